This is an optimization exercise on Yosys and OpenROAD, whose aim is small area, a short achievable clock period and few clock cycles per item, not a production implementation.
In this exercise RTL edits were held to simulation tests only and were not proved equivalent to the original.
The runs stand in the order in which they began. Some may have run side by side, so a run need not build on the results above it, and the first need not be the original design.
Some runs may be left out. An edit can pass the tests and still lose a function that they never use.

==> flow/run.sh <==
#!/bin/bash
# synth_recipe.tcl (not shown) runs the flow's synth.tcl, then flattens the netlist and writes it again
# the make line also repeats each setting of config.mk as NAME=value (left out here)
make -C /OpenROAD-flow-scripts/flow DESIGN_CONFIG=/design/flow/config.mk WORK_HOME=/design/flow/orfs CLKGATE_MAP_FILE= SYNTH_SCRIPT=/design/flow/synth_recipe.tcl finish
==> flow/constraint.sdc <==
create_clock -name core_clock -period 7.0 [get_ports {clk}]
set_input_delay 1.4000 -clock core_clock [delete_from_list [all_inputs] [get_ports {clk}]]
set_output_delay 1.4000 -clock core_clock [all_outputs]
set_load 0.01 [all_outputs]
==> flow/config.mk <==
export PLATFORM = sky130hd
export DESIGN_NAME = ec_scalar_mul
export DESIGN_NICKNAME = ec_scalar_mul
export VERILOG_FILES = /design/flow/design.v
export SDC_FILE = /design/flow/constraint.sdc
export NUM_CORES = 4
export LEC_CHECK = 0
export CAP_MARGIN = 20
export CORE_MARGIN = 2
export CORE_UTILIZATION = 40
export SLEW_MARGIN = 20
==> flow/design.v <==
`default_nettype none
package ec_pkg;
	localparam int num_regs = 8;  
	localparam int rom_depth = 65;  
	typedef logic [2:0] reg_idx_t;
	typedef logic [6:0] pc_t;
	localparam reg_idx_t reg_px = 3'd0;  
	localparam reg_idx_t reg_py = 3'd1;  
	localparam reg_idx_t reg_qx = 3'd2;
	localparam reg_idx_t reg_qy = 3'd3;
	localparam reg_idx_t reg_t4 = 3'd4;  
	localparam reg_idx_t reg_t5 = 3'd5;  
	localparam reg_idx_t reg_neg_a = 3'd6;  
	localparam reg_idx_t reg_zero = 3'd7;  
	localparam logic [1:0] cls_load = 2'b00;
	localparam logic [1:0] cls_arith = 2'b01;
	localparam logic [1:0] cls_jz = 2'b10;  
	localparam logic [1:0] cls_jnz = 2'b11;  
	typedef enum logic [2:0] {
		op_sub = 3'd0,  
		op_mul = 3'd1,
		op_inv = 3'd2,
		op_mov = 3'd3,
		op_tstz = 3'd4  
	} arith_op_t;
	typedef struct packed {
		logic [1:0] cls;
		reg_idx_t a;  
		reg_idx_t b;  
	} ld_word_t;
	typedef struct packed {
		logic [1:0] cls;
		arith_op_t op;
		reg_idx_t dest;  
	} arith_word_t;
	typedef struct packed {
		logic [1:0] cls;
		logic [5:0] offset;  
	} jump_word_t;
	typedef union packed {
		ld_word_t ld;
		arith_word_t ar;
		jump_word_t jmp;
	} instr_t;
endpackage
`default_nettype wire
`timescale 1ns/1ps
`default_nettype none
module field_inverter #(
	parameter int unsigned field_bits = 16,
	parameter logic [field_bits-1:0] modulus = 16'hfff1
) (
	input wire logic clk,
	input wire logic reset,
	input wire logic inv_start,
	input wire logic [field_bits-1:0] inv_a,
	output logic inv_done,
	output logic [field_bits-1:0] inv_result
);
	logic running;
	logic [field_bits-1:0] u, v, x1, x2;  
	logic finish;
	logic [field_bits:0] h1_t, h2_t, d12, d21;
	logic [field_bits-1:0] x1_half, x2_half, x1_sub, x2_sub;
	assign h1_t = x1[0] ? {1'b0, x1} + {1'b0, modulus} : {1'b0, x1};
	assign h2_t = x2[0] ? {1'b0, x2} + {1'b0, modulus} : {1'b0, x2};
	assign x1_half = h1_t[field_bits:1];
	assign x2_half = h2_t[field_bits:1];
	assign d12 = {1'b0, x1} - {1'b0, x2};
	assign d21 = {1'b0, x2} - {1'b0, x1};
	assign x1_sub = d12[field_bits] ? d12[field_bits-1:0] + modulus : d12[field_bits-1:0];
	assign x2_sub = d21[field_bits] ? d21[field_bits-1:0] + modulus : d21[field_bits-1:0];
	assign finish = running && (u == 1 || v == 1);
	always_ff @(posedge clk or posedge reset) begin
		if (reset) begin
			running <= 1'b0;
			inv_done <= 1'b0;
		end else begin
			inv_done <= finish;
			if (inv_start)
				running <= 1'b1;
			else if (finish)
				running <= 1'b0;
		end
	end
	always_ff @(posedge clk) begin
		if (inv_start) begin
			u <= inv_a;
			v <= modulus;
			x1 <= 1;
			x2 <= '0;
		end else if (finish)
			inv_result <= (u == 1) ? x1 : x2;
		else if (running) begin
			if (!u[0]) begin  
				u <= u >> 1;
				x1 <= x1_half;
			end else if (!v[0]) begin
				v <= v >> 1;
				x2 <= x2_half;
			end else if (u >= v) begin
				u <= u - v;
				x1 <= x1_sub;
			end else begin
				v <= v - u;
				x2 <= x2_sub;
			end
		end
	end
endmodule
`default_nettype wire
`timescale 1ns/1ps
`default_nettype none
module field_arith_unit #(
	parameter int unsigned field_bits = 16,
	parameter logic [field_bits-1:0] modulus = 16'hfff1
) (
	input wire logic clk,
	input wire logic reset,
	input wire logic ld_en,
	input wire logic [field_bits-1:0] opnd_a,
	input wire logic [field_bits-1:0] opnd_b,
	input wire ec_pkg::arith_op_t op,
	input wire logic op_start,
	output logic op_done,
	output logic [field_bits-1:0] result,
	output logic zero_flag,
	output logic inv_start,
	output logic [field_bits-1:0] inv_a,
	input wire logic inv_done,
	input wire logic [field_bits-1:0] inv_result
);
	localparam int cnt_w = $clog2(field_bits + 1);
	localparam logic [1:0] md_idle = 2'd0;
	localparam logic [1:0] md_mul = 2'd1;
	localparam logic [1:0] md_inv = 2'd2;
	logic [1:0] mode;
	logic [cnt_w-1:0] cnt;  
	logic [field_bits-1:0] lat_a, lat_b, sub_val, m_acc, m_b, dbl_red, mul_next;
	logic [field_bits:0] diff, dbl, dbl_sub, sum_w, sum_sub;
	assign diff = {1'b0, lat_a} - {1'b0, lat_b};
	assign sub_val = diff[field_bits] ? diff[field_bits-1:0] + modulus : diff[field_bits-1:0];
	assign dbl = {m_acc, 1'b0};
	assign dbl_sub = dbl - {1'b0, modulus};
	assign dbl_red = dbl_sub[field_bits] ? dbl[field_bits-1:0] : dbl_sub[field_bits-1:0];
	assign sum_w = {1'b0, dbl_red} + (m_b[field_bits-1] ? {1'b0, lat_a} : '0);
	assign sum_sub = sum_w - {1'b0, modulus};
	assign mul_next = sum_sub[field_bits] ? sum_w[field_bits-1:0] : sum_sub[field_bits-1:0];
	assign inv_a = lat_a;
	always_ff @(posedge clk or posedge reset) begin
		if (reset) begin
			mode <= md_idle;
			cnt <= '0;
			op_done <= 1'b0;
			inv_start <= 1'b0;
			zero_flag <= 1'b0;
		end else begin
			op_done <= 1'b0;
			inv_start <= 1'b0;
			if (op_start) begin
				case (op)
					ec_pkg::op_mul: begin
						mode <= md_mul;
						cnt <= cnt_w'(field_bits - 1);
					end
					ec_pkg::op_inv: begin
						mode <= md_inv;
						inv_start <= 1'b1;
					end
					ec_pkg::op_tstz: begin
						zero_flag <= (opnd_a == '0);  
						op_done <= 1'b1;
					end
					default: op_done <= 1'b1;  
				endcase
			end else if (mode == md_mul) begin
				if (cnt == '0) begin
					mode <= md_idle;
					op_done <= 1'b1;
				end else
					cnt <= cnt - 1'b1;
			end else if (mode == md_inv && inv_done) begin
				mode <= md_idle;
				op_done <= 1'b1;
			end
		end
	end
	always_ff @(posedge clk) begin
		if (ld_en) begin
			lat_a <= opnd_a;
			lat_b <= opnd_b;
		end else if (op_start) begin
			case (op)
				ec_pkg::op_sub: begin
					result <= sub_val;
					lat_a <= sub_val;
				end
				ec_pkg::op_mov: result <= lat_a;
				ec_pkg::op_mul: begin
					m_acc <= '0;
					m_b <= lat_b;
				end
				default: ;
			endcase
		end else if (mode == md_mul) begin
			m_acc <= mul_next;
			m_b <= m_b << 1;
			if (cnt == '0) begin
				result <= mul_next;
				lat_a <= mul_next;
			end
		end else if (mode == md_inv && inv_done) begin
			result <= inv_result;
			lat_a <= inv_result;
		end
	end
endmodule
`default_nettype wire
`timescale 1ns/1ps
`default_nettype none
module field_reg_file #(
	parameter int unsigned field_bits = 16,
	parameter logic [field_bits-1:0] modulus = 16'hfff1,
	parameter int unsigned curve_a = 2
) (
	input wire logic clk,
	input wire logic reset,
	input wire logic load,
	input wire logic [field_bits-1:0] acc_x,
	input wire logic [field_bits-1:0] acc_y,
	input wire logic acc_inf,
	input wire logic [field_bits-1:0] q_x,
	input wire logic [field_bits-1:0] q_y,
	input wire logic q_inf,
	input wire ec_pkg::reg_idx_t rd_a,
	input wire ec_pkg::reg_idx_t rd_b,
	output logic [field_bits-1:0] rd_data_a,
	output logic [field_bits-1:0] rd_data_b,
	input wire logic wr_en,
	input wire ec_pkg::reg_idx_t wr_idx,
	input wire logic [field_bits-1:0] wr_data,
	output logic [field_bits-1:0] sum_x,
	output logic [field_bits-1:0] sum_y
);
	localparam logic [field_bits-1:0] a_red = field_bits'(curve_a % modulus);
	localparam logic [field_bits-1:0] neg_a = (a_red == '0) ? '0 : modulus - a_red;
	localparam int num_wr = ec_pkg::num_regs - 2;  
	logic [field_bits-1:0] regs [num_wr];  
	assign rd_data_a = (rd_a == ec_pkg::reg_neg_a) ? neg_a :
		(rd_a == ec_pkg::reg_zero) ? '0 : regs[rd_a];
	assign rd_data_b = (rd_b == ec_pkg::reg_neg_a) ? neg_a :
		(rd_b == ec_pkg::reg_zero) ? '0 : regs[rd_b];
	assign sum_x = regs[ec_pkg::reg_px];  
	assign sum_y = regs[ec_pkg::reg_py];
	always_ff @(posedge clk) begin
		if (load) begin
			regs[ec_pkg::reg_px] <= acc_x;
			regs[ec_pkg::reg_py] <= acc_y;
			regs[ec_pkg::reg_qx] <= q_x;
			regs[ec_pkg::reg_qy] <= q_y;
			regs[ec_pkg::reg_t4] <= field_bits'(acc_inf);  
			regs[ec_pkg::reg_t5] <= field_bits'(q_inf);
		end else if (wr_en)
			regs[wr_idx] <= wr_data;
	end
endmodule
`default_nettype wire
`timescale 1ns/1ps
`default_nettype none
module point_add_microcode (
	input wire ec_pkg::pc_t pc,
	output ec_pkg::instr_t instr
);
	always_comb begin
		case (pc)
			7'd0: instr = 8'b01100100;  
			7'd1: instr = 8'b10001001;  
			7'd2: instr = 8'b01100101;  
			7'd3: instr = 8'b11000110;  
			7'd4: instr = 8'b00010000;  
			7'd5: instr = 8'b01011000;  
			7'd6: instr = 8'b00011000;  
			7'd7: instr = 8'b01011001;  
			7'd8: instr = 8'b11000000;  
			7'd9: instr = 8'b10000000;  
			7'd10: instr = 8'b01100101;  
			7'd11: instr = 8'b10000010;  
			7'd12: instr = 8'b11000000;  
			7'd13: instr = 8'b00000010;  
			7'd14: instr = 8'b01000100;  
			7'd15: instr = 8'b01100100;  
			7'd16: instr = 8'b10001000;  
			7'd17: instr = 8'b00100000;  
			7'd18: instr = 8'b01010100;  
			7'd19: instr = 8'b00001011;  
			7'd20: instr = 8'b01000101;  
			7'd21: instr = 8'b00100101;  
			7'd22: instr = 8'b01001100;  
			7'd23: instr = 8'b11011001;  
			7'd24: instr = 8'b00001011;  
			7'd25: instr = 8'b01000100;  
			7'd26: instr = 8'b01100100;  
			7'd27: instr = 8'b10000010;  
			7'd28: instr = 8'b10000000;  
			7'd29: instr = 8'b00111011;  
			7'd30: instr = 8'b01000100;  
			7'd31: instr = 8'b00011100;  
			7'd32: instr = 8'b01000011;  
			7'd33: instr = 8'b01100011;  
			7'd34: instr = 8'b11000010;  
			7'd35: instr = 8'b10000000;  
			7'd36: instr = 8'b01010011;  
			7'd37: instr = 8'b00010010;  
			7'd38: instr = 8'b01001101;  
			7'd39: instr = 8'b00111101;  
			7'd40: instr = 8'b01000100;  
			7'd41: instr = 8'b00101100;  
			7'd42: instr = 8'b01000101;  
			7'd43: instr = 8'b01000101;  
			7'd44: instr = 8'b00101110;  
			7'd45: instr = 8'b01000100;  
			7'd46: instr = 8'b00011100;  
			7'd47: instr = 8'b01001100;  
			7'd48: instr = 8'b00100100;  
			7'd49: instr = 8'b01001101;  
			7'd50: instr = 8'b00101000;  
			7'd51: instr = 8'b01000101;  
			7'd52: instr = 8'b00101010;  
			7'd53: instr = 8'b01000010;  
			7'd54: instr = 8'b00010000;  
			7'd55: instr = 8'b01000011;  
			7'd56: instr = 8'b00011100;  
			7'd57: instr = 8'b01001011;  
			7'd58: instr = 8'b00111001;  
			7'd59: instr = 8'b01000001;  
			7'd60: instr = 8'b00001011;  
			7'd61: instr = 8'b01000001;  
			7'd62: instr = 8'b00010000;  
			7'd63: instr = 8'b01011000;  
			7'd64: instr = 8'b11000000;  
			default: instr = 8'b10000000;  
		endcase
	end
endmodule
`default_nettype wire
`timescale 1ns/1ps
`default_nettype none
module point_add_sequencer (
	input wire logic clk,
	input wire logic reset,
	input wire logic add_start,
	output logic add_done,
	output logic add_ok,
	output ec_pkg::pc_t pc,
	input wire ec_pkg::instr_t instr,
	output ec_pkg::reg_idx_t rd_a,
	output ec_pkg::reg_idx_t rd_b,
	output logic wr_en,
	output ec_pkg::reg_idx_t wr_idx,
	output logic ld_en,
	output ec_pkg::arith_op_t op,
	output logic op_start,
	input wire logic op_done,
	input wire logic zero_flag
);
	localparam logic [1:0] st_idle = 2'd0;
	localparam logic [1:0] st_run = 2'd1;  
	localparam logic [1:0] st_wait = 2'd2;  
	logic [1:0] state;
	logic running, waiting, is_load, is_arith, is_term, take_jump;
	assign running = (state == st_run);
	assign waiting = (state == st_wait);
	assign is_load = (instr.ld.cls == ec_pkg::cls_load);
	assign is_arith = (instr.ar.cls == ec_pkg::cls_arith);
	assign is_term = (instr.jmp.offset == 6'd0);  
	assign take_jump = (instr.jmp.cls == ec_pkg::cls_jz) ? zero_flag : !zero_flag;
	assign rd_a = is_load ? instr.ld.a : instr.ar.dest;
	assign rd_b = instr.ld.b;  
	assign ld_en = running && is_load;
	assign op = instr.ar.op;
	assign op_start = running && is_arith;
	assign wr_idx = instr.ar.dest;  
	assign wr_en = waiting && op_done && (instr.ar.op != ec_pkg::op_tstz);
	always_ff @(posedge clk or posedge reset) begin
		if (reset) begin
			state <= st_idle;
			pc <= '0;
			add_done <= 1'b0;
			add_ok <= 1'b0;
		end else begin
			add_done <= 1'b0;
			case (state)
				st_idle: if (add_start) begin
					pc <= '0;
					state <= st_run;
				end
				st_run: begin
					if (is_load)
						pc <= pc + 1'b1;
					else if (is_arith)
						state <= st_wait;
					else if (is_term) begin
						add_done <= 1'b1;
						add_ok <= (instr.jmp.cls == ec_pkg::cls_jnz);  
						state <= st_idle;
					end else if (take_jump)
						pc <= pc + instr.jmp.offset;
					else
						pc <= pc + 1'b1;
				end
				st_wait: if (op_done) begin
					pc <= pc + 1'b1;
					state <= st_run;
				end
				default: state <= st_idle;
			endcase
		end
	end
endmodule
`default_nettype wire
`timescale 1ns/1ps
`default_nettype none
module scalar_mul_loop #(
	parameter int unsigned field_bits = 16,
	parameter int unsigned scalar_bits = 8
) (
	input wire logic clk,
	input wire logic reset,
	input wire logic start,
	input wire logic [scalar_bits-1:0] k,
	input wire logic [field_bits-1:0] p_x,
	input wire logic [field_bits-1:0] p_y,
	input wire logic p_inf,
	output logic busy,
	output logic done,
	output logic [field_bits-1:0] r_x,
	output logic [field_bits-1:0] r_y,
	output logic r_inf,
	output logic add_start,
	output logic [field_bits-1:0] acc_x,
	output logic [field_bits-1:0] acc_y,
	output logic acc_inf,
	output logic [field_bits-1:0] q_x,
	output logic [field_bits-1:0] q_y,
	output logic q_inf,
	input wire logic add_done,
	input wire logic add_ok,
	input wire logic [field_bits-1:0] sum_x,
	input wire logic [field_bits-1:0] sum_y
);
	localparam int idx_w = (scalar_bits > 1) ? $clog2(scalar_bits) : 1;
	logic [scalar_bits-1:0] k_q;  
	logic [field_bits-1:0] px_q, py_q;
	logic pinf_q;
	logic [idx_w-1:0] idx;  
	logic phase_add;  
	logic pending;  
	assign q_x = phase_add ? px_q : acc_x;
	assign q_y = phase_add ? py_q : acc_y;
	assign q_inf = phase_add ? (pinf_q | ~k_q[idx]) : acc_inf;
	assign r_x = acc_x;  
	assign r_y = acc_y;
	assign r_inf = acc_inf;
	always_ff @(posedge clk or posedge reset) begin
		if (reset) begin
			busy <= 1'b0;
			done <= 1'b0;
			add_start <= 1'b0;
			acc_inf <= 1'b1;
			phase_add <= 1'b0;
			idx <= '0;
			pending <= 1'b0;
		end else begin
			done <= 1'b0;
			add_start <= 1'b0;
			if (add_start)
				pending <= 1'b1;
			if (start && !busy) begin
				busy <= 1'b1;
				acc_inf <= 1'b1;  
				idx <= idx_w'(scalar_bits - 1);
				phase_add <= 1'b0;
				add_start <= 1'b1;
			end else if (add_done) begin
				pending <= 1'b0;
				acc_inf <= ~add_ok;  
				if (!phase_add) begin
					phase_add <= 1'b1;
					add_start <= 1'b1;
				end else if (idx == '0) begin
					busy <= 1'b0;  
					done <= 1'b1;
				end else begin
					idx <= idx - 1'b1;
					phase_add <= 1'b0;
					add_start <= 1'b1;
				end
			end
		end
	end
	always_ff @(posedge clk) begin
		if (start && !busy) begin
			k_q <= k;
			px_q <= p_x;
			py_q <= p_y;
			pinf_q <= p_inf;
		end else if (add_done) begin
			acc_x <= sum_x;
			acc_y <= sum_y;
		end
	end
endmodule
`default_nettype wire
`timescale 1ns/1ps
`default_nettype none
module ec_scalar_mul #(
	parameter int unsigned field_bits = 16,
	parameter logic [field_bits-1:0] modulus = 16'hfff1,  
	parameter int unsigned curve_a = 2,
	parameter int unsigned scalar_bits = 8
) (
	input wire logic clk,
	input wire logic reset,
	input wire logic start,
	input wire logic [scalar_bits-1:0] k,
	input wire logic [field_bits-1:0] p_x,
	input wire logic [field_bits-1:0] p_y,
	input wire logic p_inf,
	output logic busy,
	output logic done,
	output logic [field_bits-1:0] r_x,
	output logic [field_bits-1:0] r_y,
	output logic r_inf
);
	logic add_start, add_done, add_ok, acc_inf, q_inf;
	logic [field_bits-1:0] acc_x, acc_y, q_x, q_y, sum_x, sum_y;
	ec_pkg::pc_t pc;
	ec_pkg::instr_t instr;
	ec_pkg::reg_idx_t rd_a, rd_b, wr_idx;
	logic wr_en, ld_en, op_start, op_done, zero_flag;
	ec_pkg::arith_op_t op;
	logic [field_bits-1:0] rd_data_a, rd_data_b, result;
	logic inv_start, inv_done;
	logic [field_bits-1:0] inv_a, inv_result;
	scalar_mul_loop #(.field_bits(field_bits), .scalar_bits(scalar_bits)) u_loop (
		.clk(clk), .reset(reset), .start(start), .k(k), .p_x(p_x), .p_y(p_y),
		.p_inf(p_inf), .busy(busy), .done(done), .r_x(r_x), .r_y(r_y), .r_inf(r_inf),
		.add_start(add_start), .acc_x(acc_x), .acc_y(acc_y), .acc_inf(acc_inf),
		.q_x(q_x), .q_y(q_y), .q_inf(q_inf), .add_done(add_done), .add_ok(add_ok),
		.sum_x(sum_x), .sum_y(sum_y));
	point_add_sequencer u_seq (
		.clk(clk), .reset(reset), .add_start(add_start), .add_done(add_done),
		.add_ok(add_ok), .pc(pc), .instr(instr), .rd_a(rd_a), .rd_b(rd_b),
		.wr_en(wr_en), .wr_idx(wr_idx), .ld_en(ld_en), .op(op), .op_start(op_start),
		.op_done(op_done), .zero_flag(zero_flag));
	point_add_microcode u_rom (.pc(pc), .instr(instr));
	field_reg_file #(.field_bits(field_bits), .modulus(modulus), .curve_a(curve_a)) u_regs (
		.clk(clk), .reset(reset), .load(add_start), .acc_x(acc_x), .acc_y(acc_y),
		.acc_inf(acc_inf), .q_x(q_x), .q_y(q_y), .q_inf(q_inf), .rd_a(rd_a),
		.rd_b(rd_b), .rd_data_a(rd_data_a), .rd_data_b(rd_data_b), .wr_en(wr_en),
		.wr_idx(wr_idx), .wr_data(result), .sum_x(sum_x), .sum_y(sum_y));
	field_arith_unit #(.field_bits(field_bits), .modulus(modulus)) u_alu (
		.clk(clk), .reset(reset), .ld_en(ld_en), .opnd_a(rd_data_a),
		.opnd_b(rd_data_b), .op(op), .op_start(op_start), .op_done(op_done),
		.result(result), .zero_flag(zero_flag), .inv_start(inv_start), .inv_a(inv_a),
		.inv_done(inv_done), .inv_result(inv_result));
	field_inverter #(.field_bits(field_bits), .modulus(modulus)) u_inv (
		.clk(clk), .reset(reset), .inv_start(inv_start), .inv_a(inv_a),
		.inv_done(inv_done), .inv_result(inv_result));
endmodule
`default_nettype wire
==> results of run 1 <==
-- synthesized netlist by cell type, types with 30 or more instances --
cell	count
dfxtp_1	48
a31oi_1	31
nand3_1	81
a21o_1	46
clkbuf_1	116
mux2_2	45
o211ai_1	40
o21a_1	33
nor4_1	30
a211oi_1	50
nand2_1	217
nor3_1	75
dfrtp_1	30
inv_1	161
edfxtp_1	281
a21oi_1	239
o21ai_0	181
nor2_1	214
and2_1	73
xor2_1	47
mux2i_1	101
ha_1	124
xnor2_1	97
-- through the flow --
step / hold slack, ns / worst slack [ns] / cells
3_5_place_dp: 0.480 / 1.45 / 3676
4_1_cts: 0.498 / 1.43 / 3758
5_1_grt: 0.513 / 0.875 / 3759
2_1_floorplan: 0.444 / 2.05 / 2864
6_report: 0.499 / 1.36 / 3759
3_3_place_gp: 0.482 / 1.51 / 3675
-- per-layer routing --
metal | GRT usage | routed length (um)
met1 | 0.347 | 37800
met2 | 0.382 | 38200
met3 | 0.0351 | 5790
met4 | 0.0769 | 2590
met5 | 0 | 13
-- final cells by class --
type	instances	area [um^2]
fill	6145	35200
multi-input combinational	2177	14800
sequential	360	10200
clock buffer	52	1160
timing repair buffer	118	1100
tap	855	1070
inverter	167	627
clock inverter	30	408
-- sequential cells by signal, summed over array words and instances (netlist names), 5 cells and up --
name and flops:
u_loop.px_q 16, u_loop.k_q 8, u_alu.cnt 5, u_alu.lat_b 16
u_inv.x2 16, u_inv.v 16, u_inv.u 16, u_alu.lat_a 16
u_alu.m_acc 16, u_inv.x1 16, u_loop.acc_x 16, u_alu.m_b 16
u_loop.acc_y 16, u_loop.py_q 16, u_alu.result 16, u_inv.inv_result 16
u_seq.pc 7, u_regs.regs 96
-- worst max-delay path, delay by kind of cell, from the launching register on --
family,cells,cell delay (ns)
adders and majority gates,1,0.35
xor gates and xnor gates,2,0.66
and+or+nand+nor,6,1.58
AOI/OAI and AO/OA,10,2.15
buffers and inverters,1,0.22
DFF,1,0.40
-- logic make-up after synthesis --
group / after synthesis
AND/OR/NAND/NOR: 882
multiplexers: 153
flip-flops: 360
adder cells (fa/ha/maj): 131
XOR/XNOR: 145
AO/OA/AOI/OAI: 866
buffers and inverters: 327
-- how the worst max path moves through the flow --
stage / startpoint / endpoint / slack, ns / depth (start not counted)
floorplan: u_alu.m_acc[3] / u_alu.lat_a[2] / 2.05 / 20
global placement: u_alu.m_acc[3] / u_alu.lat_a[2] / 1.51 / 20
detailed placement: u_alu.m_acc[3] / u_alu.lat_a[2] / 1.45 / 20
CTS: u_alu.m_acc[3] / u_alu.lat_a[2] / 1.43 / 20
global route: u_alu.m_acc[3] / u_alu.lat_a[2] / 0.87 / 20
finish: u_alu.m_acc[3] / u_alu.lat_a[2] / 1.36 / 20
==> impl_metrics.ini, run 1 <==
[yosys]
synthCells = 2864
synth_edf_count = 281
synth.avg_cell_area_um2 = 9.16
synth-async-reset-ratio = 0.0861
synth_comb_area_leader = compound AO/OA/AOI/OAI gates
synth-simple-area-share = 0.169
netlist_top_cells_area = edfxtp_1 (32%), ha_1 (5.9%), a21oi_1 (4.6%)
synth-xor-area-share = 0.0490
synth-compound-area-share = 0.216
synth_area_leader_cell = edfxtp_1
synthMuxAreaShare = 0.0628
yosysTopAreaCellShare = 0.322
ys_types = 112
synthAdderAreaFrac = 0.0645
synth.yosys.warnings = 6
syn_nets = 3039
ys_seq_area_frac = 0.388
syn_area_mm2 = 0.0262
ys.flop_type = edfxtp_1
synth-seq-cells = 360

[die]
core_area_mm2 = 0.0646
start_util = 0.406
die-height_um = 260
die_w_um = 260
die_area_mm2 = 0.0676
pin_count = 79
rows = 93

[global_routing]
grt_use_total = 0.244
grt_pass1_vias = 21800
grt_pass1_wl_mm = 130
antenna_found_initial = 1
grt_overflow = 0
grt_max_degree = 64

[drt]
vias = 23000
routed_via_density = 6.12
ant_nets = 0
drt-initial-drc-count = 2429
drc = 0
wirelength_mm = 84.4
wl_per_cell_um = 22.4
drtPass1Iterations = 6

[sta]
tns_ns = 0
clock_skew_ns = 0.0323
worst_pin_slew_ns = 1.08
period_share = 0.805
fmax_mhz = 177
fin_crit_ns = 5.64
slew_viol_final = 0
setup_violations = 0
rsz0062_at_grt = no
slew_headroom = 0.283
hold_viol = 0

[worst_setup_path]
critPathMaxFanout = 20
crit_chain = and3_1 -> o311ai_0 -> nor3_1 -> xor2_1 -> a21boi_0 -> nand2_1 -> nor2_1 -> xor2_1 -> ha_1 -> a21o_1 -> a21o_1 -> a21oi_1 -> a21oi_2 -> o21a_1 -> nor4_4 -> a21oi_1 -> buf_4 -> or4_1 -> a311oi_1 -> a211oi_1
worstPathArrival_ns = 5.95
worstSetupStartpointType = flip-flop
worstPathRequired_ns = 7.31
r2r_slack_ns = 1.36
end_kind = flip-flop
max_stage_delay_ns = 0.53
reg2reg_to = u_alu.lat_a[2]
slowest_stage = or4_1
worst-setup-path-type = flip-flop to flip-flop
r2r_start = u_alu.m_acc[3]
r2r_cells = 20

[run_status]
run_status = complete, no violations

[clocking]
path_clk_slew_ns = 0.06
cts_buffer_depth = 3
cts_tree = built
cts.sinks = 360
cts.hold.buffers_added = 0
h-tree-depth = 2
root_buffer = clkbuf_16
worstSkewPairLatency_ns = 0.60
cts_setup_buffers = 0
cts_resized = 0
numCtsBuffers = 44

[finish]
finalNetCount = 3043
final_area_mm2 = 0.0293
final_common_cell = edfxtp_1
finalCoreUtilization = 0.454
diodes = 0
final_cell_mix = edfxtp_1 (281), a21oi_1 (238), nand2_1 (217), nor2_1 (212), o21ai_0 (181)
drive_gt1_frac = 0.0764
area_delta_synth_final_pct = 11.9

[flow_run]
cap_violations = 0

[hold_path]
hold-path-endpoint = u_loop.acc_x[10]
min_path_type = flip-flop to flip-flop
whs_path_depth = 0
worstHoldStart = u_regs.regs[0][10]

[place]
place_hpwl_mm = 62.8
postPlaceCellArea_mm2 = 0.0277
portBuffers = 78
place.gp.congestion = 0.946
Testbench counts, summed over its fixed seeds: cycles 282,972, items 192.
Power of run 1 is not shown: the default activity estimate is doubtful for this run.
==> run 2: changes to the inputs <==
==> flow/design.v (replaced) <==
`timescale 1ns/1ps
`default_nettype none
module ec_scalar_mul (
	input wire clk,
	input wire reset,
	input wire start,
	input wire [7:0] k,
	input wire [15:0] p_x,
	input wire [15:0] p_y,
	input wire p_inf,
	output reg busy,
	output reg done,
	output wire [15:0] r_x,
	output wire [15:0] r_y,
	output wire r_inf
);
	localparam [15:0] PM = 16'd65521;
	localparam [1:0] ST_IDLE = 2'd0, ST_RUN = 2'd1, ST_LOADP = 2'd2;
	localparam [5:0] U_D0 = 6'd0, U_D1 = 6'd1, U_D9 = 6'd9;
	localparam [5:0] U_A0 = 6'd10, U_A1 = 6'd11, U_A5 = 6'd15, U_A12 = 6'd22;
	localparam [5:0] U_F0 = 6'd23, U_F1 = 6'd24, U_F24 = 6'd47;
	localparam [5:0] U_A3 = 6'd13, U_A4 = 6'd14;
	reg [1:0] st;
	reg [5:0] upc;
	reg [6:0] kreg;  
	reg [2:0] cnt;  
	reg cur_bit;  
	reg dbl_add;  
	reg ldp_dbl;  
	reg hz, rz;  
	reg rinf;
	reg [15:0] X, Y, Z, T1, T2, T3, T4, PX, PY;
	assign r_x = X;
	assign r_y = Y;
	assign r_inf = rinf;
	localparam [2:0] MA_X = 3'd0, MA_Y = 3'd1, MA_Z = 3'd2, MA_T1 = 3'd3, MA_T2 = 3'd4,
		MA_T3 = 3'd5, MA_PX = 3'd6, MA_PY = 3'd7;
	localparam [2:0] MB_Y = 3'd0, MB_Z = 3'd1, MB_T1 = 3'd2, MB_T2 = 3'd3, MB_T3 = 3'd4;
	localparam [2:0] AA_X = 3'd0, AA_T1 = 3'd1, AA_T2 = 3'd2, AA_T3 = 3'd3, AA_T4 = 3'd4;
	localparam [2:0] AB_X = 3'd0, AB_Y = 3'd1, AB_T1 = 3'd2, AB_T2 = 3'd3, AB_T3 = 3'd4;
	localparam [2:0] D_NO = 3'd0, D_X = 3'd1, D_Y = 3'd2, D_Z = 3'd3, D_T1 = 3'd4,
		D_T2 = 3'd5, D_T3 = 3'd6, D_T4 = 3'd7;
	reg [2:0] ma, mb, md, aa, ab, ad;
	reg msh;  
	reg asub, adbl;
	always @(*) begin
		ma = MA_T1; mb = MB_T1; md = D_NO; msh = 1'b0;
		aa = AA_T4; ab = AB_T3; ad = D_NO; asub = 1'b1; adbl = 1'b0;
		case (upc)
			6'd0: begin ma = MA_Z; mb = MB_Z; md = D_T1; end  
			6'd1: begin ma = MA_T1; mb = MB_T1; md = D_T1; msh = 1'b1;  
				aa = AA_X; ab = AB_X; ad = D_T2; asub = 1'b0; adbl = 1'b1; end  
			6'd2: begin ma = MA_X; mb = MB_T2; md = D_T2; end  
			6'd3: begin ma = MA_Y; mb = MB_Y; md = D_T3; msh = 1'b1;  
				aa = AA_T2; ab = AB_T1; ad = D_T1; asub = 1'b0; end  
			6'd4: begin ma = MA_T1; mb = MB_T1; md = D_T4; end  
			6'd5: begin ma = MA_X; mb = MB_T3; md = D_T2; msh = 1'b1; end  
			6'd6: begin ma = MA_T3; mb = MB_T3; md = D_T3; msh = 1'b1;  
				aa = AA_T4; ab = AB_T2; ad = D_X; adbl = 1'b1; end  
			6'd7: begin ma = MA_Z; mb = MB_Y; md = D_Z; msh = 1'b1;  
				aa = AA_T2; ab = AB_X; ad = D_T2; end  
			6'd8: begin ma = MA_T1; mb = MB_T2; md = D_T4; end  
			6'd9: begin ma = MA_Z; mb = MB_Z; md = D_T1;  
				aa = AA_T4; ab = AB_T3; ad = D_Y; end  
			6'd10: begin ma = MA_Z; mb = MB_Z; md = D_T1; end  
			6'd11: begin ma = MA_Z; mb = MB_T1; md = D_T2; end  
			6'd12: begin ma = MA_PX; mb = MB_T1; md = D_T1; end  
			6'd13: begin ma = MA_PY; mb = MB_T2; md = D_T2;  
				aa = AA_T1; ab = AB_X; ad = D_T1; end  
			6'd14: begin ma = MA_Z; mb = MB_T1; md = D_Z;  
				aa = AA_T2; ab = AB_Y; ad = D_T2; end  
			6'd15: begin ma = MA_T1; mb = MB_T1; md = D_T3; end  
			6'd16: begin ma = MA_T2; mb = MB_T2; md = D_T4; end  
			6'd17: begin ma = MA_T1; mb = MB_T3; md = D_T1; end  
			6'd18: begin ma = MA_X; mb = MB_T3; md = D_T3;  
				aa = AA_T4; ab = AB_T1; ad = D_T4; end  
			6'd19: begin ma = MA_Y; mb = MB_T1; md = D_Y;  
				aa = AA_T4; ab = AB_T3; ad = D_X; adbl = 1'b1; end  
			6'd20: begin aa = AA_T3; ab = AB_X; ad = D_T3; end  
			6'd21: begin ma = MA_T2; mb = MB_T3; md = D_T2; end  
			6'd22: begin ma = MA_Z; mb = MB_Z; md = D_T1;  
				aa = AA_T2; ab = AB_Y; ad = D_Y; end  
			6'd23: begin ma = MA_Z; mb = MB_Z; md = D_T1; end  
			6'd24: begin ma = MA_Z; mb = MB_T1; md = D_T2; end  
			6'd25: begin ma = MA_T2; mb = MB_T2; md = D_T1; end  
			6'd26: begin ma = MA_T1; mb = MB_T1; md = D_T1; end  
			6'd27: begin ma = MA_T1; mb = MB_T2; md = D_T3; end  
			6'd28: begin ma = MA_T3; mb = MB_T3; md = D_T1; end  
			6'd29, 6'd30, 6'd31: begin ma = MA_T1; mb = MB_T1; md = D_T1; end  
			6'd32: begin ma = MA_T1; mb = MB_T3; md = D_T1; end  
			6'd33, 6'd34: begin ma = MA_T1; mb = MB_T1; md = D_T1; end  
			6'd35: begin ma = MA_T1; mb = MB_T2; md = D_T1; end  
			6'd36: begin ma = MA_T1; mb = MB_T1; md = D_T1; end  
			6'd37: begin ma = MA_Z; mb = MB_T1; md = D_T1; end  
			6'd38, 6'd39, 6'd40, 6'd41, 6'd42: begin ma = MA_T1; mb = MB_T1; md = D_T1; end  
			6'd43: begin ma = MA_T1; mb = MB_T3; md = D_T1; end  
			6'd44: begin ma = MA_T1; mb = MB_T1; md = D_T2; end  
			6'd45: begin ma = MA_X; mb = MB_T2; md = D_X; end  
			6'd46: begin ma = MA_T1; mb = MB_T2; md = D_T1; end  
			6'd47: begin ma = MA_Y; mb = MB_T1; md = D_Y; end  
			default: ;
		endcase
	end
	reg [15:0] opa, opb, ada, adb;
	always @(*) begin
		case (ma)
			MA_X: opa = X;
			MA_Y: opa = Y;
			MA_Z: opa = Z;
			MA_T1: opa = T1;
			MA_T2: opa = T2;
			MA_T3: opa = T3;
			MA_PX: opa = PX;
			default: opa = PY;
		endcase
		case (mb)
			MB_Y: opb = Y;
			MB_Z: opb = Z;
			MB_T1: opb = T1;
			MB_T2: opb = T2;
			default: opb = T3;
		endcase
		case (aa)
			AA_X: ada = X;
			AA_T1: ada = T1;
			AA_T2: ada = T2;
			AA_T3: ada = T3;
			default: ada = T4;
		endcase
		case (ab)
			AB_X: adb = X;
			AB_Y: adb = Y;
			AB_T1: adb = T1;
			AB_T2: adb = T2;
			default: adb = T3;
		endcase
	end
	wire [31:0] prod = opa * opb;
	wire [32:0] prod_s = msh ? {prod, 1'b0} : {1'b0, prod};
	wire [16:0] mh1 = prod_s[32:16];
	wire [21:0] mt1 = {1'b0, mh1, 4'd0} - {5'd0, mh1} + {6'd0, prod_s[15:0]};
	wire [5:0] mh2 = mt1[21:16];
	wire [16:0] mt2 = {1'b0, mt1[15:0]} + {7'd0, mh2, 4'd0} - {11'd0, mh2};
	wire [16:0] mt3 = mt2 - {1'b0, PM};
	wire [15:0] mres = mt3[16] ? mt2[15:0] : mt3[15:0];
	wire [16:0] bb = adbl ? {adb, 1'b0} : {1'b0, adb};
	wire [18:0] as0 = asub ? ({3'd0, ada} - {2'd0, bb}) : ({3'd0, ada} + {2'd0, bb});
	wire [18:0] as1 = asub ? (as0 + {3'd0, PM}) : (as0 - {3'd0, PM});
	wire [18:0] as2 = asub ? (as0 + {2'd0, PM, 1'b0}) : (as0 - {2'd0, PM, 1'b0});
	reg [15:0] ares;
	always @(*) begin
		if (asub) begin
			if (!as0[18]) ares = as0[15:0];
			else if (!as1[18]) ares = as1[15:0];
			else ares = as2[15:0];
		end else begin
			if (as2[18] == 1'b0) ares = as2[15:0];
			else if (as1[18] == 1'b0) ares = as1[15:0];
			else ares = as0[15:0];
		end
	end
	wire azero = (ares == 16'd0);
	wire run = (st == ST_RUN);
	wire ldp = (st == ST_LOADP);
	wire [2:0] mdw = run ? md : D_NO;
	wire [2:0] adw = run ? ad : D_NO;
	always @(posedge clk) begin
		if (ldp) X <= PX;
		else if (adw == D_X) X <= ares;
		else if (mdw == D_X) X <= mres;
		if (ldp) Y <= PY;
		else if (adw == D_Y) Y <= ares;
		else if (mdw == D_Y) Y <= mres;
		if (ldp) Z <= 16'd1;
		else if (mdw == D_Z) Z <= mres;
		if (adw == D_T1) T1 <= ares;
		else if (mdw == D_T1) T1 <= mres;
		if (adw == D_T2) T2 <= ares;
		else if (mdw == D_T2) T2 <= mres;
		if (adw == D_T3) T3 <= ares;
		else if (mdw == D_T3) T3 <= mres;
		if (adw == D_T4) T4 <= ares;
		else if (mdw == D_T4) T4 <= mres;
		if (start && !busy) begin
			PX <= p_x;
			PY <= p_y;
		end
	end
	reg [6:0] k_rest;
	reg [2:0] k_cnt;
	always @(*) begin
		casez (k)
			8'b1???????: begin k_rest = k[6:0]; k_cnt = 3'd7; end
			8'b01??????: begin k_rest = {k[5:0], 1'b0}; k_cnt = 3'd6; end
			8'b001?????: begin k_rest = {k[4:0], 2'b0}; k_cnt = 3'd5; end
			8'b0001????: begin k_rest = {k[3:0], 3'b0}; k_cnt = 3'd4; end
			8'b00001???: begin k_rest = {k[2:0], 4'b0}; k_cnt = 3'd3; end
			8'b000001??: begin k_rest = {k[1:0], 5'b0}; k_cnt = 3'd2; end
			8'b0000001?: begin k_rest = {k[0], 6'b0}; k_cnt = 3'd1; end
			default: begin k_rest = 7'd0; k_cnt = 3'd0; end
		endcase
	end
	wire zz = (Z == 16'd0);
	wire more = (cnt != 3'd0);
	always @(posedge clk or posedge reset) begin
		if (reset) begin
			st <= ST_IDLE;
			busy <= 1'b0;
			done <= 1'b0;
		end else begin
			done <= 1'b0;
			case (st)
				ST_IDLE: if (start) begin
					if (p_inf || k == 8'd0) begin
						done <= 1'b1;
					end else begin
						busy <= 1'b1;
						st <= ST_LOADP;
					end
				end
				ST_LOADP: st <= ST_RUN;
				default: begin  
					if (upc == U_A1 && zz)
						st <= ST_LOADP;  
					else if (upc == U_A5 && hz && rz)
						st <= ST_LOADP;  
					else if ((upc == U_F1 && zz) || upc == U_F24) begin
						st <= ST_IDLE;
						busy <= 1'b0;
						done <= 1'b1;
					end
				end
			endcase
		end
	end
	reg go_full, go_fast;
	always @(*) begin
		go_full = 1'b0;
		go_fast = 1'b0;
		if (st == ST_LOADP)
			go_full = !ldp_dbl;
		else if (st == ST_RUN) begin
			if (upc == U_A5 && hz && !rz)
				go_full = 1'b1;  
			else if (upc == U_D9)
				go_fast = !(cur_bit && !dbl_add);
			else if (upc == U_A12)
				go_fast = 1'b1;
		end
	end
	always @(posedge clk) begin
		if (upc == U_A3) hz <= azero;
		if (upc == U_A4) rz <= azero;
		if (go_full || go_fast) begin
			if (more) begin
				upc <= go_full ? U_D0 : U_D1;
				cur_bit <= kreg[6];
				kreg <= {kreg[5:0], 1'b0};
				cnt <= cnt - 3'd1;
				dbl_add <= 1'b0;
			end else
				upc <= go_full ? U_F0 : U_F1;
		end else begin
			case (st)
				ST_IDLE: if (start) begin
					kreg <= k_rest;
					cnt <= k_cnt;
					ldp_dbl <= 1'b0;
					rinf <= p_inf || k == 8'd0;
				end
				ST_LOADP: begin  
					upc <= U_D0;
					dbl_add <= 1'b1;
				end
				default: begin
					if (upc == U_A1 && zz)
						ldp_dbl <= 1'b0;
					else if (upc == U_A5 && hz)
						ldp_dbl <= 1'b1;
					else if (upc == U_D9)
						upc <= U_A1;
					else if (upc == U_F1 && zz)
						rinf <= 1'b1;
					else if (upc == U_F24)
						rinf <= 1'b0;
					else
						upc <= upc + 6'd1;
				end
			endcase
		end
	end
endmodule
`default_nettype wire
==> run 2 against run 1 <==
  * The layout now fails its checks (negative setup slack)
  * Wire length up 30%
  * Global-route usage up 7.6 points
  * Utilization up 13 points
  * Final cell count up 32%
  * Maximum frequency down 61%
  * Hold slack worse by 0.070 ns
  * Synthesized cell count up 9.9%
  * Count of clock-buffer cells in the layout down 33
  * Non-clock buffer count up 975
  * Worst setup slack worse by 8.9 ns
  * First-iteration DRC count up 28%
  * Design area up 30%
  * Critical path type unchanged
  * Critical endpoint is now X[5]
  * Highest routed layer unchanged
==> impl_metrics.ini, run 2 <==
[run_status]
run_status = finished with violations
so.violations = negative setup slack

[clocking]
h-tree-depth = 4
cts.sinks = 170
path_clk_slew_ns = 0.08
root_buffer = clkbuf_16
cts_tree = built
cts.hold.buffers_added = 0
worstSkewPairLatency_ns = 0.47
cts_buffer_depth = 2
numCtsBuffers = 17

[global_routing]
grt_max_degree = 42
grt_pass1_vias = 27600
grt_overflow = 0
grt_use_total = 0.320
grt_pass1_wl_mm = 165
antenna_found_initial = 2

[finish]
finalNetCount = 4573
diodes = 0
final_common_cell = buf_4
final_cell_mix = buf_4 (940), nand2_1 (368), inv_1 (330), nor2_1 (252), fa_1 (198)
area_delta_synth_final_pct = 44.6
drive_gt1_frac = 0.335

[drt]
vias = 28200
drtPass1Iterations = 7
drt-initial-drc-count = 3119
ant_nets = 0
drc = 0
wirelength_mm = 110
routed_via_density = 5.66
wl_per_cell_um = 22.0

[worst_setup_path]
max_stage_delay_ns = 0.57
worstSetupStartpointType = flip-flop
r2r_cells = 68
critPathMaxFanout = 7
r2r_start = upc[1]
r2r_slack_ns = -7.55
reg2reg_to = X[5]
worstPathRequired_ns = 7.17
slowest_stage = fa_2
worst-setup-path-type = flip-flop to flip-flop
end_kind = flip-flop
worstPathArrival_ns = 14.72
cp_common_cell = fa_1

[die]
die_w_um = 261
start_util = 0.402
rows = 94
die-height_um = 261
pin_count = 79
core_area_mm2 = 0.0655
die_area_mm2 = 0.0680

[sta]
slew_viol_final = 0
fin_crit_ns = 14.55
fmax_mhz = 68.7
hold_viol = 0
holdWs_ns = 0.429
worst_pin_slew_ns = 1.10
period_share = 2.08
setup_violations = 114
slew_headroom = 0.264
clock_skew_ns = 0.0176
final.setup.worst_slack_ns = -7.55
rsz0062_at_grt = yes

[yosys]
syn_area_mm2 = 0.0264
synth-async-reset-ratio = 0.0235
synthCells = 3148
synth_area_leader_cell = edfxtp_1
yosysTopAreaCellShare = 0.171
ys.flop_type = edfxtp_1
ys_top_cells_by_count = nand2_1 (379), inv_1 (347), nor2_1 (274)
ys_types = 104
synth-seq-cells = 170
synthMostInstantiatedCell = nand2_1
ys_seq_area_frac = 0.187
synth.yosys.warnings = 1
syn_nets = 3618
netlist_top_cells_area = edfxtp_1 (17%), fa_1 (16%), ha_1 (10%)
synth_edf_count = 150
synth.avg_cell_area_um2 = 8.37

[place]
place.gp.congestion = 0.994
place_hpwl_mm = 88.2
portBuffers = 78

[hold_path]
hold-path-endpoint = cur_bit
min_path_type = flip-flop to flip-flop
whs_path_depth = 0
worstHoldStart = kreg[6]

[flow_run]
cap_violations = 0
## run 2: cell types whose count changed in the layout (fill, tap and decap cells not counted), sizes merged, moves of 62 or more
cell,delta
ha,+92
fa,+203
buf,+974
nand2,+163
edfxtp,-131
inv,+190
nor2,+62
## run 2: repair_timing
item	CTS	global route
endpoints found under the setup margin	114	114
resized for setup	129	74
cloned	1	1
pin swaps	95	65
hold endpoints to repair	0	0
setup buffers	54	27
## run 2: worst max path at each step
stage	endpoint	cells past startpoint	slack (ns)	start
6_report	X[5]	68	-7.55	upc[1]
5_1_grt	X[5]	70	-8.10	upc[1]
4_1_cts	X[5]	70	-7.32	upc[1]
3_5_place_dp	Y[10]	62	-7.89	upc[0]
3_3_place_gp	Y[10]	62	-7.75	upc[0]
2_1_floorplan	Y[5]	65	-7.12	upc[0]
## run 2: critical path, delay by kind of cell (launching register included)
| kind | cells | cell delay [ns] |
|---|---|---|
| AO/OA/AOI/OAI | 24 | 4.50 |
| AND/OR/NAND/NOR | 10 | 1.47 |
| XOR/XNOR | 5 | 0.71 |
| multiplexers | 1 | 0.16 |
| buffers and inverters | 15 | 1.73 |
| flip-flops | 1 | 0.47 |
| adder cells (fa/ha/maj) | 13 | 5.19 |
## run 2: through the flow
step / cell area, um^2 / utilization / worst slack, ns / setup TNS, ns / std cells
final: 38100 / 0.582 / -7.55 / -828.55 / 4980
after global routing: 38100 / 0.582 / -8.10 / -888.63 / 4980
after CTS: 37600 / 0.573 / -7.32 / -806.34 / 4952
after detailed placement: 35900 / 0.547 / -7.89 / -867.32 / 4865
after global placement: 35900 / 0.547 / -7.75 / -851.78 / 4865
after floorplan: 27300 / - / -7.12 / -785.87 / 3148
## run 2: kinds of logic (layout without fill, tap and decap cells)
logic type      after synthesis  in the layout  synth area share
simple gates               1017           1017             0.178
compound gates              746            746             0.190
buf+inv                     507           1475            0.0736
fa+ha+maj                   427            427             0.262
flops                       170            170             0.187
mux                         151            151            0.0665
xor+xnor                    130            130            0.0435
## run 2: area by class of cell
type	instances	area, um^2
timing repair buffer	1093	9190
fill	5770	27400
sequential	170	4920
multi-input combinational	2471	21000
tap	864	1080
clock inverter	13	134
clock buffer	19	443
inverter	350	1320
## run 2: metal layers
layer	track usage	wire length, um	vias to the layer above
li1	-	-	12900
met1	0.445	46200	13500
met2	0.490	47700	1455
met3	0.0628	11300	272
met4	0.121	4570	2
met5	0	13	-
Testbench counts for the RTL of run 2, summed over its fixed seeds: cycles 22,606, items 192.
Power of run 2 is left out: the tool's default activity adds up to more than one toggle a clock period on the data nets, which glitch-free logic cannot reach.
==> run 3: changes to the inputs <==
==> flow/design.v (replaced) <==
`timescale 1ns/1ps
`default_nettype none
module ec_scalar_mul (
	input wire clk,
	input wire reset,
	input wire start,
	input wire [7:0] k,
	input wire [15:0] p_x,
	input wire [15:0] p_y,
	input wire p_inf,
	output reg busy,
	output reg done,
	output wire [15:0] r_x,
	output wire [15:0] r_y,
	output wire r_inf
);
	localparam [15:0] PM = 16'd65521;
	localparam [1:0] ST_IDLE = 2'd0, ST_RUN = 2'd1, ST_LOADP = 2'd2;
	localparam [1:0] LP_NEXT = 2'd0, LP_DBL = 2'd1, LP_INF = 2'd2;
	reg [6:0] upc, nupc;
	reg [1:0] st, nst, ldk;
	reg [6:0] kreg;  
	reg [2:0] cnt;  
	reg cur_bit;  
	reg dbl_add;  
	reg hz, rz;  
	reg rinf;
	reg [15:0] X, Y, Z, PX, PY, T1, T2, T3, T4, T5, T6;
	assign r_x = X;
	assign r_y = Y;
	assign r_inf = rinf;
	reg c_m_en, r_m_en;
	reg [2:0] c_m_a, r_m_a;
	reg [2:0] c_m_b, r_m_b;
	reg c_m_sh, r_m_sh;
	reg [3:0] c_m_d, r_m_d;
	reg c_a_en, r_a_en;
	reg [2:0] c_a_a, r_a_a;
	reg [2:0] c_a_b, r_a_b;
	reg c_a_sub, r_a_sub;
	reg c_a_dbl, r_a_dbl;
	reg [3:0] c_a_d, r_a_d;
	reg c_f_h, r_f_h;
	reg c_f_r, r_f_r;
	always @(*) begin
		r_m_en = 1'd0;
		r_m_a = 3'd0;
		r_m_b = 3'd0;
		r_m_sh = 1'd0;
		r_m_d = 4'd0;
		r_a_en = 1'd0;
		r_a_a = 3'd0;
		r_a_b = 3'd0;
		r_a_sub = 1'd0;
		r_a_dbl = 1'd0;
		r_a_d = 4'd0;
		r_f_h = 1'd0;
		r_f_r = 1'd0;
		case (nupc)
			7'd0: begin r_m_en = 1'b1; r_m_a = 3'd0; r_m_b = 3'd0; r_m_sh = 1'b0; r_m_d = 4'd4; r_a_en = 1'b1; r_a_a = 3'd0; r_a_b = 3'd0; r_a_sub = 1'b0; r_a_dbl = 1'b1; r_a_d = 4'd4; end  
			7'd1: begin r_m_en = 1'b1; r_m_a = 3'd1; r_m_b = 3'd1; r_m_sh = 1'b0; r_m_d = 4'd4; end  
			7'd2: begin r_m_en = 1'b1; r_m_a = 3'd2; r_m_b = 3'd1; r_m_sh = 1'b1; r_m_d = 4'd5; end  
			7'd3: begin r_m_en = 1'b1; r_m_a = 3'd3; r_m_b = 3'd2; r_m_sh = 1'b1; r_m_d = 4'd5; end  
			7'd4: begin r_m_en = 1'b1; r_m_a = 3'd3; r_m_b = 3'd0; r_m_sh = 1'b1; r_m_d = 4'd3; r_a_en = 1'b1; r_a_a = 3'd1; r_a_b = 3'd1; r_a_sub = 1'b0; r_a_dbl = 1'b0; r_a_d = 4'd4; end  
			7'd5: begin r_m_en = 1'b1; r_m_a = 3'd1; r_m_b = 3'd3; r_m_sh = 1'b1; r_m_d = 4'd6; end  
			7'd6: begin r_m_en = 1'b1; r_m_a = 3'd2; r_m_b = 3'd1; r_m_sh = 1'b0; r_m_d = 4'd5; end  
			7'd7: begin r_m_en = 1'b1; r_m_a = 3'd4; r_m_b = 3'd3; r_m_sh = 1'b1; r_m_d = 4'd8; r_a_en = 1'b1; r_a_a = 3'd2; r_a_b = 3'd2; r_a_sub = 1'b0; r_a_dbl = 1'b1; r_a_d = 4'd7; end  
			7'd8: begin r_a_en = 1'b1; r_a_a = 3'd3; r_a_b = 3'd1; r_a_sub = 1'b1; r_a_dbl = 1'b0; r_a_d = 4'd7; end  
			7'd9: begin r_m_en = 1'b1; r_m_a = 3'd2; r_m_b = 3'd4; r_m_sh = 1'b0; r_m_d = 4'd9; r_a_en = 1'b1; r_a_a = 3'd4; r_a_b = 3'd2; r_a_sub = 1'b1; r_a_dbl = 1'b1; r_a_d = 4'd1; end  
			7'd11: begin r_a_en = 1'b1; r_a_a = 3'd5; r_a_b = 3'd3; r_a_sub = 1'b1; r_a_dbl = 1'b0; r_a_d = 4'd2; end  
			7'd12: begin r_m_en = 1'b1; r_m_a = 3'd0; r_m_b = 3'd0; r_m_sh = 1'b0; r_m_d = 4'd4; end  
			7'd14: begin r_m_en = 1'b1; r_m_a = 3'd0; r_m_b = 3'd1; r_m_sh = 1'b0; r_m_d = 4'd4; end  
			7'd15: begin r_m_en = 1'b1; r_m_a = 3'd5; r_m_b = 3'd1; r_m_sh = 1'b0; r_m_d = 4'd4; end  
			7'd16: begin r_m_en = 1'b1; r_m_a = 3'd6; r_m_b = 3'd1; r_m_sh = 1'b0; r_m_d = 4'd4; end  
			7'd17: begin r_a_en = 1'b1; r_a_a = 3'd1; r_a_b = 3'd0; r_a_sub = 1'b1; r_a_dbl = 1'b0; r_a_d = 4'd5; r_f_h = 1'b1; end  
			7'd18: begin r_m_en = 1'b1; r_m_a = 3'd4; r_m_b = 3'd3; r_m_sh = 1'b0; r_m_d = 4'd6; r_a_en = 1'b1; r_a_a = 3'd1; r_a_b = 3'd4; r_a_sub = 1'b1; r_a_dbl = 1'b0; r_a_d = 4'd4; r_f_r = 1'b1; end  
			7'd19: begin r_m_en = 1'b1; r_m_a = 3'd2; r_m_b = 3'd1; r_m_sh = 1'b0; r_m_d = 4'd7; end  
			7'd20: begin r_m_en = 1'b1; r_m_a = 3'd4; r_m_b = 3'd5; r_m_sh = 1'b0; r_m_d = 4'd6; end  
			7'd21: begin r_m_en = 1'b1; r_m_a = 3'd1; r_m_b = 3'd5; r_m_sh = 1'b0; r_m_d = 4'd6; end  
			7'd22: begin r_m_en = 1'b1; r_m_a = 3'd3; r_m_b = 3'd5; r_m_sh = 1'b0; r_m_d = 4'd5; r_a_en = 1'b1; r_a_a = 3'd3; r_a_b = 3'd2; r_a_sub = 1'b1; r_a_dbl = 1'b0; r_a_d = 4'd7; end  
			7'd23: begin r_m_en = 1'b1; r_m_a = 3'd0; r_m_b = 3'd3; r_m_sh = 1'b0; r_m_d = 4'd3; r_a_en = 1'b1; r_a_a = 3'd3; r_a_b = 3'd2; r_a_sub = 1'b1; r_a_dbl = 1'b1; r_a_d = 4'd1; end  
			7'd24: begin r_a_en = 1'b1; r_a_a = 3'd2; r_a_b = 3'd0; r_a_sub = 1'b1; r_a_dbl = 1'b0; r_a_d = 4'd6; end  
			7'd25: begin r_m_en = 1'b1; r_m_a = 3'd2; r_m_b = 3'd5; r_m_sh = 1'b0; r_m_d = 4'd9; end  
			7'd27: begin r_a_en = 1'b1; r_a_a = 3'd5; r_a_b = 3'd1; r_a_sub = 1'b1; r_a_dbl = 1'b0; r_a_d = 4'd2; end  
			7'd28: begin r_m_en = 1'b1; r_m_a = 3'd0; r_m_b = 3'd0; r_m_sh = 1'b0; r_m_d = 4'd4; end  
			7'd30: begin r_m_en = 1'b1; r_m_a = 3'd2; r_m_b = 3'd0; r_m_sh = 1'b0; r_m_d = 4'd4; end  
			7'd32: begin r_m_en = 1'b1; r_m_a = 3'd2; r_m_b = 3'd1; r_m_sh = 1'b0; r_m_d = 4'd5; end  
			7'd34: begin r_m_en = 1'b1; r_m_a = 3'd4; r_m_b = 3'd3; r_m_sh = 1'b0; r_m_d = 4'd5; end  
			7'd36: begin r_m_en = 1'b1; r_m_a = 3'd4; r_m_b = 3'd1; r_m_sh = 1'b0; r_m_d = 4'd5; end  
			7'd38: begin r_m_en = 1'b1; r_m_a = 3'd4; r_m_b = 3'd3; r_m_sh = 1'b0; r_m_d = 4'd6; end  
			7'd40: begin r_m_en = 1'b1; r_m_a = 3'd7; r_m_b = 3'd5; r_m_sh = 1'b0; r_m_d = 4'd6; end  
			7'd42: begin r_m_en = 1'b1; r_m_a = 3'd7; r_m_b = 3'd5; r_m_sh = 1'b0; r_m_d = 4'd6; end  
			7'd44: begin r_m_en = 1'b1; r_m_a = 3'd7; r_m_b = 3'd5; r_m_sh = 1'b0; r_m_d = 4'd6; end  
			7'd46: begin r_m_en = 1'b1; r_m_a = 3'd7; r_m_b = 3'd3; r_m_sh = 1'b0; r_m_d = 4'd6; end  
			7'd48: begin r_m_en = 1'b1; r_m_a = 3'd7; r_m_b = 3'd5; r_m_sh = 1'b0; r_m_d = 4'd6; end  
			7'd50: begin r_m_en = 1'b1; r_m_a = 3'd7; r_m_b = 3'd5; r_m_sh = 1'b0; r_m_d = 4'd6; end  
			7'd52: begin r_m_en = 1'b1; r_m_a = 3'd7; r_m_b = 3'd1; r_m_sh = 1'b0; r_m_d = 4'd4; end  
			7'd54: begin r_m_en = 1'b1; r_m_a = 3'd2; r_m_b = 3'd1; r_m_sh = 1'b0; r_m_d = 4'd4; end  
			7'd56: begin r_m_en = 1'b1; r_m_a = 3'd2; r_m_b = 3'd0; r_m_sh = 1'b0; r_m_d = 4'd4; end  
			7'd58: begin r_m_en = 1'b1; r_m_a = 3'd2; r_m_b = 3'd1; r_m_sh = 1'b0; r_m_d = 4'd4; end  
			7'd60: begin r_m_en = 1'b1; r_m_a = 3'd2; r_m_b = 3'd1; r_m_sh = 1'b0; r_m_d = 4'd4; end  
			7'd62: begin r_m_en = 1'b1; r_m_a = 3'd2; r_m_b = 3'd1; r_m_sh = 1'b0; r_m_d = 4'd4; end  
			7'd64: begin r_m_en = 1'b1; r_m_a = 3'd2; r_m_b = 3'd1; r_m_sh = 1'b0; r_m_d = 4'd4; end  
			7'd66: begin r_m_en = 1'b1; r_m_a = 3'd2; r_m_b = 3'd1; r_m_sh = 1'b0; r_m_d = 4'd4; end  
			7'd68: begin r_m_en = 1'b1; r_m_a = 3'd2; r_m_b = 3'd3; r_m_sh = 1'b0; r_m_d = 4'd4; end  
			7'd70: begin r_m_en = 1'b1; r_m_a = 3'd2; r_m_b = 3'd1; r_m_sh = 1'b0; r_m_d = 4'd5; end  
			7'd72: begin r_m_en = 1'b1; r_m_a = 3'd4; r_m_b = 3'd1; r_m_sh = 1'b0; r_m_d = 4'd4; end  
			7'd73: begin r_m_en = 1'b1; r_m_a = 3'd1; r_m_b = 3'd3; r_m_sh = 1'b0; r_m_d = 4'd1; end  
			7'd74: begin r_m_en = 1'b1; r_m_a = 3'd3; r_m_b = 3'd1; r_m_sh = 1'b0; r_m_d = 4'd2; end  
			7'd76: begin r_m_en = 1'b1; r_m_a = 3'd0; r_m_b = 3'd0; r_m_sh = 1'b0; r_m_d = 4'd4; r_a_en = 1'b1; r_a_a = 3'd0; r_a_b = 3'd0; r_a_sub = 1'b0; r_a_dbl = 1'b1; r_a_d = 4'd4; end  
			7'd77: begin r_m_en = 1'b1; r_m_a = 3'd1; r_m_b = 3'd1; r_m_sh = 1'b0; r_m_d = 4'd4; r_a_en = 1'b1; r_a_a = 3'd5; r_a_b = 3'd3; r_a_sub = 1'b1; r_a_dbl = 1'b0; r_a_d = 4'd2; end  
			7'd78: begin r_m_en = 1'b1; r_m_a = 3'd0; r_m_b = 3'd0; r_m_sh = 1'b0; r_m_d = 4'd4; r_a_en = 1'b1; r_a_a = 3'd3; r_a_b = 3'd1; r_a_sub = 1'b1; r_a_dbl = 1'b0; r_a_d = 4'd7; end  
			7'd79: begin r_m_en = 1'b1; r_m_a = 3'd2; r_m_b = 3'd4; r_m_sh = 1'b0; r_m_d = 4'd9; r_a_en = 1'b1; r_a_a = 3'd4; r_a_b = 3'd2; r_a_sub = 1'b1; r_a_dbl = 1'b1; r_a_d = 4'd1; end  
			7'd80: begin r_m_en = 1'b1; r_m_a = 3'd0; r_m_b = 3'd1; r_m_sh = 1'b0; r_m_d = 4'd4; end  
			7'd81: begin r_m_en = 1'b1; r_m_a = 3'd5; r_m_b = 3'd1; r_m_sh = 1'b0; r_m_d = 4'd4; r_a_en = 1'b1; r_a_a = 3'd5; r_a_b = 3'd3; r_a_sub = 1'b1; r_a_dbl = 1'b0; r_a_d = 4'd2; end  
			7'd82: begin r_m_en = 1'b1; r_m_a = 3'd0; r_m_b = 3'd0; r_m_sh = 1'b0; r_m_d = 4'd4; r_a_en = 1'b1; r_a_a = 3'd3; r_a_b = 3'd1; r_a_sub = 1'b1; r_a_dbl = 1'b0; r_a_d = 4'd7; end  
			7'd83: begin r_m_en = 1'b1; r_m_a = 3'd2; r_m_b = 3'd4; r_m_sh = 1'b0; r_m_d = 4'd9; r_a_en = 1'b1; r_a_a = 3'd4; r_a_b = 3'd2; r_a_sub = 1'b1; r_a_dbl = 1'b1; r_a_d = 4'd1; end  
			7'd84: begin r_m_en = 1'b1; r_m_a = 3'd2; r_m_b = 3'd0; r_m_sh = 1'b0; r_m_d = 4'd4; end  
			7'd85: begin r_a_en = 1'b1; r_a_a = 3'd5; r_a_b = 3'd3; r_a_sub = 1'b1; r_a_dbl = 1'b0; r_a_d = 4'd2; end  
			7'd86: begin r_m_en = 1'b1; r_m_a = 3'd0; r_m_b = 3'd0; r_m_sh = 1'b0; r_m_d = 4'd4; r_a_en = 1'b1; r_a_a = 3'd0; r_a_b = 3'd0; r_a_sub = 1'b0; r_a_dbl = 1'b1; r_a_d = 4'd4; end  
			7'd87: begin r_m_en = 1'b1; r_m_a = 3'd1; r_m_b = 3'd1; r_m_sh = 1'b0; r_m_d = 4'd4; r_a_en = 1'b1; r_a_a = 3'd5; r_a_b = 3'd1; r_a_sub = 1'b1; r_a_dbl = 1'b0; r_a_d = 4'd2; end  
			7'd88: begin r_m_en = 1'b1; r_m_a = 3'd0; r_m_b = 3'd0; r_m_sh = 1'b0; r_m_d = 4'd4; end  
			7'd89: begin r_a_en = 1'b1; r_a_a = 3'd5; r_a_b = 3'd1; r_a_sub = 1'b1; r_a_dbl = 1'b0; r_a_d = 4'd2; end  
			default: ;
		endcase
	end
	always @(posedge clk or posedge reset) begin
		if (reset) begin
			c_m_en <= 1'd0;
			c_m_a <= 3'd0;
			c_m_b <= 3'd0;
			c_m_sh <= 1'd0;
			c_m_d <= 4'd0;
			c_a_en <= 1'd0;
			c_a_a <= 3'd0;
			c_a_b <= 3'd0;
			c_a_sub <= 1'd0;
			c_a_dbl <= 1'd0;
			c_a_d <= 4'd0;
			c_f_h <= 1'd0;
			c_f_r <= 1'd0;
		end else if (nst == ST_RUN) begin
			c_m_en <= r_m_en;
			c_m_a <= r_m_a;
			c_m_b <= r_m_b;
			c_m_sh <= r_m_sh;
			c_m_d <= r_m_d;
			c_a_en <= r_a_en;
			c_a_a <= r_a_a;
			c_a_b <= r_a_b;
			c_a_sub <= r_a_sub;
			c_a_dbl <= r_a_dbl;
			c_a_d <= r_a_d;
			c_f_h <= r_f_h;
			c_f_r <= r_f_r;
		end else begin
			c_m_en <= 1'd0;
			c_m_a <= 3'd0;
			c_m_b <= 3'd0;
			c_m_sh <= 1'd0;
			c_m_d <= 4'd0;
			c_a_en <= 1'd0;
			c_a_a <= 3'd0;
			c_a_b <= 3'd0;
			c_a_sub <= 1'd0;
			c_a_dbl <= 1'd0;
			c_a_d <= 4'd0;
			c_f_h <= 1'd0;
			c_f_r <= 1'd0;
		end
	end
	reg [15:0] opa;
	always @(*) begin
		case (c_m_a)
			3'd0: opa = Z;
			3'd1: opa = X;
			3'd2: opa = T1;
			3'd3: opa = Y;
			3'd4: opa = T2;
			3'd5: opa = PX;
			3'd6: opa = PY;
			default: opa = T3;
		endcase
	end
	reg [15:0] opb;
	always @(*) begin
		case (c_m_b)
			3'd0: opb = Z;
			3'd1: opb = T1;
			3'd2: opb = Y;
			3'd3: opb = T2;
			3'd4: opb = T4;
			default: opb = T3;
		endcase
	end
	reg [15:0] ada;
	always @(*) begin
		case (c_a_a)
			3'd0: ada = X;
			3'd1: ada = T1;
			3'd2: ada = T3;
			3'd3: ada = T4;
			3'd4: ada = T2;
			default: ada = T6;
		endcase
	end
	reg [15:0] adb;
	always @(*) begin
		case (c_a_b)
			3'd0: adb = X;
			3'd1: adb = T2;
			3'd2: adb = T3;
			3'd3: adb = T5;
			default: adb = Y;
		endcase
	end
	wire [255:0] pp;
	genvar gi, gj;
	generate
		for (gi = 0; gi < 16; gi = gi + 1) begin : g_pp
			for (gj = 0; gj < 16; gj = gj + 1) begin : g_ppj
				assign pp[gi*16+gj] = opb[gi] & opa[gj];
			end
		end
	endgenerate
	wire [31:0] ms, mc;
	wire mt_s1 = pp[13] ^ pp[28];
	wire mt_c2 = pp[13] & pp[28];
	wire mt_s3 = pp[14] ^ pp[29] ^ pp[44];
	wire mt_c4 = (pp[14] & pp[29]) | (pp[14] & pp[44]) | (pp[29] & pp[44]);
	wire mt_s5 = pp[59] ^ pp[74];
	wire mt_c6 = pp[59] & pp[74];
	wire mt_s7 = pp[15] ^ pp[30] ^ pp[45];
	wire mt_c8 = (pp[15] & pp[30]) | (pp[15] & pp[45]) | (pp[30] & pp[45]);
	wire mt_s9 = pp[60] ^ pp[75] ^ pp[90];
	wire mt_c10 = (pp[60] & pp[75]) | (pp[60] & pp[90]) | (pp[75] & pp[90]);
	wire mt_s11 = pp[105] ^ pp[120];
	wire mt_c12 = pp[105] & pp[120];
	wire mt_s13 = pp[31] ^ pp[46] ^ pp[61];
	wire mt_c14 = (pp[31] & pp[46]) | (pp[31] & pp[61]) | (pp[46] & pp[61]);
	wire mt_s15 = pp[76] ^ pp[91] ^ pp[106];
	wire mt_c16 = (pp[76] & pp[91]) | (pp[76] & pp[106]) | (pp[91] & pp[106]);
	wire mt_s17 = pp[121] ^ pp[136];
	wire mt_c18 = pp[121] & pp[136];
	wire mt_s19 = pp[47] ^ pp[62] ^ pp[77];
	wire mt_c20 = (pp[47] & pp[62]) | (pp[47] & pp[77]) | (pp[62] & pp[77]);
	wire mt_s21 = pp[92] ^ pp[107] ^ pp[122];
	wire mt_c22 = (pp[92] & pp[107]) | (pp[92] & pp[122]) | (pp[107] & pp[122]);
	wire mt_s23 = pp[63] ^ pp[78] ^ pp[93];
	wire mt_c24 = (pp[63] & pp[78]) | (pp[63] & pp[93]) | (pp[78] & pp[93]);
	wire mt_s25 = pp[9] ^ pp[24];
	wire mt_c26 = pp[9] & pp[24];
	wire mt_s27 = pp[10] ^ pp[25] ^ pp[40];
	wire mt_c28 = (pp[10] & pp[25]) | (pp[10] & pp[40]) | (pp[25] & pp[40]);
	wire mt_s29 = pp[55] ^ pp[70];
	wire mt_c30 = pp[55] & pp[70];
	wire mt_s31 = pp[11] ^ pp[26] ^ pp[41];
	wire mt_c32 = (pp[11] & pp[26]) | (pp[11] & pp[41]) | (pp[26] & pp[41]);
	wire mt_s33 = pp[56] ^ pp[71] ^ pp[86];
	wire mt_c34 = (pp[56] & pp[71]) | (pp[56] & pp[86]) | (pp[71] & pp[86]);
	wire mt_s35 = pp[101] ^ pp[116];
	wire mt_c36 = pp[101] & pp[116];
	wire mt_s37 = pp[12] ^ pp[27] ^ pp[42];
	wire mt_c38 = (pp[12] & pp[27]) | (pp[12] & pp[42]) | (pp[27] & pp[42]);
	wire mt_s39 = pp[57] ^ pp[72] ^ pp[87];
	wire mt_c40 = (pp[57] & pp[72]) | (pp[57] & pp[87]) | (pp[72] & pp[87]);
	wire mt_s41 = pp[102] ^ pp[117] ^ pp[132];
	wire mt_c42 = (pp[102] & pp[117]) | (pp[102] & pp[132]) | (pp[117] & pp[132]);
	wire mt_s43 = pp[147] ^ pp[162];
	wire mt_c44 = pp[147] & pp[162];
	wire mt_s45 = mt_s1 ^ pp[43] ^ pp[58];
	wire mt_c46 = (mt_s1 & pp[43]) | (mt_s1 & pp[58]) | (pp[43] & pp[58]);
	wire mt_s47 = pp[73] ^ pp[88] ^ pp[103];
	wire mt_c48 = (pp[73] & pp[88]) | (pp[73] & pp[103]) | (pp[88] & pp[103]);
	wire mt_s49 = pp[118] ^ pp[133] ^ pp[148];
	wire mt_c50 = (pp[118] & pp[133]) | (pp[118] & pp[148]) | (pp[133] & pp[148]);
	wire mt_s51 = pp[163] ^ pp[178] ^ pp[193];
	wire mt_c52 = (pp[163] & pp[178]) | (pp[163] & pp[193]) | (pp[178] & pp[193]);
	wire mt_s53 = mt_s3 ^ mt_s5 ^ pp[89];
	wire mt_c54 = (mt_s3 & mt_s5) | (mt_s3 & pp[89]) | (mt_s5 & pp[89]);
	wire mt_s55 = pp[104] ^ pp[119] ^ pp[134];
	wire mt_c56 = (pp[104] & pp[119]) | (pp[104] & pp[134]) | (pp[119] & pp[134]);
	wire mt_s57 = pp[149] ^ pp[164] ^ pp[179];
	wire mt_c58 = (pp[149] & pp[164]) | (pp[149] & pp[179]) | (pp[164] & pp[179]);
	wire mt_s59 = pp[194] ^ pp[209] ^ pp[224];
	wire mt_c60 = (pp[194] & pp[209]) | (pp[194] & pp[224]) | (pp[209] & pp[224]);
	wire mt_s61 = mt_s7 ^ mt_s9 ^ mt_s11;
	wire mt_c62 = (mt_s7 & mt_s9) | (mt_s7 & mt_s11) | (mt_s9 & mt_s11);
	wire mt_s63 = pp[135] ^ pp[150] ^ pp[165];
	wire mt_c64 = (pp[135] & pp[150]) | (pp[135] & pp[165]) | (pp[150] & pp[165]);
	wire mt_s65 = pp[180] ^ pp[195] ^ pp[210];
	wire mt_c66 = (pp[180] & pp[195]) | (pp[180] & pp[210]) | (pp[195] & pp[210]);
	wire mt_s67 = pp[225] ^ pp[240] ^ mt_c4;
	wire mt_c68 = (pp[225] & pp[240]) | (pp[225] & mt_c4) | (pp[240] & mt_c4);
	wire mt_s69 = mt_s13 ^ mt_s15 ^ mt_s17;
	wire mt_c70 = (mt_s13 & mt_s15) | (mt_s13 & mt_s17) | (mt_s15 & mt_s17);
	wire mt_s71 = pp[151] ^ pp[166] ^ pp[181];
	wire mt_c72 = (pp[151] & pp[166]) | (pp[151] & pp[181]) | (pp[166] & pp[181]);
	wire mt_s73 = pp[196] ^ pp[211] ^ pp[226];
	wire mt_c74 = (pp[196] & pp[211]) | (pp[196] & pp[226]) | (pp[211] & pp[226]);
	wire mt_s75 = pp[241] ^ mt_c8 ^ mt_c10;
	wire mt_c76 = (pp[241] & mt_c8) | (pp[241] & mt_c10) | (mt_c8 & mt_c10);
	wire mt_s77 = mt_s19 ^ mt_s21 ^ pp[137];
	wire mt_c78 = (mt_s19 & mt_s21) | (mt_s19 & pp[137]) | (mt_s21 & pp[137]);
	wire mt_s79 = pp[152] ^ pp[167] ^ pp[182];
	wire mt_c80 = (pp[152] & pp[167]) | (pp[152] & pp[182]) | (pp[167] & pp[182]);
	wire mt_s81 = pp[197] ^ pp[212] ^ pp[227];
	wire mt_c82 = (pp[197] & pp[212]) | (pp[197] & pp[227]) | (pp[212] & pp[227]);
	wire mt_s83 = pp[242] ^ mt_c14 ^ mt_c16;
	wire mt_c84 = (pp[242] & mt_c14) | (pp[242] & mt_c16) | (mt_c14 & mt_c16);
	wire mt_s85 = mt_s23 ^ pp[108] ^ pp[123];
	wire mt_c86 = (mt_s23 & pp[108]) | (mt_s23 & pp[123]) | (pp[108] & pp[123]);
	wire mt_s87 = pp[138] ^ pp[153] ^ pp[168];
	wire mt_c88 = (pp[138] & pp[153]) | (pp[138] & pp[168]) | (pp[153] & pp[168]);
	wire mt_s89 = pp[183] ^ pp[198] ^ pp[213];
	wire mt_c90 = (pp[183] & pp[198]) | (pp[183] & pp[213]) | (pp[198] & pp[213]);
	wire mt_s91 = pp[228] ^ pp[243] ^ mt_c20;
	wire mt_c92 = (pp[228] & pp[243]) | (pp[228] & mt_c20) | (pp[243] & mt_c20);
	wire mt_s93 = pp[79] ^ pp[94] ^ pp[109];
	wire mt_c94 = (pp[79] & pp[94]) | (pp[79] & pp[109]) | (pp[94] & pp[109]);
	wire mt_s95 = pp[124] ^ pp[139] ^ pp[154];
	wire mt_c96 = (pp[124] & pp[139]) | (pp[124] & pp[154]) | (pp[139] & pp[154]);
	wire mt_s97 = pp[169] ^ pp[184] ^ pp[199];
	wire mt_c98 = (pp[169] & pp[184]) | (pp[169] & pp[199]) | (pp[184] & pp[199]);
	wire mt_s99 = pp[214] ^ pp[229] ^ pp[244];
	wire mt_c100 = (pp[214] & pp[229]) | (pp[214] & pp[244]) | (pp[229] & pp[244]);
	wire mt_s101 = pp[95] ^ pp[110] ^ pp[125];
	wire mt_c102 = (pp[95] & pp[110]) | (pp[95] & pp[125]) | (pp[110] & pp[125]);
	wire mt_s103 = pp[140] ^ pp[155] ^ pp[170];
	wire mt_c104 = (pp[140] & pp[155]) | (pp[140] & pp[170]) | (pp[155] & pp[170]);
	wire mt_s105 = pp[185] ^ pp[200] ^ pp[215];
	wire mt_c106 = (pp[185] & pp[200]) | (pp[185] & pp[215]) | (pp[200] & pp[215]);
	wire mt_s107 = pp[111] ^ pp[126] ^ pp[141];
	wire mt_c108 = (pp[111] & pp[126]) | (pp[111] & pp[141]) | (pp[126] & pp[141]);
	wire mt_s109 = pp[156] ^ pp[171] ^ pp[186];
	wire mt_c110 = (pp[156] & pp[171]) | (pp[156] & pp[186]) | (pp[171] & pp[186]);
	wire mt_s111 = pp[127] ^ pp[142] ^ pp[157];
	wire mt_c112 = (pp[127] & pp[142]) | (pp[127] & pp[157]) | (pp[142] & pp[157]);
	wire mt_s113 = pp[6] ^ pp[21];
	wire mt_c114 = pp[6] & pp[21];
	wire mt_s115 = pp[7] ^ pp[22] ^ pp[37];
	wire mt_c116 = (pp[7] & pp[22]) | (pp[7] & pp[37]) | (pp[22] & pp[37]);
	wire mt_s117 = pp[52] ^ pp[67];
	wire mt_c118 = pp[52] & pp[67];
	wire mt_s119 = pp[8] ^ pp[23] ^ pp[38];
	wire mt_c120 = (pp[8] & pp[23]) | (pp[8] & pp[38]) | (pp[23] & pp[38]);
	wire mt_s121 = pp[53] ^ pp[68] ^ pp[83];
	wire mt_c122 = (pp[53] & pp[68]) | (pp[53] & pp[83]) | (pp[68] & pp[83]);
	wire mt_s123 = pp[98] ^ pp[113];
	wire mt_c124 = pp[98] & pp[113];
	wire mt_s125 = mt_s25 ^ pp[39] ^ pp[54];
	wire mt_c126 = (mt_s25 & pp[39]) | (mt_s25 & pp[54]) | (pp[39] & pp[54]);
	wire mt_s127 = pp[69] ^ pp[84] ^ pp[99];
	wire mt_c128 = (pp[69] & pp[84]) | (pp[69] & pp[99]) | (pp[84] & pp[99]);
	wire mt_s129 = pp[114] ^ pp[129] ^ pp[144];
	wire mt_c130 = (pp[114] & pp[129]) | (pp[114] & pp[144]) | (pp[129] & pp[144]);
	wire mt_s131 = mt_s27 ^ mt_s29 ^ pp[85];
	wire mt_c132 = (mt_s27 & mt_s29) | (mt_s27 & pp[85]) | (mt_s29 & pp[85]);
	wire mt_s133 = pp[100] ^ pp[115] ^ pp[130];
	wire mt_c134 = (pp[100] & pp[115]) | (pp[100] & pp[130]) | (pp[115] & pp[130]);
	wire mt_s135 = pp[145] ^ pp[160] ^ mt_c26;
	wire mt_c136 = (pp[145] & pp[160]) | (pp[145] & mt_c26) | (pp[160] & mt_c26);
	wire mt_s137 = mt_s31 ^ mt_s33 ^ mt_s35;
	wire mt_c138 = (mt_s31 & mt_s33) | (mt_s31 & mt_s35) | (mt_s33 & mt_s35);
	wire mt_s139 = pp[131] ^ pp[146] ^ pp[161];
	wire mt_c140 = (pp[131] & pp[146]) | (pp[131] & pp[161]) | (pp[146] & pp[161]);
	wire mt_s141 = pp[176] ^ mt_c28 ^ mt_c30;
	wire mt_c142 = (pp[176] & mt_c28) | (pp[176] & mt_c30) | (mt_c28 & mt_c30);
	wire mt_s143 = mt_s37 ^ mt_s39 ^ mt_s41;
	wire mt_c144 = (mt_s37 & mt_s39) | (mt_s37 & mt_s41) | (mt_s39 & mt_s41);
	wire mt_s145 = mt_s43 ^ pp[177] ^ pp[192];
	wire mt_c146 = (mt_s43 & pp[177]) | (mt_s43 & pp[192]) | (pp[177] & pp[192]);
	wire mt_s147 = mt_c32 ^ mt_c34 ^ mt_c36;
	wire mt_c148 = (mt_c32 & mt_c34) | (mt_c32 & mt_c36) | (mt_c34 & mt_c36);
	wire mt_s149 = mt_s45 ^ mt_s47 ^ mt_s49;
	wire mt_c150 = (mt_s45 & mt_s47) | (mt_s45 & mt_s49) | (mt_s47 & mt_s49);
	wire mt_s151 = mt_s51 ^ pp[208] ^ mt_c38;
	wire mt_c152 = (mt_s51 & pp[208]) | (mt_s51 & mt_c38) | (pp[208] & mt_c38);
	wire mt_s153 = mt_c40 ^ mt_c42 ^ mt_c44;
	wire mt_c154 = (mt_c40 & mt_c42) | (mt_c40 & mt_c44) | (mt_c42 & mt_c44);
	wire mt_s155 = mt_s53 ^ mt_s55 ^ mt_s57;
	wire mt_c156 = (mt_s53 & mt_s55) | (mt_s53 & mt_s57) | (mt_s55 & mt_s57);
	wire mt_s157 = mt_s59 ^ mt_c2 ^ mt_c46;
	wire mt_c158 = (mt_s59 & mt_c2) | (mt_s59 & mt_c46) | (mt_c2 & mt_c46);
	wire mt_s159 = mt_c48 ^ mt_c50 ^ mt_c52;
	wire mt_c160 = (mt_c48 & mt_c50) | (mt_c48 & mt_c52) | (mt_c50 & mt_c52);
	wire mt_s161 = mt_s61 ^ mt_s63 ^ mt_s65;
	wire mt_c162 = (mt_s61 & mt_s63) | (mt_s61 & mt_s65) | (mt_s63 & mt_s65);
	wire mt_s163 = mt_s67 ^ mt_c6 ^ mt_c54;
	wire mt_c164 = (mt_s67 & mt_c6) | (mt_s67 & mt_c54) | (mt_c6 & mt_c54);
	wire mt_s165 = mt_c56 ^ mt_c58 ^ mt_c60;
	wire mt_c166 = (mt_c56 & mt_c58) | (mt_c56 & mt_c60) | (mt_c58 & mt_c60);
	wire mt_s167 = mt_s69 ^ mt_s71 ^ mt_s73;
	wire mt_c168 = (mt_s69 & mt_s71) | (mt_s69 & mt_s73) | (mt_s71 & mt_s73);
	wire mt_s169 = mt_s75 ^ mt_c12 ^ mt_c62;
	wire mt_c170 = (mt_s75 & mt_c12) | (mt_s75 & mt_c62) | (mt_c12 & mt_c62);
	wire mt_s171 = mt_c64 ^ mt_c66 ^ mt_c68;
	wire mt_c172 = (mt_c64 & mt_c66) | (mt_c64 & mt_c68) | (mt_c66 & mt_c68);
	wire mt_s173 = mt_s77 ^ mt_s79 ^ mt_s81;
	wire mt_c174 = (mt_s77 & mt_s79) | (mt_s77 & mt_s81) | (mt_s79 & mt_s81);
	wire mt_s175 = mt_s83 ^ mt_c18 ^ mt_c70;
	wire mt_c176 = (mt_s83 & mt_c18) | (mt_s83 & mt_c70) | (mt_c18 & mt_c70);
	wire mt_s177 = mt_c72 ^ mt_c74 ^ mt_c76;
	wire mt_c178 = (mt_c72 & mt_c74) | (mt_c72 & mt_c76) | (mt_c74 & mt_c76);
	wire mt_s179 = mt_s85 ^ mt_s87 ^ mt_s89;
	wire mt_c180 = (mt_s85 & mt_s87) | (mt_s85 & mt_s89) | (mt_s87 & mt_s89);
	wire mt_s181 = mt_s91 ^ mt_c22 ^ mt_c78;
	wire mt_c182 = (mt_s91 & mt_c22) | (mt_s91 & mt_c78) | (mt_c22 & mt_c78);
	wire mt_s183 = mt_c80 ^ mt_c82 ^ mt_c84;
	wire mt_c184 = (mt_c80 & mt_c82) | (mt_c80 & mt_c84) | (mt_c82 & mt_c84);
	wire mt_s185 = mt_s93 ^ mt_s95 ^ mt_s97;
	wire mt_c186 = (mt_s93 & mt_s95) | (mt_s93 & mt_s97) | (mt_s95 & mt_s97);
	wire mt_s187 = mt_s99 ^ mt_c24 ^ mt_c86;
	wire mt_c188 = (mt_s99 & mt_c24) | (mt_s99 & mt_c86) | (mt_c24 & mt_c86);
	wire mt_s189 = mt_c88 ^ mt_c90 ^ mt_c92;
	wire mt_c190 = (mt_c88 & mt_c90) | (mt_c88 & mt_c92) | (mt_c90 & mt_c92);
	wire mt_s191 = mt_s101 ^ mt_s103 ^ mt_s105;
	wire mt_c192 = (mt_s101 & mt_s103) | (mt_s101 & mt_s105) | (mt_s103 & mt_s105);
	wire mt_s193 = pp[230] ^ pp[245] ^ mt_c94;
	wire mt_c194 = (pp[230] & pp[245]) | (pp[230] & mt_c94) | (pp[245] & mt_c94);
	wire mt_s195 = mt_c96 ^ mt_c98 ^ mt_c100;
	wire mt_c196 = (mt_c96 & mt_c98) | (mt_c96 & mt_c100) | (mt_c98 & mt_c100);
	wire mt_s197 = mt_s107 ^ mt_s109 ^ pp[201];
	wire mt_c198 = (mt_s107 & mt_s109) | (mt_s107 & pp[201]) | (mt_s109 & pp[201]);
	wire mt_s199 = pp[216] ^ pp[231] ^ pp[246];
	wire mt_c200 = (pp[216] & pp[231]) | (pp[216] & pp[246]) | (pp[231] & pp[246]);
	wire mt_s201 = mt_c102 ^ mt_c104 ^ mt_c106;
	wire mt_c202 = (mt_c102 & mt_c104) | (mt_c102 & mt_c106) | (mt_c104 & mt_c106);
	wire mt_s203 = mt_s111 ^ pp[172] ^ pp[187];
	wire mt_c204 = (mt_s111 & pp[172]) | (mt_s111 & pp[187]) | (pp[172] & pp[187]);
	wire mt_s205 = pp[202] ^ pp[217] ^ pp[232];
	wire mt_c206 = (pp[202] & pp[217]) | (pp[202] & pp[232]) | (pp[217] & pp[232]);
	wire mt_s207 = pp[247] ^ mt_c108 ^ mt_c110;
	wire mt_c208 = (pp[247] & mt_c108) | (pp[247] & mt_c110) | (mt_c108 & mt_c110);
	wire mt_s209 = pp[143] ^ pp[158] ^ pp[173];
	wire mt_c210 = (pp[143] & pp[158]) | (pp[143] & pp[173]) | (pp[158] & pp[173]);
	wire mt_s211 = pp[188] ^ pp[203] ^ pp[218];
	wire mt_c212 = (pp[188] & pp[203]) | (pp[188] & pp[218]) | (pp[203] & pp[218]);
	wire mt_s213 = pp[233] ^ pp[248] ^ mt_c112;
	wire mt_c214 = (pp[233] & pp[248]) | (pp[233] & mt_c112) | (pp[248] & mt_c112);
	wire mt_s215 = pp[159] ^ pp[174] ^ pp[189];
	wire mt_c216 = (pp[159] & pp[174]) | (pp[159] & pp[189]) | (pp[174] & pp[189]);
	wire mt_s217 = pp[204] ^ pp[219] ^ pp[234];
	wire mt_c218 = (pp[204] & pp[219]) | (pp[204] & pp[234]) | (pp[219] & pp[234]);
	wire mt_s219 = pp[175] ^ pp[190] ^ pp[205];
	wire mt_c220 = (pp[175] & pp[190]) | (pp[175] & pp[205]) | (pp[190] & pp[205]);
	wire mt_s221 = pp[4] ^ pp[19];
	wire mt_c222 = pp[4] & pp[19];
	wire mt_s223 = pp[5] ^ pp[20] ^ pp[35];
	wire mt_c224 = (pp[5] & pp[20]) | (pp[5] & pp[35]) | (pp[20] & pp[35]);
	wire mt_s225 = pp[50] ^ pp[65];
	wire mt_c226 = pp[50] & pp[65];
	wire mt_s227 = mt_s113 ^ pp[36] ^ pp[51];
	wire mt_c228 = (mt_s113 & pp[36]) | (mt_s113 & pp[51]) | (pp[36] & pp[51]);
	wire mt_s229 = pp[66] ^ pp[81] ^ pp[96];
	wire mt_c230 = (pp[66] & pp[81]) | (pp[66] & pp[96]) | (pp[81] & pp[96]);
	wire mt_s231 = mt_s115 ^ mt_s117 ^ pp[82];
	wire mt_c232 = (mt_s115 & mt_s117) | (mt_s115 & pp[82]) | (mt_s117 & pp[82]);
	wire mt_s233 = pp[97] ^ pp[112] ^ mt_c114;
	wire mt_c234 = (pp[97] & pp[112]) | (pp[97] & mt_c114) | (pp[112] & mt_c114);
	wire mt_s235 = mt_s119 ^ mt_s121 ^ mt_s123;
	wire mt_c236 = (mt_s119 & mt_s121) | (mt_s119 & mt_s123) | (mt_s121 & mt_s123);
	wire mt_s237 = pp[128] ^ mt_c116 ^ mt_c118;
	wire mt_c238 = (pp[128] & mt_c116) | (pp[128] & mt_c118) | (mt_c116 & mt_c118);
	wire mt_s239 = mt_s125 ^ mt_s127 ^ mt_s129;
	wire mt_c240 = (mt_s125 & mt_s127) | (mt_s125 & mt_s129) | (mt_s127 & mt_s129);
	wire mt_s241 = mt_c120 ^ mt_c122 ^ mt_c124;
	wire mt_c242 = (mt_c120 & mt_c122) | (mt_c120 & mt_c124) | (mt_c122 & mt_c124);
	wire mt_s243 = mt_s131 ^ mt_s133 ^ mt_s135;
	wire mt_c244 = (mt_s131 & mt_s133) | (mt_s131 & mt_s135) | (mt_s133 & mt_s135);
	wire mt_s245 = mt_c126 ^ mt_c128 ^ mt_c130;
	wire mt_c246 = (mt_c126 & mt_c128) | (mt_c126 & mt_c130) | (mt_c128 & mt_c130);
	wire mt_s247 = mt_s137 ^ mt_s139 ^ mt_s141;
	wire mt_c248 = (mt_s137 & mt_s139) | (mt_s137 & mt_s141) | (mt_s139 & mt_s141);
	wire mt_s249 = mt_c132 ^ mt_c134 ^ mt_c136;
	wire mt_c250 = (mt_c132 & mt_c134) | (mt_c132 & mt_c136) | (mt_c134 & mt_c136);
	wire mt_s251 = mt_s143 ^ mt_s145 ^ mt_s147;
	wire mt_c252 = (mt_s143 & mt_s145) | (mt_s143 & mt_s147) | (mt_s145 & mt_s147);
	wire mt_s253 = mt_c138 ^ mt_c140 ^ mt_c142;
	wire mt_c254 = (mt_c138 & mt_c140) | (mt_c138 & mt_c142) | (mt_c140 & mt_c142);
	wire mt_s255 = mt_s149 ^ mt_s151 ^ mt_s153;
	wire mt_c256 = (mt_s149 & mt_s151) | (mt_s149 & mt_s153) | (mt_s151 & mt_s153);
	wire mt_s257 = mt_c144 ^ mt_c146 ^ mt_c148;
	wire mt_c258 = (mt_c144 & mt_c146) | (mt_c144 & mt_c148) | (mt_c146 & mt_c148);
	wire mt_s259 = mt_s155 ^ mt_s157 ^ mt_s159;
	wire mt_c260 = (mt_s155 & mt_s157) | (mt_s155 & mt_s159) | (mt_s157 & mt_s159);
	wire mt_s261 = mt_c150 ^ mt_c152 ^ mt_c154;
	wire mt_c262 = (mt_c150 & mt_c152) | (mt_c150 & mt_c154) | (mt_c152 & mt_c154);
	wire mt_s263 = mt_s161 ^ mt_s163 ^ mt_s165;
	wire mt_c264 = (mt_s161 & mt_s163) | (mt_s161 & mt_s165) | (mt_s163 & mt_s165);
	wire mt_s265 = mt_c156 ^ mt_c158 ^ mt_c160;
	wire mt_c266 = (mt_c156 & mt_c158) | (mt_c156 & mt_c160) | (mt_c158 & mt_c160);
	wire mt_s267 = mt_s167 ^ mt_s169 ^ mt_s171;
	wire mt_c268 = (mt_s167 & mt_s169) | (mt_s167 & mt_s171) | (mt_s169 & mt_s171);
	wire mt_s269 = mt_c162 ^ mt_c164 ^ mt_c166;
	wire mt_c270 = (mt_c162 & mt_c164) | (mt_c162 & mt_c166) | (mt_c164 & mt_c166);
	wire mt_s271 = mt_s173 ^ mt_s175 ^ mt_s177;
	wire mt_c272 = (mt_s173 & mt_s175) | (mt_s173 & mt_s177) | (mt_s175 & mt_s177);
	wire mt_s273 = mt_c168 ^ mt_c170 ^ mt_c172;
	wire mt_c274 = (mt_c168 & mt_c170) | (mt_c168 & mt_c172) | (mt_c170 & mt_c172);
	wire mt_s275 = mt_s179 ^ mt_s181 ^ mt_s183;
	wire mt_c276 = (mt_s179 & mt_s181) | (mt_s179 & mt_s183) | (mt_s181 & mt_s183);
	wire mt_s277 = mt_c174 ^ mt_c176 ^ mt_c178;
	wire mt_c278 = (mt_c174 & mt_c176) | (mt_c174 & mt_c178) | (mt_c176 & mt_c178);
	wire mt_s279 = mt_s185 ^ mt_s187 ^ mt_s189;
	wire mt_c280 = (mt_s185 & mt_s187) | (mt_s185 & mt_s189) | (mt_s187 & mt_s189);
	wire mt_s281 = mt_c180 ^ mt_c182 ^ mt_c184;
	wire mt_c282 = (mt_c180 & mt_c182) | (mt_c180 & mt_c184) | (mt_c182 & mt_c184);
	wire mt_s283 = mt_s191 ^ mt_s193 ^ mt_s195;
	wire mt_c284 = (mt_s191 & mt_s193) | (mt_s191 & mt_s195) | (mt_s193 & mt_s195);
	wire mt_s285 = mt_c186 ^ mt_c188 ^ mt_c190;
	wire mt_c286 = (mt_c186 & mt_c188) | (mt_c186 & mt_c190) | (mt_c188 & mt_c190);
	wire mt_s287 = mt_s197 ^ mt_s199 ^ mt_s201;
	wire mt_c288 = (mt_s197 & mt_s199) | (mt_s197 & mt_s201) | (mt_s199 & mt_s201);
	wire mt_s289 = mt_c192 ^ mt_c194 ^ mt_c196;
	wire mt_c290 = (mt_c192 & mt_c194) | (mt_c192 & mt_c196) | (mt_c194 & mt_c196);
	wire mt_s291 = mt_s203 ^ mt_s205 ^ mt_s207;
	wire mt_c292 = (mt_s203 & mt_s205) | (mt_s203 & mt_s207) | (mt_s205 & mt_s207);
	wire mt_s293 = mt_c198 ^ mt_c200 ^ mt_c202;
	wire mt_c294 = (mt_c198 & mt_c200) | (mt_c198 & mt_c202) | (mt_c200 & mt_c202);
	wire mt_s295 = mt_s209 ^ mt_s211 ^ mt_s213;
	wire mt_c296 = (mt_s209 & mt_s211) | (mt_s209 & mt_s213) | (mt_s211 & mt_s213);
	wire mt_s297 = mt_c204 ^ mt_c206 ^ mt_c208;
	wire mt_c298 = (mt_c204 & mt_c206) | (mt_c204 & mt_c208) | (mt_c206 & mt_c208);
	wire mt_s299 = mt_s215 ^ mt_s217 ^ pp[249];
	wire mt_c300 = (mt_s215 & mt_s217) | (mt_s215 & pp[249]) | (mt_s217 & pp[249]);
	wire mt_s301 = mt_c210 ^ mt_c212 ^ mt_c214;
	wire mt_c302 = (mt_c210 & mt_c212) | (mt_c210 & mt_c214) | (mt_c212 & mt_c214);
	wire mt_s303 = mt_s219 ^ pp[220] ^ pp[235];
	wire mt_c304 = (mt_s219 & pp[220]) | (mt_s219 & pp[235]) | (pp[220] & pp[235]);
	wire mt_s305 = pp[250] ^ mt_c216 ^ mt_c218;
	wire mt_c306 = (pp[250] & mt_c216) | (pp[250] & mt_c218) | (mt_c216 & mt_c218);
	wire mt_s307 = pp[191] ^ pp[206] ^ pp[221];
	wire mt_c308 = (pp[191] & pp[206]) | (pp[191] & pp[221]) | (pp[206] & pp[221]);
	wire mt_s309 = pp[236] ^ pp[251] ^ mt_c220;
	wire mt_c310 = (pp[236] & pp[251]) | (pp[236] & mt_c220) | (pp[251] & mt_c220);
	wire mt_s311 = pp[207] ^ pp[222] ^ pp[237];
	wire mt_c312 = (pp[207] & pp[222]) | (pp[207] & pp[237]) | (pp[222] & pp[237]);
	wire mt_s313 = pp[3] ^ pp[18];
	wire mt_c314 = pp[3] & pp[18];
	wire mt_s315 = mt_s221 ^ pp[34] ^ pp[49];
	wire mt_c316 = (mt_s221 & pp[34]) | (mt_s221 & pp[49]) | (pp[34] & pp[49]);
	wire mt_s317 = mt_s223 ^ mt_s225 ^ pp[80];
	wire mt_c318 = (mt_s223 & mt_s225) | (mt_s223 & pp[80]) | (mt_s225 & pp[80]);
	wire mt_s319 = mt_s227 ^ mt_s229 ^ mt_c224;
	wire mt_c320 = (mt_s227 & mt_s229) | (mt_s227 & mt_c224) | (mt_s229 & mt_c224);
	wire mt_s321 = mt_s231 ^ mt_s233 ^ mt_c228;
	wire mt_c322 = (mt_s231 & mt_s233) | (mt_s231 & mt_c228) | (mt_s233 & mt_c228);
	wire mt_s323 = mt_s235 ^ mt_s237 ^ mt_c232;
	wire mt_c324 = (mt_s235 & mt_s237) | (mt_s235 & mt_c232) | (mt_s237 & mt_c232);
	wire mt_s325 = mt_s239 ^ mt_s241 ^ mt_c236;
	wire mt_c326 = (mt_s239 & mt_s241) | (mt_s239 & mt_c236) | (mt_s241 & mt_c236);
	wire mt_s327 = mt_s243 ^ mt_s245 ^ mt_c240;
	wire mt_c328 = (mt_s243 & mt_s245) | (mt_s243 & mt_c240) | (mt_s245 & mt_c240);
	wire mt_s329 = mt_s247 ^ mt_s249 ^ mt_c244;
	wire mt_c330 = (mt_s247 & mt_s249) | (mt_s247 & mt_c244) | (mt_s249 & mt_c244);
	wire mt_s331 = mt_s251 ^ mt_s253 ^ mt_c248;
	wire mt_c332 = (mt_s251 & mt_s253) | (mt_s251 & mt_c248) | (mt_s253 & mt_c248);
	wire mt_s333 = mt_s255 ^ mt_s257 ^ mt_c252;
	wire mt_c334 = (mt_s255 & mt_s257) | (mt_s255 & mt_c252) | (mt_s257 & mt_c252);
	wire mt_s335 = mt_s259 ^ mt_s261 ^ mt_c256;
	wire mt_c336 = (mt_s259 & mt_s261) | (mt_s259 & mt_c256) | (mt_s261 & mt_c256);
	wire mt_s337 = mt_s263 ^ mt_s265 ^ mt_c260;
	wire mt_c338 = (mt_s263 & mt_s265) | (mt_s263 & mt_c260) | (mt_s265 & mt_c260);
	wire mt_s339 = mt_s267 ^ mt_s269 ^ mt_c264;
	wire mt_c340 = (mt_s267 & mt_s269) | (mt_s267 & mt_c264) | (mt_s269 & mt_c264);
	wire mt_s341 = mt_s271 ^ mt_s273 ^ mt_c268;
	wire mt_c342 = (mt_s271 & mt_s273) | (mt_s271 & mt_c268) | (mt_s273 & mt_c268);
	wire mt_s343 = mt_s275 ^ mt_s277 ^ mt_c272;
	wire mt_c344 = (mt_s275 & mt_s277) | (mt_s275 & mt_c272) | (mt_s277 & mt_c272);
	wire mt_s345 = mt_s279 ^ mt_s281 ^ mt_c276;
	wire mt_c346 = (mt_s279 & mt_s281) | (mt_s279 & mt_c276) | (mt_s281 & mt_c276);
	wire mt_s347 = mt_s283 ^ mt_s285 ^ mt_c280;
	wire mt_c348 = (mt_s283 & mt_s285) | (mt_s283 & mt_c280) | (mt_s285 & mt_c280);
	wire mt_s349 = mt_s287 ^ mt_s289 ^ mt_c284;
	wire mt_c350 = (mt_s287 & mt_s289) | (mt_s287 & mt_c284) | (mt_s289 & mt_c284);
	wire mt_s351 = mt_s291 ^ mt_s293 ^ mt_c288;
	wire mt_c352 = (mt_s291 & mt_s293) | (mt_s291 & mt_c288) | (mt_s293 & mt_c288);
	wire mt_s353 = mt_s295 ^ mt_s297 ^ mt_c292;
	wire mt_c354 = (mt_s295 & mt_s297) | (mt_s295 & mt_c292) | (mt_s297 & mt_c292);
	wire mt_s355 = mt_s299 ^ mt_s301 ^ mt_c296;
	wire mt_c356 = (mt_s299 & mt_s301) | (mt_s299 & mt_c296) | (mt_s301 & mt_c296);
	wire mt_s357 = mt_s303 ^ mt_s305 ^ mt_c300;
	wire mt_c358 = (mt_s303 & mt_s305) | (mt_s303 & mt_c300) | (mt_s305 & mt_c300);
	wire mt_s359 = mt_s307 ^ mt_s309 ^ mt_c304;
	wire mt_c360 = (mt_s307 & mt_s309) | (mt_s307 & mt_c304) | (mt_s309 & mt_c304);
	wire mt_s361 = mt_s311 ^ pp[252] ^ mt_c308;
	wire mt_c362 = (mt_s311 & pp[252]) | (mt_s311 & mt_c308) | (pp[252] & mt_c308);
	wire mt_s363 = pp[223] ^ pp[238] ^ pp[253];
	wire mt_c364 = (pp[223] & pp[238]) | (pp[223] & pp[253]) | (pp[238] & pp[253]);
	wire mt_s365 = pp[2] ^ pp[17];
	wire mt_c366 = pp[2] & pp[17];
	wire mt_s367 = mt_s313 ^ pp[33] ^ pp[48];
	wire mt_c368 = (mt_s313 & pp[33]) | (mt_s313 & pp[48]) | (pp[33] & pp[48]);
	wire mt_s369 = mt_s315 ^ pp[64] ^ mt_c314;
	wire mt_c370 = (mt_s315 & pp[64]) | (mt_s315 & mt_c314) | (pp[64] & mt_c314);
	wire mt_s371 = mt_s317 ^ mt_c222 ^ mt_c316;
	wire mt_c372 = (mt_s317 & mt_c222) | (mt_s317 & mt_c316) | (mt_c222 & mt_c316);
	wire mt_s373 = mt_s319 ^ mt_c226 ^ mt_c318;
	wire mt_c374 = (mt_s319 & mt_c226) | (mt_s319 & mt_c318) | (mt_c226 & mt_c318);
	wire mt_s375 = mt_s321 ^ mt_c230 ^ mt_c320;
	wire mt_c376 = (mt_s321 & mt_c230) | (mt_s321 & mt_c320) | (mt_c230 & mt_c320);
	wire mt_s377 = mt_s323 ^ mt_c234 ^ mt_c322;
	wire mt_c378 = (mt_s323 & mt_c234) | (mt_s323 & mt_c322) | (mt_c234 & mt_c322);
	wire mt_s379 = mt_s325 ^ mt_c238 ^ mt_c324;
	wire mt_c380 = (mt_s325 & mt_c238) | (mt_s325 & mt_c324) | (mt_c238 & mt_c324);
	wire mt_s381 = mt_s327 ^ mt_c242 ^ mt_c326;
	wire mt_c382 = (mt_s327 & mt_c242) | (mt_s327 & mt_c326) | (mt_c242 & mt_c326);
	wire mt_s383 = mt_s329 ^ mt_c246 ^ mt_c328;
	wire mt_c384 = (mt_s329 & mt_c246) | (mt_s329 & mt_c328) | (mt_c246 & mt_c328);
	wire mt_s385 = mt_s331 ^ mt_c250 ^ mt_c330;
	wire mt_c386 = (mt_s331 & mt_c250) | (mt_s331 & mt_c330) | (mt_c250 & mt_c330);
	wire mt_s387 = mt_s333 ^ mt_c254 ^ mt_c332;
	wire mt_c388 = (mt_s333 & mt_c254) | (mt_s333 & mt_c332) | (mt_c254 & mt_c332);
	wire mt_s389 = mt_s335 ^ mt_c258 ^ mt_c334;
	wire mt_c390 = (mt_s335 & mt_c258) | (mt_s335 & mt_c334) | (mt_c258 & mt_c334);
	wire mt_s391 = mt_s337 ^ mt_c262 ^ mt_c336;
	wire mt_c392 = (mt_s337 & mt_c262) | (mt_s337 & mt_c336) | (mt_c262 & mt_c336);
	wire mt_s393 = mt_s339 ^ mt_c266 ^ mt_c338;
	wire mt_c394 = (mt_s339 & mt_c266) | (mt_s339 & mt_c338) | (mt_c266 & mt_c338);
	wire mt_s395 = mt_s341 ^ mt_c270 ^ mt_c340;
	wire mt_c396 = (mt_s341 & mt_c270) | (mt_s341 & mt_c340) | (mt_c270 & mt_c340);
	wire mt_s397 = mt_s343 ^ mt_c274 ^ mt_c342;
	wire mt_c398 = (mt_s343 & mt_c274) | (mt_s343 & mt_c342) | (mt_c274 & mt_c342);
	wire mt_s399 = mt_s345 ^ mt_c278 ^ mt_c344;
	wire mt_c400 = (mt_s345 & mt_c278) | (mt_s345 & mt_c344) | (mt_c278 & mt_c344);
	wire mt_s401 = mt_s347 ^ mt_c282 ^ mt_c346;
	wire mt_c402 = (mt_s347 & mt_c282) | (mt_s347 & mt_c346) | (mt_c282 & mt_c346);
	wire mt_s403 = mt_s349 ^ mt_c286 ^ mt_c348;
	wire mt_c404 = (mt_s349 & mt_c286) | (mt_s349 & mt_c348) | (mt_c286 & mt_c348);
	wire mt_s405 = mt_s351 ^ mt_c290 ^ mt_c350;
	wire mt_c406 = (mt_s351 & mt_c290) | (mt_s351 & mt_c350) | (mt_c290 & mt_c350);
	wire mt_s407 = mt_s353 ^ mt_c294 ^ mt_c352;
	wire mt_c408 = (mt_s353 & mt_c294) | (mt_s353 & mt_c352) | (mt_c294 & mt_c352);
	wire mt_s409 = mt_s355 ^ mt_c298 ^ mt_c354;
	wire mt_c410 = (mt_s355 & mt_c298) | (mt_s355 & mt_c354) | (mt_c298 & mt_c354);
	wire mt_s411 = mt_s357 ^ mt_c302 ^ mt_c356;
	wire mt_c412 = (mt_s357 & mt_c302) | (mt_s357 & mt_c356) | (mt_c302 & mt_c356);
	wire mt_s413 = mt_s359 ^ mt_c306 ^ mt_c358;
	wire mt_c414 = (mt_s359 & mt_c306) | (mt_s359 & mt_c358) | (mt_c306 & mt_c358);
	wire mt_s415 = mt_s361 ^ mt_c310 ^ mt_c360;
	wire mt_c416 = (mt_s361 & mt_c310) | (mt_s361 & mt_c360) | (mt_c310 & mt_c360);
	wire mt_s417 = mt_s363 ^ mt_c312 ^ mt_c362;
	wire mt_c418 = (mt_s363 & mt_c312) | (mt_s363 & mt_c362) | (mt_c312 & mt_c362);
	wire mt_s419 = pp[239] ^ pp[254] ^ mt_c364;
	wire mt_c420 = (pp[239] & pp[254]) | (pp[239] & mt_c364) | (pp[254] & mt_c364);
	assign ms = {1'b0, pp[255], mt_s419, mt_s417, mt_s415, mt_s413, mt_s411, mt_s409, mt_s407, mt_s405, mt_s403, mt_s401, mt_s399, mt_s397, mt_s395, mt_s393, mt_s391, mt_s389, mt_s387, mt_s385, mt_s383, mt_s381, mt_s379, mt_s377, mt_s375, mt_s373, mt_s371, mt_s369, mt_s367, mt_s365, pp[1], pp[0]};
	assign mc = {1'b0, mt_c420, mt_c418, mt_c416, mt_c414, mt_c412, mt_c410, mt_c408, mt_c406, mt_c404, mt_c402, mt_c400, mt_c398, mt_c396, mt_c394, mt_c392, mt_c390, mt_c388, mt_c386, mt_c384, mt_c382, mt_c380, mt_c378, mt_c376, mt_c374, mt_c372, mt_c370, mt_c368, mt_c366, pp[32], pp[16], 1'b0};
	reg [32:0] m2s, m2c;  
	reg [3:0] m2d;  
	always @(posedge clk) begin
		m2s <= c_m_sh ? {ms, 1'b0} : {1'b0, ms};
		m2c <= c_m_sh ? {mc, 1'b0} : {1'b0, mc};
	end
	always @(posedge clk or posedge reset) begin
		if (reset)
			m2d <= 4'd0;
		else
			m2d <= c_m_en ? c_m_d : 4'd0;
	end
	wire mf_s1 = m2s[4] ^ m2c[4] ^ m2s[16];
	wire mf_c2 = (m2s[4] & m2c[4]) | (m2s[4] & m2s[16]) | (m2c[4] & m2s[16]);
	wire mf_s3 = m2s[5] ^ m2c[5] ^ m2s[17];
	wire mf_c4 = (m2s[5] & m2c[5]) | (m2s[5] & m2s[17]) | (m2c[5] & m2s[17]);
	wire mf_s5 = m2c[17] ^ ~m2s[21];
	wire mf_c6 = m2c[17] & ~m2s[21];
	wire mf_s7 = m2s[6] ^ m2c[6] ^ m2s[18];
	wire mf_c8 = (m2s[6] & m2c[6]) | (m2s[6] & m2s[18]) | (m2c[6] & m2s[18]);
	wire mf_s9 = m2c[18] ^ ~m2s[22] ^ ~m2c[22];
	wire mf_c10 = (m2c[18] & ~m2s[22]) | (m2c[18] & ~m2c[22]) | (~m2s[22] & ~m2c[22]);
	wire mf_s11 = m2s[7] ^ m2c[7] ^ m2s[19];
	wire mf_c12 = (m2s[7] & m2c[7]) | (m2s[7] & m2s[19]) | (m2c[7] & m2s[19]);
	wire mf_s13 = m2c[19] ^ ~m2s[23] ^ ~m2c[23];
	wire mf_c14 = (m2c[19] & ~m2s[23]) | (m2c[19] & ~m2c[23]) | (~m2s[23] & ~m2c[23]);
	wire mf_s15 = m2s[8] ^ m2c[8] ^ m2s[20];
	wire mf_c16 = (m2s[8] & m2c[8]) | (m2s[8] & m2s[20]) | (m2c[8] & m2s[20]);
	wire mf_s17 = m2c[20] ^ ~m2s[24] ^ ~m2c[24];
	wire mf_c18 = (m2c[20] & ~m2s[24]) | (m2c[20] & ~m2c[24]) | (~m2s[24] & ~m2c[24]);
	wire mf_s19 = m2s[9] ^ m2c[9] ^ m2s[21];
	wire mf_c20 = (m2s[9] & m2c[9]) | (m2s[9] & m2s[21]) | (m2c[9] & m2s[21]);
	wire mf_s21 = m2c[21] ^ ~m2s[25] ^ ~m2c[25];
	wire mf_c22 = (m2c[21] & ~m2s[25]) | (m2c[21] & ~m2c[25]) | (~m2s[25] & ~m2c[25]);
	wire mf_s23 = m2s[10] ^ m2c[10] ^ m2s[22];
	wire mf_c24 = (m2s[10] & m2c[10]) | (m2s[10] & m2s[22]) | (m2c[10] & m2s[22]);
	wire mf_s25 = m2c[22] ^ ~m2s[26] ^ ~m2c[26];
	wire mf_c26 = (m2c[22] & ~m2s[26]) | (m2c[22] & ~m2c[26]) | (~m2s[26] & ~m2c[26]);
	wire mf_s27 = m2s[11] ^ m2c[11] ^ m2s[23];
	wire mf_c28 = (m2s[11] & m2c[11]) | (m2s[11] & m2s[23]) | (m2c[11] & m2s[23]);
	wire mf_s29 = m2c[23] ^ ~m2s[27] ^ ~m2c[27];
	wire mf_c30 = (m2c[23] & ~m2s[27]) | (m2c[23] & ~m2c[27]) | (~m2s[27] & ~m2c[27]);
	wire mf_s31 = m2s[12] ^ m2c[12] ^ m2s[24];
	wire mf_c32 = (m2s[12] & m2c[12]) | (m2s[12] & m2s[24]) | (m2c[12] & m2s[24]);
	wire mf_s33 = m2c[24] ^ ~m2s[28] ^ ~m2c[28];
	wire mf_c34 = (m2c[24] & ~m2s[28]) | (m2c[24] & ~m2c[28]) | (~m2s[28] & ~m2c[28]);
	wire mf_s35 = m2s[13] ^ m2c[13] ^ m2s[25];
	wire mf_c36 = (m2s[13] & m2c[13]) | (m2s[13] & m2s[25]) | (m2c[13] & m2s[25]);
	wire mf_s37 = m2c[25] ^ ~m2s[29] ^ ~m2c[29];
	wire mf_c38 = (m2c[25] & ~m2s[29]) | (m2c[25] & ~m2c[29]) | (~m2s[29] & ~m2c[29]);
	wire mf_s39 = m2s[14] ^ m2c[14] ^ m2s[26];
	wire mf_c40 = (m2s[14] & m2c[14]) | (m2s[14] & m2s[26]) | (m2c[14] & m2s[26]);
	wire mf_s41 = m2c[26] ^ ~m2s[30] ^ ~m2c[30];
	wire mf_c42 = (m2c[26] & ~m2s[30]) | (m2c[26] & ~m2c[30]) | (~m2s[30] & ~m2c[30]);
	wire mf_s43 = m2s[15] ^ m2c[15] ^ m2s[27];
	wire mf_c44 = (m2s[15] & m2c[15]) | (m2s[15] & m2s[27]) | (m2c[15] & m2s[27]);
	wire mf_s45 = m2c[27] ^ ~m2s[31] ^ ~m2c[31];
	wire mf_c46 = (m2c[27] & ~m2s[31]) | (m2c[27] & ~m2c[31]) | (~m2s[31] & ~m2c[31]);
	wire mf_s47 = m2s[28] ^ m2c[28] ^ ~m2s[32];
	wire mf_c48 = (m2s[28] & m2c[28]) | (m2s[28] & ~m2s[32]) | (m2c[28] & ~m2s[32]);
	wire mf_s49 = m2s[0] ^ m2c[0];
	wire mf_c50 = m2s[0] & m2c[0];
	wire mf_s51 = m2s[1] ^ m2c[1] ^ ~m2s[17];
	wire mf_c52 = (m2s[1] & m2c[1]) | (m2s[1] & ~m2s[17]) | (m2c[1] & ~m2s[17]);
	wire mf_s53 = m2s[2] ^ m2c[2] ^ ~m2s[18];
	wire mf_c54 = (m2s[2] & m2c[2]) | (m2s[2] & ~m2s[18]) | (m2c[2] & ~m2s[18]);
	wire mf_s55 = m2s[3] ^ m2c[3] ^ ~m2s[19];
	wire mf_c56 = (m2s[3] & m2c[3]) | (m2s[3] & ~m2s[19]) | (m2c[3] & ~m2s[19]);
	wire mf_s57 = mf_s1 ^ m2c[16] ^ ~m2s[20];
	wire mf_c58 = (mf_s1 & m2c[16]) | (mf_s1 & ~m2s[20]) | (m2c[16] & ~m2s[20]);
	wire mf_s59 = mf_s3 ^ mf_s5 ^ ~m2c[21];
	wire mf_c60 = (mf_s3 & mf_s5) | (mf_s3 & ~m2c[21]) | (mf_s5 & ~m2c[21]);
	wire mf_s61 = mf_s7 ^ mf_s9 ^ mf_c4;
	wire mf_c62 = (mf_s7 & mf_s9) | (mf_s7 & mf_c4) | (mf_s9 & mf_c4);
	wire mf_s63 = mf_s11 ^ mf_s13 ^ mf_c8;
	wire mf_c64 = (mf_s11 & mf_s13) | (mf_s11 & mf_c8) | (mf_s13 & mf_c8);
	wire mf_s65 = mf_s15 ^ mf_s17 ^ mf_c12;
	wire mf_c66 = (mf_s15 & mf_s17) | (mf_s15 & mf_c12) | (mf_s17 & mf_c12);
	wire mf_s67 = mf_s19 ^ mf_s21 ^ mf_c16;
	wire mf_c68 = (mf_s19 & mf_s21) | (mf_s19 & mf_c16) | (mf_s21 & mf_c16);
	wire mf_s69 = mf_s23 ^ mf_s25 ^ mf_c20;
	wire mf_c70 = (mf_s23 & mf_s25) | (mf_s23 & mf_c20) | (mf_s25 & mf_c20);
	wire mf_s71 = mf_s27 ^ mf_s29 ^ mf_c24;
	wire mf_c72 = (mf_s27 & mf_s29) | (mf_s27 & mf_c24) | (mf_s29 & mf_c24);
	wire mf_s73 = mf_s31 ^ mf_s33 ^ mf_c28;
	wire mf_c74 = (mf_s31 & mf_s33) | (mf_s31 & mf_c28) | (mf_s33 & mf_c28);
	wire mf_s75 = mf_s35 ^ mf_s37 ^ mf_c32;
	wire mf_c76 = (mf_s35 & mf_s37) | (mf_s35 & mf_c32) | (mf_s37 & mf_c32);
	wire mf_s77 = mf_s39 ^ mf_s41 ^ mf_c36;
	wire mf_c78 = (mf_s39 & mf_s41) | (mf_s39 & mf_c36) | (mf_s41 & mf_c36);
	wire mf_s79 = mf_s43 ^ mf_s45 ^ mf_c40;
	wire mf_c80 = (mf_s43 & mf_s45) | (mf_s43 & mf_c40) | (mf_s45 & mf_c40);
	wire mf_s81 = mf_s47 ^ ~m2c[32] ^ mf_c44;
	wire mf_c82 = (mf_s47 & ~m2c[32]) | (mf_s47 & mf_c44) | (~m2c[32] & mf_c44);
	wire mf_s83 = m2s[29] ^ m2c[29];
	wire mf_c84 = m2s[29] & m2c[29];
	wire mf_s85 = mf_s49 ^ ~m2s[16];
	wire mf_c86 = mf_s49 & ~m2s[16];
	wire mf_s87 = mf_s51 ^ ~m2c[17] ^ mf_c50;
	wire mf_c88 = (mf_s51 & ~m2c[17]) | (mf_s51 & mf_c50) | (~m2c[17] & mf_c50);
	wire mf_s89 = mf_s53 ^ ~m2c[18] ^ mf_c52;
	wire mf_c90 = (mf_s53 & ~m2c[18]) | (mf_s53 & mf_c52) | (~m2c[18] & mf_c52);
	wire mf_s91 = mf_s55 ^ ~m2c[19] ^ mf_c54;
	wire mf_c92 = (mf_s55 & ~m2c[19]) | (mf_s55 & mf_c54) | (~m2c[19] & mf_c54);
	wire mf_s93 = mf_s57 ^ ~m2c[20] ^ mf_c56;
	wire mf_c94 = (mf_s57 & ~m2c[20]) | (mf_s57 & mf_c56) | (~m2c[20] & mf_c56);
	wire mf_s95 = mf_s59 ^ mf_c2 ^ mf_c58;
	wire mf_c96 = (mf_s59 & mf_c2) | (mf_s59 & mf_c58) | (mf_c2 & mf_c58);
	wire mf_s97 = mf_s61 ^ mf_c6 ^ mf_c60;
	wire mf_c98 = (mf_s61 & mf_c6) | (mf_s61 & mf_c60) | (mf_c6 & mf_c60);
	wire mf_s99 = mf_s63 ^ mf_c10 ^ mf_c62;
	wire mf_c100 = (mf_s63 & mf_c10) | (mf_s63 & mf_c62) | (mf_c10 & mf_c62);
	wire mf_s101 = mf_s65 ^ mf_c14 ^ mf_c64;
	wire mf_c102 = (mf_s65 & mf_c14) | (mf_s65 & mf_c64) | (mf_c14 & mf_c64);
	wire mf_s103 = mf_s67 ^ mf_c18 ^ mf_c66;
	wire mf_c104 = (mf_s67 & mf_c18) | (mf_s67 & mf_c66) | (mf_c18 & mf_c66);
	wire mf_s105 = mf_s69 ^ mf_c22 ^ mf_c68;
	wire mf_c106 = (mf_s69 & mf_c22) | (mf_s69 & mf_c68) | (mf_c22 & mf_c68);
	wire mf_s107 = mf_s71 ^ mf_c26 ^ mf_c70;
	wire mf_c108 = (mf_s71 & mf_c26) | (mf_s71 & mf_c70) | (mf_c26 & mf_c70);
	wire mf_s109 = mf_s73 ^ mf_c30 ^ mf_c72;
	wire mf_c110 = (mf_s73 & mf_c30) | (mf_s73 & mf_c72) | (mf_c30 & mf_c72);
	wire mf_s111 = mf_s75 ^ mf_c34 ^ mf_c74;
	wire mf_c112 = (mf_s75 & mf_c34) | (mf_s75 & mf_c74) | (mf_c34 & mf_c74);
	wire mf_s113 = mf_s77 ^ mf_c38 ^ mf_c76;
	wire mf_c114 = (mf_s77 & mf_c38) | (mf_s77 & mf_c76) | (mf_c38 & mf_c76);
	wire mf_s115 = mf_s79 ^ mf_c42 ^ mf_c78;
	wire mf_c116 = (mf_s79 & mf_c42) | (mf_s79 & mf_c78) | (mf_c42 & mf_c78);
	wire mf_s117 = mf_s81 ^ mf_c46 ^ mf_c80;
	wire mf_c118 = (mf_s81 & mf_c46) | (mf_s81 & mf_c80) | (mf_c46 & mf_c80);
	wire mf_s119 = mf_s83 ^ mf_c48 ^ mf_c82;
	wire mf_c120 = (mf_s83 & mf_c48) | (mf_s83 & mf_c82) | (mf_c48 & mf_c82);
	wire mf_s121 = m2s[30] ^ m2c[30] ^ mf_c84;
	wire mf_c122 = (m2s[30] & m2c[30]) | (m2s[30] & mf_c84) | (m2c[30] & mf_c84);
	wire mf_s123 = m2s[31] ^ m2c[31];
	wire mf_c124 = m2s[31] & m2c[31];
	wire mf_s125 = m2s[32] ^ m2c[32];
	wire mf_c126 = m2s[32] & m2c[32];
	wire [22:0] fa = {1'b0, mf_c126, mf_s125, mf_s123, mf_s121, mf_s119, mf_s117, mf_s115, mf_s113, mf_s111, mf_s109, mf_s107, mf_s105, mf_s103, mf_s101, mf_s99, mf_s97, mf_s95, mf_s93, mf_s91, mf_s89, mf_s87, mf_s85};
	wire [22:0] fb = {1'b0, 1'b0, mf_c124, mf_c122, mf_c120, mf_c118, mf_c116, mf_c114, mf_c112, mf_c110, mf_c108, mf_c106, mf_c104, mf_c102, mf_c100, mf_c98, mf_c96, mf_c94, mf_c92, mf_c90, mf_c88, mf_c86, ~m2c[16]};
	wire mg_s1 = fa[4] ^ fb[4] ^ fa[16];
	wire mg_c2 = (fa[4] & fb[4]) | (fa[4] & fa[16]) | (fb[4] & fa[16]);
	wire mg_s3 = fa[5] ^ fb[5] ^ fa[17];
	wire mg_c4 = (fa[5] & fb[5]) | (fa[5] & fa[17]) | (fb[5] & fa[17]);
	wire mg_s5 = fb[17] ^ ~fa[21];
	wire mg_c6 = fb[17] & ~fa[21];
	wire mg_s7 = fa[6] ^ fb[6] ^ fa[18];
	wire mg_c8 = (fa[6] & fb[6]) | (fa[6] & fa[18]) | (fb[6] & fa[18]);
	wire mg_s9 = fb[18] ^ ~fa[22] ^ ~fb[22];
	wire mg_c10 = (fb[18] & ~fa[22]) | (fb[18] & ~fb[22]) | (~fa[22] & ~fb[22]);
	wire mg_s11 = fa[7] ^ fb[7] ^ fa[19];
	wire mg_c12 = (fa[7] & fb[7]) | (fa[7] & fa[19]) | (fb[7] & fa[19]);
	wire mg_s13 = fa[8] ^ fb[8];
	wire mg_c14 = fa[8] & fb[8];
	wire mg_s15 = fa[9] ^ fb[9];
	wire mg_c16 = fa[9] & fb[9];
	wire mg_s17 = fa[10] ^ fb[10];
	wire mg_c18 = fa[10] & fb[10];
	wire mg_s19 = fa[0] ^ fb[0];
	wire mg_c20 = fa[0] & fb[0];
	wire mg_s21 = fa[1] ^ fb[1] ^ ~fa[17];
	wire mg_c22 = (fa[1] & fb[1]) | (fa[1] & ~fa[17]) | (fb[1] & ~fa[17]);
	wire mg_s23 = fa[2] ^ fb[2] ^ ~fa[18];
	wire mg_c24 = (fa[2] & fb[2]) | (fa[2] & ~fa[18]) | (fb[2] & ~fa[18]);
	wire mg_s25 = fa[3] ^ fb[3] ^ ~fa[19];
	wire mg_c26 = (fa[3] & fb[3]) | (fa[3] & ~fa[19]) | (fb[3] & ~fa[19]);
	wire mg_s27 = mg_s1 ^ fb[16] ^ ~fa[20];
	wire mg_c28 = (mg_s1 & fb[16]) | (mg_s1 & ~fa[20]) | (fb[16] & ~fa[20]);
	wire mg_s29 = mg_s3 ^ mg_s5 ^ ~fb[21];
	wire mg_c30 = (mg_s3 & mg_s5) | (mg_s3 & ~fb[21]) | (mg_s5 & ~fb[21]);
	wire mg_s31 = mg_s7 ^ mg_s9 ^ mg_c4;
	wire mg_c32 = (mg_s7 & mg_s9) | (mg_s7 & mg_c4) | (mg_s9 & mg_c4);
	wire mg_s33 = mg_s11 ^ fb[19] ^ mg_c8;
	wire mg_c34 = (mg_s11 & fb[19]) | (mg_s11 & mg_c8) | (fb[19] & mg_c8);
	wire mg_s35 = mg_s13 ^ fa[20] ^ fb[20];
	wire mg_c36 = (mg_s13 & fa[20]) | (mg_s13 & fb[20]) | (fa[20] & fb[20]);
	wire mg_s37 = mg_s15 ^ fa[21] ^ fb[21];
	wire mg_c38 = (mg_s15 & fa[21]) | (mg_s15 & fb[21]) | (fa[21] & fb[21]);
	wire mg_s39 = mg_s17 ^ fa[22] ^ fb[22];
	wire mg_c40 = (mg_s17 & fa[22]) | (mg_s17 & fb[22]) | (fa[22] & fb[22]);
	wire mg_s41 = fa[11] ^ fb[11];
	wire mg_c42 = fa[11] & fb[11];
	wire mg_s43 = mg_s19 ^ ~fa[16];
	wire mg_c44 = mg_s19 & ~fa[16];
	wire mg_s45 = mg_s21 ^ ~fb[17] ^ mg_c20;
	wire mg_c46 = (mg_s21 & ~fb[17]) | (mg_s21 & mg_c20) | (~fb[17] & mg_c20);
	wire mg_s47 = mg_s23 ^ ~fb[18] ^ mg_c22;
	wire mg_c48 = (mg_s23 & ~fb[18]) | (mg_s23 & mg_c22) | (~fb[18] & mg_c22);
	wire mg_s49 = mg_s25 ^ ~fb[19] ^ mg_c24;
	wire mg_c50 = (mg_s25 & ~fb[19]) | (mg_s25 & mg_c24) | (~fb[19] & mg_c24);
	wire mg_s51 = mg_s27 ^ ~fb[20] ^ mg_c26;
	wire mg_c52 = (mg_s27 & ~fb[20]) | (mg_s27 & mg_c26) | (~fb[20] & mg_c26);
	wire mg_s53 = mg_s29 ^ mg_c2 ^ mg_c28;
	wire mg_c54 = (mg_s29 & mg_c2) | (mg_s29 & mg_c28) | (mg_c2 & mg_c28);
	wire mg_s55 = mg_s31 ^ mg_c6 ^ mg_c30;
	wire mg_c56 = (mg_s31 & mg_c6) | (mg_s31 & mg_c30) | (mg_c6 & mg_c30);
	wire mg_s57 = mg_s33 ^ mg_c10 ^ mg_c32;
	wire mg_c58 = (mg_s33 & mg_c10) | (mg_s33 & mg_c32) | (mg_c10 & mg_c32);
	wire mg_s59 = mg_s35 ^ mg_c12 ^ mg_c34;
	wire mg_c60 = (mg_s35 & mg_c12) | (mg_s35 & mg_c34) | (mg_c12 & mg_c34);
	wire mg_s61 = mg_s37 ^ mg_c14 ^ mg_c36;
	wire mg_c62 = (mg_s37 & mg_c14) | (mg_s37 & mg_c36) | (mg_c14 & mg_c36);
	wire mg_s63 = mg_s39 ^ mg_c16 ^ mg_c38;
	wire mg_c64 = (mg_s39 & mg_c16) | (mg_s39 & mg_c38) | (mg_c16 & mg_c38);
	wire mg_s65 = mg_s41 ^ mg_c18 ^ mg_c40;
	wire mg_c66 = (mg_s41 & mg_c18) | (mg_s41 & mg_c40) | (mg_c18 & mg_c40);
	wire mg_s67 = fa[12] ^ fb[12] ^ mg_c42;
	wire mg_c68 = (fa[12] & fb[12]) | (fa[12] & mg_c42) | (fb[12] & mg_c42);
	wire mg_s69 = fa[13] ^ fb[13];
	wire mg_c70 = fa[13] & fb[13];
	wire mg_s71 = fa[14] ^ fb[14];
	wire mg_c72 = fa[14] & fb[14];
	wire mg_s73 = fa[15] ^ fb[15];
	wire mg_c74 = fa[15] & fb[15];
	wire [18:0] ga = {1'b0, 1'b0, mg_c74, mg_s73, mg_s71, mg_s69, mg_s67, mg_s65, mg_s63, mg_s61, mg_s59, mg_s57, mg_s55, mg_s53, mg_s51, mg_s49, mg_s47, mg_s45, mg_s43};
	wire [18:0] gb = {1'b0, 1'b0, 1'b0, mg_c72, mg_c70, mg_c68, mg_c66, mg_c64, mg_c62, mg_c60, mg_c58, mg_c56, mg_c54, mg_c52, mg_c50, mg_c48, mg_c46, mg_c44, ~fb[16]};
	localparam [18:0] MK0 = 19'd262144 - 19'd312;  
	wire [18:0] mc0 = ga + gb + MK0;  
	wire [18:0] mcm1 = ga + gb + (MK0 + {3'd0, PM});
	wire [18:0] mc1 = ga + gb + (MK0 - {3'd0, PM});
	wire [18:0] mc2 = ga + gb + (MK0 - {2'd0, PM, 1'b0});
	wire [15:0] mres = mc2[18] ? mc2[15:0] : (mc1[18] ? mc1[15:0] : (mc0[18] ? mc0[15:0] : mcm1[15:0]));
	wire [16:0] bb = c_a_dbl ? {adb, 1'b0} : {1'b0, adb};
	wire [18:0] as0 = c_a_sub ? ({3'd0, ada} - {2'd0, bb}) : ({3'd0, ada} + {2'd0, bb});
	wire [18:0] as1 = c_a_sub ? (as0 + {3'd0, PM}) : (as0 - {3'd0, PM});
	wire [18:0] as2 = c_a_sub ? (as0 + {2'd0, PM, 1'b0}) : (as0 - {2'd0, PM, 1'b0});
	reg [15:0] ares;
	always @(*) begin
		if (c_a_sub) begin
			if (!as0[18]) ares = as0[15:0];
			else if (!as1[18]) ares = as1[15:0];
			else ares = as2[15:0];
		end else begin
			if (!as2[18]) ares = as2[15:0];
			else if (!as1[18]) ares = as1[15:0];
			else ares = as0[15:0];
		end
	end
	wire azero = (ares == 16'd0);
	wire run = (st == ST_RUN);
	wire ldp = (st == ST_LOADP);
	wire [3:0] awr = c_a_en ? c_a_d : 4'd0;
	wire [3:0] mwr = run ? m2d : 4'd0;
	always @(posedge clk) begin
		if (mwr == 4'd1) X <= mres;
		else if (awr == 4'd1) X <= ares;
		else if (ldp && ldk != LP_INF) X <= PX;
	end
	always @(posedge clk) begin
		if (mwr == 4'd2) Y <= mres;
		else if (awr == 4'd2) Y <= ares;
		else if (ldp && ldk != LP_INF) Y <= PY;
	end
	always @(posedge clk) begin
		if (mwr == 4'd3) Z <= mres;
		else if (awr == 4'd3) Z <= ares;
		else if (ldp) Z <= (ldk == LP_INF) ? 16'd0 : 16'd1;
	end
	always @(posedge clk) begin
		if (mwr == 4'd4) T1 <= mres;
		else if (awr == 4'd4) T1 <= ares;
	end
	always @(posedge clk) begin
		if (mwr == 4'd5) T2 <= mres;
		else if (awr == 4'd5) T2 <= ares;
	end
	always @(posedge clk) begin
		if (mwr == 4'd6) T3 <= mres;
		else if (awr == 4'd6) T3 <= ares;
	end
	always @(posedge clk) begin
		if (mwr == 4'd7) T4 <= mres;
		else if (awr == 4'd7) T4 <= ares;
	end
	always @(posedge clk) begin
		if (mwr == 4'd8) T5 <= mres;
		else if (awr == 4'd8) T5 <= ares;
	end
	always @(posedge clk) begin
		if (mwr == 4'd9) T6 <= mres;
		else if (awr == 4'd9) T6 <= ares;
	end
	always @(posedge clk) begin
		if (st == ST_IDLE && start) begin
			PX <= p_x;
			PY <= p_y;
		end
	end
	reg [6:0] k_rest;
	reg [2:0] k_cnt;
	always @(*) begin
		casez (k)
			8'b1???????: begin k_rest = k[6:0]; k_cnt = 3'd7; end
			8'b01??????: begin k_rest = {k[5:0], 1'b0}; k_cnt = 3'd6; end
			8'b001?????: begin k_rest = {k[4:0], 2'b0}; k_cnt = 3'd5; end
			8'b0001????: begin k_rest = {k[3:0], 3'b0}; k_cnt = 3'd4; end
			8'b00001???: begin k_rest = {k[2:0], 4'b0}; k_cnt = 3'd3; end
			8'b000001??: begin k_rest = {k[1:0], 5'b0}; k_cnt = 3'd2; end
			8'b0000001?: begin k_rest = {k[0], 6'b0}; k_cnt = 3'd1; end
			default: begin k_rest = 7'd0; k_cnt = 3'd0; end
		endcase
	end
	wire zz = (Z == 16'd0);
	wire more = (cnt != 3'd0);
	wire [1:0] succ_d = (cur_bit && !dbl_add) ? 2'd1 : (more ? 2'd0 : 2'd2);
	wire [1:0] succ_a = more ? 2'd0 : 2'd2;
	reg consume, fin_done, exc;
	reg [1:0] exc_k;
	always @(*) begin
		nupc = upc + 1'b1;
		nst = st;
		consume = 1'b0;
		fin_done = 1'b0;
		exc = 1'b0;
		exc_k = LP_NEXT;
		case (st)
			ST_IDLE: begin
				nupc = upc;
				if (start && !p_inf && k != 8'd0) nst = ST_LOADP;
			end
			ST_LOADP: begin
				nst = ST_RUN;
				if (ldk == LP_DBL) nupc = 7'd0;
				else if (more) begin nupc = 7'd0; consume = 1'b1; end
				else nupc = 7'd28;
			end
			default: begin
				if (upc == 7'd9 && succ_d == 2'd0) begin nupc = 7'd76; consume = 1'b1; end
				else if (upc == 7'd7 && succ_d == 2'd1) begin nupc = 7'd78; end
				else if (upc == 7'd7 && succ_d == 2'd2) begin nupc = 7'd82; end
				else if (upc == 7'd25 && succ_a == 2'd0) begin nupc = 7'd86; consume = 1'b1; end
				else if (upc == 7'd25 && succ_a == 2'd2) begin nupc = 7'd88; end
				else if (upc == 7'd77) nupc = 7'd2;
				else if (upc == 7'd81) nupc = 7'd16;
				else if (upc == 7'd85) nupc = 7'd32;
				else if (upc == 7'd87) nupc = 7'd2;
				else if (upc == 7'd89) nupc = 7'd30;
				else if (upc == 7'd19 && (zz || hz)) begin
					exc = 1'b1;
					nst = ST_LOADP;
					exc_k = zz ? LP_NEXT : (rz ? LP_DBL : LP_INF);
				end
				else if (upc == 7'd75) begin
					fin_done = 1'b1;
					nst = ST_IDLE;
				end
			end
		endcase
	end
	always @(posedge clk or posedge reset) begin
		if (reset) begin
			st <= ST_IDLE;
			busy <= 1'b0;
			done <= 1'b0;
		end else begin
			st <= nst;
			done <= 1'b0;
			if (st == ST_IDLE && start) begin
				if (p_inf || k == 8'd0)
					done <= 1'b1;
				else
					busy <= 1'b1;
			end
			if (fin_done) begin
				busy <= 1'b0;
				done <= 1'b1;
			end
		end
	end
	always @(posedge clk) begin
		upc <= nupc;
		if (c_f_h) hz <= azero;
		if (c_f_r) rz <= azero;
		if (st == ST_IDLE && start) begin
			kreg <= k_rest;
			cnt <= k_cnt;
			ldk <= LP_NEXT;
			rinf <= 1'b1;
		end
		if (exc)
			ldk <= exc_k;
		if (consume) begin
			cur_bit <= kreg[6];
			kreg <= {kreg[5:0], 1'b0};
			cnt <= cnt - 3'd1;
			dbl_add <= 1'b0;
		end else if (st == ST_LOADP && ldk == LP_DBL)
			dbl_add <= 1'b1;
		if (fin_done)
			rinf <= zz;
	end
endmodule
`default_nettype wire
==> run 3 against run 2 <==
  * Now clean on timing, DRC and antenna
  * Register-to-register slack gained 7.7 ns
  * Maximum frequency is 110% higher
  * Hold slack worse by 0.013 ns
  * Utilization down 10 points
  * Sequential share of layout area is 8.3 points higher
  * Synthesized cell count grew 14%
  * Die area up 20%
==> impl_metrics.ini, run 3 <==
[clocking]
worstSkewPairLatency_ns = 0.58
numCtsBuffers = 37
cts.sinks = 296
h-tree-depth = 2
cts.hold.buffers_added = 0
cts_tree = built
cts_buffer_depth = 3
root_buffer = clkbuf_16
path_clk_slew_ns = 0.06

[sta]
fin_crit_ns = 6.85
fmax_mhz = 146
setup_violations = 0
clock_skew_ns = 0.0253
final.setup.worst_slack_ns = 0.154
hold_viol = 0
tns_ns = 0
slew_headroom = 0.175
slew_viol_final = 0
period_share = 0.978
worst_pin_slew_ns = 1.23

[finish]
finalCoreUtilization = 0.479
drive_gt1_frac = 0.184
num-fill-cells = 7561
final_common_cell = inv_1
largest_reg_flops = 32
area_delta_synth_final_pct = 18.8
final_cell_mix = inv_1 (383), buf_4 (376), nand2_1 (354), nor2_1 (321), fa_1 (268)
top_register = m2s
finalNetCount = 4301
reg.largest.list = m2s (32), m2c (31)

[worst_setup_path]
worstSetupStartpointType = flip-flop
worstPathArrival_ns = 7.16
critPathMaxFanout = 6
worst-setup-path-type = flip-flop to flip-flop
worstPathRequired_ns = 7.31
end_kind = flip-flop

[global_routing]
grt_max_degree = 68
grt_pass1_vias = 28900
grt_overflow = 0
grt_pass1_wl_mm = 181
antenna_found_initial = 9
grt_use_total = 0.291

[yosys]
ys.flop_type = edfxtp_1
synth_edf_count = 191
ys_top_cells_by_count = inv_1 (385), nand2_1 (355), nor2_1 (322)
synth.avg_cell_area_um2 = 8.89
ys_types = 106
syn_nets = 4014
synth_area_leader_cell = edfxtp_1
synth-seq-cells = 296
synthCells = 3574
syn_area_mm2 = 0.0318
synth-async-reset-ratio = 0.111
netlist_top_cells_area = edfxtp_1 (18%), fa_1 (17%), ha_1 (5.0%)
synthMostInstantiatedCell = inv_1
yosysTopAreaCellShare = 0.180
ys_seq_area_frac = 0.252
synth.yosys.warnings = 1

[flow_run]
cap_violations = 0

[run_status]
run_status = complete, no violations

[drt]
vias = 29700
drc = 0
ant_nets = 0
drt-initial-drc-count = 4158
wirelength_mm = 120
drtPass1Iterations = 6
routed_via_density = 6.00
wl_per_cell_um = 24.4

[place]
place_hpwl_mm = 93.0
portBuffers = 78
pre_cts_slack_ns = -0.184
place.gp.congestion = 0.998

[die]
start_util = 0.403
die_area_mm2 = 0.0817
core_area_mm2 = 0.0789
rows = 103
die_w_um = 286
die-height_um = 286
pin_count = 79

[hold_path]
min_path_type = flip-flop to flip-flop
## run 3: changes by cell type in the layout (fill, tap and decap cells not counted), sizes merged, moves of 41 or more
cell    previous run  this run
edfxtp           150       191
dfxtp             16        72
fa               210       270
ha               216       126
buf             1014       388
mux2              30        83
nor2             276       323
## run 3: through the flow
step	instances	area (um^2)	hold slack, ns
3_5_place_dp	4851	35900	0.406
4_1_cts	4916	37200	0.419
5_1_grt	4937	37800	0.428
2_1_floorplan	3574	31800	0.400
6_report	4940	37800	0.416
3_3_place_gp	4851	35900	0.411
## run 3: cells by family after synthesis
kind of cell	share of synthesized area
DFF	0.252
xor gates and xnor gates	0.0195
and+or+nand+nor	0.162
AOI/OAI and AO/OA	0.185
adders and majority gates	0.220
buffers and inverters	0.0727
muxes	0.0886
## run 3: critical path: stages, from the launching register on
cell      delay [ns]
dfrtp_2         0.44
buf_4           0.15
mux4_2          0.51
mux2i_4         0.18
buf_4           0.15
nand2_1         0.04
a21boi_0        0.16
ha_1            0.40
a21o_1          0.19
a22o_1          0.27
buf_4           0.15
o211ai_1        0.16
a21oi_1         0.09
a31oi_1         0.22
xor2_1          0.21
buf_4           0.17
inv_1           0.09
ha_4            0.31
nand4_1         0.18
or4_1           0.62
a21oi_1         0.28
buf_4           0.18
nor3_2          0.05
nand2_1         0.19
o211a_1         0.15
or4b_2          0.67
a311oi_1        0.30
nand2_1         0.08
## run 3: final timing paths
| path | start | end | slack (ns) | depth (start not counted) |
|---|---|---|---|---|
| hold / removal | kreg[6] | cur_bit | 0.42 | 0 |
| setup / recovery | c_a_b[0] | X[9] | 0.15 | 27 |
| max in group asynchronous | reset | c_m_a[0] | 5.44 | 3 |
| min in group asynchronous | reset | done | 1.22 | 3 |
| setup reg to reg | c_a_b[0] | X[9] | 0.15 | 27 |
| hold reg to reg | kreg[6] | cur_bit | 0.42 | 0 |
## run 3: cell type report
cell class | instances | area, um^2 | share of cell area
multi-input combinational | 2672 | 21900 | 0.580
sequential | 296 | 8010 | 0.212
timing repair buffer | 466 | 3830 | 0.101
inverter | 388 | 1460 | 0.0386
tap | 1050 | 1310 | 0.0348
clock buffer | 54 | 1130 | 0.0298
clock inverter | 11 | 123 | 0.00325
antenna | 3 | 7.51 | 0.000199
## run 3: repair_timing
item / CTS / global route
pin swaps: 3 / 33
resized for setup: 7 / 97
setup buffers: 0 / 22
setup endpoints to repair: 12 / 146
## run 3: routing by layer
layer	share of wire	GRT usage
met5	0.0011	0
met4	0.043	0.111
met3	0.11	0.0635
met2	0.42	0.431
met1	0.42	0.415
Testbench counts for the RTL of run 3, summed over its fixed seeds: cycles 27,965, items 192.
Power of run 3 is left out for the same reason.
--- run 4: outline of the changes from run 3 ---
flow/design.v: 1041 -> 1128 lines; modules unchanged: 0
  ec_scalar_mul: edited, 1038 -> 1125 lines, shown in part
==> module ec_scalar_mul, changes in run 4, first 19 of 516 lines <==
@@ -81,44 +81,52 @@
 			7'd25: begin r_m_en = 1'b1; r_m_a = 3'd2; r_m_b = 3'd5; r_m_sh = 1'b0; r_m_d = 4'd9; end  
 			7'd27: begin r_a_en = 1'b1; r_a_a = 3'd5; r_a_b = 3'd1; r_a_sub = 1'b1; r_a_dbl = 1'b0; r_a_d = 4'd2; end  
 			7'd28: begin r_m_en = 1'b1; r_m_a = 3'd0; r_m_b = 3'd0; r_m_sh = 1'b0; r_m_d = 4'd4; end  
-			7'd30: begin r_m_en = 1'b1; r_m_a = 3'd2; r_m_b = 3'd0; r_m_sh = 1'b0; r_m_d = 4'd4; end  
-			7'd32: begin r_m_en = 1'b1; r_m_a = 3'd2; r_m_b = 3'd1; r_m_sh = 1'b0; r_m_d = 4'd5; end  
-			7'd34: begin r_m_en = 1'b1; r_m_a = 3'd4; r_m_b = 3'd3; r_m_sh = 1'b0; r_m_d = 4'd5; end  
-			7'd36: begin r_m_en = 1'b1; r_m_a = 3'd4; r_m_b = 3'd1; r_m_sh = 1'b0; r_m_d = 4'd5; end  
-			7'd38: begin r_m_en = 1'b1; r_m_a = 3'd4; r_m_b = 3'd3; r_m_sh = 1'b0; r_m_d = 4'd6; end  
-			7'd40: begin r_m_en = 1'b1; r_m_a = 3'd7; r_m_b = 3'd5; r_m_sh = 1'b0; r_m_d = 4'd6; end  
-			7'd42: begin r_m_en = 1'b1; r_m_a = 3'd7; r_m_b = 3'd5; r_m_sh = 1'b0; r_m_d = 4'd6; end  
-			7'd44: begin r_m_en = 1'b1; r_m_a = 3'd7; r_m_b = 3'd5; r_m_sh = 1'b0; r_m_d = 4'd6; end  
-			7'd46: begin r_m_en = 1'b1; r_m_a = 3'd7; r_m_b = 3'd3; r_m_sh = 1'b0; r_m_d = 4'd6; end  
-			7'd48: begin r_m_en = 1'b1; r_m_a = 3'd7; r_m_b = 3'd5; r_m_sh = 1'b0; r_m_d = 4'd6; end  
-			7'd50: begin r_m_en = 1'b1; r_m_a = 3'd7; r_m_b = 3'd5; r_m_sh = 1'b0; r_m_d = 4'd6; end  
-			7'd52: begin r_m_en = 1'b1; r_m_a = 3'd7; r_m_b = 3'd1; r_m_sh = 1'b0; r_m_d = 4'd4; end  
+			7'd30: begin r_m_en = 1'b1; r_m_a = 3'd2; r_m_b = 3'd1; r_m_sh = 1'b0; r_m_d = 4'd4; end  
+			7'd31: begin r_m_en = 1'b1; r_m_a = 3'd0; r_m_b = 3'd1; r_m_sh = 1'b0; r_m_d = 4'd5; end  
+			7'd32: begin r_m_en = 1'b1; r_m_a = 3'd2; r_m_b = 3'd1; r_m_sh = 1'b0; r_m_d = 4'd4; end  
==> run 4 against run 3 <==
  * Design area shrank 5.2%
  * Utilization decreased by 1.7 points
  * First-iteration DRC count down 15%
  * Still clean
  * Register-to-register slack improved by 0.02 ns
  * Non-clock buffer count decreased by 169
  * Highest routed layer unchanged
  * Critical path type unchanged
  * Critical path depth is 3 lower
  * Via count fell by 5.5%
==> impl_metrics.ini, run 4 <==
[sta]
holdWs_ns = 0.416
fin_crit_ns = 6.82
hold_viol = 0
fmax_mhz = 147
period_share = 0.975
setup_violations = 0
tns_ns = 0
worst_pin_slew_ns = 1.21
clock_skew_ns = 0.0199
slew_viol_final = 0
rsz0062_at_grt = yes
slew_headroom = 0.191

[clocking]
cts.sinks = 306
h-tree-depth = 2
cts.hold.buffers_added = 0
root_buffer = clkbuf_16
worstSkewPairLatency_ns = 0.57
cts_buffer_depth = 3
numCtsBuffers = 38
cts_tree = built
path_clk_slew_ns = 0.06

[yosys]
synth.yosys.warnings = 1
synth.avg_cell_area_um2 = 9.16
syn_nets = 3846
yosysTopAreaCellShare = 0.183
ys_types = 118
ys_seq_area_frac = 0.262
synth-seq-cells = 306
synth_area_leader_cell = edfxtp_1
syn_area_mm2 = 0.0313
ys_top_cells_by_count = nor2_1 (369), inv_1 (334), fa_1 (268)
synthMostInstantiatedCell = nor2_1
netlist_top_cells_area = edfxtp_1 (18%), fa_1 (17%), dfxtp_1 (5.2%)
ys.flop_type = edfxtp_1
synthCells = 3417
synth_edf_count = 191
synth-async-reset-ratio = 0.108

[global_routing]
grt_max_degree = 75
grt_pass1_vias = 26800
grt_use_total = 0.284
grt_overflow = 0
antenna_found_initial = 3
grt_pass1_wl_mm = 174

[hold_path]
min_path_type = flip-flop to flip-flop

[finish]
final_common_cell = nor2_1
finalNetCount = 3992
finalCoreUtilization = 0.462
area_delta_synth_final_pct = 14.4
top_register = m2f
drive_gt1_frac = 0.152
largest_reg_flops = 73
final_cell_mix = nor2_1 (364), inv_1 (333), fa_1 (268), o21ai_0 (225), nand2_1 (221)

[drt]
vias = 28000
ant_nets = 0
routed_via_density = 6.05
drtPass1Iterations = 7
wirelength_mm = 116
drc = 0
drt-initial-drc-count = 3533
wl_per_cell_um = 25.1

[worst_setup_path]
worstPathRequired_ns = 7.27
crit_chain = buf_4 -> mux4_2 -> mux2_2 -> mux2i_1 -> xnor2_1 -> ha_1 -> a21o_1 -> a221o_1 -> a2111oi_1 -> a311oi_2 -> ha_1 -> and4_2 -> and3_2 -> o211ai_1 -> a41o_1 -> mux2i_4 -> buf_6 -> xnor2_4 -> or2_2 -> a311oi_2 -> a31oi_2 -> buf_4 -> a211oi_1 -> a21oi_1
worstSetupStartpointType = flip-flop
end_kind = flip-flop
crit_buf_inv = 3
cp_top_family = compound AO/OA/AOI/OAI gates
critPathMaxFanout = 9
slowest_stage = dfrtp_1
max_stage_delay_ns = 0.58
worstPathArrival_ns = 7.10
worst-setup-path-type = flip-flop to flip-flop

[die]
core_area_mm2 = 0.0775
start_util = 0.404
die_w_um = 284
pin_count = 79
rows = 102
die-height_um = 284
die_area_mm2 = 0.0805

[place]
place.gp.congestion = 1.01
place_hpwl_mm = 89.7
portBuffers = 78

[flow_run]
cap_violations = 0

[run_status]
run_status = complete, no violations
## run 4: changes by cell type after synthesis, moves of 31 or more
cell,change
o21ai_0,+58
clkbuf_1,-43
nor2_1,+47
nand2b_1,+39
and2_1,-31
xnor2_1,+34
nand2_1,-134
inv_1,-51
## run 4: worst paths after layout
check | from | to | slack (ns) | depth (start not counted)
setup / recovery | c_a_b[1] | Y[4] | 0.18 | 24
hold / removal | kreg[6] | cur_bit | 0.42 | 0
setup reg to reg | c_a_b[1] | Y[4] | 0.18 | 24
hold reg to reg | kreg[6] | cur_bit | 0.42 | 0
max in group asynchronous | reset | c_m_a[0] | 5.37 | 3
min in group asynchronous | reset | c_a_sub | 1.24 | 3
## run 4: layout make-up
cell class / count / area, um^2
antenna: 1 / 2.50
clock buffer: 53 / 1060
clock inverter: 16 / 103
fill: 7463 / 41700
inverter: 338 / 1270
multi-input combinational: 2582 / 21300
sequential: 306 / 8210
tap: 1040 / 1300
timing repair buffer: 297 / 2570
## run 4: metal layers
layer	global-route usage	vias up	wire length (um)
met3	0.0483	354	12900
met5	0	-	55
met1	0.392	13600	46100
li1	-	12300	-
met2	0.437	1789	50700
met4	0.129	8	6670
## run 4: stage by stage
| step | cell area, um^2 | setup slack (ns) | instances |
|---|---|---|---|
| 2_1_floorplan | 31300 | 0.0787 | 3417 |
| 3_3_place_gp | 34400 | -0.0731 | 4555 |
| 3_5_place_dp | 34400 | -0.113 | 4555 |
| 4_1_cts | 35600 | 0.0678 | 4624 |
| 5_1_grt | 35800 | -0.0433 | 4632 |
| 6_report | 35800 | 0.178 | 4633 |
## run 4: cell families (layout without fill, tap and decap cells)
| family | Yosys count | in the layout | synth area share |
|---|---|---|---|
| AND/OR/NAND/NOR | 1011 | 1011 | 0.154 |
| AO/OA/AOI/OAI | 832 | 832 | 0.176 |
| buffers and inverters | 529 | 704 | 0.0651 |
| adder cells (fa/ha/maj) | 385 | 385 | 0.218 |
| flip-flops | 306 | 306 | 0.262 |
| multiplexers | 241 | 241 | 0.0916 |
| XOR/XNOR | 113 | 113 | 0.0334 |
| other | 0 | 1 | 0 |
## run 4: worst register-to-register path, stage by stage, from the launching register on
cell and delay (ns):
dfrtp_1 0.58, buf_4 0.30, mux4_2 0.34, mux2_2 0.34, mux2i_1 0.19, xnor2_1 0.15
ha_1 0.27, a21o_1 0.22, a221o_1 0.44, a2111oi_1 0.47, a311oi_2 0.09, ha_1 0.35
and4_2 0.27, and3_2 0.25, o211ai_1 0.13, a41o_1 0.31, mux2i_4 0.25, buf_6 0.18
xnor2_4 0.11, or2_2 0.34, a311oi_2 0.32, a31oi_2 0.09, buf_4 0.24, a211oi_1 0.25
a21oi_1 0.07
## run 4: repair_timing
action | CTS | global route
setup buffers | 0 | 8
cloned | 0 | 0
hold endpoints to repair | 0 | 0
pin swaps | 0 | 6
gates resized for setup | 1 | 33
setup endpoints to repair | 9 | 140
Testbench counts for the RTL of run 4, summed over its fixed seeds: cycles 26,246, items 192.
Power of run 4 is left out for the same reason.
==> run 5: changes to the inputs <==
--- a/flow/design.v
+++ b/flow/design.v
@@ -25,7 +25,7 @@
 	reg dbl_add;  
 	reg hz, rz;  
 	reg rinf;
-	reg [15:0] X, Y, Z, PX, PY, T1, T2, T3, T4, T5, T6;
+	reg [15:0] X, Y, Z, PX, PY, T1, T2, T3, T4;
 	assign r_x = X;
 	assign r_y = Y;
 	assign r_inf = rinf;
@@ -36,7 +36,7 @@
 	reg [3:0] c_m_d, r_m_d;
 	reg c_a_en, r_a_en;
 	reg [2:0] c_a_a, r_a_a;
-	reg [2:0] c_a_b, r_a_b;
+	reg [1:0] c_a_b, r_a_b;
 	reg c_a_sub, r_a_sub;
 	reg c_a_dbl, r_a_dbl;
 	reg [3:0] c_a_d, r_a_d;
@@ -50,38 +50,38 @@
 		r_m_d = 4'd0;
 		r_a_en = 1'd0;
 		r_a_a = 3'd0;
-		r_a_b = 3'd0;
+		r_a_b = 2'd0;
 		r_a_sub = 1'd0;
 		r_a_dbl = 1'd0;
 		r_a_d = 4'd0;
 		r_f_h = 1'd0;
 		r_f_r = 1'd0;
 		case (nupc)
-			7'd0: begin r_m_en = 1'b1; r_m_a = 3'd0; r_m_b = 3'd0; r_m_sh = 1'b0; r_m_d = 4'd4; r_a_en = 1'b1; r_a_a = 3'd0; r_a_b = 3'd0; r_a_sub = 1'b0; r_a_dbl = 1'b1; r_a_d = 4'd4; end  
+			7'd0: begin r_m_en = 1'b1; r_m_a = 3'd0; r_m_b = 3'd0; r_m_sh = 1'b0; r_m_d = 4'd4; r_a_en = 1'b1; r_a_a = 3'd0; r_a_b = 2'd0; r_a_sub = 1'b0; r_a_dbl = 1'b1; r_a_d = 4'd4; end  
 			7'd1: begin r_m_en = 1'b1; r_m_a = 3'd1; r_m_b = 3'd1; r_m_sh = 1'b0; r_m_d = 4'd4; end  
 			7'd2: begin r_m_en = 1'b1; r_m_a = 3'd2; r_m_b = 3'd1; r_m_sh = 1'b1; r_m_d = 4'd5; end  
 			7'd3: begin r_m_en = 1'b1; r_m_a = 3'd3; r_m_b = 3'd2; r_m_sh = 1'b1; r_m_d = 4'd5; end  
-			7'd4: begin r_m_en = 1'b1; r_m_a = 3'd3; r_m_b = 3'd0; r_m_sh = 1'b1; r_m_d = 4'd3; r_a_en = 1'b1; r_a_a = 3'd1; r_a_b = 3'd1; r_a_sub = 1'b0; r_a_dbl = 1'b0; r_a_d = 4'd4; end  
+			7'd4: begin r_m_en = 1'b1; r_m_a = 3'd3; r_m_b = 3'd0; r_m_sh = 1'b1; r_m_d = 4'd3; r_a_en = 1'b1; r_a_a = 3'd1; r_a_b = 2'd1; r_a_sub = 1'b0; r_a_dbl = 1'b0; r_a_d = 4'd4; end  
 			7'd5: begin r_m_en = 1'b1; r_m_a = 3'd1; r_m_b = 3'd3; r_m_sh = 1'b1; r_m_d = 4'd6; end  
 			7'd6: begin r_m_en = 1'b1; r_m_a = 3'd2; r_m_b = 3'd1; r_m_sh = 1'b0; r_m_d = 4'd5; end  
-			7'd7: begin r_m_en = 1'b1; r_m_a = 3'd4; r_m_b = 3'd3; r_m_sh = 1'b1; r_m_d = 4'd8; r_a_en = 1'b1; r_a_a = 3'd2; r_a_b = 3'd2; r_a_sub = 1'b0; r_a_dbl = 1'b1; r_a_d = 4'd7; end  
-			7'd8: begin r_a_en = 1'b1; r_a_a = 3'd3; r_a_b = 3'd1; r_a_sub = 1'b1; r_a_dbl = 1'b0; r_a_d = 4'd7; end  
-			7'd9: begin r_m_en = 1'b1; r_m_a = 3'd2; r_m_b = 3'd4; r_m_sh = 1'b0; r_m_d = 4'd9; r_a_en = 1'b1; r_a_a = 3'd4; r_a_b = 3'd2; r_a_sub = 1'b1; r_a_dbl = 1'b1; r_a_d = 4'd1; end  
-			7'd11: begin r_a_en = 1'b1; r_a_a = 3'd5; r_a_b = 3'd3; r_a_sub = 1'b1; r_a_dbl = 1'b0; r_a_d = 4'd2; end  
+			7'd7: begin r_m_en = 1'b1; r_m_a = 3'd4; r_m_b = 3'd3; r_m_sh = 1'b1; r_m_d = 4'd2; r_a_en = 1'b1; r_a_a = 3'd2; r_a_b = 2'd2; r_a_sub = 1'b0; r_a_dbl = 1'b1; r_a_d = 4'd7; end  
+			7'd8: begin r_a_en = 1'b1; r_a_a = 3'd3; r_a_b = 2'd1; r_a_sub = 1'b1; r_a_dbl = 1'b0; r_a_d = 4'd7; end  
+			7'd9: begin r_m_en = 1'b1; r_m_a = 3'd2; r_m_b = 3'd4; r_m_sh = 1'b0; r_m_d = 4'd7; r_a_en = 1'b1; r_a_a = 3'd4; r_a_b = 2'd2; r_a_sub = 1'b1; r_a_dbl = 1'b1; r_a_d = 4'd1; end  
+			7'd11: begin r_a_en = 1'b1; r_a_a = 3'd3; r_a_b = 2'd3; r_a_sub = 1'b1; r_a_dbl = 1'b0; r_a_d = 4'd2; end  
 			7'd12: begin r_m_en = 1'b1; r_m_a = 3'd0; r_m_b = 3'd0; r_m_sh = 1'b0; r_m_d = 4'd4; end  
 			7'd14: begin r_m_en = 1'b1; r_m_a = 3'd0; r_m_b = 3'd1; r_m_sh = 1'b0; r_m_d = 4'd4; end  
 			7'd15: begin r_m_en = 1'b1; r_m_a = 3'd5; r_m_b = 3'd1; r_m_sh = 1'b0; r_m_d = 4'd4; end  
 			7'd16: begin r_m_en = 1'b1; r_m_a = 3'd6; r_m_b = 3'd1; r_m_sh = 1'b0; r_m_d = 4'd4; end  
-			7'd17: begin r_a_en = 1'b1; r_a_a = 3'd1; r_a_b = 3'd0; r_a_sub = 1'b1; r_a_dbl = 1'b0; r_a_d = 4'd5; r_f_h = 1'b1; end  
-			7'd18: begin r_m_en = 1'b1; r_m_a = 3'd4; r_m_b = 3'd3; r_m_sh = 1'b0; r_m_d = 4'd6; r_a_en = 1'b1; r_a_a = 3'd1; r_a_b = 3'd4; r_a_sub = 1'b1; r_a_dbl = 1'b0; r_a_d = 4'd4; r_f_r = 1'b1; end  
+			7'd17: begin r_a_en = 1'b1; r_a_a = 3'd1; r_a_b = 2'd0; r_a_sub = 1'b1; r_a_dbl = 1'b0; r_a_d = 4'd5; r_f_h = 1'b1; end  
+			7'd18: begin r_m_en = 1'b1; r_m_a = 3'd4; r_m_b = 3'd3; r_m_sh = 1'b0; r_m_d = 4'd6; r_a_en = 1'b1; r_a_a = 3'd1; r_a_b = 2'd3; r_a_sub = 1'b1; r_a_dbl = 1'b0; r_a_d = 4'd4; r_f_r = 1'b1; end  
 			7'd19: begin r_m_en = 1'b1; r_m_a = 3'd2; r_m_b = 3'd1; r_m_sh = 1'b0; r_m_d = 4'd7; end  
 			7'd20: begin r_m_en = 1'b1; r_m_a = 3'd4; r_m_b = 3'd5; r_m_sh = 1'b0; r_m_d = 4'd6; end  
 			7'd21: begin r_m_en = 1'b1; r_m_a = 3'd1; r_m_b = 3'd5; r_m_sh = 1'b0; r_m_d = 4'd6; end  
-			7'd22: begin r_m_en = 1'b1; r_m_a = 3'd3; r_m_b = 3'd5; r_m_sh = 1'b0; r_m_d = 4'd5; r_a_en = 1'b1; r_a_a = 3'd3; r_a_b = 3'd2; r_a_sub = 1'b1; r_a_dbl = 1'b0; r_a_d = 4'd7; end  
-			7'd23: begin r_m_en = 1'b1; r_m_a = 3'd0; r_m_b = 3'd3; r_m_sh = 1'b0; r_m_d = 4'd3; r_a_en = 1'b1; r_a_a = 3'd3; r_a_b = 3'd2; r_a_sub = 1'b1; r_a_dbl = 1'b1; r_a_d = 4'd1; end  
-			7'd24: begin r_a_en = 1'b1; r_a_a = 3'd2; r_a_b = 3'd0; r_a_sub = 1'b1; r_a_dbl = 1'b0; r_a_d = 4'd6; end  
-			7'd25: begin r_m_en = 1'b1; r_m_a = 3'd2; r_m_b = 3'd5; r_m_sh = 1'b0; r_m_d = 4'd9; end  
-			7'd27: begin r_a_en = 1'b1; r_a_a = 3'd5; r_a_b = 3'd1; r_a_sub = 1'b1; r_a_dbl = 1'b0; r_a_d = 4'd2; end  
+			7'd22: begin r_m_en = 1'b1; r_m_a = 3'd3; r_m_b = 3'd5; r_m_sh = 1'b0; r_m_d = 4'd5; r_a_en = 1'b1; r_a_a = 3'd3; r_a_b = 2'd2; r_a_sub = 1'b1; r_a_dbl = 1'b0; r_a_d = 4'd7; end  
+			7'd23: begin r_m_en = 1'b1; r_m_a = 3'd0; r_m_b = 3'd3; r_m_sh = 1'b0; r_m_d = 4'd3; r_a_en = 1'b1; r_a_a = 3'd3; r_a_b = 2'd2; r_a_sub = 1'b1; r_a_dbl = 1'b1; r_a_d = 4'd1; end  
+			7'd24: begin r_a_en = 1'b1; r_a_a = 3'd2; r_a_b = 2'd0; r_a_sub = 1'b1; r_a_dbl = 1'b0; r_a_d = 4'd6; end  
+			7'd25: begin r_m_en = 1'b1; r_m_a = 3'd2; r_m_b = 3'd5; r_m_sh = 1'b0; r_m_d = 4'd7; end  
+			7'd27: begin r_a_en = 1'b1; r_a_a = 3'd3; r_a_b = 2'd1; r_a_sub = 1'b1; r_a_dbl = 1'b0; r_a_d = 4'd2; end  
 			7'd28: begin r_m_en = 1'b1; r_m_a = 3'd0; r_m_b = 3'd0; r_m_sh = 1'b0; r_m_d = 4'd4; end  
 			7'd30: begin r_m_en = 1'b1; r_m_a = 3'd2; r_m_b = 3'd1; r_m_sh = 1'b0; r_m_d = 4'd4; end  
 			7'd31: begin r_m_en = 1'b1; r_m_a = 3'd0; r_m_b = 3'd1; r_m_sh = 1'b0; r_m_d = 4'd5; end  
@@ -115,20 +115,20 @@
 			7'd63: begin r_m_en = 1'b1; r_m_a = 3'd4; r_m_b = 3'd1; r_m_sh = 1'b0; r_m_d = 4'd4; end  
 			7'd64: begin r_m_en = 1'b1; r_m_a = 3'd1; r_m_b = 3'd3; r_m_sh = 1'b0; r_m_d = 4'd1; end  
 			7'd65: begin r_m_en = 1'b1; r_m_a = 3'd3; r_m_b = 3'd1; r_m_sh = 1'b0; r_m_d = 4'd2; end  
-			7'd67: begin r_m_en = 1'b1; r_m_a = 3'd0; r_m_b = 3'd0; r_m_sh = 1'b0; r_m_d = 4'd4; r_a_en = 1'b1; r_a_a = 3'd0; r_a_b = 3'd0; r_a_sub = 1'b0; r_a_dbl = 1'b1; r_a_d = 4'd4; end  
-			7'd68: begin r_m_en = 1'b1; r_m_a = 3'd1; r_m_b = 3'd1; r_m_sh = 1'b0; r_m_d = 4'd4; r_a_en = 1'b1; r_a_a = 3'd5; r_a_b = 3'd3; r_a_sub = 1'b1; r_a_dbl = 1'b0; r_a_d = 4'd2; end  
-			7'd69: begin r_m_en = 1'b1; r_m_a = 3'd0; r_m_b = 3'd0; r_m_sh = 1'b0; r_m_d = 4'd4; r_a_en = 1'b1; r_a_a = 3'd3; r_a_b = 3'd1; r_a_sub = 1'b1; r_a_dbl = 1'b0; r_a_d = 4'd7; end  
-			7'd70: begin r_m_en = 1'b1; r_m_a = 3'd2; r_m_b = 3'd4; r_m_sh = 1'b0; r_m_d = 4'd9; r_a_en = 1'b1; r_a_a = 3'd4; r_a_b = 3'd2; r_a_sub = 1'b1; r_a_dbl = 1'b1; r_a_d = 4'd1; end  
+			7'd67: begin r_m_en = 1'b1; r_m_a = 3'd0; r_m_b = 3'd0; r_m_sh = 1'b0; r_m_d = 4'd4; r_a_en = 1'b1; r_a_a = 3'd0; r_a_b = 2'd0; r_a_sub = 1'b0; r_a_dbl = 1'b1; r_a_d = 4'd4; end  
+			7'd68: begin r_m_en = 1'b1; r_m_a = 3'd1; r_m_b = 3'd1; r_m_sh = 1'b0; r_m_d = 4'd4; r_a_en = 1'b1; r_a_a = 3'd3; r_a_b = 2'd3; r_a_sub = 1'b1; r_a_dbl = 1'b0; r_a_d = 4'd2; end  
+			7'd69: begin r_m_en = 1'b1; r_m_a = 3'd0; r_m_b = 3'd0; r_m_sh = 1'b0; r_m_d = 4'd4; r_a_en = 1'b1; r_a_a = 3'd3; r_a_b = 2'd1; r_a_sub = 1'b1; r_a_dbl = 1'b0; r_a_d = 4'd7; end  
+			7'd70: begin r_m_en = 1'b1; r_m_a = 3'd2; r_m_b = 3'd4; r_m_sh = 1'b0; r_m_d = 4'd7; r_a_en = 1'b1; r_a_a = 3'd4; r_a_b = 2'd2; r_a_sub = 1'b1; r_a_dbl = 1'b1; r_a_d = 4'd1; end  
 			7'd71: begin r_m_en = 1'b1; r_m_a = 3'd0; r_m_b = 3'd1; r_m_sh = 1'b0; r_m_d = 4'd4; end  
-			7'd72: begin r_m_en = 1'b1; r_m_a = 3'd5; r_m_b = 3'd1; r_m_sh = 1'b0; r_m_d = 4'd4; r_a_en = 1'b1; r_a_a = 3'd5; r_a_b = 3'd3; r_a_sub = 1'b1; r_a_dbl = 1'b0; r_a_d = 4'd2; end  
-			7'd73: begin r_m_en = 1'b1; r_m_a = 3'd0; r_m_b = 3'd0; r_m_sh = 1'b0; r_m_d = 4'd4; r_a_en = 1'b1; r_a_a = 3'd3; r_a_b = 3'd1; r_a_sub = 1'b1; r_a_dbl = 1'b0; r_a_d = 4'd7; end  
-			7'd74: begin r_m_en = 1'b1; r_m_a = 3'd2; r_m_b = 3'd4; r_m_sh = 1'b0; r_m_d = 4'd9; r_a_en = 1'b1; r_a_a = 3'd4; r_a_b = 3'd2; r_a_sub = 1'b1; r_a_dbl = 1'b1; r_a_d = 4'd1; end  
+			7'd72: begin r_m_en = 1'b1; r_m_a = 3'd5; r_m_b = 3'd1; r_m_sh = 1'b0; r_m_d = 4'd4; r_a_en = 1'b1; r_a_a = 3'd3; r_a_b = 2'd3; r_a_sub = 1'b1; r_a_dbl = 1'b0; r_a_d = 4'd2; end  
+			7'd73: begin r_m_en = 1'b1; r_m_a = 3'd0; r_m_b = 3'd0; r_m_sh = 1'b0; r_m_d = 4'd4; r_a_en = 1'b1; r_a_a = 3'd3; r_a_b = 2'd1; r_a_sub = 1'b1; r_a_dbl = 1'b0; r_a_d = 4'd7; end  
+			7'd74: begin r_m_en = 1'b1; r_m_a = 3'd2; r_m_b = 3'd4; r_m_sh = 1'b0; r_m_d = 4'd7; r_a_en = 1'b1; r_a_a = 3'd4; r_a_b = 2'd2; r_a_sub = 1'b1; r_a_dbl = 1'b1; r_a_d = 4'd1; end  
 			7'd75: begin r_m_en = 1'b1; r_m_a = 3'd2; r_m_b = 3'd1; r_m_sh = 1'b0; r_m_d = 4'd4; end  
-			7'd76: begin r_m_en = 1'b1; r_m_a = 3'd0; r_m_b = 3'd1; r_m_sh = 1'b0; r_m_d = 4'd5; r_a_en = 1'b1; r_a_a = 3'd5; r_a_b = 3'd3; r_a_sub = 1'b1; r_a_dbl = 1'b0; r_a_d = 4'd2; end  
-			7'd77: begin r_m_en = 1'b1; r_m_a = 3'd0; r_m_b = 3'd0; r_m_sh = 1'b0; r_m_d = 4'd4; r_a_en = 1'b1; r_a_a = 3'd0; r_a_b = 3'd0; r_a_sub = 1'b0; r_a_dbl = 1'b1; r_a_d = 4'd4; end  
-			7'd78: begin r_m_en = 1'b1; r_m_a = 3'd1; r_m_b = 3'd1; r_m_sh = 1'b0; r_m_d = 4'd4; r_a_en = 1'b1; r_a_a = 3'd5; r_a_b = 3'd1; r_a_sub = 1'b1; r_a_dbl = 1'b0; r_a_d = 4'd2; end  
+			7'd76: begin r_m_en = 1'b1; r_m_a = 3'd0; r_m_b = 3'd1; r_m_sh = 1'b0; r_m_d = 4'd5; r_a_en = 1'b1; r_a_a = 3'd3; r_a_b = 2'd3; r_a_sub = 1'b1; r_a_dbl = 1'b0; r_a_d = 4'd2; end  
+			7'd77: begin r_m_en = 1'b1; r_m_a = 3'd0; r_m_b = 3'd0; r_m_sh = 1'b0; r_m_d = 4'd4; r_a_en = 1'b1; r_a_a = 3'd0; r_a_b = 2'd0; r_a_sub = 1'b0; r_a_dbl = 1'b1; r_a_d = 4'd4; end  
+			7'd78: begin r_m_en = 1'b1; r_m_a = 3'd1; r_m_b = 3'd1; r_m_sh = 1'b0; r_m_d = 4'd4; r_a_en = 1'b1; r_a_a = 3'd3; r_a_b = 2'd1; r_a_sub = 1'b1; r_a_dbl = 1'b0; r_a_d = 4'd2; end  
 			7'd79: begin r_m_en = 1'b1; r_m_a = 3'd0; r_m_b = 3'd0; r_m_sh = 1'b0; r_m_d = 4'd4; end  
-			7'd80: begin r_a_en = 1'b1; r_a_a = 3'd5; r_a_b = 3'd1; r_a_sub = 1'b1; r_a_dbl = 1'b0; r_a_d = 4'd2; end  
+			7'd80: begin r_a_en = 1'b1; r_a_a = 3'd3; r_a_b = 2'd1; r_a_sub = 1'b1; r_a_dbl = 1'b0; r_a_d = 4'd2; end  
 			default: ;
 		endcase
 	end
@@ -141,7 +141,7 @@
 			c_m_d <= 4'd0;
 			c_a_en <= 1'd0;
 			c_a_a <= 3'd0;
-			c_a_b <= 3'd0;
+			c_a_b <= 2'd0;
 			c_a_sub <= 1'd0;
 			c_a_dbl <= 1'd0;
 			c_a_d <= 4'd0;
@@ -169,7 +169,7 @@
 			c_m_d <= 4'd0;
 			c_a_en <= 1'd0;
 			c_a_a <= 3'd0;
-			c_a_b <= 3'd0;
+			c_a_b <= 2'd0;
 			c_a_sub <= 1'd0;
 			c_a_dbl <= 1'd0;
 			c_a_d <= 4'd0;
@@ -207,17 +207,15 @@
 			3'd1: ada = T1;
 			3'd2: ada = T3;
 			3'd3: ada = T4;
-			3'd4: ada = T2;
-			default: ada = T6;
+			default: ada = T2;
 		endcase
 	end
 	reg [15:0] adb;
 	always @(*) begin
 		case (c_a_b)
-			3'd0: adb = X;
-			3'd1: adb = T2;
-			3'd2: adb = T3;
-			3'd3: adb = T5;
+			2'd0: adb = X;
+			2'd1: adb = T2;
+			2'd2: adb = T3;
 			default: adb = Y;
 		endcase
 	end
@@ -1008,14 +1006,6 @@
 		else if (awr == 4'd7) T4 <= ares;
 	end
 	always @(posedge clk) begin
-		if (mwr == 4'd8) T5 <= mres;
-		else if (awr == 4'd8) T5 <= ares;
-	end
-	always @(posedge clk) begin
-		if (mwr == 4'd9) T6 <= mres;
-		else if (awr == 4'd9) T6 <= ares;
-	end
-	always @(posedge clk) begin
 		if (st == ST_IDLE && start) begin
 			PX <= p_x;
 			PY <= p_y;
==> run 5 against run 4 <==
  * Wire length shrank 13%
  * Clock skew grew 0.0040 ns
  * Synthesized area shrank 8.5%
  * Utilization shrank 0.40 points
  * Critical endpoint is now m2f[16]
  * Sequential share of layout area shrank 0.87 points
  * Global-route usage shrank 1.1 points
  * Still clean
  * Worst setup slack gained 0.064 ns
  * First-iteration DRC count shrank 16%
  * Register-to-register slack gained 0.06 ns
  * Via count shrank 12%
==> impl_metrics.ini, run 5 <==
[run_status]
run_status = complete, no violations

[drt]
drc = 0
wirelength_mm = 101
ant_nets = 0
drtPass1Iterations = 8
vias = 24700
routed_via_density = 5.86
drt-initial-drc-count = 2961
wl_per_cell_um = 24.1

[global_routing]
grt_overflow = 0
grt_pass1_vias = 24400
grt_max_degree = 76
grt_use_total = 0.273
grt_pass1_wl_mm = 154
antenna_found_initial = 0

[flow_run]
cap_violations = 0

[clocking]
cts_buffer_depth = 3
path_clk_slew_ns = 0.07
h-tree-depth = 1
cts.sinks = 272
numCtsBuffers = 30
root_buffer = clkbuf_16
cts_tree = built
worstSkewPairLatency_ns = 0.59
cts.hold.buffers_added = 0

[finish]
diodes = 0
area_delta_synth_final_pct = 13.9
top_register = m2f
drive_gt1_frac = 0.143
seq_area_mm2 = 0.00720
final_cell_mix = inv_1 (329), nor2_1 (324), fa_1 (268), nand2_1 (219), buf_4 (178)
num-fill-cells = 6878
final_common_cell = inv_1
multi_input_area_mm2 = 0.0197
finalNetCount = 3659
largest_reg_flops = 73

[yosys]
synthMostInstantiatedCell = inv_1
syn_area_mm2 = 0.0287
ys_seq_area_frac = 0.251
ys.flop_type = edfxtp_1
synthCells = 3098
netlist_top_cells_area = fa_1 (19%), edfxtp_1 (17%), dfxtp_1 (5.7%)
synth-async-reset-ratio = 0.114
synth_edf_count = 159
synth_area_leader_cell = fa_1
ys_top_cells_by_count = inv_1 (329), nor2_1 (325), fa_1 (268)
yosysTopAreaCellShare = 0.187
synth.avg_cell_area_um2 = 9.25
synth.yosys.warnings = 1
synth-seq-cells = 272
syn_nets = 3527
ys_types = 106

[sta]
clock_skew_ns = 0.0239
period_share = 0.965
worst_pin_slew_ns = 1.05
fin_crit_ns = 6.76
rsz0062_at_grt = no
slew_headroom = 0.302
hold_viol = 0
fmax_mhz = 148
tns_ns = 0
setup_violations = 0
slew_viol_final = 0

[die]
core_area_mm2 = 0.0712
rows = 98
die_area_mm2 = 0.0738
die-height_um = 272
pin_count = 79
start_util = 0.402
die_w_um = 272

[place]
portBuffers = 78
place.gp.congestion = 0.981
place_hpwl_mm = 78.7

[worst_setup_path]
max_stage_delay_ns = 0.65
cp_common_cell = fa_1
crit_buf_inv = 7
end_kind = flip-flop
crit_chain = buf_4 -> nor2_1 -> a221oi_1 -> nor2_1 -> o221ai_1 -> buf_4 -> nor2_1 -> fa_1 -> inv_1 -> fa_1 -> inv_1 -> fa_1 -> inv_1 -> fa_1 -> inv_1 -> fa_1 -> fa_1 -> mux2i_1 -> fa_1 -> inv_1
cp_top_family = adder cells
worstPathRequired_ns = 7.47
worstPathArrival_ns = 7.23
slowest_stage = fa_1
worstSetupStartpointType = flip-flop
worst-setup-path-type = flip-flop to flip-flop
critPathMaxFanout = 16

[hold_path]
min_path_type = flip-flop to flip-flop
[run 5: cell types whose count changed after synthesis, moves of 14 or more]
cell	previous run	this run
nor2_1	369	325
mux2i_1	136	119
mux2_2	74	60
edfxtp_1	191	159
nor3_1	64	41
mux4_2	27	43
nand3_1	61	76
o21ai_0	233	175
a21oi_1	194	171
a211oi_1	43	20
nand2b_1	80	57
[run 5: kinds of logic (layout without fill, tap and decap cells)]
group	count (synthesis)	after routing	share of synthesized area
buffers and inverters	497	653	0.0663
and+or+nand+nor	931	931	0.155
adders and majority gates	385	385	0.238
AOI/OAI and AO/OA	688	688	0.158
xor gates and xnor gates	102	102	0.0327
muxes	223	223	0.0993
DFF	272	272	0.251
[run 5: path summary, 6_finish.rpt]
path                            cells after the start      from       end  slack, ns
max in group asynchronous                           3     reset   c_a_sub       5.47
worst max register to register                     20  c_m_b[0]   m2f[16]       0.24
worst min-delay path                                0   kreg[6]   cur_bit       0.42
min in group asynchronous                           3     reset  c_m_d[0]       1.19
worst min register to register                      0   kreg[6]   cur_bit       0.42
worst max-delay path                               20  c_m_b[0]   m2f[16]       0.24
[run 5: repair_timing]
item	CTS	global route
resized for setup	0	15
endpoints found under the hold margin	0	0
setup buffers	0	0
setup endpoints to repair	0	85
[run 5: layout make-up]
class,instances,share of cell area
clock buffer,42,0.0279
tap,950,0.0364
sequential,272,0.220
inverter,333,0.0383
timing repair buffer,264,0.0698
clock inverter,14,0.00448
multi-input combinational,2329,0.603
[run 5: metrics by stage]
step / utilization / setup WS [ns] / cells / cell area, um^2 / hold WS (ns)
after floorplan: - / 0.0127 / 3098 / 28700 / 0.400
after global placement: 0.442 / 0.314 / 4148 / 31500 / 0.420
after detailed placement: 0.442 / 0.189 / 4148 / 31500 / 0.408
after CTS: 0.457 / 0.174 / 4204 / 32600 / 0.422
after global routing: 0.458 / 0.0344 / 4204 / 32600 / 0.422
final: 0.458 / 0.242 / 4204 / 32600 / 0.421
[run 5: per-layer routing]
metal | GRT usage | wire length (um) | vias up
li1 | - | - | 11000
met1 | 0.375 | 41400 | 12000
met2 | 0.426 | 44800 | 1354
met3 | 0.0466 | 9930 | 239
met4 | 0.114 | 5010 | 0
met5 | 0 | 0 | -
Testbench counts for the RTL of run 5, summed over its fixed seeds: cycles 26,246, items 192.
Power of run 5 is left out for the same reason.
## Run 6: large edit since run 5, in outline
flow/design.v: 1118 -> 1099 lines; modules unchanged: 0
  ec_scalar_mul: edited, 1115 -> 1096 lines, shown in part
==> module ec_scalar_mul as of run 6, first 61 of 1096 lines <==
module ec_scalar_mul (
	input wire clk,
	input wire reset,
	input wire start,
	input wire [7:0] k,
	input wire [15:0] p_x,
	input wire [15:0] p_y,
	input wire p_inf,
	output reg busy,
	output reg done,
	output wire [15:0] r_x,
	output wire [15:0] r_y,
	output wire r_inf
);
	localparam [15:0] PM = 16'd65521;
	localparam [1:0] ST_IDLE = 2'd0, ST_RUN = 2'd1, ST_LOADP = 2'd2;
	localparam [1:0] LP_NEXT = 2'd0, LP_DBL = 2'd1, LP_INF = 2'd2;
	reg [6:0] upc, nupc;
	reg [1:0] st, nst, ldk;
	reg [6:0] kreg;  
	reg [2:0] cnt;  
	reg cur_bit;  
	reg dbl_add;  
	reg hz, rz;  
	reg rinf;
	reg [15:0] X, Y, Z, PX, PY, T1, T2, T3, T4;
	assign r_x = X;
	assign r_y = Y;
	assign r_inf = rinf;
	reg c_m_en, r_m_en;
	reg [2:0] c_m_a, r_m_a;
	reg [2:0] c_m_b, r_m_b;
	reg c_m_sh, r_m_sh;
	reg [3:0] c_m_d, r_m_d;
	reg c_a_en, r_a_en;
	reg [2:0] c_a_a, r_a_a;
	reg [1:0] c_a_b, r_a_b;
	reg c_a_sub, r_a_sub;
	reg c_a_dbl, r_a_dbl;
	reg [3:0] c_a_d, r_a_d;
	reg c_f_h, r_f_h;
	reg c_f_r, r_f_r;
	always @(*) begin
		r_m_en = 1'd0;
		r_m_a = 3'd0;
		r_m_b = 3'd0;
		r_m_sh = 1'd0;
		r_m_d = 4'd0;
		r_a_en = 1'd0;
		r_a_a = 3'd0;
		r_a_b = 2'd0;
		r_a_sub = 1'd0;
		r_a_dbl = 1'd0;
		r_a_d = 4'd0;
		r_f_h = 1'd0;
		r_f_r = 1'd0;
		case (nupc)
			7'd0: begin r_m_en = 1'b1; r_m_a = 3'd0; r_m_b = 3'd0; r_m_sh = 1'b0; r_m_d = 4'd4; r_a_en = 1'b1; r_a_a = 3'd0; r_a_b = 2'd0; r_a_sub = 1'b0; r_a_dbl = 1'b1; r_a_d = 4'd4; end  
			7'd1: begin r_m_en = 1'b1; r_m_a = 3'd1; r_m_b = 3'd1; r_m_sh = 1'b0; r_m_d = 4'd4; end  
			7'd2: begin r_m_en = 1'b1; r_m_a = 3'd2; r_m_b = 3'd1; r_m_sh = 1'b1; r_m_d = 4'd5; end  
			7'd3: begin r_m_en = 1'b1; r_m_a = 3'd3; r_m_b = 3'd2; r_m_sh = 1'b1; r_m_d = 4'd5; end  
==> run 6 against run 5 <==
  * Clock skew increased by 0.0065 ns
  * Global-route usage increased by 0.43 points
  * First-iteration DRC count increased by 2.6%
  * Sequential cell count decreased by 28
  * Highest routed layer is now met5
  * Die area increased by 1.5%
  * Worst setup slack got worse by 0.043 ns
  * Design area increased by 1.9%
  * Count of clock-buffer cells in the layout decreased by 2
  * Final cell count increased by 2.8%
  * Wire length increased by 3.2%
  * Largest cell class unchanged
  * Critical path type unchanged
  * Non-clock buffer count increased by 20
  * Sequential share of layout area decreased by 2.1 points
==> impl_metrics.ini, run 6 <==
[run_status]
run_status = complete, no violations

[clocking]
worstSkewPairLatency_ns = 0.61
cts_tree = built
cts.sinks = 244
root_buffer = clkbuf_16
h-tree-depth = 1
numCtsBuffers = 29
cts_buffer_depth = 3
path_clk_slew_ns = 0.06

[finish]
area_delta_synth_final_pct = 14.3
final_cell_mix = inv_1 (314), nor2_1 (217), nand2_1 (209), fa_1 (190), buf_4 (188)
finalNetCount = 3724
largest_reg_flops = 44
finalCoreUtilization = 0.464
top_register = m2f
final_common_cell = inv_1
drive_gt1_frac = 0.148

[place]
portBuffers = 78
place_hpwl_mm = 80.6
place.gp.congestion = 1.01

[yosys]
syn_area_mm2 = 0.0291
synth.yosys.warnings = 1
synth_area_leader_cell = edfxtp_1
ys_top_cells_by_count = inv_1 (315), nor2_1 (221), nand2_1 (211)
ys_seq_area_frac = 0.228
synthMostInstantiatedCell = inv_1
synthCells = 3229
synth_edf_count = 159
netlist_top_cells_area = edfxtp_1 (16%), fa_1 (13%), ha_1 (6.2%)
ys.flop_type = edfxtp_1
synth-seq-cells = 244
yosysTopAreaCellShare = 0.164
synth.avg_cell_area_um2 = 9.01
syn_nets = 3606
synth-async-reset-ratio = 0.127
ys_types = 116

[drt]
routed_via_density = 6.07
drt-initial-drc-count = 3039
drc = 0
wirelength_mm = 104
drtPass1Iterations = 7
ant_nets = 0
vias = 26200
wl_per_cell_um = 24.1

[worst_setup_path]
end_kind = flip-flop
worstPathArrival_ns = 7.27
worstSetupStartpointType = flip-flop
worst-setup-path-type = flip-flop to flip-flop
worstPathRequired_ns = 7.47
critPathMaxFanout = 14
reg2reg_to = m2f[18]
r2r_cells = 24
r2r_start = c_m_b[0]
r2r_slack_ns = 0.20

[global_routing]
grt_pass1_vias = 25700
antenna_found_initial = 5
grt_use_total = 0.277
grt_pass1_wl_mm = 160
grt_max_degree = 68
grt_overflow = 0

[hold_path]
whs_path_depth = 0
worstHoldStart = kreg[6]
min_path_type = flip-flop to flip-flop
hold-path-endpoint = cur_bit

[die]
start_util = 0.405
die-height_um = 274
pin_count = 79
die_w_um = 274
die_area_mm2 = 0.0749
core_area_mm2 = 0.0717
rows = 98

[sta]
setup_violations = 0
rsz0062_at_grt = yes
hold_viol = 0
clock_skew_ns = 0.0304
fmax_mhz = 147
fin_crit_ns = 6.80
period_share = 0.972
slew_viol_final = 0
slew_headroom = 0.244
worst_pin_slew_ns = 1.13

[flow_run]
cap_violations = 0
## run 6: cell count changes after synthesis, sizes merged, moves of 19 or more
| cell | previous run | this run |
|---|---|---|
| xnor2 | 75 | 184 |
| mux2 | 61 | 80 |
| ha | 117 | 143 |
| fa | 268 | 190 |
| nor2 | 325 | 223 |
| buf | 31 | 59 |
| xor2 | 27 | 58 |
| dfxtp | 82 | 54 |
| or2 | 60 | 7 |
| nand2b | 57 | 28 |
| nor3 | 43 | 63 |
| a22oi | 19 | 127 |
| a2111oi | 1 | 20 |
## run 6: per-layer routing
metal / track usage / routed length, um / up-vias
met2: 0.434 / 46100 / 1390
met1: 0.394 / 44600 / 12800
met3: 0.0494 / 10200 / 207
li1: - / - / 11800
met4: 0.0722 / 3420 / 2
met5: 0 / 12 / -
## run 6: worst max-delay path, stage by stage, from the launching register on
cell and delay (ns):
dfrtp_2 0.39, buf_12 0.16, buf_4 0.18, mux2_2 0.33
o21ai_0 0.15, o21ai_0 0.13, o21ai_2 0.14, buf_6 0.17
inv_1 0.07, or3_1 0.42, o21ai_4 0.13, a22oi_1 0.12
xor2_1 0.17, fa_1 0.48, inv_1 0.05, fa_1 0.53
inv_1 0.07, fa_1 0.53, inv_1 0.05, fa_1 0.48
mux2_4 0.30, fa_1 0.55, inv_1 0.06, fa_1 0.52
fa_1 0.49
## run 6: through the flow
| step | TNS, ns | setup slack [ns] | cells | area, um^2 | hold slack [ns] |
|---|---|---|---|---|---|
| 6_report | 0 | 0.199 | 4320 | 33300 | 0.436 |
| 2_1_floorplan | 0 | 0.0324 | 3229 | 29100 | 0.384 |
| 3_3_place_gp | -0.280 | -0.0768 | 4262 | 32000 | 0.410 |
| 5_1_grt | -0.204 | -0.0466 | 4320 | 33300 | 0.452 |
| 4_1_cts | 0 | 0.00608 | 4315 | 33000 | 0.439 |
| 3_5_place_dp | -0.629 | -0.142 | 4262 | 32000 | 0.410 |
## run 6: repair_timing
item,CTS,global route
endpoints found under the setup margin,12,113
gates cloned,0,1
pin swaps,0,3
hold buffers,0,0
setup buffers,0,3
gates resized for setup,1,55
## run 6: logic make-up after synthesis
family                   share of synthesized area
AO/OA/AOI/OAI                                0.199
AND/OR/NAND/NOR                              0.133
buffers and inverters                       0.0693
adder cells (fa/ha/maj)                      0.192
flip-flops                                   0.228
XOR/XNOR                                    0.0734
multiplexers                                 0.105
## run 6: worst max-delay path by stage
stage	start	to	slack [ns]
final	c_m_b[0]	m2f[18]	0.20
after global routing	c_m_b[0]	m2f[18]	-0.05
after floorplan	c_a_sub	X[3]	0.03
after detailed placement	c_m_b[0]	m2f[18]	-0.14
after CTS	c_m_b[0]	m2f[18]	0.006
after global placement	c_m_b[0]	m2f[18]	-0.08
## run 6: area by class of cell
type	instances	area, um^2
inverter	324	1220
tap	950	1190
sequential	244	6640
antenna	1	2.50
clock inverter	13	130
multi-input combinational	2464	20700
timing repair buffer	284	2510
fill	6844	38500
clock buffer	40	852
Testbench counts for the RTL of run 6, summed over its fixed seeds: cycles 26,246, items 192.
Power of run 6 is left out for the same reason.
==> run 7: changes to the inputs <==
--- a/flow/design.v
+++ b/flow/design.v
@@ -16,12 +16,13 @@
 );
 	localparam [15:0] PM = 16'd65521;
 	localparam [1:0] ST_IDLE = 2'd0, ST_RUN = 2'd1, ST_LOADP = 2'd2;
-	localparam [1:0] LP_NEXT = 2'd0, LP_DBL = 2'd1, LP_INF = 2'd2;
+	localparam [2:0] LP_NEXT = 3'd0, LP_DBL = 3'd1, LP_INF = 3'd2, LP_NEXTN = 3'd4, LP_DBLN = 3'd5;
 	reg [6:0] upc, nupc;
-	reg [1:0] st, nst, ldk;
-	reg [6:0] kreg;  
-	reg [2:0] cnt;  
-	reg cur_bit;  
+	reg [1:0] st, nst;
+	reg [2:0] ldk;
+	reg [7:0] kpos, kneg;  
+	reg [3:0] cnt;  
+	reg cur_pos, cur_neg;  
 	reg dbl_add;  
 	reg hz, rz;  
 	reg rinf;
@@ -83,52 +84,74 @@
 			7'd25: begin r_m_en = 1'b1; r_m_a = 3'd2; r_m_b = 3'd5; r_m_sh = 1'b0; r_m_d = 4'd7; end  
 			7'd27: begin r_a_en = 1'b1; r_a_a = 3'd3; r_a_b = 2'd1; r_a_sub = 1'b1; r_a_dbl = 1'b0; r_a_d = 4'd2; end  
 			7'd28: begin r_m_en = 1'b1; r_m_a = 3'd0; r_m_b = 3'd0; r_m_sh = 1'b0; r_m_d = 4'd4; end  
-			7'd30: begin r_m_en = 1'b1; r_m_a = 3'd2; r_m_b = 3'd1; r_m_sh = 1'b0; r_m_d = 4'd4; end  
-			7'd31: begin r_m_en = 1'b1; r_m_a = 3'd0; r_m_b = 3'd1; r_m_sh = 1'b0; r_m_d = 4'd5; end  
-			7'd32: begin r_m_en = 1'b1; r_m_a = 3'd2; r_m_b = 3'd1; r_m_sh = 1'b0; r_m_d = 4'd4; end  
-			7'd33: begin r_m_en = 1'b1; r_m_a = 3'd4; r_m_b = 3'd1; r_m_sh = 1'b0; r_m_d = 4'd5; end  
-			7'd34: begin r_m_en = 1'b1; r_m_a = 3'd2; r_m_b = 3'd1; r_m_sh = 1'b0; r_m_d = 4'd4; end  
-			7'd35: begin r_m_en = 1'b1; r_m_a = 3'd4; r_m_b = 3'd1; r_m_sh = 1'b0; r_m_d = 4'd4; end  
-			7'd36: begin r_m_en = 1'b1; r_m_a = 3'd2; r_m_b = 3'd1; r_m_sh = 1'b0; r_m_d = 4'd5; end  
-			7'd38: begin r_m_en = 1'b1; r_m_a = 3'd4; r_m_b = 3'd3; r_m_sh = 1'b0; r_m_d = 4'd4; end  
-			7'd39: begin r_m_en = 1'b1; r_m_a = 3'd2; r_m_b = 3'd3; r_m_sh = 1'b0; r_m_d = 4'd5; end  
-			7'd40: begin r_m_en = 1'b1; r_m_a = 3'd2; r_m_b = 3'd1; r_m_sh = 1'b0; r_m_d = 4'd4; end  
-			7'd41: begin r_m_en = 1'b1; r_m_a = 3'd4; r_m_b = 3'd1; r_m_sh = 1'b0; r_m_d = 4'd5; end  
-			7'd42: begin r_m_en = 1'b1; r_m_a = 3'd2; r_m_b = 3'd1; r_m_sh = 1'b0; r_m_d = 4'd4; end  
-			7'd43: begin r_m_en = 1'b1; r_m_a = 3'd4; r_m_b = 3'd1; r_m_sh = 1'b0; r_m_d = 4'd5; end  
-			7'd44: begin r_m_en = 1'b1; r_m_a = 3'd2; r_m_b = 3'd1; r_m_sh = 1'b0; r_m_d = 4'd4; end  
-			7'd45: begin r_m_en = 1'b1; r_m_a = 3'd4; r_m_b = 3'd1; r_m_sh = 1'b0; r_m_d = 4'd5; end  
+			7'd30: begin r_m_en = 1'b1; r_m_a = 3'd0; r_m_b = 3'd1; r_m_sh = 1'b0; r_m_d = 4'd4; end  
+			7'd31: begin r_m_en = 1'b1; r_m_a = 3'd5; r_m_b = 3'd1; r_m_sh = 1'b0; r_m_d = 4'd4; end  
+			7'd32: begin r_m_en = 1'b1; r_m_a = 3'd6; r_m_b = 3'd1; r_m_sh = 1'b0; r_m_d = 4'd4; end  
+			7'd33: begin r_a_en = 1'b1; r_a_a = 3'd1; r_a_b = 2'd0; r_a_sub = 1'b1; r_a_dbl = 1'b0; r_a_d = 4'd5; r_f_h = 1'b1; end  
+			7'd34: begin r_m_en = 1'b1; r_m_a = 3'd4; r_m_b = 3'd3; r_m_sh = 1'b0; r_m_d = 4'd6; r_a_en = 1'b1; r_a_a = 3'd1; r_a_b = 2'd3; r_a_sub = 1'b0; r_a_dbl = 1'b0; r_a_d = 4'd4; r_f_r = 1'b1; end  
+			7'd35: begin r_m_en = 1'b1; r_m_a = 3'd2; r_m_b = 3'd1; r_m_sh = 1'b0; r_m_d = 4'd7; end  
+			7'd36: begin r_m_en = 1'b1; r_m_a = 3'd4; r_m_b = 3'd5; r_m_sh = 1'b0; r_m_d = 4'd6; end  
+			7'd37: begin r_m_en = 1'b1; r_m_a = 3'd1; r_m_b = 3'd5; r_m_sh = 1'b0; r_m_d = 4'd6; end  
+			7'd38: begin r_m_en = 1'b1; r_m_a = 3'd3; r_m_b = 3'd5; r_m_sh = 1'b0; r_m_d = 4'd5; r_a_en = 1'b1; r_a_a = 3'd3; r_a_b = 2'd2; r_a_sub = 1'b1; r_a_dbl = 1'b0; r_a_d = 4'd7; end  
+			7'd39: begin r_m_en = 1'b1; r_m_a = 3'd0; r_m_b = 3'd3; r_m_sh = 1'b0; r_m_d = 4'd3; r_a_en = 1'b1; r_a_a = 3'd3; r_a_b = 2'd2; r_a_sub = 1'b1; r_a_dbl = 1'b1; r_a_d = 4'd1; end  
+			7'd40: begin r_a_en = 1'b1; r_a_a = 3'd0; r_a_b = 2'd2; r_a_sub = 1'b1; r_a_dbl = 1'b0; r_a_d = 4'd6; end  
+			7'd41: begin r_m_en = 1'b1; r_m_a = 3'd2; r_m_b = 3'd5; r_m_sh = 1'b0; r_m_d = 4'd7; end  
+			7'd43: begin r_a_en = 1'b1; r_a_a = 3'd3; r_a_b = 2'd1; r_a_sub = 1'b1; r_a_dbl = 1'b0; r_a_d = 4'd2; end  
+			7'd44: begin r_m_en = 1'b1; r_m_a = 3'd0; r_m_b = 3'd0; r_m_sh = 1'b0; r_m_d = 4'd4; end  
 			7'd46: begin r_m_en = 1'b1; r_m_a = 3'd2; r_m_b = 3'd1; r_m_sh = 1'b0; r_m_d = 4'd4; end  
-			7'd47: begin r_m_en = 1'b1; r_m_a = 3'd4; r_m_b = 3'd1; r_m_sh = 1'b0; r_m_d = 4'd5; end  
+			7'd47: begin r_m_en = 1'b1; r_m_a = 3'd0; r_m_b = 3'd1; r_m_sh = 1'b0; r_m_d = 4'd5; end  
 			7'd48: begin r_m_en = 1'b1; r_m_a = 3'd2; r_m_b = 3'd1; r_m_sh = 1'b0; r_m_d = 4'd4; end  
 			7'd49: begin r_m_en = 1'b1; r_m_a = 3'd4; r_m_b = 3'd1; r_m_sh = 1'b0; r_m_d = 4'd5; end  
 			7'd50: begin r_m_en = 1'b1; r_m_a = 3'd2; r_m_b = 3'd1; r_m_sh = 1'b0; r_m_d = 4'd4; end  
-			7'd51: begin r_m_en = 1'b1; r_m_a = 3'd4; r_m_b = 3'd1; r_m_sh = 1'b0; r_m_d = 4'd5; end  
-			7'd52: begin r_m_en = 1'b1; r_m_a = 3'd2; r_m_b = 3'd1; r_m_sh = 1'b0; r_m_d = 4'd4; end  
-			7'd53: begin r_m_en = 1'b1; r_m_a = 3'd4; r_m_b = 3'd1; r_m_sh = 1'b0; r_m_d = 4'd5; end  
-			7'd54: begin r_m_en = 1'b1; r_m_a = 3'd2; r_m_b = 3'd1; r_m_sh = 1'b0; r_m_d = 4'd4; end  
-			7'd55: begin r_m_en = 1'b1; r_m_a = 3'd4; r_m_b = 3'd1; r_m_sh = 1'b0; r_m_d = 4'd5; end  
+			7'd51: begin r_m_en = 1'b1; r_m_a = 3'd4; r_m_b = 3'd1; r_m_sh = 1'b0; r_m_d = 4'd4; end  
+			7'd52: begin r_m_en = 1'b1; r_m_a = 3'd2; r_m_b = 3'd1; r_m_sh = 1'b0; r_m_d = 4'd5; end  
+			7'd54: begin r_m_en = 1'b1; r_m_a = 3'd4; r_m_b = 3'd3; r_m_sh = 1'b0; r_m_d = 4'd4; end  
+			7'd55: begin r_m_en = 1'b1; r_m_a = 3'd2; r_m_b = 3'd3; r_m_sh = 1'b0; r_m_d = 4'd5; end  
 			7'd56: begin r_m_en = 1'b1; r_m_a = 3'd2; r_m_b = 3'd1; r_m_sh = 1'b0; r_m_d = 4'd4; end  
 			7'd57: begin r_m_en = 1'b1; r_m_a = 3'd4; r_m_b = 3'd1; r_m_sh = 1'b0; r_m_d = 4'd5; end  
-			7'd59: begin r_m_en = 1'b1; r_m_a = 3'd4; r_m_b = 3'd1; r_m_sh = 1'b0; r_m_d = 4'd4; end  
-			7'd61: begin r_m_en = 1'b1; r_m_a = 3'd2; r_m_b = 3'd1; r_m_sh = 1'b0; r_m_d = 4'd5; end  
-			7'd63: begin r_m_en = 1'b1; r_m_a = 3'd4; r_m_b = 3'd1; r_m_sh = 1'b0; r_m_d = 4'd4; end  
-			7'd64: begin r_m_en = 1'b1; r_m_a = 3'd1; r_m_b = 3'd3; r_m_sh = 1'b0; r_m_d = 4'd1; end  
-			7'd65: begin r_m_en = 1'b1; r_m_a = 3'd3; r_m_b = 3'd1; r_m_sh = 1'b0; r_m_d = 4'd2; end  
-			7'd67: begin r_m_en = 1'b1; r_m_a = 3'd0; r_m_b = 3'd0; r_m_sh = 1'b0; r_m_d = 4'd4; r_a_en = 1'b1; r_a_a = 3'd0; r_a_b = 2'd0; r_a_sub = 1'b0; r_a_dbl = 1'b1; r_a_d = 4'd4; end  
-			7'd68: begin r_m_en = 1'b1; r_m_a = 3'd1; r_m_b = 3'd1; r_m_sh = 1'b0; r_m_d = 4'd4; r_a_en = 1'b1; r_a_a = 3'd3; r_a_b = 2'd3; r_a_sub = 1'b1; r_a_dbl = 1'b0; r_a_d = 4'd2; end  
-			7'd69: begin r_m_en = 1'b1; r_m_a = 3'd0; r_m_b = 3'd0; r_m_sh = 1'b0; r_m_d = 4'd4; r_a_en = 1'b1; r_a_a = 3'd3; r_a_b = 2'd1; r_a_sub = 1'b1; r_a_dbl = 1'b0; r_a_d = 4'd7; end  
-			7'd70: begin r_m_en = 1'b1; r_m_a = 3'd2; r_m_b = 3'd4; r_m_sh = 1'b0; r_m_d = 4'd7; r_a_en = 1'b1; r_a_a = 3'd4; r_a_b = 2'd2; r_a_sub = 1'b1; r_a_dbl = 1'b1; r_a_d = 4'd1; end  
-			7'd71: begin r_m_en = 1'b1; r_m_a = 3'd0; r_m_b = 3'd1; r_m_sh = 1'b0; r_m_d = 4'd4; end  
-			7'd72: begin r_m_en = 1'b1; r_m_a = 3'd5; r_m_b = 3'd1; r_m_sh = 1'b0; r_m_d = 4'd4; r_a_en = 1'b1; r_a_a = 3'd3; r_a_b = 2'd3; r_a_sub = 1'b1; r_a_dbl = 1'b0; r_a_d = 4'd2; end  
-			7'd73: begin r_m_en = 1'b1; r_m_a = 3'd0; r_m_b = 3'd0; r_m_sh = 1'b0; r_m_d = 4'd4; r_a_en = 1'b1; r_a_a = 3'd3; r_a_b = 2'd1; r_a_sub = 1'b1; r_a_dbl = 1'b0; r_a_d = 4'd7; end  
-			7'd74: begin r_m_en = 1'b1; r_m_a = 3'd2; r_m_b = 3'd4; r_m_sh = 1'b0; r_m_d = 4'd7; r_a_en = 1'b1; r_a_a = 3'd4; r_a_b = 2'd2; r_a_sub = 1'b1; r_a_dbl = 1'b1; r_a_d = 4'd1; end  
-			7'd75: begin r_m_en = 1'b1; r_m_a = 3'd2; r_m_b = 3'd1; r_m_sh = 1'b0; r_m_d = 4'd4; end  
-			7'd76: begin r_m_en = 1'b1; r_m_a = 3'd0; r_m_b = 3'd1; r_m_sh = 1'b0; r_m_d = 4'd5; r_a_en = 1'b1; r_a_a = 3'd3; r_a_b = 2'd3; r_a_sub = 1'b1; r_a_dbl = 1'b0; r_a_d = 4'd2; end  
-			7'd77: begin r_m_en = 1'b1; r_m_a = 3'd0; r_m_b = 3'd0; r_m_sh = 1'b0; r_m_d = 4'd4; r_a_en = 1'b1; r_a_a = 3'd0; r_a_b = 2'd0; r_a_sub = 1'b0; r_a_dbl = 1'b1; r_a_d = 4'd4; end  
-			7'd78: begin r_m_en = 1'b1; r_m_a = 3'd1; r_m_b = 3'd1; r_m_sh = 1'b0; r_m_d = 4'd4; r_a_en = 1'b1; r_a_a = 3'd3; r_a_b = 2'd1; r_a_sub = 1'b1; r_a_dbl = 1'b0; r_a_d = 4'd2; end  
-			7'd79: begin r_m_en = 1'b1; r_m_a = 3'd0; r_m_b = 3'd0; r_m_sh = 1'b0; r_m_d = 4'd4; end  
-			7'd80: begin r_a_en = 1'b1; r_a_a = 3'd3; r_a_b = 2'd1; r_a_sub = 1'b1; r_a_dbl = 1'b0; r_a_d = 4'd2; end  
+			7'd58: begin r_m_en = 1'b1; r_m_a = 3'd2; r_m_b = 3'd1; r_m_sh = 1'b0; r_m_d = 4'd4; end  
+			7'd59: begin r_m_en = 1'b1; r_m_a = 3'd4; r_m_b = 3'd1; r_m_sh = 1'b0; r_m_d = 4'd5; end  
+			7'd60: begin r_m_en = 1'b1; r_m_a = 3'd2; r_m_b = 3'd1; r_m_sh = 1'b0; r_m_d = 4'd4; end  
+			7'd61: begin r_m_en = 1'b1; r_m_a = 3'd4; r_m_b = 3'd1; r_m_sh = 1'b0; r_m_d = 4'd5; end  
+			7'd62: begin r_m_en = 1'b1; r_m_a = 3'd2; r_m_b = 3'd1; r_m_sh = 1'b0; r_m_d = 4'd4; end  
+			7'd63: begin r_m_en = 1'b1; r_m_a = 3'd4; r_m_b = 3'd1; r_m_sh = 1'b0; r_m_d = 4'd5; end  
+			7'd64: begin r_m_en = 1'b1; r_m_a = 3'd2; r_m_b = 3'd1; r_m_sh = 1'b0; r_m_d = 4'd4; end  
+			7'd65: begin r_m_en = 1'b1; r_m_a = 3'd4; r_m_b = 3'd1; r_m_sh = 1'b0; r_m_d = 4'd5; end  
+			7'd66: begin r_m_en = 1'b1; r_m_a = 3'd2; r_m_b = 3'd1; r_m_sh = 1'b0; r_m_d = 4'd4; end  
+			7'd67: begin r_m_en = 1'b1; r_m_a = 3'd4; r_m_b = 3'd1; r_m_sh = 1'b0; r_m_d = 4'd5; end  
+			7'd68: begin r_m_en = 1'b1; r_m_a = 3'd2; r_m_b = 3'd1; r_m_sh = 1'b0; r_m_d = 4'd4; end  
+			7'd69: begin r_m_en = 1'b1; r_m_a = 3'd4; r_m_b = 3'd1; r_m_sh = 1'b0; r_m_d = 4'd5; end  
+			7'd70: begin r_m_en = 1'b1; r_m_a = 3'd2; r_m_b = 3'd1; r_m_sh = 1'b0; r_m_d = 4'd4; end  
+			7'd71: begin r_m_en = 1'b1; r_m_a = 3'd4; r_m_b = 3'd1; r_m_sh = 1'b0; r_m_d = 4'd5; end  
+			7'd72: begin r_m_en = 1'b1; r_m_a = 3'd2; r_m_b = 3'd1; r_m_sh = 1'b0; r_m_d = 4'd4; end  
+			7'd73: begin r_m_en = 1'b1; r_m_a = 3'd4; r_m_b = 3'd1; r_m_sh = 1'b0; r_m_d = 4'd5; end  
+			7'd75: begin r_m_en = 1'b1; r_m_a = 3'd4; r_m_b = 3'd1; r_m_sh = 1'b0; r_m_d = 4'd4; end  
+			7'd77: begin r_m_en = 1'b1; r_m_a = 3'd2; r_m_b = 3'd1; r_m_sh = 1'b0; r_m_d = 4'd5; end  
+			7'd79: begin r_m_en = 1'b1; r_m_a = 3'd4; r_m_b = 3'd1; r_m_sh = 1'b0; r_m_d = 4'd4; end  
+			7'd80: begin r_m_en = 1'b1; r_m_a = 3'd1; r_m_b = 3'd3; r_m_sh = 1'b0; r_m_d = 4'd1; end  
+			7'd81: begin r_m_en = 1'b1; r_m_a = 3'd3; r_m_b = 3'd1; r_m_sh = 1'b0; r_m_d = 4'd2; end  
+			7'd83: begin r_m_en = 1'b1; r_m_a = 3'd0; r_m_b = 3'd0; r_m_sh = 1'b0; r_m_d = 4'd4; r_a_en = 1'b1; r_a_a = 3'd0; r_a_b = 2'd0; r_a_sub = 1'b0; r_a_dbl = 1'b1; r_a_d = 4'd4; end  
+			7'd84: begin r_m_en = 1'b1; r_m_a = 3'd1; r_m_b = 3'd1; r_m_sh = 1'b0; r_m_d = 4'd4; r_a_en = 1'b1; r_a_a = 3'd3; r_a_b = 2'd3; r_a_sub = 1'b1; r_a_dbl = 1'b0; r_a_d = 4'd2; end  
+			7'd85: begin r_m_en = 1'b1; r_m_a = 3'd0; r_m_b = 3'd0; r_m_sh = 1'b0; r_m_d = 4'd4; r_a_en = 1'b1; r_a_a = 3'd3; r_a_b = 2'd1; r_a_sub = 1'b1; r_a_dbl = 1'b0; r_a_d = 4'd7; end  
+			7'd86: begin r_m_en = 1'b1; r_m_a = 3'd2; r_m_b = 3'd4; r_m_sh = 1'b0; r_m_d = 4'd7; r_a_en = 1'b1; r_a_a = 3'd4; r_a_b = 2'd2; r_a_sub = 1'b1; r_a_dbl = 1'b1; r_a_d = 4'd1; end  
+			7'd87: begin r_m_en = 1'b1; r_m_a = 3'd0; r_m_b = 3'd1; r_m_sh = 1'b0; r_m_d = 4'd4; end  
+			7'd88: begin r_m_en = 1'b1; r_m_a = 3'd5; r_m_b = 3'd1; r_m_sh = 1'b0; r_m_d = 4'd4; r_a_en = 1'b1; r_a_a = 3'd3; r_a_b = 2'd3; r_a_sub = 1'b1; r_a_dbl = 1'b0; r_a_d = 4'd2; end  
+			7'd89: begin r_m_en = 1'b1; r_m_a = 3'd0; r_m_b = 3'd0; r_m_sh = 1'b0; r_m_d = 4'd4; r_a_en = 1'b1; r_a_a = 3'd3; r_a_b = 2'd1; r_a_sub = 1'b1; r_a_dbl = 1'b0; r_a_d = 4'd7; end  
+			7'd90: begin r_m_en = 1'b1; r_m_a = 3'd2; r_m_b = 3'd4; r_m_sh = 1'b0; r_m_d = 4'd7; r_a_en = 1'b1; r_a_a = 3'd4; r_a_b = 2'd2; r_a_sub = 1'b1; r_a_dbl = 1'b1; r_a_d = 4'd1; end  
+			7'd91: begin r_m_en = 1'b1; r_m_a = 3'd0; r_m_b = 3'd1; r_m_sh = 1'b0; r_m_d = 4'd4; end  
+			7'd92: begin r_m_en = 1'b1; r_m_a = 3'd5; r_m_b = 3'd1; r_m_sh = 1'b0; r_m_d = 4'd4; r_a_en = 1'b1; r_a_a = 3'd3; r_a_b = 2'd3; r_a_sub = 1'b1; r_a_dbl = 1'b0; r_a_d = 4'd2; end  
+			7'd93: begin r_m_en = 1'b1; r_m_a = 3'd0; r_m_b = 3'd0; r_m_sh = 1'b0; r_m_d = 4'd4; r_a_en = 1'b1; r_a_a = 3'd3; r_a_b = 2'd1; r_a_sub = 1'b1; r_a_dbl = 1'b0; r_a_d = 4'd7; end  
+			7'd94: begin r_m_en = 1'b1; r_m_a = 3'd2; r_m_b = 3'd4; r_m_sh = 1'b0; r_m_d = 4'd7; r_a_en = 1'b1; r_a_a = 3'd4; r_a_b = 2'd2; r_a_sub = 1'b1; r_a_dbl = 1'b1; r_a_d = 4'd1; end  
+			7'd95: begin r_m_en = 1'b1; r_m_a = 3'd2; r_m_b = 3'd1; r_m_sh = 1'b0; r_m_d = 4'd4; end  
+			7'd96: begin r_m_en = 1'b1; r_m_a = 3'd0; r_m_b = 3'd1; r_m_sh = 1'b0; r_m_d = 4'd5; r_a_en = 1'b1; r_a_a = 3'd3; r_a_b = 2'd3; r_a_sub = 1'b1; r_a_dbl = 1'b0; r_a_d = 4'd2; end  
+			7'd97: begin r_m_en = 1'b1; r_m_a = 3'd0; r_m_b = 3'd0; r_m_sh = 1'b0; r_m_d = 4'd4; r_a_en = 1'b1; r_a_a = 3'd0; r_a_b = 2'd0; r_a_sub = 1'b0; r_a_dbl = 1'b1; r_a_d = 4'd4; end  
+			7'd98: begin r_m_en = 1'b1; r_m_a = 3'd1; r_m_b = 3'd1; r_m_sh = 1'b0; r_m_d = 4'd4; r_a_en = 1'b1; r_a_a = 3'd3; r_a_b = 2'd1; r_a_sub = 1'b1; r_a_dbl = 1'b0; r_a_d = 4'd2; end  
+			7'd99: begin r_m_en = 1'b1; r_m_a = 3'd0; r_m_b = 3'd0; r_m_sh = 1'b0; r_m_d = 4'd4; end  
+			7'd100: begin r_a_en = 1'b1; r_a_a = 3'd3; r_a_b = 2'd1; r_a_sub = 1'b1; r_a_dbl = 1'b0; r_a_d = 4'd2; end  
+			7'd101: begin r_m_en = 1'b1; r_m_a = 3'd0; r_m_b = 3'd0; r_m_sh = 1'b0; r_m_d = 4'd4; r_a_en = 1'b1; r_a_a = 3'd0; r_a_b = 2'd0; r_a_sub = 1'b0; r_a_dbl = 1'b1; r_a_d = 4'd4; end  
+			7'd102: begin r_m_en = 1'b1; r_m_a = 3'd1; r_m_b = 3'd1; r_m_sh = 1'b0; r_m_d = 4'd4; r_a_en = 1'b1; r_a_a = 3'd3; r_a_b = 2'd1; r_a_sub = 1'b1; r_a_dbl = 1'b0; r_a_d = 4'd2; end  
+			7'd103: begin r_m_en = 1'b1; r_m_a = 3'd0; r_m_b = 3'd0; r_m_sh = 1'b0; r_m_d = 4'd4; end  
+			7'd104: begin r_a_en = 1'b1; r_a_a = 3'd3; r_a_b = 2'd1; r_a_sub = 1'b1; r_a_dbl = 1'b0; r_a_d = 4'd2; end  
 			default: ;
 		endcase
 	end
@@ -950,7 +973,7 @@
 			else ares = as0[15:0];
 		end
 	end
-	wire azero = (ada == adb);  
+	wire azero = c_a_sub ? (ada == adb) : (as0 == 19'd0 || as1 == 19'd0);
 	wire run = (st == ST_RUN);
 	wire ldp = (st == ST_LOADP);
 	wire [3:0] awr = c_a_en ? c_a_d : 4'd0;
@@ -968,7 +991,7 @@
 	always @(posedge clk) begin
 		if (mwr == 4'd3) Z <= mres;
 		else if (awr == 4'd3) Z <= ares;
-		else if (ldp) Z <= (ldk == LP_INF) ? 16'd0 : 16'd1;
+		else if (ldp) Z <= (ldk == LP_INF) ? 16'd0 : (ldk[2] ? 16'd65520 : 16'd1);  
 	end
 	always @(posedge clk) begin
 		if (mwr == 4'd4) T1 <= mres;
@@ -992,26 +1015,33 @@
 			PY <= p_y;
 		end
 	end
-	reg [6:0] k_rest;
-	reg [2:0] k_cnt;
+	wire [9:0] k3 = {2'b0, k} + {1'b0, k, 1'b0};
+	wire [8:0] np = k3[9:1] & ~{2'b0, k[7:1]};
+	wire [8:0] nn = ~k3[9:1] & {2'b0, k[7:1]};
+	wire [8:0] nz = np | nn;
+	reg [7:0] k_pos, k_neg;
+	reg [3:0] k_cnt;
 	always @(*) begin
-		casez (k)
-			8'b1???????: begin k_rest = k[6:0]; k_cnt = 3'd7; end
-			8'b01??????: begin k_rest = {k[5:0], 1'b0}; k_cnt = 3'd6; end
-			8'b001?????: begin k_rest = {k[4:0], 2'b0}; k_cnt = 3'd5; end
-			8'b0001????: begin k_rest = {k[3:0], 3'b0}; k_cnt = 3'd4; end
-			8'b00001???: begin k_rest = {k[2:0], 4'b0}; k_cnt = 3'd3; end
-			8'b000001??: begin k_rest = {k[1:0], 5'b0}; k_cnt = 3'd2; end
-			8'b0000001?: begin k_rest = {k[0], 6'b0}; k_cnt = 3'd1; end
-			default: begin k_rest = 7'd0; k_cnt = 3'd0; end
+		k_pos = 8'd0; k_neg = 8'd0; k_cnt = 4'd0;
+		casez (nz)
+			9'b1????????: begin k_pos = np[7:0]; k_neg = nn[7:0]; k_cnt = 4'd8; end
+			9'b01???????: begin k_pos = {np[6:0], 1'd0}; k_neg = {nn[6:0], 1'd0}; k_cnt = 4'd7; end
+			9'b001??????: begin k_pos = {np[5:0], 2'd0}; k_neg = {nn[5:0], 2'd0}; k_cnt = 4'd6; end
+			9'b0001?????: begin k_pos = {np[4:0], 3'd0}; k_neg = {nn[4:0], 3'd0}; k_cnt = 4'd5; end
+			9'b00001????: begin k_pos = {np[3:0], 4'd0}; k_neg = {nn[3:0], 4'd0}; k_cnt = 4'd4; end
+			9'b000001???: begin k_pos = {np[2:0], 5'd0}; k_neg = {nn[2:0], 5'd0}; k_cnt = 4'd3; end
+			9'b0000001??: begin k_pos = {np[1:0], 6'd0}; k_neg = {nn[1:0], 6'd0}; k_cnt = 4'd2; end
+			9'b00000001?: begin k_pos = {np[0:0], 7'd0}; k_neg = {nn[0:0], 7'd0}; k_cnt = 4'd1; end
+			9'b000000001: begin k_cnt = 4'd0; end
+			default: ;
 		endcase
 	end
 	wire zz = (Z == 16'd0);
-	wire more = (cnt != 3'd0);
-	wire [1:0] succ_d = (cur_bit && !dbl_add) ? 2'd1 : (more ? 2'd0 : 2'd2);
+	wire more = (cnt != 4'd0);
+	wire [1:0] succ_d = (cur_pos && !dbl_add) ? 2'd1 : ((cur_neg && !dbl_add) ? 2'd3 : (more ? 2'd0 : 2'd2));
 	wire [1:0] succ_a = more ? 2'd0 : 2'd2;
 	reg consume, fin_done, exc;
-	reg [1:0] exc_k;
+	reg [2:0] exc_k;
 	always @(*) begin
 		nupc = upc + 1'b1;
 		nst = st;
@@ -1026,27 +1056,38 @@
 			end
 			ST_LOADP: begin
 				nst = ST_RUN;
-				if (ldk == LP_DBL) nupc = 7'd0;
+				if (ldk == LP_DBL || ldk == LP_DBLN) nupc = 7'd0;
 				else if (more) begin nupc = 7'd0; consume = 1'b1; end
-				else nupc = 7'd28;
+				else nupc = 7'd44;
 			end
 			default: begin
-				if (upc == 7'd9 && succ_d == 2'd0) begin nupc = 7'd67; consume = 1'b1; end
-				else if (upc == 7'd7 && succ_d == 2'd1) begin nupc = 7'd69; end
-				else if (upc == 7'd7 && succ_d == 2'd2) begin nupc = 7'd73; end
-				else if (upc == 7'd25 && succ_a == 2'd0) begin nupc = 7'd77; consume = 1'b1; end
-				else if (upc == 7'd25 && succ_a == 2'd2) begin nupc = 7'd79; end
-				else if (upc == 7'd68) nupc = 7'd2;
-				else if (upc == 7'd72) nupc = 7'd16;
-				else if (upc == 7'd76) nupc = 7'd32;
-				else if (upc == 7'd78) nupc = 7'd2;
-				else if (upc == 7'd80) nupc = 7'd30;
+				if (upc == 7'd9 && succ_d == 2'd0) begin nupc = 7'd83; consume = 1'b1; end
+				else if (upc == 7'd7 && succ_d == 2'd1) begin nupc = 7'd85; end
+				else if (upc == 7'd7 && succ_d == 2'd3) begin nupc = 7'd89; end
+				else if (upc == 7'd7 && succ_d == 2'd2) begin nupc = 7'd93; end
+				else if (upc == 7'd25 && succ_a == 2'd0) begin nupc = 7'd97; consume = 1'b1; end
+				else if (upc == 7'd25 && succ_a == 2'd2) begin nupc = 7'd99; end
+				else if (upc == 7'd41 && succ_a == 2'd0) begin nupc = 7'd101; consume = 1'b1; end
+				else if (upc == 7'd41 && succ_a == 2'd2) begin nupc = 7'd103; end
+				else if (upc == 7'd84) nupc = 7'd2;
+				else if (upc == 7'd88) nupc = 7'd16;
+				else if (upc == 7'd92) nupc = 7'd32;
+				else if (upc == 7'd96) nupc = 7'd48;
+				else if (upc == 7'd98) nupc = 7'd2;
+				else if (upc == 7'd100) nupc = 7'd46;
+				else if (upc == 7'd102) nupc = 7'd2;
+				else if (upc == 7'd104) nupc = 7'd46;
 				else if (upc == 7'd19 && (zz || hz)) begin
 					exc = 1'b1;
 					nst = ST_LOADP;
 					exc_k = zz ? LP_NEXT : (rz ? LP_DBL : LP_INF);
 				end
-				else if (upc == 7'd66) begin
+				else if (upc == 7'd35 && (zz || hz)) begin
+					exc = 1'b1;
+					nst = ST_LOADP;
+					exc_k = zz ? LP_NEXTN : (rz ? LP_DBLN : LP_INF);
+				end
+				else if (upc == 7'd82) begin
 					fin_done = 1'b1;
 					nst = ST_IDLE;
 				end
@@ -1078,7 +1119,8 @@
 		if (c_f_h) hz <= azero;
 		if (c_f_r) rz <= azero;
 		if (st == ST_IDLE && start) begin
-			kreg <= k_rest;
+			kpos <= k_pos;
+			kneg <= k_neg;
 			cnt <= k_cnt;
 			ldk <= LP_NEXT;
 			rinf <= 1'b1;
@@ -1086,11 +1128,13 @@
 		if (exc)
 			ldk <= exc_k;
 		if (consume) begin
-			cur_bit <= kreg[6];
-			kreg <= {kreg[5:0], 1'b0};
-			cnt <= cnt - 3'd1;
+			cur_pos <= kpos[7];
+			cur_neg <= kneg[7];
+			kpos <= {kpos[6:0], 1'b0};
+			kneg <= {kneg[6:0], 1'b0};
+			cnt <= cnt - 4'd1;
 			dbl_add <= 1'b0;
-		end else if (st == ST_LOADP && ldk == LP_DBL)
+		end else if (st == ST_LOADP && (ldk == LP_DBL || ldk == LP_DBLN))
 			dbl_add <= 1'b1;
 		if (fin_done)
 			rinf <= zz;
--- a/flow/config.mk
+++ b/flow/config.mk
@@ -8,4 +8,5 @@
 export CAP_MARGIN = 20
 export CORE_MARGIN = 2
 export CORE_UTILIZATION = 40
+export SETUP_SLACK_MARGIN = 0.1
 export SLEW_MARGIN = 20
==> run 7 against run 6 <==
  * Maximum frequency is 1.1% higher
  * Synthesized area is 4.8% higher
  * Worst setup slack better by 0.072 ns
  * Final cell count is 5.7% higher
  * Utilization is 0.15 points higher
  * Sequential cell count is 12 higher
  * Register-to-register slack better by 0.07 ns
  * Hold slack worse by 0.016 ns
  * Highest routed layer unchanged
  * Largest cell class unchanged
==> impl_metrics.ini, run 7 <==
[drt]
vias = 27700
routed_via_density = 6.05
drtPass1Iterations = 6
wl_per_cell_um = 23.9
wirelength_mm = 109
drc = 0
drt-initial-drc-count = 3280
ant_nets = 0

[die]
start_util = 0.403
rows = 101
die-height_um = 280
pin_count = 79
core_area_mm2 = 0.0757
die_w_um = 280
die_area_mm2 = 0.0785

[run_status]
run_status = complete, no violations

[finish]
finalNetCount = 3965
num-fill-cells = 7286
final_common_cell = inv_1
finalNonFillerCells = 4567
top_register = m2f
drive_gt1_frac = 0.155
area_delta_synth_final_pct = 15.5
final_cell_mix = inv_1 (332), nand2_1 (249), nor2_1 (232), buf_4 (220), o21ai_0 (215)
largest_reg_flops = 44

[yosys]
ys.flop_type = edfxtp_1
synth-async-reset-ratio = 0.121
ys_top_cells_by_count = inv_1 (333), nand2_1 (251), nor2_1 (237)
syn_nets = 3824
synthMostInstantiatedCell = inv_1
syn_area_mm2 = 0.0305
ys_seq_area_frac = 0.229
synth.avg_cell_area_um2 = 8.90
ys_types = 113
synth_area_leader_cell = edfxtp_1
synthCells = 3424
synth.yosys.warnings = 1
synth-seq-cells = 256
synth_edf_count = 170
yosysTopAreaCellShare = 0.167
netlist_top_cells_area = edfxtp_1 (17%), fa_1 (13%), ha_1 (6.8%)

[sta]
period_share = 0.961
hold_viol = 0
slew_headroom = 0.256
setup_violations = 0
fin_crit_ns = 6.73
worst_pin_slew_ns = 1.10
slew_viol_final = 0
fmax_mhz = 149
clock_skew_ns = 0.0283
rsz0062_at_grt = yes

[global_routing]
grt_use_total = 0.274
grt_overflow = 0
grt_pass1_vias = 26300
antenna_found_initial = 7
grt_max_degree = 44
grt_pass1_wl_mm = 166

[place]
dp.cells = 4489
portBuffers = 78
place_hpwl_mm = 85.8
place.gp.congestion = 1.04

[worst_setup_path]
worstSetupStartpointType = flip-flop
worstPathArrival_ns = 7.18
critPathMaxFanout = 6
worst-setup-path-type = flip-flop to flip-flop
end_kind = flip-flop
worstPathRequired_ns = 7.45

[flow_run]
cap_violations = 0

[clocking]
cts.sinks = 256
cts_tree = built
cts.hold.buffers_added = 0
path_clk_slew_ns = 0.07
root_buffer = clkbuf_16
cts_buffer_depth = 3
numCtsBuffers = 29
h-tree-depth = 1
worstSkewPairLatency_ns = 0.60

[hold_path]
min_path_type = flip-flop to flip-flop
## run 7: cell types whose count changed in the layout (fill, tap and decap cells not counted), moves of 14 or more
cell | previous run | this run
a21o_1 | 23 | 41
nand2_1 | 209 | 249
inv_1 | 314 | 332
and3_1 | 28 | 14
a21oi_1 | 187 | 203
o21ai_0 | 170 | 215
buf_4 | 188 | 220
nor2_1 | 217 | 232
ha_1 | 140 | 161
nand3_1 | 61 | 80
nand2b_1 | 24 | 41
and2_1 | 30 | 13
## run 7: worst paths after layout
| check | cells past startpoint | from | endpoint | slack [ns] |
|---|---|---|---|---|
| worst max-delay path | 24 | c_m_b[0] | m2f[14] | 0.27 |
| worst min-delay path | 0 | kpos[7] | cur_pos | 0.42 |
| worst max register to register | 24 | c_m_b[0] | m2f[14] | 0.27 |
| worst min register to register | 0 | kpos[7] | cur_pos | 0.42 |
| max in group asynchronous | 3 | reset | c_m_sh | 5.43 |
| min in group asynchronous | 3 | reset | c_m_a[2] | 1.21 |
## run 7: cell type report
type / instances / area [um^2] / area share
clock inverters: 19 / 193 / 0.00547
repair buffers: 320 / 2800 / 0.0796
multi-input cells: 2617 / 21900 / 0.621
inverters: 341 / 1280 / 0.0365
well taps: 978 / 1220 / 0.0348
flip-flops and latches: 256 / 6990 / 0.199
diodes: 1 / 2.50 / 0.0000711
clock buffers: 35 / 853 / 0.0242
## run 7: metrics by stage
| step | TNS, ns | hold WS (ns) | cell area (um^2) | util | worst slack [ns] |
|---|---|---|---|---|---|
| after global routing | 0 | 0.429 | 35200 | 0.465 | 0.0935 |
| after floorplan | 0 | 0.345 | 30500 | - | 0.116 |
| after detailed placement | -0.0680 | 0.405 | 33600 | 0.443 | -0.0441 |
| after CTS | 0 | 0.421 | 34700 | 0.458 | 0.106 |
| final | 0 | 0.420 | 35200 | 0.465 | 0.271 |
| after global placement | -0.0138 | 0.402 | 33600 | 0.443 | -0.0138 |
## run 7: critical path, stage by stage, from the launching register on
cell and delay (ns):
dfrtp_2 0.47, buf_6 0.16, buf_4 0.14, buf_4 0.14, mux2i_1 0.17, o21ai_1 0.07
o21ai_0 0.08, a21oi_1 0.11, buf_4 0.18, buf_4 0.14, ha_4 0.14, or2_2 0.39
xnor2_1 0.18, fa_1 0.55, inv_1 0.09, fa_1 0.50, fa_1 0.55, inv_1 0.05
fa_1 0.50, mux2i_1 0.23, inv_1 0.11, fa_1 0.54, inv_1 0.05, fa_1 0.52
fa_1 0.51
## run 7: metal layers
layer	GRT usage	vias up	wire length, um
met5	0	-	79
met2	0.410	1479	46400
met3	0.0567	180	11600
met4	0.0683	12	3120
met1	0.403	13500	47800
li1	-	12500	-
## run 7: kinds of logic after synthesis
logic type               count (synthesis)  share of synthesized area
AO/OA/AOI/OAI                          943                      0.208
XOR/XNOR                               251                     0.0751
adder cells (fa/ha/maj)                356                      0.193
buffers and inverters                  551                     0.0700
flip-flops                             256                      0.229
multiplexers                           228                     0.0938
AND/OR/NAND/NOR                        839                      0.131
## run 7: repair_timing
| action | in CTS | in global routing |
|---|---|---|
| gates resized for setup | 11 | 88 |
| setup endpoints to repair | 31 | 110 |
| setup buffers | 4 | 19 |
| pin swaps | 1 | 27 |
Testbench counts for the RTL of run 7, summed over its fixed seeds: cycles 25,300, items 192.
Power of run 7 is left out for the same reason.
==> run 8: too many edits to list; what changed since run 7 <==
flow/design.v: 1143 -> 1443 lines; modules unchanged: 0
  ec_scalar_mul: edited, 1140 -> 1440 lines, shown in part
==> module ec_scalar_mul as of run 8, first 62 of 1440 lines <==
module ec_scalar_mul (
	input wire clk,
	input wire reset,
	input wire start,
	input wire [7:0] k,
	input wire [15:0] p_x,
	input wire [15:0] p_y,
	input wire p_inf,
	output reg busy,
	output reg done,
	output wire [15:0] r_x,
	output wire [15:0] r_y,
	output wire r_inf
);
	localparam [15:0] PM = 16'd65521;
	localparam [1:0] ST_IDLE = 2'd0, ST_RUN = 2'd1, ST_LOADP = 2'd2;
	localparam [2:0] LP_NEXT = 3'd0, LP_DBL = 3'd1, LP_INF = 3'd2, LP_NEXTN = 3'd4, LP_DBLN = 3'd5;
	reg [6:0] upc, nupc;
	reg [1:0] st, nst;
	reg [2:0] ldk;
	reg [7:0] kpos, kneg;  
	reg [3:0] cnt;  
	reg cur_pos, cur_neg;  
	reg dbl_add;  
	reg hz, rz;  
	reg rinf;
	reg [15:0] X, Y, Z, PX, PY, T1, T2, T3, T4;
	assign r_x = X;
	assign r_y = Y;
	assign r_inf = rinf;
	reg c_m_en, r_m_en;
	reg [2:0] c_m_a, r_m_a;
	reg [2:0] c_m_b, r_m_b;
	reg c_m_sh, r_m_sh;
	reg [3:0] c_m_d, r_m_d;
	reg c_a_en, r_a_en;
	reg [2:0] c_a_a, r_a_a;
	reg [1:0] c_a_b, r_a_b;
	reg c_a_sub, r_a_sub;
	reg c_a_dbl, r_a_dbl;
	reg [3:0] c_a_d, r_a_d;
	reg c_f_h, r_f_h;
	reg c_f_r, r_f_r;
	always @(*) begin
		r_m_en = 1'd0;
		r_m_a = 3'd0;
		r_m_b = 3'd0;
		r_m_sh = 1'd0;
		r_m_d = 4'd0;
		r_a_en = 1'd0;
		r_a_a = 3'd0;
		r_a_b = 2'd0;
		r_a_sub = 1'd0;
		r_a_dbl = 1'd0;
		r_a_d = 4'd0;
		r_f_h = 1'd0;
		r_f_r = 1'd0;
		case (nupc)
			7'd0: begin r_m_en = 1'b1; r_m_a = 3'd0; r_m_b = 3'd0; r_m_sh = 1'b0; r_m_d = 4'd4; r_a_en = 1'b1; r_a_a = 3'd0; r_a_b = 2'd0; r_a_sub = 1'b0; r_a_dbl = 1'b1; r_a_d = 4'd4; end  
			7'd1: begin r_m_en = 1'b1; r_m_a = 3'd1; r_m_b = 3'd1; r_m_sh = 1'b0; r_m_d = 4'd4; end  
			7'd2: begin r_m_en = 1'b1; r_m_a = 3'd2; r_m_b = 3'd1; r_m_sh = 1'b1; r_m_d = 4'd5; end  
			7'd3: begin r_m_en = 1'b1; r_m_a = 3'd3; r_m_b = 3'd2; r_m_sh = 1'b1; r_m_d = 4'd5; end  
--- a/flow/config.mk
+++ b/flow/config.mk
@@ -8,5 +8,5 @@
 export CAP_MARGIN = 20
 export CORE_MARGIN = 2
 export CORE_UTILIZATION = 40
-export SETUP_SLACK_MARGIN = 0.1
+export SETUP_SLACK_MARGIN = 0.05
 export SLEW_MARGIN = 20
==> run 8 against run 7 <==
  * Final cell count grew 4.4%
  * Maximum frequency shrank 1.5%
  * Global-route usage shrank 0.22 points
  * Design area grew 3.8%
  * Critical path depth is the same
  * Worst setup slack lost 0.11 ns
  * Synthesized area grew 3.6%
  * Utilization is essentially flat
  * Synthesized cell count grew 2.8%
  * Sequential share of layout area grew 0.92 points
  * Highest routed layer unchanged
==> impl_metrics.ini, run 8 <==
[finish]
final_common_cell = inv_1
largest_reg_flops = 75
top_register = m2f
final_cell_mix = inv_1 (397), nor2_1 (362), fa_1 (272), buf_4 (238), nand2_1 (225)
num-fill-cells = 7598
diodes = 0
drive_gt1_frac = 0.156
area_delta_synth_final_pct = 15.7
final_area_mm2 = 0.0365
finalNetCount = 4169

[place]
pre_cts_slack_ns = -0.0569
place_hpwl_mm = 85.6
postPlaceCellArea_mm2 = 0.0348
place.gp.congestion = 0.980
portBuffers = 78

[die]
die_area_mm2 = 0.0812
core_area_mm2 = 0.0786
die_w_um = 285
die-height_um = 285
pin_count = 79
start_util = 0.402
rows = 103

[worst_setup_path]
r2r_start = m2f[17]
worstPathRequired_ns = 7.28
r2r_cells = 24
startpoint = m2f[17]
r2r_slack_ns = 0.17
end_kind = flip-flop
worst-setup-path-type = flip-flop to flip-flop
worstSetupStartpointType = flip-flop
worstPathArrival_ns = 7.12
critPathMaxFanout = 7

[yosys]
yosysTopAreaCellShare = 0.172
synth-compound-area-share = 0.180
synthCells = 3521
synthMuxAreaShare = 0.0804
synth.avg_cell_area_um2 = 8.97
ys_seq_area_frac = 0.240
synth_edf_count = 170
synth.yosys.warnings = 1
synth-xor-area-share = 0.0338
ys_top_cells_by_count = inv_1 (398), nor2_1 (364), fa_1 (272)
synth-seq-cells = 286
synth_area_leader_cell = fa_1
synthMostInstantiatedCell = inv_1
syn_nets = 3997
ys_types = 116
syn_area_mm2 = 0.0316
ys.flop_type = edfxtp_1
synthAdderAreaFrac = 0.236
synth_comb_area_leader = adder cells
synth-simple-area-share = 0.157
netlist_top_cells_area = fa_1 (17%), edfxtp_1 (16%), ha_1 (6.3%)
synth-async-reset-ratio = 0.108

[sta]
setup_violations = 0
holdWs_ns = 0.429
slew_headroom = 0.196
hold_viol = 0
clock_skew_ns = 0.0550
fin_crit_ns = 6.83
slew_viol_final = 0
period_share = 0.976
fmax_mhz = 146
rsz0062_at_grt = yes
final.setup.worst_slack_ns = 0.166
worst_pin_slew_ns = 1.17

[clocking]
cts.hold.buffers_added = 0
cts_tree = built
cts.sinks = 286
numCtsBuffers = 34
root_buffer = clkbuf_16
h-tree-depth = 2
path_clk_slew_ns = 0.06
worstSkewPairLatency_ns = 0.59
cts_buffer_depth = 3

[drt]
routed_via_density = 5.97
wl_per_cell_um = 23.4
drtPass1Iterations = 6
vias = 28500
ant_nets = 0
wirelength_mm = 112
drt-initial-drc-count = 3753
drc = 0

[global_routing]
grt_pass1_wl_mm = 171
grt_use_total = 0.272
grt_max_degree = 60
grt_pass1_vias = 27300
antenna_found_initial = 2
grt_overflow = 0

[run_status]
run_status = complete, no violations

[hold_path]
worstHoldStart = kpos[7]
min_path_type = flip-flop to flip-flop
whs_path_depth = 0

[flow_run]
cap_violations = 0
run 8: cell types whose count changed after synthesis, sizes merged, moves of 16 or more:
cell / before / now
or2: 8 / 77
a21oi: 214 / 192
a22oi: 124 / 33
and3: 14 / 30
inv: 338 / 400
nor2: 237 / 364
xnor2: 189 / 76
a31oi: 18 / 38
xor2: 62 / 44
nand2: 251 / 228
fa: 191 / 272
mux2: 70 / 51
dfxtp: 55 / 85
run 8: cell families (layout without fill, tap and decap cells):
kind of cell	after synthesis	after routing
xor+xnor	120	120
fa+ha+maj	432	432
simple gates	1027	1027
buf+inv	600	798
flops	286	286
compound gates	855	855
mux	201	201
run 8: per-stage QoR:
| stage | utilization | std cells | TNS, ns |
|---|---|---|---|
| 2_1_floorplan | - | 3521 | 0 |
| 3_3_place_gp | 0.443 | 4693 | 0 |
| 3_5_place_dp | 0.443 | 4693 | -0.283 |
| 4_1_cts | 0.459 | 4755 | 0 |
| 5_1_grt | 0.465 | 4769 | -0.417 |
| 6_report | 0.465 | 4769 | 0 |
run 8: per-layer routing:
layer  GRT usage  vias to the layer above  share of wire
met3      0.0619                      226           0.11
met5           0                        -       0.000089
met4      0.0688                        2          0.028
met1       0.403                    13900           0.43
met2       0.400                     1654           0.43
li1            -                    12700              -
run 8: critical path, stage by stage (launching register included):
cell	delay (ns)
dfxtp_1	0.31
inv_1	0.05
fa_1	0.55
fa_1	0.45
fa_1	0.51
inv_1	0.05
fa_1	0.47
inv_1	0.05
fa_1	0.44
ha_1	0.30
inv_1	0.06
ha_2	0.26
and2_1	0.17
a31o_2	0.23
a221o_1	0.41
a31oi_4	0.31
xor2_4	0.14
o41a_1	0.58
buf_6	0.19
nand4_1	0.12
o311ai_2	0.15
mux2i_2	0.22
xor2_1	0.20
buf_4	0.22
a22oi_1	0.10
run 8: area by class of cell:
class                           count  area (um^2)  share of cell area
Clock buffer                       46          978              0.0268
Clock inverter                     16          228             0.00623
Timing Repair Buffer              332         2840              0.0777
Tap cell                         1050         1310              0.0360
Inverter                          404         1520              0.0415
Multi-Input combinational cell   2635        22100               0.604
Sequential cell                   286         7590               0.208
run 8: final timing paths:
kind | to
min in group asynchronous | done
worst min register to register | cur_pos
worst max-delay path | Z[11]
max in group asynchronous | c_a_sub
worst min-delay path | cur_pos
worst max register to register | Z[11]
run 8: repair_timing:
| action | CTS | global route |
|---|---|---|
| endpoints found under the setup margin | 13 | 111 |
| pin swaps | 0 | 23 |
| setup buffers | 0 | 13 |
| gates resized for setup | 2 | 69 |
Testbench counts for the RTL of run 8, summed over its fixed seeds: cycles 24,918, items 192.
Power of run 8 is left out for the same reason.
--- run 9: outline of the changes from run 8 ---
flow/design.v: 1443 -> 1116 lines; modules unchanged: 0
  ec_scalar_mul: edited, 1440 -> 1113 lines, shown in part
==> module ec_scalar_mul, changes in run 9, first 31 of 1485 lines <==
@@ -14,13 +14,12 @@
 );
 	localparam [15:0] PM = 16'd65521;
 	localparam [1:0] ST_IDLE = 2'd0, ST_RUN = 2'd1, ST_LOADP = 2'd2;
-	localparam [2:0] LP_NEXT = 3'd0, LP_DBL = 3'd1, LP_INF = 3'd2, LP_NEXTN = 3'd4, LP_DBLN = 3'd5;
+	localparam [1:0] LP_NEXT = 2'd0, LP_DBL = 2'd1, LP_INF = 2'd2;
 	reg [6:0] upc, nupc;
-	reg [1:0] st, nst;
-	reg [2:0] ldk;
-	reg [7:0] kpos, kneg;  
-	reg [3:0] cnt;  
-	reg cur_pos, cur_neg;  
+	reg [1:0] st, nst, ldk;
+	reg [6:0] kreg;  
+	reg [2:0] cnt;  
+	reg cur_bit;  
 	reg dbl_add;  
 	reg hz, rz;  
 	reg rinf;
@@ -82,72 +81,50 @@
 			7'd25: begin r_m_en = 1'b1; r_m_a = 3'd2; r_m_b = 3'd5; r_m_sh = 1'b0; r_m_d = 4'd7; end  
 			7'd27: begin r_a_en = 1'b1; r_a_a = 3'd3; r_a_b = 2'd1; r_a_sub = 1'b1; r_a_dbl = 1'b0; r_a_d = 4'd2; end  
 			7'd28: begin r_m_en = 1'b1; r_m_a = 3'd0; r_m_b = 3'd0; r_m_sh = 1'b0; r_m_d = 4'd4; end  
-			7'd30: begin r_m_en = 1'b1; r_m_a = 3'd0; r_m_b = 3'd1; r_m_sh = 1'b0; r_m_d = 4'd4; end  
-			7'd31: begin r_m_en = 1'b1; r_m_a = 3'd5; r_m_b = 3'd1; r_m_sh = 1'b0; r_m_d = 4'd4; end  
-			7'd32: begin r_m_en = 1'b1; r_m_a = 3'd6; r_m_b = 3'd1; r_m_sh = 1'b0; r_m_d = 4'd4; end  
-			7'd33: begin r_a_en = 1'b1; r_a_a = 3'd1; r_a_b = 2'd0; r_a_sub = 1'b1; r_a_dbl = 1'b0; r_a_d = 4'd5; r_f_h = 1'b1; end  
-			7'd34: begin r_m_en = 1'b1; r_m_a = 3'd4; r_m_b = 3'd3; r_m_sh = 1'b0; r_m_d = 4'd6; r_a_en = 1'b1; r_a_a = 3'd1; r_a_b = 2'd3; r_a_sub = 1'b0; r_a_dbl = 1'b0; r_a_d = 4'd4; r_f_r = 1'b1; end  
-			7'd35: begin r_m_en = 1'b1; r_m_a = 3'd2; r_m_b = 3'd1; r_m_sh = 1'b0; r_m_d = 4'd7; end  
-			7'd36: begin r_m_en = 1'b1; r_m_a = 3'd4; r_m_b = 3'd5; r_m_sh = 1'b0; r_m_d = 4'd6; end  
-			7'd37: begin r_m_en = 1'b1; r_m_a = 3'd1; r_m_b = 3'd5; r_m_sh = 1'b0; r_m_d = 4'd6; end  
--- a/flow/config.mk
+++ b/flow/config.mk
@@ -8,5 +8,4 @@
 export CAP_MARGIN = 20
 export CORE_MARGIN = 2
 export CORE_UTILIZATION = 40
-export SETUP_SLACK_MARGIN = 0.05
 export SLEW_MARGIN = 20
==> run 9 against run 8 <==
  * Die area decreased by 9.2%
  * Final cell count decreased by 12%
  * Worst setup slack improved by 0.11 ns
  * Critical path type unchanged
  * Highest routed layer unchanged
==> impl_metrics.ini, run 9 <==
[die]
die_area_mm2 = 0.0738
start_util = 0.402
core_area_mm2 = 0.0712
rows = 98
die_w_um = 272
die-height_um = 272
pin_count = 79

[worst_setup_path]
worst-setup-path-type = flip-flop to flip-flop
r2r_slack_ns = 0.27
slowest_stage = fa_1
worstPathRequired_ns = 7.48
r2r_cells = 19
r2r_start = c_m_b[0]
max_stage_delay_ns = 0.68
worstSetupStartpointType = flip-flop
worstPathArrival_ns = 7.21
cp_common_cell = fa_1
end_kind = flip-flop
critPathMaxFanout = 16
reg2reg_to = m2f[24]
crit_chain = buf_4 -> mux2_2 -> a221oi_1 -> nor2_1 -> o221ai_1 -> buf_12 -> or2_2 -> fa_1 -> fa_1 -> inv_1 -> fa_1 -> inv_1 -> fa_1 -> inv_1 -> fa_1 -> fa_1 -> mux2i_1 -> fa_1 -> inv_1

[place]
place_hpwl_mm = 77.3
place.gp.congestion = 0.981
postPlaceCellArea_mm2 = 0.0313
pre_cts_slack_ns = 0.281
portBuffers = 78

[finish]
final_common_cell = inv_1
multi_input_area_mm2 = 0.0196
largest_reg_flops = 73
final_cell_mix = inv_1 (330), nor2_1 (317), fa_1 (268), nand2_1 (246), o21ai_0 (187)
num-fill-cells = 6889
finalNetCount = 3660
seq_area_mm2 = 0.00720
final_area_mm2 = 0.0323
area_delta_synth_final_pct = 12.8
top_register = m2f
drive_gt1_frac = 0.130

[drt]
wl_per_cell_um = 23.5
wirelength_mm = 98.8
ant_nets = 0
drtPass1Iterations = 6
drc = 0
routed_via_density = 5.81
drt-initial-drc-count = 2837
vias = 24400

[clocking]
cts_setup_buffers = 0
numCtsBuffers = 31
h-tree-depth = 1
cts_tree = built
cts.sinks = 272
path_clk_slew_ns = 0.06
cts_buffer_depth = 3
worstSkewPairLatency_ns = 0.59
root_buffer = clkbuf_16

[yosys]
ys_types = 102
ys_seq_area_frac = 0.251
ys.flop_type = edfxtp_1
synth_edf_count = 159
ys_top_cells_by_count = inv_1 (331), nor2_1 (318), fa_1 (268)
synthCells = 3126
synth_area_leader_cell = fa_1
yosysTopAreaCellShare = 0.187
synth-seq-cells = 272
synthMostInstantiatedCell = inv_1
netlist_top_cells_area = fa_1 (19%), edfxtp_1 (17%), dfxtp_1 (5.7%)
syn_area_mm2 = 0.0286
syn_nets = 3554
synth-async-reset-ratio = 0.114
synth.avg_cell_area_um2 = 9.16
synth.yosys.warnings = 1

[sta]
hold_viol = 0
slew_headroom = 0.190
period_share = 0.961
fmax_mhz = 149
tns_ns = 0
rsz0062_at_grt = no
setup_violations = 0
clock_skew_ns = 0.0126
fin_crit_ns = 6.73
final.setup.worst_slack_ns = 0.273
worst_pin_slew_ns = 1.20
slew_viol_final = 0

[flow_run]
cap_violations = 0

[hold_path]
min_path_type = flip-flop to flip-flop
worstHoldStart = c_f_h
hold-path-endpoint = hz
whs_path_depth = 0

[global_routing]
antenna_found_initial = 1
grt_use_total = 0.266
grt_pass1_vias = 23900
grt_overflow = 0
grt_max_degree = 63
grt_pass1_wl_mm = 151

[run_status]
run_status = complete, no violations
==> run 9: changes by cell type after synthesis, sizes merged, moves of 15 or more <==
cell and change:
o211ai -15, a211oi -18, inv -68, nor2 -45, nand3 -29, nand2b +31, or2 -28, ha -44
nand2 +19, o21ai -15
==> run 9: worst max-delay path by stage <==
stage,startpoint,slack (ns),cells past startpoint,end
5_1_grt,m2f[16],0.008,23,Z[9]
4_1_cts,T2[0],0.23,26,Y[11]
2_1_floorplan,c_a_sub,0.01,25,X[5]
3_5_place_dp,c_a_b[0],0.28,26,Y[11]
3_3_place_gp,T2[0],0.33,26,Y[11]
6_report,c_m_b[0],0.27,19,m2f[24]
==> run 9: what timing repair did <==
action                                  in CTS  in global routing
resized for setup                            0                  8
endpoints found under the setup margin       0                 47
hold buffers                                 0                  0
==> run 9: metrics by stage <==
step	instances	hold WS (ns)	utilization
6_report	4207	0.439	0.454
5_1_grt	4206	0.456	0.454
4_1_cts	4206	0.443	0.453
3_5_place_dp	4149	0.443	0.439
3_3_place_gp	4149	0.431	0.439
2_1_floorplan	3126	0.400	-
==> run 9: critical path, delay by kind of cell (launching register included) <==
kind | cells | cell delay (ns)
adders and majority gates | 7 | 3.81
AOI/OAI and AO/OA | 2 | 0.68
DFF | 1 | 0.64
buffers and inverters | 6 | 0.69
and+or+nand+nor | 2 | 0.22
muxes | 2 | 0.55
==> run 9: cell families (layout without fill, tap and decap cells) <==
kind of cell	Yosys count	after routing	synth area share
xor+xnor	125	125	0.0394
compound gates	706	706	0.156
flops	272	272	0.251
mux	228	228	0.101
buf+inv	506	636	0.0670
other cells	0	1	0
fa+ha+maj	384	384	0.238
simple gates	905	905	0.147
==> run 9: layer usage <==
layer,global-route usage,up-vias,part of all wire
met5,0,-,0.00020
met4,0.0789,2,0.033
met3,0.0484,195,0.092
met2,0.397,1241,0.43
met1,0.391,12000,0.45
li1,-,11000,-
==> run 9: cell type report <==
class,count,area share
Antenna cell,1,0.0000774
Clock buffer,46,0.0290
Clock inverter,11,0.00201
Inverter,334,0.0388
Multi-Input combinational cell,2348,0.606
Sequential cell,272,0.223
Tap cell,950,0.0368
Timing Repair Buffer,245,0.0641
Testbench counts for the RTL of run 9, summed over its fixed seeds: cycles 25,864, items 192.
Power of run 9 is left out for the same reason.
==> run 10: changes to the inputs <==
--- a/flow/config.mk
+++ b/flow/config.mk
@@ -7,5 +7,5 @@
 export LEC_CHECK = 0
 export CAP_MARGIN = 20
 export CORE_MARGIN = 2
-export CORE_UTILIZATION = 40
+export CORE_UTILIZATION = 60
 export SLEW_MARGIN = 20
==> run 10 against run 9 <==
  * Still clean
  * Synthesized cell count is the same
  * Highest routed layer is now met4
  * Sequential share of layout area grew 0.37 points
  * Via count grew 5.3%
==> impl_metrics.ini, run 10 <==
[yosys]
syn_nets = 3554
syn_area_mm2 = 0.0286
synth.avg_cell_area_um2 = 9.16
ys_top_cells_by_count = inv_1 (331), nor2_1 (318), fa_1 (268)
ys_seq_area_frac = 0.251
yosysTopAreaCellShare = 0.187
netlist_top_cells_area = fa_1 (19%), edfxtp_1 (17%), dfxtp_1 (5.7%)
synth_area_leader_cell = fa_1
ys.flop_type = edfxtp_1
synthMostInstantiatedCell = inv_1
synth_edf_count = 159
synth-seq-cells = 272
ys_types = 102
synth.yosys.warnings = 1
synthCells = 3126
synth-async-reset-ratio = 0.114

[drt]
routed_via_density = 6.69
drt-initial-drc-count = 3558
ant_nets = 0
drtPass1Iterations = 8
drc = 0
wirelength_mm = 101
wl_per_cell_um = 26.3
vias = 25700

[place]
place.gp.congestion = 1.05
place_hpwl_mm = 77.8
portBuffers = 78
postPlaceCellArea_mm2 = 0.0306

[die]
die_w_um = 222
die-height_um = 222
rows = 80
start_util = 0.604
pin_count = 79
die_area_mm2 = 0.0495
core_area_mm2 = 0.0474

[sta]
slew_viol_final = 0
clock_skew_ns = 0.0351
worst_pin_slew_ns = 1.22
fin_crit_ns = 6.89
fmax_mhz = 145
hold_viol = 0
setup_violations = 0
period_share = 0.984
slew_headroom = 0.182

[worst_setup_path]
worstPathRequired_ns = 7.52
r2r_cells = 19
worstSetupStartpointType = flip-flop
critPathMaxFanout = 11
startpoint = c_m_b[1]
r2r_slack_ns = 0.11
crit_chain = nor2_1 -> buf_4 -> a221oi_1 -> nor2_1 -> o221ai_2 -> inv_1 -> nand2_1 -> fa_1 -> fa_1 -> inv_1 -> fa_1 -> inv_1 -> fa_1 -> inv_1 -> fa_1 -> fa_1 -> mux2i_1 -> fa_1 -> inv_1
r2r_start = c_m_b[1]
end_kind = flip-flop
max_stage_delay_ns = 0.68
cp-endpoint = m2f[24]
cp_common_cell = fa_1
worst-setup-path-type = flip-flop to flip-flop
reg2reg_to = m2f[24]
worstPathArrival_ns = 7.41
slowest_stage = dfrtp_1

[clocking]
cts.hold.buffers_added = 0
path_clk_slew_ns = 0.06
cts_buffer_depth = 3
root_buffer = clkbuf_16
cts_tree = built
cts.sinks = 272
numCtsBuffers = 29
worstSkewPairLatency_ns = 0.60
h-tree-depth = 1

[global_routing]
grt_pass1_vias = 25500
grt_pass1_wl_mm = 154
grt_use_total = 0.408
antenna_found_initial = 3
grt_overflow = 0
grt_max_degree = 63

[finish]
final_common_cell = inv_1
largest_reg_flops = 73
final_cell_mix = inv_1 (331), nor2_1 (315), fa_1 (268), nand2_1 (245), o21ai_0 (187)
finalNetCount = 3633
seq_area_mm2 = 0.00720
multi_input_area_mm2 = 0.0197
area_delta_synth_final_pct = 11.0
drive_gt1_frac = 0.125
num-fill-cells = 3872
top_register = m2f
finalCoreUtilization = 0.670
final_area_mm2 = 0.0318

[run_status]
run_status = complete, no violations

[hold_path]
min_path_type = flip-flop to flip-flop

[flow_run]
cap_violations = 0
run 10: routing by layer:
metal | up-vias | GRT usage | part of all wire
li1 | 11000 | - | -
met1 | 12500 | 0.587 | 0.39
met2 | 1934 | 0.590 | 0.42
met3 | 311 | 0.124 | 0.15
met4 | 0 | 0.133 | 0.039
met5 | - | 0 | 0
run 10: cell families after synthesis:
| group | Yosys count | synth area share |
|---|---|---|
| multiplexers | 228 | 0.101 |
| flip-flops | 272 | 0.251 |
| AND/OR/NAND/NOR | 905 | 0.147 |
| adder cells (fa/ha/maj) | 384 | 0.238 |
| buffers and inverters | 506 | 0.0670 |
| AO/OA/AOI/OAI | 706 | 0.156 |
| XOR/XNOR | 125 | 0.0394 |
run 10: area by class of cell:
class / instances / share of cell area
clock buffers: 35 / 0.0252
flip-flops and latches: 272 / 0.226
inverters: 334 / 0.0394
multi-input cells: 2348 / 0.619
repair buffers: 220 / 0.0602
diodes: 2 / 0.000157
clock inverters: 18 / 0.00488
well taps: 615 / 0.0242
run 10: critical path, delay by kind of cell (launching register included):
kind	cells	cell delay, ns
adders and majority gates	7	3.71
buffers and inverters	6	0.77
AOI/OAI and AO/OA	2	0.70
DFF	1	0.68
and+or+nand+nor	3	0.54
muxes	1	0.41
run 10: per-stage QoR:
step           setup TNS, ns  hold WS, ns  instances  setup slack, ns
5_1_grt              -0.0908        0.434       3844          -0.0294
3_3_place_gp               0        0.412       3778           0.0563
3_5_place_dp          -0.129        0.413       3779          -0.0828
6_report                   0        0.432       3844            0.112
4_1_cts                    0        0.428       3832           0.0233
2_1_floorplan              0        0.400       3126          0.00997
run 10: timing repair:
action,CTS,global route
setup buffers,0,10
gates resized for setup,1,22
endpoints found under the setup margin,3,103
pin swaps,0,5
run 10: worst min path at each step:
stage / startpoint / endpoint / slack [ns] / cells after the start
after CTS: kreg[6] / cur_bit / 0.43 / 0
after floorplan: kreg[6] / cur_bit / 0.40 / 0
final: kreg[6] / cur_bit / 0.43 / 0
after global routing: kreg[6] / cur_bit / 0.43 / 0
after detailed placement: kreg[6] / cur_bit / 0.41 / 0
after global placement: kreg[6] / cur_bit / 0.41 / 0
Power of run 10 is left out for the same reason.
==> run 11: changes to the inputs <==
--- a/flow/config.mk
+++ b/flow/config.mk
@@ -5,7 +5,8 @@
 export SDC_FILE = /design/flow/constraint.sdc
 export NUM_CORES = 4
 export LEC_CHECK = 0
+export ABC_AREA = 1
 export CAP_MARGIN = 20
 export CORE_MARGIN = 2
-export CORE_UTILIZATION = 60
+export CORE_UTILIZATION = 40
 export SLEW_MARGIN = 20
==> run 11 against run 10 <==
  * Critical path depth up 2
  * Design area up 3.7%
  * Global-route usage down 12 points
  * Largest cell class unchanged
  * Critical endpoint is now m2f[28]
  * Synthesized area up 3.8%
  * Highest routed layer is now met5
==> impl_metrics.ini, run 11 <==
[run_status]
run_status = complete, no violations

[yosys]
syn_area_mm2 = 0.0297
synthMostInstantiatedCell = nand2_1
synth_edf_count = 159
ys.flop_type = edfxtp_1
netlist_top_cells_area = fa_1 (18%), edfxtp_1 (16%), nand2_1 (16%)
synth.yosys.warnings = 1
synth-seq-cells = 272
syn_nets = 4552
ys_seq_area_frac = 0.242
synth_area_leader_cell = fa_1
yosysTopAreaCellShare = 0.180
ys_types = 63
synth.avg_cell_area_um2 = 7.21
synthCells = 4124
ys_top_cells_by_count = nand2_1 (1,233), inv_1 (655), nor2_1 (376)
synth-async-reset-ratio = 0.114

[clocking]
cts.sinks = 272
h-tree-depth = 1
path_clk_slew_ns = 0.06
cts.hold.buffers_added = 0
root_buffer = clkbuf_16
numCtsBuffers = 30
cts_resized = 0
cts_setup_buffers = 0
cts_tree = built
cts_buffer_depth = 3
worstSkewPairLatency_ns = 0.59

[worst_setup_path]
slowest_stage = fa_1
worstSetupStartpointType = flip-flop
worst-setup-path-type = flip-flop to flip-flop
max_stage_delay_ns = 0.62
worstPathArrival_ns = 7.06
r2r_cells = 21
cp_top_family = adder cells
end_kind = flip-flop
critPathMaxFanout = 9
crit_buf_inv = 5
crit_chain = nor2_1 -> inv_1 -> nor2_1 -> clkinv_1 -> o22ai_1 -> a21oi_1 -> o211ai_1 -> o21a_1 -> nand2_1 -> fa_1 -> fa_1 -> fa_1 -> fa_1 -> inv_1 -> fa_1 -> fa_1 -> inv_1 -> nand2_1 -> o21ai_0 -> fa_1 -> inv_1
worstSetupPathDepth = 21
worstPathRequired_ns = 7.48
cp_common_cell = fa_1

[drt]
routed_via_density = 5.46
wl_per_cell_um = 21.6
ant_nets = 0
drtPass1Iterations = 6
wl_met3_mm = 10.7
wirelength_mm = 112
met2_length_mm = 48.8
vias = 28400
highest_layer = met5
drc = 0
wl_met1_mm = 48.2
drt-initial-drc-count = 3033

[finish]
finalNetCount = 4644
area_delta_synth_final_pct = 10.9
diodes = 0
final_common_cell = nand2_1
drive_gt1_frac = 0.0672
final_cell_mix = nand2_1 (1,232), inv_1 (655), nor2_1 (373), fa_1 (268), nand3_1 (256)
largest_reg_flops = 73
top_register = m2f

[global_routing]
grt_pass1_vias = 27300
grt_max_degree = 78
grt_use_total = 0.288
antenna_found_initial = 3
grt_overflow = 0
grt_pass1_wl_mm = 168

[place]
pre_cts_slack_ns = 0.478
place.gp.congestion = 0.997
place_hpwl_mm = 91.6
portBuffers = 78

[sta]
rsz0062_at_grt = no
slew_viol_final = 0
slew_headroom = 0.211
final.setup.worst_slack_ns = 0.429
fin_crit_ns = 6.57
setup_violations = 0
worst_pin_slew_ns = 1.18
hold_viol = 0
clock_skew_ns = 0.0120
tns_ns = 0
fmax_mhz = 152
period_share = 0.939

[hold_path]
min_path_type = flip-flop to flip-flop
whs_path_depth = 0

[flow_run]
cap_violations = 0

[die]
start_util = 0.405
die_w_um = 277
pin_count = 79
die_area_mm2 = 0.0765
rows = 99
die-height_um = 277
core_area_mm2 = 0.0733
[run 11: layer usage]
metal / global-route usage / vias up
li1: - / 13200
met1: 0.402 / 13500
met2: 0.451 / 1371
met3: 0.0569 / 256
met4: 0.0921 / 6
met5: 0 / -
[run 11: logic make-up after synthesis]
logic type | share of synthesized area
xor gates and xnor gates | 0.0274
buffers and inverters | 0.104
muxes | 0.00404
DFF | 0.242
AOI/OAI and AO/OA | 0.102
adders and majority gates | 0.229
and+or+nand+nor | 0.292
[run 11: area by class of cell]
class                   count  area, um^2
flip-flops and latches    272        7200
clock buffers              39         856
clock inverters            17         146
fillers                  7588       40400
inverters                 680        2550
multi-input cells        3053       19500
repair buffers            179        1540
well taps                 959        1200
[run 11: worst register-to-register path, stage by stage, from the launching register on]
cell	delay, ns
dfrtp_1	0.43
nor2_1	0.19
inv_1	0.12
nor2_1	0.15
clkinv_1	0.27
o22ai_1	0.25
a21oi_1	0.06
o211ai_1	0.09
o21a_1	0.47
nand2_1	0.15
fa_1	0.52
fa_1	0.55
fa_1	0.53
fa_1	0.54
inv_1	0.05
fa_1	0.52
fa_1	0.62
inv_1	0.08
nand2_1	0.06
o21ai_0	0.19
fa_1	0.60
inv_1	0.04
[run 11: final timing paths]
check | startpoint | to | slack (ns)
hold / removal | kreg[6] | cur_bit | 0.42
setup reg to reg | c_m_b[0] | m2f[28] | 0.43
hold reg to reg | kreg[6] | cur_bit | 0.42
setup / recovery | c_m_b[0] | m2f[28] | 0.43
min in group asynchronous | reset | busy | 1.23
max in group asynchronous | reset | c_a_b[0] | 5.38
[run 11: metrics by stage]
| stage | area (um^2) | instances | hold WS, ns | util |
|---|---|---|---|---|
| 6_report | 33000 | 5199 | 0.422 | 0.450 |
| 3_3_place_gp | 32000 | 5143 | 0.410 | 0.436 |
| 3_5_place_dp | 32000 | 5143 | 0.411 | 0.436 |
| 2_1_floorplan | 29700 | 4124 | 0.400 | - |
| 4_1_cts | 33000 | 5199 | 0.425 | 0.450 |
| 5_1_grt | 33000 | 5199 | 0.426 | 0.450 |
Power of run 11 is left out for the same reason.
==> run 12: changes to the inputs <==
--- a/flow/design.v
+++ b/flow/design.v
@@ -113,20 +113,22 @@
 			7'd61: begin r_m_en = 1'b1; r_m_a = 3'd0; r_m_b = 3'd1; r_m_sh = 1'b0; r_m_d = 4'd4; end  
 			7'd62: begin r_m_en = 1'b1; r_m_a = 3'd3; r_m_b = 3'd1; r_m_sh = 1'b0; r_m_d = 4'd2; end  
 			7'd63: begin r_m_en = 1'b1; r_m_a = 3'd1; r_m_b = 3'd1; r_m_sh = 1'b0; r_m_d = 4'd1; end  
-			7'd65: begin r_m_en = 1'b1; r_m_a = 3'd0; r_m_b = 3'd0; r_m_sh = 1'b0; r_m_d = 4'd4; r_a_en = 1'b1; r_a_a = 3'd0; r_a_b = 2'd0; r_a_sub = 1'b0; r_a_dbl = 1'b1; r_a_d = 4'd4; end  
-			7'd66: begin r_m_en = 1'b1; r_m_a = 3'd1; r_m_b = 3'd1; r_m_sh = 1'b0; r_m_d = 4'd4; r_a_en = 1'b1; r_a_a = 3'd3; r_a_b = 2'd3; r_a_sub = 1'b1; r_a_dbl = 1'b0; r_a_d = 4'd2; end  
-			7'd67: begin r_m_en = 1'b1; r_m_a = 3'd0; r_m_b = 3'd0; r_m_sh = 1'b0; r_m_d = 4'd4; r_a_en = 1'b1; r_a_a = 3'd3; r_a_b = 2'd1; r_a_sub = 1'b1; r_a_dbl = 1'b0; r_a_d = 4'd7; end  
-			7'd68: begin r_m_en = 1'b1; r_m_a = 3'd2; r_m_b = 3'd4; r_m_sh = 1'b0; r_m_d = 4'd7; r_a_en = 1'b1; r_a_a = 3'd4; r_a_b = 2'd2; r_a_sub = 1'b1; r_a_dbl = 1'b1; r_a_d = 4'd1; end  
-			7'd69: begin r_m_en = 1'b1; r_m_a = 3'd0; r_m_b = 3'd1; r_m_sh = 1'b0; r_m_d = 4'd4; end  
-			7'd70: begin r_m_en = 1'b1; r_m_a = 3'd5; r_m_b = 3'd1; r_m_sh = 1'b0; r_m_d = 4'd4; r_a_en = 1'b1; r_a_a = 3'd3; r_a_b = 2'd3; r_a_sub = 1'b1; r_a_dbl = 1'b0; r_a_d = 4'd2; end  
-			7'd71: begin r_m_en = 1'b1; r_m_a = 3'd0; r_m_b = 3'd0; r_m_sh = 1'b0; r_m_d = 4'd4; r_a_en = 1'b1; r_a_a = 3'd3; r_a_b = 2'd1; r_a_sub = 1'b1; r_a_dbl = 1'b0; r_a_d = 4'd7; end  
-			7'd72: begin r_m_en = 1'b1; r_m_a = 3'd2; r_m_b = 3'd4; r_m_sh = 1'b0; r_m_d = 4'd7; r_a_en = 1'b1; r_a_a = 3'd4; r_a_b = 2'd2; r_a_sub = 1'b1; r_a_dbl = 1'b1; r_a_d = 4'd1; end  
-			7'd73: begin r_m_en = 1'b1; r_m_a = 3'd2; r_m_b = 3'd1; r_m_sh = 1'b0; r_m_d = 4'd4; end  
-			7'd74: begin r_a_en = 1'b1; r_a_a = 3'd3; r_a_b = 2'd3; r_a_sub = 1'b1; r_a_dbl = 1'b0; r_a_d = 4'd2; end  
-			7'd75: begin r_m_en = 1'b1; r_m_a = 3'd0; r_m_b = 3'd0; r_m_sh = 1'b0; r_m_d = 4'd4; r_a_en = 1'b1; r_a_a = 3'd0; r_a_b = 2'd0; r_a_sub = 1'b0; r_a_dbl = 1'b1; r_a_d = 4'd4; end  
-			7'd76: begin r_m_en = 1'b1; r_m_a = 3'd1; r_m_b = 3'd1; r_m_sh = 1'b0; r_m_d = 4'd4; r_a_en = 1'b1; r_a_a = 3'd3; r_a_b = 2'd1; r_a_sub = 1'b1; r_a_dbl = 1'b0; r_a_d = 4'd2; end  
-			7'd77: begin r_m_en = 1'b1; r_m_a = 3'd0; r_m_b = 3'd0; r_m_sh = 1'b0; r_m_d = 4'd4; end  
-			7'd78: begin r_a_en = 1'b1; r_a_a = 3'd3; r_a_b = 2'd1; r_a_sub = 1'b1; r_a_dbl = 1'b0; r_a_d = 4'd2; end  
+			7'd65: begin r_m_en = 1'b1; r_m_a = 3'd0; r_m_b = 3'd0; r_m_sh = 1'b0; r_m_d = 4'd4; r_a_en = 1'b1; r_a_a = 3'd3; r_a_b = 2'd1; r_a_sub = 1'b1; r_a_dbl = 1'b0; r_a_d = 4'd7; end  
+			7'd66: begin r_m_en = 1'b1; r_m_a = 3'd2; r_m_b = 3'd4; r_m_sh = 1'b0; r_m_d = 4'd7; r_a_en = 1'b1; r_a_a = 3'd4; r_a_b = 2'd2; r_a_sub = 1'b1; r_a_dbl = 1'b1; r_a_d = 4'd1; end  
+			7'd67: begin r_m_en = 1'b1; r_m_a = 3'd2; r_m_b = 3'd1; r_m_sh = 1'b1; r_m_d = 4'd5; r_a_en = 1'b1; r_a_a = 3'd0; r_a_b = 2'd0; r_a_sub = 1'b0; r_a_dbl = 1'b1; r_a_d = 4'd4; end  
+			7'd68: begin r_m_en = 1'b1; r_m_a = 3'd1; r_m_b = 3'd1; r_m_sh = 1'b0; r_m_d = 4'd4; r_a_en = 1'b1; r_a_a = 3'd3; r_a_b = 2'd3; r_a_sub = 1'b1; r_a_dbl = 1'b0; r_a_d = 4'd2; end  
+			7'd69: begin r_m_en = 1'b1; r_m_a = 3'd0; r_m_b = 3'd0; r_m_sh = 1'b0; r_m_d = 4'd4; r_a_en = 1'b1; r_a_a = 3'd3; r_a_b = 2'd1; r_a_sub = 1'b1; r_a_dbl = 1'b0; r_a_d = 4'd7; end  
+			7'd70: begin r_m_en = 1'b1; r_m_a = 3'd2; r_m_b = 3'd4; r_m_sh = 1'b0; r_m_d = 4'd7; r_a_en = 1'b1; r_a_a = 3'd4; r_a_b = 2'd2; r_a_sub = 1'b1; r_a_dbl = 1'b1; r_a_d = 4'd1; end  
+			7'd71: begin r_m_en = 1'b1; r_m_a = 3'd0; r_m_b = 3'd1; r_m_sh = 1'b0; r_m_d = 4'd4; end  
+			7'd72: begin r_m_en = 1'b1; r_m_a = 3'd5; r_m_b = 3'd1; r_m_sh = 1'b0; r_m_d = 4'd4; r_a_en = 1'b1; r_a_a = 3'd3; r_a_b = 2'd3; r_a_sub = 1'b1; r_a_dbl = 1'b0; r_a_d = 4'd2; end  
+			7'd73: begin r_m_en = 1'b1; r_m_a = 3'd0; r_m_b = 3'd0; r_m_sh = 1'b0; r_m_d = 4'd4; r_a_en = 1'b1; r_a_a = 3'd3; r_a_b = 2'd1; r_a_sub = 1'b1; r_a_dbl = 1'b0; r_a_d = 4'd7; end  
+			7'd74: begin r_m_en = 1'b1; r_m_a = 3'd2; r_m_b = 3'd4; r_m_sh = 1'b0; r_m_d = 4'd7; r_a_en = 1'b1; r_a_a = 3'd4; r_a_b = 2'd2; r_a_sub = 1'b1; r_a_dbl = 1'b1; r_a_d = 4'd1; end  
+			7'd75: begin r_m_en = 1'b1; r_m_a = 3'd2; r_m_b = 3'd1; r_m_sh = 1'b0; r_m_d = 4'd4; end  
+			7'd76: begin r_a_en = 1'b1; r_a_a = 3'd3; r_a_b = 2'd3; r_a_sub = 1'b1; r_a_dbl = 1'b0; r_a_d = 4'd2; end  
+			7'd77: begin r_m_en = 1'b1; r_m_a = 3'd0; r_m_b = 3'd0; r_m_sh = 1'b0; r_m_d = 4'd4; r_a_en = 1'b1; r_a_a = 3'd0; r_a_b = 2'd0; r_a_sub = 1'b0; r_a_dbl = 1'b1; r_a_d = 4'd4; end  
+			7'd78: begin r_m_en = 1'b1; r_m_a = 3'd1; r_m_b = 3'd1; r_m_sh = 1'b0; r_m_d = 4'd4; r_a_en = 1'b1; r_a_a = 3'd3; r_a_b = 2'd1; r_a_sub = 1'b1; r_a_dbl = 1'b0; r_a_d = 4'd2; end  
+			7'd79: begin r_m_en = 1'b1; r_m_a = 3'd0; r_m_b = 3'd0; r_m_sh = 1'b0; r_m_d = 4'd4; end  
+			7'd80: begin r_a_en = 1'b1; r_a_a = 3'd3; r_a_b = 2'd1; r_a_sub = 1'b1; r_a_dbl = 1'b0; r_a_d = 4'd2; end  
 			default: ;
 		endcase
 	end
@@ -1048,16 +1050,16 @@
 				else nupc = 7'd28;
 			end
 			default: begin
-				if (upc == 7'd9 && succ_d == 2'd0) begin nupc = 7'd65; consume = 1'b1; end
-				else if (upc == 7'd7 && succ_d == 2'd1) begin nupc = 7'd67; end
-				else if (upc == 7'd7 && succ_d == 2'd2) begin nupc = 7'd71; end
-				else if (upc == 7'd25 && succ_a == 2'd0) begin nupc = 7'd75; consume = 1'b1; end
-				else if (upc == 7'd25 && succ_a == 2'd2) begin nupc = 7'd77; end
-				else if (upc == 7'd66) nupc = 7'd2;
-				else if (upc == 7'd70) nupc = 7'd16;
-				else if (upc == 7'd74) nupc = 7'd32;
-				else if (upc == 7'd76) nupc = 7'd2;
-				else if (upc == 7'd78) nupc = 7'd30;
+				if (upc == 7'd7 && succ_d == 2'd0) begin nupc = 7'd65; consume = 1'b1; end
+				else if (upc == 7'd7 && succ_d == 2'd1) begin nupc = 7'd69; end
+				else if (upc == 7'd7 && succ_d == 2'd2) begin nupc = 7'd73; end
+				else if (upc == 7'd25 && succ_a == 2'd0) begin nupc = 7'd77; consume = 1'b1; end
+				else if (upc == 7'd25 && succ_a == 2'd2) begin nupc = 7'd79; end
+				else if (upc == 7'd68) nupc = 7'd3;
+				else if (upc == 7'd72) nupc = 7'd16;
+				else if (upc == 7'd76) nupc = 7'd32;
+				else if (upc == 7'd78) nupc = 7'd2;
+				else if (upc == 7'd80) nupc = 7'd30;
 				else if (upc == 7'd19 && (zz || hz)) begin
 					exc = 1'b1;
 					nst = ST_LOADP;
--- a/flow/config.mk
+++ b/flow/config.mk
@@ -5,7 +5,6 @@
 export SDC_FILE = /design/flow/constraint.sdc
 export NUM_CORES = 4
 export LEC_CHECK = 0
-export ABC_AREA = 1
 export CAP_MARGIN = 20
 export CORE_MARGIN = 2
 export CORE_UTILIZATION = 40
==> run 12 against run 11 <==
  * Still clean on timing, DRC and antenna
  * Hold slack better by 0.0050 ns
  * Synthesized cell count is 23% lower
  * Sequential share of layout area down 0.22 points
  * Final cell count fell by 18%
  * Critical path depth up 1
  * Worst setup slack got worse by 0.13 ns
  * Global-route usage down 2.7 points
==> impl_metrics.ini, run 12 <==
[clocking]
numCtsBuffers = 37
cts_tree = built
root_buffer = clkbuf_16
cts.sinks = 272
h-tree-depth = 2
path_clk_slew_ns = 0.06
cts.hold.buffers_added = 0
worstSkewPairLatency_ns = 0.57
cts_buffer_depth = 3

[sta]
slew_viol_final = 0
fmax_mhz = 149
clock_skew_ns = 0.0379
fin_crit_ns = 6.70
slew_headroom = 0.339
worst_pin_slew_ns = 0.990
rsz0062_at_grt = no
tns_ns = 0
period_share = 0.957
setup_violations = 0
hold_viol = 0

[worst_setup_path]
worst-setup-path-type = flip-flop to flip-flop
r2r_start = c_a_b[0]
cp_top_family = compound AO/OA/AOI/OAI gates
reg2reg_to = Z[7]
cp-endpoint = Z[7]
crit_buf_inv = 4
slowest_stage = a221oi_1
r2r_cells = 22
end_kind = flip-flop
r2r_slack_ns = 0.30
max_stage_delay_ns = 0.59
critPathMaxFanout = 11
worstSetupStartpointType = flip-flop
worstPathRequired_ns = 7.27
crit_chain = buf_4 -> buf_6 -> mux4_2 -> mux2i_1 -> xnor2_1 -> ha_1 -> o211ai_1 -> or2_2 -> a221oi_1 -> inv_1 -> ha_1 -> and4_1 -> o2111ai_1 -> nand3_1 -> a221oi_2 -> a22oi_1 -> buf_4 -> or4_1 -> nand4_1 -> mux2i_1 -> o21ai_2 -> o22ai_1
worstSetupPathDepth = 22
startpoint = c_a_b[0]
worstPathArrival_ns = 6.97

[global_routing]
grt_pass1_vias = 24700
grt_overflow = 0
antenna_found_initial = 3
grt_pass1_wl_mm = 151
grt_use_total = 0.261
grt_max_degree = 76

[drt]
routed_via_density = 5.87
wirelength_mm = 99.1
drt-initial-drc-count = 2669
drc = 0
vias = 25000
drtPass1Iterations = 6
wl_per_cell_um = 23.3
ant_nets = 0

[flow_run]
cap_violations = 0

[die]
rows = 99
die-height_um = 275
die_w_um = 275
start_util = 0.404
die_area_mm2 = 0.0757
pin_count = 79
core_area_mm2 = 0.0728

[yosys]
synthMostInstantiatedCell = inv_1
synth-seq-cells = 272
synth-async-reset-ratio = 0.114
ys.flop_type = edfxtp_1
netlist_top_cells_area = fa_1 (18%), edfxtp_1 (16%), dfxtp_1 (5.6%)
ys_types = 110
ys_seq_area_frac = 0.244
synthCells = 3177
syn_nets = 3606
ys_top_cells_by_count = inv_1 (339), nor2_1 (333), fa_1 (268)
synth_edf_count = 159
synth.avg_cell_area_um2 = 9.26
syn_area_mm2 = 0.0294
yosysTopAreaCellShare = 0.182
synth.yosys.warnings = 1
synth_area_leader_cell = fa_1

[finish]
area_delta_synth_final_pct = 13.3
top_register = m2f
final_common_cell = inv_1
largest_reg_flops = 73
finalNetCount = 3697
diodes = 0
drive_gt1_frac = 0.144
final_cell_mix = inv_1 (338), nor2_1 (330), fa_1 (268), nand2_1 (197), a21oi_1 (173)

[place]
portBuffers = 78
place.gp.congestion = 0.947
place_hpwl_mm = 76.4

[hold_path]
min_path_type = flip-flop to flip-flop

[run_status]
run_status = complete, no violations
[run 12: changes by cell type in the layout (fill, tap and decap cells not counted), sizes merged, moves of 53 or more]
cell    change
a21oi      +65
o21ai      -53
or2        +54
xor2       -62
mux2i     +139
inv       -324
nand2b     +59
nand2    -1089
mux2       +70
nand3     -239
xnor2      +73
[run 12: layout make-up]
cell class | instances | area [um^2]
Clock buffer | 45 | 1020
Inverter | 340 | 1280
Tap cell | 959 | 1200
Sequential cell | 272 | 7200
Multi-Input combinational cell | 2386 | 20400
Fill cell | 7047 | 39500
Clock inverter | 23 | 327
Timing Repair Buffer | 231 | 1930
[run 12: through the flow]
step	cell area (um^2)	setup slack, ns	cells	utilization	hold slack, ns
finish	33300	0.303	4256	0.458	0.427
CTS	33200	0.0219	4255	0.456	0.425
detailed placement	31900	0.128	4187	0.437	0.415
global route	33300	0.00641	4256	0.458	0.427
global placement	31800	0.116	4187	0.437	0.409
floorplan	29400	0.120	3177	-	0.400
[run 12: what timing repair did]
action / 4_1_cts / 5_1_grt
setup endpoints to repair: 0 / 84
gates resized for setup: 0 / 25
setup buffers: 0 / 1
[run 12: worst min path at each step]
stage / end / from / slack (ns) / depth (start not counted)
finish: cur_bit / kreg[6] / 0.43 / 0
global route: cur_bit / kreg[6] / 0.43 / 0
CTS: cur_bit / kreg[6] / 0.43 / 0
detailed placement: cur_bit / kreg[6] / 0.42 / 0
global placement: cur_bit / kreg[6] / 0.41 / 0
floorplan: cur_bit / kreg[6] / 0.40 / 0
[run 12: routing by layer]
metal  global-route usage  up-vias  wire length (um)
li1                     -    11300                 -
met5                    0        -                25
met4               0.0946        4              4110
met1                0.351    12300             41400
met2                0.421     1146             45100
met3               0.0488      220              8520
[run 12: kinds of logic (layout without fill, tap and decap cells)]
kind of cell             after synthesis  after routing  synth area share
flip-flops                           272            272             0.244
adder cells (fa/ha/maj)              385            385             0.232
XOR/XNOR                             101            101            0.0311
AO/OA/AOI/OAI                        724            724             0.161
multiplexers                         268            268             0.115
buffers and inverters                519            639            0.0691
AND/OR/NAND/NOR                      908            908             0.147
Testbench counts for the RTL of run 12, summed over its fixed seeds: cycles 25,395, items 192.
Power of run 12 is left out for the same reason.
==> run 13: changes to the inputs <==
--- a/flow/design.v
+++ b/flow/design.v
@@ -30,13 +30,13 @@
 	assign r_y = Y;
 	assign r_inf = rinf;
 	reg c_m_en, r_m_en;
-	reg [2:0] c_m_a, r_m_a;
-	reg [2:0] c_m_b, r_m_b;
+	reg [6:0] c_m_a, r_m_a;
+	reg [5:0] c_m_b, r_m_b;
 	reg c_m_sh, r_m_sh;
 	reg [3:0] c_m_d, r_m_d;
 	reg c_a_en, r_a_en;
-	reg [2:0] c_a_a, r_a_a;
-	reg [1:0] c_a_b, r_a_b;
+	reg [4:0] c_a_a, r_a_a;
+	reg [3:0] c_a_b, r_a_b;
 	reg c_a_sub, r_a_sub;
 	reg c_a_dbl, r_a_dbl;
 	reg [3:0] c_a_d, r_a_d;
@@ -44,104 +44,127 @@
 	reg c_f_r, r_f_r;
 	always @(*) begin
 		r_m_en = 1'd0;
-		r_m_a = 3'd0;
-		r_m_b = 3'd0;
+		r_m_a = 7'd0;
+		r_m_b = 6'd0;
 		r_m_sh = 1'd0;
 		r_m_d = 4'd0;
+		case (nupc)
+			7'd0: begin r_m_en = 1'b1; r_m_a = 7'd1; r_m_b = 6'd1; r_m_sh = 1'b0; r_m_d = 4'd4; end  
+			7'd1: begin r_m_en = 1'b1; r_m_a = 7'd2; r_m_b = 6'd2; r_m_sh = 1'b0; r_m_d = 4'd4; end  
+			7'd2: begin r_m_en = 1'b1; r_m_a = 7'd4; r_m_b = 6'd2; r_m_sh = 1'b1; r_m_d = 4'd5; end  
+			7'd3: begin r_m_en = 1'b1; r_m_a = 7'd8; r_m_b = 6'd4; r_m_sh = 1'b1; r_m_d = 4'd5; end  
+			7'd4: begin r_m_en = 1'b1; r_m_a = 7'd8; r_m_b = 6'd1; r_m_sh = 1'b1; r_m_d = 4'd3; end  
+			7'd5: begin r_m_en = 1'b1; r_m_a = 7'd2; r_m_b = 6'd8; r_m_sh = 1'b1; r_m_d = 4'd6; end  
+			7'd6: begin r_m_en = 1'b1; r_m_a = 7'd4; r_m_b = 6'd2; r_m_sh = 1'b0; r_m_d = 4'd5; end  
+			7'd7: begin r_m_en = 1'b1; r_m_a = 7'd16; r_m_b = 6'd8; r_m_sh = 1'b1; r_m_d = 4'd2; end  
+			7'd9: begin r_m_en = 1'b1; r_m_a = 7'd4; r_m_b = 6'd16; r_m_sh = 1'b0; r_m_d = 4'd7; end  
+			7'd12: begin r_m_en = 1'b1; r_m_a = 7'd1; r_m_b = 6'd1; r_m_sh = 1'b0; r_m_d = 4'd4; end  
+			7'd14: begin r_m_en = 1'b1; r_m_a = 7'd1; r_m_b = 6'd2; r_m_sh = 1'b0; r_m_d = 4'd4; end  
+			7'd15: begin r_m_en = 1'b1; r_m_a = 7'd32; r_m_b = 6'd2; r_m_sh = 1'b0; r_m_d = 4'd4; end  
+			7'd16: begin r_m_en = 1'b1; r_m_a = 7'd64; r_m_b = 6'd2; r_m_sh = 1'b0; r_m_d = 4'd4; end  
+			7'd18: begin r_m_en = 1'b1; r_m_a = 7'd16; r_m_b = 6'd8; r_m_sh = 1'b0; r_m_d = 4'd6; end  
+			7'd19: begin r_m_en = 1'b1; r_m_a = 7'd4; r_m_b = 6'd2; r_m_sh = 1'b0; r_m_d = 4'd7; end  
+			7'd20: begin r_m_en = 1'b1; r_m_a = 7'd16; r_m_b = 6'd32; r_m_sh = 1'b0; r_m_d = 4'd6; end  
+			7'd21: begin r_m_en = 1'b1; r_m_a = 7'd2; r_m_b = 6'd32; r_m_sh = 1'b0; r_m_d = 4'd6; end  
+			7'd22: begin r_m_en = 1'b1; r_m_a = 7'd8; r_m_b = 6'd32; r_m_sh = 1'b0; r_m_d = 4'd5; end  
+			7'd23: begin r_m_en = 1'b1; r_m_a = 7'd1; r_m_b = 6'd8; r_m_sh = 1'b0; r_m_d = 4'd3; end  
+			7'd25: begin r_m_en = 1'b1; r_m_a = 7'd4; r_m_b = 6'd32; r_m_sh = 1'b0; r_m_d = 4'd7; end  
+			7'd28: begin r_m_en = 1'b1; r_m_a = 7'd1; r_m_b = 6'd1; r_m_sh = 1'b0; r_m_d = 4'd4; end  
+			7'd30: begin r_m_en = 1'b1; r_m_a = 7'd4; r_m_b = 6'd2; r_m_sh = 1'b0; r_m_d = 4'd4; end  
+			7'd32: begin r_m_en = 1'b1; r_m_a = 7'd4; r_m_b = 6'd2; r_m_sh = 1'b0; r_m_d = 4'd4; end  
+			7'd33: begin r_m_en = 1'b1; r_m_a = 7'd1; r_m_b = 6'd2; r_m_sh = 1'b0; r_m_d = 4'd5; end  
+			7'd34: begin r_m_en = 1'b1; r_m_a = 7'd4; r_m_b = 6'd2; r_m_sh = 1'b0; r_m_d = 4'd4; end  
+			7'd35: begin r_m_en = 1'b1; r_m_a = 7'd16; r_m_b = 6'd2; r_m_sh = 1'b0; r_m_d = 4'd4; end  
+			7'd36: begin r_m_en = 1'b1; r_m_a = 7'd4; r_m_b = 6'd2; r_m_sh = 1'b0; r_m_d = 4'd5; end  
+			7'd38: begin r_m_en = 1'b1; r_m_a = 7'd16; r_m_b = 6'd8; r_m_sh = 1'b0; r_m_d = 4'd4; end  
+			7'd39: begin r_m_en = 1'b1; r_m_a = 7'd4; r_m_b = 6'd8; r_m_sh = 1'b0; r_m_d = 4'd5; end  
+			7'd40: begin r_m_en = 1'b1; r_m_a = 7'd4; r_m_b = 6'd2; r_m_sh = 1'b0; r_m_d = 4'd4; end  
+			7'd41: begin r_m_en = 1'b1; r_m_a = 7'd16; r_m_b = 6'd2; r_m_sh = 1'b0; r_m_d = 4'd5; end  
+			7'd42: begin r_m_en = 1'b1; r_m_a = 7'd4; r_m_b = 6'd2; r_m_sh = 1'b0; r_m_d = 4'd4; end  
+			7'd43: begin r_m_en = 1'b1; r_m_a = 7'd16; r_m_b = 6'd2; r_m_sh = 1'b0; r_m_d = 4'd5; end  
+			7'd44: begin r_m_en = 1'b1; r_m_a = 7'd4; r_m_b = 6'd2; r_m_sh = 1'b0; r_m_d = 4'd4; end  
+			7'd45: begin r_m_en = 1'b1; r_m_a = 7'd16; r_m_b = 6'd2; r_m_sh = 1'b0; r_m_d = 4'd5; end  
+			7'd46: begin r_m_en = 1'b1; r_m_a = 7'd4; r_m_b = 6'd2; r_m_sh = 1'b0; r_m_d = 4'd4; end  
+			7'd47: begin r_m_en = 1'b1; r_m_a = 7'd16; r_m_b = 6'd2; r_m_sh = 1'b0; r_m_d = 4'd5; end  
+			7'd48: begin r_m_en = 1'b1; r_m_a = 7'd4; r_m_b = 6'd2; r_m_sh = 1'b0; r_m_d = 4'd4; end  
+			7'd49: begin r_m_en = 1'b1; r_m_a = 7'd16; r_m_b = 6'd2; r_m_sh = 1'b0; r_m_d = 4'd5; end  
+			7'd50: begin r_m_en = 1'b1; r_m_a = 7'd4; r_m_b = 6'd2; r_m_sh = 1'b0; r_m_d = 4'd4; end  
+			7'd51: begin r_m_en = 1'b1; r_m_a = 7'd16; r_m_b = 6'd2; r_m_sh = 1'b0; r_m_d = 4'd5; end  
+			7'd52: begin r_m_en = 1'b1; r_m_a = 7'd4; r_m_b = 6'd2; r_m_sh = 1'b0; r_m_d = 4'd4; end  
+			7'd53: begin r_m_en = 1'b1; r_m_a = 7'd16; r_m_b = 6'd2; r_m_sh = 1'b0; r_m_d = 4'd5; end  
+			7'd54: begin r_m_en = 1'b1; r_m_a = 7'd4; r_m_b = 6'd2; r_m_sh = 1'b0; r_m_d = 4'd4; end  
+			7'd55: begin r_m_en = 1'b1; r_m_a = 7'd16; r_m_b = 6'd2; r_m_sh = 1'b0; r_m_d = 4'd5; end  
+			7'd56: begin r_m_en = 1'b1; r_m_a = 7'd4; r_m_b = 6'd2; r_m_sh = 1'b0; r_m_d = 4'd4; end  
+			7'd57: begin r_m_en = 1'b1; r_m_a = 7'd16; r_m_b = 6'd2; r_m_sh = 1'b0; r_m_d = 4'd5; end  
+			7'd59: begin r_m_en = 1'b1; r_m_a = 7'd16; r_m_b = 6'd2; r_m_sh = 1'b0; r_m_d = 4'd4; end  
+			7'd61: begin r_m_en = 1'b1; r_m_a = 7'd1; r_m_b = 6'd2; r_m_sh = 1'b0; r_m_d = 4'd4; end  
+			7'd62: begin r_m_en = 1'b1; r_m_a = 7'd8; r_m_b = 6'd2; r_m_sh = 1'b0; r_m_d = 4'd2; end  
+			7'd63: begin r_m_en = 1'b1; r_m_a = 7'd2; r_m_b = 6'd2; r_m_sh = 1'b0; r_m_d = 4'd1; end  
+			7'd65: begin r_m_en = 1'b1; r_m_a = 7'd1; r_m_b = 6'd1; r_m_sh = 1'b0; r_m_d = 4'd4; end  
+			7'd66: begin r_m_en = 1'b1; r_m_a = 7'd4; r_m_b = 6'd16; r_m_sh = 1'b0; r_m_d = 4'd7; end  
+			7'd67: begin r_m_en = 1'b1; r_m_a = 7'd4; r_m_b = 6'd2; r_m_sh = 1'b1; r_m_d = 4'd5; end  
+			7'd68: begin r_m_en = 1'b1; r_m_a = 7'd2; r_m_b = 6'd2; r_m_sh = 1'b0; r_m_d = 4'd4; end  
+			7'd69: begin r_m_en = 1'b1; r_m_a = 7'd1; r_m_b = 6'd1; r_m_sh = 1'b0; r_m_d = 4'd4; end  
+			7'd70: begin r_m_en = 1'b1; r_m_a = 7'd4; r_m_b = 6'd16; r_m_sh = 1'b0; r_m_d = 4'd7; end  
+			7'd71: begin r_m_en = 1'b1; r_m_a = 7'd1; r_m_b = 6'd2; r_m_sh = 1'b0; r_m_d = 4'd4; end  
+			7'd72: begin r_m_en = 1'b1; r_m_a = 7'd32; r_m_b = 6'd2; r_m_sh = 1'b0; r_m_d = 4'd4; end  
+			7'd73: begin r_m_en = 1'b1; r_m_a = 7'd1; r_m_b = 6'd1; r_m_sh = 1'b0; r_m_d = 4'd4; end  
+			7'd74: begin r_m_en = 1'b1; r_m_a = 7'd4; r_m_b = 6'd16; r_m_sh = 1'b0; r_m_d = 4'd7; end  
+			7'd75: begin r_m_en = 1'b1; r_m_a = 7'd4; r_m_b = 6'd2; r_m_sh = 1'b0; r_m_d = 4'd4; end  
+			7'd77: begin r_m_en = 1'b1; r_m_a = 7'd1; r_m_b = 6'd1; r_m_sh = 1'b0; r_m_d = 4'd4; end  
+			7'd78: begin r_m_en = 1'b1; r_m_a = 7'd2; r_m_b = 6'd2; r_m_sh = 1'b0; r_m_d = 4'd4; end  
+			7'd79: begin r_m_en = 1'b1; r_m_a = 7'd1; r_m_b = 6'd1; r_m_sh = 1'b0; r_m_d = 4'd4; end  
+			default: ;
+		endcase
+	end
+	always @(*) begin
 		r_a_en = 1'd0;
-		r_a_a = 3'd0;
-		r_a_b = 2'd0;
+		r_a_a = 5'd0;
+		r_a_b = 4'd0;
 		r_a_sub = 1'd0;
 		r_a_dbl = 1'd0;
 		r_a_d = 4'd0;
 		r_f_h = 1'd0;
 		r_f_r = 1'd0;
 		case (nupc)
-			7'd0: begin r_m_en = 1'b1; r_m_a = 3'd0; r_m_b = 3'd0; r_m_sh = 1'b0; r_m_d = 4'd4; r_a_en = 1'b1; r_a_a = 3'd0; r_a_b = 2'd0; r_a_sub = 1'b0; r_a_dbl = 1'b1; r_a_d = 4'd4; end  
-			7'd1: begin r_m_en = 1'b1; r_m_a = 3'd1; r_m_b = 3'd1; r_m_sh = 1'b0; r_m_d = 4'd4; end  
-			7'd2: begin r_m_en = 1'b1; r_m_a = 3'd2; r_m_b = 3'd1; r_m_sh = 1'b1; r_m_d = 4'd5; end  
-			7'd3: begin r_m_en = 1'b1; r_m_a = 3'd3; r_m_b = 3'd2; r_m_sh = 1'b1; r_m_d = 4'd5; end  
-			7'd4: begin r_m_en = 1'b1; r_m_a = 3'd3; r_m_b = 3'd0; r_m_sh = 1'b1; r_m_d = 4'd3; r_a_en = 1'b1; r_a_a = 3'd1; r_a_b = 2'd1; r_a_sub = 1'b0; r_a_dbl = 1'b0; r_a_d = 4'd4; end  
-			7'd5: begin r_m_en = 1'b1; r_m_a = 3'd1; r_m_b = 3'd3; r_m_sh = 1'b1; r_m_d = 4'd6; end  
-			7'd6: begin r_m_en = 1'b1; r_m_a = 3'd2; r_m_b = 3'd1; r_m_sh = 1'b0; r_m_d = 4'd5; end  
-			7'd7: begin r_m_en = 1'b1; r_m_a = 3'd4; r_m_b = 3'd3; r_m_sh = 1'b1; r_m_d = 4'd2; r_a_en = 1'b1; r_a_a = 3'd2; r_a_b = 2'd2; r_a_sub = 1'b0; r_a_dbl = 1'b1; r_a_d = 4'd7; end  
-			7'd8: begin r_a_en = 1'b1; r_a_a = 3'd3; r_a_b = 2'd1; r_a_sub = 1'b1; r_a_dbl = 1'b0; r_a_d = 4'd7; end  
-			7'd9: begin r_m_en = 1'b1; r_m_a = 3'd2; r_m_b = 3'd4; r_m_sh = 1'b0; r_m_d = 4'd7; r_a_en = 1'b1; r_a_a = 3'd4; r_a_b = 2'd2; r_a_sub = 1'b1; r_a_dbl = 1'b1; r_a_d = 4'd1; end  
-			7'd11: begin r_a_en = 1'b1; r_a_a = 3'd3; r_a_b = 2'd3; r_a_sub = 1'b1; r_a_dbl = 1'b0; r_a_d = 4'd2; end  
-			7'd12: begin r_m_en = 1'b1; r_m_a = 3'd0; r_m_b = 3'd0; r_m_sh = 1'b0; r_m_d = 4'd4; end  
-			7'd14: begin r_m_en = 1'b1; r_m_a = 3'd0; r_m_b = 3'd1; r_m_sh = 1'b0; r_m_d = 4'd4; end  
-			7'd15: begin r_m_en = 1'b1; r_m_a = 3'd5; r_m_b = 3'd1; r_m_sh = 1'b0; r_m_d = 4'd4; end  
-			7'd16: begin r_m_en = 1'b1; r_m_a = 3'd6; r_m_b = 3'd1; r_m_sh = 1'b0; r_m_d = 4'd4; end  
-			7'd17: begin r_a_en = 1'b1; r_a_a = 3'd1; r_a_b = 2'd0; r_a_sub = 1'b1; r_a_dbl = 1'b0; r_a_d = 4'd5; r_f_h = 1'b1; end  
-			7'd18: begin r_m_en = 1'b1; r_m_a = 3'd4; r_m_b = 3'd3; r_m_sh = 1'b0; r_m_d = 4'd6; r_a_en = 1'b1; r_a_a = 3'd1; r_a_b = 2'd3; r_a_sub = 1'b1; r_a_dbl = 1'b0; r_a_d = 4'd4; r_f_r = 1'b1; end  
-			7'd19: begin r_m_en = 1'b1; r_m_a = 3'd2; r_m_b = 3'd1; r_m_sh = 1'b0; r_m_d = 4'd7; end  
-			7'd20: begin r_m_en = 1'b1; r_m_a = 3'd4; r_m_b = 3'd5; r_m_sh = 1'b0; r_m_d = 4'd6; end  
-			7'd21: begin r_m_en = 1'b1; r_m_a = 3'd1; r_m_b = 3'd5; r_m_sh = 1'b0; r_m_d = 4'd6; end  
-			7'd22: begin r_m_en = 1'b1; r_m_a = 3'd3; r_m_b = 3'd5; r_m_sh = 1'b0; r_m_d = 4'd5; r_a_en = 1'b1; r_a_a = 3'd3; r_a_b = 2'd2; r_a_sub = 1'b1; r_a_dbl = 1'b0; r_a_d = 4'd7; end  
-			7'd23: begin r_m_en = 1'b1; r_m_a = 3'd0; r_m_b = 3'd3; r_m_sh = 1'b0; r_m_d = 4'd3; r_a_en = 1'b1; r_a_a = 3'd3; r_a_b = 2'd2; r_a_sub = 1'b1; r_a_dbl = 1'b1; r_a_d = 4'd1; end  
-			7'd24: begin r_a_en = 1'b1; r_a_a = 3'd2; r_a_b = 2'd0; r_a_sub = 1'b1; r_a_dbl = 1'b0; r_a_d = 4'd6; end  
-			7'd25: begin r_m_en = 1'b1; r_m_a = 3'd2; r_m_b = 3'd5; r_m_sh = 1'b0; r_m_d = 4'd7; end  
-			7'd27: begin r_a_en = 1'b1; r_a_a = 3'd3; r_a_b = 2'd1; r_a_sub = 1'b1; r_a_dbl = 1'b0; r_a_d = 4'd2; end  
-			7'd28: begin r_m_en = 1'b1; r_m_a = 3'd0; r_m_b = 3'd0; r_m_sh = 1'b0; r_m_d = 4'd4; end  
-			7'd30: begin r_m_en = 1'b1; r_m_a = 3'd2; r_m_b = 3'd1; r_m_sh = 1'b0; r_m_d = 4'd4; end  
-			7'd32: begin r_m_en = 1'b1; r_m_a = 3'd2; r_m_b = 3'd1; r_m_sh = 1'b0; r_m_d = 4'd4; end  
-			7'd33: begin r_m_en = 1'b1; r_m_a = 3'd0; r_m_b = 3'd1; r_m_sh = 1'b0; r_m_d = 4'd5; end  
-			7'd34: begin r_m_en = 1'b1; r_m_a = 3'd2; r_m_b = 3'd1; r_m_sh = 1'b0; r_m_d = 4'd4; end  
-			7'd35: begin r_m_en = 1'b1; r_m_a = 3'd4; r_m_b = 3'd1; r_m_sh = 1'b0; r_m_d = 4'd4; end  
-			7'd36: begin r_m_en = 1'b1; r_m_a = 3'd2; r_m_b = 3'd1; r_m_sh = 1'b0; r_m_d = 4'd5; end  
-			7'd38: begin r_m_en = 1'b1; r_m_a = 3'd4; r_m_b = 3'd3; r_m_sh = 1'b0; r_m_d = 4'd4; end  
-			7'd39: begin r_m_en = 1'b1; r_m_a = 3'd2; r_m_b = 3'd3; r_m_sh = 1'b0; r_m_d = 4'd5; end  
-			7'd40: begin r_m_en = 1'b1; r_m_a = 3'd2; r_m_b = 3'd1; r_m_sh = 1'b0; r_m_d = 4'd4; end  
-			7'd41: begin r_m_en = 1'b1; r_m_a = 3'd4; r_m_b = 3'd1; r_m_sh = 1'b0; r_m_d = 4'd5; end  
-			7'd42: begin r_m_en = 1'b1; r_m_a = 3'd2; r_m_b = 3'd1; r_m_sh = 1'b0; r_m_d = 4'd4; end  
-			7'd43: begin r_m_en = 1'b1; r_m_a = 3'd4; r_m_b = 3'd1; r_m_sh = 1'b0; r_m_d = 4'd5; end  
-			7'd44: begin r_m_en = 1'b1; r_m_a = 3'd2; r_m_b = 3'd1; r_m_sh = 1'b0; r_m_d = 4'd4; end  
-			7'd45: begin r_m_en = 1'b1; r_m_a = 3'd4; r_m_b = 3'd1; r_m_sh = 1'b0; r_m_d = 4'd5; end  
-			7'd46: begin r_m_en = 1'b1; r_m_a = 3'd2; r_m_b = 3'd1; r_m_sh = 1'b0; r_m_d = 4'd4; end  
-			7'd47: begin r_m_en = 1'b1; r_m_a = 3'd4; r_m_b = 3'd1; r_m_sh = 1'b0; r_m_d = 4'd5; end  
-			7'd48: begin r_m_en = 1'b1; r_m_a = 3'd2; r_m_b = 3'd1; r_m_sh = 1'b0; r_m_d = 4'd4; end  
-			7'd49: begin r_m_en = 1'b1; r_m_a = 3'd4; r_m_b = 3'd1; r_m_sh = 1'b0; r_m_d = 4'd5; end  
-			7'd50: begin r_m_en = 1'b1; r_m_a = 3'd2; r_m_b = 3'd1; r_m_sh = 1'b0; r_m_d = 4'd4; end  
-			7'd51: begin r_m_en = 1'b1; r_m_a = 3'd4; r_m_b = 3'd1; r_m_sh = 1'b0; r_m_d = 4'd5; end  
-			7'd52: begin r_m_en = 1'b1; r_m_a = 3'd2; r_m_b = 3'd1; r_m_sh = 1'b0; r_m_d = 4'd4; end  
-			7'd53: begin r_m_en = 1'b1; r_m_a = 3'd4; r_m_b = 3'd1; r_m_sh = 1'b0; r_m_d = 4'd5; end  
-			7'd54: begin r_m_en = 1'b1; r_m_a = 3'd2; r_m_b = 3'd1; r_m_sh = 1'b0; r_m_d = 4'd4; end  
-			7'd55: begin r_m_en = 1'b1; r_m_a = 3'd4; r_m_b = 3'd1; r_m_sh = 1'b0; r_m_d = 4'd5; end  
-			7'd56: begin r_m_en = 1'b1; r_m_a = 3'd2; r_m_b = 3'd1; r_m_sh = 1'b0; r_m_d = 4'd4; end  
-			7'd57: begin r_m_en = 1'b1; r_m_a = 3'd4; r_m_b = 3'd1; r_m_sh = 1'b0; r_m_d = 4'd5; end  
-			7'd59: begin r_m_en = 1'b1; r_m_a = 3'd4; r_m_b = 3'd1; r_m_sh = 1'b0; r_m_d = 4'd4; end  
-			7'd61: begin r_m_en = 1'b1; r_m_a = 3'd0; r_m_b = 3'd1; r_m_sh = 1'b0; r_m_d = 4'd4; end  
-			7'd62: begin r_m_en = 1'b1; r_m_a = 3'd3; r_m_b = 3'd1; r_m_sh = 1'b0; r_m_d = 4'd2; end  
-			7'd63: begin r_m_en = 1'b1; r_m_a = 3'd1; r_m_b = 3'd1; r_m_sh = 1'b0; r_m_d = 4'd1; end  
-			7'd65: begin r_m_en = 1'b1; r_m_a = 3'd0; r_m_b = 3'd0; r_m_sh = 1'b0; r_m_d = 4'd4; r_a_en = 1'b1; r_a_a = 3'd3; r_a_b = 2'd1; r_a_sub = 1'b1; r_a_dbl = 1'b0; r_a_d = 4'd7; end  
-			7'd66: begin r_m_en = 1'b1; r_m_a = 3'd2; r_m_b = 3'd4; r_m_sh = 1'b0; r_m_d = 4'd7; r_a_en = 1'b1; r_a_a = 3'd4; r_a_b = 2'd2; r_a_sub = 1'b1; r_a_dbl = 1'b1; r_a_d = 4'd1; end  
-			7'd67: begin r_m_en = 1'b1; r_m_a = 3'd2; r_m_b = 3'd1; r_m_sh = 1'b1; r_m_d = 4'd5; r_a_en = 1'b1; r_a_a = 3'd0; r_a_b = 2'd0; r_a_sub = 1'b0; r_a_dbl = 1'b1; r_a_d = 4'd4; end  
-			7'd68: begin r_m_en = 1'b1; r_m_a = 3'd1; r_m_b = 3'd1; r_m_sh = 1'b0; r_m_d = 4'd4; r_a_en = 1'b1; r_a_a = 3'd3; r_a_b = 2'd3; r_a_sub = 1'b1; r_a_dbl = 1'b0; r_a_d = 4'd2; end  
-			7'd69: begin r_m_en = 1'b1; r_m_a = 3'd0; r_m_b = 3'd0; r_m_sh = 1'b0; r_m_d = 4'd4; r_a_en = 1'b1; r_a_a = 3'd3; r_a_b = 2'd1; r_a_sub = 1'b1; r_a_dbl = 1'b0; r_a_d = 4'd7; end  
-			7'd70: begin r_m_en = 1'b1; r_m_a = 3'd2; r_m_b = 3'd4; r_m_sh = 1'b0; r_m_d = 4'd7; r_a_en = 1'b1; r_a_a = 3'd4; r_a_b = 2'd2; r_a_sub = 1'b1; r_a_dbl = 1'b1; r_a_d = 4'd1; end  
-			7'd71: begin r_m_en = 1'b1; r_m_a = 3'd0; r_m_b = 3'd1; r_m_sh = 1'b0; r_m_d = 4'd4; end  
-			7'd72: begin r_m_en = 1'b1; r_m_a = 3'd5; r_m_b = 3'd1; r_m_sh = 1'b0; r_m_d = 4'd4; r_a_en = 1'b1; r_a_a = 3'd3; r_a_b = 2'd3; r_a_sub = 1'b1; r_a_dbl = 1'b0; r_a_d = 4'd2; end  
-			7'd73: begin r_m_en = 1'b1; r_m_a = 3'd0; r_m_b = 3'd0; r_m_sh = 1'b0; r_m_d = 4'd4; r_a_en = 1'b1; r_a_a = 3'd3; r_a_b = 2'd1; r_a_sub = 1'b1; r_a_dbl = 1'b0; r_a_d = 4'd7; end  
-			7'd74: begin r_m_en = 1'b1; r_m_a = 3'd2; r_m_b = 3'd4; r_m_sh = 1'b0; r_m_d = 4'd7; r_a_en = 1'b1; r_a_a = 3'd4; r_a_b = 2'd2; r_a_sub = 1'b1; r_a_dbl = 1'b1; r_a_d = 4'd1; end  
-			7'd75: begin r_m_en = 1'b1; r_m_a = 3'd2; r_m_b = 3'd1; r_m_sh = 1'b0; r_m_d = 4'd4; end  
-			7'd76: begin r_a_en = 1'b1; r_a_a = 3'd3; r_a_b = 2'd3; r_a_sub = 1'b1; r_a_dbl = 1'b0; r_a_d = 4'd2; end  
-			7'd77: begin r_m_en = 1'b1; r_m_a = 3'd0; r_m_b = 3'd0; r_m_sh = 1'b0; r_m_d = 4'd4; r_a_en = 1'b1; r_a_a = 3'd0; r_a_b = 2'd0; r_a_sub = 1'b0; r_a_dbl = 1'b1; r_a_d = 4'd4; end  
-			7'd78: begin r_m_en = 1'b1; r_m_a = 3'd1; r_m_b = 3'd1; r_m_sh = 1'b0; r_m_d = 4'd4; r_a_en = 1'b1; r_a_a = 3'd3; r_a_b = 2'd1; r_a_sub = 1'b1; r_a_dbl = 1'b0; r_a_d = 4'd2; end  
-			7'd79: begin r_m_en = 1'b1; r_m_a = 3'd0; r_m_b = 3'd0; r_m_sh = 1'b0; r_m_d = 4'd4; end  
-			7'd80: begin r_a_en = 1'b1; r_a_a = 3'd3; r_a_b = 2'd1; r_a_sub = 1'b1; r_a_dbl = 1'b0; r_a_d = 4'd2; end  
+			7'd0: begin r_a_en = 1'b1; r_a_a = 5'd1; r_a_b = 4'd1; r_a_sub = 1'b0; r_a_dbl = 1'b1; r_a_d = 4'd4; end  
+			7'd4: begin r_a_en = 1'b1; r_a_a = 5'd2; r_a_b = 4'd2; r_a_sub = 1'b0; r_a_dbl = 1'b0; r_a_d = 4'd4; end  
+			7'd7: begin r_a_en = 1'b1; r_a_a = 5'd4; r_a_b = 4'd4; r_a_sub = 1'b0; r_a_dbl = 1'b1; r_a_d = 4'd7; end  
+			7'd8: begin r_a_en = 1'b1; r_a_a = 5'd8; r_a_b = 4'd2; r_a_sub = 1'b1; r_a_dbl = 1'b0; r_a_d = 4'd7; end  
+			7'd9: begin r_a_en = 1'b1; r_a_a = 5'd16; r_a_b = 4'd4; r_a_sub = 1'b1; r_a_dbl = 1'b1; r_a_d = 4'd1; end  
+			7'd11: begin r_a_en = 1'b1; r_a_a = 5'd8; r_a_b = 4'd8; r_a_sub = 1'b1; r_a_dbl = 1'b0; r_a_d = 4'd2; end  
+			7'd17: begin r_a_en = 1'b1; r_a_a = 5'd2; r_a_b = 4'd1; r_a_sub = 1'b1; r_a_dbl = 1'b0; r_a_d = 4'd5; r_f_h = 1'b1; end  
+			7'd18: begin r_a_en = 1'b1; r_a_a = 5'd2; r_a_b = 4'd8; r_a_sub = 1'b1; r_a_dbl = 1'b0; r_a_d = 4'd4; r_f_r = 1'b1; end  
+			7'd22: begin r_a_en = 1'b1; r_a_a = 5'd8; r_a_b = 4'd4; r_a_sub = 1'b1; r_a_dbl = 1'b0; r_a_d = 4'd7; end  
+			7'd23: begin r_a_en = 1'b1; r_a_a = 5'd8; r_a_b = 4'd4; r_a_sub = 1'b1; r_a_dbl = 1'b1; r_a_d = 4'd1; end  
+			7'd24: begin r_a_en = 1'b1; r_a_a = 5'd4; r_a_b = 4'd1; r_a_sub = 1'b1; r_a_dbl = 1'b0; r_a_d = 4'd6; end  
+			7'd27: begin r_a_en = 1'b1; r_a_a = 5'd8; r_a_b = 4'd2; r_a_sub = 1'b1; r_a_dbl = 1'b0; r_a_d = 4'd2; end  
+			7'd65: begin r_a_en = 1'b1; r_a_a = 5'd8; r_a_b = 4'd2; r_a_sub = 1'b1; r_a_dbl = 1'b0; r_a_d = 4'd7; end  
+			7'd66: begin r_a_en = 1'b1; r_a_a = 5'd16; r_a_b = 4'd4; r_a_sub = 1'b1; r_a_dbl = 1'b1; r_a_d = 4'd1; end  
+			7'd67: begin r_a_en = 1'b1; r_a_a = 5'd1; r_a_b = 4'd1; r_a_sub = 1'b0; r_a_dbl = 1'b1; r_a_d = 4'd4; end  
+			7'd68: begin r_a_en = 1'b1; r_a_a = 5'd8; r_a_b = 4'd8; r_a_sub = 1'b1; r_a_dbl = 1'b0; r_a_d = 4'd2; end  
+			7'd69: begin r_a_en = 1'b1; r_a_a = 5'd8; r_a_b = 4'd2; r_a_sub = 1'b1; r_a_dbl = 1'b0; r_a_d = 4'd7; end  
+			7'd70: begin r_a_en = 1'b1; r_a_a = 5'd16; r_a_b = 4'd4; r_a_sub = 1'b1; r_a_dbl = 1'b1; r_a_d = 4'd1; end  
+			7'd72: begin r_a_en = 1'b1; r_a_a = 5'd8; r_a_b = 4'd8; r_a_sub = 1'b1; r_a_dbl = 1'b0; r_a_d = 4'd2; end  
+			7'd73: begin r_a_en = 1'b1; r_a_a = 5'd8; r_a_b = 4'd2; r_a_sub = 1'b1; r_a_dbl = 1'b0; r_a_d = 4'd7; end  
+			7'd74: begin r_a_en = 1'b1; r_a_a = 5'd16; r_a_b = 4'd4; r_a_sub = 1'b1; r_a_dbl = 1'b1; r_a_d = 4'd1; end  
+			7'd76: begin r_a_en = 1'b1; r_a_a = 5'd8; r_a_b = 4'd8; r_a_sub = 1'b1; r_a_dbl = 1'b0; r_a_d = 4'd2; end  
+			7'd77: begin r_a_en = 1'b1; r_a_a = 5'd1; r_a_b = 4'd1; r_a_sub = 1'b0; r_a_dbl = 1'b1; r_a_d = 4'd4; end  
+			7'd78: begin r_a_en = 1'b1; r_a_a = 5'd8; r_a_b = 4'd2; r_a_sub = 1'b1; r_a_dbl = 1'b0; r_a_d = 4'd2; end  
+			7'd80: begin r_a_en = 1'b1; r_a_a = 5'd8; r_a_b = 4'd2; r_a_sub = 1'b1; r_a_dbl = 1'b0; r_a_d = 4'd2; end  
 			default: ;
 		endcase
 	end
 	always @(posedge clk or posedge reset) begin
 		if (reset) begin
 			c_m_en <= 1'd0;
-			c_m_a <= 3'd0;
-			c_m_b <= 3'd0;
+			c_m_a <= 7'd0;
+			c_m_b <= 6'd0;
 			c_m_sh <= 1'd0;
 			c_m_d <= 4'd0;
 			c_a_en <= 1'd0;
-			c_a_a <= 3'd0;
-			c_a_b <= 2'd0;
+			c_a_a <= 5'd0;
+			c_a_b <= 4'd0;
 			c_a_sub <= 1'd0;
 			c_a_dbl <= 1'd0;
 			c_a_d <= 4'd0;
@@ -163,13 +186,13 @@
 			c_f_r <= r_f_r;
 		end else begin
 			c_m_en <= 1'd0;
-			c_m_a <= 3'd0;
-			c_m_b <= 3'd0;
+			c_m_a <= 7'd0;
+			c_m_b <= 6'd0;
 			c_m_sh <= 1'd0;
 			c_m_d <= 4'd0;
 			c_a_en <= 1'd0;
-			c_a_a <= 3'd0;
-			c_a_b <= 2'd0;
+			c_a_a <= 5'd0;
+			c_a_b <= 4'd0;
 			c_a_sub <= 1'd0;
 			c_a_dbl <= 1'd0;
 			c_a_d <= 4'd0;
@@ -177,48 +200,28 @@
 			c_f_r <= 1'd0;
 		end
 	end
-	reg [15:0] opa;
-	always @(*) begin
-		case (c_m_a)
-			3'd0: opa = Z;
-			3'd1: opa = X;
-			3'd2: opa = T1;
-			3'd3: opa = Y;
-			3'd4: opa = T2;
-			3'd5: opa = PX;
-			default: opa = PY;
-		endcase
-	end
-	reg [15:0] opb;
-	always @(*) begin
-		case (c_m_b)
-			3'd0: opb = Z;
-			3'd1: opb = T1;
-			3'd2: opb = Y;
-			3'd3: opb = T2;
-			3'd4: opb = T4;
-			default: opb = T3;
-		endcase
-	end
-	reg [15:0] ada;
-	always @(*) begin
-		case (c_a_a)
-			3'd0: ada = X;
-			3'd1: ada = T1;
-			3'd2: ada = T3;
-			3'd3: ada = T4;
-			default: ada = T2;
-		endcase
-	end
-	reg [15:0] adb;
-	always @(*) begin
-		case (c_a_b)
-			2'd0: adb = X;
-			2'd1: adb = T2;
-			2'd2: adb = T3;
-			default: adb = Y;
-		endcase
-	end
+	wire [15:0] opa = ({16{c_m_a[0]}} & Z)
+		| ({16{c_m_a[1]}} & X)
+		| ({16{c_m_a[2]}} & T1)
+		| ({16{c_m_a[3]}} & Y)
+		| ({16{c_m_a[4]}} & T2)
+		| ({16{c_m_a[5]}} & PX)
+		| ({16{c_m_a[6]}} & PY);
+	wire [15:0] opb = ({16{c_m_b[0]}} & Z)
+		| ({16{c_m_b[1]}} & T1)
+		| ({16{c_m_b[2]}} & Y)
+		| ({16{c_m_b[3]}} & T2)
+		| ({16{c_m_b[4]}} & T4)
+		| ({16{c_m_b[5]}} & T3);
+	wire [15:0] ada = ({16{c_a_a[0]}} & X)
+		| ({16{c_a_a[1]}} & T1)
+		| ({16{c_a_a[2]}} & T3)
+		| ({16{c_a_a[3]}} & T4)
+		| ({16{c_a_a[4]}} & T2);
+	wire [15:0] adb = ({16{c_a_b[0]}} & X)
+		| ({16{c_a_b[1]}} & T2)
+		| ({16{c_a_b[2]}} & T3)
+		| ({16{c_a_b[3]}} & Y);
 	wire [255:0] pp;
 	genvar gi, gj;
 	generate
==> run 13 against run 12 <==
  * Still clean on timing, DRC and antenna
  * Worst setup slack gained 0.11 ns
  * Sequential share of layout area up 1.6 points
  * Utilization up 0.25 points
  * Largest cell class unchanged
==> impl_metrics.ini, run 13 <==
[die]
die_w_um = 270
core_area_mm2 = 0.0700
start_util = 0.404
pin_count = 79
die-height_um = 270
die_area_mm2 = 0.0729
rows = 97

[drt]
drtPass1Iterations = 10
routed_via_density = 6.09
drc = 0
drt-initial-drc-count = 3903
wl_per_cell_um = 25.3
vias = 26000
ant_nets = 0
wirelength_mm = 108

[sta]
slew_viol_final = 0
worst_pin_slew_ns = 1.14
clock_skew_ns = 0.0354
hold_viol = 0
slew_headroom = 0.243
tns_ns = 0
period_share = 0.942
rsz0062_at_grt = no
holdWs_ns = 0.427
setup_violations = 0
fin_crit_ns = 6.59
fmax_mhz = 152

[run_status]
run_status = complete, no violations

[yosys]
ys_seq_area_frac = 0.264
synth-async-reset-ratio = 0.148
synth_area_leader_cell = fa_1
synth-seq-cells = 283
ys_top_cells_by_count = nor2_1 (325), inv_1 (324), nand2_1 (286)
syn_nets = 3620
yosysTopAreaCellShare = 0.189
synthMostInstantiatedCell = nor2_1
synth_edf_count = 159
netlist_top_cells_area = fa_1 (19%), edfxtp_1 (17%), dfxtp_1 (5.8%)
synthCells = 3192
synth.yosys.warnings = 1
ys_types = 101
synth.avg_cell_area_um2 = 8.87
ys.flop_type = edfxtp_1
syn_area_mm2 = 0.0283

[place]
portBuffers = 78
dp.cells = 4198
place_hpwl_mm = 83.2
place.gp.congestion = 1.01

[clocking]
numCtsBuffers = 36
cts_tree = built
path_clk_slew_ns = 0.06
h-tree-depth = 2
root_buffer = clkbuf_16
cts.hold.buffers_added = 0
cts.sinks = 283
worstSkewPairLatency_ns = 0.57
cts_buffer_depth = 3

[finish]
finalNonFillerCells = 4268
finalNetCount = 3727
largest_reg_flops = 73
top_register = m2f
num-fill-cells = 6827
drive_gt1_frac = 0.101
final_common_cell = inv_1
final_cell_mix = inv_1 (322), nor2_1 (321), nand2_1 (286), fa_1 (268), buf_4 (173)
area_delta_synth_final_pct = 13.7
finalCoreUtilization = 0.460

[worst_setup_path]
worstPathRequired_ns = 7.25
end_kind = flip-flop
reg2reg_to = Y[11]
cp-endpoint = Y[11]
r2r_cells = 21
r2r_slack_ns = 0.41
worst-setup-path-type = flip-flop to flip-flop
critPathMaxFanout = 7
worstPathArrival_ns = 6.84
startpoint = m2f[16]
r2r_start = m2f[16]
worstSetupStartpointType = flip-flop

[hold_path]
min_path_type = flip-flop to flip-flop

[global_routing]
grt_overflow = 0
antenna_found_initial = 1
grt_pass1_vias = 25300
grt_pass1_wl_mm = 161
grt_max_degree = 66
grt_use_total = 0.292

[flow_run]
cap_violations = 0
==> run 13: changes by cell type in the layout (fill, tap and decap cells not counted), sizes merged, moves of 23 or more <==
cell | before | now
mux2i | 151 | 48
or2 | 64 | 20
nand3 | 44 | 114
mux2 | 70 | 29
nand2 | 198 | 286
nand2b | 59 | 25
mux4 | 47 | 0
a222oi | 0 | 32
a22oi | 22 | 141
and3 | 26 | 51
buf | 153 | 176
==> run 13: timing repair <==
item                       4_1_cts  5_1_grt
setup endpoints to repair        0       37
gates resized for setup          0        6
hold endpoints to repair         0        0
setup buffers                    0        3
==> run 13: critical path, cell delays in order, from the launching register on <==
cell     delay (ns)
dfxtp_1        0.32
fa_1           0.52
inv_1          0.05
fa_1           0.49
inv_1          0.05
fa_1           0.48
inv_1          0.04
ha_1           0.27
inv_1          0.07
fa_1           0.42
ha_1           0.41
o21ai_0        0.14
a21oi_1        0.30
o32a_2         0.28
a41o_1         0.26
xor2_1         0.55
nor2_1         0.18
a21o_1         0.31
a31oi_1        0.19
nand3_1        0.12
xnor2_1        0.64
a22oi_1        0.19
==> run 13: worst min-delay path by stage <==
stage,from,slack [ns],endpoint,cells past startpoint
floorplan,kreg[6],0.40,cur_bit,0
global placement,kreg[6],0.41,cur_bit,0
detailed placement,kreg[6],0.42,cur_bit,0
CTS,kreg[6],0.43,cur_bit,0
global route,kreg[6],0.45,cur_bit,0
finish,kreg[6],0.43,cur_bit,0
==> run 13: area by class of cell <==
cell class | count | area (um^2) | share of cell area
Multi-Input combinational cell | 2395 | 19000 | 0.589
Sequential cell | 283 | 7470 | 0.232
Timing Repair Buffer | 254 | 2140 | 0.0664
Inverter | 329 | 1230 | 0.0383
Tap cell | 940 | 1180 | 0.0365
Clock buffer | 43 | 978 | 0.0304
Clock inverter | 22 | 223 | 0.00691
Antenna cell | 2 | 5.00 | 0.000155
==> run 13: per-layer routing <==
layer | GRT usage | vias up | wire, um
met2 | 0.442 | 1697 | 46600
li1 | - | 11500 | -
met1 | 0.405 | 12500 | 44000
met5 | 0 | - | 0
met4 | 0.110 | 0 | 4840
met3 | 0.0682 | 314 | 12600
==> run 13: cells by family (layout without fill, tap and decap cells) <==
kind of cell	Yosys count	after routing	share of synthesized area
AND/OR/NAND/NOR	1010	1010	0.165
AO/OA/AOI/OAI	798	798	0.194
buffers and inverters	514	648	0.0690
adder cells (fa/ha/maj)	384	384	0.241
flip-flops	283	283	0.264
XOR/XNOR	126	126	0.0390
multiplexers	77	77	0.0285
other	0	2	0
==> run 13: through the flow <==
step	instance area (um^2)	setup slack, ns
CTS	32200	0.359
finish	32200	0.409
detailed placement	31000	0.438
global placement	31000	0.464
floorplan	28300	0.296
global route	32200	0.0107
Testbench counts for the RTL of run 13, summed over its fixed seeds: cycles 25,395, items 192.
Power of run 13 is left out for the same reason.
==> run 14: changes to the inputs <==
--- a/flow/config.mk
+++ b/flow/config.mk
@@ -5,6 +5,7 @@
 export SDC_FILE = /design/flow/constraint.sdc
 export NUM_CORES = 4
 export LEC_CHECK = 0
+export ABC_AREA = 1
 export CAP_MARGIN = 20
 export CORE_MARGIN = 2
 export CORE_UTILIZATION = 40
==> run 14 against run 13 <==
  * Still clean on timing, DRC and antenna
  * Count of clock-buffer cells in the layout up 4
  * First-iteration DRC count down 20%
  * Non-clock buffer count down 102
  * Sequential cell count unchanged
  * Maximum frequency up 1.5%
  * Via count up 9.4%
  * Synthesized area up 6.0%
  * Sequential share of layout area down 0.69 points
  * Hold slack better by 0.013 ns
  * Critical path type unchanged
==> impl_metrics.ini, run 14 <==
[run_status]
run_status = complete, no violations

[sta]
slew_viol_final = 0
slew_headroom = 0.215
fin_crit_ns = 6.49
fmax_mhz = 154
clock_skew_ns = 0.0213
hold_viol = 0
worst_pin_slew_ns = 1.17
setup_violations = 0
period_share = 0.927
rsz0062_at_grt = no
final.setup.worst_slack_ns = 0.509
tns_ns = 0

[yosys]
netlist_top_cells_area = nand2_1 (18%), fa_1 (18%), edfxtp_1 (16%)
synthMostInstantiatedCell = nand2_1
ys_seq_area_frac = 0.249
ys.flop_type = edfxtp_1
syn_nets = 4597
synth.avg_cell_area_um2 = 7.20
synthCells = 4169
synth-seq-cells = 283
syn_area_mm2 = 0.0300
ys_top_cells_by_count = nand2_1 (1,436), inv_1 (763), fa_1 (268)
synth_area_leader_cell = nand2_1
yosysTopAreaCellShare = 0.180
synth_edf_count = 159
ys_types = 67
synth.yosys.warnings = 1
synth-async-reset-ratio = 0.148

[worst_setup_path]
worstPathArrival_ns = 6.95
worstPathRequired_ns = 7.46
end_kind = flip-flop
worst-setup-path-type = flip-flop to flip-flop
critPathMaxFanout = 15
worstSetupStartpointType = flip-flop

[clocking]
path_clk_slew_ns = 0.07
h-tree-depth = 2
cts.sinks = 283
numCtsBuffers = 35
cts_tree = built
worstSkewPairLatency_ns = 0.56
root_buffer = clkbuf_16
cts_buffer_depth = 3

[global_routing]
grt_overflow = 0
grt_max_degree = 77
antenna_found_initial = 4
grt_pass1_vias = 27500
grt_use_total = 0.295
grt_pass1_wl_mm = 172

[drt]
vias = 28400
drtPass1Iterations = 7
drt-initial-drc-count = 3134
wl_met1_mm = 47.3
highest_layer = met5
ant_nets = 0
drc = 0
wl_per_cell_um = 21.9
met2_length_mm = 51.4
routed_via_density = 5.44
wirelength_mm = 115
wl_met3_mm = 11.0

[finish]
largest_reg_flops = 73
final_common_cell = nand2_1
area_delta_synth_final_pct = 10.6
final_area_mm2 = 0.0332
finalNetCount = 4659
seq_area_mm2 = 0.00747
finalNonFillerCells = 5230
final_cell_mix = nand2_1 (1,435), inv_1 (761), fa_1 (268), nand3_1 (236), nor2_1 (205)
num-fill-cells = 7638
drive_gt1_frac = 0.0580
multi_input_area_mm2 = 0.0191
top_register = m2f

[place]
dp.cells = 5163
place_hpwl_mm = 90.2
place.gp.congestion = 1.01
portBuffers = 78
pre_cts_slack_ns = 0.646
postPlaceCellArea_mm2 = 0.0320

[die]
die-height_um = 278
start_util = 0.404
die_area_mm2 = 0.0772
rows = 100
core_area_mm2 = 0.0743
pin_count = 79
die_w_um = 278

[hold_path]
min_path_type = flip-flop to flip-flop

[flow_run]
cap_violations = 0
[run 14: cell types whose count changed after synthesis, sizes merged, moves of 42 or more]
cell    change
nand2    +1201
inv       +448
a22oi     -138
nand3     +132
nor2      -107
xnor2      -81
a21oi      -70
clkbuf     -62
xor2       +58
and3       -42
[run 14: timing repair]
| action | CTS | global route |
|---|---|---|
| resized for setup | 0 | 1 |
| setup buffers | 0 | 0 |
| endpoints found under the setup margin | 0 | 8 |
| hold buffers | 0 | 0 |
[run 14: final cells by class]
cell class	count	area share
Clock buffer	47	0.0305
Sequential cell	283	0.225
Timing Repair Buffer	152	0.0403
Tap cell	969	0.0365
Inverter	782	0.0884
Multi-Input combinational cell	2977	0.575
Clock inverter	17	0.00366
Antenna cell	3	0.000226
[run 14: worst max-delay path: stages, from the launching register on]
cell and delay [ns]:
dfrtp_1 0.59, inv_1 0.41, o22ai_1 0.16, a221oi_1 0.31
nand3_1 0.31, buf_4 0.31, nand2_1 0.12, fa_1 0.44
fa_1 0.55, inv_1 0.05, fa_1 0.52, inv_1 0.05
fa_1 0.53, inv_1 0.06, fa_1 0.43, fa_1 0.59
inv_1 0.07, nand2_1 0.06, o21ai_0 0.17, fa_1 0.59
inv_1 0.04
[run 14: cells by family (layout without fill, tap and decap cells)]
| group | count (synthesis) | in the layout | share of synthesized area |
|---|---|---|---|
| other | 0 | 3 | 0 |
| multiplexers | 8 | 8 | 0.00267 |
| AO/OA/AOI/OAI | 434 | 434 | 0.0900 |
| adder cells (fa/ha/maj) | 384 | 384 | 0.227 |
| buffers and inverters | 909 | 998 | 0.117 |
| flip-flops | 283 | 283 | 0.249 |
| XOR/XNOR | 103 | 103 | 0.0309 |
| AND/OR/NAND/NOR | 2048 | 2048 | 0.284 |
[run 14: final timing paths]
path / start / end / slack, ns / cells past startpoint
hold reg to reg: c_m_d[2] / m2d[2] / 0.44 / 2
hold / removal: c_m_d[2] / m2d[2] / 0.44 / 2
max in group asynchronous: reset / c_m_sh / 5.23 / 3
setup / recovery: c_m_b[0] / m2f[28] / 0.51 / 20
setup reg to reg: c_m_b[0] / m2f[28] / 0.51 / 20
min in group asynchronous: reset / done / 1.31 / 3
[run 14: metrics by stage]
stage,hold WS (ns),utilization
detailed placement,0.430,0.431
global route,0.460,0.447
finish,0.439,0.447
global placement,0.417,0.431
floorplan,0.400,-
CTS,0.442,0.446
[run 14: layer usage]
metal | vias to the layer above | track usage
met5 | - | 0
met4 | 2 | 0.115
met3 | 270 | 0.0566
met2 | 1427 | 0.463
met1 | 13600 | 0.401
li1 | 13200 | -
Power of run 14 is left out for the same reason.
==> run 15: changes to the inputs <==
--- a/flow/config.mk
+++ b/flow/config.mk
@@ -5,8 +5,8 @@
 export SDC_FILE = /design/flow/constraint.sdc
 export NUM_CORES = 4
 export LEC_CHECK = 0
-export ABC_AREA = 1
 export CAP_MARGIN = 20
 export CORE_MARGIN = 2
 export CORE_UTILIZATION = 40
+export SETUP_SLACK_MARGIN = 0.3
 export SLEW_MARGIN = 20
==> run 15 against run 14 <==
  * Synthesized cell count decreased by 23%
  * First-iteration DRC count increased by 26%
  * Final cell count decreased by 18%
  * Design area decreased by 2.0%
  * Utilization increased by 1.8 points
  * Non-clock buffer count increased by 113
  * Critical path type unchanged
  * Critical endpoint is now m2f[16]
==> impl_metrics.ini, run 15 <==
[clocking]
cts.sinks = 283
cts.hold.buffers_added = 0
cts_tree = built
cts_buffer_depth = 3
worstSkewPairLatency_ns = 0.60
root_buffer = clkbuf_16
path_clk_slew_ns = 0.06
h-tree-depth = 2
numCtsBuffers = 38

[yosys]
ys_types = 101
synth.yosys.warnings = 1
syn_area_mm2 = 0.0283
synthMostInstantiatedCell = nor2_1
netlist_top_cells_area = fa_1 (19%), edfxtp_1 (17%), dfxtp_1 (5.8%)
synth_edf_count = 159
ys_seq_area_frac = 0.264
ys_top_cells_by_count = nor2_1 (325), inv_1 (324), nand2_1 (286)
ys.flop_type = edfxtp_1
synth-async-reset-ratio = 0.148
yosysTopAreaCellShare = 0.189
syn_nets = 3620
synth.avg_cell_area_um2 = 8.87
synth-seq-cells = 283
synthCells = 3192
synth_area_leader_cell = fa_1

[global_routing]
grt_pass1_vias = 25700
grt_pass1_wl_mm = 163
grt_overflow = 0
antenna_found_initial = 2
grt_use_total = 0.295
grt_max_degree = 66

[drt]
ant_nets = 0
vias = 26300
wl_per_cell_um = 25.5
wirelength_mm = 109
drc = 0
drtPass1Iterations = 10
routed_via_density = 6.13
drt-initial-drc-count = 3945

[run_status]
run_status = complete, no violations

[sta]
fin_crit_ns = 6.57
clock_skew_ns = 0.0397
slew_viol_final = 0
tns_ns = 0
setup_violations = 0
slew_headroom = 0.227
worst_pin_slew_ns = 1.15
rsz0062_at_grt = yes
fmax_mhz = 152
hold_viol = 0
period_share = 0.938

[finish]
finalNonFillerCells = 4283
drive_gt1_frac = 0.114
top_register = m2f
finalNetCount = 3740
largest_reg_flops = 73
final_area_mm2 = 0.0325
final_cell_mix = nor2_1 (322), inv_1 (322), nand2_1 (285), fa_1 (268), buf_4 (186)
area_delta_synth_final_pct = 14.8

[worst_setup_path]
crit_chain = a22oi_1 -> and3_1 -> nor2_1 -> fa_1 -> inv_1 -> fa_1 -> inv_1 -> fa_1 -> inv_1 -> fa_1 -> inv_1 -> fa_1 -> fa_1 -> mux2i_1 -> fa_1 -> inv_1
max_stage_delay_ns = 0.69
worstSetupStartpointType = flip-flop
cp_common_cell = fa_1
worst-setup-path-type = flip-flop to flip-flop
crit_buf_inv = 5
slowest_stage = and3_1
worstPathArrival_ns = 7.08
cp_top_family = adder cells
worstPathRequired_ns = 7.52
critPathMaxFanout = 11
end_kind = flip-flop

[die]
die-height_um = 270
core_area_mm2 = 0.0700
pin_count = 79
rows = 97
start_util = 0.404
die_area_mm2 = 0.0729
die_w_um = 270

[place]
place_hpwl_mm = 83.2
place.gp.congestion = 0.967
dp.cells = 4203
postPlaceCellArea_mm2 = 0.0310
portBuffers = 78

[hold_path]
min_path_type = flip-flop to flip-flop

[flow_run]
cap_violations = 0
-- run 15: changes by cell type after synthesis, moves of 57 or more --
cell,change
nand2_1,-1150
inv_1,-439
a22oi_1,+139
nand3_1,-122
nor2_1,+118
xnor2_1,+82
a21oi_1,+70
clkbuf_1,+63
xor2_1,-57
-- run 15: final timing paths --
| path | from | slack [ns] | end | cells past startpoint |
|---|---|---|---|---|
| setup / recovery | c_m_b[2] | 0.43 | m2f[16] | 16 |
| hold / removal | kreg[6] | 0.42 | cur_bit | 0 |
| setup reg to reg | c_m_b[2] | 0.43 | m2f[16] | 16 |
| hold reg to reg | kreg[6] | 0.42 | cur_bit | 0 |
| max in group asynchronous | reset | 5.36 | c_m_sh | 3 |
| min in group asynchronous | reset | 1.23 | busy | 3 |
-- run 15: worst reg2reg max path, delay by kind of cell (launching register included) --
family | cells | cell delay, ns
AOI/OAI and AO/OA | 1 | 0.38
and+or+nand+nor | 2 | 0.87
muxes | 1 | 0.48
adders and majority gates | 7 | 3.79
buffers and inverters | 5 | 0.30
DFF | 1 | 0.68
-- run 15: cell type report --
class / count / area [um^2]
fillers: 6807 / 37500
multi-input cells: 2395 / 19100
flip-flops and latches: 283 / 7470
repair buffers: 265 / 2200
inverters: 329 / 1230
well taps: 940 / 1180
clock buffers: 51 / 1070
clock inverters: 19 / 233
diodes: 1 / 2.50
-- run 15: stage by stage --
| stage | setup slack (ns) | hold WS [ns] | util |
|---|---|---|---|
| floorplan | 0.410 | 0.400 | - |
| global placement | 0.231 | 0.406 | 0.442 |
| detailed placement | 0.222 | 0.414 | 0.442 |
| CTS | 0.241 | 0.428 | 0.461 |
| global route | 0.260 | 0.436 | 0.464 |
| finish | 0.435 | 0.423 | 0.464 |
-- run 15: per-layer routing --
metal | global-route usage | part of all wire | vias to the layer above
li1 | - | - | 11500
met4 | 0.123 | 0.050 | 0
met1 | 0.399 | 0.40 | 12600
met5 | 0 | 0 | -
met2 | 0.446 | 0.43 | 1814
met3 | 0.0775 | 0.12 | 357
-- run 15: logic make-up (layout without fill, tap and decap cells) --
family / after synthesis / count (layout) / synth area share
AND/OR/NAND/NOR: 1010 / 1010 / 0.165
adder cells (fa/ha/maj): 384 / 384 / 0.241
XOR/XNOR: 126 / 126 / 0.0390
AO/OA/AOI/OAI: 798 / 798 / 0.194
other: 0 / 1 / 0
multiplexers: 77 / 77 / 0.0285
flip-flops: 283 / 283 / 0.264
buffers and inverters: 514 / 664 / 0.0690
-- run 15: what timing repair did --
item,4_1_cts,5_1_grt
setup endpoints to repair,12,112
pin swaps,0,5
gates cloned,0,0
resized for setup,2,42
setup buffers,0,9
Power of run 15 is left out for the same reason.
==> run 16: changes to the inputs <==
--- a/flow/design.v
+++ b/flow/design.v
@@ -19,9 +19,10 @@
 	localparam [1:0] LP_NEXT = 2'd0, LP_DBL = 2'd1, LP_INF = 2'd2;
 	reg [6:0] upc, nupc;
 	reg [1:0] st, nst, ldk;
-	reg [6:0] kreg;  
-	reg [2:0] cnt;  
-	reg cur_bit;  
+	reg [7:0] kpos, kneg;  
+	reg [3:0] cnt;  
+	reg cur_pos, cur_neg;  
+	reg py_neg;  
 	reg dbl_add;  
 	reg hz, rz;  
 	reg rinf;
@@ -30,146 +31,152 @@
 	assign r_y = Y;
 	assign r_inf = rinf;
 	reg c_m_en, r_m_en;
-	reg [6:0] c_m_a, r_m_a;
+	reg [7:0] c_m_a, r_m_a;
 	reg [5:0] c_m_b, r_m_b;
 	reg c_m_sh, r_m_sh;
 	reg [3:0] c_m_d, r_m_d;
 	reg c_a_en, r_a_en;
 	reg [4:0] c_a_a, r_a_a;
-	reg [3:0] c_a_b, r_a_b;
+	reg [4:0] c_a_b, r_a_b;
 	reg c_a_sub, r_a_sub;
 	reg c_a_dbl, r_a_dbl;
 	reg [3:0] c_a_d, r_a_d;
 	reg c_f_h, r_f_h;
 	reg c_f_r, r_f_r;
+	reg c_a_cond, r_a_cond;
 	always @(*) begin
 		r_m_en = 1'd0;
-		r_m_a = 7'd0;
+		r_m_a = 8'd0;
 		r_m_b = 6'd0;
 		r_m_sh = 1'd0;
 		r_m_d = 4'd0;
 		case (nupc)
-			7'd0: begin r_m_en = 1'b1; r_m_a = 7'd1; r_m_b = 6'd1; r_m_sh = 1'b0; r_m_d = 4'd4; end  
-			7'd1: begin r_m_en = 1'b1; r_m_a = 7'd2; r_m_b = 6'd2; r_m_sh = 1'b0; r_m_d = 4'd4; end  
-			7'd2: begin r_m_en = 1'b1; r_m_a = 7'd4; r_m_b = 6'd2; r_m_sh = 1'b1; r_m_d = 4'd5; end  
-			7'd3: begin r_m_en = 1'b1; r_m_a = 7'd8; r_m_b = 6'd4; r_m_sh = 1'b1; r_m_d = 4'd5; end  
-			7'd4: begin r_m_en = 1'b1; r_m_a = 7'd8; r_m_b = 6'd1; r_m_sh = 1'b1; r_m_d = 4'd3; end  
-			7'd5: begin r_m_en = 1'b1; r_m_a = 7'd2; r_m_b = 6'd8; r_m_sh = 1'b1; r_m_d = 4'd6; end  
-			7'd6: begin r_m_en = 1'b1; r_m_a = 7'd4; r_m_b = 6'd2; r_m_sh = 1'b0; r_m_d = 4'd5; end  
-			7'd7: begin r_m_en = 1'b1; r_m_a = 7'd16; r_m_b = 6'd8; r_m_sh = 1'b1; r_m_d = 4'd2; end  
-			7'd9: begin r_m_en = 1'b1; r_m_a = 7'd4; r_m_b = 6'd16; r_m_sh = 1'b0; r_m_d = 4'd7; end  
-			7'd12: begin r_m_en = 1'b1; r_m_a = 7'd1; r_m_b = 6'd1; r_m_sh = 1'b0; r_m_d = 4'd4; end  
-			7'd14: begin r_m_en = 1'b1; r_m_a = 7'd1; r_m_b = 6'd2; r_m_sh = 1'b0; r_m_d = 4'd4; end  
-			7'd15: begin r_m_en = 1'b1; r_m_a = 7'd32; r_m_b = 6'd2; r_m_sh = 1'b0; r_m_d = 4'd4; end  
-			7'd16: begin r_m_en = 1'b1; r_m_a = 7'd64; r_m_b = 6'd2; r_m_sh = 1'b0; r_m_d = 4'd4; end  
-			7'd18: begin r_m_en = 1'b1; r_m_a = 7'd16; r_m_b = 6'd8; r_m_sh = 1'b0; r_m_d = 4'd6; end  
-			7'd19: begin r_m_en = 1'b1; r_m_a = 7'd4; r_m_b = 6'd2; r_m_sh = 1'b0; r_m_d = 4'd7; end  
-			7'd20: begin r_m_en = 1'b1; r_m_a = 7'd16; r_m_b = 6'd32; r_m_sh = 1'b0; r_m_d = 4'd6; end  
-			7'd21: begin r_m_en = 1'b1; r_m_a = 7'd2; r_m_b = 6'd32; r_m_sh = 1'b0; r_m_d = 4'd6; end  
-			7'd22: begin r_m_en = 1'b1; r_m_a = 7'd8; r_m_b = 6'd32; r_m_sh = 1'b0; r_m_d = 4'd5; end  
-			7'd23: begin r_m_en = 1'b1; r_m_a = 7'd1; r_m_b = 6'd8; r_m_sh = 1'b0; r_m_d = 4'd3; end  
-			7'd25: begin r_m_en = 1'b1; r_m_a = 7'd4; r_m_b = 6'd32; r_m_sh = 1'b0; r_m_d = 4'd7; end  
-			7'd28: begin r_m_en = 1'b1; r_m_a = 7'd1; r_m_b = 6'd1; r_m_sh = 1'b0; r_m_d = 4'd4; end  
-			7'd30: begin r_m_en = 1'b1; r_m_a = 7'd4; r_m_b = 6'd2; r_m_sh = 1'b0; r_m_d = 4'd4; end  
-			7'd32: begin r_m_en = 1'b1; r_m_a = 7'd4; r_m_b = 6'd2; r_m_sh = 1'b0; r_m_d = 4'd4; end  
-			7'd33: begin r_m_en = 1'b1; r_m_a = 7'd1; r_m_b = 6'd2; r_m_sh = 1'b0; r_m_d = 4'd5; end  
-			7'd34: begin r_m_en = 1'b1; r_m_a = 7'd4; r_m_b = 6'd2; r_m_sh = 1'b0; r_m_d = 4'd4; end  
-			7'd35: begin r_m_en = 1'b1; r_m_a = 7'd16; r_m_b = 6'd2; r_m_sh = 1'b0; r_m_d = 4'd4; end  
-			7'd36: begin r_m_en = 1'b1; r_m_a = 7'd4; r_m_b = 6'd2; r_m_sh = 1'b0; r_m_d = 4'd5; end  
-			7'd38: begin r_m_en = 1'b1; r_m_a = 7'd16; r_m_b = 6'd8; r_m_sh = 1'b0; r_m_d = 4'd4; end  
-			7'd39: begin r_m_en = 1'b1; r_m_a = 7'd4; r_m_b = 6'd8; r_m_sh = 1'b0; r_m_d = 4'd5; end  
-			7'd40: begin r_m_en = 1'b1; r_m_a = 7'd4; r_m_b = 6'd2; r_m_sh = 1'b0; r_m_d = 4'd4; end  
-			7'd41: begin r_m_en = 1'b1; r_m_a = 7'd16; r_m_b = 6'd2; r_m_sh = 1'b0; r_m_d = 4'd5; end  
-			7'd42: begin r_m_en = 1'b1; r_m_a = 7'd4; r_m_b = 6'd2; r_m_sh = 1'b0; r_m_d = 4'd4; end  
-			7'd43: begin r_m_en = 1'b1; r_m_a = 7'd16; r_m_b = 6'd2; r_m_sh = 1'b0; r_m_d = 4'd5; end  
-			7'd44: begin r_m_en = 1'b1; r_m_a = 7'd4; r_m_b = 6'd2; r_m_sh = 1'b0; r_m_d = 4'd4; end  
-			7'd45: begin r_m_en = 1'b1; r_m_a = 7'd16; r_m_b = 6'd2; r_m_sh = 1'b0; r_m_d = 4'd5; end  
-			7'd46: begin r_m_en = 1'b1; r_m_a = 7'd4; r_m_b = 6'd2; r_m_sh = 1'b0; r_m_d = 4'd4; end  
-			7'd47: begin r_m_en = 1'b1; r_m_a = 7'd16; r_m_b = 6'd2; r_m_sh = 1'b0; r_m_d = 4'd5; end  
-			7'd48: begin r_m_en = 1'b1; r_m_a = 7'd4; r_m_b = 6'd2; r_m_sh = 1'b0; r_m_d = 4'd4; end  
-			7'd49: begin r_m_en = 1'b1; r_m_a = 7'd16; r_m_b = 6'd2; r_m_sh = 1'b0; r_m_d = 4'd5; end  
-			7'd50: begin r_m_en = 1'b1; r_m_a = 7'd4; r_m_b = 6'd2; r_m_sh = 1'b0; r_m_d = 4'd4; end  
-			7'd51: begin r_m_en = 1'b1; r_m_a = 7'd16; r_m_b = 6'd2; r_m_sh = 1'b0; r_m_d = 4'd5; end  
-			7'd52: begin r_m_en = 1'b1; r_m_a = 7'd4; r_m_b = 6'd2; r_m_sh = 1'b0; r_m_d = 4'd4; end  
-			7'd53: begin r_m_en = 1'b1; r_m_a = 7'd16; r_m_b = 6'd2; r_m_sh = 1'b0; r_m_d = 4'd5; end  
-			7'd54: begin r_m_en = 1'b1; r_m_a = 7'd4; r_m_b = 6'd2; r_m_sh = 1'b0; r_m_d = 4'd4; end  
-			7'd55: begin r_m_en = 1'b1; r_m_a = 7'd16; r_m_b = 6'd2; r_m_sh = 1'b0; r_m_d = 4'd5; end  
-			7'd56: begin r_m_en = 1'b1; r_m_a = 7'd4; r_m_b = 6'd2; r_m_sh = 1'b0; r_m_d = 4'd4; end  
-			7'd57: begin r_m_en = 1'b1; r_m_a = 7'd16; r_m_b = 6'd2; r_m_sh = 1'b0; r_m_d = 4'd5; end  
-			7'd59: begin r_m_en = 1'b1; r_m_a = 7'd16; r_m_b = 6'd2; r_m_sh = 1'b0; r_m_d = 4'd4; end  
-			7'd61: begin r_m_en = 1'b1; r_m_a = 7'd1; r_m_b = 6'd2; r_m_sh = 1'b0; r_m_d = 4'd4; end  
-			7'd62: begin r_m_en = 1'b1; r_m_a = 7'd8; r_m_b = 6'd2; r_m_sh = 1'b0; r_m_d = 4'd2; end  
-			7'd63: begin r_m_en = 1'b1; r_m_a = 7'd2; r_m_b = 6'd2; r_m_sh = 1'b0; r_m_d = 4'd1; end  
-			7'd65: begin r_m_en = 1'b1; r_m_a = 7'd1; r_m_b = 6'd1; r_m_sh = 1'b0; r_m_d = 4'd4; end  
-			7'd66: begin r_m_en = 1'b1; r_m_a = 7'd4; r_m_b = 6'd16; r_m_sh = 1'b0; r_m_d = 4'd7; end  
-			7'd67: begin r_m_en = 1'b1; r_m_a = 7'd4; r_m_b = 6'd2; r_m_sh = 1'b1; r_m_d = 4'd5; end  
-			7'd68: begin r_m_en = 1'b1; r_m_a = 7'd2; r_m_b = 6'd2; r_m_sh = 1'b0; r_m_d = 4'd4; end  
-			7'd69: begin r_m_en = 1'b1; r_m_a = 7'd1; r_m_b = 6'd1; r_m_sh = 1'b0; r_m_d = 4'd4; end  
-			7'd70: begin r_m_en = 1'b1; r_m_a = 7'd4; r_m_b = 6'd16; r_m_sh = 1'b0; r_m_d = 4'd7; end  
-			7'd71: begin r_m_en = 1'b1; r_m_a = 7'd1; r_m_b = 6'd2; r_m_sh = 1'b0; r_m_d = 4'd4; end  
-			7'd72: begin r_m_en = 1'b1; r_m_a = 7'd32; r_m_b = 6'd2; r_m_sh = 1'b0; r_m_d = 4'd4; end  
-			7'd73: begin r_m_en = 1'b1; r_m_a = 7'd1; r_m_b = 6'd1; r_m_sh = 1'b0; r_m_d = 4'd4; end  
-			7'd74: begin r_m_en = 1'b1; r_m_a = 7'd4; r_m_b = 6'd16; r_m_sh = 1'b0; r_m_d = 4'd7; end  
-			7'd75: begin r_m_en = 1'b1; r_m_a = 7'd4; r_m_b = 6'd2; r_m_sh = 1'b0; r_m_d = 4'd4; end  
-			7'd77: begin r_m_en = 1'b1; r_m_a = 7'd1; r_m_b = 6'd1; r_m_sh = 1'b0; r_m_d = 4'd4; end  
-			7'd78: begin r_m_en = 1'b1; r_m_a = 7'd2; r_m_b = 6'd2; r_m_sh = 1'b0; r_m_d = 4'd4; end  
-			7'd79: begin r_m_en = 1'b1; r_m_a = 7'd1; r_m_b = 6'd1; r_m_sh = 1'b0; r_m_d = 4'd4; end  
+			7'd0: begin r_m_en = 1'b1; r_m_a = 8'd1; r_m_b = 6'd1; r_m_sh = 1'b0; r_m_d = 4'd4; end  
+			7'd1: begin r_m_en = 1'b1; r_m_a = 8'd2; r_m_b = 6'd2; r_m_sh = 1'b0; r_m_d = 4'd4; end  
+			7'd2: begin r_m_en = 1'b1; r_m_a = 8'd4; r_m_b = 6'd2; r_m_sh = 1'b1; r_m_d = 4'd5; end  
+			7'd3: begin r_m_en = 1'b1; r_m_a = 8'd8; r_m_b = 6'd4; r_m_sh = 1'b1; r_m_d = 4'd5; end  
+			7'd4: begin r_m_en = 1'b1; r_m_a = 8'd8; r_m_b = 6'd1; r_m_sh = 1'b1; r_m_d = 4'd3; end  
+			7'd5: begin r_m_en = 1'b1; r_m_a = 8'd2; r_m_b = 6'd8; r_m_sh = 1'b1; r_m_d = 4'd6; end  
+			7'd6: begin r_m_en = 1'b1; r_m_a = 8'd4; r_m_b = 6'd2; r_m_sh = 1'b0; r_m_d = 4'd5; end  
+			7'd7: begin r_m_en = 1'b1; r_m_a = 8'd16; r_m_b = 6'd8; r_m_sh = 1'b1; r_m_d = 4'd2; end  
+			7'd9: begin r_m_en = 1'b1; r_m_a = 8'd4; r_m_b = 6'd16; r_m_sh = 1'b0; r_m_d = 4'd7; end  
+			7'd12: begin r_m_en = 1'b1; r_m_a = 8'd1; r_m_b = 6'd1; r_m_sh = 1'b0; r_m_d = 4'd4; end  
+			7'd14: begin r_m_en = 1'b1; r_m_a = 8'd1; r_m_b = 6'd2; r_m_sh = 1'b0; r_m_d = 4'd4; end  
+			7'd15: begin r_m_en = 1'b1; r_m_a = 8'd32; r_m_b = 6'd2; r_m_sh = 1'b0; r_m_d = 4'd4; end  
+			7'd16: begin r_m_en = 1'b1; r_m_a = 8'd64; r_m_b = 6'd2; r_m_sh = 1'b0; r_m_d = 4'd4; end  
+			7'd18: begin r_m_en = 1'b1; r_m_a = 8'd16; r_m_b = 6'd8; r_m_sh = 1'b0; r_m_d = 4'd6; end  
+			7'd19: begin r_m_en = 1'b1; r_m_a = 8'd4; r_m_b = 6'd2; r_m_sh = 1'b0; r_m_d = 4'd7; end  
+			7'd20: begin r_m_en = 1'b1; r_m_a = 8'd16; r_m_b = 6'd32; r_m_sh = 1'b0; r_m_d = 4'd6; end  
+			7'd21: begin r_m_en = 1'b1; r_m_a = 8'd2; r_m_b = 6'd32; r_m_sh = 1'b0; r_m_d = 4'd6; end  
+			7'd22: begin r_m_en = 1'b1; r_m_a = 8'd8; r_m_b = 6'd32; r_m_sh = 1'b0; r_m_d = 4'd5; end  
+			7'd23: begin r_m_en = 1'b1; r_m_a = 8'd1; r_m_b = 6'd8; r_m_sh = 1'b0; r_m_d = 4'd3; end  
+			7'd25: begin r_m_en = 1'b1; r_m_a = 8'd4; r_m_b = 6'd32; r_m_sh = 1'b0; r_m_d = 4'd7; end  
+			7'd28: begin r_m_en = 1'b1; r_m_a = 8'd1; r_m_b = 6'd1; r_m_sh = 1'b0; r_m_d = 4'd4; end  
+			7'd29: begin r_m_en = 1'b1; r_m_a = 8'd2; r_m_b = 6'd1; r_m_sh = 1'b0; r_m_d = 4'd4; end  
+			7'd30: begin r_m_en = 1'b1; r_m_a = 8'd4; r_m_b = 6'd2; r_m_sh = 1'b0; r_m_d = 4'd5; end  
+			7'd32: begin r_m_en = 1'b1; r_m_a = 8'd16; r_m_b = 6'd8; r_m_sh = 1'b0; r_m_d = 4'd5; end  
+			7'd33: begin r_m_en = 1'b1; r_m_a = 8'd1; r_m_b = 6'd8; r_m_sh = 1'b0; r_m_d = 4'd6; end  
+			7'd34: begin r_m_en = 1'b1; r_m_a = 8'd16; r_m_b = 6'd8; r_m_sh = 1'b0; r_m_d = 4'd5; end  
+			7'd35: begin r_m_en = 1'b1; r_m_a = 8'd128; r_m_b = 6'd8; r_m_sh = 1'b0; r_m_d = 4'd5; end  
+			7'd36: begin r_m_en = 1'b1; r_m_a = 8'd16; r_m_b = 6'd8; r_m_sh = 1'b0; r_m_d = 4'd6; end  
+			7'd38: begin r_m_en = 1'b1; r_m_a = 8'd128; r_m_b = 6'd32; r_m_sh = 1'b0; r_m_d = 4'd5; end  
+			7'd39: begin r_m_en = 1'b1; r_m_a = 8'd16; r_m_b = 6'd32; r_m_sh = 1'b0; r_m_d = 4'd6; end  
+			7'd40: begin r_m_en = 1'b1; r_m_a = 8'd16; r_m_b = 6'd8; r_m_sh = 1'b0; r_m_d = 4'd5; end  
+			7'd41: begin r_m_en = 1'b1; r_m_a = 8'd128; r_m_b = 6'd8; r_m_sh = 1'b0; r_m_d = 4'd6; end  
+			7'd42: begin r_m_en = 1'b1; r_m_a = 8'd16; r_m_b = 6'd8; r_m_sh = 1'b0; r_m_d = 4'd5; end  
+			7'd43: begin r_m_en = 1'b1; r_m_a = 8'd128; r_m_b = 6'd8; r_m_sh = 1'b0; r_m_d = 4'd6; end  
+			7'd44: begin r_m_en = 1'b1; r_m_a = 8'd16; r_m_b = 6'd8; r_m_sh = 1'b0; r_m_d = 4'd5; end  
+			7'd45: begin r_m_en = 1'b1; r_m_a = 8'd128; r_m_b = 6'd8; r_m_sh = 1'b0; r_m_d = 4'd6; end  
+			7'd46: begin r_m_en = 1'b1; r_m_a = 8'd16; r_m_b = 6'd8; r_m_sh = 1'b0; r_m_d = 4'd5; end  
+			7'd47: begin r_m_en = 1'b1; r_m_a = 8'd128; r_m_b = 6'd8; r_m_sh = 1'b0; r_m_d = 4'd6; end  
+			7'd48: begin r_m_en = 1'b1; r_m_a = 8'd16; r_m_b = 6'd8; r_m_sh = 1'b0; r_m_d = 4'd5; end  
+			7'd49: begin r_m_en = 1'b1; r_m_a = 8'd128; r_m_b = 6'd8; r_m_sh = 1'b0; r_m_d = 4'd6; end  
+			7'd50: begin r_m_en = 1'b1; r_m_a = 8'd16; r_m_b = 6'd8; r_m_sh = 1'b0; r_m_d = 4'd5; end  
+			7'd51: begin r_m_en = 1'b1; r_m_a = 8'd128; r_m_b = 6'd8; r_m_sh = 1'b0; r_m_d = 4'd6; end  
+			7'd52: begin r_m_en = 1'b1; r_m_a = 8'd16; r_m_b = 6'd8; r_m_sh = 1'b0; r_m_d = 4'd5; end  
+			7'd53: begin r_m_en = 1'b1; r_m_a = 8'd128; r_m_b = 6'd8; r_m_sh = 1'b0; r_m_d = 4'd6; end  
+			7'd54: begin r_m_en = 1'b1; r_m_a = 8'd16; r_m_b = 6'd8; r_m_sh = 1'b0; r_m_d = 4'd5; end  
+			7'd55: begin r_m_en = 1'b1; r_m_a = 8'd128; r_m_b = 6'd8; r_m_sh = 1'b0; r_m_d = 4'd6; end  
+			7'd56: begin r_m_en = 1'b1; r_m_a = 8'd16; r_m_b = 6'd8; r_m_sh = 1'b0; r_m_d = 4'd5; end  
+			7'd57: begin r_m_en = 1'b1; r_m_a = 8'd128; r_m_b = 6'd8; r_m_sh = 1'b0; r_m_d = 4'd6; end  
+			7'd59: begin r_m_en = 1'b1; r_m_a = 8'd128; r_m_b = 6'd8; r_m_sh = 1'b0; r_m_d = 4'd5; end  
+			7'd61: begin r_m_en = 1'b1; r_m_a = 8'd8; r_m_b = 6'd8; r_m_sh = 1'b0; r_m_d = 4'd2; end  
+			7'd62: begin r_m_en = 1'b1; r_m_a = 8'd4; r_m_b = 6'd8; r_m_sh = 1'b0; r_m_d = 4'd1; end  
+			7'd64: begin r_m_en = 1'b1; r_m_a = 8'd1; r_m_b = 6'd1; r_m_sh = 1'b0; r_m_d = 4'd4; end  
+			7'd65: begin r_m_en = 1'b1; r_m_a = 8'd4; r_m_b = 6'd16; r_m_sh = 1'b0; r_m_d = 4'd7; end  
+			7'd66: begin r_m_en = 1'b1; r_m_a = 8'd4; r_m_b = 6'd2; r_m_sh = 1'b1; r_m_d = 4'd5; end  
+			7'd67: begin r_m_en = 1'b1; r_m_a = 8'd2; r_m_b = 6'd2; r_m_sh = 1'b0; r_m_d = 4'd4; end  
+			7'd68: begin r_m_en = 1'b1; r_m_a = 8'd1; r_m_b = 6'd1; r_m_sh = 1'b0; r_m_d = 4'd4; end  
+			7'd69: begin r_m_en = 1'b1; r_m_a = 8'd4; r_m_b = 6'd16; r_m_sh = 1'b0; r_m_d = 4'd7; end  
+			7'd70: begin r_m_en = 1'b1; r_m_a = 8'd1; r_m_b = 6'd2; r_m_sh = 1'b0; r_m_d = 4'd4; end  
+			7'd71: begin r_m_en = 1'b1; r_m_a = 8'd32; r_m_b = 6'd2; r_m_sh = 1'b0; r_m_d = 4'd4; end  
+			7'd72: begin r_m_en = 1'b1; r_m_a = 8'd1; r_m_b = 6'd1; r_m_sh = 1'b0; r_m_d = 4'd4; end  
+			7'd73: begin r_m_en = 1'b1; r_m_a = 8'd4; r_m_b = 6'd16; r_m_sh = 1'b0; r_m_d = 4'd7; end  
+			7'd74: begin r_m_en = 1'b1; r_m_a = 8'd2; r_m_b = 6'd1; r_m_sh = 1'b0; r_m_d = 4'd4; end  
+			7'd75: begin r_m_en = 1'b1; r_m_a = 8'd4; r_m_b = 6'd2; r_m_sh = 1'b0; r_m_d = 4'd5; end  
+			7'd76: begin r_m_en = 1'b1; r_m_a = 8'd1; r_m_b = 6'd1; r_m_sh = 1'b0; r_m_d = 4'd4; end  
+			7'd77: begin r_m_en = 1'b1; r_m_a = 8'd2; r_m_b = 6'd2; r_m_sh = 1'b0; r_m_d = 4'd4; end  
+			7'd78: begin r_m_en = 1'b1; r_m_a = 8'd1; r_m_b = 6'd1; r_m_sh = 1'b0; r_m_d = 4'd4; end  
+			7'd79: begin r_m_en = 1'b1; r_m_a = 8'd2; r_m_b = 6'd1; r_m_sh = 1'b0; r_m_d = 4'd4; end  
 			default: ;
 		endcase
 	end
 	always @(*) begin
 		r_a_en = 1'd0;
 		r_a_a = 5'd0;
-		r_a_b = 4'd0;
+		r_a_b = 5'd0;
 		r_a_sub = 1'd0;
 		r_a_dbl = 1'd0;
 		r_a_d = 4'd0;
 		r_f_h = 1'd0;
 		r_f_r = 1'd0;
+		r_a_cond = 1'd0;
 		case (nupc)
-			7'd0: begin r_a_en = 1'b1; r_a_a = 5'd1; r_a_b = 4'd1; r_a_sub = 1'b0; r_a_dbl = 1'b1; r_a_d = 4'd4; end  
-			7'd4: begin r_a_en = 1'b1; r_a_a = 5'd2; r_a_b = 4'd2; r_a_sub = 1'b0; r_a_dbl = 1'b0; r_a_d = 4'd4; end  
-			7'd7: begin r_a_en = 1'b1; r_a_a = 5'd4; r_a_b = 4'd4; r_a_sub = 1'b0; r_a_dbl = 1'b1; r_a_d = 4'd7; end  
-			7'd8: begin r_a_en = 1'b1; r_a_a = 5'd8; r_a_b = 4'd2; r_a_sub = 1'b1; r_a_dbl = 1'b0; r_a_d = 4'd7; end  
-			7'd9: begin r_a_en = 1'b1; r_a_a = 5'd16; r_a_b = 4'd4; r_a_sub = 1'b1; r_a_dbl = 1'b1; r_a_d = 4'd1; end  
-			7'd11: begin r_a_en = 1'b1; r_a_a = 5'd8; r_a_b = 4'd8; r_a_sub = 1'b1; r_a_dbl = 1'b0; r_a_d = 4'd2; end  
-			7'd17: begin r_a_en = 1'b1; r_a_a = 5'd2; r_a_b = 4'd1; r_a_sub = 1'b1; r_a_dbl = 1'b0; r_a_d = 4'd5; r_f_h = 1'b1; end  
-			7'd18: begin r_a_en = 1'b1; r_a_a = 5'd2; r_a_b = 4'd8; r_a_sub = 1'b1; r_a_dbl = 1'b0; r_a_d = 4'd4; r_f_r = 1'b1; end  
-			7'd22: begin r_a_en = 1'b1; r_a_a = 5'd8; r_a_b = 4'd4; r_a_sub = 1'b1; r_a_dbl = 1'b0; r_a_d = 4'd7; end  
-			7'd23: begin r_a_en = 1'b1; r_a_a = 5'd8; r_a_b = 4'd4; r_a_sub = 1'b1; r_a_dbl = 1'b1; r_a_d = 4'd1; end  
-			7'd24: begin r_a_en = 1'b1; r_a_a = 5'd4; r_a_b = 4'd1; r_a_sub = 1'b1; r_a_dbl = 1'b0; r_a_d = 4'd6; end  
-			7'd27: begin r_a_en = 1'b1; r_a_a = 5'd8; r_a_b = 4'd2; r_a_sub = 1'b1; r_a_dbl = 1'b0; r_a_d = 4'd2; end  
-			7'd65: begin r_a_en = 1'b1; r_a_a = 5'd8; r_a_b = 4'd2; r_a_sub = 1'b1; r_a_dbl = 1'b0; r_a_d = 4'd7; end  
-			7'd66: begin r_a_en = 1'b1; r_a_a = 5'd16; r_a_b = 4'd4; r_a_sub = 1'b1; r_a_dbl = 1'b1; r_a_d = 4'd1; end  
-			7'd67: begin r_a_en = 1'b1; r_a_a = 5'd1; r_a_b = 4'd1; r_a_sub = 1'b0; r_a_dbl = 1'b1; r_a_d = 4'd4; end  
-			7'd68: begin r_a_en = 1'b1; r_a_a = 5'd8; r_a_b = 4'd8; r_a_sub = 1'b1; r_a_dbl = 1'b0; r_a_d = 4'd2; end  
-			7'd69: begin r_a_en = 1'b1; r_a_a = 5'd8; r_a_b = 4'd2; r_a_sub = 1'b1; r_a_dbl = 1'b0; r_a_d = 4'd7; end  
-			7'd70: begin r_a_en = 1'b1; r_a_a = 5'd16; r_a_b = 4'd4; r_a_sub = 1'b1; r_a_dbl = 1'b1; r_a_d = 4'd1; end  
-			7'd72: begin r_a_en = 1'b1; r_a_a = 5'd8; r_a_b = 4'd8; r_a_sub = 1'b1; r_a_dbl = 1'b0; r_a_d = 4'd2; end  
-			7'd73: begin r_a_en = 1'b1; r_a_a = 5'd8; r_a_b = 4'd2; r_a_sub = 1'b1; r_a_dbl = 1'b0; r_a_d = 4'd7; end  
-			7'd74: begin r_a_en = 1'b1; r_a_a = 5'd16; r_a_b = 4'd4; r_a_sub = 1'b1; r_a_dbl = 1'b1; r_a_d = 4'd1; end  
-			7'd76: begin r_a_en = 1'b1; r_a_a = 5'd8; r_a_b = 4'd8; r_a_sub = 1'b1; r_a_dbl = 1'b0; r_a_d = 4'd2; end  
-			7'd77: begin r_a_en = 1'b1; r_a_a = 5'd1; r_a_b = 4'd1; r_a_sub = 1'b0; r_a_dbl = 1'b1; r_a_d = 4'd4; end  
-			7'd78: begin r_a_en = 1'b1; r_a_a = 5'd8; r_a_b = 4'd2; r_a_sub = 1'b1; r_a_dbl = 1'b0; r_a_d = 4'd2; end  
-			7'd80: begin r_a_en = 1'b1; r_a_a = 5'd8; r_a_b = 4'd2; r_a_sub = 1'b1; r_a_dbl = 1'b0; r_a_d = 4'd2; end  
+			7'd0: begin r_a_en = 1'b1; r_a_a = 5'd1; r_a_b = 5'd1; r_a_sub = 1'b0; r_a_dbl = 1'b1; r_a_d = 4'd4; end  
+			7'd3: begin r_a_en = 1'b1; r_a_a = 5'd0; r_a_b = 5'd2; r_a_sub = 1'b1; r_a_dbl = 1'b0; r_a_d = 4'd8; r_a_cond = 1'b1; end  
+			7'd4: begin r_a_en = 1'b1; r_a_a = 5'd2; r_a_b = 5'd4; r_a_sub = 1'b0; r_a_dbl = 1'b0; r_a_d = 4'd4; end  
+			7'd7: begin r_a_en = 1'b1; r_a_a = 5'd4; r_a_b = 5'd8; r_a_sub = 1'b0; r_a_dbl = 1'b1; r_a_d = 4'd7; end  
+			7'd8: begin r_a_en = 1'b1; r_a_a = 5'd8; r_a_b = 5'd4; r_a_sub = 1'b1; r_a_dbl = 1'b0; r_a_d = 4'd7; end  
+			7'd9: begin r_a_en = 1'b1; r_a_a = 5'd16; r_a_b = 5'd8; r_a_sub = 1'b1; r_a_dbl = 1'b1; r_a_d = 4'd1; end  
+			7'd11: begin r_a_en = 1'b1; r_a_a = 5'd8; r_a_b = 5'd16; r_a_sub = 1'b1; r_a_dbl = 1'b0; r_a_d = 4'd2; end  
+			7'd17: begin r_a_en = 1'b1; r_a_a = 5'd2; r_a_b = 5'd1; r_a_sub = 1'b1; r_a_dbl = 1'b0; r_a_d = 4'd5; r_f_h = 1'b1; end  
+			7'd18: begin r_a_en = 1'b1; r_a_a = 5'd2; r_a_b = 5'd16; r_a_sub = 1'b1; r_a_dbl = 1'b0; r_a_d = 4'd4; r_f_r = 1'b1; end  
+			7'd22: begin r_a_en = 1'b1; r_a_a = 5'd8; r_a_b = 5'd8; r_a_sub = 1'b1; r_a_dbl = 1'b0; r_a_d = 4'd7; end  
+			7'd23: begin r_a_en = 1'b1; r_a_a = 5'd8; r_a_b = 5'd8; r_a_sub = 1'b1; r_a_dbl = 1'b1; r_a_d = 4'd1; end  
+			7'd24: begin r_a_en = 1'b1; r_a_a = 5'd4; r_a_b = 5'd1; r_a_sub = 1'b1; r_a_dbl = 1'b0; r_a_d = 4'd6; end  
+			7'd27: begin r_a_en = 1'b1; r_a_a = 5'd8; r_a_b = 5'd4; r_a_sub = 1'b1; r_a_dbl = 1'b0; r_a_d = 4'd2; end  
+			7'd64: begin r_a_en = 1'b1; r_a_a = 5'd8; r_a_b = 5'd4; r_a_sub = 1'b1; r_a_dbl = 1'b0; r_a_d = 4'd7; end  
+			7'd65: begin r_a_en = 1'b1; r_a_a = 5'd16; r_a_b = 5'd8; r_a_sub = 1'b1; r_a_dbl = 1'b1; r_a_d = 4'd1; end  
+			7'd66: begin r_a_en = 1'b1; r_a_a = 5'd1; r_a_b = 5'd1; r_a_sub = 1'b0; r_a_dbl = 1'b1; r_a_d = 4'd4; end  
+			7'd67: begin r_a_en = 1'b1; r_a_a = 5'd8; r_a_b = 5'd16; r_a_sub = 1'b1; r_a_dbl = 1'b0; r_a_d = 4'd2; end  
+			7'd68: begin r_a_en = 1'b1; r_a_a = 5'd8; r_a_b = 5'd4; r_a_sub = 1'b1; r_a_dbl = 1'b0; r_a_d = 4'd7; end  
+			7'd69: begin r_a_en = 1'b1; r_a_a = 5'd16; r_a_b = 5'd8; r_a_sub = 1'b1; r_a_dbl = 1'b1; r_a_d = 4'd1; end  
+			7'd71: begin r_a_en = 1'b1; r_a_a = 5'd8; r_a_b = 5'd16; r_a_sub = 1'b1; r_a_dbl = 1'b0; r_a_d = 4'd2; end  
+			7'd72: begin r_a_en = 1'b1; r_a_a = 5'd8; r_a_b = 5'd4; r_a_sub = 1'b1; r_a_dbl = 1'b0; r_a_d = 4'd7; end  
+			7'd73: begin r_a_en = 1'b1; r_a_a = 5'd16; r_a_b = 5'd8; r_a_sub = 1'b1; r_a_dbl = 1'b1; r_a_d = 4'd1; end  
+			7'd75: begin r_a_en = 1'b1; r_a_a = 5'd8; r_a_b = 5'd16; r_a_sub = 1'b1; r_a_dbl = 1'b0; r_a_d = 4'd2; end  
+			7'd76: begin r_a_en = 1'b1; r_a_a = 5'd1; r_a_b = 5'd1; r_a_sub = 1'b0; r_a_dbl = 1'b1; r_a_d = 4'd4; end  
+			7'd77: begin r_a_en = 1'b1; r_a_a = 5'd8; r_a_b = 5'd4; r_a_sub = 1'b1; r_a_dbl = 1'b0; r_a_d = 4'd2; end  
+			7'd79: begin r_a_en = 1'b1; r_a_a = 5'd8; r_a_b = 5'd4; r_a_sub = 1'b1; r_a_dbl = 1'b0; r_a_d = 4'd2; end  
 			default: ;
 		endcase
 	end
 	always @(posedge clk or posedge reset) begin
 		if (reset) begin
 			c_m_en <= 1'd0;
-			c_m_a <= 7'd0;
+			c_m_a <= 8'd0;
 			c_m_b <= 6'd0;
 			c_m_sh <= 1'd0;
 			c_m_d <= 4'd0;
 			c_a_en <= 1'd0;
 			c_a_a <= 5'd0;
-			c_a_b <= 4'd0;
+			c_a_b <= 5'd0;
 			c_a_sub <= 1'd0;
 			c_a_dbl <= 1'd0;
 			c_a_d <= 4'd0;
 			c_f_h <= 1'd0;
 			c_f_r <= 1'd0;
+			c_a_cond <= 1'd0;
 		end else if (nst == ST_RUN) begin
 			c_m_en <= r_m_en;
 			c_m_a <= r_m_a;
@@ -184,20 +191,22 @@
 			c_a_d <= r_a_d;
 			c_f_h <= r_f_h;
 			c_f_r <= r_f_r;
+			c_a_cond <= r_a_cond;
 		end else begin
 			c_m_en <= 1'd0;
-			c_m_a <= 7'd0;
+			c_m_a <= 8'd0;
 			c_m_b <= 6'd0;
 			c_m_sh <= 1'd0;
 			c_m_d <= 4'd0;
 			c_a_en <= 1'd0;
 			c_a_a <= 5'd0;
-			c_a_b <= 4'd0;
+			c_a_b <= 5'd0;
 			c_a_sub <= 1'd0;
 			c_a_dbl <= 1'd0;
 			c_a_d <= 4'd0;
 			c_f_h <= 1'd0;
 			c_f_r <= 1'd0;
+			c_a_cond <= 1'd0;
 		end
 	end
 	wire [15:0] opa = ({16{c_m_a[0]}} & Z)
@@ -206,7 +215,8 @@
 		| ({16{c_m_a[3]}} & Y)
 		| ({16{c_m_a[4]}} & T2)
 		| ({16{c_m_a[5]}} & PX)
-		| ({16{c_m_a[6]}} & PY);
+		| ({16{c_m_a[6]}} & PY)
+		| ({16{c_m_a[7]}} & T3);
 	wire [15:0] opb = ({16{c_m_b[0]}} & Z)
 		| ({16{c_m_b[1]}} & T1)
 		| ({16{c_m_b[2]}} & Y)
@@ -219,9 +229,10 @@
 		| ({16{c_a_a[3]}} & T4)
 		| ({16{c_a_a[4]}} & T2);
 	wire [15:0] adb = ({16{c_a_b[0]}} & X)
-		| ({16{c_a_b[1]}} & T2)
-		| ({16{c_a_b[2]}} & T3)
-		| ({16{c_a_b[3]}} & Y);
+		| ({16{c_a_b[1]}} & PY)
+		| ({16{c_a_b[2]}} & T2)
+		| ({16{c_a_b[3]}} & T3)
+		| ({16{c_a_b[4]}} & Y);
 	wire [255:0] pp;
 	genvar gi, gj;
 	generate
@@ -975,7 +986,8 @@
 	wire azero = (ada == adb);  
 	wire run = (st == ST_RUN);
 	wire ldp = (st == ST_LOADP);
-	wire [3:0] awr = c_a_en ? c_a_d : 4'd0;
+	wire pyflip = !dbl_add && ((cur_pos && py_neg) || (cur_neg && !py_neg));
+	wire [3:0] awr = (c_a_en && (!c_a_cond || pyflip)) ? c_a_d : 4'd0;
 	wire [3:0] mwr = run ? m2d : 4'd0;
 	always @(posedge clk) begin
 		if (mwr == 4'd1) X <= mres;
@@ -1012,25 +1024,33 @@
 		if (st == ST_IDLE && start) begin
 			PX <= p_x;
 			PY <= p_y;
+		end else if (awr == 4'd8) begin
+			PY <= ares;
 		end
 	end
-	reg [6:0] k_rest;
-	reg [2:0] k_cnt;
+	wire [9:0] k3 = {2'b0, k} + {1'b0, k, 1'b0};
+	wire [8:0] np = k3[9:1] & ~{2'b0, k[7:1]};
+	wire [8:0] nn = ~k3[9:1] & {2'b0, k[7:1]};
+	wire [8:0] nz = np | nn;
+	reg [7:0] k_pos, k_neg;
+	reg [3:0] k_cnt;
 	always @(*) begin
-		casez (k)
-			8'b1???????: begin k_rest = k[6:0]; k_cnt = 3'd7; end
-			8'b01??????: begin k_rest = {k[5:0], 1'b0}; k_cnt = 3'd6; end
-			8'b001?????: begin k_rest = {k[4:0], 2'b0}; k_cnt = 3'd5; end
-			8'b0001????: begin k_rest = {k[3:0], 3'b0}; k_cnt = 3'd4; end
-			8'b00001???: begin k_rest = {k[2:0], 4'b0}; k_cnt = 3'd3; end
-			8'b000001??: begin k_rest = {k[1:0], 5'b0}; k_cnt = 3'd2; end
-			8'b0000001?: begin k_rest = {k[0], 6'b0}; k_cnt = 3'd1; end
-			default: begin k_rest = 7'd0; k_cnt = 3'd0; end
+		k_pos = 8'd0; k_neg = 8'd0; k_cnt = 4'd0;
+		casez (nz)
+			9'b1????????: begin k_pos = np[7:0]; k_neg = nn[7:0]; k_cnt = 4'd8; end
+			9'b01???????: begin k_pos = {np[6:0], 1'd0}; k_neg = {nn[6:0], 1'd0}; k_cnt = 4'd7; end
+			9'b001??????: begin k_pos = {np[5:0], 2'd0}; k_neg = {nn[5:0], 2'd0}; k_cnt = 4'd6; end
+			9'b0001?????: begin k_pos = {np[4:0], 3'd0}; k_neg = {nn[4:0], 3'd0}; k_cnt = 4'd5; end
+			9'b00001????: begin k_pos = {np[3:0], 4'd0}; k_neg = {nn[3:0], 4'd0}; k_cnt = 4'd4; end
+			9'b000001???: begin k_pos = {np[2:0], 5'd0}; k_neg = {nn[2:0], 5'd0}; k_cnt = 4'd3; end
+			9'b0000001??: begin k_pos = {np[1:0], 6'd0}; k_neg = {nn[1:0], 6'd0}; k_cnt = 4'd2; end
+			9'b00000001?: begin k_pos = {np[0:0], 7'd0}; k_neg = {nn[0:0], 7'd0}; k_cnt = 4'd1; end
+			default: ;
 		endcase
 	end
 	wire zz = (Z == 16'd0);
-	wire more = (cnt != 3'd0);
-	wire [1:0] succ_d = (cur_bit && !dbl_add) ? 2'd1 : (more ? 2'd0 : 2'd2);
+	wire more = (cnt != 4'd0);
+	wire [1:0] succ_d = ((cur_pos || cur_neg) && !dbl_add) ? 2'd1 : (more ? 2'd0 : 2'd2);
 	wire [1:0] succ_a = more ? 2'd0 : 2'd2;
 	reg consume, fin_done, exc;
 	reg [1:0] exc_k;
@@ -1053,22 +1073,22 @@
 				else nupc = 7'd28;
 			end
 			default: begin
-				if (upc == 7'd7 && succ_d == 2'd0) begin nupc = 7'd65; consume = 1'b1; end
-				else if (upc == 7'd7 && succ_d == 2'd1) begin nupc = 7'd69; end
-				else if (upc == 7'd7 && succ_d == 2'd2) begin nupc = 7'd73; end
-				else if (upc == 7'd25 && succ_a == 2'd0) begin nupc = 7'd77; consume = 1'b1; end
-				else if (upc == 7'd25 && succ_a == 2'd2) begin nupc = 7'd79; end
-				else if (upc == 7'd68) nupc = 7'd3;
-				else if (upc == 7'd72) nupc = 7'd16;
-				else if (upc == 7'd76) nupc = 7'd32;
-				else if (upc == 7'd78) nupc = 7'd2;
-				else if (upc == 7'd80) nupc = 7'd30;
+				if (upc == 7'd7 && succ_d == 2'd0) begin nupc = 7'd64; consume = 1'b1; end
+				else if (upc == 7'd7 && succ_d == 2'd1) begin nupc = 7'd68; end
+				else if (upc == 7'd7 && succ_d == 2'd2) begin nupc = 7'd72; end
+				else if (upc == 7'd25 && succ_a == 2'd0) begin nupc = 7'd76; consume = 1'b1; end
+				else if (upc == 7'd25 && succ_a == 2'd2) begin nupc = 7'd78; end
+				else if (upc == 7'd67) nupc = 7'd3;
+				else if (upc == 7'd71) nupc = 7'd16;
+				else if (upc == 7'd75) nupc = 7'd31;
+				else if (upc == 7'd77) nupc = 7'd2;
+				else if (upc == 7'd79) nupc = 7'd30;
 				else if (upc == 7'd19 && (zz || hz)) begin
 					exc = 1'b1;
 					nst = ST_LOADP;
 					exc_k = zz ? LP_NEXT : (rz ? LP_DBL : LP_INF);
 				end
-				else if (upc == 7'd64) begin
+				else if (upc == 7'd63) begin
 					fin_done = 1'b1;
 					nst = ST_IDLE;
 				end
@@ -1098,9 +1118,12 @@
 	always @(posedge clk) begin
 		upc <= nupc;
 		if (c_f_h) hz <= azero;
+		if (c_a_en && c_a_cond && pyflip) py_neg <= !py_neg;
 		if (c_f_r) rz <= azero;
 		if (st == ST_IDLE && start) begin
-			kreg <= k_rest;
+			kpos <= k_pos;
+			kneg <= k_neg;
+			py_neg <= 1'b0;
 			cnt <= k_cnt;
 			ldk <= LP_NEXT;
 			rinf <= 1'b1;
@@ -1108,9 +1131,11 @@
 		if (exc)
 			ldk <= exc_k;
 		if (consume) begin
-			cur_bit <= kreg[6];
-			kreg <= {kreg[5:0], 1'b0};
-			cnt <= cnt - 3'd1;
+			cur_pos <= kpos[7];
+			cur_neg <= kneg[7];
+			kpos <= {kpos[6:0], 1'b0};
+			kneg <= {kneg[6:0], 1'b0};
+			cnt <= cnt - 4'd1;
 			dbl_add <= 1'b0;
 		end else if (st == ST_LOADP && ldk == LP_DBL)
 			dbl_add <= 1'b1;
--- a/flow/config.mk
+++ b/flow/config.mk
@@ -8,5 +8,4 @@
 export CAP_MARGIN = 20
 export CORE_MARGIN = 2
 export CORE_UTILIZATION = 40
-export SETUP_SLACK_MARGIN = 0.3
 export SLEW_MARGIN = 20
==> run 16 against run 15 <==
  * Still clean on timing, DRC and antenna
  * Wire length grew 5.7%
  * Final cell count grew 7.4%
  * Die area grew 7.3%
  * Register-to-register slack lost 0.14 ns
  * Sequential share of layout area shrank 0.63 points
==> impl_metrics.ini, run 16 <==
[worst_setup_path]
worst-setup-path-type = flip-flop to flip-flop
worstSetupStartpointType = flip-flop
worstPathArrival_ns = 7.00
r2r_cells = 26
cp_common_cell = o21ai_0
reg2reg_to = Y[6]
critPathMaxFanout = 8
r2r_start = c_a_b[0]
r2r_slack_ns = 0.29
end_kind = flip-flop
worstPathRequired_ns = 7.29
slowest_stage = a222oi_1
max_stage_delay_ns = 0.58

[global_routing]
grt_max_degree = 64
grt_pass1_wl_mm = 173
antenna_found_initial = 4
grt_pass1_vias = 27800
grt_use_total = 0.292
grt_overflow = 0

[die]
die_area_mm2 = 0.0783
pin_count = 79
core_area_mm2 = 0.0756
rows = 101
die_w_um = 280
start_util = 0.402
die-height_um = 280

[finish]
num-fill-cells = 7348
drive_gt1_frac = 0.114
largest_reg_flops = 73
finalNetCount = 4040
final_cell_mix = inv_1 (336), nand2_1 (320), nor2_1 (315), fa_1 (269), buf_4 (239)
top_register = m2f
final_common_cell = inv_1
area_delta_synth_final_pct = 14.9

[sta]
rsz0062_at_grt = no
worst_pin_slew_ns = 1.09
hold_viol = 0
period_share = 0.958
fmax_mhz = 149
setup_violations = 0
slew_viol_final = 0
holdWs_ns = 0.438
fin_crit_ns = 6.71
clock_skew_ns = 0.0281
tns_ns = 0
slew_headroom = 0.272

[flow_run]
cap_violations = 0

[clocking]
cts_buffer_depth = 3
numCtsBuffers = 35
worstSkewPairLatency_ns = 0.57
cts_tree = built
root_buffer = clkbuf_16
path_clk_slew_ns = 0.06
h-tree-depth = 2
cts.sinks = 295

[place]
place_hpwl_mm = 88.8
place.gp.congestion = 1.01
portBuffers = 78

[drt]
wl_per_cell_um = 25.1
drc = 0
drt-initial-drc-count = 3905
routed_via_density = 6.19
drtPass1Iterations = 9
wirelength_mm = 116
vias = 28500
ant_nets = 0

[yosys]
synthMostInstantiatedCell = inv_1
synth_area_leader_cell = fa_1
synth.yosys.warnings = 1
synth-async-reset-ratio = 0.142
synth.avg_cell_area_um2 = 8.86
synth-seq-cells = 295
netlist_top_cells_area = fa_1 (18%), edfxtp_1 (17%), ha_1 (5.6%)
yosysTopAreaCellShare = 0.177
ys_types = 95
synthCells = 3434
synth_edf_count = 169
ys.flop_type = edfxtp_1
syn_nets = 3883
ys_seq_area_frac = 0.257
ys_top_cells_by_count = inv_1 (337), nand2_1 (320), nor2_1 (320)
syn_area_mm2 = 0.0304

[run_status]
run_status = complete, no violations

[hold_path]
min_path_type = flip-flop to flip-flop
worstHoldStart = kpos[7]
whs_path_depth = 0
hold-path-endpoint = cur_pos
## run 16: changes by cell type after synthesis, sizes merged, moves of 20 or more
cell and delta:
a21o +23, nand2 +34, ha +20, clkbuf +22
a21oi +20, nand3 -39, mux2i +43
## run 16: metrics by stage
stage | std cells | utilization | cell area [um^2] | worst slack [ns]
after floorplan | 3434 | - | 30400 | 0.155
after global placement | 4531 | 0.445 | 33700 | 0.261
after detailed placement | 4531 | 0.445 | 33700 | 0.201
after CTS | 4595 | 0.461 | 34900 | 0.149
after global routing | 4596 | 0.462 | 34900 | 0.0173
final | 4599 | 0.462 | 34900 | 0.291
## run 16: how the worst max path moves through the flow
stage	start	to	slack, ns
after floorplan	c_a_sub	X[14]	0.15
after global placement	m2f[16]	Z[7]	0.26
after detailed placement	m2f[16]	Z[7]	0.20
after CTS	m2f[16]	Z[7]	0.15
after global routing	c_a_b[0]	Y[15]	0.02
final	c_a_b[0]	Y[6]	0.29
## run 16: cells by family after synthesis
group | after synthesis | share of synthesized area
flip-flops | 295 | 0.257
AO/OA/AOI/OAI | 913 | 0.206
XOR/XNOR | 107 | 0.0311
buffers and inverters | 543 | 0.0672
adder cells (fa/ha/maj) | 406 | 0.233
multiplexers | 127 | 0.0433
AND/OR/NAND/NOR | 1043 | 0.163
## run 16: critical path, delay by kind of cell, from the launching register on
kind / cells / cell delay (ns)
AND/OR/NAND/NOR: 5 / 1.19
AO/OA/AOI/OAI: 13 / 3.00
flip-flops: 1 / 0.48
buffers and inverters: 4 / 0.64
multiplexers: 1 / 0.36
adder cells (fa/ha/maj): 2 / 0.64
XOR/XNOR: 1 / 0.10
## run 16: layout make-up
cell class | count | area, um^2 | area share
flip-flops and latches | 295 | 7810 | 0.224
clock inverters | 12 | 159 | 0.00455
diodes | 3 | 7.51 | 0.000215
inverters | 340 | 1280 | 0.0365
well taps | 978 | 1220 | 0.0350
repair buffers | 323 | 2700 | 0.0771
clock buffers | 52 | 1060 | 0.0302
multi-input cells | 2596 | 20700 | 0.593
## run 16: routing by layer
layer	global-route usage	share of wire	vias up
li1	-	-	12500
met1	0.383	0.39	13700
met2	0.450	0.44	1856
met3	0.0779	0.12	416
met4	0.131	0.055	4
met5	0	0.00042	-
## run 16: timing repair
action / in CTS / in global routing
setup buffers: 0 / 1
gates resized for setup: 0 / 11
endpoints found under the setup margin: 0 / 76
hold buffers: 0 / 0
Testbench counts for the RTL of run 16, summed over its fixed seeds: cycles 24,054, items 192.
Power of run 16 is left out for the same reason.
==> run 17: changes to the inputs <==
--- a/flow/design.v
+++ b/flow/design.v
@@ -16,13 +16,12 @@
 );
 	localparam [15:0] PM = 16'd65521;
 	localparam [1:0] ST_IDLE = 2'd0, ST_RUN = 2'd1, ST_LOADP = 2'd2;
-	localparam [1:0] LP_NEXT = 2'd0, LP_DBL = 2'd1, LP_INF = 2'd2;
+	localparam [1:0] LP_NEXT = 2'd0, LP_DBL = 2'd1, LP_INF = 2'd2, LP_START = 2'd3;
 	reg [6:0] upc, nupc;
 	reg [1:0] st, nst, ldk;
-	reg [7:0] kpos, kneg;  
+	reg [7:0] kreg;  
 	reg [3:0] cnt;  
-	reg cur_pos, cur_neg;  
-	reg py_neg;  
+	reg cur_bit;  
 	reg dbl_add;  
 	reg hz, rz;  
 	reg rinf;
@@ -31,152 +30,146 @@
 	assign r_y = Y;
 	assign r_inf = rinf;
 	reg c_m_en, r_m_en;
-	reg [7:0] c_m_a, r_m_a;
+	reg [6:0] c_m_a, r_m_a;
 	reg [5:0] c_m_b, r_m_b;
 	reg c_m_sh, r_m_sh;
 	reg [3:0] c_m_d, r_m_d;
 	reg c_a_en, r_a_en;
 	reg [4:0] c_a_a, r_a_a;
-	reg [4:0] c_a_b, r_a_b;
+	reg [3:0] c_a_b, r_a_b;
 	reg c_a_sub, r_a_sub;
 	reg c_a_dbl, r_a_dbl;
 	reg [3:0] c_a_d, r_a_d;
 	reg c_f_h, r_f_h;
 	reg c_f_r, r_f_r;
-	reg c_a_cond, r_a_cond;
 	always @(*) begin
 		r_m_en = 1'd0;
-		r_m_a = 8'd0;
+		r_m_a = 7'd0;
 		r_m_b = 6'd0;
 		r_m_sh = 1'd0;
 		r_m_d = 4'd0;
 		case (nupc)
-			7'd0: begin r_m_en = 1'b1; r_m_a = 8'd1; r_m_b = 6'd1; r_m_sh = 1'b0; r_m_d = 4'd4; end  
-			7'd1: begin r_m_en = 1'b1; r_m_a = 8'd2; r_m_b = 6'd2; r_m_sh = 1'b0; r_m_d = 4'd4; end  
-			7'd2: begin r_m_en = 1'b1; r_m_a = 8'd4; r_m_b = 6'd2; r_m_sh = 1'b1; r_m_d = 4'd5; end  
-			7'd3: begin r_m_en = 1'b1; r_m_a = 8'd8; r_m_b = 6'd4; r_m_sh = 1'b1; r_m_d = 4'd5; end  
-			7'd4: begin r_m_en = 1'b1; r_m_a = 8'd8; r_m_b = 6'd1; r_m_sh = 1'b1; r_m_d = 4'd3; end  
-			7'd5: begin r_m_en = 1'b1; r_m_a = 8'd2; r_m_b = 6'd8; r_m_sh = 1'b1; r_m_d = 4'd6; end  
-			7'd6: begin r_m_en = 1'b1; r_m_a = 8'd4; r_m_b = 6'd2; r_m_sh = 1'b0; r_m_d = 4'd5; end  
-			7'd7: begin r_m_en = 1'b1; r_m_a = 8'd16; r_m_b = 6'd8; r_m_sh = 1'b1; r_m_d = 4'd2; end  
-			7'd9: begin r_m_en = 1'b1; r_m_a = 8'd4; r_m_b = 6'd16; r_m_sh = 1'b0; r_m_d = 4'd7; end  
-			7'd12: begin r_m_en = 1'b1; r_m_a = 8'd1; r_m_b = 6'd1; r_m_sh = 1'b0; r_m_d = 4'd4; end  
-			7'd14: begin r_m_en = 1'b1; r_m_a = 8'd1; r_m_b = 6'd2; r_m_sh = 1'b0; r_m_d = 4'd4; end  
-			7'd15: begin r_m_en = 1'b1; r_m_a = 8'd32; r_m_b = 6'd2; r_m_sh = 1'b0; r_m_d = 4'd4; end  
-			7'd16: begin r_m_en = 1'b1; r_m_a = 8'd64; r_m_b = 6'd2; r_m_sh = 1'b0; r_m_d = 4'd4; end  
-			7'd18: begin r_m_en = 1'b1; r_m_a = 8'd16; r_m_b = 6'd8; r_m_sh = 1'b0; r_m_d = 4'd6; end  
-			7'd19: begin r_m_en = 1'b1; r_m_a = 8'd4; r_m_b = 6'd2; r_m_sh = 1'b0; r_m_d = 4'd7; end  
-			7'd20: begin r_m_en = 1'b1; r_m_a = 8'd16; r_m_b = 6'd32; r_m_sh = 1'b0; r_m_d = 4'd6; end  
-			7'd21: begin r_m_en = 1'b1; r_m_a = 8'd2; r_m_b = 6'd32; r_m_sh = 1'b0; r_m_d = 4'd6; end  
-			7'd22: begin r_m_en = 1'b1; r_m_a = 8'd8; r_m_b = 6'd32; r_m_sh = 1'b0; r_m_d = 4'd5; end  
-			7'd23: begin r_m_en = 1'b1; r_m_a = 8'd1; r_m_b = 6'd8; r_m_sh = 1'b0; r_m_d = 4'd3; end  
-			7'd25: begin r_m_en = 1'b1; r_m_a = 8'd4; r_m_b = 6'd32; r_m_sh = 1'b0; r_m_d = 4'd7; end  
-			7'd28: begin r_m_en = 1'b1; r_m_a = 8'd1; r_m_b = 6'd1; r_m_sh = 1'b0; r_m_d = 4'd4; end  
-			7'd29: begin r_m_en = 1'b1; r_m_a = 8'd2; r_m_b = 6'd1; r_m_sh = 1'b0; r_m_d = 4'd4; end  
-			7'd30: begin r_m_en = 1'b1; r_m_a = 8'd4; r_m_b = 6'd2; r_m_sh = 1'b0; r_m_d = 4'd5; end  
-			7'd32: begin r_m_en = 1'b1; r_m_a = 8'd16; r_m_b = 6'd8; r_m_sh = 1'b0; r_m_d = 4'd5; end  
-			7'd33: begin r_m_en = 1'b1; r_m_a = 8'd1; r_m_b = 6'd8; r_m_sh = 1'b0; r_m_d = 4'd6; end  
-			7'd34: begin r_m_en = 1'b1; r_m_a = 8'd16; r_m_b = 6'd8; r_m_sh = 1'b0; r_m_d = 4'd5; end  
-			7'd35: begin r_m_en = 1'b1; r_m_a = 8'd128; r_m_b = 6'd8; r_m_sh = 1'b0; r_m_d = 4'd5; end  
-			7'd36: begin r_m_en = 1'b1; r_m_a = 8'd16; r_m_b = 6'd8; r_m_sh = 1'b0; r_m_d = 4'd6; end  
-			7'd38: begin r_m_en = 1'b1; r_m_a = 8'd128; r_m_b = 6'd32; r_m_sh = 1'b0; r_m_d = 4'd5; end  
-			7'd39: begin r_m_en = 1'b1; r_m_a = 8'd16; r_m_b = 6'd32; r_m_sh = 1'b0; r_m_d = 4'd6; end  
-			7'd40: begin r_m_en = 1'b1; r_m_a = 8'd16; r_m_b = 6'd8; r_m_sh = 1'b0; r_m_d = 4'd5; end  
-			7'd41: begin r_m_en = 1'b1; r_m_a = 8'd128; r_m_b = 6'd8; r_m_sh = 1'b0; r_m_d = 4'd6; end  
-			7'd42: begin r_m_en = 1'b1; r_m_a = 8'd16; r_m_b = 6'd8; r_m_sh = 1'b0; r_m_d = 4'd5; end  
-			7'd43: begin r_m_en = 1'b1; r_m_a = 8'd128; r_m_b = 6'd8; r_m_sh = 1'b0; r_m_d = 4'd6; end  
-			7'd44: begin r_m_en = 1'b1; r_m_a = 8'd16; r_m_b = 6'd8; r_m_sh = 1'b0; r_m_d = 4'd5; end  
-			7'd45: begin r_m_en = 1'b1; r_m_a = 8'd128; r_m_b = 6'd8; r_m_sh = 1'b0; r_m_d = 4'd6; end  
-			7'd46: begin r_m_en = 1'b1; r_m_a = 8'd16; r_m_b = 6'd8; r_m_sh = 1'b0; r_m_d = 4'd5; end  
-			7'd47: begin r_m_en = 1'b1; r_m_a = 8'd128; r_m_b = 6'd8; r_m_sh = 1'b0; r_m_d = 4'd6; end  
-			7'd48: begin r_m_en = 1'b1; r_m_a = 8'd16; r_m_b = 6'd8; r_m_sh = 1'b0; r_m_d = 4'd5; end  
-			7'd49: begin r_m_en = 1'b1; r_m_a = 8'd128; r_m_b = 6'd8; r_m_sh = 1'b0; r_m_d = 4'd6; end  
-			7'd50: begin r_m_en = 1'b1; r_m_a = 8'd16; r_m_b = 6'd8; r_m_sh = 1'b0; r_m_d = 4'd5; end  
-			7'd51: begin r_m_en = 1'b1; r_m_a = 8'd128; r_m_b = 6'd8; r_m_sh = 1'b0; r_m_d = 4'd6; end  
-			7'd52: begin r_m_en = 1'b1; r_m_a = 8'd16; r_m_b = 6'd8; r_m_sh = 1'b0; r_m_d = 4'd5; end  
-			7'd53: begin r_m_en = 1'b1; r_m_a = 8'd128; r_m_b = 6'd8; r_m_sh = 1'b0; r_m_d = 4'd6; end  
-			7'd54: begin r_m_en = 1'b1; r_m_a = 8'd16; r_m_b = 6'd8; r_m_sh = 1'b0; r_m_d = 4'd5; end  
-			7'd55: begin r_m_en = 1'b1; r_m_a = 8'd128; r_m_b = 6'd8; r_m_sh = 1'b0; r_m_d = 4'd6; end  
-			7'd56: begin r_m_en = 1'b1; r_m_a = 8'd16; r_m_b = 6'd8; r_m_sh = 1'b0; r_m_d = 4'd5; end  
-			7'd57: begin r_m_en = 1'b1; r_m_a = 8'd128; r_m_b = 6'd8; r_m_sh = 1'b0; r_m_d = 4'd6; end  
-			7'd59: begin r_m_en = 1'b1; r_m_a = 8'd128; r_m_b = 6'd8; r_m_sh = 1'b0; r_m_d = 4'd5; end  
-			7'd61: begin r_m_en = 1'b1; r_m_a = 8'd8; r_m_b = 6'd8; r_m_sh = 1'b0; r_m_d = 4'd2; end  
-			7'd62: begin r_m_en = 1'b1; r_m_a = 8'd4; r_m_b = 6'd8; r_m_sh = 1'b0; r_m_d = 4'd1; end  
-			7'd64: begin r_m_en = 1'b1; r_m_a = 8'd1; r_m_b = 6'd1; r_m_sh = 1'b0; r_m_d = 4'd4; end  
-			7'd65: begin r_m_en = 1'b1; r_m_a = 8'd4; r_m_b = 6'd16; r_m_sh = 1'b0; r_m_d = 4'd7; end  
-			7'd66: begin r_m_en = 1'b1; r_m_a = 8'd4; r_m_b = 6'd2; r_m_sh = 1'b1; r_m_d = 4'd5; end  
-			7'd67: begin r_m_en = 1'b1; r_m_a = 8'd2; r_m_b = 6'd2; r_m_sh = 1'b0; r_m_d = 4'd4; end  
-			7'd68: begin r_m_en = 1'b1; r_m_a = 8'd1; r_m_b = 6'd1; r_m_sh = 1'b0; r_m_d = 4'd4; end  
-			7'd69: begin r_m_en = 1'b1; r_m_a = 8'd4; r_m_b = 6'd16; r_m_sh = 1'b0; r_m_d = 4'd7; end  
-			7'd70: begin r_m_en = 1'b1; r_m_a = 8'd1; r_m_b = 6'd2; r_m_sh = 1'b0; r_m_d = 4'd4; end  
-			7'd71: begin r_m_en = 1'b1; r_m_a = 8'd32; r_m_b = 6'd2; r_m_sh = 1'b0; r_m_d = 4'd4; end  
-			7'd72: begin r_m_en = 1'b1; r_m_a = 8'd1; r_m_b = 6'd1; r_m_sh = 1'b0; r_m_d = 4'd4; end  
-			7'd73: begin r_m_en = 1'b1; r_m_a = 8'd4; r_m_b = 6'd16; r_m_sh = 1'b0; r_m_d = 4'd7; end  
-			7'd74: begin r_m_en = 1'b1; r_m_a = 8'd2; r_m_b = 6'd1; r_m_sh = 1'b0; r_m_d = 4'd4; end  
-			7'd75: begin r_m_en = 1'b1; r_m_a = 8'd4; r_m_b = 6'd2; r_m_sh = 1'b0; r_m_d = 4'd5; end  
-			7'd76: begin r_m_en = 1'b1; r_m_a = 8'd1; r_m_b = 6'd1; r_m_sh = 1'b0; r_m_d = 4'd4; end  
-			7'd77: begin r_m_en = 1'b1; r_m_a = 8'd2; r_m_b = 6'd2; r_m_sh = 1'b0; r_m_d = 4'd4; end  
-			7'd78: begin r_m_en = 1'b1; r_m_a = 8'd1; r_m_b = 6'd1; r_m_sh = 1'b0; r_m_d = 4'd4; end  
-			7'd79: begin r_m_en = 1'b1; r_m_a = 8'd2; r_m_b = 6'd1; r_m_sh = 1'b0; r_m_d = 4'd4; end  
+			7'd0: begin r_m_en = 1'b1; r_m_a = 7'd1; r_m_b = 6'd1; r_m_sh = 1'b0; r_m_d = 4'd4; end  
+			7'd1: begin r_m_en = 1'b1; r_m_a = 7'd2; r_m_b = 6'd2; r_m_sh = 1'b0; r_m_d = 4'd4; end  
+			7'd2: begin r_m_en = 1'b1; r_m_a = 7'd4; r_m_b = 6'd2; r_m_sh = 1'b1; r_m_d = 4'd5; end  
+			7'd3: begin r_m_en = 1'b1; r_m_a = 7'd8; r_m_b = 6'd4; r_m_sh = 1'b1; r_m_d = 4'd5; end  
+			7'd4: begin r_m_en = 1'b1; r_m_a = 7'd8; r_m_b = 6'd1; r_m_sh = 1'b1; r_m_d = 4'd3; end  
+			7'd5: begin r_m_en = 1'b1; r_m_a = 7'd2; r_m_b = 6'd8; r_m_sh = 1'b1; r_m_d = 4'd6; end  
+			7'd6: begin r_m_en = 1'b1; r_m_a = 7'd4; r_m_b = 6'd2; r_m_sh = 1'b0; r_m_d = 4'd5; end  
+			7'd7: begin r_m_en = 1'b1; r_m_a = 7'd16; r_m_b = 6'd8; r_m_sh = 1'b1; r_m_d = 4'd2; end  
+			7'd9: begin r_m_en = 1'b1; r_m_a = 7'd4; r_m_b = 6'd16; r_m_sh = 1'b0; r_m_d = 4'd7; end  
+			7'd12: begin r_m_en = 1'b1; r_m_a = 7'd1; r_m_b = 6'd1; r_m_sh = 1'b0; r_m_d = 4'd4; end  
+			7'd14: begin r_m_en = 1'b1; r_m_a = 7'd1; r_m_b = 6'd2; r_m_sh = 1'b0; r_m_d = 4'd4; end  
+			7'd15: begin r_m_en = 1'b1; r_m_a = 7'd32; r_m_b = 6'd2; r_m_sh = 1'b0; r_m_d = 4'd4; end  
+			7'd16: begin r_m_en = 1'b1; r_m_a = 7'd64; r_m_b = 6'd2; r_m_sh = 1'b0; r_m_d = 4'd4; end  
+			7'd18: begin r_m_en = 1'b1; r_m_a = 7'd16; r_m_b = 6'd8; r_m_sh = 1'b0; r_m_d = 4'd6; end  
+			7'd19: begin r_m_en = 1'b1; r_m_a = 7'd4; r_m_b = 6'd2; r_m_sh = 1'b0; r_m_d = 4'd7; end  
+			7'd20: begin r_m_en = 1'b1; r_m_a = 7'd16; r_m_b = 6'd32; r_m_sh = 1'b0; r_m_d = 4'd6; end  
+			7'd21: begin r_m_en = 1'b1; r_m_a = 7'd2; r_m_b = 6'd32; r_m_sh = 1'b0; r_m_d = 4'd6; end  
+			7'd22: begin r_m_en = 1'b1; r_m_a = 7'd8; r_m_b = 6'd32; r_m_sh = 1'b0; r_m_d = 4'd5; end  
+			7'd23: begin r_m_en = 1'b1; r_m_a = 7'd1; r_m_b = 6'd8; r_m_sh = 1'b0; r_m_d = 4'd3; end  
+			7'd25: begin r_m_en = 1'b1; r_m_a = 7'd4; r_m_b = 6'd32; r_m_sh = 1'b0; r_m_d = 4'd7; end  
+			7'd28: begin r_m_en = 1'b1; r_m_a = 7'd1; r_m_b = 6'd1; r_m_sh = 1'b0; r_m_d = 4'd4; end  
+			7'd30: begin r_m_en = 1'b1; r_m_a = 7'd4; r_m_b = 6'd2; r_m_sh = 1'b0; r_m_d = 4'd4; end  
+			7'd32: begin r_m_en = 1'b1; r_m_a = 7'd4; r_m_b = 6'd2; r_m_sh = 1'b0; r_m_d = 4'd4; end  
+			7'd33: begin r_m_en = 1'b1; r_m_a = 7'd1; r_m_b = 6'd2; r_m_sh = 1'b0; r_m_d = 4'd5; end  
+			7'd34: begin r_m_en = 1'b1; r_m_a = 7'd4; r_m_b = 6'd2; r_m_sh = 1'b0; r_m_d = 4'd4; end  
+			7'd35: begin r_m_en = 1'b1; r_m_a = 7'd16; r_m_b = 6'd2; r_m_sh = 1'b0; r_m_d = 4'd4; end  
+			7'd36: begin r_m_en = 1'b1; r_m_a = 7'd4; r_m_b = 6'd2; r_m_sh = 1'b0; r_m_d = 4'd5; end  
+			7'd38: begin r_m_en = 1'b1; r_m_a = 7'd16; r_m_b = 6'd8; r_m_sh = 1'b0; r_m_d = 4'd4; end  
+			7'd39: begin r_m_en = 1'b1; r_m_a = 7'd4; r_m_b = 6'd8; r_m_sh = 1'b0; r_m_d = 4'd5; end  
+			7'd40: begin r_m_en = 1'b1; r_m_a = 7'd4; r_m_b = 6'd2; r_m_sh = 1'b0; r_m_d = 4'd4; end  
+			7'd41: begin r_m_en = 1'b1; r_m_a = 7'd16; r_m_b = 6'd2; r_m_sh = 1'b0; r_m_d = 4'd5; end  
+			7'd42: begin r_m_en = 1'b1; r_m_a = 7'd4; r_m_b = 6'd2; r_m_sh = 1'b0; r_m_d = 4'd4; end  
+			7'd43: begin r_m_en = 1'b1; r_m_a = 7'd16; r_m_b = 6'd2; r_m_sh = 1'b0; r_m_d = 4'd5; end  
+			7'd44: begin r_m_en = 1'b1; r_m_a = 7'd4; r_m_b = 6'd2; r_m_sh = 1'b0; r_m_d = 4'd4; end  
+			7'd45: begin r_m_en = 1'b1; r_m_a = 7'd16; r_m_b = 6'd2; r_m_sh = 1'b0; r_m_d = 4'd5; end  
+			7'd46: begin r_m_en = 1'b1; r_m_a = 7'd4; r_m_b = 6'd2; r_m_sh = 1'b0; r_m_d = 4'd4; end  
+			7'd47: begin r_m_en = 1'b1; r_m_a = 7'd16; r_m_b = 6'd2; r_m_sh = 1'b0; r_m_d = 4'd5; end  
+			7'd48: begin r_m_en = 1'b1; r_m_a = 7'd4; r_m_b = 6'd2; r_m_sh = 1'b0; r_m_d = 4'd4; end  
+			7'd49: begin r_m_en = 1'b1; r_m_a = 7'd16; r_m_b = 6'd2; r_m_sh = 1'b0; r_m_d = 4'd5; end  
+			7'd50: begin r_m_en = 1'b1; r_m_a = 7'd4; r_m_b = 6'd2; r_m_sh = 1'b0; r_m_d = 4'd4; end  
+			7'd51: begin r_m_en = 1'b1; r_m_a = 7'd16; r_m_b = 6'd2; r_m_sh = 1'b0; r_m_d = 4'd5; end  
+			7'd52: begin r_m_en = 1'b1; r_m_a = 7'd4; r_m_b = 6'd2; r_m_sh = 1'b0; r_m_d = 4'd4; end  
+			7'd53: begin r_m_en = 1'b1; r_m_a = 7'd16; r_m_b = 6'd2; r_m_sh = 1'b0; r_m_d = 4'd5; end  
+			7'd54: begin r_m_en = 1'b1; r_m_a = 7'd4; r_m_b = 6'd2; r_m_sh = 1'b0; r_m_d = 4'd4; end  
+			7'd55: begin r_m_en = 1'b1; r_m_a = 7'd16; r_m_b = 6'd2; r_m_sh = 1'b0; r_m_d = 4'd5; end  
+			7'd56: begin r_m_en = 1'b1; r_m_a = 7'd4; r_m_b = 6'd2; r_m_sh = 1'b0; r_m_d = 4'd4; end  
+			7'd57: begin r_m_en = 1'b1; r_m_a = 7'd16; r_m_b = 6'd2; r_m_sh = 1'b0; r_m_d = 4'd5; end  
+			7'd59: begin r_m_en = 1'b1; r_m_a = 7'd16; r_m_b = 6'd2; r_m_sh = 1'b0; r_m_d = 4'd4; end  
+			7'd61: begin r_m_en = 1'b1; r_m_a = 7'd1; r_m_b = 6'd2; r_m_sh = 1'b0; r_m_d = 4'd4; end  
+			7'd62: begin r_m_en = 1'b1; r_m_a = 7'd8; r_m_b = 6'd2; r_m_sh = 1'b0; r_m_d = 4'd2; end  
+			7'd63: begin r_m_en = 1'b1; r_m_a = 7'd2; r_m_b = 6'd2; r_m_sh = 1'b0; r_m_d = 4'd1; end  
+			7'd65: begin r_m_en = 1'b1; r_m_a = 7'd1; r_m_b = 6'd1; r_m_sh = 1'b0; r_m_d = 4'd4; end  
+			7'd66: begin r_m_en = 1'b1; r_m_a = 7'd4; r_m_b = 6'd16; r_m_sh = 1'b0; r_m_d = 4'd7; end  
+			7'd67: begin r_m_en = 1'b1; r_m_a = 7'd4; r_m_b = 6'd2; r_m_sh = 1'b1; r_m_d = 4'd5; end  
+			7'd68: begin r_m_en = 1'b1; r_m_a = 7'd2; r_m_b = 6'd2; r_m_sh = 1'b0; r_m_d = 4'd4; end  
+			7'd69: begin r_m_en = 1'b1; r_m_a = 7'd1; r_m_b = 6'd1; r_m_sh = 1'b0; r_m_d = 4'd4; end  
+			7'd70: begin r_m_en = 1'b1; r_m_a = 7'd4; r_m_b = 6'd16; r_m_sh = 1'b0; r_m_d = 4'd7; end  
+			7'd71: begin r_m_en = 1'b1; r_m_a = 7'd1; r_m_b = 6'd2; r_m_sh = 1'b0; r_m_d = 4'd4; end  
+			7'd72: begin r_m_en = 1'b1; r_m_a = 7'd32; r_m_b = 6'd2; r_m_sh = 1'b0; r_m_d = 4'd4; end  
+			7'd73: begin r_m_en = 1'b1; r_m_a = 7'd1; r_m_b = 6'd1; r_m_sh = 1'b0; r_m_d = 4'd4; end  
+			7'd74: begin r_m_en = 1'b1; r_m_a = 7'd4; r_m_b = 6'd16; r_m_sh = 1'b0; r_m_d = 4'd7; end  
+			7'd75: begin r_m_en = 1'b1; r_m_a = 7'd4; r_m_b = 6'd2; r_m_sh = 1'b0; r_m_d = 4'd4; end  
+			7'd77: begin r_m_en = 1'b1; r_m_a = 7'd1; r_m_b = 6'd1; r_m_sh = 1'b0; r_m_d = 4'd4; end  
+			7'd78: begin r_m_en = 1'b1; r_m_a = 7'd2; r_m_b = 6'd2; r_m_sh = 1'b0; r_m_d = 4'd4; end  
+			7'd79: begin r_m_en = 1'b1; r_m_a = 7'd1; r_m_b = 6'd1; r_m_sh = 1'b0; r_m_d = 4'd4; end  
 			default: ;
 		endcase
 	end
 	always @(*) begin
 		r_a_en = 1'd0;
 		r_a_a = 5'd0;
-		r_a_b = 5'd0;
+		r_a_b = 4'd0;
 		r_a_sub = 1'd0;
 		r_a_dbl = 1'd0;
 		r_a_d = 4'd0;
 		r_f_h = 1'd0;
 		r_f_r = 1'd0;
-		r_a_cond = 1'd0;
 		case (nupc)
-			7'd0: begin r_a_en = 1'b1; r_a_a = 5'd1; r_a_b = 5'd1; r_a_sub = 1'b0; r_a_dbl = 1'b1; r_a_d = 4'd4; end  
-			7'd3: begin r_a_en = 1'b1; r_a_a = 5'd0; r_a_b = 5'd2; r_a_sub = 1'b1; r_a_dbl = 1'b0; r_a_d = 4'd8; r_a_cond = 1'b1; end  
-			7'd4: begin r_a_en = 1'b1; r_a_a = 5'd2; r_a_b = 5'd4; r_a_sub = 1'b0; r_a_dbl = 1'b0; r_a_d = 4'd4; end  
-			7'd7: begin r_a_en = 1'b1; r_a_a = 5'd4; r_a_b = 5'd8; r_a_sub = 1'b0; r_a_dbl = 1'b1; r_a_d = 4'd7; end  
-			7'd8: begin r_a_en = 1'b1; r_a_a = 5'd8; r_a_b = 5'd4; r_a_sub = 1'b1; r_a_dbl = 1'b0; r_a_d = 4'd7; end  
-			7'd9: begin r_a_en = 1'b1; r_a_a = 5'd16; r_a_b = 5'd8; r_a_sub = 1'b1; r_a_dbl = 1'b1; r_a_d = 4'd1; end  
-			7'd11: begin r_a_en = 1'b1; r_a_a = 5'd8; r_a_b = 5'd16; r_a_sub = 1'b1; r_a_dbl = 1'b0; r_a_d = 4'd2; end  
-			7'd17: begin r_a_en = 1'b1; r_a_a = 5'd2; r_a_b = 5'd1; r_a_sub = 1'b1; r_a_dbl = 1'b0; r_a_d = 4'd5; r_f_h = 1'b1; end  
-			7'd18: begin r_a_en = 1'b1; r_a_a = 5'd2; r_a_b = 5'd16; r_a_sub = 1'b1; r_a_dbl = 1'b0; r_a_d = 4'd4; r_f_r = 1'b1; end  
-			7'd22: begin r_a_en = 1'b1; r_a_a = 5'd8; r_a_b = 5'd8; r_a_sub = 1'b1; r_a_dbl = 1'b0; r_a_d = 4'd7; end  
-			7'd23: begin r_a_en = 1'b1; r_a_a = 5'd8; r_a_b = 5'd8; r_a_sub = 1'b1; r_a_dbl = 1'b1; r_a_d = 4'd1; end  
-			7'd24: begin r_a_en = 1'b1; r_a_a = 5'd4; r_a_b = 5'd1; r_a_sub = 1'b1; r_a_dbl = 1'b0; r_a_d = 4'd6; end  
-			7'd27: begin r_a_en = 1'b1; r_a_a = 5'd8; r_a_b = 5'd4; r_a_sub = 1'b1; r_a_dbl = 1'b0; r_a_d = 4'd2; end  
-			7'd64: begin r_a_en = 1'b1; r_a_a = 5'd8; r_a_b = 5'd4; r_a_sub = 1'b1; r_a_dbl = 1'b0; r_a_d = 4'd7; end  
-			7'd65: begin r_a_en = 1'b1; r_a_a = 5'd16; r_a_b = 5'd8; r_a_sub = 1'b1; r_a_dbl = 1'b1; r_a_d = 4'd1; end  
-			7'd66: begin r_a_en = 1'b1; r_a_a = 5'd1; r_a_b = 5'd1; r_a_sub = 1'b0; r_a_dbl = 1'b1; r_a_d = 4'd4; end  
-			7'd67: begin r_a_en = 1'b1; r_a_a = 5'd8; r_a_b = 5'd16; r_a_sub = 1'b1; r_a_dbl = 1'b0; r_a_d = 4'd2; end  
-			7'd68: begin r_a_en = 1'b1; r_a_a = 5'd8; r_a_b = 5'd4; r_a_sub = 1'b1; r_a_dbl = 1'b0; r_a_d = 4'd7; end  
-			7'd69: begin r_a_en = 1'b1; r_a_a = 5'd16; r_a_b = 5'd8; r_a_sub = 1'b1; r_a_dbl = 1'b1; r_a_d = 4'd1; end  
-			7'd71: begin r_a_en = 1'b1; r_a_a = 5'd8; r_a_b = 5'd16; r_a_sub = 1'b1; r_a_dbl = 1'b0; r_a_d = 4'd2; end  
-			7'd72: begin r_a_en = 1'b1; r_a_a = 5'd8; r_a_b = 5'd4; r_a_sub = 1'b1; r_a_dbl = 1'b0; r_a_d = 4'd7; end  
-			7'd73: begin r_a_en = 1'b1; r_a_a = 5'd16; r_a_b = 5'd8; r_a_sub = 1'b1; r_a_dbl = 1'b1; r_a_d = 4'd1; end  
-			7'd75: begin r_a_en = 1'b1; r_a_a = 5'd8; r_a_b = 5'd16; r_a_sub = 1'b1; r_a_dbl = 1'b0; r_a_d = 4'd2; end  
-			7'd76: begin r_a_en = 1'b1; r_a_a = 5'd1; r_a_b = 5'd1; r_a_sub = 1'b0; r_a_dbl = 1'b1; r_a_d = 4'd4; end  
-			7'd77: begin r_a_en = 1'b1; r_a_a = 5'd8; r_a_b = 5'd4; r_a_sub = 1'b1; r_a_dbl = 1'b0; r_a_d = 4'd2; end  
-			7'd79: begin r_a_en = 1'b1; r_a_a = 5'd8; r_a_b = 5'd4; r_a_sub = 1'b1; r_a_dbl = 1'b0; r_a_d = 4'd2; end  
+			7'd0: begin r_a_en = 1'b1; r_a_a = 5'd1; r_a_b = 4'd1; r_a_sub = 1'b0; r_a_dbl = 1'b1; r_a_d = 4'd4; end  
+			7'd4: begin r_a_en = 1'b1; r_a_a = 5'd2; r_a_b = 4'd2; r_a_sub = 1'b0; r_a_dbl = 1'b0; r_a_d = 4'd4; end  
+			7'd7: begin r_a_en = 1'b1; r_a_a = 5'd4; r_a_b = 4'd4; r_a_sub = 1'b0; r_a_dbl = 1'b1; r_a_d = 4'd7; end  
+			7'd8: begin r_a_en = 1'b1; r_a_a = 5'd8; r_a_b = 4'd2; r_a_sub = 1'b1; r_a_dbl = 1'b0; r_a_d = 4'd7; end  
+			7'd9: begin r_a_en = 1'b1; r_a_a = 5'd16; r_a_b = 4'd4; r_a_sub = 1'b1; r_a_dbl = 1'b1; r_a_d = 4'd1; end  
+			7'd11: begin r_a_en = 1'b1; r_a_a = 5'd8; r_a_b = 4'd8; r_a_sub = 1'b1; r_a_dbl = 1'b0; r_a_d = 4'd2; end  
+			7'd17: begin r_a_en = 1'b1; r_a_a = 5'd2; r_a_b = 4'd1; r_a_sub = 1'b1; r_a_dbl = 1'b0; r_a_d = 4'd5; r_f_h = 1'b1; end  
+			7'd18: begin r_a_en = 1'b1; r_a_a = 5'd2; r_a_b = 4'd8; r_a_sub = 1'b1; r_a_dbl = 1'b0; r_a_d = 4'd4; r_f_r = 1'b1; end  
+			7'd22: begin r_a_en = 1'b1; r_a_a = 5'd8; r_a_b = 4'd4; r_a_sub = 1'b1; r_a_dbl = 1'b0; r_a_d = 4'd7; end  
+			7'd23: begin r_a_en = 1'b1; r_a_a = 5'd8; r_a_b = 4'd4; r_a_sub = 1'b1; r_a_dbl = 1'b1; r_a_d = 4'd1; end  
+			7'd24: begin r_a_en = 1'b1; r_a_a = 5'd4; r_a_b = 4'd1; r_a_sub = 1'b1; r_a_dbl = 1'b0; r_a_d = 4'd6; end  
+			7'd27: begin r_a_en = 1'b1; r_a_a = 5'd8; r_a_b = 4'd2; r_a_sub = 1'b1; r_a_dbl = 1'b0; r_a_d = 4'd2; end  
+			7'd65: begin r_a_en = 1'b1; r_a_a = 5'd8; r_a_b = 4'd2; r_a_sub = 1'b1; r_a_dbl = 1'b0; r_a_d = 4'd7; end  
+			7'd66: begin r_a_en = 1'b1; r_a_a = 5'd16; r_a_b = 4'd4; r_a_sub = 1'b1; r_a_dbl = 1'b1; r_a_d = 4'd1; end  
+			7'd67: begin r_a_en = 1'b1; r_a_a = 5'd1; r_a_b = 4'd1; r_a_sub = 1'b0; r_a_dbl = 1'b1; r_a_d = 4'd4; end  
+			7'd68: begin r_a_en = 1'b1; r_a_a = 5'd8; r_a_b = 4'd8; r_a_sub = 1'b1; r_a_dbl = 1'b0; r_a_d = 4'd2; end  
+			7'd69: begin r_a_en = 1'b1; r_a_a = 5'd8; r_a_b = 4'd2; r_a_sub = 1'b1; r_a_dbl = 1'b0; r_a_d = 4'd7; end  
+			7'd70: begin r_a_en = 1'b1; r_a_a = 5'd16; r_a_b = 4'd4; r_a_sub = 1'b1; r_a_dbl = 1'b1; r_a_d = 4'd1; end  
+			7'd72: begin r_a_en = 1'b1; r_a_a = 5'd8; r_a_b = 4'd8; r_a_sub = 1'b1; r_a_dbl = 1'b0; r_a_d = 4'd2; end  
+			7'd73: begin r_a_en = 1'b1; r_a_a = 5'd8; r_a_b = 4'd2; r_a_sub = 1'b1; r_a_dbl = 1'b0; r_a_d = 4'd7; end  
+			7'd74: begin r_a_en = 1'b1; r_a_a = 5'd16; r_a_b = 4'd4; r_a_sub = 1'b1; r_a_dbl = 1'b1; r_a_d = 4'd1; end  
+			7'd76: begin r_a_en = 1'b1; r_a_a = 5'd8; r_a_b = 4'd8; r_a_sub = 1'b1; r_a_dbl = 1'b0; r_a_d = 4'd2; end  
+			7'd77: begin r_a_en = 1'b1; r_a_a = 5'd1; r_a_b = 4'd1; r_a_sub = 1'b0; r_a_dbl = 1'b1; r_a_d = 4'd4; end  
+			7'd78: begin r_a_en = 1'b1; r_a_a = 5'd8; r_a_b = 4'd2; r_a_sub = 1'b1; r_a_dbl = 1'b0; r_a_d = 4'd2; end  
+			7'd80: begin r_a_en = 1'b1; r_a_a = 5'd8; r_a_b = 4'd2; r_a_sub = 1'b1; r_a_dbl = 1'b0; r_a_d = 4'd2; end  
 			default: ;
 		endcase
 	end
 	always @(posedge clk or posedge reset) begin
 		if (reset) begin
 			c_m_en <= 1'd0;
-			c_m_a <= 8'd0;
+			c_m_a <= 7'd0;
 			c_m_b <= 6'd0;
 			c_m_sh <= 1'd0;
 			c_m_d <= 4'd0;
 			c_a_en <= 1'd0;
 			c_a_a <= 5'd0;
-			c_a_b <= 5'd0;
+			c_a_b <= 4'd0;
 			c_a_sub <= 1'd0;
 			c_a_dbl <= 1'd0;
 			c_a_d <= 4'd0;
 			c_f_h <= 1'd0;
 			c_f_r <= 1'd0;
-			c_a_cond <= 1'd0;
 		end else if (nst == ST_RUN) begin
 			c_m_en <= r_m_en;
 			c_m_a <= r_m_a;
@@ -191,22 +184,20 @@
 			c_a_d <= r_a_d;
 			c_f_h <= r_f_h;
 			c_f_r <= r_f_r;
-			c_a_cond <= r_a_cond;
 		end else begin
 			c_m_en <= 1'd0;
-			c_m_a <= 8'd0;
+			c_m_a <= 7'd0;
 			c_m_b <= 6'd0;
 			c_m_sh <= 1'd0;
 			c_m_d <= 4'd0;
 			c_a_en <= 1'd0;
 			c_a_a <= 5'd0;
-			c_a_b <= 5'd0;
+			c_a_b <= 4'd0;
 			c_a_sub <= 1'd0;
 			c_a_dbl <= 1'd0;
 			c_a_d <= 4'd0;
 			c_f_h <= 1'd0;
 			c_f_r <= 1'd0;
-			c_a_cond <= 1'd0;
 		end
 	end
 	wire [15:0] opa = ({16{c_m_a[0]}} & Z)
@@ -215,8 +206,7 @@
 		| ({16{c_m_a[3]}} & Y)
 		| ({16{c_m_a[4]}} & T2)
 		| ({16{c_m_a[5]}} & PX)
-		| ({16{c_m_a[6]}} & PY)
-		| ({16{c_m_a[7]}} & T3);
+		| ({16{c_m_a[6]}} & PY);
 	wire [15:0] opb = ({16{c_m_b[0]}} & Z)
 		| ({16{c_m_b[1]}} & T1)
 		| ({16{c_m_b[2]}} & Y)
@@ -229,10 +219,9 @@
 		| ({16{c_a_a[3]}} & T4)
 		| ({16{c_a_a[4]}} & T2);
 	wire [15:0] adb = ({16{c_a_b[0]}} & X)
-		| ({16{c_a_b[1]}} & PY)
-		| ({16{c_a_b[2]}} & T2)
-		| ({16{c_a_b[3]}} & T3)
-		| ({16{c_a_b[4]}} & Y);
+		| ({16{c_a_b[1]}} & T2)
+		| ({16{c_a_b[2]}} & T3)
+		| ({16{c_a_b[3]}} & Y);
 	wire [255:0] pp;
 	genvar gi, gj;
 	generate
@@ -986,8 +975,7 @@
 	wire azero = (ada == adb);  
 	wire run = (st == ST_RUN);
 	wire ldp = (st == ST_LOADP);
-	wire pyflip = !dbl_add && ((cur_pos && py_neg) || (cur_neg && !py_neg));
-	wire [3:0] awr = (c_a_en && (!c_a_cond || pyflip)) ? c_a_d : 4'd0;
+	wire [3:0] awr = c_a_en ? c_a_d : 4'd0;
 	wire [3:0] mwr = run ? m2d : 4'd0;
 	always @(posedge clk) begin
 		if (mwr == 4'd1) X <= mres;
@@ -1024,40 +1012,20 @@
 		if (st == ST_IDLE && start) begin
 			PX <= p_x;
 			PY <= p_y;
-		end else if (awr == 4'd8) begin
-			PY <= ares;
 		end
 	end
-	wire [9:0] k3 = {2'b0, k} + {1'b0, k, 1'b0};
-	wire [8:0] np = k3[9:1] & ~{2'b0, k[7:1]};
-	wire [8:0] nn = ~k3[9:1] & {2'b0, k[7:1]};
-	wire [8:0] nz = np | nn;
-	reg [7:0] k_pos, k_neg;
-	reg [3:0] k_cnt;
-	always @(*) begin
-		k_pos = 8'd0; k_neg = 8'd0; k_cnt = 4'd0;
-		casez (nz)
-			9'b1????????: begin k_pos = np[7:0]; k_neg = nn[7:0]; k_cnt = 4'd8; end
-			9'b01???????: begin k_pos = {np[6:0], 1'd0}; k_neg = {nn[6:0], 1'd0}; k_cnt = 4'd7; end
-			9'b001??????: begin k_pos = {np[5:0], 2'd0}; k_neg = {nn[5:0], 2'd0}; k_cnt = 4'd6; end
-			9'b0001?????: begin k_pos = {np[4:0], 3'd0}; k_neg = {nn[4:0], 3'd0}; k_cnt = 4'd5; end
-			9'b00001????: begin k_pos = {np[3:0], 4'd0}; k_neg = {nn[3:0], 4'd0}; k_cnt = 4'd4; end
-			9'b000001???: begin k_pos = {np[2:0], 5'd0}; k_neg = {nn[2:0], 5'd0}; k_cnt = 4'd3; end
-			9'b0000001??: begin k_pos = {np[1:0], 6'd0}; k_neg = {nn[1:0], 6'd0}; k_cnt = 4'd2; end
-			9'b00000001?: begin k_pos = {np[0:0], 7'd0}; k_neg = {nn[0:0], 7'd0}; k_cnt = 4'd1; end
-			default: ;
-		endcase
-	end
 	wire zz = (Z == 16'd0);
 	wire more = (cnt != 4'd0);
-	wire [1:0] succ_d = ((cur_pos || cur_neg) && !dbl_add) ? 2'd1 : (more ? 2'd0 : 2'd2);
+	wire [1:0] succ_d = (cur_bit && !dbl_add) ? 2'd1 : (more ? 2'd0 : 2'd2);
 	wire [1:0] succ_a = more ? 2'd0 : 2'd2;
-	reg consume, fin_done, exc;
+	reg consume, skip, lead, fin_done, exc;
 	reg [1:0] exc_k;
 	always @(*) begin
 		nupc = upc + 1'b1;
 		nst = st;
 		consume = 1'b0;
+		skip = 1'b0;
+		lead = 1'b0;
 		fin_done = 1'b0;
 		exc = 1'b0;
 		exc_k = LP_NEXT;
@@ -1068,27 +1036,32 @@
 			end
 			ST_LOADP: begin
 				nst = ST_RUN;
-				if (ldk == LP_DBL) nupc = 7'd0;
+				if (ldk == LP_START) begin  
+					if (!kreg[7]) begin nst = ST_LOADP; skip = 1'b1; end
+					else if (cnt != 4'd1) begin nupc = 7'd0; lead = 1'b1; end
+					else nupc = 7'd28;
+				end
+				else if (ldk == LP_DBL) nupc = 7'd0;
 				else if (more) begin nupc = 7'd0; consume = 1'b1; end
 				else nupc = 7'd28;
 			end
 			default: begin
-				if (upc == 7'd7 && succ_d == 2'd0) begin nupc = 7'd64; consume = 1'b1; end
-				else if (upc == 7'd7 && succ_d == 2'd1) begin nupc = 7'd68; end
-				else if (upc == 7'd7 && succ_d == 2'd2) begin nupc = 7'd72; end
-				else if (upc == 7'd25 && succ_a == 2'd0) begin nupc = 7'd76; consume = 1'b1; end
-				else if (upc == 7'd25 && succ_a == 2'd2) begin nupc = 7'd78; end
-				else if (upc == 7'd67) nupc = 7'd3;
-				else if (upc == 7'd71) nupc = 7'd16;
-				else if (upc == 7'd75) nupc = 7'd31;
-				else if (upc == 7'd77) nupc = 7'd2;
-				else if (upc == 7'd79) nupc = 7'd30;
+				if (upc == 7'd7 && succ_d == 2'd0) begin nupc = 7'd65; consume = 1'b1; end
+				else if (upc == 7'd7 && succ_d == 2'd1) begin nupc = 7'd69; end
+				else if (upc == 7'd7 && succ_d == 2'd2) begin nupc = 7'd73; end
+				else if (upc == 7'd25 && succ_a == 2'd0) begin nupc = 7'd77; consume = 1'b1; end
+				else if (upc == 7'd25 && succ_a == 2'd2) begin nupc = 7'd79; end
+				else if (upc == 7'd68) nupc = 7'd3;
+				else if (upc == 7'd72) nupc = 7'd16;
+				else if (upc == 7'd76) nupc = 7'd32;
+				else if (upc == 7'd78) nupc = 7'd2;
+				else if (upc == 7'd80) nupc = 7'd30;
 				else if (upc == 7'd19 && (zz || hz)) begin
 					exc = 1'b1;
 					nst = ST_LOADP;
 					exc_k = zz ? LP_NEXT : (rz ? LP_DBL : LP_INF);
 				end
-				else if (upc == 7'd63) begin
+				else if (upc == 7'd64) begin
 					fin_done = 1'b1;
 					nst = ST_IDLE;
 				end
@@ -1118,23 +1091,28 @@
 	always @(posedge clk) begin
 		upc <= nupc;
 		if (c_f_h) hz <= azero;
-		if (c_a_en && c_a_cond && pyflip) py_neg <= !py_neg;
 		if (c_f_r) rz <= azero;
 		if (st == ST_IDLE && start) begin
-			kpos <= k_pos;
-			kneg <= k_neg;
-			py_neg <= 1'b0;
-			cnt <= k_cnt;
-			ldk <= LP_NEXT;
+			kreg <= k;
+			cnt <= 4'd8;
+			ldk <= LP_START;
 			rinf <= 1'b1;
 		end
 		if (exc)
 			ldk <= exc_k;
+		if (skip) begin
+			kreg <= {kreg[6:0], 1'b0};
+			cnt <= cnt - 4'd1;
+		end
+		if (lead) begin
+			cur_bit <= kreg[6];
+			kreg <= {kreg[5:0], 2'b0};
+			cnt <= cnt - 4'd2;
+			dbl_add <= 1'b0;
+		end
 		if (consume) begin
-			cur_pos <= kpos[7];
-			cur_neg <= kneg[7];
-			kpos <= {kpos[6:0], 1'b0};
-			kneg <= {kneg[6:0], 1'b0};
+			cur_bit <= kreg[7];
+			kreg <= {kreg[6:0], 1'b0};
 			cnt <= cnt - 4'd1;
 			dbl_add <= 1'b0;
 		end else if (st == ST_LOADP && ldk == LP_DBL)
--- a/flow/config.mk
+++ b/flow/config.mk
@@ -8,4 +8,5 @@
 export CAP_MARGIN = 20
 export CORE_MARGIN = 2
 export CORE_UTILIZATION = 40
+export SETUP_SLACK_MARGIN = 0.3
 export SLEW_MARGIN = 20
==> run 17 against run 16 <==
  * Global-route usage grew 1.0 points
  * Wire length shrank 6.1%
  * Hold slack gained 0.0046 ns
  * Synthesized cell count shrank 10%
  * Utilization grew 0.12 points
  * Synthesized area shrank 8.2%
  * Critical path depth shrank 10
  * Final cell count shrank 9.7%
  * First-iteration DRC count shrank 2.1%
==> impl_metrics.ini, run 17 <==
[drt]
drtPass1Iterations = 12
wl_per_cell_um = 26.1
ant_nets = 0
vias = 25600
routed_via_density = 6.17
drc = 0
drt-initial-drc-count = 3824
wirelength_mm = 108

[worst_setup_path]
startpoint = c_m_a[6]
worst-setup-path-type = flip-flop to flip-flop
worstSetupStartpointType = flip-flop
end_kind = flip-flop
reg2reg_to = m2f[16]
r2r_start = c_m_a[6]
r2r_cells = 16
worstPathArrival_ns = 7.08
worstPathRequired_ns = 7.51
r2r_slack_ns = 0.43
critPathMaxFanout = 8
cp-endpoint = m2f[16]

[yosys]
ys_seq_area_frac = 0.270
synthMostInstantiatedCell = inv_1
netlist_top_cells_area = fa_1 (19%), edfxtp_1 (17%), dfxtp_1 (5.9%)
ys_top_cells_by_count = inv_1 (324), nor2_1 (301), nand2_1 (299)
ys_types = 112
yosysTopAreaCellShare = 0.192
syn_area_mm2 = 0.0279
syn_nets = 3504
synthCells = 3075
synth-async-reset-ratio = 0.147
synth_area_leader_cell = fa_1
synth-seq-cells = 285
synth_edf_count = 161
ys.flop_type = edfxtp_1
synth.yosys.warnings = 1
synth.avg_cell_area_um2 = 9.08

[sta]
clock_skew_ns = 0.0348
fin_crit_ns = 6.57
fmax_mhz = 152
slew_viol_final = 0
worst_pin_slew_ns = 1.27
rsz0062_at_grt = no
hold_viol = 0
setup_violations = 0
slew_headroom = 0.154
period_share = 0.939

[finish]
drive_gt1_frac = 0.117
final_common_cell = inv_1
multi_input_area_mm2 = 0.0188
num-fill-cells = 6522
finalNetCount = 3626
finalNonFillerCells = 4154
seq_area_mm2 = 0.00753
final_cell_mix = inv_1 (323), nor2_1 (299), nand2_1 (297), fa_1 (268), buf_4 (173)
finalCoreUtilization = 0.464
area_delta_synth_final_pct = 14.2
top_register = m2f
largest_reg_flops = 73

[clocking]
cts_tree = built
worstSkewPairLatency_ns = 0.56
h-tree-depth = 2
cts_buffer_depth = 3
root_buffer = clkbuf_16
cts.hold.buffers_added = 0
numCtsBuffers = 35
path_clk_slew_ns = 0.06
cts.sinks = 285

[die]
start_util = 0.406
die-height_um = 268
die_w_um = 268
pin_count = 79
rows = 96
core_area_mm2 = 0.0688
die_area_mm2 = 0.0720

[flow_run]
cap_violations = 0

[global_routing]
grt_max_degree = 67
grt_use_total = 0.302
grt_pass1_wl_mm = 162
grt_pass1_vias = 25500
grt_overflow = 0
antenna_found_initial = 5

[place]
place_hpwl_mm = 84.2
portBuffers = 78
place.gp.congestion = 1.02
dp.cells = 4072

[run_status]
run_status = complete, no violations

[hold_path]
min_path_type = flip-flop to flip-flop
## run 17: changes by cell type in the layout (fill, tap and decap cells not counted), sizes merged, moves of 18 or more
| cell | delta |
|---|---|
| a211oi | -22 |
| a21oi | -25 |
| and3 | +25 |
| and4 | -20 |
| buf | -70 |
| ha | -19 |
| mux2i | -25 |
| nand2 | -21 |
| nand2b | -18 |
| nand3 | +22 |
| o21ai | -22 |
## run 17: worst min-delay path by stage
| stage | start | endpoint | slack [ns] | cells past startpoint |
|---|---|---|---|---|
| finish | c_f_r | rz | 0.44 | 0 |
| global placement | c_f_h | hz | 0.43 | 0 |
| floorplan | c_f_h | hz | 0.43 | 0 |
| detailed placement | c_m_d[2] | m2d[2] | 0.45 | 1 |
| global route | c_f_r | rz | 0.45 | 0 |
| CTS | c_f_h | hz | 0.45 | 0 |
## run 17: layout make-up
type | instances | area share
Sequential cell | 285 | 0.236
Antenna cell | 2 | 0.000157
Tap cell | 931 | 0.0365
Timing Repair Buffer | 254 | 0.0667
Multi-Input combinational cell | 2293 | 0.588
Clock inverter | 10 | 0.00325
Clock buffer | 51 | 0.0304
Inverter | 328 | 0.0386
## run 17: cells by family after synthesis
kind of cell,count (synthesis),share of synthesized area
multiplexers,98,0.0367
AO/OA/AOI/OAI,754,0.187
adder cells (fa/ha/maj),385,0.245
flip-flops,285,0.270
XOR/XNOR,113,0.0362
buffers and inverters,497,0.0693
AND/OR/NAND/NOR,943,0.157
## run 17: layer usage
layer,part of all wire,wire [um],vias up,GRT usage
li1,-,-,11000,-
met5,0.00016,17,-,0
met3,0.12,13100,348,0.0838
met2,0.43,46300,1649,0.451
met4,0.042,4600,4,0.113
met1,0.41,44500,12600,0.416
## run 17: through the flow
stage          instance area, um^2  hold WS, ns  setup TNS [ns]  worst slack (ns)
2_1_floorplan                27900        0.429               0             0.368
3_3_place_gp                 30400        0.434         -0.0433           -0.0287
3_5_place_dp                 30400        0.446               0           0.00755
4_1_cts                      31500        0.445               0             0.303
5_1_grt                      31900        0.449               0             0.295
6_report                     31900        0.443               0             0.430
## run 17: what timing repair did
item / CTS / global route
resized for setup: 12 / 51
gates cloned: 0 / 0
pin swaps: 1 / 17
setup buffers: 4 / 15
endpoints found under the setup margin: 72 / 112
## run 17: critical path, stage by stage (launching register included)
cell	delay, ns
dfrtp_1	0.64
a222oi_1	0.67
and3_1	0.46
nor2_1	0.12
fa_1	0.56
inv_1	0.06
fa_1	0.54
inv_1	0.06
fa_1	0.53
inv_1	0.06
fa_1	0.54
inv_1	0.06
fa_1	0.59
fa_1	0.54
mux2i_1	0.51
fa_1	0.52
inv_1	0.06
Testbench counts for the RTL of run 17, summed over its fixed seeds: cycles 25,580, items 192.
Power of run 17 is not shown: the default activity estimate is doubtful for this run.
==> run 18: changes to the inputs <==
==> flow/design.v: back to that of run 13 <==
--- a/flow/config.mk
+++ b/flow/config.mk
@@ -8,5 +8,5 @@
 export CAP_MARGIN = 20
 export CORE_MARGIN = 2
 export CORE_UTILIZATION = 40
-export SETUP_SLACK_MARGIN = 0.3
+export SETUP_SLACK_MARGIN = 0.6
 export SLEW_MARGIN = 20
==> run 18 against run 17 <==
  * Still clean
  * Critical path depth decreased by 1
  * Synthesized area is 1.4% higher
  * Clock skew fell by 0.0010 ns
  * Die area grew 1.4%
  * Synthesized cell count rose by 3.8%
  * Count of clock-buffer cells in the layout shrank 2
  * Non-clock buffer count is 15 higher
  * Sequential cell count fell by 2
  * Design area increased by 3.7%
==> impl_metrics.ini, run 18 <==
[worst_setup_path]
worstSetupStartpointType = flip-flop
r2r_start = c_m_b[2]
cp_top_family = adder cells
end_kind = flip-flop
reg2reg_to = m2f[28]
crit_buf_inv = 4
startpoint = c_m_b[2]
worst-setup-path-type = flip-flop to flip-flop
r2r_cells = 15
crit_chain = a22oi_1 -> nand3_1 -> buf_4 -> nand2_1 -> fa_1 -> fa_1 -> fa_1 -> fa_1 -> inv_1 -> fa_1 -> fa_1 -> mux2i_1 -> buf_4 -> fa_1 -> inv_1
critPathMaxFanout = 13
worstPathRequired_ns = 7.46
cp_common_cell = fa_1
cp-endpoint = m2f[28]
worstPathArrival_ns = 6.79
slowest_stage = dfrtp_1
max_stage_delay_ns = 0.97
r2r_slack_ns = 0.66
worstSetupPathDepth = 15

[yosys]
synth_edf_count = 159
synth.yosys.warnings = 1
synthMostInstantiatedCell = nor2_1
ys_types = 101
synth.avg_cell_area_um2 = 8.87
ys_seq_area_frac = 0.264
synthMuxAreaShare = 0.0285
ys_top_cells_by_count = nor2_1 (325), inv_1 (324), nand2_1 (286)
netlist_top_cells_area = fa_1 (19%), edfxtp_1 (17%), dfxtp_1 (5.8%)
yosysTopAreaCellShare = 0.189
synth-async-reset-ratio = 0.148
ys.flop_type = edfxtp_1
synth-simple-area-share = 0.165
synthCells = 3192
synth-seq-cells = 283
synth_area_leader_cell = fa_1
syn_nets = 3620
synth_comb_area_leader = adder cells
synthAdderAreaFrac = 0.241
syn_area_mm2 = 0.0283
synth-xor-area-share = 0.0390
synth-compound-area-share = 0.194

[finish]
final_cell_mix = inv_1 (322), nor2_1 (318), nand2_1 (283), fa_1 (267), buf_4 (183)
finalNetCount = 3744
seq_area_mm2 = 0.00748
area_delta_synth_final_pct = 16.8
finalNonFillerCells = 4286
finalCoreUtilization = 0.472
largest_reg_flops = 73
num-fill-cells = 6777
final_common_cell = inv_1
top_register = m2f
drive_gt1_frac = 0.134
multi_input_area_mm2 = 0.0196

[global_routing]
grt_max_degree = 66
grt_pass1_vias = 25500
grt_use_total = 0.298
antenna_found_initial = 4
grt_overflow = 0
grt_pass1_wl_mm = 164

[flow_run]
cap_violations = 0

[sta]
hold_viol = 0
fin_crit_ns = 6.34
slew_headroom = 0.197
holdWs_ns = 0.420
slew_viol_final = 0
tns_ns = 0
worst_pin_slew_ns = 1.20
period_share = 0.905
setup_violations = 0
fmax_mhz = 158
clock_skew_ns = 0.0337
rsz0062_at_grt = no

[drt]
ant_nets = 0
drt-initial-drc-count = 3984
wirelength_mm = 110
wl_per_cell_um = 25.7
vias = 26300
drc = 0
routed_via_density = 6.14
drtPass1Iterations = 10

[die]
die_w_um = 270
rows = 97
core_area_mm2 = 0.0700
die_area_mm2 = 0.0729
pin_count = 79
die-height_um = 270
start_util = 0.404

[clocking]
cts.hold.buffers_added = 0
numCtsBuffers = 37
worstSkewPairLatency_ns = 0.59
cts.sinks = 283
cts_tree = built
cts_buffer_depth = 3
path_clk_slew_ns = 0.06
h-tree-depth = 2
root_buffer = clkbuf_16

[run_status]
run_status = complete, no violations

[place]
dp.cells = 4190
place_hpwl_mm = 84.0
portBuffers = 78
place.gp.congestion = 1.01

[hold_path]
min_path_type = flip-flop to flip-flop
[run 18: changes by cell type after synthesis, sizes merged, moves of 13 or more]
cell,previous run,this run
nor2,304,325
nor3,32,61
mux2i,66,48
o21ai,156,172
nand2,299,286
nand3,97,114
[run 18: worst min path at each step]
stage,startpoint,endpoint,depth (start not counted)
5_1_grt,kreg[6],cur_bit,0
3_5_place_dp,kreg[6],cur_bit,0
2_1_floorplan,kreg[6],cur_bit,0
3_3_place_gp,kreg[6],cur_bit,0
6_report,kreg[6],cur_bit,0
4_1_cts,kreg[6],cur_bit,0
[run 18: logic make-up after synthesis]
| family | count (synthesis) |
|---|---|
| AOI/OAI and AO/OA | 798 |
| adders and majority gates | 384 |
| xor gates and xnor gates | 126 |
| muxes | 77 |
| DFF | 283 |
| and+or+nand+nor | 1010 |
| buffers and inverters | 514 |
[run 18: cell type report]
cell class | instances | share of cell area
antenna | 1 | 0.0000756
clock buffer | 49 | 0.0312
clock inverter | 19 | 0.00862
inverter | 329 | 0.0374
multi-input combinational | 2396 | 0.593
sequential | 283 | 0.226
tap | 940 | 0.0355
timing repair buffer | 269 | 0.0686
[run 18: what timing repair did]
action / in CTS / in global routing
endpoints found under the setup margin: 108 / 122
pin swaps: 7 / 43
cloned: 0 / 1
endpoints found under the hold margin: 0 / 0
setup buffers: 7 / 19
resized for setup: 25 / 116
[run 18: per-layer routing]
metal / global-route usage / routed length (um) / vias up / share of wire
met5: 0 / 29 / - / 0.00026
met4: 0.113 / 4770 / 4 / 0.043
met3: 0.0843 / 13700 / 310 / 0.12
met2: 0.442 / 47400 / 1678 / 0.43
met1: 0.410 / 44200 / 12800 / 0.40
li1: - / - / 11500 / -
[run 18: per-stage QoR]
| step | area [um^2] | worst slack [ns] |
|---|---|---|
| floorplan | 28300 | 0.617 |
| finish | 33100 | 0.662 |
| detailed placement | 30900 | 0.150 |
| global placement | 30900 | 0.268 |
| global route | 33100 | 0.565 |
| CTS | 32400 | 0.604 |
Testbench counts for the RTL of run 18, summed over its fixed seeds: cycles 25,395, items 192.
Power of run 18 is not shown: default switching activity piles up to over one toggle a cycle in this logic, so the estimate is an artifact.
==> run 19: changes to the inputs <==
==> flow/design.v: back to that of run 17 <==
--- a/flow/config.mk
+++ b/flow/config.mk
@@ -8,5 +8,5 @@
 export CAP_MARGIN = 20
 export CORE_MARGIN = 2
 export CORE_UTILIZATION = 40
-export SETUP_SLACK_MARGIN = 0.6
+export SETUP_SLACK_MARGIN = 0.9
 export SLEW_MARGIN = 20
==> run 19 against run 18 <==
  * Clock skew is 0.014 ns higher
  * Count of clock-buffer cells in the layout down 5
  * Via count fell by 0.77%
  * Highest routed layer unchanged
==> impl_metrics.ini, run 19 <==
[run_status]
run_status = complete, no violations

[place]
portBuffers = 78
place.gp.congestion = 1.01
place_hpwl_mm = 83.6

[finish]
top_register = m2f
multi_input_area_mm2 = 0.0197
area_delta_synth_final_pct = 20.9
drive_gt1_frac = 0.191
final_cell_mix = inv_1 (322), nor2_1 (293), nand2_1 (292), fa_1 (263), buf_4 (230)
finalNetCount = 3708
final_common_cell = inv_1
largest_reg_flops = 73
seq_area_mm2 = 0.00756
num-fill-cells = 6311

[sta]
clock_skew_ns = 0.0479
fin_crit_ns = 6.25
period_share = 0.892
slew_headroom = 0.161
slew_viol_final = 0
tns_ns = 0
rsz0062_at_grt = yes
fmax_mhz = 160
setup_violations = 0
worst_pin_slew_ns = 1.26
hold_viol = 0

[yosys]
synth-compound-area-share = 0.187
synth.avg_cell_area_um2 = 9.08
synthAdderAreaFrac = 0.245
syn_area_mm2 = 0.0279
synthMuxAreaShare = 0.0367
synth-async-reset-ratio = 0.147
synth_comb_area_leader = adder cells
synth_edf_count = 161
synth-seq-cells = 285
ys.flop_type = edfxtp_1
synth-simple-area-share = 0.157
ys_types = 112
yosysTopAreaCellShare = 0.192
syn_nets = 3504
synth.yosys.warnings = 1
ys_seq_area_frac = 0.270
synthCells = 3075
synth-xor-area-share = 0.0362
synthMostInstantiatedCell = inv_1
synth_area_leader_cell = fa_1
ys_top_cells_by_count = inv_1 (324), nor2_1 (301), nand2_1 (299)
netlist_top_cells_area = fa_1 (19%), edfxtp_1 (17%), dfxtp_1 (5.9%)

[die]
die-height_um = 268
die_w_um = 268
start_util = 0.406
pin_count = 79
core_area_mm2 = 0.0688
die_area_mm2 = 0.0720
rows = 96

[drt]
ant_nets = 0
routed_via_density = 6.16
wirelength_mm = 111
wl_per_cell_um = 26.1
vias = 26100
drt-initial-drc-count = 3860
drc = 0
drtPass1Iterations = 10

[worst_setup_path]
critPathMaxFanout = 7
worstSetupStartpointType = flip-flop
end_kind = flip-flop
worstPathArrival_ns = 6.53
worstPathRequired_ns = 7.29
worst-setup-path-type = flip-flop to flip-flop

[global_routing]
grt_use_total = 0.304
antenna_found_initial = 3
grt_overflow = 0
grt_max_degree = 67
grt_pass1_wl_mm = 164
grt_pass1_vias = 25900

[clocking]
cts_buffer_depth = 3
numCtsBuffers = 35
worstSkewPairLatency_ns = 0.58
h-tree-depth = 2
cts_tree = built
cts.hold.buffers_added = 0
cts.sinks = 285
path_clk_slew_ns = 0.06
root_buffer = clkbuf_16

[flow_run]
cap_violations = 0

[hold_path]
min_path_type = flip-flop to flip-flop
[run 19: cell count changes after synthesis, moves of 9 or more]
cell      before  now
and3_1        51   62
o211ai_1      22   13
nand3_1      114   97
nand2_1      286  299
xnor2_1       96   84
a211oi_1      24   15
a21o_1        15   28
nor3_1        59   29
mux2i_1       48   66
clkbuf_1     163  149
o21ai_1       20    8
nor2_1       325  301
[run 19: kinds of logic (layout without fill, tap and decap cells)]
family          Yosys count  in the layout
compound gates          754            754
xor+xnor                113            113
fa+ha+maj               385            385
buf+inv                 497            728
flops                   285            285
mux                      98             98
other cells               0              1
simple gates            943            943
[run 19: worst max-delay path: stages (launching register included)]
cell and delay (ns):
dfxtp_2 0.32, fa_1 0.54, inv_1 0.05, fa_1 0.51, inv_1 0.07, fa_1 0.49, inv_1 0.05, ha_1 0.28
inv_1 0.06, fa_1 0.45, ha_4 0.29, a21oi_4 0.18, o31ai_4 0.10, buf_6 0.14, a21o_4 0.24, a31oi_4 0.23
xor2_2 0.17, and4_4 0.32, nand3b_1 0.16, buf_6 0.17, o31a_1 0.29, o311a_4 0.14, a211o_1 0.27, xor2_1 0.13
buf_4 0.21, o22ai_2 0.10
[run 19: final cells by class]
class                      count  area share
antenna                        1   0.0000741
timing repair buffer         336      0.0840
tap                          931      0.0345
inverter                     328      0.0365
clock inverter                20     0.00708
sequential                   285       0.224
clock buffer                  44      0.0294
multi-input combinational   2293       0.585
[run 19: metal layers]
metal,up-vias,part of all wire,global-route usage
met2,1731,0.43,0.457
met1,12800,0.40,0.420
li1,11200,-,-
met4,6,0.045,0.110
met3,336,0.12,0.0816
met5,-,0.00037,0
[run 19: worst paths after layout]
path | endpoint | depth (start not counted) | start | slack [ns]
min in group asynchronous | c_m_a[2] | 2 | reset | 1.42
hold / removal | rz | 0 | c_f_r | 0.46
hold reg to reg | rz | 0 | c_f_r | 0.46
max in group asynchronous | c_m_b[3] | 2 | reset | 4.87
setup / recovery | Z[12] | 25 | m2f[16] | 0.75
setup reg to reg | Z[12] | 25 | m2f[16] | 0.75
[run 19: metrics by stage]
step           area [um^2]  hold WS, ns  setup WS, ns  utilization  cells
6_report             33800        0.459         0.754        0.491   4238
5_1_grt              33800        0.461         0.605        0.491   4237
4_1_cts              32600        0.462         0.852        0.473   4177
3_5_place_dp         30300        0.442        0.0326        0.440   4059
3_3_place_gp         30300        0.434        0.0813        0.440   4059
2_1_floorplan        28000        0.429         0.901            -   3075
[run 19: timing repair]
action                                  in CTS  in global routing
pin swaps                                   44                 90
gates resized for setup                    130                179
gates cloned                                 0                  1
setup buffers                               54                 59
endpoints found under the setup margin     124                127
Testbench counts for the RTL of run 19, summed over its fixed seeds: cycles 25,580, items 192.
Power of run 19 is not shown: the default activity estimate is doubtful for this run.
==> run 20: changes to the inputs <==
==> flow/design.v: back to that of run 13 <==
--- a/flow/config.mk
+++ b/flow/config.mk
@@ -8,5 +8,5 @@
 export CAP_MARGIN = 20
 export CORE_MARGIN = 2
 export CORE_UTILIZATION = 40
-export SETUP_SLACK_MARGIN = 0.9
+export SETUP_SLACK_MARGIN = 1.2
 export SLEW_MARGIN = 20
==> run 20 against run 19 <==
  * Final cell count increased by 3.2%
  * Clock skew is 0.0018 ns lower
  * Design area increased by 5.1%
  * Still clean
  * Synthesized area up 1.4%
  * First-iteration DRC count decreased by 3.4%
  * Critical path depth increased by 1
  * Worst setup slack improved by 0.10 ns
  * Global-route usage rose by 0.13 points
  * Critical endpoint is now T2[6]
==> impl_metrics.ini, run 20 <==
[sta]
fmax_mhz = 163
period_share = 0.878
slew_headroom = 0.110
rsz0062_at_grt = yes
clock_skew_ns = 0.0460
worst_pin_slew_ns = 1.33
setup_violations = 0
fin_crit_ns = 6.15
slew_viol_final = 0
hold_viol = 0
tns_ns = 0

[die]
start_util = 0.404
die_w_um = 270
die_area_mm2 = 0.0729
die-height_um = 270
core_area_mm2 = 0.0700
rows = 97
pin_count = 79

[clocking]
worstSkewPairLatency_ns = 0.59
h-tree-depth = 2
cts_tree = built
path_clk_slew_ns = 0.06
cts.sinks = 283
cts.hold.buffers_added = 0
cts_buffer_depth = 3
numCtsBuffers = 37
root_buffer = clkbuf_16

[global_routing]
grt_overflow = 0
grt_pass1_wl_mm = 169
grt_use_total = 0.305
antenna_found_initial = 3
grt_pass1_vias = 26400
grt_max_degree = 66

[finish]
largest_reg_flops = 73
num-fill-cells = 6470
finalNetCount = 3827
area_delta_synth_final_pct = 25.3
final_common_cell = inv_1
drive_gt1_frac = 0.231
final_cell_mix = inv_1 (312), nor2_1 (301), nand2_1 (269), fa_1 (260), buf_4 (219)
top_register = m2f

[drt]
wirelength_mm = 115
drtPass1Iterations = 9
wl_per_cell_um = 26.3
drt-initial-drc-count = 3728
drc = 0
ant_nets = 0
routed_via_density = 6.24
vias = 27300

[yosys]
ys.flop_type = edfxtp_1
syn_nets = 3620
synthCells = 3192
netlist_top_cells_area = fa_1 (19%), edfxtp_1 (17%), dfxtp_1 (5.8%)
synth-async-reset-ratio = 0.148
synth.yosys.warnings = 1
ys_types = 101
ys_seq_area_frac = 0.264
synth-seq-cells = 283
yosysTopAreaCellShare = 0.189
synth.avg_cell_area_um2 = 8.87
syn_area_mm2 = 0.0283
synth_edf_count = 159
synthMostInstantiatedCell = nor2_1
ys_top_cells_by_count = nor2_1 (325), inv_1 (324), nand2_1 (286)
synth_area_leader_cell = fa_1

[worst_setup_path]
critPathMaxFanout = 7
worstSetupStartpointType = flip-flop
max_stage_delay_ns = 0.55
slowest_stage = fa_1
end_kind = flip-flop
worst-setup-path-type = flip-flop to flip-flop
worstPathRequired_ns = 7.28
worstPathArrival_ns = 6.43

[hold_path]
min_path_type = flip-flop to flip-flop

[run_status]
run_status = complete, no violations

[place]
place_hpwl_mm = 84.6
place.gp.congestion = 0.984
portBuffers = 78

[flow_run]
cap_violations = 0
-- run 20: path summary, 6_finish.rpt --
check | from | cells past startpoint | to | slack (ns)
max in group asynchronous | reset | 2 | c_m_a[6] | 4.91
worst min-delay path | kreg[6] | 0 | cur_bit | 0.42
min in group asynchronous | reset | 2 | c_a_b[3] | 1.36
worst max-delay path | m2f[16] | 26 | T2[6] | 0.85
worst min register to register | kreg[6] | 0 | cur_bit | 0.42
worst max register to register | m2f[16] | 26 | T2[6] | 0.85
-- run 20: worst max-delay path, delay by kind of cell, from the launching register on --
kind                     cells  cell delay (ns)
adder cells (fa/ha/maj)      6             2.51
buffers and inverters        9             0.98
AO/OA/AOI/OAI                7             1.31
AND/OR/NAND/NOR              2             0.50
XOR/XNOR                     2             0.23
flip-flops                   1             0.32
-- run 20: logic make-up (layout without fill, tap and decap cells) --
group,Yosys count,after routing,synth area share
fa+ha+maj,384,384,0.241
compound gates,798,798,0.194
mux,77,77,0.0285
flops,283,283,0.264
buf+inv,514,750,0.0690
simple gates,1010,1010,0.165
xor+xnor,126,126,0.0390
other cells,0,4,0
-- run 20: stage by stage --
step	instances	cell area (um^2)	util	hold WS [ns]	setup WS [ns]
floorplan	3192	28500	-	0.400	1.21
global placement	4138	30600	0.437	0.404	0.450
detailed placement	4138	30600	0.437	0.406	0.297
CTS	4293	33900	0.485	0.419	0.969
global route	4368	35500	0.507	0.425	0.676
finish	4372	35500	0.507	0.417	0.855
-- run 20: per-layer routing --
layer / global-route usage / part of all wire / vias up
li1: - / - / 11700
met1: 0.418 / 0.39 / 13200
met2: 0.461 / 0.43 / 1958
met3: 0.0844 / 0.13 / 392
met4: 0.110 / 0.046 / 2
met5: 0 / 0.000061 / -
-- run 20: cell type report --
cell class | count | area (um^2) | share of cell area
Clock inverter | 25 | 298 | 0.00839
Antenna cell | 4 | 10.0 | 0.000282
Multi-Input combinational cell | 2395 | 21100 | 0.593
Inverter | 329 | 1240 | 0.0349
Tap cell | 940 | 1180 | 0.0331
Timing Repair Buffer | 353 | 3180 | 0.0897
Clock buffer | 43 | 1010 | 0.0285
Sequential cell | 283 | 7510 | 0.212
-- run 20: timing repair --
item,in CTS,in global routing
endpoints found under the setup margin,144,133
pin swaps,107,92
cloned,2,0
gates resized for setup,308,215
setup buffers,85,75
Testbench counts for the RTL of run 20, summed over its fixed seeds: cycles 25,395, items 192.
Power of run 20 is not shown: default switching activity piles up to over one toggle a cycle in this logic, so the estimate is an artifact.

## re-timing with driven ports
Ports are ideal in the flow. The routed layouts listed here were re-timed in OpenROAD.
Step 1 sets driving cells, clkbuf_16 on the clock port and buf_2 on the other inputs (assumed; they add their load-dependent delay and slew).
Step 2, shift: input delay + t, output delay - t, t = (earliest + latest rising clock arrival at the registers) / 2. This alone moves slack from input paths to output paths.
Slacks: ideal ports / drivers / drivers and shift; pairs: ideal ports / drivers.
run | shift t [ns] | setup slack, ns | worst setup path at the end | cell pins on the clock port's net
run 1 | 0.647 | 1.363 / 1.363 / 1.363 | register to register | 1
run 2 | 0.522 | -7.546 / -7.546 / -7.546 | register to register | 1
run 3 | 0.625 | 0.154 / 0.154 / 0.154 | register to register | 1
run 4 | 0.614 | 0.178 / 0.178 / 0.178 | register to register | 1
run 5 | 0.629 | 0.242 / 0.242 / 0.242 | register to register | 1
run 6 | 0.654 | 0.199 / 0.199 / 0.199 | register to register | 1
run 7 | 0.658 | 0.271 / 0.271 / 0.271 | register to register | 1
run 8 | 0.621 | 0.166 / 0.166 / 0.166 | register to register | 1
run 9 | 0.639 | 0.273 / 0.273 / 0.273 | register to register | 1
run 10 | 0.643 | 0.112 / 0.112 / 0.112 | register to register | 1
run 11 | 0.641 | 0.429 / 0.429 / 0.429 | register to register | 1
run 12 | 0.618 | 0.303 / 0.303 / 0.303 | register to register | 1
run 13 | 0.621 | 0.409 / 0.409 / 0.409 | register to register | 1
run 14 | 0.609 | 0.509 / 0.509 / 0.509 | register to register | 1
run 15 | 0.647 | 0.435 / 0.435 / 0.435 | register to register | 1
run 16 | 0.613 | 0.291 / 0.291 / 0.291 | register to register | 1
run 17 | 0.608 | 0.430 / 0.430 / 0.430 | register to register | 1
run 18 | 0.637 | 0.662 / 0.662 / 0.662 | register to register | 1
run 19 | 0.624 | 0.754 / 0.754 / 0.754 | register to register | 1
run 20 | 0.631 | 0.855 / 0.855 / 0.855 | register to register | 1
